What follows belongs to an exercise in optimizing a design on an open flow for small area and a short achievable clock period; a production flow would make more cautious choices. Where RTL was checked, it was by simulation tests only, not by an equivalence proof against the original. Order is by start time. A run may have started before the one above it ended, and the first run may already hold edits. Not every run is shown, and edits may drop behaviour that the tests do not exercise. The RTL of runs 2 to 5, 14, 16, 24 and 29 was laid out without a check of its function. Power is estimated from default activity; no workload was simulated.

**flow/design.v**
```verilog
package dma_pkg;
    localparam int addr_w     = 32;
    localparam int data_w     = 64;
    localparam int beat_bytes = data_w / 8;
    localparam int pixel_w = 24;
    localparam int burst_len   = 16;
    localparam int burst_bytes = burst_len * beat_bytes;
    localparam int image_w = 16;
    localparam int image_h = 4;
    localparam int frame_bytes = image_w * image_h * beat_bytes;
    localparam int buff_num = 3;
    localparam int fifo_depth = 64;
    typedef logic [data_w-1:0] beat_t;
    typedef logic [addr_w-1:0] addr_t;
    typedef logic [1:0] slot_t;
    typedef logic [$clog2(burst_len+1)-1:0] beat_cnt_t;
    typedef logic [$clog2(fifo_depth+1)-1:0] level_t;
endpackage
module frame_sync (
    input  logic           M_AXI_ACLK,
    input  logic           M_AXI_ARESETN,
    input  logic           pre_vs,
    output logic           vs_rise,
    output logic           base_load,
    output dma_pkg::addr_t frame_base
);
    logic  vs_d;
    logic  vs_fall;
    dma_pkg::slot_t slot;
    dma_pkg::slot_t slot_next;
    always_ff @(posedge M_AXI_ACLK) begin
        if (!M_AXI_ARESETN) begin
            vs_d <= 1'b0;
        end else begin
            vs_d <= pre_vs;
        end
    end
    assign vs_rise = pre_vs && !vs_d;
    assign vs_fall = !pre_vs && vs_d;
    always_comb begin
        if (slot == dma_pkg::slot_t'(dma_pkg::buff_num - 1)) begin
            slot_next = '0;
        end else begin
            slot_next = slot + 1'b1;
        end
    end
    always_ff @(posedge M_AXI_ACLK) begin
        if (!M_AXI_ARESETN) begin
            slot       <= '0;
            frame_base <= '0;
        end else if (vs_fall) begin
            slot       <= slot_next;
            frame_base <= dma_pkg::addr_t'(slot_next) * dma_pkg::addr_t'(dma_pkg::frame_bytes);
        end
    end
    always_ff @(posedge M_AXI_ACLK) begin
        if (!M_AXI_ARESETN) begin
            base_load <= 1'b0;
        end else begin
            base_load <= vs_fall;
        end
    end
endmodule
module pixel_fifo #(
    parameter int depth = dma_pkg::fifo_depth
) (
    input  logic            M_AXI_ACLK,
    input  logic            M_AXI_ARESETN,
    input  logic            flush,
    input  logic            push,
    input  dma_pkg::beat_t  push_data,
    input  logic            pop,
    output dma_pkg::beat_t  head,
    output dma_pkg::level_t level
);
    localparam int ptr_w = (depth > 1) ? $clog2(depth) : 1;
    dma_pkg::beat_t            mem [depth];
    logic [ptr_w-1:0] wr_ptr;
    logic [ptr_w-1:0] rd_ptr;
    logic             full;
    logic             empty;
    logic             push_ok;
    logic             pop_ok;
    assign full    = (level == dma_pkg::level_t'(depth));
    assign empty   = (level == '0);
    assign push_ok = push && !full && !flush;
    assign pop_ok  = pop && !empty && !flush;
    assign head = empty ? '0 : mem[rd_ptr];
    always_ff @(posedge M_AXI_ACLK) begin
        if (push_ok) begin
            mem[wr_ptr] <= push_data;
        end
    end
    always_ff @(posedge M_AXI_ACLK) begin
        if (!M_AXI_ARESETN || flush) begin
            wr_ptr <= '0;
            rd_ptr <= '0;
            level  <= '0;
        end else begin
            if (push_ok) begin
                wr_ptr <= (wr_ptr == ptr_w'(depth - 1)) ? '0 : wr_ptr + 1'b1;
            end
            if (pop_ok) begin
                rd_ptr <= (rd_ptr == ptr_w'(depth - 1)) ? '0 : rd_ptr + 1'b1;
            end
            if (push_ok && !pop_ok) begin
                level <= level + 1'b1;
            end else if (pop_ok && !push_ok) begin
                level <= level - 1'b1;
            end
        end
    end
endmodule
module burst_ctrl #(
    parameter dma_pkg::addr_t wr_base_addr = 32'h0200_0000
) (
    input  logic            M_AXI_ACLK,
    input  logic            M_AXI_ARESETN,
    input  dma_pkg::level_t level,
    input  logic            wr_enable,
    input  logic            base_load,
    input  dma_pkg::addr_t  frame_base,
    input  logic            burst_end,
    input  logic            awready,
    output logic            awvalid,
    output dma_pkg::addr_t  awaddr,
    output logic            wr_req,
    output logic            wr_burst_now
);
    logic start;
    logic aw_hs;
    assign wr_req = (level >= dma_pkg::level_t'(dma_pkg::burst_len));
    assign start = wr_req && wr_enable && !wr_burst_now;
    assign aw_hs = awvalid && awready;
    always_ff @(posedge M_AXI_ACLK) begin
        if (!M_AXI_ARESETN) begin
            wr_burst_now <= 1'b0;
        end else if (burst_end) begin
            wr_burst_now <= 1'b0;
        end else if (start) begin
            wr_burst_now <= 1'b1;
        end
    end
    always_ff @(posedge M_AXI_ACLK) begin
        if (!M_AXI_ARESETN) begin
            awvalid <= 1'b0;
        end else if (aw_hs) begin
            awvalid <= 1'b0;
        end else if (start) begin
            awvalid <= 1'b1;
        end
    end
    always_ff @(posedge M_AXI_ACLK) begin
        if (!M_AXI_ARESETN) begin
            awaddr <= wr_base_addr;
        end else if (base_load) begin
            awaddr <= wr_base_addr + frame_base;
        end else if (aw_hs) begin
            awaddr <= awaddr + dma_pkg::addr_t'(dma_pkg::burst_bytes);
        end
    end
endmodule
module wdata_beat (
    input  logic M_AXI_ACLK,
    input  logic M_AXI_ARESETN,
    input  logic awvalid,
    input  logic awready,
    input  logic wready,
    output logic wvalid,
    output logic wlast,
    output logic pop,
    output logic burst_end
);
    dma_pkg::beat_cnt_t beat_cnt;
    logic      aw_hs;
    logic      w_hs;
    logic      on_last;
    assign aw_hs   = awvalid && awready;
    assign w_hs    = wvalid && wready;
    assign on_last = (beat_cnt == dma_pkg::beat_cnt_t'(dma_pkg::burst_len - 1));
    assign wlast = wvalid && on_last;
    assign pop = w_hs;
    assign burst_end = w_hs && on_last;
    always_ff @(posedge M_AXI_ACLK) begin
        if (!M_AXI_ARESETN) begin
            wvalid <= 1'b0;
        end else if (burst_end) begin
            wvalid <= 1'b0;
        end else if (aw_hs) begin
            wvalid <= 1'b1;
        end
    end
    always_ff @(posedge M_AXI_ACLK) begin
        if (!M_AXI_ARESETN) begin
            beat_cnt <= '0;
        end else if (burst_end) begin
            beat_cnt <= '0;
        end else if (w_hs) begin
            beat_cnt <= beat_cnt + 1'b1;
        end
    end
endmodule
module dma_frame_writer #(
    parameter dma_pkg::addr_t wr_base_addr = 32'h0200_0000
) (
    input  logic                             M_AXI_ACLK,
    input  logic                             M_AXI_ARESETN,
    output dma_pkg::addr_t                   m_axi_awaddr,
    output logic [7:0]                       m_axi_awlen,
    output logic [2:0]                       m_axi_awsize,
    output logic [1:0]                       m_axi_awburst,
    output logic                             m_axi_awvalid,
    input  logic                             m_axi_awready,
    output dma_pkg::beat_t                   m_axi_wdata,
    output logic [dma_pkg::beat_bytes-1:0]   m_axi_wstrb,
    output logic                             m_axi_wlast,
    output logic                             m_axi_wvalid,
    input  logic                             m_axi_wready,
    input  logic [1:0]                       m_axi_bresp,
    input  logic                             m_axi_bvalid,
    output logic                             m_axi_bready,
    input  logic                             pre_vs,
    input  logic                             pre_de,
    input  logic [dma_pkg::pixel_w-1:0]      pre_data,
    output logic                             wr_req,
    input  logic                             wr_enable,
    output logic                             wr_burst_now,
    output logic                             wr_burst_end
);
    logic   vs_rise;
    logic   base_load;
    dma_pkg::addr_t  frame_base;
    dma_pkg::beat_t  pixel_beat;
    logic   fifo_pop;
    dma_pkg::level_t fifo_level;
    assign m_axi_awlen   = 8'(dma_pkg::burst_len - 1);
    assign m_axi_awsize  = 3'($clog2(dma_pkg::beat_bytes));
    assign m_axi_awburst = 2'b01;
    assign m_axi_wstrb   = '1;
    assign pixel_beat = {{(dma_pkg::data_w - dma_pkg::pixel_w){1'b0}}, pre_data};
    always_ff @(posedge M_AXI_ACLK) begin
        if (!M_AXI_ARESETN) begin
            m_axi_bready <= 1'b0;
        end else begin
            m_axi_bready <= 1'b1;
        end
    end
    frame_sync u_frame_sync (
        .M_AXI_ACLK    (M_AXI_ACLK),
        .M_AXI_ARESETN (M_AXI_ARESETN),
        .pre_vs        (pre_vs),
        .vs_rise       (vs_rise),
        .base_load     (base_load),
        .frame_base    (frame_base)
    );
    pixel_fifo #(
        .depth (dma_pkg::fifo_depth)
    ) u_pixel_fifo (
        .M_AXI_ACLK    (M_AXI_ACLK),
        .M_AXI_ARESETN (M_AXI_ARESETN),
        .flush         (vs_rise),
        .push          (pre_de),
        .push_data     (pixel_beat),
        .pop           (fifo_pop),
        .head          (m_axi_wdata),
        .level         (fifo_level)
    );
    burst_ctrl #(
        .wr_base_addr (wr_base_addr)
    ) u_burst_ctrl (
        .M_AXI_ACLK    (M_AXI_ACLK),
        .M_AXI_ARESETN (M_AXI_ARESETN),
        .level         (fifo_level),
        .wr_enable     (wr_enable),
        .base_load     (base_load),
        .frame_base    (frame_base),
        .burst_end     (wr_burst_end),
        .awready       (m_axi_awready),
        .awvalid       (m_axi_awvalid),
        .awaddr        (m_axi_awaddr),
        .wr_req        (wr_req),
        .wr_burst_now  (wr_burst_now)
    );
    wdata_beat u_wdata_beat (
        .M_AXI_ACLK    (M_AXI_ACLK),
        .M_AXI_ARESETN (M_AXI_ARESETN),
        .awvalid       (m_axi_awvalid),
        .awready       (m_axi_awready),
        .wready        (m_axi_wready),
        .wvalid        (m_axi_wvalid),
        .wlast         (m_axi_wlast),
        .pop           (fifo_pop),
        .burst_end     (wr_burst_end)
    );
endmodule
```
**flow/config.mk**
```make
export PLATFORM = sky130hd
export DESIGN_NAME = dma_frame_writer
export DESIGN_NICKNAME = dma_frame_writer
export VERILOG_FILES = /design/flow/design.v
export SDC_FILE = /design/flow/constraint.sdc
export NUM_CORES = 4
export LEC_CHECK = 0
export CAP_MARGIN = 20
export CORE_MARGIN = 2
export CORE_UTILIZATION = 40
export SLEW_MARGIN = 20
```
**flow/run.sh**
```bash
#!/bin/bash
# synth_recipe.tcl (not shown) runs the flow's synth.tcl, then flattens the netlist and writes it again
# the make line also repeats each setting of config.mk as NAME=value (left out here)
make -C /OpenROAD-flow-scripts/flow DESIGN_CONFIG=/design/flow/config.mk WORK_HOME=/design/flow/orfs CLKGATE_MAP_FILE= SYNTH_SCRIPT=/design/flow/synth_recipe.tcl finish
```
**flow/constraint.sdc**
```tcl
create_clock -name core_clock -period 5.5 [get_ports {M_AXI_ACLK}]
set_input_delay 1.1000 -clock core_clock [delete_from_list [all_inputs] [get_ports {M_AXI_ACLK}]]
set_output_delay 1.1000 -clock core_clock [all_outputs]
set_load 0.01 [all_outputs]
```
==> notes.md, run 1 <==
- The stage delay of the slowest cell on the critical path is 0.77 ns.
- The H-tree generated during clock tree synthesis spans 4 levels.
- Measured along the y axis, the die boundary spans between 300 and 400 um.
- The number of hold buffers added after CTS is 0.
- CTS saw 1599 sinks.
- In this run the most critical hold path is launched from u_wdata_beat.beat_cnt[1]$_SDFFE_PP0P_.
- In the finished design, the share of the clock period the worst path needs comes to between 90% and 100%.
- The final setup violation count is 0.
- The clock reaches the later pin of the worst-skew pair after 0.81 ns.
- The synthesized design contains 1599 register bits.
- The reported max-cap violation count is 0.
- The power density over cell area is 350 mW/mm2.
- The via count of the first global-routing pass is 30145.
- The synthesized area per cell is 20.6 um2.
- The number of CTS-inserted buffers is 163.
- The count of final hold-check violations was 0.
- The count of unique library cells instantiated by Yosys is 74.
- The critical path goes through buf_12 > mux4_2 > mux2i_1 > a22oi_1 > o2111ai_1 > o21ai_1 > clkdlybuf4s50_1.
- Across all layers, the routed design uses about 31000 vias.
- The worst register-to-register path has a depth of 14.
- The parity-gate share of the synthesized area counting xor and xnor cells is 0.435%.
- Cells fill 46.1% of the core in the end.
- The wire length of the first global-routing pass is 230000 um.
- The capture point of the worst reg-to-reg path is u_pixel_fifo.level[6]$_SDFFE_PP0P_.
- The switching power total is 5.38 mW.
- The number of nets with antenna violations after detailed routing is 0.
- The worst reg-to-reg setup slack is 1.66 ns.
- The headroom to the max-slew limit is 35.6%.
- OpenSTA, run right after detailed placement, puts the worst setup slack at between 0.5 and 0.6 ns.
- The switching power as a share of total power is 21.4%.
- The initial antenna violation count is 6.
- The count of final max-slew check failures is 0.
- The number of top-level design ports is 158.
- The setup total negative slack is 0 ns.
- The post-synthesis simple-gate area fraction is about 2.8%.
- The core region is about 0.16 mm2.
- The kind of launch point of the worst setup path is a flip-flop.
- The area after detailed placement is between 0.06 and 0.07 mm2.
- The synthesized netlist devotes 2.94% of its cell area to compound gates.
- After synthesis, the share of flip-flops with an asynchronous set or reset is 0%.
- The largest net degree at the start of global routing is 72.
- The design draws about 25 mW.
- The floorplan step defined a die boundary enclosing between 0.15 and 0.2 mm2.
- At the pin with the least slew margin, the transition time is 0.963 ns.
- The gate count of the mapped netlist is between 3000 and 4000.
- After legalization and detailed placement, the total HPWL measured approximately 94000 um.
- The tree is rooted in a clkbuf_16.
- For hold timing, the worst endpoint is u_wdata_beat.beat_cnt[1]$_SDFFE_PP0P_.
- The number of detailed-route iterations in the first pass is 5.
- The maximum fanout encountered on the critical timing path is 37.
- The path class of the tightest hold or removal check is reg2reg.
- Registers take around 0.047 mm2.
- The run finished with no timing, DRC or antenna violations.
- The number of enable flip-flop cells after synthesis is 1536.
- The portion of total power attributed to sequential cells is 53.2%.
- No sink is reached through more buffers than the 3 on the longest clock path.
- The number of rows created at floorplan is 145.
- The maximum achievable frequency is 0.186 GHz.
- The critical path class is reg2out.
- The overall track demand over capacity in global routing is 20.5%.
- The warning count from the yosys run is 5.
- Setup repair after global routing left no endpoint under its margin.
- The routed wire length is 164000 um.
- Of the synthesized area, sequential elements account for roughly 76%.
- Combinational logic is responsible for 3.1% of the overall power.
- The number of nets in the layout is 3365.
- The wire length per cell is 29.8 um.
- The routability congestion estimate from global placement is 0.790.
- Data on the critical path is required at its endpoint by 4.40 ns.
- During placement, the flow inserted port buffers numbering 86.
- In this run, the clock network consumes 43.7% of the power.
- Across the VDD grid, the largest voltage drop is ~0.35 mV.
- The overflow left after global routing is 0.
- The post-route cell area is between 0.07 and 0.08 mm2.
- The post-route netlist has between 20% and 30% of its cells at a drive strength greater than 1.
- The number of DRC violations after detailed-routing iteration 0 is 4194.
- The number of cells on the worst hold path is 2.
- The mean number of vias per cell is roughly 5.7.
- On the final layout, the worst clock skew is slightly below 0.07 ns.
- On the critical path, the stage with the largest delay is an instance of dfxtp_4.
- The initial core utilization is 40.1%.
- The type of destination of the critical path is a primary output.
- The filler-free cell count of the finished design is 5508.
- In this run the horizontal extent of the chip is 399 um.
- The number of antenna diodes in the final layout is 0.
- By area, the combinational part of the netlist is dominated by multiplexers.
- Among all flip-flop cells after synthesis, the most frequent one is edfxtp_1.
- The post-placement cell count is 5204.
- For this run, design rule violations remaining after detail routing come to 0.
- The multi-input combinational cells in the finished layout cover a total of 0.0141 mm2.
- The worst path meets setup with 0.126 ns of slack.
- The TritonCTS clock tree is built.
- The portion of synthesized area spent on multiplexers is 15.3%.
- The cell area after technology mapping is ~0.062 mm2.
- The number of fillers in the final layout is 13003.
- For the worst setup path, the data arrival time is ~4.3 ns.
- The origin of the critical flop-to-flop path is u_pixel_fifo.level[0]$_SDFFE_PP0P_.
- The area growth from synthesis to layout is 15.0%.
- The fraction of the mapped netlist area in adder cells is 0.252%.
- The tightest hold path in the finished design has a slack of between 0.4 and 0.5 ns.
- Subtracting the final worst setup slack from the clock period gives 5.37 ns.
- The analysis attributes to cell leakage a power of 21.7 nW.
- The internal power of the cells is 19.7 mW.
- The clock edge transition at the registers on the reported setup and hold paths is 0.06 ns.
cells by family (layout without fill, tap and decap cells):
group | Yosys count | after routing
buffers and inverters | 236 | 585
and+or+nand+nor | 374 | 374
DFF | 1599 | 1599
muxes | 507 | 507
xor gates and xnor gates | 31 | 31
other | 2 | 68
AOI/OAI and AO/OA | 274 | 274
adders and majority gates | 12 | 12
timing repair:
| action | CTS | global route |
|---|---|---|
| resized for setup | 2 | 5 |
| setup endpoints to repair | 10 | 4 |
| hold endpoints to repair | 0 | 0 |
| setup buffers | 1 | 7 |
cell type report:
| class | instances | share of cell area (%) |
|---|---|---|
| clock inverters | 105 | 1.57 |
| multi-input cells | 1266 | 19.6 |
| clock buffers | 191 | 5.82 |
| inverters | 11 | 0.0575 |
| repair buffers | 278 | 3.41 |
| flip-flops and latches | 1599 | 66.0 |
| well taps | 2058 | 3.58 |
worst max path at each step:
| stage | from | end | slack [ns] | depth (start not counted) |
|---|---|---|---|---|
| after CTS | flip-flop | m_axi_wdata[9] | 0.03 | 8 |
| after floorplan | pre_vs | u_pixel_fifo.mem[61][0]$_DFFE_PP_ | 1.95 | 7 |
| after global placement | flip-flop | m_axi_wdata[14] | 0.62 | 7 |
| after global routing | flip-flop | m_axi_wdata[12] | 0.01 | 8 |
| final | flip-flop | m_axi_wdata[2] | 0.13 | 7 |
| after detailed placement | flip-flop | m_axi_wdata[14] | 0.56 | 7 |
critical path, delay by kind of cell (launching register included):
kind | cells | cell delay [ns]
buffers and inverters | 2 | 0.90
multiplexers | 2 | 0.36
AO/OA/AOI/OAI | 3 | 1.46
flip-flops | 1 | 0.77
synthesized netlist by cell type, types with 17 or more instances:
cell type	instances	area (um2)
a21oi_1	56	280
buf_4	110	826
nand2b_1	18	113
a22oi_1	39	293
o221ai_1	17	149
edfxtp_1	1536	46100
nand2_1	74	278
nand3_1	20	100
o21ai_0	30	150
nor2_1	172	646
dfxtp_1	63	1260
o22ai_1	20	125
o21ai_1	24	120
clkbuf_1	49	184
mux4_2	357	8040
buf_2	41	205
xor2_1	20	175
mux2i_1	135	1350
per-layer routing:
metal | share of wire (%) | global-route usage, % | wire (um)
met5 | 0 | 0 | 0
met4 | 2.3 | 5.36 | 3830
met3 | 7.9 | 3.33 | 12900
met2 | 47 | 32.1 | 77700
met1 | 42 | 29.8 | 69600
flip-flops by register name, indices dropped and copies added, names as in the netlist, named ones only:
| name | cells |
|---|---|
| u_frame_sync.frame_base | 2 |
| u_burst_ctrl.awaddr | 25 |
| u_frame_sync.vs_d | 1 |
| u_wdata_beat.beat_cnt | 5 |
| u_pixel_fifo.mem | 1536 |
| u_pixel_fifo.level | 7 |
| u_pixel_fifo.rd_ptr | 6 |
| u_wdata_beat.wvalid | 1 |
| u_burst_ctrl.awvalid | 1 |
| u_frame_sync.base_load | 1 |
| u_burst_ctrl.wr_burst_now | 1 |
| m_axi_bready | 1 |
| u_pixel_fifo.wr_ptr | 6 |
placed cells by master (no fill, tap or decap), types with 9 or more instances in the layout:
cell type        Yosys  routed
o2111ai_1           15      14
a211oi_1            13      12
xnor2_1             11      11
or3_1                9       9
conb_1               2      68
clkinv_2             0      27
nor2_1             172     108
ha_1                11      11
o21ai_0             30      30
nand3_1             20      20
clkbuf_16            0     163
dfxtp_1             63      58
edfxtp_1          1536    1536
a22oi_1             39      39
nand2_1             74      74
clkdlybuf4s50_1      0      62
o211ai_1            11      11
a21oi_1             56      55
xor2_1              20      20
o221ai_1            17      17
bufinv_16            0      14
o22ai_1             20      20
mux2i_1            135     135
mux2_2              15      15
buf_2               41      24
o21ai_1             24      24
buf_12               0      19
clkbuf_1            49      28
buf_4              110     170
nor3_1              16      16
nand2b_1            18      18
nand4_1              9       9
inv_1               10      10
mux4_2             357     357
clkinv_1             0      42
nor2_2               0      64
power by group through the flow:
| stage | sequential (mW) | clock, mW | combinational [mW] |
|---|---|---|---|
| after floorplan | 13.6 | 0 | 0.287 |
| after global placement | 13.6 | 0 | 0.752 |
| after detailed placement | 13.6 | 0 | 0.763 |
| after CTS | 13.4 | 11.2 | 0.766 |
| after global routing | 13.4 | 11.6 | 0.813 |
| final | 13.4 | 11.0 | 0.768 |
==> inputs of run 2 (changes only) <==
==> flow/design.v (replaced) <==
package dma_pkg;
    localparam int addr_w     = 32;
    localparam int data_w     = 64;
    localparam int beat_bytes = data_w / 8;
    localparam int pixel_w = 24;
    localparam int burst_len   = 16;
    localparam int burst_bytes = burst_len * beat_bytes;
    localparam int image_w = 16;
    localparam int image_h = 4;
    localparam int frame_bytes = image_w * image_h * beat_bytes;
    localparam int buff_num = 3;
    localparam int fifo_depth = 64;
    typedef logic [data_w-1:0] beat_t;
    typedef logic [addr_w-1:0] addr_t;
    typedef logic [1:0] slot_t;
    typedef logic [$clog2(burst_len+1)-1:0] beat_cnt_t;
    typedef logic [$clog2(fifo_depth+1)-1:0] level_t;
endpackage
module dma_frame_writer #(
    parameter dma_pkg::addr_t wr_base_addr = 32'h0200_0000
) (
    input  logic                             M_AXI_ACLK,
    input  logic                             M_AXI_ARESETN,
    output dma_pkg::addr_t                   m_axi_awaddr,
    output logic [7:0]                       m_axi_awlen,
    output logic [2:0]                       m_axi_awsize,
    output logic [1:0]                       m_axi_awburst,
    output logic                             m_axi_awvalid,
    input  logic                             m_axi_awready,
    output dma_pkg::beat_t                   m_axi_wdata,
    output logic [dma_pkg::beat_bytes-1:0]   m_axi_wstrb,
    output logic                             m_axi_wlast,
    output logic                             m_axi_wvalid,
    input  logic                             m_axi_wready,
    input  logic [1:0]                       m_axi_bresp,
    input  logic                             m_axi_bvalid,
    output logic                             m_axi_bready,
    input  logic                             pre_vs,
    input  logic                             pre_de,
    input  logic [dma_pkg::pixel_w-1:0]      pre_data,
    output logic                             wr_req,
    input  logic                             wr_enable,
    output logic                             wr_burst_now,
    output logic                             wr_burst_end
);
    localparam int pw    = dma_pkg::pixel_w;
    localparam int ring  = dma_pkg::fifo_depth - 1;
    localparam int rp_w  = $clog2(ring);
    assign m_axi_awlen   = 8'(dma_pkg::burst_len - 1);
    assign m_axi_awsize  = 3'($clog2(dma_pkg::beat_bytes));
    assign m_axi_awburst = 2'b01;
    assign m_axi_wstrb   = '1;
    always_ff @(posedge M_AXI_ACLK) begin
        if (!M_AXI_ARESETN) m_axi_bready <= 1'b0;
        else                m_axi_bready <= 1'b1;
    end
    logic       vs_d;
    logic       vs_rise, vs_fall;
    logic [1:0] slot;
    logic       base_load;
    assign vs_rise = pre_vs && !vs_d;
    assign vs_fall = !pre_vs && vs_d;
    always_ff @(posedge M_AXI_ACLK) begin
        if (!M_AXI_ARESETN) begin
            vs_d      <= 1'b0;
            slot      <= 2'd0;
            base_load <= 1'b0;
        end else begin
            vs_d      <= pre_vs;
            base_load <= vs_fall;
            if (vs_fall) slot <= (slot == 2'd2) ? 2'd0 : slot + 2'd1;
        end
    end
    logic [6:0]      level;
    logic [pw-1:0]   head;
    logic [pw-1:0]   mem [ring];
    logic [rp_w-1:0] wp, rp;
    logic            full, empty, one;
    logic            push_ok, pop_ok, to_head;
    logic            w_hs;
    assign full    = level[6];
    assign empty   = (level == 7'd0);
    assign one     = (level == 7'd1);
    assign push_ok = pre_de && !full && !vs_rise;
    assign pop_ok  = w_hs && !empty && !vs_rise;
    assign to_head = pop_ok ? one : empty;
    assign m_axi_wdata = {{(dma_pkg::data_w - pw){1'b0}}, head};
    always_ff @(posedge M_AXI_ACLK) begin
        if (push_ok && !to_head) mem[wp] <= pre_data;
    end
    always_ff @(posedge M_AXI_ACLK) begin
        if (!M_AXI_ARESETN || vs_rise) begin
            level <= 7'd0;
            wp    <= '0;
            rp    <= '0;
            head  <= '0;
        end else begin
            if (push_ok && !pop_ok) level <= level + 7'd1;
            else if (pop_ok && !push_ok) level <= level - 7'd1;
            if (push_ok && !to_head)
                wp <= (wp == rp_w'(ring - 1)) ? '0 : wp + 1'b1;
            if (pop_ok && !one)
                rp <= (rp == rp_w'(ring - 1)) ? '0 : rp + 1'b1;
            if (to_head)
                head <= push_ok ? pre_data : '0;
            else if (pop_ok)
                head <= mem[rp];
        end
    end
    assign wr_req = (level >= 7'd16);
    logic        start, aw_hs;
    logic [24:0] aw_hi;
    assign start = wr_req && wr_enable && !wr_burst_now;
    assign aw_hs = m_axi_awvalid && m_axi_awready;
    assign m_axi_awaddr = {aw_hi, wr_base_addr[6:0]};
    always_ff @(posedge M_AXI_ACLK) begin
        if (!M_AXI_ARESETN) begin
            wr_burst_now  <= 1'b0;
            m_axi_awvalid <= 1'b0;
            aw_hi         <= wr_base_addr[31:7];
        end else begin
            if (wr_burst_end) wr_burst_now <= 1'b0;
            else if (start)   wr_burst_now <= 1'b1;
            if (aw_hs)        m_axi_awvalid <= 1'b0;
            else if (start)   m_axi_awvalid <= 1'b1;
            if (base_load)    aw_hi <= wr_base_addr[31:7] + {21'd0, slot, 2'b00};
            else if (aw_hs)   aw_hi <= aw_hi + 25'd1;
        end
    end
    logic [3:0] beat_cnt;
    assign w_hs         = m_axi_wvalid && m_axi_wready;
    assign wr_burst_end = m_axi_wlast && m_axi_wready;
    always_ff @(posedge M_AXI_ACLK) begin
        if (!M_AXI_ARESETN) begin
            m_axi_wvalid <= 1'b0;
            m_axi_wlast  <= 1'b0;
            beat_cnt     <= 4'd0;
        end else begin
            if (wr_burst_end) m_axi_wvalid <= 1'b0;
            else if (aw_hs)   m_axi_wvalid <= 1'b1;
            if (wr_burst_end) beat_cnt <= 4'd0;
            else if (w_hs)    beat_cnt <= beat_cnt + 4'd1;
            m_axi_wlast <= m_axi_wlast ? !m_axi_wready
                                       : (w_hs && beat_cnt == 4'd14);
        end
    end
endmodule
==> run 2 against run 1 <==
Effect of this change: die area about the same; utilization down 0.42 points; worst hold slack better by 0.018 ns; non-clock buffer count decreased by 58; largest cell class unchanged; clock skew fell by 0.048 ns; combinational power is 29% lower; largest power group unchanged; sequential power about the same; register-to-register slack better by 0.35 ns; fmax is 41% higher; synthesized cell count shrank 0.56%; still clean on timing, DRC and antenna.
==> notes.md, run 2 <==
- The run finished with no timing, DRC or antenna violations.
- No sink is reached through more buffers than the 3 on the longest clock path.
- Based on the critical path, the design can be clocked at up to 0.262 GHz.
- The HPWL after detailed placement is 89700 um.
- The critical path is of the in2reg type.
- Setup total negative slack on the finished layout was measured at 0 ns.
- Power comes to 24.5 mW.
- The most instantiated library cell after synthesis is edfxtp_1.
- The arrival time reported for the critical path endpoint is around 4.3 ns.
- The min-delay analysis places its worst path in the category reg2reg.
- The number of detailed-route iterations in the first pass is 5.
- The main flop type after synthesis is edfxtp_1.
- The maximum fanout encountered on the critical timing path is 22.
- The area added between synthesis and finish is 13.9%.
- The number of cells on the worst hold path is 2.
- The flop and latch count out of synthesis is 1599.
- The via count of the first global-routing pass came to 30019.
- The clock period minus worst slack is 3.82 ns.
- The number of setup buffers added after CTS is 0.
- The fraction of the mapped netlist area in adder cells is less than 1%.
- The number of enable flip-flop cells after synthesis is 1512.
- The commonest cells after synthesis are edfxtp_1, mux4_2, nor2_1, buf_4, dfxtp_1.
- Cells with a size suffix above 1 make up roughly 27% of the layout.
- The vertical die dimension is 399 um.
- Setup repair after global routing left no endpoint under its margin.
- The H-tree was split into 4 levels.
- After synthesis, the largest family of logic cells by area is multiplexers.
- The worst reg-to-reg setup slack is around 2 ns.
- The first global-routing pass estimated 218000 um of wire.
- The leakage power figure is 21.6 nW.
- The final setup violation count is 0.
- Entering global routing, the biggest net connects 66 pins.
- For this run, the number of Yosys warnings is 1.
- Sequential cells were found to cover 75.5% of the synthesized design area.
- The cell type with the highest aggregate area in the netlist is edfxtp_1.
- The number of rows created at floorplan is 145.
- The quantity of gates resized following cts is 0.
- For the pin with the worst max-slew slack, the measured transition is approximately 1.1 ns.
- The tree is rooted in a clkbuf_16.
- The count of final max-slew check failures came to 0.
- For this run, asynchronously set or reset flops after synthesis account for 0%.
- The detail route stage leaves a number of antenna-violating nets equal to 0.
- The number of clock sinks is 1599.
- For the worst flop-to-flop path, the logic depth is 7.
- The parity-gate share of the synthesized area counting xor and xnor cells is 0.463%.
- The largest registers in the layout are mem x1512, aw_hi x25, head x24.
- The worst path required time is 5.93 ns.
- The count of final hold-check violations is 0.
- The die area is 0.159 mm2.
- The number of fillers in the final layout is 13057.
- Summing all non-filler instances in the final layout gives an area of roughly 0.071 mm2.
- The initial core utilization is between 40% and 50%.
- The most common cell after layout, fill and taps aside is edfxtp_1.
- The share of the synthesized area in compound gates (AO/OA/AOI/OAI) is 3.52%.
- The DRC violation count after routing is 0.
- The number of hold buffers added after CTS is 0.
- The maximum resistive drop on vdd is 0.305 mV.
- The power density over cell area is about 340 mW/mm2.
- The post-route worst setup slack is 1.68 ns.
- The register with the most flip-flops in the layout has 1512 of them.
- The cell area after technology mapping is roughly 0.062 mm2.
- The count of unique library cells instantiated by Yosys is 67.
- During placement, the flow inserted port buffers numbering 86.
- The detailed router placed between 30000 and 40000 vias in this run.
- Dividing the detail-routed wire length by the instance count gives 28.1 um.
- After the first detailed-routing iteration, the DRC count stood at 3387.
- The area after detailed placement is 0.0661 mm2.
- The final period utilization is 69.4%.
- The top cell type by area accounts for 72.7% of the synthesized area.
- The mean number of vias per cell is 5.59.
- After synthesis, the share of cell area in mux cells is 15.4%.
- The horizontal extent of the die is 399 um.
- Clock-pin slew was measured on the worst setup and hold paths at 0.06 ns.
- The initial antenna violation count is 6.
- The total inserted antenna cells is 0.
- Leaving out fill and tap cells, the most frequent cells in the layout are edfxtp_1, mux4_2, clkbuf_16.
- The gate count of the mapped netlist is 3018.
- The synthesized area per cell is ~21 um2.
- The placeable core region is 0.156 mm2.
- The number of nets in the layout is 3283.
- In this run the count of I/O pins placed on the die edge is 158.
- The type of destination of the critical path is a flip-flop.
- The routability congestion estimate from global placement is ~0.82.
- The synthesized netlist devotes 2.66% of its cell area to simple gates.
- The headroom to the max-slew limit is 26.2%.
- For the final database, setup skew stands at 0.0220 ns.
- Across the run, the number of max-cap violations was 0.
- Before CTS, the worst setup slack after placement is 0.898 ns.
- In the post-synthesis netlist, the biggest area contributors are edfxtp_1, mux4_2, dfxtp_1, mux2i_1, buf_4.
- The overflow left after global routing is 0.
- Ranked by flip-flop count, first place goes to mem.
- The worst setup path is launched from an input pin.
- In the global route stage, overall resource usage came out at 19.2%.
- Clock latency on the worst-skew pair, taken at its later pin, is 0.79 ns.
- In this run, CTS created clock tree buffers numbering 165.
- The routed wire length is 153000 um.
- The TritonCTS clock tree is built.
[run 2: cell count changes after synthesis, sizes merged, moves of 12 or more]
| cell | change |
|---|---|
| mux2 | +34 |
| o2111ai | -12 |
| o211ai | +44 |
| a21oi | -29 |
| or2 | +13 |
| nor2 | -42 |
| o21ai | -16 |
| dfxtp | +24 |
| mux2i | -54 |
| a22oi | +38 |
| edfxtp | -24 |
| o221ai | -16 |
[run 2: kinds of logic (layout without fill, tap and decap cells)]
family                   after synthesis  count (layout)
flip-flops                          1599            1599
multiplexers                         497             497
AND/OR/NAND/NOR                      344             344
AO/OA/AOI/OAI                        286             286
buffers and inverters                246             538
XOR/XNOR                              33              33
adder cells (fa/ha/maj)               11              11
other                                  2              68
[run 2: layout make-up]
cell class,count,area (um2),share of cell area [%]
Sequential cell,1599,47200,66.3
Inverter,13,48.8,0.0686
Clock inverter,81,707,0.993
Timing Repair Buffer,220,1890,2.65
Tap cell,2058,2570,3.62
Clock buffer,224,4410,6.20
Multi-Input combinational cell,1239,14400,20.2
[run 2: path summary, 6_finish.rpt]
check                              end                      start
max               mem[34][2]$_DFFE_PP_                     pre_vs
min          wr_burst_now$_SDFFE_PP0P_  wr_burst_now$_SDFFE_PP0P_
max reg2reg       mem[34][2]$_DFFE_PP_      level[0]$_SDFFE_PP0P_
min reg2reg  wr_burst_now$_SDFFE_PP0P_  wr_burst_now$_SDFFE_PP0P_
[run 2: metrics by stage]
| stage | util [%] | instances | hold WS [ns] |
|---|---|---|---|
| after floorplan | - | 3084 | 0.479 |
| after global placement | 42.4 | 5129 | 0.470 |
| after detailed placement | 42.4 | 5129 | 0.492 |
| after CTS | 45.7 | 5434 | 0.502 |
| after global routing | 45.7 | 5434 | 0.531 |
| final | 45.7 | 5434 | 0.505 |
[run 2: layer usage]
layer	global-route usage, %	wire (um)	up-vias
met5	0	26	-
met4	5.26	3380	4
met3	4.74	12500	191
met2	28.8	69700	1190
met1	28.0	67100	16162
li1	-	-	12822
[run 2: power breakdown]
group | internal (mW) | total (mW) | switching, mW
Sequential | 13.3 | 13.4 | 0.0259
Clock | 5.99 | 10.6 | 4.64
Combinational | 0.123 | 0.542 | 0.419
Total | 19.4 | 24.5 | 5.08
[run 2: worst max-delay path, stage by stage]
cell,delay (ns)
clkdlybuf4s50_1,0.49
nand2b_1,0.07
buf_4,0.20
a31oi_2,0.53
o21ai_2,0.19
or4b_1,0.91
nor2_2,0.30
buf_4,0.43
==> inputs of run 3 (changes only) <==
--- a/flow/design.v
+++ b/flow/design.v
@@ -86,7 +86,7 @@
     assign to_head = pop_ok ? one : empty;
     assign m_axi_wdata = {{(dma_pkg::data_w - pw){1'b0}}, head};
     always_ff @(posedge M_AXI_ACLK) begin
-        if (push_ok && !to_head) mem[wp] <= pre_data;
+        if (pre_de && !full) mem[wp] <= pre_data;
     end
     always_ff @(posedge M_AXI_ACLK) begin
         if (!M_AXI_ARESETN || vs_rise) begin
--- a/flow/config.mk
+++ b/flow/config.mk
@@ -8,4 +8,5 @@
 export CAP_MARGIN = 20
 export CORE_MARGIN = 2
 export CORE_UTILIZATION = 40
+export SETUP_SLACK_MARGIN = 2.6
 export SLEW_MARGIN = 20
==> run 3 against run 2 <==
Effect of this change: sequential share of layout area decreased by 1.0 points; sequential power about the same; non-clock buffer count increased by 51; via count up 2.5%; area after synthesis hardly changed; sequential cell count unchanged; critical endpoint is now mem[11][7]$_DFFE_PP_; final area rose by 1.7%; fmax rose by 25%; utilization up 0.76 points; cell count rose by 1.3%.
==> notes.md, run 3 <==
- Across the run, the number of max-cap violations was 0.
- The floorplan step defined a die boundary enclosing 0.159 mm2.
- Net switching is 20.9% of the power.
- The total length of routed met3 wires is approximately 13000 um.
- The overall track demand over capacity in global routing is 20.3%.
- Summed over all layers, the routed wires come to 163000 um.
- The library cell used as clock root buffer is clkbuf_16.
- The critical path class is in2reg.
- The number of top-level design ports is 158.
- The register ranked first by flip-flop count is mem.
- The wire length per cell is 29.6 um.
- In the post-synthesis netlist, the cell with the most instances is edfxtp_1.
- The TritonCTS clock tree is built.
- The cell area after technology mapping is 0.0625 mm2.
- Counting the buffers created by CTS gives between 150 and 200.
- The share of power burned in the clock network is 43.1%.
- The flow ran to the end and the layout has no timing, DRC or antenna violations.
- Once the floorplan was initialized, standard cells occupied between 40% and 50% of the core.
- The switching power total is between 5 and 6 mW.
- The count of final hold-check violations is 0.
- The main flop type after synthesis is edfxtp_1.
- The most common cell after layout, fill and taps aside is edfxtp_1.
- By count the netlist is led by edfxtp_1, mux4_2, nand2_1, nor2_1, mux2i_1.
- The placeable core region is 0.156 mm2.
- Dividing the final minimum period by the clock period gives 55.4%.
- The warning count from the yosys run is 1.
- The wire length of the first global-routing pass is 229000 um.
- The total met2 wirelength after detailed routing is about 77000 um.
- Sequential cells were found to cover between 70% and 80% of the synthesized design area.
- In this run the tightest slew margin relative to its limit is 27.8%.
- The buffer levels on the longest clock path is 3.
- The via count of the first global-routing pass is 30335.
- In this run, placement finished with an instance count of 5141.
- In this run the power density over the cells is 340 mW/mm2.
- The largest net degree at the start of global routing is 65.
- The H-tree was split into 4 levels.
- The total routed wire length on the met1 layer is slightly below 70000 um.
- The cell type with the highest aggregate area in the netlist is edfxtp_1.
- The capture point of the worst reg-to-reg path is head[22]$_SDFFE_PP0P_.
- The portion of total power attributed to sequential cells is ~54%.
- Input and output buffers added on the ports amount to 86.
- After routing, the total negative slack on setup checks comes to 0 ns.
- Across all layers, the routed design uses between 30000 and 40000 vias.
- The maximum fanout encountered on the critical timing path is 24.
- In this run the register-to-register setup slack is 2.64 ns.
- The type of destination of the critical path is a flip-flop.
- The worst setup path is launched from an input pin.
- The cell count of the worst reg-to-reg path is 7.
- For this run, design rule violations remaining after detail routing come to 0.
- Setup repair after global routing could not meet its margin everywhere.
- The routability congestion estimate from global placement is 0.894.
- After synthesis, the cell types taking the most area are edfxtp_1, mux4_2, dfxtp_1, mux2i_1, buf_4.
- At the worst endpoint, the arrival time is 3.47 ns.
- The internal power of the cells totals 19.5 mW.
- The later-pin clock latency in the skew report is about 0.8 ns.
- The overflow left after global routing is 0.
- The critical path ends at mem[11][7]$_DFFE_PP_.
- The vertical die dimension is 399 um.
- The leakage power figure is 22.1 nW.
- The top metal layer carrying routed signals is met5.
- The detailed router finished its first iteration with approximately 3500 violations.
- For the pin with the worst max-slew slack, the measured transition is between 1 and 1.5 ns.
- Counting flops and latches in the post-synthesis netlist gives 1599.
- The area fraction of the dominant cell type after synthesis is 72.6%.
- The largest registers in the layout are mem x1512, aw_hi x25, head x24.
- The number of detailed-route iterations in the first pass is 5.
- For the worst setup path, the data required time is 5.92 ns.
- At the end of the flow, the number of nets in the layout was 3359.
- The post-route netlist has 28.4% of its cells at a drive strength greater than 1.
- On the final layout, the worst clock skew is 0.0395 ns.
- Averaged over all synthesized cells, the footprint is just over 20 um2.
- The mean number of vias per cell is 5.65.
- Leaving out fill and tap cells, the most frequent cells in the layout are edfxtp_1, mux4_2, clkbuf_16.
- In this run, post-CTS hold repair placed 0 buffers.
- The register with the most flip-flops in the layout has around 1500 of them.
- The origin of the worst setup path is pre_de.
- The count of unique library cells instantiated by Yosys is approximately 60.
- The horizontal extent of the die is 399 um.
- The count of final max-slew check failures is 0.
- Setup violations remaining at the end of the flow were counted as 0.
- Combinational cells account for roughly 2.6% of the total power.
- The area growth from synthesis to layout is 15.8%.
- After clock tree synthesis, the clock-pin slew on the worst setup and hold paths is 0.06 ns.
- Yosys mapped a number of flops with a built-in enable equal to ~1500.
- The tightest min-delay check is of the reg2reg type.
- The maximum achievable frequency is roughly 0.33 GHz.
- The initialized floorplan defines 145 standard-cell rows.
- The HPWL after detailed placement is 92100 um.
- The initial antenna violation count came to 6.
- The maximum resistive drop on vdd is 0.308 mV.
- Subtracting the final worst setup slack from the clock period gives 3.05 ns.
- The number of clock sinks is 1599.
- Synthesis handed over a netlist of slightly above 3000 instances.
- In this run the remaining antenna-violating nets after routing total 0.
- The count of cells in the finished layout, fillers not included, comes to ~5500.
- The share of synthesized registers carrying an async set or reset is 0%.
==> run 3: changes by cell type after synthesis, sizes merged, moves of 12 or more <==
cell   change
a21o      +23
mux2      -44
or2       -12
nand2     +60
a22oi     -68
mux4      +26
o22ai     -15
a211o     +16
mux2i     +43
nand4     +23
==> run 3: cell type report <==
type                       instances  area, um2
multi-input combinational       1262      14800
antenna                            3       7.51
clock buffer                     208       4310
tap                             2058       2570
fill                           12953      83300
sequential                      1599      47200
inverter                          19       83.8
clock inverter                    83        729
timing repair buffer             271       2670
==> run 3: timing repair <==
item,CTS,global route
setup endpoints to repair,673,845
gates cloned,11,4
resized for setup,90,41
hold endpoints to repair,0,0
setup buffers,40,13
pin swaps,19,11
==> run 3: kinds of logic (layout without fill, tap and decap cells) <==
kind of cell | count (synthesis) | count (layout) | synth area share, %
flip-flops | 1599 | 1599 | 75.4
AND/OR/NAND/NOR | 416 | 429 | 3.19
other | 2 | 71 | 0.0120
adder cells (fa/ha/maj) | 11 | 11 | 0.220
XOR/XNOR | 37 | 37 | 0.518
multiplexers | 522 | 522 | 16.2
AO/OA/AOI/OAI | 195 | 195 | 2.19
buffers and inverters | 246 | 581 | 2.21
==> run 3: per-layer routing <==
metal	track usage, %	up-vias
met1	28.7	16570
met3	4.19	222
li1	-	12953
met4	6.97	2
met5	0	-
met2	31.5	1370
==> run 3: power by group through the flow <==
stage          logic (mW)  registers, mW  clock network, mW
4_1_cts             0.614           13.4               10.8
5_1_grt             0.673           13.4               11.3
3_5_place_dp        0.604           13.6                  0
6_report            0.638           13.4               10.6
2_1_floorplan       0.245           13.6                  0
3_3_place_gp        0.592           13.6                  0
==> run 3: how the worst min path moves through the flow <==
stage | from | to | slack [ns] | cells past startpoint
4_1_cts | wr_burst_now$_SDFFE_PP0P_ | wr_burst_now$_SDFFE_PP0P_ | 0.51 | 2
3_3_place_gp | wr_burst_now$_SDFFE_PP0P_ | wr_burst_now$_SDFFE_PP0P_ | 0.48 | 2
5_1_grt | wr_burst_now$_SDFFE_PP0P_ | wr_burst_now$_SDFFE_PP0P_ | 0.54 | 2
2_1_floorplan | beat_cnt[3]$_SDFFE_PP0P_ | beat_cnt[3]$_SDFFE_PP0P_ | 0.48 | 2
3_5_place_dp | wr_burst_now$_SDFFE_PP0P_ | wr_burst_now$_SDFFE_PP0P_ | 0.50 | 2
6_report | wr_burst_now$_SDFFE_PP0P_ | wr_burst_now$_SDFFE_PP0P_ | 0.50 | 2
==> run 3: per-stage QoR <==
| stage | total power, mW | setup slack [ns] | instance area [um2] | hold slack, ns | utilization (%) |
|---|---|---|---|---|---|
| finish | 24.6 | 2.45 | 72400 | 0.502 | 46.5 |
| global route | 25.3 | 2.39 | 72400 | 0.540 | 46.5 |
| CTS | 24.8 | 2.32 | 71900 | 0.511 | 46.2 |
| detailed placement | 14.2 | 1.40 | 66200 | 0.497 | 42.5 |
| global placement | 14.2 | 1.42 | 66200 | 0.482 | 42.5 |
| floorplan | 13.9 | 2.37 | 62900 | 0.479 | - |
==> run 3: worst max-delay path, stage by stage <==
cell and delay, ns:
clkdlybuf4s50_1 0.66, nand2b_1 0.28, nor2_2 0.38, nand3_1 0.21, buf_4 0.27, nor2_2 0.11, buf_4 0.40
==> inputs of run 4 (changes only) <==
--- a/flow/config.mk
+++ b/flow/config.mk
@@ -8,5 +8,4 @@
 export CAP_MARGIN = 20
 export CORE_MARGIN = 2
 export CORE_UTILIZATION = 40
-export SETUP_SLACK_MARGIN = 2.6
 export SLEW_MARGIN = 20
==> run 4 against run 3 <==
Effect of this change: still clean; fmax shrank 15%; critical path depth is the same; cell count shrank 1.4%; utilization shrank 0.75 points; sequential share of layout area grew 1.0 points; critical endpoint is now head[1]$_SDFFE_PP0P_; largest cell class unchanged.
==> notes.md, run 4 <==
- The number of nets in the layout is 3275.
- The run finished with no timing, DRC or antenna violations.
- The reported max-cap violation count is 0.
- The clock period minus worst slack is around 3.6 ns.
- For this block, wires on met1 add up to roughly 66000 um.
- The total chip power is 24.6 mW.
- The leakage power figure is 21.4 nW.
- Combinational logic burns under 10% of the power.
- The largest net degree at the start of global routing is 89.
- The number of antenna diodes in the final layout is 0.
- The floorplan step defined a core boundary enclosing 0.156 mm2.
- The worst setup path is launched from an input pin.
- The warning count from the yosys run is 1.
- Clock latency on the worst-skew pair, taken at its later pin, is 0.79 ns.
- The area added between synthesis and finish is 13.9%.
- The buffer levels on the longest clock path is 3.
- The share of power burned in the clock network is between 40% and 50%.
- The library cells used most frequently in the layout, excluding fill and tap cells, are edfxtp_1, mux4_2, clkbuf_16.
- The count of final hold-check violations came to 0.
- The register with the most flip-flops in the layout has 1512 of them.
- In the routed design, unresolved DRC markers number 0.
- The routability congestion estimate from global placement is around 0.81.
- After detailed routing, the average wire length per cell comes to 28.2 um.
- The main flop type after synthesis is edfxtp_1.
- Input and output buffers added on the ports amount to 86.
- The final setup violation count is 0.
- The clock arrives with about 0.026 ns of skew.
- Gates resized during post-CTS repair numbered 0.
- Clock tree synthesis inserted a total of 164 buffers.
- The layout has 13018 filler cells.
- The mean number of vias per cell is 5.60.
- In the global route stage, overall resource usage came out at about a fifth.
- The number of DRC violations after detailed-routing iteration 0 is 3630.
- The switching power as a share of total power is 20.6%.
- The proportion of synthesized chip area in sequential cells is 75.4%.
- The worst pin sits at a relative slew slack of between 20% and 30%.
- The first global-routing pass estimated between 200000 and 250000 um of wire.
- The maximum resistive drop on vdd is approximately 0.34 mV.
- Sorting the synthesized cells by area gives the leading types as edfxtp_1, mux4_2, dfxtp_1, mux2i_1, buf_4.
- The library cell used as clock root buffer is clkbuf_16.
- Synthesis produced a netlist whose cell count is 3028.
- By instance count, the leading cell after synthesis is edfxtp_1.
- Setup repair after global routing left no endpoint under its margin.
- The library cell used most frequently in the layout, excluding fill and tap cells, is edfxtp_1.
- The synthesized design contains 1512 enable-type register cells.
- The portion of total power attributed to sequential cells is 54.4%.
- For the worst setup path, the data required time is 6.20 ns.
- The mapped netlist covers 0.0625 mm2.
- Row generation in the floorplan step produced 145 rows.
- The type of the worst min-delay path is reg2reg.
- In the final timing run, aggregate negative setup slack is 0 ns.
- Dividing the synthesized area by the synthesized cell count gives 20.6 um2.
- The flop and latch count out of synthesis is around 1600.
- For this design the ratio of total power to cell area is 346 mW/mm2.
- For the pin with the worst max-slew slack, the measured transition is around 1.1 ns.
- 158 I/O pins were placed.
- The share of post-route cells with drive strength above 1 is 25.1%.
- For this block, the routed nets add up to 153000 um of wire.
- The first detailed-routing pass ran for 6 iterations.
- The initial antenna violation count is 5.
- The die area is 0.159 mm2.
- The critical path class is in2reg.
- After layout, the worst path uses 65.4% of the clock period.
- The commonest cells after synthesis are edfxtp_1, mux4_2, nand2_1, nor2_1, mux2i_1.
- Hold repair after CTS inserted 0 buffers.
- The number of nets with antenna violations after detailed routing is 0.
- For this run the aggregate overflow at the end of global routing stands at 0.
- After synthesis, the largest area contributor takes up approximately 73% of total cell area.
- The number of clock sinks is 1599.
- The largest registers in the layout are mem x1512, aw_hi x25, head x24.
- mem holds more flip-flops than any other register.
- Once the floorplan was initialized, standard cells occupied 40.2% of the core.
- TritonCTS built the clock tree.
- The netlist uses 59 different library cells.
- Data arrives at the worst endpoint at 4.30 ns.
- The die is 399 um wide.
- Wire segments on met2 add up to 72000 um in the final route.
- The HPWL after detailed placement is ~86000 um.
- The top metal layer carrying routed signals is met4.
- The vertical die dimension is 399 um.
- The switching power total is slightly above 5 mW.
- The cell type with the highest aggregate area in the netlist is edfxtp_1.
- The number of buffers inserted by post-CTS setup repair is 0.
- The internal power of the cells is 19.6 mW.
- The via count of the first global-routing pass is 29940.
- The count of final max-slew check failures is 0.
- The maximum level of the CTS H-tree is 4.
- The maximum achievable frequency is 0.278 GHz.
- After clock tree synthesis, the clock-pin slew on the worst setup and hold paths is 0.06 ns.
- Of all nets on the critical path, the largest fanout is 14.
- The share of synthesized registers carrying an async set or reset is 0%.
- The total length of routed met3 wires is 11000 um.
- The routed layout has 30391 vias.
- The type of destination of the critical path is a flip-flop.
## run 4: worst max-delay path: stages
cell and delay, ns:
clkdlybuf4s50_1 0.49, nand2_1 0.24, a211oi_4 0.39, inv_2 0.17
nor4_4 0.89, nand4_1 0.71, nand4_1 0.30
## run 4: power groups by stage
stage,logic [mW],clock network (mW),registers (mW)
finish,0.576,10.7,13.4
CTS,0.576,10.9,13.4
global route,0.619,11.3,13.4
floorplan,0.241,0,13.6
detailed placement,0.575,0,13.6
global placement,0.563,0,13.6
## run 4: path summary, 6_finish.rpt
check | start | to | slack (ns) | cells past startpoint
worst max-delay path | m_axi_wready | head[1]$_SDFFE_PP0P_ | 1.90 | 7
worst min-delay path | m_axi_wvalid$_SDFFE_PP0P_ | m_axi_wvalid$_SDFFE_PP0P_ | 0.50 | 2
worst max register to register | level[0]$_SDFFE_PP0P_ | head[1]$_SDFFE_PP0P_ | 2.04 | 8
worst min register to register | m_axi_wvalid$_SDFFE_PP0P_ | m_axi_wvalid$_SDFFE_PP0P_ | 0.50 | 2
## run 4: cell type report
cell class              instances  area (um2)  share of cell area (%)
clock inverters                84         602                   0.845
inverters                      19        73.8                   0.104
clock buffers                 220        4530                    6.36
repair buffers                197        1760                    2.47
multi-input cells            1249       14500                    20.4
flip-flops and latches       1599       47200                    66.2
well taps                    2058        2570                    3.62
## run 4: metrics by stage
step	instances	instance area (um2)	utilization [%]	hold WS (ns)	setup WS (ns)
4_1_cts	5425	71200	45.7	0.504	1.98
2_1_floorplan	3094	62800	-	0.479	1.39
5_1_grt	5426	71200	45.7	0.537	1.82
3_5_place_dp	5121	66000	42.4	0.486	1.16
3_3_place_gp	5121	66000	42.4	0.480	1.24
6_report	5426	71200	45.7	0.504	1.90
## run 4: layer usage
layer,GRT usage (%),up-vias
li1,-,12764
met1,28.0,16232
met2,30.1,1204
met3,3.21,191
met4,5.38,0
met5,0,-
## run 4: kinds of logic after synthesis
kind of cell	share of synthesized area (%)
AOI/OAI and AO/OA	2.19
xor gates and xnor gates	0.518
adders and majority gates	0.220
buffers and inverters	2.21
DFF	75.4
muxes	16.2
other	0.0120
and+or+nand+nor	3.19
==> inputs of run 5 (changes only) <==
--- a/flow/design.v
+++ b/flow/design.v
@@ -84,19 +84,35 @@
     assign push_ok = pre_de && !full && !vs_rise;
     assign pop_ok  = w_hs && !empty && !vs_rise;
     assign to_head = pop_ok ? one : empty;
+    logic [6:0] level_n;
+    always_comb begin
+        level_n = level;
+        if (push_ok && !pop_ok) level_n = level + 7'd1;
+        else if (pop_ok && !push_ok) level_n = level - 7'd1;
+    end
     assign m_axi_wdata = {{(dma_pkg::data_w - pw){1'b0}}, head};
+    logic [ring-1:0] rsel;
+    logic [pw-1:0]   rdata;
+    always_comb begin
+        rdata = '0;
+        for (int i = 0; i < ring; i++) begin
+            rsel[i] = (rp == rp_w'(i));
+            rdata   = rdata | ({pw{rsel[i]}} & mem[i]);
+        end
+    end
     always_ff @(posedge M_AXI_ACLK) begin
         if (pre_de && !full) mem[wp] <= pre_data;
     end
     always_ff @(posedge M_AXI_ACLK) begin
         if (!M_AXI_ARESETN || vs_rise) begin
-            level <= 7'd0;
+            level  <= 7'd0;
+            wr_req <= 1'b0;
             wp    <= '0;
             rp    <= '0;
             head  <= '0;
         end else begin
-            if (push_ok && !pop_ok) level <= level + 7'd1;
-            else if (pop_ok && !push_ok) level <= level - 7'd1;
+            level  <= level_n;
+            wr_req <= (level_n >= 7'd16);
             if (push_ok && !to_head)
                 wp <= (wp == rp_w'(ring - 1)) ? '0 : wp + 1'b1;
             if (pop_ok && !one)
@@ -104,10 +120,9 @@
             if (to_head)
                 head <= push_ok ? pre_data : '0;
             else if (pop_ok)
-                head <= mem[rp];
+                head <= rdata;
         end
     end
-    assign wr_req = (level >= 7'd16);
     logic        start, aw_hs;
     logic [24:0] aw_hi;
     assign start = wr_req && wr_enable && !wr_burst_now;
--- a/flow/config.mk
+++ b/flow/config.mk
@@ -8,4 +8,5 @@
 export CAP_MARGIN = 20
 export CORE_MARGIN = 2
 export CORE_UTILIZATION = 40
+export SETUP_SLACK_MARGIN = 2.9
 export SLEW_MARGIN = 20
==> run 5 against run 4 <==
Effect of this change: fmax increased by 27%; combinational power is 21% lower; sequential power is essentially flat; clock power increased by 5%; clock skew is 0.0069 ns higher; global-route usage up 17 points; via count is 47% higher; largest cell class unchanged.
==> notes.md, run 5 <==
- The run finished with no timing, DRC or antenna violations.
- After clock tree synthesis, the clock-pin slew on the worst setup and hold paths is 0.06 ns.
- Ranked by instance count, the synthesized netlist is headed by edfxtp_1, a22oi_1, and3_1, nor2_1, nand3_1.
- The number of DRC violations after detailed-routing iteration 0 is between 10000 and 15000.
- The maximum resistive drop on vdd is 0.347 mV.
- The dominant combinational cell family by area after synthesis is compound AO/OA/AOI/OAI gates.
- In this run the mean area of a mapped cell was 16.6 um2.
- The floorplan step set the die height to 393 um.
- The worst hold path belongs to the class reg2reg.
- The number of nets in the layout is 4328.
- The H-tree generated during clock tree synthesis spans 4 levels.
- Summing the areas of all xor and xnor instances in the mapped netlist gives 0.579% of the synthesized area.
- The critical path is of the reg2reg type.
- The gate count of the mapped netlist is 3636.
- The clock period minus worst slack is 2.84 ns.
- In the layout the commonest cells are edfxtp_1, a22oi_1, buf_4.
- The buffer levels on the longest clock path is 3.
- The routed wire length is roughly 290000 um.
- The headroom to the max-slew limit is between 20% and 30%.
- For this design the ratio of total power to cell area is 322 mW/mm2.
- The number of clock sinks is 1594.
- The library cell used most frequently in the layout, excluding fill and tap cells, is edfxtp_1.
- The cell type with the highest aggregate area in the netlist is edfxtp_1.
- The setup clock skew after layout is 0.0325 ns.
- The register with the most flip-flops in the final layout is mem.
- In this run the worst path has a maximum fanout of 10.
- Summed over all cells, the static leakage comes to roughly 26 nW.
- The flip-flop count of the largest register, all copies and words added is 1512.
- The share of synthesized registers carrying an async set or reset is 0%.
- The share of post-route cells with drive strength above 1 is 29.4%.
- The count of final hold-check violations was 0.
- The HPWL after detailed placement is 158000 um.
- The library cell used as clock root buffer is clkbuf_16.
- The initial antenna violation count came to 36.
- In this run the standard cell core region covers 0.150 mm2.
- The startpoint of the most critical hold path is wr_burst_now$_SDFFE_PP0P_.
- During I/O placement, the number of pins put on the boundary was 158.
- Using the TritonRoute via totals, the vias-per-cell ratio works out to 6.90.
- Setup repair after global routing could not meet its margin everywhere.
- The routability congestion estimate from global placement is 0.918.
- The area fraction of the dominant cell type after synthesis is 75.1%.
- Summing the areas of all compound-gate instances in the mapped netlist gives around a tenth of the synthesized area.
- The number of input and output port buffers inserted is 86.
- The number of detailed-route iterations in the first pass is 9.
- The wire length of the first global-routing pass is 365000 um.
- Static timing analysis puts the maximum clock frequency at 0.352 GHz.
- Compared with the post-synthesis result, the final layout area differs by 28.1%.
- After synthesis, flip-flops and latches occupy 77.8% of the total area.
- The floorplan step set the die width to 393 um.
- By area the synthesized netlist is led by edfxtp_1, a22oi_1, dfxtp_1, and3_1, nor2_1.
- The number of CTS-inserted buffers is 163.
- The later-pin clock latency in the skew report is 0.83 ns.
- The origin of the critical flop-to-flop path is rp[2]$_SDFFE_PP0P_.
- Summing the areas of all and, or, nand and nor instances in the mapped netlist gives 7.77% of the synthesized area.
- The TritonCTS clock tree is built.
- In the post-synthesis netlist, the cell with the most instances is edfxtp_1.
- The final setup violation count is 0.
- In the final layout, the registers with the most flip-flops are mem x1512, aw_hi x25, head x24.
- The count of final max-slew check failures came to 0.
- The total vias in the final route is 44546.
- The kind of launch point of the worst setup path is a flip-flop.
- The main flop type after synthesis is edfxtp_1.
- For the pin with the worst max-slew slack, the measured transition is 1.19 ns.
- Entering global routing, the biggest net connects 65 pins.
- The DRC violation count after routing is 0.
- The reported max-cap violation count is 0.
- The flop and latch count out of synthesis is between 1500 and 2000.
- The number of hold buffers added after CTS is 0.
- The number of fillers in the final layout is 11973.
- The die covers 0.154 mm2.
- The multiplexer share of the synthesized area is 0.720%.
- Summing the areas of all fa, ha and maj instances in the mapped netlist gives 0.269% of the synthesized area.
- The filler-free cell count of the finished design is 6457.
- The number of rows created at floorplan is 142.
- The capture point of the worst reg-to-reg path is head[2]$_SDFFE_PP0P_.
- The post-placement cell count is approximately 5800.
- The overflow left after global routing is 0.
- The worst hold path was traced through 2 stages.
- The worst hold path terminates at wr_burst_now$_SDFFE_PP0P_.
- The wire length per cell is 44.4 um.
- In this run the register-to-register setup slack is 2.66 ns.
- The via count of the first global-routing pass is 39381.
- In this run, distinct cell masters in the synthesized netlist total 89.
- The initial core utilization is about two fifths.
- The cell count of the worst reg-to-reg path is 9.
- Data on the critical path is required at its endpoint by just over 6 ns.
- The number of enable flip-flop cells after synthesis is approximately 1500.
- The warning count from the yosys run is 1.
- STA classifies the critical path endpoint as a flip-flop.
- The final period utilization is 51.6%.
- The synthesized netlist occupies a cell area of 0.0605 mm2.
- For the worst setup path, the data arrival time is 3.49 ns.
- Summed over all failing endpoints, the final setup total negative slack is 0 ns.
- The overall track demand over capacity in global routing is 36.1%.
- The number of nets with antenna violations after detailed routing is 0.
-- run 5: cell type report --
cell class | instances | area (um2) | share of cell area, %
multi-input cells | 1816 | 14900 | 19.2
diodes | 23 | 57.6 | 0.0743
well taps | 2016 | 2520 | 3.26
inverters | 20 | 86.3 | 0.111
repair buffers | 686 | 7510 | 9.69
flip-flops and latches | 1594 | 47100 | 60.8
clock inverters | 87 | 847 | 1.09
clock buffers | 215 | 4430 | 5.72
-- run 5: logic make-up (layout without fill, tap and decap cells) --
group | count (synthesis) | count (layout)
DFF | 1594 | 1594
and+or+nand+nor | 850 | 854
AOI/OAI and AO/OA | 799 | 799
buffers and inverters | 296 | 1008
muxes | 42 | 42
xor gates and xnor gates | 40 | 40
adders and majority gates | 13 | 13
other | 2 | 91
-- run 5: worst max-delay path by stage --
stage | startpoint | to | slack [ns] | depth (start not counted)
finish | rp[2]$_SDFFE_PP0P_ | head[2]$_SDFFE_PP0P_ | 2.66 | 9
global route | rp[0]$_SDFFE_PP0P_ | head[16]$_SDFFE_PP0P_ | 2.68 | 9
CTS | rp[2]$_SDFFE_PP0P_ | head[7]$_SDFFE_PP0P_ | 2.67 | 8
detailed placement | pre_de | mem[33][11]$_DFFE_PP_ | 1.36 | 5
global placement | pre_de | mem[33][11]$_DFFE_PP_ | 1.34 | 5
floorplan | pre_de | mem[49][0]$_DFFE_PP_ | 2.52 | 4
-- run 5: per-stage QoR --
stage                     power (mW)  setup slack [ns]  cell area, um2  util, %  hold slack [ns]
after floorplan                 13.7              2.52           61100        -            0.478
after global placement          14.0              1.34           65400     43.6            0.478
after detailed placement        14.0              1.36           65500     43.7            0.488
after CTS                       24.8              2.67           75900     50.6            0.499
after global routing            25.3              2.68           77400     51.6            0.533
final                           25.0              2.66           77500     51.7            0.498
-- run 5: where the power goes --
group / internal, mW / switching [mW] / total (mW)
Sequential: 13.3 / 0.0222 / 13.3
Clock: 6.35 / 4.86 / 11.2
Combinational: 0.0886 / 0.365 / 0.453
-- run 5: worst max-delay path, cell delays in order, from the launching register on --
cell and delay [ns]:
dfxtp_4 0.50, nand2b_2 0.26, buf_6 0.25, nor2_4 0.07, buf_12 0.20, buf_4 0.21, a2111oi_2 0.39, nand3_1 0.22
nor4_4 0.41, a221oi_1 0.14
-- run 5: routing by layer --
layer	up-vias	track usage, %	part of all wire (%)
li1	16093	-	-
met1	21880	44.4	31
met2	5152	50.2	40
met3	1383	16.0	19
met4	38	26.0	9.5
met5	-	1.02	0.12
-- run 5: what timing repair did --
item | CTS | global route
gates cloned | 8 | 5
setup buffers | 291 | 59
endpoints found under the setup margin | 1355 | 463
pin swaps | 190 | 114
resized for setup | 538 | 173
==> inputs of run 6 (changes only) <==
--- a/flow/design.v
+++ b/flow/design.v
@@ -74,7 +74,8 @@
     logic [6:0]      level;
     logic [pw-1:0]   head;
     logic [pw-1:0]   mem [ring];
-    logic [rp_w-1:0] wp, rp;
+    logic [rp_w-1:0] wp;
+    logic [ring-1:0] rsel;
     logic            full, empty, one;
     logic            push_ok, pop_ok, to_head;
     logic            w_hs;
@@ -91,12 +92,10 @@
         else if (pop_ok && !push_ok) level_n = level - 7'd1;
     end
     assign m_axi_wdata = {{(dma_pkg::data_w - pw){1'b0}}, head};
-    logic [ring-1:0] rsel;
     logic [pw-1:0]   rdata;
     always_comb begin
         rdata = '0;
         for (int i = 0; i < ring; i++) begin
-            rsel[i] = (rp == rp_w'(i));
             rdata   = rdata | ({pw{rsel[i]}} & mem[i]);
         end
     end
@@ -108,7 +107,7 @@
             level  <= 7'd0;
             wr_req <= 1'b0;
             wp    <= '0;
-            rp    <= '0;
+            rsel  <= ring'(1);
             head  <= '0;
         end else begin
             level  <= level_n;
@@ -116,7 +115,7 @@
             if (push_ok && !to_head)
                 wp <= (wp == rp_w'(ring - 1)) ? '0 : wp + 1'b1;
             if (pop_ok && !one)
-                rp <= (rp == rp_w'(ring - 1)) ? '0 : rp + 1'b1;
+                rsel <= {rsel[ring-2:0], rsel[ring-1]};
             if (to_head)
                 head <= push_ok ? pre_data : '0;
             else if (pop_ok)
--- a/flow/config.mk
+++ b/flow/config.mk
@@ -7,6 +7,6 @@
 export LEC_CHECK = 0
 export CAP_MARGIN = 20
 export CORE_MARGIN = 2
-export CORE_UTILIZATION = 40
-export SETUP_SLACK_MARGIN = 2.9
+export CORE_UTILIZATION = 60
+export SETUP_SLACK_MARGIN = 2.95
 export SLEW_MARGIN = 20
==> run 6 against run 5 <==
Effect of this change: utilization rose by 20 points; sequential power up 3%; worst hold slack got worse by 0.014 ns; via count decreased by 8.1%; critical path depth decreased by 3; setup slack improved by 0.13 ns; register-to-register slack better by 0.13 ns; clock power fell by 4%; clock skew grew 0.0028 ns; final area fell by 9.1%.
==> notes.md, run 6 <==
- The later-pin clock latency in the skew report is ~0.8 ns.
- In this run the standard cell core region covers 0.0987 mm2.
- The number of rows created at floorplan is ~120.
- The wire length of the first global-routing pass is 329000 um.
- In this run the horizontal extent of the chip is 320 um.
- Yosys instantiated no cell more often than edfxtp_1.
- The routed wire length is about 250000 um.
- The number of fillers in the final layout is 6124.
- The maximum resistive drop on vdd is ~0.3 mV.
- After the flow finishes, the layout carries non-filler instances totaling 5245.
- After clock tree synthesis, the flow added hold-fix buffers numbering 0.
- Clock-pin slew was measured on the worst setup and hold paths at 0.06 ns.
- The transition time at the pin with the least slew margin is between 1 and 1.5 ns.
- After Yosys synthesis, XOR and XNOR cells account for 0.527% of the synthesized area.
- The headroom to the max-slew limit is 18.6%.
- The kind of launch point of the worst setup path is a flip-flop.
- The share of the synthesized area in compound gates (AO/OA/AOI/OAI) is 11.5%.
- The number of DRC violations after detailed-routing iteration 0 is roughly 8800.
- The HPWL after detailed placement is about 140000 um.
- The initial utilization of the core area, before any placement, comes to 60.7%.
- The top cell type by area accounts for 75.8% of the synthesized area.
- Summing all multi-input logic gate instances after layout gives between 0.01 and 0.015 mm2.
- The count of final max-slew check failures was 0.
- The utilization after layout is 71.3%.
- The library cell used as clock root buffer is clkbuf_16.
- The post-route netlist has between 20% and 30% of its cells at a drive strength greater than 1.
- The register with the most flip-flops in the layout has 1512 of them.
- The number of nets with antenna violations after detailed routing is 0.
- The number of nets in the layout is a little under 4000.
- Summed over all instances, the cell type with the most area after synthesis is edfxtp_1.
- The via count of the first global-routing pass came to 37824.
- The worst path required time is between 6 and 7 ns.
- Global routing used about 50% of the available tracks.
- The type of the worst min-delay path is reg2reg.
- In this run the count of I/O pins placed on the die edge is around 160.
- Max-cap violations in this run came to 0.
- The routability congestion estimate from global placement is about 0.9.
- The largest net degree at the start of global routing is 65.
- The count of final hold-check violations is 0.
- Static timing analysis puts the maximum clock frequency at 0.370 GHz.
- The power density over cell area is 354 mW/mm2.
- By area, the combinational part of the netlist is dominated by compound AO/OA/AOI/OAI gates.
- Counting every instance in the synthesized netlist gives 3489.
- The floorplan step defined a die boundary enclosing 0.102 mm2.
- The number of CTS-inserted buffers is 162.
- The share of synthesized registers carrying an async set or reset is 0%.
- TritonCTS built the clock tree.
- The flow ran to the end and the layout has no timing, DRC or antenna violations.
- From synthesis to final layout, the design area changed by 17.6%.
- The post-synthesis simple-gate area fraction is 4.92%.
- Measured along the y axis, the die boundary spans around 320 um.
- The critical path class is reg2reg.
- In the layout the commonest cells are edfxtp_1, a22oi_1, buf_4.
- After detailed placement, the design holds a cell count of approximately 4800.
- The warning count from the yosys run is 1.
- In this run the number of H-tree levels came out at 4.
- The synthesized area per cell is roughly 17 um2.
- For this run, design rule violations remaining after detail routing come to 0.
- Summing the sequential cell areas from Yosys gives 80.5% of the chip area.
- The leakage power figure is around 23 nW.
- The arrival time reported for the critical path endpoint is 3.38 ns.
- The count of unique library cells instantiated by Yosys is 55.
- The area used by sequential logic in the layout is around 0.048 mm2.
- In the final timing run, aggregate negative setup slack is 0 ns.
- The buffer levels on the longest clock path is 3.
- By area the synthesized netlist is led by edfxtp_1, a22oi_1, dfxtp_1, a221oi_1, a22o_1.
- The synthesized netlist occupies a cell area of 0.0599 mm2.
- The overflow left after global routing is 0.
- Clock skew on the completed layout was measured at 0.0353 ns.
- The synthesized netlist devotes 0.188% of its cell area to adder and majority cells.
- The pre-antenna-repair detailed-routing pass consisted of 9 iterations.
- The register ranked first by flip-flop count is mem.
- The multiplexer share of the synthesized area is 0%.
- The worst path needs 2.71 ns of the cycle, external delays included.
- The largest registers in the layout are mem x1512, rsel x63, aw_hi x25.
- The main flop type after synthesis is edfxtp_1.
- After detailed routing, the number of vias per cell comes to 7.80.
- The most common cell after layout, fill and taps aside is edfxtp_1.
- STA classifies the critical path endpoint as a flip-flop.
- By count the netlist is led by edfxtp_1, a22oi_1, clkbuf_1, nand2_1.
- The number of input and output port buffers inserted is 86.
- Summing over every cut layer, the via total after detailed routing is 40926.
- The initial antenna violation count came to 16.
- The number of clock sinks is 1651.
- Setup repair after global routing could not meet its margin everywhere.
- The wire length per cell is 47.8 um.
- The final critical path takes up a little under 50% of the cycle.
- The number of enable flip-flop cells after synthesis is 1512.
- The synthesized design contains between 1500 and 2000 register bits.
- Setup violations remaining at the end of the flow were counted as 0.
- The hold slack is 0.484 ns.
- In this run the worst path has a maximum fanout of 17.
-- run 6: worst paths after layout --
| path | endpoint | slack (ns) | depth (start not counted) | start |
|---|---|---|---|---|
| worst max register to register | head[13]$_SDFFE_PP0P_ | 2.79 | 6 | rsel[15]$_SDFFE_PP0P_ |
| worst max-delay path | head[13]$_SDFFE_PP0P_ | 2.79 | 6 | rsel[15]$_SDFFE_PP0P_ |
| worst min register to register | aw_hi[1]$_SDFFE_PN0P_ | 0.48 | 2 | aw_hi[1]$_SDFFE_PN0P_ |
| worst min-delay path | aw_hi[1]$_SDFFE_PN0P_ | 0.48 | 2 | aw_hi[1]$_SDFFE_PN0P_ |
-- run 6: kinds of logic after synthesis --
kind of cell / count (synthesis)
AOI/OAI and AO/OA: 884
xor gates and xnor gates: 36
DFF: 1651
other: 2
adders and majority gates: 9
buffers and inverters: 311
and+or+nand+nor: 596
-- run 6: routing by layer --
metal  wire [um]  up-vias  part of all wire [%]  track usage (%)
li1            -    14845                     -                -
met1       78100    20250                    31             62.5
met2      103000     4601                    41             67.9
met3       46900     1216                    19             20.6
met4       22900       14                   9.1             35.0
met5          92        -                 0.037                0
-- run 6: final cells by class --
cell class | count | share of cell area (%)
clock inverter | 83 | 0.979
inverter | 8 | 0.0427
sequential | 1651 | 68.7
timing repair buffer | 398 | 5.74
clock buffer | 216 | 6.25
antenna | 7 | 0.0249
tap | 1287 | 2.29
multi-input combinational | 1595 | 16.0
-- run 6: where the power goes --
group | switching (mW) | internal [mW] | leakage [nW] | total (mW)
clock | 4.75 | 6.06 | 2.50 | 10.8
combinational | 0.341 | 0.0736 | 5.41 | 0.415
sequential | 0.0181 | 13.7 | 14.8 | 13.7
-- run 6: timing repair --
item,4_1_cts,5_1_grt
endpoints found under the setup margin,1449,628
pin swaps,54,13
setup buffers,107,14
endpoints found under the hold margin,0,0
gates resized for setup,229,77
gates cloned,3,3
-- run 6: worst max-delay path, stage by stage (launching register included) --
cell and delay, ns:
dfxtp_2 0.55, buf_4 0.42, a22oi_1 0.34, nand3_1 0.23, or4_4 0.50, nor4_4 0.43, a211oi_1 0.08
-- run 6: stage by stage --
stage                     instance area (um2)  power [mW]  worst slack (ns)
after floorplan                         60700        14.1              2.85
after global placement                  63200        14.4              1.40
after detailed placement                63400        14.4              1.51
after CTS                               69900        24.9              2.42
after global routing                    70400        25.4              2.89
final                                   70400        24.9              2.79
==> inputs of run 7 (changes only) <==
--- a/flow/config.mk
+++ b/flow/config.mk
@@ -7,6 +7,6 @@
 export LEC_CHECK = 0
 export CAP_MARGIN = 20
 export CORE_MARGIN = 2
-export CORE_UTILIZATION = 60
+export CORE_UTILIZATION = 40
 export SETUP_SLACK_MARGIN = 2.95
 export SLEW_MARGIN = 20
==> run 7 against run 6 <==
Effect of this change: sequential share of layout area down 0.83 points; final area grew 1.3%; wire length down 1.9%; sequential cell count stayed put; critical endpoint is now head[23]$_SDFFE_PP0P_; non-clock buffer count shrank 15; highest routed layer unchanged; synthesized cell count is the same.
==> notes.md, run 7 <==
- The power density over cell area is about 360 mW/mm2.
- The total chip power is 25.4 mW.
- The routability congestion estimate from global placement is approximately 0.89.
- In the global route stage, overall resource usage came out at 31.7%.
- Combinational logic is responsible for under 10% of the overall power.
- Across the routed clock network, the largest skew measured is between 0.03 and 0.04 ns.
- Summing the sequential cell areas from Yosys gives 80.5% of the chip area.
- The clock period minus worst slack is 2.64 ns.
- The number of rows created at floorplan is 141.
- The placeable core region is about 0.15 mm2.
- The warning count from the yosys run is 1.
- The die is 391 um tall.
- The min-delay analysis places its worst path in the category reg2reg.
- For the worst setup path, the data required time is a little over 6 ns.
- The number of enable flip-flop cells after synthesis is 1512.
- The origin of the critical flop-to-flop path is rsel[57]$_SDFFE_PP0P_.
- The number of nets with antenna violations after detailed routing is 0.
- Synthesis produced 3489 cells.
- Counting tap cells, the placed design contains a total of 5445 instances.
- The first global-routing pass estimated 322000 um of wire.
- The arrival time reported for the critical path endpoint is 3.33 ns.
- between 150 and 200 I/O pins were placed.
- The synthesized area per cell is 17.2 um2.
- After clock tree synthesis, the clock-pin slew on the worst setup and hold paths is 0.06 ns.
- The first routing iteration left 8467 violations.
- The portion of total power attributed to sequential cells is 53.9%.
- The stage delay of the slowest cell on the critical path is 0.70 ns.
- Setup repair after global routing could not meet its margin everywhere.
- The flow ran to the end and the layout has no timing, DRC or antenna violations.
- Port buffering added 86 buffers.
- The headroom to the max-slew limit is 18.4%.
- The count of final hold-check violations is 0.
- The most used flip-flop cell after synthesis is edfxtp_1.
- The library cells used most frequently in the layout, excluding fill and tap cells, are edfxtp_1, a22oi_1, buf_4.
- The horizontal extent of the die is 391 um.
- The leakage power figure is 22.7 nW.
- At the pin with the least slew margin, the transition time is 1.22 ns.
- The family with the most delay on the worst path is simple AND/OR/NAND/NOR gates.
- After synthesis the netlist holds a flip-flop and latch count of around 1700.
- In the routed layout, each cell is associated on average with a via count of 6.81.
- The longest clock path from root to sink contains 3 buffers.
- The number of detailed-route iterations in the first pass is 6.
- The later-pin clock latency in the skew report is 0.82 ns.
- Counting the buffers created by CTS gives 164.
- The HPWL after detailed placement is 138000 um.
- Hold is met by around 0.48 ns.
- Excluding fillers, the count of instances in the completed layout stands at 5889.
- Of all nets on the critical path, the largest fanout is 18.
- The startpoint of the most critical hold path is rsel[35]$_SDFFE_PP0P_.
- STA classifies the critical path startpoint as a flip-flop.
- The slowest cell on the critical path is dfxtp_2.
- The maximum resistive drop on vdd is roughly 0.33 mV.
- The total overflow left after global routing is 0.
- The tool flagged a number of max-cap violations equal to 0.
- The commonest cells after synthesis are edfxtp_1, a22oi_1, clkbuf_1, nand2_1.
- The mapped netlist covers 0.0599 mm2.
- The die area is 0.153 mm2.
- After detailed routing, the total wire length is 246000 um.
- After synthesis, the share of flip-flops with an asynchronous set or reset is 0%.
- The via count of the first global-routing pass came to 36305.
- The library cell used as clock root buffer is clkbuf_16.
- Clock tree synthesis found a total of around 1700 sinks.
- The type of destination of the critical path is a flip-flop.
- The wire length per cell is 41.8 um.
- Entering global routing, the biggest net connects 65 pins.
- mem holds more flip-flops than any other register.
- The critical path class is reg2reg.
- The switching power total is 5.28 mW.
- The origin of the worst setup path is rsel[57]$_SDFFE_PP0P_.
- Together, buffers and inverters on the worst path number 1.
- Traced cell by cell, the critical path runs through buf_4 > a22oi_1 > nand4_1 > or4_1 > nor4_2 > a211oi_1.
- Hold repair after CTS inserted 0 buffers.
- The setup total negative slack is 0 ns.
- Of the total power, the share spent switching nets is 20.8%.
- The number of nets in the layout is 3846.
- The initial core utilization is 40.4%.
- The count of unique library cells instantiated by Yosys is 55.
- The largest registers in the layout are mem x1512, rsel x63, aw_hi x25.
- The register with the most flip-flops in the layout has 1512 of them.
- The final period utilization is 47.9%.
- The final setup violation count is 0.
- The maximum achievable frequency is 0.379 GHz.
- The share of synthesized area in the top cell type comes to 75.8%.
- The maximum level of the CTS H-tree is 4.
- The area added between synthesis and finish is 19.1%.
- The count of final max-slew check failures is 0.
- By instance count, the leading cell after synthesis is edfxtp_1.
- The TritonCTS clock tree is built.
- The share of total power dissipated in the clock network is 44.5%.
- The cell type with the highest aggregate area in the netlist is edfxtp_1.
- Sorting the synthesized cells by area gives the leading types as edfxtp_1, a22oi_1, dfxtp_1, a221oi_1, a22o_1.
- The share of post-route cells with drive strength above 1 is 20.5%.
- Internal power comes to 20.2 mW.
- The total vias in the final route is 40115.
- The library cell used most frequently in the layout, excluding fill and tap cells, is edfxtp_1.
- For this run, design rule violations remaining after detail routing come to 0.
- The initial antenna violation count was 20.
==> run 7: cell types whose count changed in the layout (fill, tap and decap cells not counted), sizes merged <==
cell           change
bufinv             +3
dlymetal6s2s       -1
dlygate4sd2        -2
diode             +10
clkinv             +6
buf                -7
clkdlybuf4s15      -6
clkbuf             -1
bufbuf             +1
nand2              +1
and2               -1
clkinvlp           +1
inv                -4
clkdlybuf4s50      +1
==> run 7: cells by family (layout without fill, tap and decap cells) <==
family	after synthesis	after routing	share of synthesized area, %
compound gates	884	884	11.5
xor+xnor	36	36	0.527
fa+ha+maj	9	9	0.188
buf+inv	311	696	2.43
flops	1651	1651	80.5
other cells	2	85	0.0125
simple gates	596	598	4.92
==> run 7: power by group through the flow <==
stage	registers, mW	clock network, mW	logic, mW
CTS	13.7	11.3	0.393
finish	13.7	11.3	0.413
floorplan	14.0	0	0.144
global route	13.7	11.8	0.432
global placement	14.0	0	0.370
detailed placement	14.0	0	0.382
==> run 7: tightest hold or removal path: stages, from the launching register on <==
cell and delay, ns:
dfxtp_2 0.33, nand2_1 0.05, a21oi_1 0.06
==> run 7: metal layers <==
layer	track usage, %	share of wire (%)	vias up
met3	12.3	18	855
met2	45.6	42	4135
met1	41.3	34	20273
met4	16.8	6.3	24
met5	0.670	0.11	-
li1	-	-	14828
==> run 7: repair_timing <==
action,in CTS,in global routing
setup endpoints to repair,1387,387
gates cloned,2,1
setup buffers,114,5
gates resized for setup,242,47
pin swaps,59,5
==> run 7: final cells by class <==
| type | instances | area [um2] |
|---|---|---|
| clock buffer | 216 | 4510 |
| multi-input combinational | 1595 | 11200 |
| fill | 12213 | 76900 |
| inverter | 8 | 30.0 |
| timing repair buffer | 383 | 3820 |
| tap | 1930 | 2410 |
| sequential | 1651 | 48400 |
| clock inverter | 89 | 891 |
| antenna | 17 | 42.5 |
==> run 7: through the flow <==
stage | cell area [um2] | util, % | setup WS (ns)
detailed placement | 64100 | 43.2 | 1.44
floorplan | 60700 | - | 2.85
global placement | 64100 | 43.2 | 1.46
finish | 71300 | 48.1 | 2.86
CTS | 71100 | 48.0 | 2.41
global route | 71200 | 48.1 | 2.90
==> run 7: worst paths after layout <==
path / end / slack, ns / cells after the start
worst max-delay path: head[23]$_SDFFE_PP0P_ / 2.86 / 6
worst min-delay path: rsel[35]$_SDFFE_PP0P_ / 0.48 / 2
worst max register to register: head[23]$_SDFFE_PP0P_ / 2.86 / 6
worst min register to register: rsel[35]$_SDFFE_PP0P_ / 0.48 / 2
==> inputs of run 8 (changes only) <==
--- a/flow/config.mk
+++ b/flow/config.mk
@@ -8,5 +8,7 @@
 export CAP_MARGIN = 20
 export CORE_MARGIN = 2
 export CORE_UTILIZATION = 40
+export CTS_CLUSTER_DIAMETER = 100
+export CTS_CLUSTER_SIZE = 30
 export SETUP_SLACK_MARGIN = 2.95
 export SLEW_MARGIN = 20
==> run 8 against run 7 <==
Effect of this change: clock power decreased by 44%; wire length hardly changed; combinational power barely moved; critical endpoint is now head[20]$_SDFFE_PP0P_; highest routed layer unchanged.
==> notes.md, run 8 <==
- The run finished with no timing, DRC or antenna violations.
- On the final layout, the worst clock skew is 0.0603 ns.
- The total vias in the final route is 39401.
- For this run, the total global-route usage over all layers was measured as 31.4%.
- The main flop type after synthesis is edfxtp_1.
- The worst path required time is 6.10 ns.
- Hold is met by 0.486 ns.
- The proportion of synthesized chip area in sequential cells is 80.5%.
- The critical path class is reg2reg.
- In the final layout, the share of cells above drive strength 1 is 16.9%.
- The startpoint identified for the worst register-to-register timing path is rsel[18]$_SDFFE_PP0P_.
- The number of input and output port buffers inserted is 86.
- The overflow left after global routing is 0.
- Leaving out fill and tap cells, the most frequent cell in the layout is edfxtp_1.
- The number of top-level design ports is roughly 160.
- The setup total negative slack is 0 ns.
- The initial utilization of the core area, before any placement, comes to 40.4%.
- The type of the worst min-delay path is reg2reg.
- After technology mapping, the gate count stands at between 3000 and 4000.
- The origin of the worst setup path is rsel[18]$_SDFFE_PP0P_.
- In the post-synthesis netlist, the cell with the most instances is edfxtp_1.
- The leakage power figure is approximately 21 nW.
- In the layout the commonest cells are edfxtp_1, a22oi_1, buf_4.
- Counting instances in the post-synthesis netlist gives the leading cell types as edfxtp_1, a22oi_1, clkbuf_1, nand2_1.
- The total area inside the core boundary comes to 0.148 mm2.
- Counting flops per register, the top entry is mem.
- The DRC violation count after routing is 0.
- The area after detailed placement is 0.0641 mm2.
- The number of nets with antenna violations after detailed routing is 0.
- The vertical die dimension is 391 um.
- The maximum fanout encountered on the critical timing path is 16.
- The count of final hold-check violations is 0.
- The later-pin clock latency in the skew report is ~0.75 ns.
- The horizontal extent of the die is 391 um.
- Setup slack on the critical path of the routed design comes to 2.84 ns.
- The initial antenna violation count is 15.
- For the finished layout, the period the worst path requires is ~2.7 ns.
- The number of cells on the worst hold path is 2.
- The area growth from synthesis to layout is 14.1%.
- In this run the register-to-register setup slack is roughly 2.8 ns.
- Clock tree synthesis inserted a total of 66 buffers.
- The clock drives 1651 sinks.
- Counting the fill cells in the layout gives ~13000.
- Setup repair after global routing could not meet its margin everywhere.
- The count of unique library cells instantiated by Yosys is 55.
- The buffer levels on the longest clock path is 3.
- The number of hold buffers added after CTS was 0.
- The kind of launch point of the worst setup path is a flip-flop.
- The H-tree generated during clock tree synthesis spans 3 levels.
- The number of enable flip-flop cells after synthesis is 1512.
- Timing analysis after detailed placement gives a worst setup slack of roughly 1.4 ns.
- The final setup violation count is 0.
- After routing the design area is between 0.06 and 0.07 mm2.
- The tree is rooted in a clkbuf_16.
- The transition time at the pin with the least slew margin is 1.14 ns.
- The flop and latch count out of synthesis is 1651.
- The clock edge transition at the registers on the reported setup and hold paths is 0.12 ns.
- The worst path uses 48.3% of the clock period.
- In this run the core area contains between 100 and 150 standard-cell rows.
- The type of destination of the critical path is a flip-flop.
- The cell count of the worst reg-to-reg path is 5.
- Headroom to the max-slew limit came out at 23.8%.
- The cell type with the highest aggregate area in the netlist is edfxtp_1.
- The HPWL after detailed placement is 138000 um.
- The routability congestion estimate from global placement is 0.891.
- Wires add up to approximately 250000 um.
- Summing every instance area after synthesis gives 0.0599 mm2.
- In the final layout, the registers with the most flip-flops are mem x1512, rsel x63, aw_hi x25.
- The flip-flop count of the largest register, all copies and words added is 1512.
- In this run, the number of DRC markers left after iteration 0 of detailed routing was between 8000 and 9000.
- The number of detailed-route iterations in the first pass is 8.
- The area fraction of the dominant cell type after synthesis is 75.8%.
- The power density over cell area is 299 mW/mm2.
- The wire length of the first global-routing pass is 319000 um.
- The via count of the first global-routing pass was approximately 35000.
- After the last flow step, the layout net total stands at 3771.
- Derived from the worst setup path, the maximum achievable clock frequency is 0.376 GHz.
- After synthesis, the mean cell area works out to 17.2 um2.
- The tool flagged a number of max-cap violations equal to 0.
- Sorting the synthesized cells by area gives the leading types as edfxtp_1, a22oi_1, dfxtp_1, a221oi_1, a22o_1.
- The capture point of the worst reg-to-reg path is head[20]$_SDFFE_PP0P_.
- The die area is approximately 0.15 mm2.
- For this run, the number of Yosys warnings is 1.
- The maximum resistive drop on vdd is 0.244 mV.
- After detailed routing, the average wire length per cell comes to 43.0 um.
- The end of the critical path is head[20]$_SDFFE_PP0P_.
- Entering global routing, the biggest net connects 65 pins.
- After synthesis, the share of flip-flops with an asynchronous set or reset is 0%.
- The mean number of vias per cell is 6.89.
- The count of final max-slew check failures is 0.
- The arrival time reported for the critical path endpoint is 3.25 ns.
- The TritonCTS clock tree is built.
- The post-placement cell count is 5445.
- The filler-free cell count of the finished design is roughly 5700.
-- run 8: cell counts after synthesis --
No cell type changed its count.
-- run 8: repair_timing --
action / 4_1_cts / 5_1_grt
gates resized for setup: 190 / 45
setup endpoints to repair: 1513 / 332
pin swaps: 59 / 9
setup buffers: 125 / 11
gates cloned: 2 / 6
-- run 8: critical path: stages, from the launching register on --
cell,delay [ns]
dfxtp_2,0.62
buf_4,0.41
a221oi_1,0.59
nand4_1,0.31
nor4_1,0.47
a21oi_1,0.11
-- run 8: metrics by stage --
stage               utilization (%)  power, mW
detailed placement             43.2       14.4
floorplan                         -       14.1
finish                         46.1       20.4
global route                   46.1       20.8
CTS                            45.8       20.4
global placement               43.2       14.4
-- run 8: cell type report --
cell class | instances | area [um2] | area share (%)
antenna | 9 | 22.5 | 0.0330
clock buffer | 111 | 1840 | 2.70
clock inverter | 10 | 139 | 0.203
inverter | 8 | 30.0 | 0.0440
multi-input combinational | 1595 | 11200 | 16.4
sequential | 1651 | 48400 | 70.8
tap | 1930 | 2410 | 3.54
timing repair buffer | 406 | 4240 | 6.21
-- run 8: cells by family (layout without fill, tap and decap cells) --
family	Yosys count	after routing	share of synthesized area, %
buffers and inverters	311	535	2.43
XOR/XNOR	36	36	0.527
flip-flops	1651	1651	80.5
AO/OA/AOI/OAI	884	884	11.5
adder cells (fa/ha/maj)	9	9	0.188
AND/OR/NAND/NOR	596	598	4.92
other	2	77	0.0125
-- run 8: routing by layer --
| metal | vias to the layer above | global-route usage [%] | share of wire [%] |
|---|---|---|---|
| met5 | - | 0 | 0.085 |
| met4 | 20 | 16.0 | 6.7 |
| met3 | 797 | 11.3 | 17 |
| met2 | 3855 | 45.2 | 42 |
| met1 | 20176 | 41.7 | 34 |
| li1 | 14553 | - | - |
-- run 8: how the worst min path moves through the flow --
stage | from | to | slack, ns
after floorplan | beat_cnt[3]$_SDFFE_PP0P_ | beat_cnt[3]$_SDFFE_PP0P_ | 0.48
after global placement | rsel[35]$_SDFFE_PP0P_ | rsel[35]$_SDFFE_PP0P_ | 0.46
after detailed placement | rsel[56]$_SDFFE_PP0P_ | rsel[56]$_SDFFE_PP0P_ | 0.46
after CTS | rsel[56]$_SDFFE_PP0P_ | rsel[56]$_SDFFE_PP0P_ | 0.48
after global routing | rsel[56]$_SDFFE_PP0P_ | rsel[56]$_SDFFE_PP0P_ | 0.50
final | rsel[35]$_SDFFE_PP0P_ | rsel[35]$_SDFFE_PP0P_ | 0.49
-- run 8: power breakdown --
| group | switching (mW) | leakage (nW) | internal (mW) |
|---|---|---|---|
| Sequential | 0.0195 | 14.8 | 13.7 |
| Combinational | 0.338 | 5.59 | 0.0780 |
| Clock | 3.89 | 0.943 | 2.39 |
| Total | 4.24 | 21.3 | 16.2 |
==> inputs of run 9 (changes only) <==
==> flow/flow/run.sh (new file) <==
#!/bin/bash
# The standard layout (standard.sh) with two layout choices changed:
# clock tree sinks clustered more coarsely without dummy loads, and
# port buffers started from buf_2 (timing repair may still resize them).
set -euo pipefail
cat >> "$FLOW_CONFIG" <<'EOT'
export CTS_ARGS = -sink_clustering_enable -repair_clock_nets -dont_use_dummy_load -sink_clustering_size 24 -sink_clustering_max_diameter 100
export BUFFER_PORTS_ARGS = -buffer_cell sky130_fd_sc_hd__buf_2
EOT
bash standard.sh > standard.log 2>&1
==> flow/standard.sh (new file) <==
#!/bin/bash
# synth_recipe.tcl (not shown) runs the flow's synth.tcl, then flattens the netlist and writes it again
# the make line also repeats each setting of config.mk as NAME=value (left out here)
make -C /OpenROAD-flow-scripts/flow DESIGN_CONFIG=/design/flow/config.mk WORK_HOME=/design/flow/orfs CLKGATE_MAP_FILE= SYNTH_SCRIPT=/design/flow/synth_recipe.tcl "${@:-finish}"
--- a/flow/config.mk
+++ b/flow/config.mk
@@ -8,7 +8,7 @@
 export CAP_MARGIN = 20
 export CORE_MARGIN = 2
 export CORE_UTILIZATION = 40
-export CTS_CLUSTER_DIAMETER = 100
-export CTS_CLUSTER_SIZE = 30
 export SETUP_SLACK_MARGIN = 2.95
 export SLEW_MARGIN = 20
+export CTS_ARGS = -sink_clustering_enable -repair_clock_nets -dont_use_dummy_load -sink_clustering_size 24 -sink_clustering_max_diameter 100
+export BUFFER_PORTS_ARGS = -buffer_cell sky130_fd_sc_hd__buf_2
removed: flow/run.sh
==> run 9 against run 8 <==
Effect of this change: die area stayed put; non-clock buffer count fell by 25; register-to-register slack improved by 0.05 ns; global-route usage increased by 0.46 points; synthesized cell count is the same; final area is 1.6% lower; first-iteration DRC count rose by 3.9%; clock skew up 0.034 ns.
==> notes.md, run 9 <==
- The cell sitting at the root of the clock tree is a clkbuf_16.
- In the layout the commonest cells are edfxtp_1, a22oi_1, buf_4.
- Setup repair after global routing could not meet its margin everywhere.
- The setup total negative slack is 0 ns.
- Leaving out fill and tap cells, the most frequent cell in the layout is edfxtp_1.
- The initial core utilization is 40.4%.
- The kind of launch point of the worst setup path is a flip-flop.
- The final route contains 39438 vias.
- The number of nets with antenna violations after detailed routing is 0.
- The synthesized design contains around 1500 enable-type register cells.
- The startpoint of the most critical hold path is wr_burst_now$_SDFFE_PP0P_.
- The most instantiated library cell after synthesis is edfxtp_1.
- The run finished with no timing, DRC or antenna violations.
- The worst register-to-register path has a depth of 6.
- Clock latency on the worst-skew pair, taken at its later pin, is 0.74 ns.
- For this run, asynchronously set or reset flops after synthesis account for 0%.
- Measured along the x axis, the die boundary spans 391 um.
- The final setup violation count is 0.
- In this run the critical register-to-register path is launched from rsel[41]$_SDFFE_PP0P_.
- The number of top-level design ports is around 160.
- In this run, synthesis produced a sequential element count of approximately 1700.
- The area growth from synthesis to layout is 12.2%.
- Summing the sequential cell areas from Yosys gives between 80% and 90% of the chip area.
- The transition time at the pin with the least slew margin is 1.14 ns.
- mem holds more flip-flops than any other register.
- Summed over all nets, the half-perimeter wirelength after detailed placement is about 140000 um.
- For this design the static power due to leakage is between 20 and 25 nW.
- The routed design uses roughly 44000 um of met3 wire.
- After synthesis, the cell types taking the most area are edfxtp_1, a22oi_1, dfxtp_1, a221oi_1, a22o_1.
- The arrival time reported for the critical path endpoint is around 3.2 ns.
- The via count of the first global-routing pass is between 30000 and 40000.
- For this run, the post-layout net count is around 3800.
- The hold-critical path endpoint is wr_burst_now$_SDFFE_PP0P_.
- Routability-driven placement finished with a final weighted congestion of ~0.90.
- The area fraction of the dominant cell type after synthesis is 75.8%.
- The die is a little under 400 um tall.
- The number of rows created at floorplan is approximately 140.
- The reported max-cap violation count is 0.
- The main flop type after synthesis is edfxtp_1.
- The hold slack is 0.505 ns.
- For the worst setup path, the data required time is 6.05 ns.
- Walking the worst path, the cells encountered are buf_4 > a22o_1 > a221oi_2 > nand4_1 > nor4_2 > a211oi_1.
- The type of the worst min-delay path is reg2reg.
- The first detailed-routing pass ran for 8 iterations.
- Across every metal layer, demand over resource in global routing totals 31.8%.
- The count of final max-slew check failures was 0.
- In this run the tightest slew margin relative to its limit is 24.1%.
- The power density over cell area is 305 mW/mm2.
- The gate count of the mapped netlist is approximately 3500.
- The detailed router put a total of about 84000 um of wire on met1.
- The flip-flop count of the largest register, all copies and words added is 1512.
- The synthesized netlist occupies a cell area of 0.0599 mm2.
- The wire length of the first global-routing pass is 323000 um.
- The H-tree generated during clock tree synthesis spans 3 levels.
- The wire length per cell is 43.7 um.
- For this run, design rule violations remaining after detail routing come to 0.
- Along the worst path, the maximum fanout reaches 15.
- The worst hold path was traced through 2 stages.
- The clock passes through at most 3 buffers.
- The count of buffers added on input and output ports is 86.
- The core region is 0.148 mm2.
- The worst path uses between 40% and 50% of the clock period.
- The count of unique library cells instantiated by Yosys is 55.
- The worst reg-to-reg setup slack is ~2.9 ns.
- The die area is 0.153 mm2.
- The largest single stage delay on the critical path is 0.63 ns.
- The largest registers in the layout are mem x1512, rsel x63, aw_hi x25.
- The synthesized area per cell is roughly 17 um2.
- The post-route netlist has between 15 and 20% of its cells at a drive strength greater than 1.
- The routed wire length is 247000 um.
- After detailed routing, no signal wire sits above met5.
- Entering global routing, the biggest net connects 65 pins.
- The setup clock skew after layout is 0.0941 ns.
- For this run, the number of Yosys warnings is 1.
- By count the netlist is led by edfxtp_1, a22oi_1, clkbuf_1, nand2_1.
- After detailed routing, the number of vias per cell comes to about 7.
- The maximum achievable frequency is 0.383 GHz.
- After clock tree synthesis, the clock-pin slew on the worst setup and hold paths is 0.09 ns.
- After the first detailed-routing iteration, the DRC count stood at approximately 8500.
- The total met2 wirelength after detailed routing is about 100000 um.
- The count of final hold-check violations is 0.
- The worst setup path is of the reg2reg kind.
- The clock period minus worst slack is 2.61 ns.
- For this run the aggregate overflow at the end of global routing stands at 0.
- The total chip power is a little over 20 mW.
- The maximum resistive drop on vdd is 0.246 mV.
- The cell type with the highest aggregate area in the netlist is edfxtp_1.
- In this run, CTS created clock tree buffers numbering 80.
- The clock drives 1651 sinks.
- The initial antenna violation count is 18.
- In this run the critical register-to-register path is captured at head[10]$_SDFFE_PP0P_.
- The slowest cell on the critical path is dfxtp_2.
- The TritonCTS clock tree is built.
- The worst setup path is captured at a flip-flop.
run 9: worst max path at each step:
stage | start | slack (ns) | end | depth (start not counted)
global route | rsel[62]$_SDFFE_PP0P_ | 2.94 | head[3]$_SDFFE_PP0P_ | 6
finish | rsel[41]$_SDFFE_PP0P_ | 2.89 | head[10]$_SDFFE_PP0P_ | 6
detailed placement | pre_de | 1.74 | mem[11][23]$_DFFE_PP_ | 6
global placement | pre_de | 1.80 | mem[11][23]$_DFFE_PP_ | 6
floorplan | pre_de | 2.85 | mem[51][0]$_DFFE_PP_ | 4
CTS | head[7]$_SDFFE_PP0P_ | 2.95 | m_axi_wdata[7] | 1
run 9: kinds of logic (layout without fill, tap and decap cells):
family | count (synthesis) | after routing | synth area share (%)
AND/OR/NAND/NOR | 596 | 599 | 4.92
flip-flops | 1651 | 1651 | 80.5
XOR/XNOR | 36 | 36 | 0.527
adder cells (fa/ha/maj) | 9 | 9 | 0.188
other | 2 | 72 | 0.0125
buffers and inverters | 311 | 469 | 2.43
AO/OA/AOI/OAI | 884 | 884 | 11.5
run 9: repair_timing:
| action | CTS | global route |
|---|---|---|
| gates resized for setup | 41 | 20 |
| cloned | 3 | 0 |
| hold buffers | 0 | 0 |
| setup buffers | 121 | 11 |
| pin swaps | 55 | 6 |
| endpoints found under the setup margin | 976 | 92 |
run 9: metal layers:
layer	GRT usage [%]	vias to the layer above
met5	1.85	-
met3	12.6	867
met1	42.4	19989
met4	15.1	38
li1	-	14479
met2	45.3	4065
run 9: per-stage QoR:
step	cells	cell area, um2	util (%)	setup slack (ns)
after floorplan	3555	60700	-	2.85
after global placement	5425	63400	42.8	1.80
after detailed placement	5431	63500	42.9	1.74
after CTS	5635	67000	45.2	2.95
after global routing	5648	67200	45.3	2.94
final	5650	67200	45.3	2.89
run 9: power by group:
group          switching, mW  leakage [nW]  internal, mW
clock                   3.78         0.986          2.61
combinational          0.334          5.23        0.0651
sequential            0.0187          14.8          13.7
total                   4.13          21.0          16.4
run 9: area by class of cell:
cell class,count,area (um2)
antenna,4,10.0
inverter,8,30.0
multi-input combinational,1596,11200
tap,1930,2410
timing repair buffer,381,3210
sequential,1651,48300
clock buffer,80,2000
fill,12606,81000
run 9: critical path, delay by kind of cell, from the launching register on:
| kind | cells | cell delay (ns) |
|---|---|---|
| simple gates | 2 | 0.72 |
| flops | 1 | 0.63 |
| buf+inv | 1 | 0.40 |
| compound gates | 3 | 0.67 |
==> inputs of run 10 (changes only) <==
==> flow/flow/run.sh (replaced) <==
#!/bin/bash
# The standard layout (standard.sh) with two layout choices changed:
# clock tree sinks clustered more coarsely without dummy loads, and
# port buffers started from buf_2 (timing repair may still resize them).
set -euo pipefail
cat >> "$FLOW_CONFIG" <<'EOT'
export CTS_ARGS = -sink_clustering_enable -repair_clock_nets -dont_use_dummy_load -sink_clustering_size 20 -sink_clustering_max_diameter 80
export BUFFER_PORTS_ARGS = -buffer_cell sky130_fd_sc_hd__buf_2
EOT
bash standard.sh > standard.log 2>&1
--- a/flow/config.mk
+++ b/flow/config.mk
@@ -10,5 +10,5 @@
 export CORE_UTILIZATION = 40
 export SETUP_SLACK_MARGIN = 2.95
 export SLEW_MARGIN = 20
-export CTS_ARGS = -sink_clustering_enable -repair_clock_nets -dont_use_dummy_load -sink_clustering_size 24 -sink_clustering_max_diameter 100
+export CTS_ARGS = -sink_clustering_enable -repair_clock_nets -dont_use_dummy_load -sink_clustering_size 20 -sink_clustering_max_diameter 80
 export BUFFER_PORTS_ARGS = -buffer_cell sky130_fd_sc_hd__buf_2
==> run 10 against run 9 <==
Effect of this change: still clean; sequential cell count did not move; cell count up 0.41%; total power is 3.0% higher; combinational power about the same; global-route usage grew 0.11 points; fmax increased by 0.65%; non-clock buffer count is 3 higher; register-to-register slack better by 0.02 ns; clock skew rose by 0.0051 ns; synthesized cell count unchanged; clock power grew 9.6%; via count increased by 0.45%; critical path type unchanged.
==> notes.md, run 10 <==
- STA classifies the critical path startpoint as a flip-flop.
- The hold slack is between 0.5 and 0.6 ns.
- The area added between synthesis and finish is 12.9%.
- The number of clock sinks is 1651.
- Net switching is 20.3% of the power.
- Setup violations remaining at the end of the flow were counted as 0.
- The worst path required time is 6.13 ns.
- In the layout the commonest cells are edfxtp_1, a22oi_1, buf_4.
- The placeable core region is 0.148 mm2.
- The later-pin clock latency in the skew report is 0.77 ns.
- The main flop type after synthesis is edfxtp_1.
- The synthesized area per cell is 17.2 um2.
- The combinational share of power is 1.9%.
- Setup slack on the critical path of the routed design comes to about 2.9 ns.
- The warning count from the yosys run is 1.
- The initial core utilization is 40.4%.
- The number of hold buffers added after CTS is 0.
- The register with the most flip-flops in the final layout is mem.
- The post-placement cell count is 5431.
- The clock edge transition at the registers on the reported setup and hold paths is around 0.09 ns.
- TritonCTS built the clock tree.
- The cell area after technology mapping is 0.0599 mm2.
- The first global-routing pass estimated 324000 um of wire.
- The maximum fanout encountered on the critical timing path is 16.
- In this run the clock root is driven by a clkbuf_16.
- After detailed routing, the average wire length per cell comes to 43.7 um.
- In the finished design, the share of the clock period the worst path needs comes to 47.1%.
- The floorplan step set the die height to 391 um.
- The number of clock buffers added by TritonCTS is 95.
- The internal portion of the total power is 16.8 mW.
- In this run the critical register-to-register path is launched from rsel[62]$_SDFFE_PP0P_.
- By count the netlist is led by edfxtp_1, a22oi_1, clkbuf_1, nand2_1.
- The clock period minus worst slack is 2.59 ns.
- The register with the most flip-flops in the layout has 1512 of them.
- The number of input and output port buffers inserted is 86.
- The count of final max-slew check failures is 0.
- The horizontal extent of the die is 391 um.
- The area fraction of the dominant cell type after synthesis is 75.8%.
- The critical path class is reg2reg.
- The share of power burned in the clock network is 33.1%.
- Across the routed clock network, the largest skew measured is 0.0993 ns.
- The headroom to the max-slew limit is a little under a quarter.
- The clock tree synthesis step divided the H-tree into 3 levels.
- The share of synthesized registers carrying an async set or reset is 0%.
- The via count of the first global-routing pass is 35192.
- Counting flops and latches in the post-synthesis netlist gives 1651.
- The count of final hold-check violations came to 0.
- The buffer levels on the longest clock path is 3.
- The library cell used most frequently in the layout, excluding fill and tap cells, is edfxtp_1.
- The initial antenna violation count is 18.
- At the end of routability-driven placement, the weighted congestion stood at 0.900.
- By area the synthesized netlist is led by edfxtp_1, a22oi_1, dfxtp_1, a221oi_1, a22o_1.
- Summed over all nets, the half-perimeter wirelength after detailed placement is approximately 140000 um.
- The power density over cell area is between 300 and 400 mW/mm2.
- The overflow left after global routing is 0.
- The total vias in the final route is 39615.
- For this block, the routed nets add up to ~250000 um of wire.
- The count of nets left with antenna violations once routing finished came out at 0.
- For the pin with the worst max-slew slack, the measured transition is 1.14 ns.
- The origin of the worst setup path is rsel[62]$_SDFFE_PP0P_.
- The netlist uses 55 different library cells.
- Pin placement for this block handled 158 I/O pins.
- The worst hold path belongs to the class reg2reg.
- Across every metal layer, demand over resource in global routing totals a little under a third.
- The cell count after synthesis came out at 3489.
- The arrival time reported for the critical path endpoint is 3.22 ns.
- edfxtp_1 takes more of the synthesized area than any other cell.
- The most instantiated library cell after synthesis is edfxtp_1.
- Before CTS, the worst setup slack after placement is 1.74 ns.
- The number of enable flip-flop cells after synthesis is 1512.
- Entering global routing, the biggest net connects 65 pins.
- The number of rows created at floorplan is 141.
- Setup repair after global routing left no endpoint under its margin.
- The proportion of synthesized chip area in sequential cells is 80.5%.
- STA classifies the critical path endpoint as a flip-flop.
- The number of detailed-route iterations in the first pass is 8.
- The startpoint of the most critical hold path is wr_burst_now$_SDFFE_PP0P_.
- The mean number of vias per cell is between 6 and 7.
- The share of total power dissipated in sequential elements is 65.0%.
- The run finished with no timing, DRC or antenna violations.
- The die area is between 0.15 and 0.2 mm2.
- For this run, the share of the core covered by cells in the final layout is between 40% and 50%.
- The setup total negative slack is 0 ns.
- In this run the static leakage power is 21.2 nW.
- The analysis attributes to net switching a power of 4.28 mW.
- The reported max-cap violation count is 0.
- The filler-free cell count of the finished design is 5673.
- The number of DRC violations after detailed-routing iteration 0 is 8534.
- The number of nets in the layout is 3779.
- The largest registers in the layout are mem x1512, rsel x63, aw_hi x25.
- The maximum resistive drop on vdd is 0.222 mV.
- In the final layout, the share of cells above drive strength 1 is 17.7%.
- In the routed design, unresolved DRC markers number 0.
- Timing would allow up to 0.386 GHz.
-- run 10: cell types whose count changed in the layout (fill, tap and decap cells not counted), sizes merged --
cell    previous run  this run
diode              4         9
buf              381       384
clkbuf            80        95
-- run 10: what timing repair did --
action	4_1_cts	5_1_grt
endpoints found under the setup margin	999	114
setup buffers	120	15
pin swaps	54	9
gates resized for setup	38	19
gates cloned	3	0
-- run 10: cells by family (layout without fill, tap and decap cells) --
group,Yosys count,in the layout,share of synthesized area [%]
fa+ha+maj,9,9,0.188
buf+inv,311,487,2.43
xor+xnor,36,36,0.527
simple gates,596,599,4.92
compound gates,884,884,11.5
flops,1651,1651,80.5
other cells,2,77,0.0125
-- run 10: stage by stage --
stage / area, um2 / total power, mW
after CTS: 67300 / 21.0
after global placement: 63400 / 14.4
after floorplan: 60700 / 14.1
final: 67600 / 21.1
after global routing: 67600 / 21.5
after detailed placement: 63500 / 14.4
-- run 10: worst max-delay path: stages, from the launching register on --
cell and delay, ns:
dfxtp_2 0.57, buf_6 0.33, a22o_1 0.27, a221oi_2 0.32, nand3_1 0.10, or4_1 0.50
nor4_2 0.27, a211oi_1 0.08
-- run 10: power groups by stage --
stage               clock (mW)  sequential [mW]  combinational (mW)
finish                    6.99             13.7               0.403
global route              7.33             13.7               0.424
CTS                       6.93             13.7               0.380
detailed placement           0             14.0               0.373
global placement             0             14.0               0.362
floorplan                    0             14.0               0.144
-- run 10: area by class of cell --
cell class	count	area, um2
Timing Repair Buffer	384	3250
Tap cell	1930	2410
Clock buffer	95	2380
Antenna cell	9	22.5
Multi-Input combinational cell	1596	11200
Fill cell	12586	80600
Inverter	8	30.0
Sequential cell	1651	48300
-- run 10: final timing paths --
path,endpoint,slack [ns],cells after the start
setup / recovery,head[16]$_SDFFE_PP0P_,2.91,7
hold / removal,wr_burst_now$_SDFFE_PP0P_,0.50,2
setup reg to reg,head[16]$_SDFFE_PP0P_,2.91,7
hold reg to reg,wr_burst_now$_SDFFE_PP0P_,0.50,2
-- run 10: per-layer routing --
layer	vias up	routed length, um	global-route usage (%)
met5	-	258	0.447
met4	18	15400	15.4
met3	869	44800	13.0
met2	4177	103000	45.3
met1	20041	84600	42.5
li1	14510	-	-
==> inputs of run 11 (changes only) <==
--- a/flow/design.v
+++ b/flow/design.v
@@ -71,55 +71,56 @@
             if (vs_fall) slot <= (slot == 2'd2) ? 2'd0 : slot + 2'd1;
         end
     end
-    logic [6:0]      level;
     logic [pw-1:0]   head;
     logic [pw-1:0]   mem [ring];
-    logic [rp_w-1:0] wp;
-    logic [ring-1:0] rsel;
+    logic [ring:0]   occ;
+    logic            hv;
     logic            full, empty, one;
     logic            push_ok, pop_ok, to_head;
+    logic            ring_push, ring_pop;
     logic            w_hs;
-    assign full    = level[6];
-    assign empty   = (level == 7'd0);
-    assign one     = (level == 7'd1);
-    assign push_ok = pre_de && !full && !vs_rise;
-    assign pop_ok  = w_hs && !empty && !vs_rise;
-    assign to_head = pop_ok ? one : empty;
-    logic [6:0] level_n;
-    always_comb begin
-        level_n = level;
-        if (push_ok && !pop_ok) level_n = level + 7'd1;
-        else if (pop_ok && !push_ok) level_n = level - 7'd1;
-    end
+    assign full      = occ[ring];
+    assign empty     = !hv;
+    assign one       = hv && occ[0];
+    assign push_ok   = pre_de && !full && !vs_rise;
+    assign pop_ok    = w_hs && !empty && !vs_rise;
+    assign to_head   = pop_ok ? one : empty;
+    assign ring_push = push_ok && !to_head;
+    assign ring_pop  = pop_ok && !one;
     assign m_axi_wdata = {{(dma_pkg::data_w - pw){1'b0}}, head};
     logic [pw-1:0]   rdata;
     always_comb begin
         rdata = '0;
         for (int i = 0; i < ring; i++) begin
-            rdata   = rdata | ({pw{rsel[i]}} & mem[i]);
+            rdata = rdata | ({pw{occ[i+1]}} & mem[i]);
         end
     end
     always_ff @(posedge M_AXI_ACLK) begin
-        if (pre_de && !full) mem[wp] <= pre_data;
+        if (pre_de && !full) begin
+            mem[0] <= pre_data;
+            for (int i = 1; i < ring; i++) mem[i] <= mem[i-1];
+        end
     end
     always_ff @(posedge M_AXI_ACLK) begin
         if (!M_AXI_ARESETN || vs_rise) begin
-            level  <= 7'd0;
+            occ    <= (ring+1)'(1);
+            hv     <= 1'b0;
             wr_req <= 1'b0;
-            wp    <= '0;
-            rsel  <= ring'(1);
-            head  <= '0;
+            head   <= '0;
         end else begin
-            level  <= level_n;
-            wr_req <= (level_n >= 7'd16);
-            if (push_ok && !to_head)
-                wp <= (wp == rp_w'(ring - 1)) ? '0 : wp + 1'b1;
-            if (pop_ok && !one)
-                rsel <= {rsel[ring-2:0], rsel[ring-1]};
-            if (to_head)
+            if (ring_push && !ring_pop) begin
+                occ    <= {occ[ring-1:0], 1'b0};
+                wr_req <= wr_req || occ[14];
+            end else if (ring_pop && !ring_push) begin
+                occ    <= {1'b0, occ[ring:1]};
+                wr_req <= wr_req && !occ[15];
+            end
+            if (to_head) begin
                 head <= push_ok ? pre_data : '0;
-            else if (pop_ok)
+                hv   <= push_ok;
+            end else if (pop_ok) begin
                 head <= rdata;
+            end
         end
     end
     logic        start, aw_hs;
==> flow/flow/run.sh (replaced) <==
#!/bin/bash
# The standard layout (standard.sh) with two layout choices changed:
# clock tree sinks clustered more coarsely without dummy loads, and
# port buffers started from buf_2 (timing repair may still resize them).
set -euo pipefail
cat >> "$FLOW_CONFIG" <<'EOT'
export CTS_ARGS = -sink_clustering_enable -repair_clock_nets -dont_use_dummy_load -sink_clustering_size 24 -sink_clustering_max_diameter 100
export BUFFER_PORTS_ARGS = -buffer_cell sky130_fd_sc_hd__buf_2
EOT
bash standard.sh > standard.log 2>&1
--- a/flow/config.mk
+++ b/flow/config.mk
@@ -10,5 +10,5 @@
 export CORE_UTILIZATION = 40
 export SETUP_SLACK_MARGIN = 2.95
 export SLEW_MARGIN = 20
-export CTS_ARGS = -sink_clustering_enable -repair_clock_nets -dont_use_dummy_load -sink_clustering_size 20 -sink_clustering_max_diameter 80
+export CTS_ARGS = -sink_clustering_enable -repair_clock_nets -dont_use_dummy_load -sink_clustering_size 24 -sink_clustering_max_diameter 100
 export BUFFER_PORTS_ARGS = -buffer_cell sky130_fd_sc_hd__buf_2
==> run 11 against run 10 <==
Effect of this change: wire length shrank 21%; area after synthesis shrank 0.35%; global-route usage shrank 7.1 points; sequential power up 8%; critical path depth down 1; fmax is 0.33% lower; sequential share of layout area up 2.9 points; largest power group unchanged; non-clock buffer count fell by 199.
==> notes.md, run 11 <==
- The slowest stage of the critical path belongs to the cell dfxtp_2.
- The worst reg-to-reg setup slack is 2.90 ns.
- The DRC violation count after routing is 0.
- IR analysis of the VDD net gives a maximum drop of 0.206 mV.
- The capture point of the worst reg-to-reg path is head[20]$_SDFFE_PP0P_.
- The cell count of the worst reg-to-reg path is 6.
- Measured along the y axis, the die boundary spans 390 um.
- The run finished with no timing, DRC or antenna violations.
- The share of power burned in the clock network is between 20 and 30%.
- In this run the remaining antenna-violating nets after routing total 0.
- The count of unique library cells instantiated by Yosys is 48.
- The reported max-cap violation count is 0.
- The register ranked first by flip-flop count is mem.
- The biggest area contributor in the post-synthesis netlist is edfxtp_1.
- The overall track demand over capacity in global routing is 24.8%.
- The analysis attributes to cell leakage a power of between 20 and 25 nW.
- The number of detailed-route iterations in the first pass is 7.
- The share of total power dissipated in combinational logic is 1.9%.
- Yosys mapped a number of flops with a built-in enable equal to 1512.
- The placeable core region is 0.148 mm2.
- The mean number of vias per cell is 6.67.
- OpenSTA, run right after detailed placement, puts the worst setup slack at 1.59 ns.
- The total chip power is 21.5 mW.
- The synthesized design devotes to its leading area cell type 76.1% of total area.
- The transition time at the pin with the least slew margin is 1.15 ns.
- The flop and latch count out of synthesis is between 1500 and 2000.
- Summing the sequential cell areas from Yosys gives 80.4% of the chip area.
- The register with the most flip-flops in the layout has 1512 of them.
- The maximum level of the CTS H-tree is 3.
- STA puts the critical path data required time at 6.08 ns.
- The worst setup path is captured at a flip-flop.
- The count of final max-slew check failures came to 0.
- The family with the most delay on the worst path is compound AO/OA/AOI/OAI gates.
- Sorting the synthesized cells by how often they occur yields edfxtp_1, a221oi_1, a22o_1, nor2_1, dfxtp_1.
- The wire length of the first global-routing pass is between 200000 and 300000 um.
- The arrival time reported for the critical path endpoint is 3.18 ns.
- The via count of the first global-routing pass came to around 33000.
- In the layout the commonest cells are edfxtp_1, a22o_1, a221oi_1.
- In this run, post-CTS hold repair placed 0 buffers.
- The startpoint identified for the worst register-to-register timing path is occ[26]$_SDFFE_PP0P_.
- The largest registers in the layout are mem x1512, occ x64, aw_hi x25.
- The switching power total is between 4 and 5 mW.
- The wire length per cell is 37.1 um.
- Net switching is 20.9% of the power.
- Sorting the synthesized cells by area gives the leading types as edfxtp_1, a221oi_1, a22o_1, dfxtp_1, nand4_1.
- The number of rows created at floorplan is roughly 140.
- Setup repair after global routing left no endpoint under its margin.
- At the end of the flow, the number of nets in the layout was 3357.
- The number of DRC violations after detailed-routing iteration 0 is ~6300.
- The clock net in this run drives a total of 1640 sinks.
- In this run the worst path has a maximum fanout of 15.
- The final setup violation count is 0.
- The finished cells cover 0.0647 mm2.
- After clock tree synthesis, the clock-pin slew on the worst setup and hold paths is 0.10 ns.
- The synthesized area per cell is 18.2 um2.
- The most instantiated library cell after synthesis is edfxtp_1.
- The TritonCTS clock tree is built.
- The power density over cell area is 332 mW/mm2.
- The finished layout holds 5250 standard cells, fillers aside.
- The area added between synthesis and finish is 8.45%.
- Detailed placement finished with a half-perimeter wire length of 109000 um.
- The routed wire length is 195000 um.
- For this run the aggregate overflow at the end of global routing stands at 0.
- The critical path in this run is classified as reg2reg.
- The signal on the critical path passes through buf_4 > a22o_1 > a221oi_1 > nand4_1 > nor4_4 > o22ai_1.
- Clock skew on the completed layout was measured at 0.0870 ns.
- The worst hold path terminates at mem[44][6]$_DFFE_PP_.
- The kind of launch point of the worst setup path is a flip-flop.
- The min-delay analysis places its worst path in the category reg2reg.
- The routed layout has 35001 vias.
- The initial antenna violation count is 9.
- For this run, the leading register cell type out of synthesis is edfxtp_1.
- The root buffer cell chosen for the clock tree is clkbuf_16.
- Once placement finished, the instance area stood at 0.0621 mm2.
- The portion of total power attributed to sequential cells is 68.7%.
- Pin placement for this block handled approximately 160 I/O pins.
- Static timing analysis puts the maximum clock frequency at 0.384 GHz.
- Counting every instance in the synthesized netlist gives 3287.
- After detailed placement, the design holds a cell count of 5155.
- The number of CTS-inserted buffers is slightly below 80.
- At the end of routability-driven placement, the weighted congestion stood at 0.850.
- The cell area after technology mapping is 0.0597 mm2.
- The share of post-route cells with drive strength above 1 is 11.0%.
- The stage delay of the slowest cell on the critical path is 0.54 ns.
- The most common cell after layout, fill and taps aside is edfxtp_1.
- The largest net degree at the start of global routing is 193.
- The later-pin clock latency in the skew report is between 0.7 and 0.8 ns.
- The worst path in the final design needs a cycle of 2.60 ns, including I/O delays and setup.
- The internal portion of the total power is 17.0 mW.
- The number of cells on the worst hold path is 0.
- Together, buffers and inverters on the worst path number 1.
- The startpoint of the most critical hold path is mem[43][6]$_DFFE_PP_.
- The layout has ~13000 filler cells.
- No sink is reached through more buffers than the 3 on the longest clock path.
- Once the floorplan was initialized, standard cells occupied 40.4% of the core.
- The Yosys step of the flow raised 2 warnings.
- The floorplan step set the die width to 390 um.
- The headroom to the max-slew limit is 23.2%.
- The number of input and output port buffers inserted is 86.
- The floorplan step defined a die boundary enclosing 0.152 mm2.
- After routing, the total negative slack on setup checks comes to 0 ns.
- In the synthesized netlist the async set-or-reset flop fraction comes to 0%.
- Of the available clock period, the critical path in the final layout requires between 40% and 50%.
- The count of final hold-check violations is 0.
- Setup slack closes at 2.90 ns.
-- run 11: what timing repair did --
| action | CTS | global route |
|---|---|---|
| setup buffers | 5 | 4 |
| setup endpoints to repair | 616 | 744 |
| cloned | 3 | 1 |
| pin swaps | 3 | 3 |
| gates resized for setup | 44 | 35 |
| endpoints found under the hold margin | 0 | 0 |
-- run 11: worst register-to-register path, cell delays in order, from the launching register on --
cell and delay, ns:
dfxtp_2 0.54, buf_4 0.42, a22o_1 0.30, a221oi_1 0.35, nand4_1 0.23, nor4_4 0.47
o22ai_1 0.14
-- run 11: cell families (layout without fill, tap and decap cells) --
group | count (synthesis) | count (layout) | synth area share [%]
DFF | 1640 | 1640 | 80.4
AOI/OAI and AO/OA | 900 | 900 | 12.5
and+or+nand+nor | 349 | 349 | 3.06
buffers and inverters | 305 | 269 | 2.57
muxes | 62 | 62 | 1.04
xor gates and xnor gates | 25 | 25 | 0.367
adders and majority gates | 4 | 4 | 0.0839
other | 2 | 71 | 0.0126
-- run 11: per-stage QoR --
step | hold slack (ns) | util [%]
floorplan | 0.426 | -
global placement | 0.427 | 42.0
detailed placement | 0.434 | 42.0
CTS | 0.431 | 43.6
global route | 0.439 | 43.8
finish | 0.427 | 43.8
-- run 11: how the worst max path moves through the flow --
stage          depth (start not counted)               endpoint  slack [ns]                  from
2_1_floorplan                         11   occ[21]$_SDFFE_PP0P_      -20.88                pre_de
3_3_place_gp                           5   mem[6][15]$_DFFE_PP_        1.63                pre_de
3_5_place_dp                           5  mem[55][15]$_DFFE_PP_        1.59                pre_de
4_1_cts                               10   occ[11]$_SDFFE_PP0P_        2.95          m_axi_wready
5_1_grt                                6   head[6]$_SDFFE_PP0P_        2.95  occ[11]$_SDFFE_PP0P_
6_report                               6  head[20]$_SDFFE_PP0P_        2.90  occ[26]$_SDFFE_PP0P_
-- run 11: per-layer routing --
layer	GRT usage (%)	vias up	part of all wire [%]	wire, um
met3	5.71	454	13	25100
met1	34.9	18292	38	73600
met4	9.97	6	4.3	8440
li1	-	13630	-	-
met2	37.4	2619	45	87400
met5	0.255	-	0.039	76
-- run 11: power by group through the flow --
stage | sequential [mW] | combinational (mW) | clock [mW]
floorplan | 15.2 | 0.277 | 0
global placement | 15.0 | 0.374 | 0
detailed placement | 15.0 | 0.381 | 0
CTS | 14.8 | 0.401 | 6.44
global route | 14.8 | 0.440 | 6.80
finish | 14.8 | 0.410 | 6.32
-- run 11: final cells by class --
cell class                      count  area (um2)  share of cell area, %
Timing Repair Buffer              185        1550                   2.40
Clock buffer                       79        1980                   3.06
Sequential cell                  1640       48100                   74.3
Antenna cell                        3        7.51                 0.0116
Multi-Input combinational cell   1408       10600                   16.4
Inverter                            5        18.8                 0.0290
Tap cell                         1930        2410                   3.73
==> inputs of run 12 (changes only) <==
==> flow/flow/run.sh (replaced) <==
#!/bin/bash
# The standard layout (standard.sh) with two layout choices changed:
# clock tree sinks clustered more coarsely without dummy loads, and
# port buffers started from buf_2 (timing repair may still resize them).
set -euo pipefail
cat >> "$FLOW_CONFIG" <<'EOT'
export CTS_ARGS = -sink_clustering_enable -repair_clock_nets -dont_use_dummy_load -sink_clustering_size 20 -sink_clustering_max_diameter 80
export BUFFER_PORTS_ARGS = -buffer_cell sky130_fd_sc_hd__buf_2
EOT
bash standard.sh > standard.log 2>&1
--- a/flow/config.mk
+++ b/flow/config.mk
@@ -10,5 +10,5 @@
 export CORE_UTILIZATION = 40
 export SETUP_SLACK_MARGIN = 2.95
 export SLEW_MARGIN = 20
-export CTS_ARGS = -sink_clustering_enable -repair_clock_nets -dont_use_dummy_load -sink_clustering_size 24 -sink_clustering_max_diameter 100
+export CTS_ARGS = -sink_clustering_enable -repair_clock_nets -dont_use_dummy_load -sink_clustering_size 20 -sink_clustering_max_diameter 80
 export BUFFER_PORTS_ARGS = -buffer_cell sky130_fd_sc_hd__buf_2
==> run 12 against run 11 <==
Effect of this change: count of clock-buffer cells in the layout up 16; fmax grew 1.8%; still clean on timing, DRC and antenna; largest cell class unchanged; sequential share of layout area is 0.42 points lower; register-to-register slack better by 0.05 ns; area after synthesis unchanged; sequential power is essentially flat; die area is the same; synthesized cell count unchanged.
==> notes.md, run 12 <==
- The count of final hold-check violations came to 0.
- The number of clock buffers added by TritonCTS is 95.
- The initial core utilization is 40.4%.
- The clock tree synthesis step divided the H-tree into 3 levels.
- The power density over cell area is about 340 mW/mm2.
- The flip-flop count of the largest register, all copies and words added is 1512.
- The HPWL after detailed placement is 109000 um.
- Synthesis produced a netlist whose cell count is 3287.
- The number of nets in the layout is 3371.
- The library cell used most frequently in the layout, excluding fill and tap cells, is edfxtp_1.
- Of all nets on the critical path, the largest fanout is 18.
- Ranked by flip-flop count, first place goes to mem.
- The die is between 300 and 400 um wide.
- The first detailed-routing pass took 6 iterations.
- The most instantiated library cell after synthesis is edfxtp_1.
- After synthesis, the netlist uses 48 different library cells.
- For this design the static power due to leakage is 21.2 nW.
- The later pin in the worst-skew pair is clocked with a latency of 0.75 ns.
- In this run, the number of DRC markers left after iteration 0 of detailed routing was ~6400.
- At the worst endpoint, the required time is between 6 and 7 ns.
- In the layout the commonest cells are edfxtp_1, a22o_1, a221oi_1.
- The worst hold path belongs to the class reg2reg.
- The placeable core region is between 0.1 and 0.15 mm2.
- The count of final max-slew check failures is 0.
- In the final timing run, aggregate negative setup slack is 0 ns.
- The number of fillers in the final layout is 12678.
- For this run, asynchronously set or reset flops after synthesis account for 0%.
- The maximum resistive drop on vdd is 0.214 mV.
- The area fraction of the dominant cell type after synthesis is 76.1%.
- Synthesis inferred 1640 register bits.
- The setup clock skew after layout is 0.107 ns.
- The capture point of the worst reg-to-reg path is head[5]$_SDFFE_PP0P_.
- The clock passes through at most 3 buffers.
- The wire length of the first global-routing pass is 264000 um.
- The startpoint of the most critical hold path is mem[4][1]$_DFFE_PP_.
- Setup violations remaining at the end of the flow were counted as 0.
- The via count of the first global-routing pass is 32709.
- At the worst endpoint, the arrival time is 3.13 ns.
- TritonCTS built the clock tree.
- For flop-to-flop paths, the worst setup slack is 2.94 ns.
- The Yosys step of the flow raised 2 warnings.
- Global routing consumed, over all layers together, 24.9% of the routing resources.
- The transition time at the pin with the least slew margin is 1.07 ns.
- In the routed layout, each cell is associated on average with a via count of 6.68.
- The critical path class is reg2reg.
- The routed wire length is 195000 um.
- The DRC violation count after routing is 0.
- The largest net degree at the start of global routing is 193.
- Across all layers, the routed design uses 35151 vias.
- The number of enable flip-flop cells after synthesis is 1512.
- The number of placed instances, taps included, is 5155.
- Setup repair after global routing could not meet its margin everywhere.
- The origin of the worst setup path is occ[21]$_SDFFE_PP0P_.
- Sorting the synthesized cells by area gives the leading types as edfxtp_1, a221oi_1, a22o_1, dfxtp_1, nand4_1.
- The run finished with no timing, DRC or antenna violations.
- The reported max-cap violation count is 0.
- The kind of launch point of the worst setup path is a flip-flop.
- The overflow left after global routing is 0.
- In the final layout, the registers with the most flip-flops are mem x1512, occ x64, aw_hi x25.
- For this run, the top clock speed supported by timing is approximately 0.39 GHz.
- The worst register-to-register path begins at occ[21]$_SDFFE_PP0P_.
- Headroom to the max-slew limit came out at 28.5%.
- The initial antenna violation count is 9.
- In this run the clock root is driven by a clkbuf_16.
- The number of cells on the worst hold path is 0.
- The clock period minus worst slack is ~2.6 ns.
- The cell area after technology mapping is 0.0597 mm2.
- The number of nets with antenna violations after detailed routing is 0.
- The final period utilization is a little under half.
- The die area is 0.152 mm2.
- Cells with a size suffix above 1 make up 11.3% of the layout.
- The initialized floorplan defines 141 standard-cell rows.
- The number of input and output port buffers inserted is 86.
- The commonest cells after synthesis are edfxtp_1, a221oi_1, a22o_1, nor2_1, dfxtp_1.
- The largest total area in the synthesized netlist belongs to edfxtp_1.
- The hold-critical path endpoint is mem[5][1]$_DFFE_PP_.
- The area added between synthesis and finish is 9.08%.
- Of the synthesized area, sequential elements account for 80.4%.
- The filler-free cell count of the finished design is 5264.
- The main flop type after synthesis is edfxtp_1.
- The routability congestion estimate from global placement is 0.850.
- The worst setup path is captured at a flip-flop.
- Counting every sink on the clock net gives about 1600.
- The synthesized area per cell is 18.2 um2.
- The vertical die dimension is 390 um.
- The worst register-to-register path has a depth of 6.
- The wire length per cell is 37.0 um.
- During I/O placement, the number of pins put on the boundary was about 160.
- The clock edge transition at the registers on the reported setup and hold paths is roughly 0.080 ns.
run 12: how the worst max path moves through the flow:
| stage | end | slack, ns |
|---|---|---|
| 2_1_floorplan | occ[21]$_SDFFE_PP0P_ | -20.88 |
| 5_1_grt | occ[55]$_SDFFE_PP0P_ | 2.95 |
| 4_1_cts | head[1]$_SDFFE_PP0P_ | 2.95 |
| 3_5_place_dp | mem[55][15]$_DFFE_PP_ | 1.59 |
| 3_3_place_gp | mem[6][15]$_DFFE_PP_ | 1.63 |
| 6_report | head[5]$_SDFFE_PP0P_ | 2.94 |
run 12: cell type report:
class	count	area, um2	share of cell area [%]
Clock buffer	95	2380	3.65
Antenna cell	3	7.51	0.0115
Tap cell	1930	2410	3.71
Inverter	5	18.8	0.0288
Sequential cell	1640	48100	73.9
Multi-Input combinational cell	1408	10600	16.3
Timing Repair Buffer	183	1530	2.36
run 12: logic make-up after synthesis:
family | after synthesis | share of synthesized area (%)
simple gates | 349 | 3.06
xor+xnor | 25 | 0.367
fa+ha+maj | 4 | 0.0839
mux | 62 | 1.04
buf+inv | 305 | 2.57
flops | 1640 | 80.4
other cells | 2 | 0.0126
compound gates | 900 | 12.5
run 12: critical path: stages, from the launching register on:
cell,delay (ns)
dfxtp_2,0.52
buf_4,0.41
a22o_1,0.30
a221oi_1,0.32
nand4_1,0.21
nor4_4,0.44
o22ai_1,0.14
run 12: layer usage:
layer | routed length [um] | track usage [%]
met1 | 72700 | 35.1
met2 | 86600 | 37.6
met3 | 26600 | 5.74
met4 | 8740 | 9.55
met5 | 41 | 0
run 12: power breakdown:
part,switching (mW),total (mW),internal [mW]
Combinational,0.334,0.408,0.0737
Clock,3.89,6.95,3.06
Sequential,0.406,14.8,14.4
Total,4.63,22.1,17.5
run 12: stage by stage:
step	hold slack [ns]	power [mW]	worst slack, ns	area [um2]	util (%)
5_1_grt	0.422	22.7	2.95	65100	44.0
2_1_floorplan	0.426	15.5	-20.88	60000	-
3_5_place_dp	0.434	15.4	1.59	62100	42.0
6_report	0.414	22.1	2.94	65100	44.0
4_1_cts	0.421	22.2	2.95	64900	43.9
3_3_place_gp	0.427	15.4	1.63	62100	42.0
run 12: what timing repair did:
item | CTS | global route
endpoints found under the setup margin | 617 | 739
hold buffers | 0 | 0
setup buffers | 6 | 1
pin swaps | 3 | 3
resized for setup | 45 | 40
gates cloned | 3 | 1
==> inputs of run 13 (changes only) <==
--- a/flow/config.mk
+++ b/flow/config.mk
@@ -8,6 +8,7 @@
 export CAP_MARGIN = 20
 export CORE_MARGIN = 2
 export CORE_UTILIZATION = 40
+export PLACE_DENSITY = 0.7
 export SETUP_SLACK_MARGIN = 2.95
 export SLEW_MARGIN = 20
 export CTS_ARGS = -sink_clustering_enable -repair_clock_nets -dont_use_dummy_load -sink_clustering_size 20 -sink_clustering_max_diameter 80
==> run 13 against run 12 <==
Effect of this change: cell count up 0.25%; register-to-register slack lost 0.11 ns; utilization barely moved; clock power fell by 0.9%; highest routed layer is now met4; sequential power about the same; fmax fell by 4.2%; sequential cell count is the same; synthesized cell count stayed put; count of clock-buffer cells in the layout unchanged; combinational power increased by 1%; worst hold slack worse by 0.0093 ns; largest power group unchanged; still clean on timing, DRC and antenna; via count rose by 1.0%.
==> notes.md, run 13 <==
- In this run the worst path has a maximum fanout of 17.
- The worst setup path is captured at a flip-flop.
- Internal power comes to 17.5 mW.
- The most used flip-flop cell after synthesis is edfxtp_1.
- The floorplan step defined a die boundary enclosing 0.152 mm2.
- Compared with the post-synthesis result, the final layout area differs by 9.08%.
- The setup total negative slack is 0 ns.
- The number of DRC violations after detailed-routing iteration 0 is around 7000.
- The TritonCTS clock tree is built.
- After synthesis, the mean cell area works out to 18.2 um2.
- For this run, the total global-route usage over all layers was measured as 24.0%.
- STA classifies the critical path startpoint as a flip-flop.
- The final period utilization is 48.5%.
- Yosys mapped the design onto 48 distinct sky130hd cell types.
- The share of synthesized registers carrying an async set or reset is 0%.
- In the final layout, the registers with the most flip-flops are mem x1512, occ x64, aw_hi x25.
- The H-tree was split into 3 levels.
- During synthesis, Yosys emitted a total of 2 warnings.
- The number of nets in the layout is between 3000 and 4000.
- The tree built by TritonCTS fans out to 1640 sinks.
- Ranked by total cell area, the synthesized netlist is headed by edfxtp_1, a221oi_1, a22o_1, dfxtp_1, nand4_1.
- The flop and latch count out of synthesis is 1640.
- The headroom to the max-slew limit is 14.5%.
- The share of total power dissipated in the clock network is 31.2%.
- The filler-free cell count of the finished design is 5277.
- Buffers inserted to repair hold after CTS numbered 0.
- The largest net degree at the start of global routing is roughly 160.
- The analysis attributes to cell leakage a power of 21.2 nW.
- Based on the critical path, the design can be clocked at up to 0.375 GHz.
- For this configuration, the core starts out at a cell density of 40.4%.
- The register with the most flip-flops in the layout has 1512 of them.
- The number of input and output port buffers inserted is 86.
- The routed wire length is between 150000 and 200000 um.
- The synthesized design contains between 1500 and 2000 enable-type register cells.
- STA puts the critical path data arrival time at 3.19 ns.
- The number of top-level design ports is 158.
- Data on the critical path is required at its endpoint by 6.03 ns.
- The most common cell after layout, fill and taps aside is edfxtp_1.
- Registers are responsible for 66.9% of the overall power.
- The final setup violation count is 0.
- In this run the power spent charging and discharging nets is 4.57 mW.
- The gate count of the mapped netlist is 3287.
- The filler cells instantiated in the layout total 12446.
- The share of post-route cells with drive strength above 1 is 11.6%.
- Across all register-to-register paths, the minimum setup slack is about 2.8 ns.
- Measured along the x axis, the die boundary spans 390 um.
- The die is 390 um tall.
- Once detailed placement completed, the half-perimeter wirelength came to 108000 um.
- The routability congestion estimate from global placement is a little under 0.9.
- Dividing the detail-routed via count by the number of cells gives between 6 and 7.
- In this run the worst hold path is classified as reg2reg.
- The transition time at the pin with the least slew margin is 1.28 ns.
- Sequential elements use 80.4% of the synthesized area.
- The core region is 0.148 mm2.
- The buffer levels on the longest clock path is 3.
- The clock reaches the later pin of the worst-skew pair after 0.75 ns.
- Setup repair after global routing could not meet its margin everywhere.
- The count of final hold-check violations is 0.
- Hold is met by 0.405 ns.
- The library cells used most frequently in the layout, excluding fill and tap cells, are edfxtp_1, a22o_1, a221oi_1.
- In the synthesized netlist, the cells that appear most often are edfxtp_1, a221oi_1, a22o_1, nor2_1, dfxtp_1.
- Across all layers, the routed design uses 35518 vias.
- After clock tree synthesis, the clock-pin slew on the worst setup and hold paths is 0.09 ns.
- The initial antenna violation count is 5.
- The number of nets with antenna violations after detailed routing is 0.
- Net switching is 20.7% of the power.
- The post-placement cell count is 5155.
- The top cell type by area accounts for 76.1% of the synthesized area.
- Measured on the finished design, the core utilization comes to around 44%.
- The wire length of the first global-routing pass is about 260000 um.
- The power density over cell area is around 340 mW/mm2.
- The cell area after technology mapping is between 0.05 and 0.06 mm2.
- The reported max-cap violation count is 0.
- After detailed routing, the number of remaining DRC violations is 0.
- The critical path class is reg2reg.
- The maximum resistive drop on vdd is 0.237 mV.
- The share of total power dissipated in combinational logic is 1.9%.
- Summed over all layers, the global routing overflow is 0.
- The run finished with no timing, DRC or antenna violations.
- The tree is rooted in a clkbuf_16.
- The count of final max-slew check failures is 0.
- The number of rows created at floorplan is 141.
- Clock skew on the completed layout was measured at 0.122 ns.
- The most instantiated library cell after synthesis is edfxtp_1.
- The wire length per cell is 35.8 um.
- The number of detailed-route iterations in the first pass is 6.
- Clock tree synthesis inserted a total of 95 buffers.
- The cell type with the highest aggregate area in the netlist is edfxtp_1.
- The via count of the first global-routing pass was ~33000.
- Subtracting the final worst setup slack from the clock period gives 2.67 ns.
- The register ranked first by flip-flop count is mem.
-- run 13: cell counts after synthesis --
Identical to the previous run, type by type.
-- run 13: stage by stage --
stage | total power, mW | setup slack [ns] | area (um2)
finish | 22.1 | 2.83 | 65100
floorplan | 15.5 | -20.88 | 60000
global placement | 15.4 | 1.83 | 62100
detailed placement | 15.4 | 1.79 | 62100
CTS | 22.1 | 2.80 | 64800
global route | 22.6 | 2.86 | 65100
-- run 13: logic make-up (layout without fill, tap and decap cells) --
group                      after synthesis  after routing  share of synthesized area (%)
other                                    2             72                         0.0126
AOI/OAI and AO/OA                      900            900                           12.5
adders and majority gates                4              4                         0.0839
DFF                                   1640           1640                           80.4
and+or+nand+nor                        349            349                           3.06
buffers and inverters                  305            295                           2.57
xor gates and xnor gates                25             25                          0.367
muxes                                   62             62                           1.04
-- run 13: metal layers --
layer	up-vias	GRT usage [%]	wire, um
met4	0	10.3	9820
met2	3294	35.6	82600
li1	13680	-	-
met1	17928	32.7	65300
met3	616	7.19	31200
met5	-	0	0
-- run 13: worst paths after layout --
check | startpoint | endpoint | depth (start not counted)
hold reg to reg | mem[30][2]$_DFFE_PP_ | mem[31][2]$_DFFE_PP_ | 0
setup reg to reg | occ[59]$_SDFFE_PP0P_ | head[0]$_SDFFE_PP0P_ | 6
hold / removal | mem[30][2]$_DFFE_PP_ | mem[31][2]$_DFFE_PP_ | 0
setup / recovery | occ[59]$_SDFFE_PP0P_ | head[0]$_SDFFE_PP0P_ | 6
-- run 13: repair_timing --
item | in CTS | in global routing
pin swaps | 2 | 1
setup buffers | 5 | 14
setup endpoints to repair | 1338 | 1042
resized for setup | 32 | 25
gates cloned | 3 | 1
-- run 13: layout make-up --
cell class	instances	area, um2	share of cell area [%]
clock buffer	95	2380	3.65
sequential	1640	48100	73.9
tap	1930	2410	3.71
multi-input combinational	1408	10600	16.3
inverter	5	18.8	0.0288
timing repair buffer	195	1580	2.43
antenna	4	10.0	0.0154
-- run 13: power groups by stage --
stage,sequential [mW],clock [mW],combinational [mW]
after floorplan,15.2,0,0.277
final,14.8,6.89,0.412
after global placement,15.0,0,0.364
after global routing,14.8,7.31,0.438
after detailed placement,15.0,0,0.372
after CTS,14.8,6.94,0.396
-- run 13: worst max-delay path: stages, from the launching register on --
cell and delay (ns):
dfxtp_2 0.63, buf_4 0.43, a22o_1 0.27, a221oi_1 0.30, nand4_1 0.25, nor4_4 0.46, o22ai_1 0.15
==> inputs of run 14 (changes only) <==
--- a/flow/design.v
+++ b/flow/design.v
@@ -89,11 +89,21 @@
     assign ring_pop  = pop_ok && !one;
     assign m_axi_wdata = {{(dma_pkg::data_w - pw){1'b0}}, head};
     logic [pw-1:0]   rdata;
+    localparam int ngrp = ring / 3;
+    logic [pw-1:0] grp_n [ngrp];
+    for (genvar g = 0; g < ngrp; g++) begin : g_grp
+        for (genvar b = 0; b < pw; b++) begin : g_bit
+            ring_aoi u_aoi (
+                .s0 (occ[3*g+1]), .d0 (mem[3*g][b]),
+                .s1 (occ[3*g+2]), .d1 (mem[3*g+1][b]),
+                .s2 (occ[3*g+3]), .d2 (mem[3*g+2][b]),
+                .y_n(grp_n[g][b])
+            );
+        end
+    end
     always_comb begin
         rdata = '0;
-        for (int i = 0; i < ring; i++) begin
-            rdata = rdata | ({pw{occ[i+1]}} & mem[i]);
-        end
+        for (int g = 0; g < ngrp; g++) rdata = rdata | ~grp_n[g];
     end
     always_ff @(posedge M_AXI_ACLK) begin
         if (pre_de && !full) begin
@@ -160,3 +170,9 @@
         end
     end
 endmodule
+module ring_aoi (
+    input  logic s0, d0, s1, d1, s2, d2,
+    output logic y_n
+);
+    assign y_n = !((s0 && d0) || (s1 && d1) || (s2 && d2));
+endmodule
--- a/flow/config.mk
+++ b/flow/config.mk
@@ -8,8 +8,9 @@
 export CAP_MARGIN = 20
 export CORE_MARGIN = 2
 export CORE_UTILIZATION = 40
-export PLACE_DENSITY = 0.7
 export SETUP_SLACK_MARGIN = 2.95
 export SLEW_MARGIN = 20
+export SYNTH_HIERARCHICAL = 1
+export SYNTH_MINIMUM_KEEP_SIZE = 0
 export CTS_ARGS = -sink_clustering_enable -repair_clock_nets -dont_use_dummy_load -sink_clustering_size 20 -sink_clustering_max_diameter 80
 export BUFFER_PORTS_ARGS = -buffer_cell sky130_fd_sc_hd__buf_2
==> run 14 against run 13 <==
Effect of this change: fmax shrank 0.26%; total power shrank 1.2%; utilization grew 0.48 points; worst hold slack gained 0.0084 ns; largest power group unchanged; sequential cell count is the same; clock skew shrank 0.065 ns; area after synthesis shrank 3.2%.
==> notes.md, run 14 <==
- In this run the remaining antenna-violating nets after routing total 0.
- Setup repair after global routing could not meet its margin everywhere.
- The reported max-cap violation count is 0.
- The commonest cells after synthesis are edfxtp_1, a222oi_1, nor2_1, dfxtp_1, nand4_1.
- Summed over all nets, the switching power comes to approximately 4.4 mW.
- The cell area after technology mapping is 0.0578 mm2.
- The number of clock sinks is 1640.
- In the post-synthesis netlist, the cell with the most instances is edfxtp_1.
- The type of the worst min-delay path is reg2reg.
- The cell type with the highest aggregate area in the netlist is edfxtp_1.
- The end of the critical path is head[11]$_SDFFE_PP0P_.
- Net switching is about a fifth of the power.
- Tracing the worst setup path back leads to its startpoint at occ[1]$_SDFFE_PP0P_.
- The routed layout has about 31000 vias.
- After global routing the overflow that remains totals 0.
- The area added between synthesis and finish is 10.5%.
- Along the worst hold path, the cell count comes to 0.
- After technology mapping, the gate count stands at 2954.
- The arrival time reported for the critical path endpoint is 3.25 ns.
- The count of final max-slew check failures is 0.
- The worst setup path is launched from a flip-flop.
- The cell count of the worst reg-to-reg path is 5.
- For this run, the detailed router's first-pass iteration total came to 9.
- The via count of the first global-routing pass came to 29399.
- The type of destination of the critical path is a flip-flop.
- The filler-free cell count of the finished design is 5071.
- The largest net degree at the start of global routing is 159.
- The power density over cell area is between 300 and 400 mW/mm2.
- TritonCTS built the clock tree.
- The DRC violation count after routing is 0.
- In this run, placement finished with an instance count of 4955.
- The register with the most flip-flops in the layout has roughly 1500 of them.
- The worst reg-to-reg setup slack is 2.83 ns.
- Among all flip-flop cells after synthesis, the most frequent one is edfxtp_1.
- The startpoint identified for the worst hold timing path is mem[8][6]$_DFFE_PP_.
- STA puts the critical path data required time at just over 6 ns.
- The overall track demand over capacity in global routing is 17.1%.
- The floorplan has around 140 rows.
- The repair_antennas step left the layout with diodes totalling 0.
- The largest single stage delay on the critical path is 1.02 ns.
- The combinational share of power is 1.9%.
- After legalization and detailed placement, the total HPWL measured 79000 um.
- The number of CTS-inserted buffers is just over 90.
- At the end of routability-driven placement, the weighted congestion stood at 0.774.
- The vertical die dimension is 384 um.
- The warning count from the yosys run is 10.
- In the final layout, the registers with the most flip-flops are mem x1512, occ x64, aw_hi x25.
- The number of top-level design ports is 158.
- The proportion of synthesized chip area in sequential cells is 83.0%.
- The maximum level of the CTS H-tree is 3.
- The total number of cells along the worst setup path is 5.
- The final setup violation count is 0.
- The mean number of vias per cell is about 6.1.
- The flow ran to the end and the layout has no timing, DRC or antenna violations.
- Based on the critical path, the design can be clocked at up to 0.374 GHz.
- The horizontal extent of the die is 384 um.
- The count of final hold-check violations came to 0.
- The flop and latch count out of synthesis is between 1500 and 2000.
- By area the synthesized netlist is led by edfxtp_1, a222oi_1, dfxtp_1, nor2_1, nand4_1.
- After floorplanning, the core was sized to cover 0.143 mm2.
- After clock tree synthesis, the clock-pin slew on the worst setup and hold paths is 0.08 ns.
- The critical path class is reg2reg.
- Counting flops with a built-in enable in the synthesized netlist gives 1512.
- The die covers 0.147 mm2.
- The setup total negative slack is 0 ns.
- Dividing the final minimum period by the clock period gives 48.6%.
- The register ranked first by flip-flop count is mem.
- For the finished layout, the period the worst path requires is 2.67 ns.
- Of the total power, the clock network draws 30.7%.
- The area fraction of the dominant cell type after synthesis is about four fifths.
- The transition time at the pin with the least slew margin is approximately 1.2 ns.
- The buffer levels on the longest clock path is 3.
- The tree is rooted in a clkbuf_16.
- The critical path goes through a222oi_1 > nand4_1 > nor4_4 > nand3_2 > o2111a_1.
- The headroom to the max-slew limit is approximately 23%.
- The wire length per cell is 25.7 um.
- After the last flow step, the layout net total stands at 3208.
- The count of unique library cells instantiated by Yosys is 40.
- Internal power comes to around 17 mW.
- The leakage power figure is 20.7 nW.
- The library cells used most frequently in the layout, excluding fill and tap cells, are edfxtp_1, a222oi_1, nor2_1.
- The family with the most delay on the worst path is compound AO/OA/AOI/OAI gates.
- For this block, the initial DRC count from the detailed router was 6260.
- The initial antenna violation count came to 1.
- The capture point of the worst reg-to-reg path is head[11]$_SDFFE_PP0P_.
- The most common cell after layout, fill and taps aside is edfxtp_1.
- Across the VDD grid, the largest voltage drop is 0.272 mV.
- The routed wire length is 130000 um.
- The share of synthesized registers carrying an async set or reset is 0%.
- In this run the mean area of a mapped cell was 19.6 um2.
- The later-pin clock latency in the skew report is roughly 0.70 ns.
- The number of input and output port buffers inserted is 86.
- Across the routed clock network, the largest skew measured is 0.0576 ns.
- The first global-routing pass estimated 194000 um of wire.
- The slowest cell on the critical path is a222oi_1.
- The share of post-route cells with drive strength above 1 is 10.7%.
- The share of total power dissipated in sequential elements is 67.4%.
- Together, buffers and inverters on the worst path number 0.
- The initial core utilization is about two fifths.
- Along the worst path, the maximum fanout reaches 9.
- The worst register-to-register path begins at occ[1]$_SDFFE_PP0P_.
==> run 14: cell count changes in the layout (fill, tap and decap cells not counted), sizes merged, moves of 17 or more <==
cell | previous run | this run
a21o | 0 | 24
a221oi | 360 | 0
a222oi | 24 | 504
a22o | 360 | 0
a22oi | 24 | 0
buf | 191 | 167
nand2 | 14 | 40
nand3 | 12 | 60
o2111a | 0 | 24
o21ai | 27 | 9
o22ai | 24 | 0
xor2 | 20 | 3
==> run 14: power by group through the flow <==
| stage | registers [mW] | logic, mW | clock network [mW] |
|---|---|---|---|
| 2_1_floorplan | 15.2 | 0.296 | 0 |
| 3_3_place_gp | 14.9 | 0.384 | 0 |
| 3_5_place_dp | 15.0 | 0.398 | 0 |
| 4_1_cts | 14.7 | 0.421 | 6.92 |
| 5_1_grt | 14.8 | 0.463 | 7.30 |
| 6_report | 14.7 | 0.425 | 6.69 |
==> run 14: cells by family (layout without fill, tap and decap cells) <==
kind of cell	Yosys count	count (layout)	synth area share, %
AND/OR/NAND/NOR	445	445	3.78
flip-flops	1640	1640	83.0
XOR/XNOR	13	13	0.197
other	2	68	0.0130
buffers and inverters	129	277	1.29
adder cells (fa/ha/maj)	4	4	0.0866
multiplexers	62	62	1.07
AO/OA/AOI/OAI	659	659	10.5
==> run 14: worst min-delay path by stage <==
stage                                       end  slack (ns)
after floorplan            mem[10][0]$_DFFE_PP_        0.43
after global placement    mem[58][17]$_DFFE_PP_        0.43
after detailed placement   mem[40][5]$_DFFE_PP_        0.43
after CTS                   mem[9][6]$_DFFE_PP_        0.42
after global routing        mem[9][6]$_DFFE_PP_        0.43
final                       mem[9][6]$_DFFE_PP_        0.41
==> run 14: Yosys stat by module, one instance, submodules excluded <==
module | flops+latches | area (um2) | times used | cells
dma_frame_writer | 1640 | 52700 | 1 | 2450
ring_aoi | 0 | 10.0 | 504 | 1
==> run 14: what timing repair did <==
item                                    4_1_cts  5_1_grt
pin swaps                                    35       21
setup buffers                                13        5
endpoints found under the setup margin     1075      496
gates cloned                                  3        2
resized for setup                            70       25
hold buffers                                  0        0
==> run 14: stage by stage <==
step                cell area, um2  hold slack [ns]  utilization (%)  power [mW]  worst slack [ns]
CTS                          63700            0.415             44.4        22.0              2.72
finish                       63900            0.413             44.5        21.8              2.83
global route                 63900            0.425             44.5        22.5              2.86
detailed placement           60700            0.431             42.3        15.4              1.50
global placement             60700            0.426             42.3        15.3              1.52
floorplan                    58100            0.425                -        15.5            -20.36
==> run 14: metal layers <==
layer / GRT usage [%] / part of all wire (%) / vias up
li1: - / - / 13363
met2: 25.9 / 45 / 1417
met1: 26.3 / 45 / 16157
met4: 3.94 / 1.6 / 0
met5: 0 / 0 / -
met3: 2.00 / 7.9 / 117
==> run 14: cell type report <==
| cell class | instances | area [um2] |
|---|---|---|
| Tap cell | 1903 | 2380 |
| Fill cell | 12220 | 79600 |
| Sequential cell | 1640 | 48000 |
| Inverter | 12 | 45.0 |
| Timing Repair Buffer | 173 | 1450 |
| Clock buffer | 92 | 2300 |
| Multi-Input combinational cell | 1251 | 9650 |
==> inputs of run 15 (changes only) <==
--- a/flow/design.v
+++ b/flow/design.v
@@ -89,21 +89,11 @@
     assign ring_pop  = pop_ok && !one;
     assign m_axi_wdata = {{(dma_pkg::data_w - pw){1'b0}}, head};
     logic [pw-1:0]   rdata;
-    localparam int ngrp = ring / 3;
-    logic [pw-1:0] grp_n [ngrp];
-    for (genvar g = 0; g < ngrp; g++) begin : g_grp
-        for (genvar b = 0; b < pw; b++) begin : g_bit
-            ring_aoi u_aoi (
-                .s0 (occ[3*g+1]), .d0 (mem[3*g][b]),
-                .s1 (occ[3*g+2]), .d1 (mem[3*g+1][b]),
-                .s2 (occ[3*g+3]), .d2 (mem[3*g+2][b]),
-                .y_n(grp_n[g][b])
-            );
-        end
-    end
     always_comb begin
         rdata = '0;
-        for (int g = 0; g < ngrp; g++) rdata = rdata | ~grp_n[g];
+        for (int i = 0; i < ring; i++) begin
+            rdata = rdata | ({pw{occ[i+1]}} & mem[i]);
+        end
     end
     always_ff @(posedge M_AXI_ACLK) begin
         if (pre_de && !full) begin
@@ -170,9 +160,3 @@
         end
     end
 endmodule
-module ring_aoi (
-    input  logic s0, d0, s1, d1, s2, d2,
-    output logic y_n
-);
-    assign y_n = !((s0 && d0) || (s1 && d1) || (s2 && d2));
-endmodule
--- a/flow/config.mk
+++ b/flow/config.mk
@@ -10,7 +10,6 @@
 export CORE_UTILIZATION = 40
 export SETUP_SLACK_MARGIN = 2.95
 export SLEW_MARGIN = 20
-export SYNTH_HIERARCHICAL = 1
-export SYNTH_MINIMUM_KEEP_SIZE = 0
+export TNS_END_PERCENT = 10
 export CTS_ARGS = -sink_clustering_enable -repair_clock_nets -dont_use_dummy_load -sink_clustering_size 20 -sink_clustering_max_diameter 80
 export BUFFER_PORTS_ARGS = -buffer_cell sky130_fd_sc_hd__buf_2
==> run 15 against run 14 <==
Effect of this change: total power increased by 1.4%; critical endpoint is now head[1]$_SDFFE_PP0P_; largest cell class unchanged; synthesized cell count grew 11%; sequential cell count unchanged; sequential share of layout area fell by 1.2 points; combinational power is 4% lower; worst hold slack improved by 0.0026 ns; count of clock-buffer cells in the layout is 3 higher; die area up 3.3%; first-iteration DRC count is 2.9% higher; still clean on timing, DRC and antenna; register-to-register slack worse by 0.04 ns; via count rose by 14%; critical path type unchanged; utilization down 0.55 points.
==> notes.md, run 15 <==
- The critical path goes through buf_4 > a22o_1 > a221oi_1 > nand4_1 > nor4_1 > o22ai_1.
- The die area is 0.152 mm2.
- The initial antenna violation count is 10.
- Once routing completed, OpenROAD measured the worst setup slack at 2.78 ns.
- The flop and latch count out of synthesis is 1640.
- The arrival time reported for the critical path endpoint is 3.20 ns.
- Buffers inserted during clock tree synthesis total 95.
- For this design the ratio of total power to cell area is 340 mW/mm2.
- The most common cell after layout, fill and taps aside is edfxtp_1.
- Setup slack on the worst reg-to-reg path comes out at roughly 2.8 ns.
- The type of destination of the critical path is a flip-flop.
- Counting every instance in the synthesized netlist gives around 3300.
- The leakage power figure is 21.2 nW.
- The area taken by multi-input logic gates is 0.0106 mm2.
- The critical path class is reg2reg.
- Yosys mapped a number of flops with a built-in enable equal to 1512.
- The number of top-level design ports is 158.
- The cell family contributing the most delay on the critical path is compound AO/OA/AOI/OAI gates.
- TritonCTS built the clock tree.
- The die is 390 um wide.
- The clock period minus worst slack is 2.72 ns.
- The wire length per cell is 37.0 um.
- The transition time at the pin with the least slew margin is roughly 1.2 ns.
- Compared with the post-synthesis result, the final layout area differs by 8.92%.
- Averaged over all synthesized cells, the footprint is 18.2 um2.
- In the final layout, the share of cells above drive strength 1 is 11.2%.
- Counting distinct cell types in the post-synthesis netlist gives 48.
- STA classifies the critical path startpoint as a flip-flop.
- The clock tree synthesis step divided the H-tree into 3 levels.
- The count of final max-slew check failures came to 0.
- The tool flagged a number of max-cap violations equal to 0.
- The setup clock skew after layout is 0.106 ns.
- The synthesized design spends more area on one cell type than any other, namely edfxtp_1.
- Setup repair after global routing could not meet its margin everywhere.
- Before antenna repair, the detailed router went through 6 iterations.
- The combined buffer and inverter count along the critical path is 1.
- The vertical die dimension is just under 400 um.
- Row generation in the floorplan step produced approximately 140 rows.
- At the end of routability-driven placement, the weighted congestion stood at between 0.8 and 0.9.
- The later-pin clock latency in the skew report is between 0.7 and 0.8 ns.
- The warning count from the yosys run is 2.
- The slowest cell on the critical path is nor4_1.
- After synthesis the cells add up to slightly below 0.06 mm2.
- The stage delay of the slowest cell on the critical path is 0.56 ns.
- Timing would allow up to 0.368 GHz.
- Of the available clock period, the critical path in the final layout requires 49.4%.
- Entering global routing, the biggest net connects 193 pins.
- Ranked by instance count, the synthesized netlist is headed by edfxtp_1, a221oi_1, a22o_1, nor2_1, dfxtp_1.
- In this run the tool buffered the top-level ports with 86 buffer cells.
- The number of nets in the layout is 3375.
- The final setup violation count is 0.
- Data on the critical path is required at its endpoint by 5.99 ns.
- The routed layout has approximately 35000 vias.
- The routed design has 195000 um of wire.
- The initial utilization of the core area, before any placement, comes to 40.4%.
- The number of fillers in the final layout is 12705.
- The proportion of synthesized chip area in sequential cells is 80.4%.
- In the routed design, unresolved DRC markers number 0.
- The via count of the first global-routing pass came to around 33000.
- Using the TritonRoute via totals, the vias-per-cell ratio works out to 6.70.
- Sorting the synthesized cells by area gives the leading types as edfxtp_1, a221oi_1, a22o_1, dfxtp_1, nand4_1.
- By instance count, the leading cell after synthesis is edfxtp_1.
- The overflow left after global routing is 0.
- The count of final hold-check violations is 0.
- The share of synthesized registers carrying an async set or reset is 0%.
- Of the post-synthesis cell area, the dominant cell type holds between 70% and 80%.
- The run finished with no timing, DRC or antenna violations.
- For this run, the total global-route usage over all layers was measured as 24.9%.
- For this run, the leading register cell type out of synthesis is edfxtp_1.
- The detail route stage leaves a number of antenna-violating nets equal to 0.
- The number of DRC violations after detailed-routing iteration 0 is 6441.
- The area used by sequential logic in the layout is roughly 0.048 mm2.
- Headroom to the max-slew limit came out at 21.9%.
- The first global-routing pass estimated 263000 um of wire.
- Timing analysis after detailed placement gives a worst setup slack of 1.59 ns.
- VDD sags by at most 0.213 mV.
- The placeable core region is between 0.1 and 0.15 mm2.
- The clock passes through at most 3 buffers.
- The number of hold buffers added after CTS is 0.
- The path class of the tightest hold or removal check is reg2reg.
- The setup total negative slack is 0 ns.
- The register with the most flip-flops in the layout has 1512 of them.
- Ranked by flip-flop count, first place goes to mem.
- The HPWL after detailed placement is approximately 110000 um.
- The clock edge transition at the registers on the reported setup and hold paths is 0.09 ns.
- In the final layout, the registers with the most flip-flops are mem x1512, occ x64, aw_hi x25.
- In this run the clock root is driven by a clkbuf_16.
- Leaving out fill and tap cells, the most frequent cells in the layout are edfxtp_1, a22o_1, a221oi_1.
- The maximum fanout encountered on the critical timing path is 19.
- Clock tree synthesis found a total of ~1600 sinks.
-- run 15: logic make-up after synthesis --
logic type,synth area share (%)
other,0.0126
XOR/XNOR,0.367
adder cells (fa/ha/maj),0.0839
multiplexers,1.04
AND/OR/NAND/NOR,3.06
AO/OA/AOI/OAI,12.5
buffers and inverters,2.57
flip-flops,80.4
-- run 15: path summary, 6_finish.rpt --
path,startpoint,endpoint,depth (start not counted)
worst min-delay path,mem[4][1]$_DFFE_PP_,mem[5][1]$_DFFE_PP_,0
worst max register to register,occ[12]$_SDFFE_PP0P_,head[1]$_SDFFE_PP0P_,6
worst max-delay path,occ[12]$_SDFFE_PP0P_,head[1]$_SDFFE_PP0P_,6
worst min register to register,mem[4][1]$_DFFE_PP_,mem[5][1]$_DFFE_PP_,0
-- run 15: through the flow --
step	area, um2	power [mW]	hold slack (ns)	cells	utilization [%]
global placement	62100	15.4	0.427	5155	42.0
detailed placement	62100	15.4	0.434	5155	42.0
finish	65000	22.1	0.416	5267	44.0
CTS	64700	22.2	0.421	5254	43.8
floorplan	60000	15.5	0.426	3353	-
global route	65000	22.7	0.422	5266	44.0
-- run 15: final cells by class --
cell class / instances / share of cell area (%)
Inverter: 5 / 0.0289
Timing Repair Buffer: 187 / 2.35
Sequential cell: 1640 / 74.0
Multi-Input combinational cell: 1408 / 16.3
Antenna cell: 2 / 0.00770
Tap cell: 1930 / 3.72
Clock buffer: 95 / 3.66
-- run 15: report_power, final --
group | switching, mW | internal (mW)
clock | 3.88 | 3.06
combinational | 0.335 | 0.0714
sequential | 0.408 | 14.4
total | 4.62 | 17.5
-- run 15: layer usage --
layer | part of all wire [%] | up-vias | GRT usage [%]
li1 | - | 13667 | -
met1 | 38 | 18499 | 35.1
met2 | 44 | 2717 | 37.4
met3 | 13 | 423 | 5.76
met4 | 4.4 | 4 | 9.67
met5 | 0.011 | - | 0
-- run 15: worst reg2reg max path: stages (launching register included) --
cell	delay (ns)
dfxtp_2	0.48
buf_4	0.43
a22o_1	0.34
a221oi_1	0.33
nand4_1	0.15
nor4_1	0.56
o22ai_1	0.18
-- run 15: what timing repair did --
item / 4_1_cts / 5_1_grt
resized for setup: 21 / 38
setup buffers: 2 / 9
cloned: 2 / 2
endpoints found under the setup margin: 617 / 918
pin swaps: 2 / 3
==> inputs of run 16 (changes only) <==
--- a/flow/design.v
+++ b/flow/design.v
@@ -89,11 +89,21 @@
     assign ring_pop  = pop_ok && !one;
     assign m_axi_wdata = {{(dma_pkg::data_w - pw){1'b0}}, head};
     logic [pw-1:0]   rdata;
+    localparam int ngrp = ring / 3;
+    logic [pw-1:0] grp_n [ngrp];
+    for (genvar g = 0; g < ngrp; g++) begin : g_grp
+        for (genvar b = 0; b < pw; b++) begin : g_bit
+            ring_aoi u_aoi (
+                .s0 (occ[3*g+1]), .d0 (mem[3*g][b]),
+                .s1 (occ[3*g+2]), .d1 (mem[3*g+1][b]),
+                .s2 (occ[3*g+3]), .d2 (mem[3*g+2][b]),
+                .y_n(grp_n[g][b])
+            );
+        end
+    end
     always_comb begin
         rdata = '0;
-        for (int i = 0; i < ring; i++) begin
-            rdata = rdata | ({pw{occ[i+1]}} & mem[i]);
-        end
+        for (int g = 0; g < ngrp; g++) rdata = rdata | ~grp_n[g];
     end
     always_ff @(posedge M_AXI_ACLK) begin
         if (pre_de && !full) begin
@@ -160,3 +170,9 @@
         end
     end
 endmodule
+module ring_aoi (
+    input  logic s0, d0, s1, d1, s2, d2,
+    output logic y_n
+);
+    assign y_n = !((s0 && d0) || (s1 && d1) || (s2 && d2));
+endmodule
--- a/flow/config.mk
+++ b/flow/config.mk
@@ -10,6 +10,8 @@
 export CORE_UTILIZATION = 40
 export SETUP_SLACK_MARGIN = 2.95
 export SLEW_MARGIN = 20
+export SYNTH_HIERARCHICAL = 1
+export SYNTH_MINIMUM_KEEP_SIZE = 0
 export TNS_END_PERCENT = 10
 export CTS_ARGS = -sink_clustering_enable -repair_clock_nets -dont_use_dummy_load -sink_clustering_size 20 -sink_clustering_max_diameter 80
 export BUFFER_PORTS_ARGS = -buffer_cell sky130_fd_sc_hd__buf_2
==> run 16 against run 15 <==
Effect of this change: clock power down 3.6%; die area down 3.1%; non-clock buffer count down 21; cell count down 3.8%; area after synthesis down 3.2%; register-to-register slack worse by 0.03 ns; combinational power up 2%; sequential cell count unchanged; total power down 1.4%; utilization up 0.38 points; wire length down 34%.
==> notes.md, run 16 <==
- The flow ran to the end and the layout has no timing, DRC or antenna violations.
- The die is between 300 and 400 um wide.
- The startpoint of the most critical hold path is mem[8][6]$_DFFE_PP_.
- VDD sags by at most 0.272 mV.
- mem holds more flip-flops than any other register.
- Adding up every negative setup slack in the final design gives 0 ns.
- The worst hold path belongs to the class reg2reg.
- The tree is rooted in a clkbuf_16.
- The clock edge transition at the registers on the reported setup and hold paths is 0.08 ns.
- Net switching is between 20 and 25% of the power.
- STA classifies the critical path startpoint as an input pin.
- Power spread over the standard cell area amounts to 343 mW/mm2.
- The signal on the critical path passes through buf_2 > nor2b_4 > buf_4 > buf_16 > bufbuf_16.
- In the routed layout, each cell is associated on average with a via count of between 6 and 7.
- The largest registers in the layout are mem x1512, occ x64, aw_hi x25.
- For this run, the slowest stage of the critical path takes 0.70 ns.
- For hold timing, the worst endpoint is mem[9][6]$_DFFE_PP_.
- The clock period minus worst slack is 2.80 ns.
- The H-tree was split into 3 levels.
- At the later pin of the worst-skew pair, clock insertion delay measures 0.70 ns.
- The register with the most flip-flops in the layout has between 1500 and 2000 of them.
- Sorting the synthesized cells by area gives the leading types as edfxtp_1, a222oi_1, dfxtp_1, nor2_1, nand4_1.
- The cell type with the highest aggregate area in the netlist is edfxtp_1.
- Ranked by instance count, the synthesized netlist is headed by edfxtp_1, a222oi_1, nor2_1, dfxtp_1, nand4_1.
- For this design the static power due to leakage is 20.6 nW.
- In this run the power spent charging and discharging nets is 4.38 mW.
- The count of final max-slew check failures was 0.
- The count of final hold-check violations is 0.
- Pin placement for this block handled about 160 I/O pins.
- The number of enable flip-flop cells after synthesis is roughly 1500.
- The vertical die dimension is 384 um.
- In the layout the commonest cells are edfxtp_1, a222oi_1, nor2_1.
- The worst reg-to-reg setup slack is 2.75 ns.
- Measured in cells, the most critical reg-to-reg path has a length of 6.
- After technology mapping, the gate count stands at 2954.
- The area fraction of the dominant cell type after synthesis is 78.6%.
- The tool flagged a number of max-cap violations equal to 0.
- After detailed routing, the wire length on met1 is 58300 um.
- After the first detailed-routing iteration, the DRC count stood at 6151.
- The share of power burned in the clock network is about 31%.
- The initial antenna violation count came to 2.
- The overflow left after global routing is 0.
- The most instantiated library cell after synthesis is edfxtp_1.
- In the synthesized netlist the async set-or-reset flop fraction comes to 0%.
- The headroom to the max-slew limit is between 20% and 30%.
- The internal power of the cells is between 15 and 20 mW.
- The die area is 0.147 mm2.
- The number of clock sinks is 1640.
- Entering global routing, the biggest net connects 162 pins.
- The wire length of the first global-routing pass is 193000 um.
- Between clock sinks in the finished design, the worst skew comes to 0.0560 ns.
- The number of cells on the worst hold path is 0.
- Clock tree synthesis inserted a total of 92 buffers.
- The via count of the first global-routing pass is 29377.
- The maximum fanout encountered on the critical timing path is 158.
- The floorplan step defined a core boundary enclosing between 0.1 and 0.15 mm2.
- The total vias in the final route is 31015.
- The congestion estimate from routability-driven global placement came to between 0.7 and 0.8.
- Compared with the post-synthesis result, the final layout area differs by 10.1%.
- For the pin with the worst max-slew slack, the measured transition is 1.18 ns.
- Yosys mapped the design onto 40 distinct sky130hd cell types.
- The final period utilization is 51.0%.
- The capture point of the worst reg-to-reg path is head[4]$_SDFFE_PP0P_.
- Data on the critical path is required at its endpoint by 5.86 ns.
- Of the total power, registers draw 67.4%.
- The overall track demand over capacity in global routing is 17.0%.
- The total chip power is between 20 and 25 mW.
- The buffer levels on the longest clock path is 3.
- Together, buffers and inverters on the worst path number 4.
- The routed wire length is 129000 um.
- The synthesized design contains around 1600 register bits.
- The number of nets with antenna violations after detailed routing is 0.
- The highest metal layer carrying signal wires in the routed design is met4.
- The worst setup path is captured at a flip-flop.
- The total met2 wirelength after detailed routing is 58900 um.
- Port buffering added 86 buffers.
- The number of rows created at floorplan is 139.
- The number of hold buffers added after CTS is 0.
- Summing every instance area after synthesis gives 0.0578 mm2.
- The proportion of synthesized chip area in sequential cells is 83.0%.
- The family with the most delay on the worst path is buffers and inverters.
- The startpoint identified for the worst register-to-register timing path is occ[3]$_SDFFE_PP0P_.
- The combinational share of power is 1.9%.
- Setup repair after global routing could not meet its margin everywhere.
- Summed over all nets, wire length on met3 after detailed routing comes to 9930 um.
- The number of nets in the layout is 3201.
- The TritonCTS clock tree is built.
- By startpoint and endpoint, the worst setup path is classified as in2reg.
- The main flop type after synthesis is edfxtp_1.
- The share of post-route cells with drive strength above 1 is 10.2%.
- Dividing the detail-routed wire length by the instance count gives 25.5 um.
- The Yosys step of the flow raised 10 warnings.
- Leaving out fill and tap cells, the most frequent cell in the layout is edfxtp_1.
- A synthesized cell averages between 15 and 20 um2.
- At the worst endpoint, the arrival time is 3.16 ns.
- Based on the critical path, the design can be clocked at up to 0.357 GHz.
- The slowest cell on the critical path is bufbuf_16.
- The DRC violation count after routing is 0.
- The final setup violation count is 0.
- The number of detailed-route iterations in the first pass is 10.
- The HPWL after detailed placement is ~79000 um.
- The initial utilization of the core area, before any placement, comes to approximately two fifths.
-- run 16: kinds of logic after synthesis --
group                    after synthesis  synth area share [%]
other                                  2                0.0130
buffers and inverters                129                  1.29
XOR/XNOR                              13                 0.197
multiplexers                          62                  1.07
AO/OA/AOI/OAI                        659                  10.5
adder cells (fa/ha/maj)                4                0.0866
AND/OR/NAND/NOR                      445                  3.78
flip-flops                          1640                  83.0
-- run 16: layout make-up --
class / instances / area (um2)
diodes: 2 / 5.00
repair buffers: 166 / 1290
flip-flops and latches: 1640 / 48000
clock buffers: 92 / 2300
inverters: 12 / 45.0
fillers: 12248 / 79900
multi-input cells: 1251 / 9580
well taps: 1903 / 2380
-- run 16: per-stage QoR --
stage | cell area, um2 | hold WS, ns | cells | util, % | setup WS, ns
global placement | 60700 | 0.426 | 4955 | 42.3 | 1.52
finish | 63600 | 0.410 | 5066 | 44.3 | 2.70
floorplan | 58100 | 0.425 | 3020 | - | -20.36
global route | 63600 | 0.425 | 5065 | 44.3 | 2.65
CTS | 63500 | 0.415 | 5062 | 44.3 | 2.67
detailed placement | 60700 | 0.431 | 4955 | 42.3 | 1.50
-- run 16: per-module statistics from Yosys, one instance, submodules excluded --
module	cells	flip-flops and latches	copies in the design	cell area (um2)
ring_aoi	1	0	504	10.0
dma_frame_writer	2450	1640	1	52700
-- run 16: worst max path at each step --
stage / startpoint / to / cells past startpoint
floorplan: pre_de / occ[28]$_SDFFE_PP0P_ / 13
global placement: m_axi_wready / occ[50]$_SDFFE_PP0P_ / 11
detailed placement: m_axi_wready / occ[48]$_SDFFE_PP0P_ / 11
CTS: pre_de / mem[3][3]$_DFFE_PP_ / 5
global route: pre_de / mem[22][19]$_DFFE_PP_ / 5
finish: pre_de / mem[9][19]$_DFFE_PP_ / 5
-- run 16: power groups by stage --
stage / logic (mW) / registers, mW / clock network, mW
2_1_floorplan: 0.296 / 15.2 / 0
3_3_place_gp: 0.384 / 14.9 / 0
3_5_place_dp: 0.398 / 15.0 / 0
4_1_cts: 0.414 / 14.7 / 6.92
5_1_grt: 0.453 / 14.8 / 7.30
6_report: 0.414 / 14.7 / 6.69
-- run 16: timing repair --
action                      CTS  global route
pin swaps                    35             0
setup endpoints to repair  1075           932
setup buffers                13             0
cloned                        2             0
resized for setup            53             7
-- run 16: per-layer routing --
| metal | vias to the layer above | GRT usage, % |
|---|---|---|
| li1 | 13357 | - |
| met1 | 16156 | 26.3 |
| met2 | 1387 | 25.8 |
| met3 | 115 | 1.99 |
| met4 | 0 | 3.96 |
| met5 | - | 0 |
==> inputs of run 17 (changes only) <==
--- a/flow/design.v
+++ b/flow/design.v
@@ -71,7 +71,7 @@
             if (vs_fall) slot <= (slot == 2'd2) ? 2'd0 : slot + 2'd1;
         end
     end
-    logic [pw-1:0]   head;
+    logic [pw-1:0]   head_lo, head_hi;
     logic [pw-1:0]   mem [ring];
     logic [ring:0]   occ;
     logic            hv;
@@ -87,8 +87,7 @@
     assign to_head   = pop_ok ? one : empty;
     assign ring_push = push_ok && !to_head;
     assign ring_pop  = pop_ok && !one;
-    assign m_axi_wdata = {{(dma_pkg::data_w - pw){1'b0}}, head};
-    logic [pw-1:0]   rdata;
+    assign m_axi_wdata = {{(dma_pkg::data_w - pw){1'b0}}, head_lo | head_hi};
     localparam int ngrp = ring / 3;
     logic [pw-1:0] grp_n [ngrp];
     for (genvar g = 0; g < ngrp; g++) begin : g_grp
@@ -101,9 +100,15 @@
             );
         end
     end
+    localparam int nlo = (ngrp + 1) / 2;
+    logic [pw-1:0] rd_lo, rd_hi;
     always_comb begin
-        rdata = '0;
-        for (int g = 0; g < ngrp; g++) rdata = rdata | ~grp_n[g];
+        rd_lo = '0;
+        rd_hi = '0;
+        for (int g = 0; g < ngrp; g++) begin
+            if (g < nlo) rd_lo = rd_lo | ~grp_n[g];
+            else         rd_hi = rd_hi | ~grp_n[g];
+        end
     end
     always_ff @(posedge M_AXI_ACLK) begin
         if (pre_de && !full) begin
@@ -116,7 +121,8 @@
             occ    <= (ring+1)'(1);
             hv     <= 1'b0;
             wr_req <= 1'b0;
-            head   <= '0;
+            head_lo <= '0;
+            head_hi <= '0;
         end else begin
             if (ring_push && !ring_pop) begin
                 occ    <= {occ[ring-1:0], 1'b0};
@@ -126,10 +132,12 @@
                 wr_req <= wr_req && !occ[15];
             end
             if (to_head) begin
-                head <= push_ok ? pre_data : '0;
-                hv   <= push_ok;
+                head_lo <= push_ok ? pre_data : '0;
+                head_hi <= '0;
+                hv      <= push_ok;
             end else if (pop_ok) begin
-                head <= rdata;
+                head_lo <= rd_lo;
+                head_hi <= rd_hi;
             end
         end
     end
==> flow/flow/run.sh (replaced) <==
#!/bin/bash
# The standard layout (standard.sh) with two layout choices changed:
# clock tree sinks clustered more coarsely without dummy loads, and
# port buffers started from buf_2 (timing repair may still resize them).
set -euo pipefail
cat >> "$FLOW_CONFIG" <<'EOT'
export CTS_ARGS = -sink_clustering_enable -repair_clock_nets -dont_use_dummy_load -sink_clustering_size 20 -sink_clustering_max_diameter 80 -buf_list sky130_fd_sc_hd__clkbuf_8
export BUFFER_PORTS_ARGS = -buffer_cell sky130_fd_sc_hd__buf_2
EOT
bash standard.sh > standard.log 2>&1
--- a/flow/config.mk
+++ b/flow/config.mk
@@ -12,6 +12,5 @@
 export SLEW_MARGIN = 20
 export SYNTH_HIERARCHICAL = 1
 export SYNTH_MINIMUM_KEEP_SIZE = 0
-export TNS_END_PERCENT = 10
-export CTS_ARGS = -sink_clustering_enable -repair_clock_nets -dont_use_dummy_load -sink_clustering_size 20 -sink_clustering_max_diameter 80
+export CTS_ARGS = -sink_clustering_enable -repair_clock_nets -dont_use_dummy_load -sink_clustering_size 20 -sink_clustering_max_diameter 80 -buf_list sky130_fd_sc_hd__clkbuf_8
 export BUFFER_PORTS_ARGS = -buffer_cell sky130_fd_sc_hd__buf_2
==> run 17 against run 16 <==
Effect of this change: still clean on timing, DRC and antenna; final area grew 0.22%; setup slack gained 0.11 ns; first-iteration DRC count shrank 8.9%; via count grew 0.47%; critical path depth shrank 3; sequential power is essentially flat; synthesized cell count grew 3.8%; total power shrank 6.5%; fmax grew 3.9%; sequential cell count grew 24; critical endpoint is now m_axi_wdata[12]; largest cell class unchanged; highest routed layer unchanged.
==> notes.md, run 17 <==
- During synthesis, Yosys emitted a total of 10 warnings.
- The setup total negative slack is 0 ns.
- The origin of the critical flop-to-flop path is occ[18]$_SDFFE_PP0P_.
- The TritonCTS clock tree is built.
- For this block, the routed nets add up to roughly 130000 um of wire.
- The routed design could run at a clock period as short as 2.70 ns.
- The number of nets in the layout is between 3000 and 4000.
- The worst reg-to-reg setup slack is 2.94 ns.
- The cell type with the highest aggregate area in the netlist is edfxtp_1.
- The number of fillers in the final layout is 12577.
- The first global-routing pass estimated 191000 um of wire.
- The DRC violation count after routing is 0.
- The worst path required time is 4.40 ns.
- Once detail routing completed, the nets flagged for antenna violations numbered 0.
- The count of unique library cells instantiated by Yosys is 50.
- Setup violations remaining at the end of the flow were counted as 0.
- The horizontal extent of the die is 387 um.
- The most common cell after layout, fill and taps aside is edfxtp_1.
- At the end of routability-driven placement, the weighted congestion stood at 0.766.
- Setup repair after global routing could not meet its margin everywhere.
- The final period utilization is 49.0%.
- The slowest cell on the critical path is dfxtp_2.
- The core region is between 0.1 and 0.15 mm2.
- The hold-critical path endpoint is mem[11][0]$_DFFE_PP_.
- The area fraction of the dominant cell type after synthesis is 77.4%.
- The pre-CTS setup slack is around 1.8 ns.
- The maximum resistive drop on vdd is 0.194 mV.
- The type of destination of the critical path is a primary output.
- After Yosys synthesis, and, or, nand and nor cells account for 4.04% of the synthesized area.
- The number of clock sinks is 1664.
- The arrival time reported for the critical path endpoint is 1.60 ns.
- Max-cap violations in this run came to 0.
- During I/O placement, the number of pins put on the boundary was 158.
- The count of final hold-check violations is 0.
- Ranked by total cell area, the synthesized netlist is headed by edfxtp_1, a222oi_1, dfxtp_1, nor2_1, nand4_1.
- The leakage power figure is 20.4 nW.
- The share of the synthesized area in compound gates (AO/OA/AOI/OAI) is 10.7%.
- The largest registers in the layout are mem x1512, occ x64, aw_hi x25.
- The vertical die dimension is 387 um.
- The cell area after technology mapping is 0.0586 mm2.
- The number of buffers and inverters on the critical path is 1.
- Leaving out fill and tap cells, the most frequent cells in the layout are edfxtp_1, a222oi_1, nor2_1.
- More flip-flops sit in one register than any other, and that register is mem.
- The endpoint identified for the worst register-to-register timing path is head_lo[7]$_SDFFE_PP0P_.
- The synthesized design contains ~1700 register bits.
- The maximum fanout encountered on the critical timing path is 2.
- The worst setup path is of the reg2out kind.
- The cell count of the worst reg-to-reg path is 5.
- The floorplan step defined a die boundary enclosing ~0.15 mm2.
- The fraction of the mapped netlist area in adder cells is less than 1%.
- The initial utilization of the core area, before any placement, comes to about two fifths.
- In the post-route analysis, the smallest setup slack over all paths is between 2 and 3 ns.
- The area used by sequential logic in the layout is approximately 0.05 mm2.
- The overall track demand over capacity in global routing is 16.3%.
- The flip-flop count of the largest register, all copies and words added is between 1500 and 2000.
- The initial antenna violation count is 2.
- After global routing the overflow that remains totals 0.
- The post-route netlist has 11.9% of its cells at a drive strength greater than 1.
- The headroom to the max-slew limit is 19.1%.
- Traced cell by cell, the critical path runs through or2_4 > buf_2.
- Dividing total power by cell area gives a power density of 320 mW/mm2.
- The main flop type after synthesis is edfxtp_1.
- The number of input and output port buffers inserted is 86.
- For this run, the slowest stage of the critical path takes ~0.37 ns.
- The family with the most delay on the worst path is flip-flops.
- The total vias in the final route is 31161.
- The H-tree generated during clock tree synthesis spans 3 levels.
- The flow ran to the end and the layout has no timing, DRC or antenna violations.
- By count the netlist is led by edfxtp_1, a222oi_1, nor2_1, dfxtp_1, nand4_1.
- The kind of launch point of the worst setup path is a flip-flop.
- The buffer levels on the longest clock path is 3.
- In the final layout, the multi-input gates occupy 0.00982 mm2.
- The number of enable flip-flop cells after synthesis is between 1500 and 2000.
- After detailed routing, the number of vias per cell comes to between 5 and 6.
- The worst hold path was traced through 0 stages.
- For this run, asynchronously set or reset flops after synthesis account for 0%.
- The area added between synthesis and finish is 8.73%.
- Detailed placement ended at an HPWL of 77900 um.
- The multiplexer share of the synthesized area is 1.06%.
- The number of CTS-inserted buffers is 94.
- The transition time at the pin with the least slew margin is 1.21 ns.
- The type of the worst min-delay path is reg2reg.
- Counting every instance in the synthesized netlist gives slightly above 3000.
- The dominant combinational cell family by area after synthesis is compound AO/OA/AOI/OAI gates.
- The worst hold path begins at mem[10][0]$_DFFE_PP_.
- The library cell used as clock root buffer is clkbuf_8.
- Between clock sinks in the finished design, the worst skew comes to around 0.095 ns.
- The detailed router finished its first iteration with between 5000 and 6000 violations.
- The maximum achievable frequency is 0.371 GHz.
- The proportion of synthesized chip area in sequential cells is 82.6%.
- Entering global routing, the biggest net connects 192 pins.
- The number of detailed-route iterations in the first pass is 9.
- After detailed routing, the average wire length per cell comes to 24.3 um.
- The synthesized area per cell is approximately 19 um2.
- The parity-gate share of the synthesized area counting xor and xnor cells is less than 1%.
- Among all cell types in the netlist, the one instantiated most often is edfxtp_1.
- The count of final max-slew check failures was 0.
- The initialized floorplan defines 140 standard-cell rows.
- The later-pin clock latency in the skew report is 0.82 ns.
- The via count of the first global-routing pass is 30243.
- The clock edge transition at the registers on the reported setup and hold paths is 0.11 ns.
run 17: logic make-up (layout without fill, tap and decap cells):
group,Yosys count,count (layout)
other cells,2,70
mux,62,62
buf+inv,133,302
fa+ha+maj,4,4
simple gates,481,481
flops,1664,1664
xor+xnor,15,15
compound gates,705,705
run 17: power breakdown:
| group | switching [mW] | internal [mW] | total [mW] |
|---|---|---|---|
| registers | 0.323 | 14.5 | 14.8 |
| logic | 0.345 | 0.0940 | 0.439 |
| clock network | 3.54 | 1.55 | 5.09 |
| total | 4.21 | 16.2 | 20.4 |
run 17: timing repair:
item,CTS,global route
hold buffers,0,0
setup endpoints to repair,769,106
pin swaps,17,5
setup buffers,13,8
resized for setup,129,14
gates cloned,1,0
run 17: final cells by class:
cell class,instances,share of cell area (%)
Antenna cell,2,0.00785
Inverter,11,0.0648
Tap cell,1917,3.76
Clock buffer,94,2.03
Multi-Input combinational cell,1335,15.4
Timing Repair Buffer,197,2.55
Sequential cell,1664,76.2
run 17: through the flow:
stage               utilization, %  instances  hold WS [ns]  instance area, um2  power [mW]
detailed placement            42.5       5102         0.431               61800        15.5
global placement              42.5       5102         0.426               61800        15.5
finish                        43.8       5220         0.416               63800        20.4
CTS                           43.7       5210         0.368               63600        20.6
global route                  43.8       5220         0.413               63800        21.1
floorplan                        -       3132         0.425               59000        15.7
run 17: layer usage:
| layer | vias to the layer above | global-route usage, % | wire (um) |
|---|---|---|---|
| met2 | 1084 | 26.5 | 61600 |
| li1 | 13726 | - | - |
| met3 | 169 | 1.96 | 7030 |
| met4 | 0 | 4.76 | 2840 |
| met5 | - | 0 | 0 |
| met1 | 16182 | 23.2 | 55100 |
run 17: modules after synthesis (local to each module, per instance):
module            copies in the design  flops+latches  area [um2]  cells
dma_frame_writer                     1           1664       53600   2562
ring_aoi                           504              0        10.0      1
run 17: worst max-delay path by stage:
stage	to	startpoint	slack (ns)	cells after the start
2_1_floorplan	occ[28]$_SDFFE_PP0P_	pre_de	-19.87	11
3_3_place_gp	occ[55]$_SDFFE_PP0P_	pre_de	1.83	10
3_5_place_dp	occ[53]$_SDFFE_PP0P_	pre_de	1.80	10
4_1_cts	m_axi_wdata[12]	head_lo[12]$_SDFFE_PP0P_	2.69	2
5_1_grt	m_axi_wdata[12]	head_lo[12]$_SDFFE_PP0P_	2.73	2
6_report	m_axi_wdata[12]	head_lo[12]$_SDFFE_PP0P_	2.80	2
==> inputs of run 18 (changes only) <==
==> flow/flow/run.sh (replaced) <==
#!/bin/bash
# The standard layout (standard.sh) with two layout choices changed:
# clock tree sinks clustered more coarsely without dummy loads, and
# port buffers started from buf_2 (timing repair may still resize them).
set -euo pipefail
cat >> "$FLOW_CONFIG" <<'EOT'
export CTS_ARGS = -sink_clustering_enable -repair_clock_nets -dont_use_dummy_load -sink_clustering_size 20 -sink_clustering_max_diameter 80
export BUFFER_PORTS_ARGS = -buffer_cell sky130_fd_sc_hd__buf_2
EOT
bash standard.sh > standard.log 2>&1
--- a/flow/config.mk
+++ b/flow/config.mk
@@ -12,5 +12,5 @@
 export SLEW_MARGIN = 20
 export SYNTH_HIERARCHICAL = 1
 export SYNTH_MINIMUM_KEEP_SIZE = 0
-export CTS_ARGS = -sink_clustering_enable -repair_clock_nets -dont_use_dummy_load -sink_clustering_size 20 -sink_clustering_max_diameter 80 -buf_list sky130_fd_sc_hd__clkbuf_8
+export CTS_ARGS = -sink_clustering_enable -repair_clock_nets -dont_use_dummy_load -sink_clustering_size 20 -sink_clustering_max_diameter 80
 export BUFFER_PORTS_ARGS = -buffer_cell sky130_fd_sc_hd__buf_2
==> run 18 against run 17 <==
Effect of this change: largest cell class unchanged; final area rose by 1.6%; die area did not move; area after synthesis did not move; combinational power rose by 3%; critical path depth did not move.
==> notes.md, run 18 <==
- The power density over cell area is 341 mW/mm2.
- Among cell families on the critical path, the largest total delay comes from flip-flops.
- The clock arrives with 0.0721 ns of skew.
- Relative to the synthesized area, the layout overhead comes to 10.5%.
- The via count of the first global-routing pass came to 30211.
- Of the synthesized area, sequential elements account for 82.6%.
- Setup repair after global routing could not meet its margin everywhere.
- The number of nets in the layout is ~3300.
- The flow ran to the end and the layout has no timing, DRC or antenna violations.
- The library cell used most frequently in the layout, excluding fill and tap cells, is edfxtp_1.
- For this run, the top clock speed supported by timing is a little under 0.4 GHz.
- After detailed routing, the average wire length per cell comes to 24.4 um.
- The worst setup path is captured at a primary output.
- STA classifies the critical path startpoint as a flip-flop.
- The number of detailed-route iterations in the first pass is 12.
- In this run the tightest slew margin relative to its limit is 29.6%.
- Counting instances in the post-synthesis netlist gives the leading cell types as edfxtp_1, a222oi_1, nor2_1, dfxtp_1, nand4_1.
- The number of hold buffers added after CTS is 0.
- Once the floorplan was initialized, standard cells occupied 40.3% of the core.
- The number of enable flip-flop cells after synthesis is around 1500.
- The warning count from the yosys run is 10.
- The main flop type after synthesis is edfxtp_1.
- After detailed routing, the total wire length is 127000 um.
- Of all flip-flops after synthesis, the portion carrying an async set or reset was 0%.
- The initial antenna violation count is 0.
- The number of CTS-inserted buffers is 94.
- The register with the most flip-flops in the layout has 1512 of them.
- The TritonCTS clock tree is built.
- The die covers 0.150 mm2.
- Clock tree synthesis found a total of roughly 1700 sinks.
- The clock period minus worst slack is 2.57 ns.
- The tree is rooted in a clkbuf_16.
- For this run, the share of the core covered by cells in the final layout is 44.5%.
- At the end of routability-driven placement, the weighted congestion stood at 0.766.
- The final period utilization is 46.8%.
- The worst path required time is roughly 4.4 ns.
- Counting every instance in the synthesized netlist gives roughly 3100.
- The count of final max-slew check failures is 0.
- The number of rows created at floorplan is 140.
- The critical path starts at head_lo[12]$_SDFFE_PP0P_.
- Using the TritonRoute via totals, the vias-per-cell ratio works out to 5.99.
- For the pin with the worst max-slew slack, the measured transition is about 1.1 ns.
- At the worst endpoint, the arrival time is 1.47 ns.
- The multi-input combinational cells in the finished layout cover a total of 0.00981 mm2.
- The largest net degree at the start of global routing is 192.
- The wire length of the first global-routing pass is 191000 um.
- The overall track demand over capacity in global routing is 16.3%.
- The stage delay of the slowest cell on the critical path is 0.36 ns.
- The flop and latch count out of synthesis is 1664.
- The area used by sequential logic in the layout is 0.0485 mm2.
- The origin of the critical flop-to-flop path is occ[3]$_SDFFE_PP0P_.
- IR analysis of the VDD net gives a maximum drop of 0.298 mV.
- The placed instances occupy a cell area of 0.0618 mm2.
- The combined buffer and inverter count along the critical path is 1.
- The critical path class is reg2out.
- The count of final hold-check violations came to 0.
- Final hold analysis gives a worst-case slack of 0.422 ns.
- The HPWL after detailed placement is slightly below 80000 um.
- The setup total negative slack is 0 ns.
- The buffer levels on the longest clock path is 3.
- The detail route stage leaves a number of antenna-violating nets equal to 0.
- The largest registers in the layout are mem x1512, occ x64, aw_hi x25.
- In this run the static leakage power is 20.9 nW.
- The floorplan step set the die height to 387 um.
- The clock edge transition at the registers on the reported setup and hold paths is around 0.080 ns.
- The type of the worst min-delay path is reg2reg.
- Traced cell by cell, the critical path runs through or2_4 > buf_2.
- In this run the cell area of the synthesized design comes to a little under 0.06 mm2.
- By area the synthesized netlist is led by edfxtp_1, a222oi_1, dfxtp_1, nor2_1, nand4_1.
- The startpoint of the most critical hold path is mem[10][0]$_DFFE_PP_.
- between 150 and 200 I/O pins were placed.
- The slowest cell on the critical path is dfxtp_2.
- The post-route cell area is 0.0648 mm2.
- After floorplanning, the core was sized to cover 0.146 mm2.
- After filler insertion, the fill cell instance count of the layout stands at approximately 12000.
- The library cells used most frequently in the layout, excluding fill and tap cells, are edfxtp_1, a222oi_1, nor2_1.
- The largest total area in the synthesized netlist belongs to edfxtp_1.
- The total inserted antenna cells is 0.
- The synthesized area per cell is about 19 um2.
- Among all cell types in the netlist, the one instantiated most often is edfxtp_1.
- The maximum fanout encountered on the critical timing path is 2.
- The synthesized netlist contains 50 unique library cells.
- The maximum level of the CTS H-tree is 3.
- For this block, the initial DRC count from the detailed router was 5677.
- The synthesized design devotes to its leading area cell type 77.4% of total area.
- The horizontal extent of the die is 387 um.
- The register ranked first by flip-flop count is mem.
- Setup violations remaining at the end of the flow were counted as 0.
- In this run the tool buffered the top-level ports with 86 buffer cells.
- Of the cells placed in the final design, the portion with a size suffix greater than 1 is 11.1%.
- The overflow left after global routing is 0.
- For this run, design rule violations remaining after detail routing come to 0.
- The total vias in the final route is 31248.
- The tool flagged a number of max-cap violations equal to 0.
- The later-pin clock latency in the skew report is 0.71 ns.
==> run 18: cell count changes in the layout (fill, tap and decap cells not counted), moves of 2 or more <==
cell and delta:
clkbuf_16 +97, clkbuf_8 -94, dfxtp_1 +25, dfxtp_4 -14
dfxtp_2 -11, buf_4 -8, buf_12 -2, buf_16 +2
buf_6 +2, diode_2 -2
==> run 18: cell families after synthesis <==
kind of cell	synth area share, %
XOR/XNOR	0.224
adder cells (fa/ha/maj)	0.0854
multiplexers	1.06
flip-flops	82.6
AO/OA/AOI/OAI	10.7
AND/OR/NAND/NOR	4.04
other	0.0128
buffers and inverters	1.30
==> run 18: cell type report <==
cell class                 count  share of cell area, %
sequential                  1664                   74.8
multi-input combinational   1335                   15.1
tap                         1917                   3.70
clock buffer                  94                   3.63
timing repair buffer         195                   2.61
inverter                      11                 0.0637
==> run 18: what timing repair did <==
| item | CTS | global route |
|---|---|---|
| pin swaps | 16 | 3 |
| setup buffers | 6 | 10 |
| gates cloned | 1 | 3 |
| setup endpoints to repair | 1132 | 546 |
| resized for setup | 95 | 15 |
| hold endpoints to repair | 0 | 0 |
==> run 18: where the power goes <==
group	switching (mW)	internal [mW]
Sequential	0.323	14.5
Combinational	0.349	0.102
Clock	3.76	3.03
==> run 18: Yosys stat by module (local to each module, per instance) <==
| module | flops+latches | copies in the design | cell area, um2 |
|---|---|---|---|
| dma_frame_writer | 1664 | 1 | 53600 |
| ring_aoi | 0 | 504 | 10.0 |
==> run 18: stage by stage <==
| stage | setup WS [ns] | instances | total power [mW] |
|---|---|---|---|
| floorplan | -19.87 | 3132 | 15.7 |
| CTS | 2.85 | 5203 | 22.3 |
| finish | 2.93 | 5216 | 22.1 |
| global route | 2.88 | 5216 | 22.9 |
| global placement | 1.83 | 5102 | 15.5 |
| detailed placement | 1.80 | 5102 | 15.5 |
==> run 18: final timing paths <==
kind / end / slack (ns) / depth (start not counted)
min: mem[11][0]$_DFFE_PP_ / 0.42 / 0
max reg2reg: head_lo[19]$_SDFFE_PP0P_ / 3.03 / 5
max: m_axi_wdata[12] / 2.93 / 2
min reg2reg: mem[11][0]$_DFFE_PP_ / 0.42 / 0
==> run 18: routing by layer <==
| layer | up-vias | share of wire, % | global-route usage (%) |
|---|---|---|---|
| met5 | - | 0 | 0 |
| met4 | 0 | 2.1 | 4.49 |
| met3 | 146 | 5.9 | 1.99 |
| met2 | 1173 | 49 | 26.5 |
| met1 | 16167 | 43 | 23.2 |
| li1 | 13762 | - | - |
==> run 18: worst register-to-register path: stages, from the launching register on <==
cell	delay [ns]
dfxtp_1	0.47
buf_4	0.35
a222oi_1	0.67
nand4_1	0.25
o41ai_4	0.48
a21oi_1	0.13
==> inputs of run 19 (changes only) <==
--- a/flow/config.mk
+++ b/flow/config.mk
@@ -8,7 +8,7 @@
 export CAP_MARGIN = 20
 export CORE_MARGIN = 2
 export CORE_UTILIZATION = 40
-export SETUP_SLACK_MARGIN = 2.95
+export SETUP_SLACK_MARGIN = 2.85
 export SLEW_MARGIN = 20
 export SYNTH_HIERARCHICAL = 1
 export SYNTH_MINIMUM_KEEP_SIZE = 0
==> run 19 against run 18 <==
Effect of this change: setup slack worse by 0.027 ns; wire length down 0.82%; register-to-register slack got worse by 0.09 ns; count of clock-buffer cells in the layout is the same; largest cell class unchanged; fmax decreased by 1.0%; sequential cell count unchanged; combinational power decreased by 6.0%; clock power about the same; final area is 0.54% lower; sequential power about the same.
==> notes.md, run 19 <==
- The run finished with no timing, DRC or antenna violations.
- The commonest cells after synthesis are edfxtp_1, a222oi_1, nor2_1, dfxtp_1, nand4_1.
- The number of placed instances, taps included, is 5102.
- Counting flops per register, the top entry is mem.
- The H-tree was split into 3 levels.
- The most common cell after layout, fill and taps aside is edfxtp_1.
- The fraction of the mapped netlist area in adder cells is 0.0854%.
- The analysis attributes to cell leakage a power of 20.8 nW.
- The synthesized netlist devotes a little over 4% of its cell area to simple gates.
- The DRC violation count after routing is 0.
- The final setup violation count is 0.
- The kind of launch point of the worst setup path is an input pin.
- Global routing used 16.2% of the available tracks.
- The mean number of vias per cell is 5.99.
- The share of the synthesized area in compound gates (AO/OA/AOI/OAI) is 10.7%.
- In this run switching power makes up between 10% and 20% of total power.
- The pre-CTS setup slack is 1.80 ns.
- The combinational share of power is 1.9%.
- Sorting the synthesized cells by area gives the leading types as edfxtp_1, a222oi_1, dfxtp_1, nor2_1, nand4_1.
- The area growth from synthesis to layout is 9.93%.
- After synthesis, the largest family of logic cells by area is compound AO/OA/AOI/OAI gates.
- The buffer levels on the longest clock path is 3.
- Traced cell by cell, the critical path runs through buf_2 > and2_1 > buf_2.
- Of the post-synthesis cell area, the part taken by muxes is 1.06%.
- The reported max-cap violation count is 0.
- The first detailed-routing pass took 10 iterations.
- The netlist uses 50 different library cells.
- Counting I/O delays and the setup requirement, the final critical path takes ~2.6 ns.
- The most repeated library cell on the critical path is buf_2.
- Measured against its own limit, the worst slew margin works out to 17.2%.
- The slowest cell on the critical path is and2_1.
- The clock network burns 30.7% of the power.
- The routability congestion estimate from global placement is 0.766.
- Input and output buffers added on the ports amount to between 80 and 90.
- The routed wire length is approximately 130000 um.
- Clock latency on the worst-skew pair, taken at its later pin, is 0.71 ns.
- The share of synthesized registers carrying an async set or reset is 0%.
- The number of nets in the layout is 3332.
- The largest registers in the layout are mem x1512, occ x64, aw_hi x25.
- The register with the most flip-flops in the layout has about 1500 of them.
- The gate count of the mapped netlist is 3066.
- The die covers 0.150 mm2.
- The die is 387 um tall.
- Data arrives at the worst endpoint at 1.50 ns.
- The power density over cell area is 342 mW/mm2.
- The internal portion of the total power is 17.6 mW.
- The total vias in the final route is 31195.
- The most instantiated library cell after synthesis is edfxtp_1.
- In this run, CTS created clock tree buffers numbering 94.
- 0 antenna diodes ended up in the layout.
- At the pin with the least slew margin, the transition time is ~1.2 ns.
- Clock-pin slew was measured on the worst setup and hold paths at 0.08 ns.
- At the worst endpoint, the required time is 4.40 ns.
- The stage delay of the slowest cell on the critical path is 0.14 ns.
- Once the floorplan was initialized, standard cells occupied slightly above 40% of the core.
- After detailed routing, the average wire length per cell comes to 24.2 um.
- VDD sags by at most 0.297 mV.
- Counting flops with a built-in enable in the synthesized netlist gives between 1500 and 2000.
- The initial antenna violation count is 0.
- In this run the power spent charging and discharging nets is 4.41 mW.
- The via count of the first global-routing pass is between 30000 and 40000.
- TritonCTS built the clock tree.
- Measured along the x axis, the die boundary spans just under 400 um.
- The filler-free cell count of the finished design is 5209.
- In this run the standard cell core region covers 0.146 mm2.
- The maximum achievable frequency is about 0.38 GHz.
- The library cell used as clock root buffer is clkbuf_16.
- The type of the worst min-delay path is reg2reg.
- Of all cell types, the one taking the most synthesized area is edfxtp_1.
- Detailed placement ended at an HPWL of approximately 78000 um.
- The library cells used most frequently in the layout, excluding fill and tap cells, are edfxtp_1, a222oi_1, nor2_1.
- The largest net degree at the start of global routing is 192.
- In this run, post-CTS hold repair placed 0 buffers.
- STA classifies the critical path endpoint as a primary output.
- Summed over its instances, the top area cell type makes up 77.4% of the synthesized netlist area.
- The proportion of synthesized chip area in sequential cells is 82.6%.
- The count of final hold-check violations is 0.
- The final period utilization is 47.3%.
- The first global-routing pass estimated 190000 um of wire.
- The share of post-route cells with drive strength above 1 is around 10%.
- The warning count from the yosys run is 10.
- Averaged over all synthesized cells, the footprint is 19.1 um2.
- The critical path class is in2out.
- Setup repair after global routing left no endpoint under its margin.
- The main flop type after synthesis is edfxtp_1.
- The flop and latch count out of synthesis is around 1700.
- The count of final max-slew check failures is 0.
- The number of top-level design ports is 158.
- The overflow left after global routing is 0.
- Once detail routing completed, the nets flagged for antenna violations numbered 0.
- For the final routed database, the setup TNS stands at 0 ns.
- Row generation in the floorplan step produced 140 rows.
- The setup clock skew after layout is 0.0729 ns.
- The post-route worst setup slack is between 2 and 3 ns.
- The number of clock sinks is 1664.
- The synthesized netlist occupies a cell area of 0.0586 mm2.
- The first routing iteration left 5635 violations.
- Of all nets on the critical path, the largest fanout is 4.
- The synthesized netlist devotes 0.224% of its cell area to XOR and XNOR gates.
- Registers are responsible for approximately two thirds of the overall power.
-- run 19: area by class of cell --
| type | instances | area, um2 |
|---|---|---|
| Inverter | 11 | 41.3 |
| Tap cell | 1917 | 2400 |
| Multi-Input combinational cell | 1335 | 9760 |
| Clock buffer | 94 | 2350 |
| Fill cell | 12493 | 81100 |
| Timing Repair Buffer | 188 | 1440 |
| Sequential cell | 1664 | 48500 |
-- run 19: layer usage --
layer  wire length (um)  GRT usage (%)  up-vias
li1                   -              -    13752
met1              54700           23.0    16176
met2              61500           26.3     1113
met3               7250           1.91      154
met4               2630           4.56        0
met5                  0              0        -
-- run 19: what timing repair did --
action / in CTS / in global routing
cloned: 0 / 1
setup buffers: 3 / 9
setup endpoints to repair: 812 / 129
pin swaps: 1 / 1
resized for setup: 33 / 3
-- run 19: worst max-delay path: cells and delay by family --
kind,cells,cell delay [ns]
buffers and inverters,2,0.26
and+or+nand+nor,1,0.14
-- run 19: final timing paths --
check / startpoint / end / slack [ns] / cells after the start
worst max register to register: occ[3]$_SDFFE_PP0P_ / head_lo[19]$_SDFFE_PP0P_ / 2.94 / 5
worst max-delay path: m_axi_wready / wr_burst_end / 2.90 / 3
worst min-delay path: mem[27][1]$_DFFE_PP_ / mem[28][1]$_DFFE_PP_ / 0.42 / 0
worst min register to register: mem[27][1]$_DFFE_PP_ / mem[28][1]$_DFFE_PP_ / 0.42 / 0
-- run 19: per-stage QoR --
stage,utilization [%],power (mW),area [um2],hold WS [ns]
global placement,42.5,15.5,61800,0.426
finish,44.3,22.1,64500,0.421
global route,44.3,22.8,64500,0.423
floorplan,-,15.7,59000,0.425
CTS,44.2,22.3,64300,0.413
detailed placement,42.5,15.5,61800,0.431
-- run 19: power by group through the flow --
stage,registers (mW),logic [mW],clock network [mW]
CTS,14.9,0.423,7.04
floorplan,15.4,0.299,0
global route,14.9,0.461,7.44
detailed placement,15.1,0.413,0
global placement,15.1,0.396,0
finish,14.9,0.424,6.78
-- run 19: logic make-up (layout without fill, tap and decap cells) --
group,count (synthesis),count (layout)
AO/OA/AOI/OAI,705,705
XOR/XNOR,15,15
adder cells (fa/ha/maj),4,4
buffers and inverters,133,293
flip-flops,1664,1664
multiplexers,62,62
other,2,68
AND/OR/NAND/NOR,481,481
-- run 19: modules after synthesis, one instance, submodules excluded --
module,copies in the design,cells
dma_frame_writer,1,2562
ring_aoi,504,1
==> inputs of run 20 (changes only) <==
==> flow/flow/run.sh (replaced) <==
#!/bin/bash
# The standard layout (standard.sh) with two layout choices changed:
# clock tree sinks clustered more coarsely without dummy loads, and
# port buffers started from buf_2 (timing repair may still resize them).
set -euo pipefail
cat >> "$FLOW_CONFIG" <<'EOT'
export CTS_ARGS = -sink_clustering_enable -repair_clock_nets -dont_use_dummy_load -sink_clustering_size 24 -sink_clustering_max_diameter 100
export BUFFER_PORTS_ARGS = -buffer_cell sky130_fd_sc_hd__buf_2
EOT
bash standard.sh > standard.log 2>&1
==> flow/config.mk (replaced) <==
export PLATFORM = sky130hd
export DESIGN_NAME = dma_frame_writer
export DESIGN_NICKNAME = dma_frame_writer
export VERILOG_FILES = /design/flow/design.v
export SDC_FILE = /design/flow/constraint.sdc
export NUM_CORES = 4
export LEC_CHECK = 0
export CAP_MARGIN = 20
export CORE_MARGIN = 2
export CORE_UTILIZATION = 40
export SETUP_SLACK_MARGIN = 2.95
export SLEW_MARGIN = 20
export SYNTH_HIERARCHICAL = 1
export SYNTH_MINIMUM_KEEP_SIZE = 0
export CTS_ARGS = -sink_clustering_enable -repair_clock_nets -dont_use_dummy_load -sink_clustering_size 24 -sink_clustering_max_diameter 100
export BUFFER_PORTS_ARGS = -buffer_cell sky130_fd_sc_hd__buf_2
==> run 20 against run 19 <==
Effect of this change: still clean; sequential share of layout area barely moved; count of clock-buffer cells in the layout fell by 15; global-route usage barely moved; first-iteration DRC count fell by 4.0%; sequential cell count did not move; setup slack improved by 0.044 ns; area after synthesis did not move; non-clock buffer count rose by 9; largest cell class unchanged.
==> notes.md, run 20 <==
- The routability congestion estimate from global placement is 0.766.
- Entering global routing, the biggest net connects 192 pins.
- The maximum resistive drop on vdd is 0.228 mV.
- CTS saw roughly 1700 sinks.
- The synthesized area per cell is about 19 um2.
- The post-route worst setup slack is between 2 and 3 ns.
- The kind of launch point of the worst setup path is a flip-flop.
- Cells fill 44.3% of the core in the end.
- The register with the most flip-flops in the layout has between 1500 and 2000 of them.
- The tool flagged a number of max-cap violations equal to 0.
- The overall track demand over capacity in global routing is between 10% and 20%.
- The area fraction of the dominant cell type after synthesis is approximately 77%.
- The placeable core region is 0.146 mm2.
- The cell area after technology mapping is between 0.05 and 0.06 mm2.
- The area added between synthesis and finish is 9.98%.
- The worst hold path terminates at mem[50][14]$_DFFE_PP_.
- The TritonCTS clock tree is built.
- The maximum level of the CTS H-tree is 3.
- In this run the tool buffered the top-level ports with 86 buffer cells.
- The largest registers in the layout are mem x1512, occ x64, aw_hi x25.
- Summed over all layers, the global routing overflow is 0.
- The origin of the critical flop-to-flop path is occ[3]$_SDFFE_PP0P_.
- The critical path class is reg2out.
- The warning count from the yosys run is 10.
- For the pin with the worst max-slew slack, the measured transition is 1.04 ns.
- The synthesized design contains ~1700 register bits.
- In this run the horizontal extent of the chip is 387 um.
- The filler-free cell count of the finished design is about 5200.
- The area after detailed placement is 0.0618 mm2.
- The number of top-level design ports is 158.
- The cell count of the worst reg-to-reg path is 5.
- The most instantiated library cell after synthesis is edfxtp_1.
- Dividing the detail-routed wire length by the instance count gives approximately 24 um.
- The commonest cells after synthesis are edfxtp_1, a222oi_1, nor2_1, dfxtp_1, nand4_1.
- The detailed router placed 31154 vias in this run.
- The library cell used most frequently in the layout, excluding fill and tap cells, is edfxtp_1.
- The run finished with no timing, DRC or antenna violations.
- Fill cells in the final layout number 12504.
- The final setup violation count is 0.
- Once placement completed, the tool counted placed cells totaling roughly 5100.
- The number of antenna diodes in the final layout is 0.
- The post-route netlist has roughly 11% of its cells at a drive strength greater than 1.
- Synthesis produced 3066 cells.
- The post-route cell area is 0.0645 mm2.
- The setup total negative slack is 0 ns.
- The leakage power figure is roughly 21 nW.
- The first routing iteration left 5411 violations.
- The via count of the first global-routing pass is 29996.
- Counting along the longest clock path gives a buffer depth of 3.
- The number of nets in the layout is 3326.
- The startpoint of the most critical hold path is mem[49][14]$_DFFE_PP_.
- The count of final hold-check violations is 0.
- The count of final max-slew check failures was 0.
- The proportion of synthesized chip area in sequential cells is just over 80%.
- TritonCTS created 79 clock buffers.
- In the final layout, flip-flops and latches occupy 0.0485 mm2.
- The die area is 0.150 mm2.
- The HPWL after detailed placement is approximately 80000 um.
- In the final layout, the multi-input gates occupy 0.00982 mm2.
- Along the worst path, the maximum fanout reaches 2.
- The worst path required time is 4.40 ns.
- The number of nets with antenna violations after detailed routing is 0.
- The number of enable flip-flop cells after synthesis is 1512.
- The path class of the tightest hold or removal check is reg2reg.
- The initial antenna violation count is 0.
- The power density over cell area is 334 mW/mm2.
- The arrival time reported for the critical path endpoint is 1.46 ns.
- The mean number of vias per cell is 5.99.
- The die is 387 um tall.
- The number of cells on the worst hold path is 0.
- Yosys mapped the design onto 50 distinct sky130hd cell types.
- The register ranked first by flip-flop count is mem.
- Among all flip-flop cells after synthesis, the most frequent one is edfxtp_1.
- Setup repair after global routing could not meet its margin everywhere.
- The clock period minus worst slack is between 2 and 3 ns.
- The DRC violation count after routing is 0.
- The capture point of the worst reg-to-reg path is head_lo[16]$_SDFFE_PP0P_.
- The initial utilization of the core area, before any placement, comes to roughly two fifths.
- Of all cell types, the one taking the most synthesized area is edfxtp_1.
- The headroom to the max-slew limit is a little under a third.
- The routed wire length is 127000 um.
- The setup clock skew after layout is 0.0535 ns.
- The number of detailed-route iterations in the first pass is 9.
- The worst reg-to-reg setup slack is ~3 ns.
- On the final layout, the worst hold slack is 0.399 ns.
- The wire length of the first global-routing pass is around 190000 um.
- The later-pin clock latency in the skew report is around 0.68 ns.
- Summing internal, switching and leakage power gives 21.5 mW.
- The maximum achievable frequency is 0.391 GHz.
- The share of synthesized registers carrying an async set or reset is 0%.
- The tree is rooted in a clkbuf_16.
- After clock tree synthesis, the clock-pin slew on the worst setup and hold paths is 0.09 ns.
- At the placement stage, the worst setup path has a slack of 1.80 ns.
- The library cells used most frequently in the layout, excluding fill and tap cells, are edfxtp_1, a222oi_1, nor2_1.
- The final period utilization is 46.5%.
- By area the synthesized netlist is led by edfxtp_1, a222oi_1, dfxtp_1, nor2_1, nand4_1.
- The floorplan has 140 rows.
- The worst setup path is captured at a primary output.
-- run 20: cell types whose count changed in the layout (fill, tap and decap cells not counted), moves of 5 or more --
cell and delta:
dfxtp_2 +20, or2_4 +12, dfxtp_1 -24, buf_2 -21, buf_6 +22, or2_2 -12, buf_12 -5, clkbuf_16 -12
-- run 20: worst max-delay path, stage by stage (launching register included) --
cell and delay (ns):
dfxtp_4 0.37, or2_4 0.28, buf_6 0.13
-- run 20: how the worst max path moves through the flow --
stage	start	endpoint	slack, ns	cells past startpoint
5_1_grt	head_lo[12]$_SDFFE_PP0P_	m_axi_wdata[12]	2.91	2
4_1_cts	head_hi[12]$_SDFFE_PP0N_	m_axi_wdata[12]	2.90	2
3_5_place_dp	pre_de	occ[53]$_SDFFE_PP0P_	1.80	10
6_report	head_lo[12]$_SDFFE_PP0P_	m_axi_wdata[12]	2.94	2
2_1_floorplan	pre_de	occ[28]$_SDFFE_PP0P_	-19.87	11
3_3_place_gp	pre_de	occ[55]$_SDFFE_PP0P_	1.83	10
-- run 20: repair_timing --
item	in CTS	in global routing
cloned	1	4
setup buffers	4	13
pin swaps	12	6
gates resized for setup	95	19
endpoints found under the setup margin	1140	679
hold buffers	0	0
-- run 20: cell type report --
| type | instances | share of cell area, % |
|---|---|---|
| sequential | 1664 | 75.2 |
| multi-input combinational | 1335 | 15.2 |
| tap | 1917 | 3.72 |
| clock buffer | 79 | 3.07 |
| timing repair buffer | 197 | 2.70 |
| inverter | 11 | 0.0640 |
-- run 20: routing by layer --
layer / track usage, % / share of wire (%) / up-vias
li1: - / - / 13733
met1: 23.1 / 43 / 16192
met2: 26.3 / 49 / 1084
met3: 1.92 / 6.0 / 145
met4: 4.16 / 2.1 / 0
met5: 0 / 0 / -
-- run 20: per-module statistics from Yosys, one instance, submodules excluded --
module | cells inside | flops+latches | cell area [um2]
dma_frame_writer | 2562 | 1664 | 53600
ring_aoi | 1 | 0 | 10.0
-- run 20: cell families after synthesis --
group / synth area share [%]
xor gates and xnor gates: 0.224
other: 0.0128
DFF: 82.6
AOI/OAI and AO/OA: 10.7
muxes: 1.06
buffers and inverters: 1.30
adders and majority gates: 0.0854
and+or+nand+nor: 4.04
-- run 20: report_power, final --
part           internal, mW  switching (mW)
clock                  2.58            3.65
sequential             14.5           0.324
combinational         0.103           0.349
total                  17.2            4.33
==> inputs of run 21 (changes only) <==
--- a/flow/config.mk
+++ b/flow/config.mk
@@ -8,7 +8,7 @@
 export CAP_MARGIN = 20
 export CORE_MARGIN = 2
 export CORE_UTILIZATION = 40
-export SETUP_SLACK_MARGIN = 2.95
+export SETUP_SLACK_MARGIN = 3.0
 export SLEW_MARGIN = 20
 export SYNTH_HIERARCHICAL = 1
 export SYNTH_MINIMUM_KEEP_SIZE = 0
==> run 21 against run 20 <==
Effect of this change: non-clock buffer count is 1 lower; cell count barely moved; clock power is essentially flat; critical path depth stayed put; still clean; largest power group unchanged.
==> notes.md, run 21 <==
- In this run the tool buffered the top-level ports with 86 buffer cells.
- Ranked by instance count, the synthesized netlist is headed by edfxtp_1, a222oi_1, nor2_1, dfxtp_1, nand4_1.
- The type of the worst min-delay path is reg2reg.
- TritonCTS built the clock tree.
- The reported max-cap violation count is 0.
- The overall track demand over capacity in global routing is 16.2%.
- The vertical die dimension is 387 um.
- After routing, the total negative slack on setup checks comes to 0 ns.
- After floorplanning, the core was divided into 140 placement rows.
- The average instance in the mapped netlist occupies 19.1 um2.
- The origin of the critical flop-to-flop path is occ[3]$_SDFFE_PP0P_.
- Traced cell by cell, the critical path runs through or2_4 > buf_6.
- The placeable core region is 0.146 mm2.
- Counting flops with an async set or reset pin after synthesis yields a share of 0%.
- In the routed layout, each cell is associated on average with a via count of 6.02.
- The main flop type after synthesis is edfxtp_1.
- Setup repair after global routing could not meet its margin everywhere.
- The largest total area in the synthesized netlist belongs to edfxtp_1.
- The count of unique library cells instantiated by Yosys is 50.
- The transition time at the pin with the least slew margin is 0.983 ns.
- The maximum level of the CTS H-tree is 3.
- After global routing the overflow that remains totals 0.
- The number of hold buffers added after CTS is 0.
- The worst reg-to-reg setup slack is roughly 3 ns.
- Leaving out fill and tap cells, the most frequent cell in the layout is edfxtp_1.
- The worst path meets setup with 2.95 ns of slack.
- The via count of the first global-routing pass is 30079.
- The run finished with no timing, DRC or antenna violations.
- The cell count of the worst reg-to-reg path is 5.
- The top cell types in the final layout, fill and taps aside, are edfxtp_1, a222oi_1, nor2_1.
- The final period utilization is 46.4%.
- The clock passes through at most 3 buffers.
- Data on the critical path arrives at its endpoint at around 1.5 ns.
- After the flow finishes, the layout carries non-filler instances totaling around 5200.
- The repair_antennas step left the layout with diodes totalling 0.
- The later-pin clock latency in the skew report is 0.69 ns.
- The power density over cell area is roughly 330 mW/mm2.
- The post-placement cell count is 5102.
- The most critical setup path has its startpoint at head_lo[12]$_SDFFE_PP0P_.
- For this run, the number of Yosys warnings is 10.
- After synthesis the netlist holds a flip-flop and latch count of 1664.
- For this run, the share of the core covered by cells in the final layout is 44.4%.
- The total number of cells along the worst setup path is 2.
- STA classifies the critical path startpoint as a flip-flop.
- The wire length of the first global-routing pass is 190000 um.
- In this run the static leakage power is 20.8 nW.
- The critical path class is reg2out.
- Counting every instance in the synthesized netlist gives between 3000 and 4000.
- mem holds more flip-flops than any other register.
- The initial core utilization is 40.3%.
- The maximum achievable frequency is 0.392 GHz.
- Of the cells placed in the final design, the portion with a size suffix greater than 1 is 11.1%.
- The smallest clock period supported by the final layout is computed as between 2 and 3 ns.
- The clock net in this run drives a total of 1664 sinks.
- The wire-length estimate of the detail-placed layout is about 78000 um.
- The wire length per cell is 24.5 um.
- The end of the critical path is m_axi_wdata[12].
- VDD sags by at most 0.226 mV.
- The cell area after technology mapping is 0.0586 mm2.
- Once detail routing completed, the nets flagged for antenna violations numbered 0.
- The detailed router finished its first iteration with 5615 violations.
- The number of nets in the layout is 3325.
- The DRC violation count after routing is 0.
- The type of destination of the critical path is a primary output.
- The combined buffer and inverter count along the critical path is 1.
- The largest net degree at the start of global routing is 192.
- The number of top-level design ports is 158.
- The flip-flop count of the largest register, all copies and words added is 1512.
- The endpoint identified for the worst register-to-register timing path is head_lo[20]$_SDFFE_PP0P_.
- The slowest stage of the critical path is the dfxtp_4 cell.
- The synthesized design devotes to its leading area cell type between 70 and 80% of total area.
- Counting flops with a built-in enable in the synthesized netlist gives 1512.
- The count of final max-slew check failures is 0.
- The most common cell in the synthesized netlist is edfxtp_1.
- The pre-CTS setup slack is 1.80 ns.
- The area added between synthesis and finish is 10.1%.
- The final setup violation count is 0.
- The worst path required time is ~4.4 ns.
- The initial antenna violation count is 0.
- The number of detailed-route iterations in the first pass is 7.
- The largest registers in the layout are mem x1512, occ x64, aw_hi x25.
- The headroom to the max-slew limit is 34.4%.
- The routed wire length is 127000 um.
- The library cell used as clock root buffer is clkbuf_16.
- The clock edge transition at the registers on the reported setup and hold paths is 0.10 ns.
- In this design, the stage delay of the slowest critical-path cell is 0.37 ns.
- The die area is 0.150 mm2.
- The horizontal extent of the die is around 390 um.
- The total vias in the final route is around 31000.
- The count of final hold-check violations was 0.
- Of all nets on the critical path, the largest fanout is 2.
- The family with the most delay on the worst path is flip-flops.
- The proportion of synthesized chip area in sequential cells is approximately 83%.
- The number of CTS-inserted buffers is 79.
- The routability congestion estimate from global placement is 0.766.
- Between clock sinks in the finished design, the worst skew comes to about 0.055 ns.
- The startpoint of the most critical hold path is mem[49][14]$_DFFE_PP_.
- By area the synthesized netlist is led by edfxtp_1, a222oi_1, dfxtp_1, nor2_1, nand4_1.
run 21: worst min path at each step:
| stage | end | slack [ns] | cells past startpoint |
|---|---|---|---|
| after floorplan | mem[10][0]$_DFFE_PP_ | 0.43 | 0 |
| after global placement | mem[61][15]$_DFFE_PP_ | 0.43 | 0 |
| after detailed placement | mem[52][13]$_DFFE_PP_ | 0.43 | 0 |
| after CTS | mem[50][14]$_DFFE_PP_ | 0.40 | 0 |
| after global routing | mem[31][20]$_DFFE_PP_ | 0.41 | 0 |
| final | mem[50][14]$_DFFE_PP_ | 0.40 | 0 |
run 21: power by group:
| part | internal, mW | switching, mW | total, mW |
|---|---|---|---|
| clock network | 2.58 | 3.65 | 6.23 |
| logic | 0.106 | 0.352 | 0.458 |
| registers | 14.5 | 0.324 | 14.9 |
| total | 17.2 | 4.32 | 21.5 |
run 21: cell type report:
cell class | instances | area [um2]
Timing Repair Buffer | 196 | 1790
Clock buffer | 79 | 1980
Fill cell | 12494 | 81000
Inverter | 11 | 41.3
Tap cell | 1917 | 2400
Multi-Input combinational cell | 1335 | 9850
Sequential cell | 1664 | 48500
run 21: logic make-up (layout without fill, tap and decap cells):
group | after synthesis | after routing | synth area share [%]
mux | 62 | 62 | 1.06
other cells | 2 | 68 | 0.0128
fa+ha+maj | 4 | 4 | 0.0854
buf+inv | 133 | 286 | 1.30
simple gates | 481 | 481 | 4.04
xor+xnor | 15 | 15 | 0.224
flops | 1664 | 1664 | 82.6
compound gates | 705 | 705 | 10.7
run 21: timing repair:
item                                     CTS  global route
setup buffers                             12             2
cloned                                     1             6
resized for setup                        108            24
endpoints found under the hold margin      0             0
endpoints found under the setup margin  1196           814
pin swaps                                 22             8
run 21: Yosys stat by module (local to each module, per instance):
| module | flops+latches | cell area, um2 | cells inside |
|---|---|---|---|
| dma_frame_writer | 1664 | 53600 | 2562 |
| ring_aoi | 0 | 10.0 | 1 |
run 21: routing by layer:
metal / vias to the layer above / global-route usage, % / part of all wire, %
met5: - / 0 / 0
met4: 0 / 4.15 / 2.1
met3: 152 / 1.93 / 5.6
met2: 1092 / 26.4 / 48
met1: 16342 / 23.2 / 44
li1: 13733 / - / -
run 21: metrics by stage:
stage	hold WS, ns	power, mW	cell area, um2
2_1_floorplan	0.425	15.7	59000
3_3_place_gp	0.426	15.5	61800
3_5_place_dp	0.431	15.5	61800
4_1_cts	0.400	21.8	64300
5_1_grt	0.415	22.3	64600
6_report	0.396	21.5	64600
==> inputs of run 22 (changes only) <==
--- a/flow/config.mk
+++ b/flow/config.mk
@@ -7,8 +7,8 @@
 export LEC_CHECK = 0
 export CAP_MARGIN = 20
 export CORE_MARGIN = 2
-export CORE_UTILIZATION = 40
-export SETUP_SLACK_MARGIN = 3.0
+export CORE_UTILIZATION = 50
+export SETUP_SLACK_MARGIN = 2.95
 export SLEW_MARGIN = 20
 export SYNTH_HIERARCHICAL = 1
 export SYNTH_MINIMUM_KEEP_SIZE = 0
==> run 22 against run 21 <==
Effect of this change: fmax down 1.1%; total power is 0.22% lower; clock skew decreased by 0.0081 ns; highest routed layer is now met5; worst hold slack better by 0.034 ns; global-route usage increased by 4.4 points; first-iteration DRC count increased by 10%; final area is 1.1% lower; sequential share of layout area rose by 0.89 points; count of clock-buffer cells in the layout is the same; non-clock buffer count is 26 lower.
==> notes.md, run 22 <==
- The total vias in the final route is 31547.
- The gate count of the mapped netlist is 3066.
- The flip-flop count of the largest register, all copies and words added is 1512.
- At the pin with the least slew margin, the transition time is around 1.0 ns.
- The number of input and output port buffers inserted is 86.
- The number of top-level design ports is approximately 160.
- The HPWL after detailed placement is 75700 um.
- The number of CTS-inserted buffers is 79.
- A synthesized cell averages 19.1 um2.
- The buffer levels on the longest clock path is 3.
- The vertical die dimension is 346 um.
- The warning count from the yosys run is 10.
- The reported max-cap violation count is 0.
- Entering global routing, the biggest net connects 210 pins.
- The initial antenna violation count came to 4.
- The number of nets with antenna violations after detailed routing is 0.
- For this design, the slowest cell found on the critical path is dfxtp_4.
- The power density over cell area is 336 mW/mm2.
- For this run, the total global-route usage over all layers was measured as approximately a fifth.
- The later-pin clock latency in the skew report is between 0.6 and 0.7 ns.
- After detailed routing, the total wire length is 128000 um.
- The setup clock skew after layout is between 0.04 and 0.05 ns.
- The wire length of the first global-routing pass is 190000 um.
- The worst setup path is launched from a flip-flop.
- The library cell used as clock root buffer is clkbuf_16.
- Timing analysis after detailed placement gives a worst setup slack of 1.59 ns.
- Ranked by total cell area, the synthesized netlist is headed by edfxtp_1, a222oi_1, dfxtp_1, nor2_1, nand4_1.
- In this run the tightest slew margin relative to its limit is 30.6%.
- Sorting the synthesized cells by how often they occur yields edfxtp_1, a222oi_1, nor2_1, dfxtp_1, nand4_1.
- The cell type with the highest aggregate area in the netlist is edfxtp_1.
- The area after detailed placement is 0.0612 mm2.
- The most instantiated library cell after synthesis is edfxtp_1.
- The type of destination of the critical path is a primary output.
- The register with the most flip-flops in the final layout is mem.
- The end of the critical path is m_axi_wdata[12].
- The via count of the first global-routing pass came to 29950.
- The post-route worst setup slack is 2.92 ns.
- The internal power of the cells is between 15 and 20 mW.
- At the end of routability-driven placement, the weighted congestion stood at 0.800.
- Of all nets on the critical path, the largest fanout is 2.
- The first TritonRoute pass finished after 10 iterations.
- The count of final hold-check violations was 0.
- The area fraction of the dominant cell type after synthesis is 77.4%.
- The area added between synthesis and finish is 8.91%.
- The flop and latch count out of synthesis is between 1500 and 2000.
- Global routing finished with a remaining overflow of 0.
- The capture point of the worst reg-to-reg path is mem[16][10]$_DFFE_PP_.
- In this run the standard cell core region covers 0.116 mm2.
- The routed design could run at a clock period as short as 2.58 ns.
- After floorplanning, the core was divided into 125 placement rows.
- The number of DRC violations after detailed-routing iteration 0 is 6189.
- The cell area after technology mapping is 0.0586 mm2.
- The net count of the finished layout is 3299.
- The portion of total power attributed to sequential cells is between 60% and 70%.
- The tightest min-delay check is of the reg2reg type.
- The maximum achievable frequency is roughly 0.39 GHz.
- The top cell types in the final layout, fill and taps aside, are edfxtp_1, a222oi_1, nor2_1.
- The final period utilization is 47.0%.
- Hold is met by 0.431 ns.
- The wire length per cell is 26.8 um.
- Summed over all nets, the switching power comes to 4.29 mW.
- The worst register-to-register path has a depth of 3.
- The setup total negative slack is 0 ns.
- The largest registers in the layout are mem x1512, occ x64, aw_hi x25.
- The post-route cell area is 0.0639 mm2.
- The utilization after layout is 55.0%.
- Tracing the worst setup path back leads to its startpoint at head_lo[12]$_SDFFE_PP0P_.
- The share of post-route cells with drive strength above 1 is a little over a tenth.
- The multi-input combinational cells in the finished layout cover a total of ~0.0098 mm2.
- The worst setup path is of the reg2out kind.
- The arrival time reported for the critical path endpoint is 1.48 ns.
- Counting distinct cell types in the post-synthesis netlist gives 50.
- The share of total power dissipated in the clock network is 28.8%.
- The combinational share of power is under 10%.
- The maximum level of the CTS H-tree is 3.
- Hold repair after CTS inserted 0 buffers.
- The proportion of synthesized chip area in sequential cells is 82.6%.
- The share of synthesized registers carrying an async set or reset is 0%.
- The switching power as a share of total power is 19.9%.
- The stage delay of the slowest cell on the critical path is 0.40 ns.
- VDD sags by at most 0.233 mV.
- The floorplan step defined a die boundary enclosing between 0.1 and 0.15 mm2.
- The setup check on the worst reg-to-reg path leaves a slack of ~3.1 ns.
- The TritonCTS clock tree is built.
- In the final layout, flip-flops and latches occupy a little under 0.05 mm2.
- The count of final max-slew check failures was 0.
- Counting the fill cells in the layout gives 8927.
- The mean number of vias per cell is 6.59.
- Setup repair after global routing could not meet its margin everywhere.
- The final setup violation count is 0.
- At the worst endpoint, the required time is 4.40 ns.
- The initial utilization of the core area, before any placement, comes to 50.5%.
- For this design, the sink count on the clock tree is 1664.
- The clock edge transition at the registers on the reported setup and hold paths is 0.09 ns.
- The main flop type after synthesis is edfxtp_1.
- The most common cell after layout, fill and taps aside is edfxtp_1.
- Measured along the x axis, the die boundary spans 346 um.
- Yosys mapped a number of flops with a built-in enable equal to 1512.
- The total chip power is 21.5 mW.
- The analysis attributes to cell leakage a power of 20.6 nW.
- The origin of the critical flop-to-flop path is occ[63]$_SDFFE_PP0P_.
- The number of placed instances, taps included, is between 4000 and 5000.
- The run finished with no timing, DRC or antenna violations.
- After detailed routing, the number of remaining DRC violations is 0.
- The signal on the critical path passes through or2_4 > buf_2.
- The filler-free cell count of the finished design is about 4800.
==> run 22: area by class of cell <==
cell class / count / share of cell area [%]
antenna: 1 / 0.00392
clock buffer: 79 / 3.10
timing repair buffer: 170 / 2.47
multi-input combinational: 1335 / 15.4
tap: 1524 / 2.99
inverter: 11 / 0.0647
sequential: 1664 / 76.0
==> run 22: worst min-delay path by stage <==
stage,cells past startpoint,start,to
finish,0,mem[17][10]$_DFFE_PP_,mem[18][10]$_DFFE_PP_
global route,0,mem[6][4]$_DFFE_PP_,mem[7][4]$_DFFE_PP_
CTS,0,mem[11][4]$_DFFE_PP_,mem[12][4]$_DFFE_PP_
detailed placement,0,mem[33][3]$_DFFE_PP_,mem[34][3]$_DFFE_PP_
global placement,0,mem[26][16]$_DFFE_PP_,mem[27][16]$_DFFE_PP_
floorplan,0,mem[9][0]$_DFFE_PP_,mem[10][0]$_DFFE_PP_
==> run 22: routing by layer <==
layer | vias up | share of wire (%) | GRT usage, %
met5 | - | 0.0094 | 0
met4 | 2 | 2.4 | 5.26
met3 | 178 | 8.1 | 4.02
met2 | 1394 | 47 | 32.1
met1 | 16279 | 43 | 29.8
li1 | 13694 | - | -
==> run 22: cells by family (layout without fill, tap and decap cells) <==
| kind of cell | count (synthesis) | in the layout | share of synthesized area (%) |
|---|---|---|---|
| AO/OA/AOI/OAI | 705 | 705 | 10.7 |
| XOR/XNOR | 15 | 15 | 0.224 |
| multiplexers | 62 | 62 | 1.06 |
| flip-flops | 1664 | 1664 | 82.6 |
| other | 2 | 69 | 0.0128 |
| adder cells (fa/ha/maj) | 4 | 4 | 0.0854 |
| buffers and inverters | 133 | 260 | 1.30 |
| AND/OR/NAND/NOR | 481 | 481 | 4.04 |
==> run 22: worst max-delay path, delay by kind of cell (launching register included) <==
| kind | cells | cell delay (ns) |
|---|---|---|
| DFF | 1 | 0.40 |
| and+or+nand+nor | 1 | 0.26 |
| buffers and inverters | 1 | 0.15 |
==> run 22: timing repair <==
item                                    CTS  global route
gates cloned                              4             2
gates resized for setup                 113            12
pin swaps                                13             2
setup buffers                             8             3
endpoints found under the setup margin  275           622
==> run 22: per-module statistics from Yosys, one instance, submodules excluded <==
module	area (um2)	flops+latches
dma_frame_writer	53600	1664
ring_aoi	10.0	0
==> run 22: power by group through the flow <==
stage	Clock, mW	Sequential (mW)	Combinational [mW]
after detailed placement	0	15.1	0.407
after floorplan	0	15.4	0.299
after global routing	6.77	14.9	0.475
after CTS	6.40	14.9	0.432
after global placement	0	15.1	0.383
final	6.19	14.9	0.440
==> inputs of run 23 (changes only) <==
--- a/flow/design.v
+++ b/flow/design.v
@@ -116,21 +116,44 @@
             for (int i = 1; i < ring; i++) mem[i] <= mem[i-1];
         end
     end
+    logic            occ_clr, occ_up, occ_dn, occ_hold;
+    logic [ring:0]   occ_d;
+    assign occ_clr  = !M_AXI_ARESETN || vs_rise;
+    assign occ_up   = ring_push && !ring_pop;
+    assign occ_dn   = ring_pop && !ring_push;
+    assign occ_hold = !(occ_up || occ_dn);
+    occ_cell_set u_occ0 (
+        .clr  (occ_clr),
+        .up   (occ_up),
+        .dn   (occ_dn),
+        .hold (occ_hold),
+        .prev (1'b0),
+        .self (occ[0]),
+        .nxt  (occ[1]),
+        .d    (occ_d[0])
+    );
+    for (genvar i = 1; i <= ring; i++) begin : g_occ
+        occ_cell u_occ (
+            .clr  (occ_clr),
+            .up   (occ_up),
+            .dn   (occ_dn),
+            .hold (occ_hold),
+            .prev (occ[i-1]),
+            .self (occ[i]),
+            .nxt  ((i == ring) ? 1'b0 : occ[(i == ring) ? ring : i+1]),
+            .d    (occ_d[i])
+        );
+    end
+    always_ff @(posedge M_AXI_ACLK) occ <= occ_d;
     always_ff @(posedge M_AXI_ACLK) begin
         if (!M_AXI_ARESETN || vs_rise) begin
-            occ    <= (ring+1)'(1);
             hv     <= 1'b0;
             wr_req <= 1'b0;
             head_lo <= '0;
             head_hi <= '0;
         end else begin
-            if (ring_push && !ring_pop) begin
-                occ    <= {occ[ring-1:0], 1'b0};
-                wr_req <= wr_req || occ[14];
-            end else if (ring_pop && !ring_push) begin
-                occ    <= {1'b0, occ[ring:1]};
-                wr_req <= wr_req && !occ[15];
-            end
+            if (occ_up)      wr_req <= wr_req || occ[14];
+            else if (occ_dn) wr_req <= wr_req && !occ[15];
             if (to_head) begin
                 head_lo <= push_ok ? pre_data : '0;
                 head_hi <= '0;
@@ -184,3 +207,15 @@
 );
     assign y_n = !((s0 && d0) || (s1 && d1) || (s2 && d2));
 endmodule
+module occ_cell (
+    input  logic clr, up, dn, hold, prev, self, nxt,
+    output logic d
+);
+    assign d = !clr && ((up && prev) || (dn && nxt) || (hold && self));
+endmodule
+module occ_cell_set (
+    input  logic clr, up, dn, hold, prev, self, nxt,
+    output logic d
+);
+    assign d = clr || (up && prev) || (dn && nxt) || (hold && self);
+endmodule
--- a/flow/config.mk
+++ b/flow/config.mk
@@ -7,7 +7,7 @@
 export LEC_CHECK = 0
 export CAP_MARGIN = 20
 export CORE_MARGIN = 2
-export CORE_UTILIZATION = 50
+export CORE_UTILIZATION = 40
 export SETUP_SLACK_MARGIN = 2.95
 export SLEW_MARGIN = 20
 export SYNTH_HIERARCHICAL = 1
==> run 23 against run 22 <==
Effect of this change: still clean on timing, DRC and antenna; setup slack worse by 0.027 ns; final area down 0.37%; utilization down 11 points; wire length down 0.51%; first-iteration DRC count down 2.4%; total power up 0.25%; sequential cell count unchanged; count of clock-buffer cells in the layout up 1; die area up 23%; register-to-register slack better by 0.05 ns; largest cell class unchanged; largest power group unchanged.
==> notes.md, run 23 <==
- The run finished with no timing, DRC or antenna violations.
- At the worst endpoint, the arrival time is between 2 and 3 ns.
- The most common cell in the synthesized netlist is edfxtp_1.
- The startpoint of the most critical hold path is mem[7][16]$_DFFE_PP_.
- After synthesis the cells add up to 0.0580 mm2.
- The origin of the worst setup path is pre_de.
- The main flop type after synthesis is edfxtp_1.
- The routed wire length is 127000 um.
- The post-placement cell count is ~4900.
- The finished layout holds 5030 standard cells, fillers aside.
- In this run, synthesis produced a sequential element count of about 1700.
- The switching power total is 4.31 mW.
- Combinational logic burns 2.0% of the power.
- The warning count from the yosys run is 10.
- The count of final hold-check violations came to 0.
- The startpoint identified for the worst register-to-register timing path is occ[63]$_DFF_P_.
- The library cell used as clock root buffer is clkbuf_16.
- The power density over cell area is 339 mW/mm2.
- The number of detailed-route iterations in the first pass is 10.
- The via count of the first global-routing pass is 29092.
- In the final timing run, aggregate negative setup slack is 0 ns.
- The die area is 0.148 mm2.
- The reported max-cap violation count is 0.
- The final period utilization is 47.5%.
- The share of synthesized registers carrying an async set or reset is 0%.
- The DRC violation count after routing is 0.
- Net switching is 20.0% of the power.
- The initial antenna violation count is 6.
- STA classifies the critical path endpoint as a flip-flop.
- Leaving out fill and tap cells, the most frequent cell in the layout is edfxtp_1.
- Data on the critical path is required at its endpoint by 5.80 ns.
- The wire length per cell is roughly 25 um.
- The initial utilization of the core area, before any placement, comes to 40.3%.
- In this run the core area contains 139 standard-cell rows.
- The number of input and output port buffers inserted is 86.
- The family with the most delay on the worst path is buffers and inverters.
- The worst setup path is of the in2reg kind.
- The area used by sequential logic in the layout is 0.0486 mm2.
- The kind of launch point of the worst setup path is an input pin.
- Clock-pin slew was measured on the worst setup and hold paths at 0.09 ns.
- The wire-length estimate of the detail-placed layout is 74200 um.
- The buffer levels on the longest clock path is 3.
- The proportion of synthesized chip area in sequential cells is 83.5%.
- The leakage power figure is 20.4 nW.
- The first routing iteration left about 6000 violations.
- In the final layout, the registers with the most flip-flops are mem x1512, occ x64, aw_hi x25.
- The flip-flop count of the largest register, all copies and words added is 1512.
- Entering global routing, the biggest net connects 145 pins.
- On the final layout, the worst hold slack is just over 0.4 ns.
- Once layout is done, the placed cells without fillers occupy 0.0636 mm2.
- Of the cells placed in the final design, the portion with a size suffix greater than 1 is around 11%.
- The final setup violation count is 0.
- The transition time at the pin with the least slew margin is 1.15 ns.
- The final route contains around 31000 vias.
- At the later pin of the worst-skew pair, clock insertion delay measures 0.67 ns.
- The count of unique library cells instantiated by Yosys is 42.
- Measured against its own limit, the worst slew margin works out to 23.1%.
- The TritonCTS clock tree is built.
- The area fraction of the dominant cell type after synthesis is 78.3%.
- For this run, the slowest stage of the critical path takes 0.57 ns.
- During I/O placement, the number of pins put on the boundary was 158.
- The mean number of vias per cell is ~6.1.
- For this run, the post-layout net count is 3166.
- The count of final max-slew check failures is 0.
- The number of clock sinks is 1664.
- The maximum resistive drop on vdd is 0.235 mV.
- The maximum level of the CTS H-tree is 3.
- Leaving out fill and tap cells, the most frequent cells in the layout are edfxtp_1, a222oi_1, nor2_1.
- The critical path contains buffers and inverters numbering 4 combined.
- The vertical die dimension is slightly below 400 um.
- The number of CTS-inserted buffers is 80.
- The cell type with the highest aggregate area in the netlist is edfxtp_1.
- The number of enable flip-flop cells after synthesis is 1512.
- More flip-flops sit in one register than any other, and that register is mem.
- The internal power of the cells is ~17 mW.
- The slowest cell on the critical path is buf_12.
- The number of hold buffers added after CTS was 0.
- Ranked by instance count, the synthesized netlist is headed by edfxtp_1, a222oi_1, dfxtp_1, nor2_1, nand4_1.
- Traced cell by cell, the critical path runs through buf_2 > inv_12 > nor2_4 > buf_16 > buf_12.
- The die is 385 um wide.
- The synthesized area per cell is approximately 20 um2.
- The maximum achievable frequency is 0.383 GHz.
- The filler cells instantiated in the layout total 12242.
- The setup clock skew after layout is 0.0447 ns.
- The share of power burned in the clock network is 29.0%.
- The wire length of the first global-routing pass is approximately 190000 um.
- The portion of total power attributed to sequential cells is 68.9%.
- Once placement finished, the instance area stood at 0.0609 mm2.
- Yosys attributes the largest share of cell area to edfxtp_1, a222oi_1, dfxtp_1, nand4_1, nor2_1.
- The cell count after synthesis came out at 2927.
- For this run the aggregate overflow at the end of global routing stands at 0.
- At the end of routability-driven placement, the weighted congestion stood at approximately 0.74.
- The clock period minus worst slack is 2.61 ns.
- The overall track demand over capacity in global routing is about 17%.
- The total chip power is 21.5 mW.
- The area taken by multi-input logic gates is 0.00930 mm2.
- Once detail routing completed, the nets flagged for antenna violations numbered 0.
- Setup repair after global routing could not meet its margin everywhere.
- The maximum fanout encountered on the critical timing path is 144.
- The area added between synthesis and finish is 9.69%.
- The type of the worst min-delay path is reg2reg.
- The placeable core region is about 0.14 mm2.
-- run 23: worst reg2reg max path: cells and delay by family, from the launching register on --
| family | cells | cell delay (ns) |
|---|---|---|
| DFF | 1 | 0.45 |
| and+or+nand+nor | 1 | 0.35 |
| buffers and inverters | 2 | 1.07 |
-- run 23: power by group through the flow --
stage / Sequential (mW) / Clock, mW / Combinational (mW)
2_1_floorplan: 15.4 / 0 / 0.289
3_3_place_gp: 15.1 / 0 / 0.385
3_5_place_dp: 15.1 / 0 / 0.397
4_1_cts: 14.8 / 6.48 / 0.440
5_1_grt: 14.9 / 6.87 / 0.475
6_report: 14.8 / 6.25 / 0.438
-- run 23: metrics by stage --
stage / util, % / worst slack, ns
global route: 44.2 / 2.85
detailed placement: 42.4 / 1.72
CTS: 44.2 / 2.88
floorplan: - / -20.56
global placement: 42.4 / 1.74
finish: 44.2 / 2.89
-- run 23: cells by family after synthesis --
kind of cell    after synthesis  share of synthesized area [%]
simple gates                455                           3.99
compound gates              683                           11.0
xor+xnor                     14                          0.211
mux                           1                         0.0173
fa+ha+maj                     5                          0.108
flops                      1664                           83.5
other cells                   2                         0.0129
buf+inv                     103                           1.12
-- run 23: timing repair --
action,CTS,global route
setup endpoints to repair,1425,498
pin swaps,13,2
resized for setup,110,1
cloned,5,0
hold endpoints to repair,0,0
setup buffers,4,5
-- run 23: layout make-up --
cell class / count / share of cell area (%)
antenna: 2 / 0.00787
clock buffer: 80 / 3.15
inverter: 12 / 0.0944
multi-input combinational: 1228 / 14.6
sequential: 1664 / 76.3
tap: 1903 / 3.74
timing repair buffer: 141 / 2.07
-- run 23: final timing paths --
path	endpoint	cells past startpoint	slack, ns
setup / recovery	mem[61][15]$_DFFE_PP_	5	2.89
hold / removal	mem[8][16]$_DFFE_PP_	0	0.41
setup reg to reg	mem[61][15]$_DFFE_PP_	3	3.12
hold reg to reg	mem[8][16]$_DFFE_PP_	0	0.41
-- run 23: per-layer routing --
layer  wire (um)  share of wire, %  up-vias  global-route usage, %
li1            -                 -    13406                      -
met4        2630               2.1        2                   4.17
met5          13             0.010        -                      0
met2       59100                46     1310                   25.6
met3       10700               8.4      142                   3.12
met1       55000                43    15984                   24.1
-- run 23: Yosys stat by module, one instance, submodules excluded --
module / cells / cell area, um2 / times used
dma_frame_writer: 2294 / 52100 / 1
occ_cell_set: 3 / 16.3 / 1
occ_cell: 2 / 13.8 / 63
ring_aoi: 1 / 10.0 / 504
==> inputs of run 24 (changes only) <==
--- a/flow/design.v
+++ b/flow/design.v
@@ -110,10 +110,26 @@
             else         rd_hi = rd_hi | ~grp_n[g];
         end
     end
-    always_ff @(posedge M_AXI_ACLK) begin
-        if (pre_de && !full) begin
-            mem[0] <= pre_data;
-            for (int i = 1; i < ring; i++) mem[i] <= mem[i-1];
+    localparam int half = (ring + 1) / 2;
+    logic [1:0] shift_en [pw];
+    for (genvar b = 0; b < pw; b++) begin : g_en
+        for (genvar h = 0; h < 2; h++) begin : g_half
+            ring_en u_en (
+                .de   (pre_de),
+                .full (full),
+                .en   (shift_en[b][h])
+            );
+        end
+    end
+    always_ff @(posedge M_AXI_ACLK) begin
+        for (int b = 0; b < pw; b++) begin
+            if (shift_en[b][0]) begin
+                mem[0][b] <= pre_data[b];
+                for (int i = 1; i < half; i++) mem[i][b] <= mem[i-1][b];
+            end
+            if (shift_en[b][1]) begin
+                for (int i = half; i < ring; i++) mem[i][b] <= mem[i-1][b];
+            end
         end
     end
     logic            occ_clr, occ_up, occ_dn, occ_hold;
@@ -219,3 +235,9 @@
 );
     assign d = clr || (up && prev) || (dn && nxt) || (hold && self);
 endmodule
+module ring_en (
+    input  logic de, full,
+    output logic en
+);
+    assign en = de && !full;
+endmodule
--- a/flow/config.mk
+++ b/flow/config.mk
@@ -8,7 +8,7 @@
 export CAP_MARGIN = 20
 export CORE_MARGIN = 2
 export CORE_UTILIZATION = 40
-export SETUP_SLACK_MARGIN = 2.95
+export SETUP_SLACK_MARGIN = 3.0
 export SLEW_MARGIN = 20
 export SYNTH_HIERARCHICAL = 1
 export SYNTH_MINIMUM_KEEP_SIZE = 0
==> run 24 against run 23 <==
Effect of this change: synthesized cell count increased by 1.7%; critical path depth decreased by 3; non-clock buffer count increased by 38; largest power group unchanged; utilization increased by 0.42 points; global-route usage increased by 3.7 points; setup slack got worse by 0.021 ns; total power increased by 1.2%; final area increased by 2.3%; clock skew increased by 0.027 ns; still clean on timing, DRC and antenna; highest routed layer is now met4; area after synthesis increased by 1.3%; register-to-register slack got worse by 0.03 ns; combinational power increased by 18%.
==> notes.md, run 24 <==
- The run finished with no timing, DRC or antenna violations.
- Clock-pin slew was measured on the worst setup and hold paths at 0.10 ns.
- Buffers inserted to repair hold after CTS numbered 0.
- The type of the worst min-delay path is reg2reg.
- The die covers 0.150 mm2.
- The area growth from synthesis to layout is 10.7%.
- The final setup violation count is 0.
- The first TritonRoute pass finished after 13 iterations.
- TritonCTS built the clock tree.
- Summing over every cut layer, the via total after detailed routing is 33107.
- The type of destination of the critical path is a primary output.
- The maximum level of the CTS H-tree is 3.
- The number of nets in the layout is ~3300.
- The share of total power dissipated in sequential elements is 68.3%.
- The worst path required time is between 4 and 5 ns.
- The worst hold path was traced through 0 stages.
- For this run, asynchronously set or reset flops after synthesis account for 0%.
- The number of DRC violations after detailed-routing iteration 0 is approximately 6700.
- Summed over all layers, the routed wires come to 157000 um.
- The multi-input combinational cells in the finished layout cover a total of around 0.010 mm2.
- After global routing the overflow that remains totals 0.
- The share of synthesized area in the top cell type comes to 77.2%.
- The synthesized area per cell is 19.7 um2.
- The later-pin clock latency in the skew report is 0.72 ns.
- The headroom to the max-slew limit is 22.5%.
- The switching power as a share of total power is 20.6%.
- The setup total negative slack is 0 ns.
- The combinational share of power is 2.4%.
- The number of fillers in the final layout is between 10000 and 15000.
- The count of final hold-check violations is 0.
- The worst setup path is of the reg2out kind.
- The maximum achievable frequency is 0.380 GHz.
- In this run the cell area of the synthesized design comes to 0.0588 mm2.
- In this run the static leakage power is 21.2 nW.
- After detailed routing, the number of remaining DRC violations is 0.
- Summing the sequential cell areas from Yosys gives about 82% of the chip area.
- The maximum fanout encountered on the critical timing path is 2.
- The initial antenna violation count is 8.
- Across every metal layer, demand over resource in global routing totals 20.2%.
- The number of enable flip-flop cells after synthesis is 1512.
- By instance count, the leading cell after synthesis is edfxtp_1.
- In the layout the commonest cells are edfxtp_1, a222oi_1, nor2_1.
- The library cell used as clock root buffer is clkbuf_16.
- In the final layout, the registers with the most flip-flops are mem x1512, occ x64, aw_hi x25.
- The clock period could shrink to 2.63 ns.
- Measured along the y axis, the die boundary spans slightly below 400 um.
- The switching power total is 4.48 mW.
- The cell type with the highest aggregate area in the netlist is edfxtp_1.
- The register with the most flip-flops in the layout has 1512 of them.
- The share of power burned in the clock network is 29.3%.
- The count of unique library cells instantiated by Yosys is ~50.
- The number of top-level design ports is 158.
- The via count of the first global-routing pass is 31584.
- Leaving out fill and tap cells, the most frequent cell in the layout is edfxtp_1.
- The floorplan has 140 rows.
- The count of buffers added on input and output ports is 86.
- The final period utilization is 47.8%.
- The maximum resistive drop on vdd is 0.213 mV.
- The share of post-route cells with drive strength above 1 is 14.2%.
- Setup repair after global routing could not meet its margin everywhere.
- The gate count of the mapped netlist is roughly 3000.
- The count of final max-slew check failures was 0.
- The wire length per cell is 30.3 um.
- The longest clock path from root to sink contains 3 buffers.
- After detailed routing, the number of vias per cell comes to approximately 6.4.
- The region available for standard cell placement spans 0.146 mm2.
- By count the netlist is led by edfxtp_1, a222oi_1, dfxtp_1, nor2_1, nand4_1.
- The reported max-cap violation count is 0.
- Counting flops per register, the top entry is mem.
- The post-route worst setup slack is about 2.9 ns.
- The wire length of the first global-routing pass is 224000 um.
- The largest net degree at the start of global routing is 66.
- The arrival time reported for the critical path endpoint is 1.53 ns.
- For the pin with the worst max-slew slack, the measured transition is 1.16 ns.
- TritonCTS created between 80 and 90 clock buffers.
- Sorting the synthesized cells by area gives the leading types as edfxtp_1, a222oi_1, dfxtp_1, nand4_1, nor2b_4.
- Timing analysis after detailed placement gives a worst setup slack of 1.94 ns.
- The congestion estimate from routability-driven global placement came to 0.780.
- The HPWL after detailed placement is between 80000 and 90000 um.
- Summing all flip-flop and latch instances after layout gives around 0.049 mm2.
- The initial core utilization is approximately two fifths.
- The flop and latch count out of synthesis is 1664.
- The clock net in this run drives a total of 1664 sinks.
- The most used flip-flop cell after synthesis is edfxtp_1.
- From left edge to right edge, the die measures between 300 and 400 um.
- The internal power of the cells is 17.3 mW.
- The worst setup path is launched from a flip-flop.
- The power density over cell area is 335 mW/mm2.
- In this run the remaining antenna-violating nets after routing total 0.
- For the worst flop-to-flop path, the logic depth is 6.
- The setup clock skew after layout is 0.0714 ns.
- Yosys printed 11 warnings.
[run 24: changes by cell type in the layout (fill, tap and decap cells not counted), moves of 4 or more]
| cell | delta |
|---|---|
| buf_16 | -5 |
| buf_12 | +15 |
| nor2b_4 | +79 |
| or3_1 | -4 |
| bufbuf_16 | -5 |
| xnor2_1 | -4 |
| buf_4 | +36 |
| xor2_1 | +5 |
| dfxtp_1 | +14 |
| dfxtp_4 | +5 |
| nand4_1 | +5 |
| dfxtp_2 | -19 |
[run 24: per-module statistics from Yosys (local to each module, per instance)]
module	cells	times used	flops+latches	area (um2)
ring_en	1	48	0	13.8
dma_frame_writer	2297	1	1664	52200
occ_cell	2	63	0	13.8
occ_cell_set	3	1	0	16.3
ring_aoi	1	504	0	10.0
[run 24: final cells by class]
cell class              instances  area share [%]
flip-flops and latches       1664            74.6
multi-input cells            1311            16.1
well taps                    1917            3.69
clock buffers                  81            3.11
repair buffers                179            2.41
inverters                       9          0.0577
diodes                          4          0.0154
[run 24: worst max-delay path, cell delays in order (launching register included)]
cell     delay (ns)
dfxtp_4        0.41
or2_4          0.25
buf_2          0.14
[run 24: final timing paths]
kind | slack (ns) | to | from
setup / recovery | 2.87 | m_axi_wdata[10] | head_lo[10]$_SDFFE_PP0P_
hold / removal | 0.41 | mem[3][2]$_DFFE_PP_ | mem[2][2]$_DFFE_PP_
setup reg to reg | 3.09 | head_lo[7]$_SDFFE_PP0P_ | occ[6]$_DFF_P_
hold reg to reg | 0.41 | mem[3][2]$_DFFE_PP_ | mem[2][2]$_DFFE_PP_
[run 24: metal layers]
metal	vias to the layer above	share of wire, %	GRT usage (%)
met5	-	0	0
met4	0	2.3	5.01
met3	233	10	3.65
met2	1885	48	32.6
met1	17232	40	28.4
li1	13757	-	-
[run 24: through the flow]
stage / cells / total power, mW / hold slack, ns / util, % / instance area, um2
finish: 5165 / 21.8 / 0.415 / 44.7 / 65100
global route: 5165 / 22.4 / 0.426 / 44.7 / 65100
CTS: 5143 / 21.9 / 0.413 / 44.4 / 64700
detailed placement: 5023 / 15.6 / 0.432 / 42.4 / 61800
global placement: 5023 / 15.5 / 0.427 / 42.4 / 61800
floorplan: 3046 / 15.3 / 0.425 / - / 59100
[run 24: repair_timing]
action / CTS / global route
cloned: 31 / 0
resized for setup: 143 / 10
setup buffers: 8 / 18
endpoints found under the setup margin: 1042 / 251
pin swaps: 21 / 2
[run 24: power groups by stage]
stage          Combinational (mW)  Sequential (mW)  Clock, mW
2_1_floorplan               0.321             15.0          0
3_3_place_gp                0.420             15.1          0
3_5_place_dp                0.435             15.2          0
4_1_cts                     0.489             14.9       6.55
5_1_grt                     0.554             15.0       6.92
6_report                    0.515             14.9       6.39
[run 24: cells by family after synthesis]
kind of cell    Yosys count  share of synthesized area, %
buf+inv                 102                          1.16
xor+xnor                 15                         0.224
simple gates            507                          5.15
fa+ha+maj                 5                         0.106
compound gates          682                          10.9
other cells               2                        0.0128
mux                       1                        0.0170
flops                  1664                          82.4
==> inputs of run 25 (changes only) <==
--- a/flow/design.v
+++ b/flow/design.v
@@ -110,26 +110,10 @@
             else         rd_hi = rd_hi | ~grp_n[g];
         end
     end
-    localparam int half = (ring + 1) / 2;
-    logic [1:0] shift_en [pw];
-    for (genvar b = 0; b < pw; b++) begin : g_en
-        for (genvar h = 0; h < 2; h++) begin : g_half
-            ring_en u_en (
-                .de   (pre_de),
-                .full (full),
-                .en   (shift_en[b][h])
-            );
-        end
-    end
-    always_ff @(posedge M_AXI_ACLK) begin
-        for (int b = 0; b < pw; b++) begin
-            if (shift_en[b][0]) begin
-                mem[0][b] <= pre_data[b];
-                for (int i = 1; i < half; i++) mem[i][b] <= mem[i-1][b];
-            end
-            if (shift_en[b][1]) begin
-                for (int i = half; i < ring; i++) mem[i][b] <= mem[i-1][b];
-            end
+    always_ff @(posedge M_AXI_ACLK) begin
+        if (pre_de && !full) begin
+            mem[0] <= pre_data;
+            for (int i = 1; i < ring; i++) mem[i] <= mem[i-1];
         end
     end
     logic            occ_clr, occ_up, occ_dn, occ_hold;
@@ -235,9 +219,3 @@
 );
     assign d = clr || (up && prev) || (dn && nxt) || (hold && self);
 endmodule
-module ring_en (
-    input  logic de, full,
-    output logic en
-);
-    assign en = de && !full;
-endmodule
==> run 25 against run 24 <==
Effect of this change: final area shrank 2.1%; global-route usage shrank 3.7 points; fmax grew 2.6%; utilization shrank 0.35 points; critical path depth is the same; sequential share of layout area grew 1.6 points; die area shrank 1.3%; highest routed layer is now met5; clock skew shrank 0.022 ns; wire length shrank 19%; largest cell class unchanged; critical endpoint is now m_axi_wdata[14]; sequential power is essentially flat; clock power shrank 2%; cell count shrank 2.5%.
==> notes.md, run 25 <==
- The number of input and output port buffers inserted is 86.
- The worst setup path is launched from a flip-flop.
- The number of hold buffers added after CTS is 0.
- For this run, global-route usage on met3 was measured as 3.12%.
- The transition time at the pin with the least slew margin is 1.16 ns.
- The routability congestion estimate from global placement is 0.742.
- Using the TritonRoute via totals, the vias-per-cell ratio works out to 6.15.
- The cell type with the highest aggregate area in the netlist is edfxtp_1.
- The tightest min-delay check is of the reg2reg type.
- Data on the critical path arrives at its endpoint at about 1.5 ns.
- The largest registers in the layout are mem x1512, occ x64, aw_hi x25.
- The area added between synthesis and finish is 9.85%.
- The wire length per cell is between 20 and 30 um.
- The gate count of the mapped netlist is 2927.
- The largest net degree at the start of global routing is 145.
- The setup total negative slack is 0 ns.
- Max-cap violations in this run came to 0.
- In the global route stage, met1 resource usage came out at 24.1%.
- By startpoint and endpoint, the worst setup path is classified as reg2out.
- The setup clock skew after layout is 0.0491 ns.
- The initial core utilization is about 40%.
- The H-tree was split into 3 levels.
- The number of nets with antenna violations after detailed routing is 0.
- The leakage power figure is 20.4 nW.
- The flop and latch count out of synthesis is 1664.
- The top cell types in the final layout, fill and taps aside, are edfxtp_1, a222oi_1, nor2_1.
- The run finished with no timing, DRC or antenna violations.
- The warning count from the yosys run is 10.
- The utilization after layout is between 40 and 50%.
- The post-route worst setup slack is approximately 3 ns.
- After synthesis the cells add up to 0.0580 mm2.
- Once detailed placement completed, the half-perimeter wirelength came to 74200 um.
- Setup violations remaining at the end of the flow were counted as 0.
- The clock period minus worst slack is 2.57 ns.
- The count of final hold-check violations was 0.
- The headroom to the max-slew limit is 22.8%.
- The final period utilization is 46.7%.
- For this run, the post-layout net count is between 3000 and 4000.
- The proportion of synthesized chip area in sequential cells is between 80% and 90%.
- Detailed routing inserted a total of 30986 vias.
- In this run the worst path has a maximum fanout of 2.
- The library cell used most frequently in the layout, excluding fill and tap cells, is edfxtp_1.
- The count of final max-slew check failures was 0.
- Pin placement for this block handled 158 I/O pins.
- The pre-CTS setup slack is approximately 1.7 ns.
- The initial antenna violation count is 6.
- The number of detailed-route iterations in the first pass is 10.
- Counting instances in the post-synthesis netlist gives the leading cell types as edfxtp_1, a222oi_1, dfxtp_1, nor2_1, nand4_1.
- For this design, the sink count on the clock tree is ~1700.
- The maximum achievable frequency is around 0.39 GHz.
- VDD sags by at most 0.237 mV.
- The type of destination of the critical path is a primary output.
- The wire length of the first global-routing pass is 189000 um.
- In this run the cell area measured after placement is 0.0609 mm2.
- In this run the most used layer during global routing was met2.
- In this run the core area contains around 140 standard-cell rows.
- The main flop type after synthesis is edfxtp_1.
- Yosys mapped the design onto 42 distinct sky130hd cell types.
- The via count of the first global-routing pass is 29157.
- The worst path required time is 4.40 ns.
- After synthesis, the share of flip-flops with an asynchronous set or reset is 0%.
- Measured along the x axis, the die boundary spans around 380 um.
- The post-route cell area is 0.0637 mm2.
- The clock edge transition at the registers on the reported setup and hold paths is 0.10 ns.
- Ranked by flip-flop count, first place goes to mem.
- The area fraction of the dominant cell type after synthesis is a little under 80%.
- Ranked by total cell area, the synthesized netlist is headed by edfxtp_1, a222oi_1, dfxtp_1, nand4_1, nor2_1.
- The flip-flop count of the largest register, all copies and words added is about 1500.
- Global routing used 16.5% of the available tracks across all layers.
- The met2 track demand over resource in global routing is about a quarter.
- The later pin in the worst-skew pair is clocked with a latency of 0.69 ns.
- The routed wire length is 128000 um.
- The buffer levels on the longest clock path is 3.
- The DRC violation count after routing is 0.
- Dividing total power by cell area gives a power density of 338 mW/mm2.
- Cells with a size suffix above 1 make up 11.5% of the layout.
- After global routing the overflow that remains totals 0.
- The die is 385 um tall.
- Setup repair after global routing could not meet its margin everywhere.
- The number of enable flip-flop cells after synthesis is roughly 1500.
- The synthesized area per cell is 19.8 um2.
- The number of DRC violations after detailed-routing iteration 0 is roughly 6000.
- The root buffer cell chosen for the clock tree is clkbuf_16.
- The most instantiated library cell after synthesis is edfxtp_1.
- The number of CTS-inserted buffers is 80.
- The placeable core region is approximately 0.14 mm2.
- The die area is 0.148 mm2.
- The TritonCTS clock tree is built.
==> run 25: cell count changes in the layout (fill, tap and decap cells not counted), moves of 4 or more <==
cell       delta
bufbuf_16     +5
or3_1         +4
nand4_1       -5
buf_16        +7
dfxtp_1      -20
xor2_1        -5
dfxtp_2      +24
buf_12       -16
dfxtp_4       -4
xnor2_1       +4
nor2b_4      -79
buf_4        -34
==> run 25: repair_timing <==
action | in CTS | in global routing
setup buffers | 7 | 6
pin swaps | 17 | 2
cloned | 5 | 0
endpoints found under the setup margin | 1454 | 876
resized for setup | 118 | 6
==> run 25: layout make-up <==
type                       instances  area (um2)
fill                           12233       80100
tap                             1903        2380
sequential                      1664       48600
antenna                            3        7.51
multi-input combinational       1228        9300
inverter                          12        60.1
timing repair buffer             145        1400
clock buffer                      80        2000
==> run 25: report_power, final <==
| part | leakage [nW] | switching (mW) | internal, mW |
|---|---|---|---|
| clock | 0.986 | 3.65 | 2.61 |
| combinational | 3.36 | 0.337 | 0.106 |
| sequential | 16.1 | 0.327 | 14.5 |
==> run 25: worst paths after layout <==
check	start	endpoint	slack [ns]	depth (start not counted)
min	mem[16][22]$_DFFE_PP_	mem[17][22]$_DFFE_PP_	0.41	0
max	head_lo[14]$_SDFFE_PP0P_	m_axi_wdata[14]	2.93	2
min reg2reg	mem[16][22]$_DFFE_PP_	mem[17][22]$_DFFE_PP_	0.41	0
max reg2reg	m_axi_wvalid$_SDFFE_PP0P_	occ[16]$_DFF_P_	3.19	8
==> run 25: metrics by stage <==
stage | std cells | hold WS, ns | total power, mW
floorplan | 2995 | 0.425 | 15.7
global placement | 4933 | 0.427 | 15.5
detailed placement | 4933 | 0.432 | 15.5
CTS | 5025 | 0.405 | 21.8
global route | 5033 | 0.419 | 22.3
finish | 5035 | 0.411 | 21.5
==> run 25: layer usage <==
metal | vias up | share of wire, %
met1 | 16122 | 43
li1 | 13412 | -
met3 | 145 | 8.4
met4 | 2 | 2.2
met2 | 1305 | 46
met5 | - | 0.014
==> run 25: worst max-delay path, stage by stage, from the launching register on <==
cell and delay, ns:
dfxtp_4 0.37, or2_4 0.27, buf_6 0.13
==> run 25: kinds of logic (layout without fill, tap and decap cells) <==
family	Yosys count	in the layout	share of synthesized area (%)
XOR/XNOR	14	14	0.211
adder cells (fa/ha/maj)	5	5	0.108
buffers and inverters	103	237	1.12
multiplexers	1	1	0.0173
other	2	73	0.0129
AND/OR/NAND/NOR	455	455	3.99
flip-flops	1664	1664	83.5
AO/OA/AOI/OAI	683	683	11.0
==> run 25: modules after synthesis (local to each module, per instance) <==
module / copies in the design / flops+latches / area [um2] / cells inside
occ_cell: 63 / 0 / 13.8 / 2
dma_frame_writer: 1 / 1664 / 52100 / 2294
ring_aoi: 504 / 0 / 10.0 / 1
occ_cell_set: 1 / 0 / 16.3 / 3
==> inputs of run 26 (changes only) <==
==> flow/flow/run.sh (replaced) <==
#!/bin/bash
# The standard layout (standard.sh) with two layout choices changed:
# clock tree sinks clustered more coarsely without dummy loads, and
# port buffers started from buf_2 (timing repair may still resize them).
set -euo pipefail
cat >> "$FLOW_CONFIG" <<'EOT'
export CTS_ARGS = -sink_clustering_enable -repair_clock_nets -dont_use_dummy_load -sink_clustering_size 28 -sink_clustering_max_diameter 110
export BUFFER_PORTS_ARGS = -buffer_cell sky130_fd_sc_hd__buf_2
EOT
bash standard.sh > standard.log 2>&1
--- a/flow/config.mk
+++ b/flow/config.mk
@@ -12,5 +12,5 @@
 export SLEW_MARGIN = 20
 export SYNTH_HIERARCHICAL = 1
 export SYNTH_MINIMUM_KEEP_SIZE = 0
-export CTS_ARGS = -sink_clustering_enable -repair_clock_nets -dont_use_dummy_load -sink_clustering_size 24 -sink_clustering_max_diameter 100
+export CTS_ARGS = -sink_clustering_enable -repair_clock_nets -dont_use_dummy_load -sink_clustering_size 28 -sink_clustering_max_diameter 110
 export BUFFER_PORTS_ARGS = -buffer_cell sky130_fd_sc_hd__buf_2
==> run 26 against run 25 <==
Effect of this change: setup slack got worse by 0.0068 ns; utilization fell by 0.13 points; largest power group unchanged; clock skew increased by 0.015 ns; global-route usage rose by 0.079 points; die area is the same; final area decreased by 0.28%; area after synthesis did not move; non-clock buffer count grew 1; critical path depth did not move.
==> notes.md, run 26 <==
- The number of clock sinks is 1664.
- The clock arrives with 0.0639 ns of skew.
- Leaving out fill and tap cells, the most frequent cell in the layout is edfxtp_1.
- The number of fillers in the final layout is around 12000.
- The cell area after technology mapping is approximately 0.058 mm2.
- The leakage power figure is 20.3 nW.
- The die area is 0.148 mm2.
- The buffer levels on the longest clock path is 3.
- The switching power as a share of total power is 20.1%.
- The overall track demand over capacity in global routing is about 17%.
- In the layout the commonest cells are edfxtp_1, a222oi_1, nor2_1.
- The initial core utilization is 40.3%.
- The power density over cell area is 333 mW/mm2.
- Summed over all layers, the routed wires come to 127000 um.
- Setup repair after global routing could not meet its margin everywhere.
- For this run, the top clock speed supported by timing is 0.389 GHz.
- The worst pin sits at a relative slew slack of 22.6%.
- The maximum fanout encountered on the critical timing path is 2.
- Once layout is complete, the utilization of the core stands at 44.2%.
- The portion of total power attributed to sequential cells is 70.1%.
- The number of DRC violations after detailed-routing iteration 0 is 6075.
- The cell count after synthesis came out at between 2000 and 3000.
- The smallest clock period supported by the final layout is computed as 2.57 ns.
- In this run the worst hold path is classified as reg2reg.
- The share of post-route cells with drive strength above 1 is 11.3%.
- The routed layout has 30825 vias.
- The TritonCTS clock tree is built.
- Sequential elements use 83.5% of the synthesized area.
- The congestion estimate from routability-driven global placement came to roughly 0.74.
- In this run, placement finished with an instance count of 4933.
- The worst path required time is 4.40 ns.
- The share of power burned in the clock network is 27.8%.
- The synthesized design contains 1512 enable-type register cells.
- Clock-pin slew was measured on the worst setup and hold paths at 0.10 ns.
- The number of clock buffers added by TritonCTS is 70.
- The number of cells on the worst hold path is 0.
- The cell type with the highest aggregate area in the netlist is edfxtp_1.
- Using the TritonRoute via totals, the vias-per-cell ratio works out to about 6.
- The internal power of the cells totals 16.9 mW.
- The library cell used as clock root buffer is clkbuf_16.
- The share of total power dissipated in combinational logic is 2.1%.
- The die is a little under 400 um tall.
- The number of input and output port buffers inserted is 86.
- The run finished with no timing, DRC or antenna violations.
- The wire length per cell is 25.3 um.
- The via count of the first global-routing pass is 28949.
- The worst register-to-register path has a depth of 4.
- In this run, synthesis produced a sequential element count of 1664.
- Of all flip-flops after synthesis, the portion carrying an async set or reset was 0%.
- The maximum level of the CTS H-tree is 3.
- The overflow left after global routing is 0.
- The worst path uses a little under half of the clock period.
- Counting instances in the post-synthesis netlist gives the leading cell types as edfxtp_1, a222oi_1, dfxtp_1, nor2_1, nand4_1.
- By startpoint and endpoint, the worst setup path is classified as reg2out.
- The area added between synthesis and finish is 9.54%.
- Counting distinct cell types in the post-synthesis netlist gives between 40 and 50.
- In the post-synthesis netlist, the biggest area contributors are edfxtp_1, a222oi_1, dfxtp_1, nand4_1, nor2_1.
- Among all flip-flop cells after synthesis, the most frequent one is edfxtp_1.
- Once detail routing completed, the nets flagged for antenna violations numbered 0.
- The reported max-cap violation count is 0.
- In the final layout, the registers with the most flip-flops are mem x1512, occ x64, aw_hi x25.
- The count of final hold-check violations came to 0.
- The warning count from the yosys run is 10.
- The number of detailed-route iterations in the first pass is 10.
- The worst path meets setup with ~2.9 ns of slack.
- The analysis attributes to net switching a power of 4.25 mW.
- The clock reaches the later pin of the worst-skew pair after 0.67 ns.
- The number of hold buffers added after CTS is 0.
- In this run the core area contains between 100 and 150 standard-cell rows.
- IR analysis of the VDD net gives a maximum drop of 0.227 mV.
- Entering global routing, the biggest net connects 104 pins.
- The initial antenna violation count came to 6.
- The synthesized area per cell is 19.8 um2.
- The number of nets in the layout is about 3200.
- The count of final max-slew check failures came to 0.
- For the final routed database, the setup TNS stands at 0 ns.
- The placeable core region is 0.144 mm2.
- The register with the most flip-flops in the layout has ~1500 of them.
- Among all cell types in the netlist, the one instantiated most often is edfxtp_1.
- The horizontal extent of the die is 385 um.
- The HPWL after detailed placement is 74200 um.
- The area fraction of the dominant cell type after synthesis is 78.3%.
- The register ranked first by flip-flop count is mem.
- The worst setup path is launched from a flip-flop.
- In the final layout, the multi-input gates occupy approximately 0.0093 mm2.
- The area used by sequential logic in the layout is between 0.04 and 0.05 mm2.
- STA classifies the critical path endpoint as a primary output.
- At the pin with the least slew margin, the transition time is between 1 and 1.5 ns.
- The DRC violation count after routing is 0.
- The first global-routing pass estimated 189000 um of wire.
- The number of top-level design ports is around 160.
- The arrival time reported for the critical path endpoint is 1.47 ns.
- The pre-CTS setup slack is 1.72 ns.
- Setup violations remaining at the end of the flow were counted as 0.
- The finished layout holds 5024 standard cells, fillers aside.
-- run 26: per-layer routing --
metal	global-route usage (%)	part of all wire (%)	vias to the layer above	routed length [um]
met2	25.8	47	1302	59400
met3	3.25	8.4	136	10600
li1	-	-	13380	-
met1	24.3	43	16005	54700
met4	3.67	2.0	2	2510
met5	0	0.014	-	18
-- run 26: area by class of cell --
cell class	count	area share, %
tap	1903	3.75
antenna	1	0.00394
clock buffer	70	2.76
multi-input combinational	1228	14.6
timing repair buffer	146	2.31
sequential	1664	76.4
inverter	12	0.0945
-- run 26: logic make-up (layout without fill, tap and decap cells) --
group                      Yosys count  in the layout  synth area share, %
DFF                               1664           1664                 83.5
and+or+nand+nor                    455            455                 3.99
buffers and inverters              103            228                 1.12
other                                2             71               0.0129
xor gates and xnor gates            14             14                0.211
muxes                                1              1               0.0173
AOI/OAI and AO/OA                  683            683                 11.0
adders and majority gates            5              5                0.108
-- run 26: path summary, 6_finish.rpt --
kind | from | endpoint | slack, ns
max | head_lo[15]$_SDFFE_PP0P_ | m_axi_wdata[15] | 2.93
min reg2reg | mem[7][15]$_DFFE_PP_ | mem[8][15]$_DFFE_PP_ | 0.43
min | mem[7][15]$_DFFE_PP_ | mem[8][15]$_DFFE_PP_ | 0.43
max reg2reg | aw_hi[3]$_SDFFE_PN0P_ | aw_hi[22]$_SDFFE_PN0P_ | 3.26
-- run 26: modules after synthesis, one instance, submodules excluded --
module | area [um2] | times used | flops+latches | cells inside
occ_cell | 13.8 | 63 | 0 | 2
dma_frame_writer | 52100 | 1 | 1664 | 2294
occ_cell_set | 16.3 | 1 | 0 | 3
ring_aoi | 10.0 | 504 | 0 | 1
-- run 26: power by group through the flow --
stage / Sequential, mW / Combinational, mW / Clock [mW]
global route: 14.9 / 0.488 / 6.50
global placement: 15.1 / 0.385 / 0
detailed placement: 15.1 / 0.397 / 0
finish: 14.8 / 0.448 / 5.88
CTS: 14.8 / 0.452 / 6.12
floorplan: 15.4 / 0.289 / 0
-- run 26: timing repair --
| action | in CTS | in global routing |
|---|---|---|
| endpoints found under the setup margin | 1449 | 489 |
| pin swaps | 17 | 3 |
| cloned | 7 | 0 |
| setup buffers | 8 | 4 |
| gates resized for setup | 117 | 20 |
-- run 26: through the flow --
step           power, mW  instance area [um2]  hold slack [ns]
2_1_floorplan       15.7                58300            0.425
3_3_place_gp        15.5                60900            0.427
3_5_place_dp        15.5                60900            0.432
4_1_cts             21.4                63400            0.430
5_1_grt             21.9                63500            0.439
6_report            21.2                63500            0.426
-- run 26: worst max-delay path, cell delays in order (launching register included) --
cell,delay (ns)
dfxtp_2,0.37
or2_4,0.27
buf_2,0.15
==> inputs of run 27 (changes only) <==
==> flow/flow/run.sh (replaced) <==
#!/bin/bash
# The standard layout (standard.sh) with two layout choices changed:
# clock tree sinks clustered more coarsely without dummy loads, and
# port buffers started from buf_2 (timing repair may still resize them).
set -euo pipefail
cat >> "$FLOW_CONFIG" <<'EOT'
export CTS_ARGS = -sink_clustering_enable -repair_clock_nets -dont_use_dummy_load -sink_clustering_size 24 -sink_clustering_max_diameter 100
export BUFFER_PORTS_ARGS = -buffer_cell sky130_fd_sc_hd__buf_2
EOT
bash standard.sh > standard.log 2>&1
==> flow/config.mk (replaced) <==
export PLATFORM = sky130hd
export DESIGN_NAME = dma_frame_writer
export DESIGN_NICKNAME = dma_frame_writer
export VERILOG_FILES = /design/flow/design.v
export SDC_FILE = /design/flow/constraint.sdc
export NUM_CORES = 4
export LEC_CHECK = 0
export CAP_MARGIN = 20
export CORE_MARGIN = 2
export CORE_UTILIZATION = 40
export SETUP_SLACK_MARGIN = 3.05
export SLEW_MARGIN = 20
export SYNTH_HIERARCHICAL = 1
export SYNTH_MINIMUM_KEEP_SIZE = 0
export CTS_ARGS = -sink_clustering_enable -repair_clock_nets -dont_use_dummy_load -sink_clustering_size 24 -sink_clustering_max_diameter 100
export BUFFER_PORTS_ARGS = -buffer_cell sky130_fd_sc_hd__buf_2
==> run 27 against run 26 <==
Effect of this change: worst hold slack got worse by 0.015 ns; sequential share of layout area decreased by 0.34 points; wire length increased by 0.78%; sequential power about the same; critical path depth unchanged; via count increased by 0.26%; global-route usage about the same; highest routed layer unchanged.
==> notes.md, run 27 <==
- The final setup violation count is 0.
- The Yosys step of the flow raised 10 warnings.
- The later pin in the worst-skew pair is clocked with a latency of 0.69 ns.
- The number of clock sinks is 1664.
- The die covers 0.148 mm2.
- The routed design uses approximately 59000 um of met2 wire.
- The gate count of the mapped netlist is 2927.
- The headroom to the max-slew limit is a little under a quarter.
- The initial antenna violation count is 6.
- The total length of routed met3 wires is 10800 um.
- The count of final max-slew check failures was 0.
- The largest registers in the layout are mem x1512, occ x64, aw_hi x25.
- The tightest min-delay check is of the reg2reg type.
- Once layout is complete, the utilization of the core stands at 44.4%.
- The cell type with the highest aggregate area in the netlist is edfxtp_1.
- The setup clock skew after layout is roughly 0.044 ns.
- The first detailed-routing pass took 13 iterations.
- The area growth from synthesis to layout is 10.0%.
- In this run the worst path has a maximum fanout of 2.
- For this run, the register share of the synthesized area comes to a little over four fifths.
- Traced cell by cell, the critical path runs through or2_4 > buf_2.
- The top metal layer carrying routed signals is met5.
- The number of rows created at floorplan is 139.
- The maximum resistive drop on vdd is 0.236 mV.
- The slowest cell on the critical path is dfxtp_2.
- The number of enable flip-flop cells after synthesis is ~1500.
- The buffer levels on the longest clock path is 3.
- The total area inside the core boundary comes to 0.144 mm2.
- The stage delay of the slowest cell on the critical path is 0.36 ns.
- Summed over all cells, the static leakage comes to ~20 nW.
- The total vias in the final route is 30906.
- The via count of the first global-routing pass is around 29000.
- Of the cells placed in the final design, the portion with a size suffix greater than 1 is 11.8%.
- Setup repair after global routing could not meet its margin everywhere.
- In this run the clock root is driven by a clkbuf_16.
- The overflow left after global routing is 0.
- The number of top-level design ports is around 160.
- Dividing the synthesized area by the synthesized cell count gives between 15 and 20 um2.
- The largest net degree at the start of global routing is 104.
- The worst setup path is of the reg2out kind.
- Counting distinct cell types in the post-synthesis netlist gives 42.
- In the synthesized netlist, the cells that appear most often are edfxtp_1, a222oi_1, dfxtp_1, nor2_1, nand4_1.
- The top cell types in the final layout, fill and taps aside, are edfxtp_1, a222oi_1, nor2_1.
- Yosys attributes the largest share of cell area to edfxtp_1, a222oi_1, dfxtp_1, nand4_1, nor2_1.
- The area fraction of the dominant cell type after synthesis is about four fifths.
- Counting flops per register, the top entry is mem.
- The arrival time reported for the critical path endpoint is ~1.5 ns.
- At the pin with the least slew margin, the transition time is 1.15 ns.
- Static timing analysis puts the maximum clock frequency at 0.390 GHz.
- The die is 385 um wide.
- In the synthesized netlist the dominant register cell turns out to be edfxtp_1.
- The initial utilization of the core area, before any placement, comes to 40.3%.
- The count of nets left with antenna violations once routing finished came out at 0.
- The overall track demand over capacity in global routing is 16.6%.
- The number of CTS-inserted buffers is 80.
- For the worst setup path, the data required time is 4.40 ns.
- For this design, the CTS-stage hold fixing added 0 buffers.
- The mean number of vias per cell is 6.13.
- The count of final hold-check violations is 0.
- The wire length per cell is 25.5 um.
- The flip-flop count of the largest register, all copies and words added is 1512.
- After synthesis, the share of flip-flops with an asynchronous set or reset is 0%.
- The flop and latch count out of synthesis is ~1700.
- The worst reg-to-reg setup slack is around 3.2 ns.
- The power density over cell area is 338 mW/mm2.
- The clock period minus worst slack is 2.57 ns.
- After layout, the worst setup slack is 2.93 ns.
- Detailed placement finished with a half-perimeter wire length of about 74000 um.
- edfxtp_1 is the most common cell in the netlist.
- The cell area after technology mapping is 0.0580 mm2.
- The die is 385 um tall.
- The detailed router put a total of around 55000 um of wire on met1.
- At the end of routability-driven placement, the weighted congestion stood at 0.742.
- Buffers placed on the I/O ports in this run total 86.
- STA classifies the critical path endpoint as a primary output.
- For this block, the initial DRC count from the detailed router was 5888.
- The DRC violation count after routing is 0.
- The clock edge transition at the registers on the reported setup and hold paths is 0.09 ns.
- The routed wire length is 128000 um.
- The reported max-cap violation count is 0.
- TritonCTS built the clock tree.
- The number of nets in the layout is roughly 3200.
- The first global-routing pass estimated approximately 190000 um of wire.
- OpenSTA, run right after detailed placement, puts the worst setup slack at between 1.5 and 2 ns.
- The number of fillers in the final layout is around 12000.
- The maximum level of the CTS H-tree is 3.
- The run finished with no timing, DRC or antenna violations.
- The worst path uses between 40% and 50% of the clock period.
- After routing, the total negative slack on setup checks comes to 0 ns.
- The worst setup path is launched from a flip-flop.
- The most common cell after layout, fill and taps aside is edfxtp_1.
[run 27: cell types whose count changed in the layout (fill, tap and decap cells not counted), sizes merged]
cell,previous run,this run
buf,143,144
bufbuf,3,4
clkbuf,70,81
diode,1,2
[run 27: cell families (layout without fill, tap and decap cells)]
kind of cell | Yosys count | count (layout) | synth area share (%)
other | 2 | 72 | 0.0129
XOR/XNOR | 14 | 14 | 0.211
buffers and inverters | 103 | 241 | 1.12
multiplexers | 1 | 1 | 0.0173
flip-flops | 1664 | 1664 | 83.5
adder cells (fa/ha/maj) | 5 | 5 | 0.108
AO/OA/AOI/OAI | 683 | 683 | 11.0
AND/OR/NAND/NOR | 455 | 455 | 3.99
[run 27: area by class of cell]
cell class	instances	area (um2)	share of cell area, %
multi-input cells	1228	9310	14.6
inverters	12	60.1	0.0941
diodes	2	5.00	0.00784
repair buffers	149	1490	2.34
well taps	1903	2380	3.73
flip-flops and latches	1664	48600	76.1
clock buffers	80	2000	3.14
[run 27: modules after synthesis, one instance, submodules excluded]
module | cells inside | times used | flops+latches | cell area (um2)
ring_aoi | 1 | 504 | 0 | 10.0
occ_cell_set | 3 | 1 | 0 | 16.3
occ_cell | 2 | 63 | 0 | 13.8
dma_frame_writer | 2294 | 1 | 1664 | 52100
[run 27: report_power, final]
group / internal [mW] / total (mW) / leakage, nW / switching, mW
Sequential: 14.5 / 14.8 / 16.1 / 0.327
Clock: 2.61 / 6.26 / 0.986 / 3.65
Combinational: 0.111 / 0.453 / 3.40 / 0.342
Total: 17.2 / 21.6 / 20.5 / 4.32
[run 27: layer usage]
layer | track usage [%] | vias up
met4 | 4.22 | 2
met1 | 24.2 | 16035
met5 | 0 | -
li1 | - | 13432
met3 | 3.26 | 144
met2 | 25.8 | 1293
[run 27: worst paths after layout]
kind,depth (start not counted),end,from
worst min register to register,0,mem[8][16]$_DFFE_PP_,mem[7][16]$_DFFE_PP_
worst max-delay path,2,m_axi_wdata[15],head_lo[15]$_SDFFE_PP0P_
worst min-delay path,0,mem[8][16]$_DFFE_PP_,mem[7][16]$_DFFE_PP_
worst max register to register,8,occ[11]$_DFF_P_,occ[0]$_DFF_P_
[run 27: critical path, delay by kind of cell, from the launching register on]
| kind | cells | cell delay [ns] |
|---|---|---|
| AND/OR/NAND/NOR | 1 | 0.27 |
| flip-flops | 1 | 0.36 |
| buffers and inverters | 1 | 0.15 |
[run 27: metrics by stage]
step | instances | instance area [um2] | power, mW | hold WS (ns)
after detailed placement | 4933 | 60900 | 15.5 | 0.432
final | 5038 | 63800 | 21.6 | 0.411
after CTS | 5029 | 63700 | 21.8 | 0.405
after global placement | 4933 | 60900 | 15.5 | 0.427
after global routing | 5037 | 63800 | 22.3 | 0.419
after floorplan | 2995 | 58300 | 15.7 | 0.425
[run 27: what timing repair did]
item                                     CTS  global route
endpoints found under the setup margin  1458           193
resized for setup                        132             8
setup buffers                              8             5
pin swaps                                 17             6
gates cloned                               8             1
hold endpoints to repair                   0             0
==> inputs of run 28 (changes only) <==
--- a/flow/config.mk
+++ b/flow/config.mk
@@ -8,7 +8,7 @@
 export CAP_MARGIN = 20
 export CORE_MARGIN = 2
 export CORE_UTILIZATION = 40
-export SETUP_SLACK_MARGIN = 3.05
+export SETUP_SLACK_MARGIN = 3.1
 export SLEW_MARGIN = 20
 export SYNTH_HIERARCHICAL = 1
 export SYNTH_MINIMUM_KEEP_SIZE = 0
==> run 28 against run 27 <==
Effect of this change: largest cell class unchanged; sequential cell count unchanged; sequential share of layout area about the same; count of clock-buffer cells in the layout unchanged; clock power about the same; clock skew increased by 0.0031 ns; worst hold slack about the same; cell count unchanged; final area about the same.
==> notes.md, run 28 <==
- The slowest cell on the critical path is dfxtp_2.
- The number of DRC violations after detailed-routing iteration 0 is 6155.
- The largest registers in the layout are mem x1512, occ x64, aw_hi x25.
- The switching power as a share of total power is 20.0%.
- Combinational cells account for roughly 2.1% of the total power.
- The run finished with no timing, DRC or antenna violations.
- The proportion of synthesized chip area in sequential cells is 83.5%.
- For this run, the share of the core covered by cells in the final layout is 44.4%.
- In the final layout, the multi-input gates occupy 0.00931 mm2.
- For this block, the routed nets add up to ~130000 um of wire.
- The met2 track demand over resource in global routing is between 20% and 30%.
- The portion of total power attributed to sequential cells is 68.9%.
- The share of post-route cells with drive strength above 1 is 12.1%.
- The via count of the first global-routing pass is 29180.
- The clock edge transition at the registers on the reported setup and hold paths is approximately 0.09 ns.
- In the global route stage, met1 resource usage came out at ~24%.
- 158 I/O pins were placed.
- During placement, the flow inserted port buffers numbering 86.
- The placeable core region is 0.144 mm2.
- The total vias in the final route is 30827.
- Summing all placed instances gives a cell area of 0.0609 mm2.
- Once layout is complete, the cells apart from fillers number roughly 5000.
- On the critical path the largest part of the delay comes from flip-flops.
- Setup violations remaining at the end of the flow were counted as 0.
- At the end of the flow, the number of nets in the layout was about 3200.
- The top cell types in the final layout, fill and taps aside, are edfxtp_1, a222oi_1, nor2_1.
- The buffer levels on the longest clock path is 3.
- The die covers 0.148 mm2.
- The mean number of vias per cell is 6.12.
- The hold slack is between 0.4 and 0.5 ns.
- A synthesized cell averages about 20 um2.
- Together, buffers and inverters on the worst path number 1.
- The maximum fanout encountered on the critical timing path is 2.
- In the synthesized netlist the async set-or-reset flop fraction comes to 0%.
- The floorplan step set the die width to 385 um.
- The library cell used most frequently in the layout, excluding fill and tap cells, is edfxtp_1.
- The critical path is of the reg2out type.
- The worst-case IR drop observed on VDD is between 0.2 and 0.25 mV.
- The transition time at the pin with the least slew margin is roughly 1.1 ns.
- The internal power of the cells totals 17.2 mW.
- By area the synthesized netlist is led by edfxtp_1, a222oi_1, dfxtp_1, nand4_1, nor2_1.
- Ranked by instance count, the synthesized netlist is headed by edfxtp_1, a222oi_1, dfxtp_1, nor2_1, nand4_1.
- The most instantiated library cell after synthesis is edfxtp_1.
- The initial antenna violation count is 6.
- The count of final max-slew check failures came to 0.
- The register with the most flip-flops in the layout has 1512 of them.
- The leakage power figure is about 20 nW.
- Across the run, the number of max-cap violations was 0.
- The stage delay of the slowest cell on the critical path is ~0.36 ns.
- The worst reg-to-reg setup slack is about 3.3 ns.
- The wire length of the first global-routing pass is 190000 um.
- The type of the worst min-delay path is reg2reg.
- In this run the power density over the cells is 338 mW/mm2.
- The maximum level of the CTS H-tree is 3.
- The number of clock sinks is 1664.
- After legalization and detailed placement, the total HPWL measured 74200 um.
- The pre-antenna-repair detailed-routing pass consisted of 12 iterations.
- TritonCTS built the clock tree.
- For met3 alone, demand over resource in global routing was approximately 3.3%.
- The flop and latch count out of synthesis is 1664.
- The number of nets with antenna violations after detailed routing is 0.
- The synthesized design contains about 1500 enable-type register cells.
- The warning count from the yosys run is 10.
- Ranked by flip-flop count, first place goes to mem.
- The biggest area contributor in the post-synthesis netlist is edfxtp_1.
- The overall track demand over capacity in global routing is ~17%.
- In this run the cell area of the synthesized design comes to about 0.058 mm2.
- The post-route cell area is 0.0639 mm2.
- The area added between synthesis and finish is 10.1%.
- The clock period minus worst slack is 2.56 ns.
- The number of placed instances, taps included, is 4933.
- Summed over all nets, the switching power comes to 4.32 mW.
- The setup clock skew after layout is 0.0473 ns.
- For this configuration, the core starts out at a cell density of 40.3%.
- The worst path required time is 4.40 ns.
- The wire length per cell is 25.5 um.
- The setup total negative slack is 0 ns.
- The signal on the critical path passes through or2_4 > buf_2.
- For the worst setup path, the data arrival time is 1.46 ns.
- The clock network accounts for 29.0% of the total power.
- For this run, the leading register cell type out of synthesis is edfxtp_1.
- Entering global routing, the biggest net connects 104 pins.
- The initialized floorplan defines 139 standard-cell rows.
- The kind of launch point of the worst setup path is a flip-flop.
- In this run the most used layer during global routing was met2.
- The headroom to the max-slew limit is 23.5%.
- The gate count of the mapped netlist is 2927.
- Setup repair after global routing could not meet its margin everywhere.
- In the routed design, unresolved DRC markers number 0.
- Buffers inserted during clock tree synthesis total 80.
- For this run the aggregate overflow at the end of global routing stands at 0.
- The vertical die dimension is 385 um.
- After filler insertion, the fill cell instance count of the layout stands at 12223.
- The count of final hold-check violations came to 0.
- The type of destination of the critical path is a primary output.
- The root buffer cell chosen for the clock tree is clkbuf_16.
- Clock latency on the worst-skew pair, taken at its later pin, is about 0.7 ns.
- After layout, the worst path uses 46.6% of the clock period.
- The area used by sequential logic in the layout is 0.0486 mm2.
- The area fraction of the dominant cell type after synthesis is between 70 and 80%.
- The count of unique library cells instantiated by Yosys is 42.
- The routability congestion estimate from global placement is 0.742.
- The maximum achievable frequency is roughly 0.39 GHz.
-- run 28: cell counts after synthesis --
No cell type changed its count.
-- run 28: final cells by class --
class / instances / area share [%]
antenna: 2 / 0.00784
clock buffer: 80 / 3.14
sequential: 1664 / 76.1
tap: 1903 / 3.73
inverter: 12 / 0.0941
multi-input combinational: 1228 / 14.6
timing repair buffer: 149 / 2.35
-- run 28: metal layers --
layer,routed length (um),up-vias
met3,11200,133
met1,54900,15978
met5,13,-
li1,-,13412
met2,59700,1302
met4,2470,2
-- run 28: logic make-up after synthesis --
| kind of cell | Yosys count | share of synthesized area [%] |
|---|---|---|
| XOR/XNOR | 14 | 0.211 |
| adder cells (fa/ha/maj) | 5 | 0.108 |
| AO/OA/AOI/OAI | 683 | 11.0 |
| multiplexers | 1 | 0.0173 |
| buffers and inverters | 103 | 1.12 |
| AND/OR/NAND/NOR | 455 | 3.99 |
| other | 2 | 0.0129 |
| flip-flops | 1664 | 83.5 |
-- run 28: repair_timing --
item,4_1_cts,5_1_grt
endpoints found under the hold margin,0,0
pin swaps,17,4
cloned,8,1
gates resized for setup,139,14
endpoints found under the setup margin,1463,472
setup buffers,10,3
hold buffers,0,0
-- run 28: final timing paths --
path,from,endpoint,cells after the start
setup / recovery,head_lo[15]$_SDFFE_PP0P_,m_axi_wdata[15],2
hold / removal,mem[7][16]$_DFFE_PP_,mem[8][16]$_DFFE_PP_,0
setup reg to reg,occ[0]$_DFF_P_,occ[50]$_DFF_P_,8
hold reg to reg,mem[7][16]$_DFFE_PP_,mem[8][16]$_DFFE_PP_,0
-- run 28: Yosys stat by module (local to each module, per instance) --
module / cell area, um2 / flops+latches / times used
occ_cell_set: 16.3 / 0 / 1
ring_aoi: 10.0 / 0 / 504
occ_cell: 13.8 / 0 / 63
dma_frame_writer: 52100 / 1664 / 1
-- run 28: power by group through the flow --
stage | logic (mW) | clock network [mW] | registers, mW
after detailed placement | 0.397 | 0 | 15.1
after CTS | 0.456 | 6.48 | 14.8
after floorplan | 0.289 | 0 | 15.4
final | 0.453 | 6.26 | 14.8
after global routing | 0.492 | 6.87 | 14.9
after global placement | 0.385 | 0 | 15.1
-- run 28: stage by stage --
step	total power, mW	worst slack, ns
after global routing	22.3	2.88
after CTS	21.8	2.88
final	21.6	2.94
after global placement	15.5	1.74
after detailed placement	15.5	1.72
after floorplan	15.7	-20.56
==> inputs of run 29 (changes only) <==
--- a/flow/design.v
+++ b/flow/design.v
@@ -71,7 +71,7 @@
             if (vs_fall) slot <= (slot == 2'd2) ? 2'd0 : slot + 2'd1;
         end
     end
-    logic [pw-1:0]   head_lo, head_hi;
+    logic [pw-1:0]   head;
     logic [pw-1:0]   mem [ring];
     logic [ring:0]   occ;
     logic            hv;
@@ -87,7 +87,7 @@
     assign to_head   = pop_ok ? one : empty;
     assign ring_push = push_ok && !to_head;
     assign ring_pop  = pop_ok && !one;
-    assign m_axi_wdata = {{(dma_pkg::data_w - pw){1'b0}}, head_lo | head_hi};
+    assign m_axi_wdata = {{(dma_pkg::data_w - pw){1'b0}}, head};
     localparam int ngrp = ring / 3;
     logic [pw-1:0] grp_n [ngrp];
     for (genvar g = 0; g < ngrp; g++) begin : g_grp
@@ -100,15 +100,10 @@
             );
         end
     end
-    localparam int nlo = (ngrp + 1) / 2;
-    logic [pw-1:0] rd_lo, rd_hi;
+    logic [pw-1:0] rdata;
     always_comb begin
-        rd_lo = '0;
-        rd_hi = '0;
-        for (int g = 0; g < ngrp; g++) begin
-            if (g < nlo) rd_lo = rd_lo | ~grp_n[g];
-            else         rd_hi = rd_hi | ~grp_n[g];
-        end
+        rdata = '0;
+        for (int g = 0; g < ngrp; g++) rdata = rdata | ~grp_n[g];
     end
     always_ff @(posedge M_AXI_ACLK) begin
         if (pre_de && !full) begin
@@ -149,18 +144,15 @@
         if (!M_AXI_ARESETN || vs_rise) begin
             hv     <= 1'b0;
             wr_req <= 1'b0;
-            head_lo <= '0;
-            head_hi <= '0;
+            head   <= '0;
         end else begin
             if (occ_up)      wr_req <= wr_req || occ[14];
             else if (occ_dn) wr_req <= wr_req && !occ[15];
             if (to_head) begin
-                head_lo <= push_ok ? pre_data : '0;
-                head_hi <= '0;
-                hv      <= push_ok;
+                head <= push_ok ? pre_data : '0;
+                hv   <= push_ok;
             end else if (pop_ok) begin
-                head_lo <= rd_lo;
-                head_hi <= rd_hi;
+                head <= rdata;
             end
         end
     end
--- a/flow/config.mk
+++ b/flow/config.mk
@@ -8,7 +8,7 @@
 export CAP_MARGIN = 20
 export CORE_MARGIN = 2
 export CORE_UTILIZATION = 40
-export SETUP_SLACK_MARGIN = 3.1
+export SETUP_SLACK_MARGIN = 3.0
 export SLEW_MARGIN = 20
 export SYNTH_HIERARCHICAL = 1
 export SYNTH_MINIMUM_KEEP_SIZE = 0
==> run 29 against run 28 <==
Effect of this change: still clean; critical path type is now reg2reg; clock power is 2% lower; via count is 1.1% lower; sequential share of layout area hardly changed.
==> notes.md, run 29 <==
- For this run, the register share of the synthesized area comes to 83.9%.
- The number of nets in the layout is 3083.
- The top cell types in the final layout, fill and taps aside, are edfxtp_1, a222oi_1, nor2_1.
- For the pin with the worst max-slew slack, the measured transition is 1.14 ns.
- The origin of the critical flop-to-flop path is occ[1]$_DFF_P_.
- The type of destination of the critical path is a flip-flop.
- The main flop type after synthesis is edfxtp_1.
- The routed wire length is 126000 um.
- The final period utilization is 47.9%.
- The longest clock path from root to sink contains 3 buffers.
- The clock edge transition at the registers on the reported setup and hold paths is 0.09 ns.
- The kind of launch point of the worst setup path is a flip-flop.
- The die area is 0.146 mm2.
- The initial core utilization is 40.3%.
- Leaving out fill and tap cells, the most frequent cell in the layout is edfxtp_1.
- The largest net degree at the start of global routing is 191.
- The largest registers in the layout are mem x1512, occ x64, aw_hi x25.
- For this run, asynchronously set or reset flops after synthesis account for 0%.
- The final setup violation count is 0.
- The run finished with no timing, DRC or antenna violations.
- The clock period minus worst slack is ~2.6 ns.
- The detail route stage leaves a number of antenna-violating nets equal to 0.
- Input and output buffers added on the ports amount to 86.
- The number of cells on the worst hold path is 0.
- The DRC violation count after routing is 0.
- The post-placement cell count is 4826.
- The via count of the first global-routing pass is 28832.
- The arrival time reported for the critical path endpoint is ~3.2 ns.
- In this run the critical register-to-register path is captured at head[0]$_SDFFE_PP0P_.
- For the worst setup path, the data required time is 6.05 ns.
- The repair_antennas step left the layout with diodes totalling 0.
- The placeable core region is 0.142 mm2.
- Counting the fill cells in the layout gives 12069.
- Yosys printed 10 warnings.
- The reported max-cap violation count is 0.
- Detailed placement finished with a half-perimeter wire length of 76900 um.
- The mean number of vias per cell is 6.18.
- Setup repair after global routing could not meet its margin everywhere.
- The wire length of the first global-routing pass is 187000 um.
- Summed over all instances, the cell type with the most area after synthesis is edfxtp_1.
- The worst reg-to-reg setup slack is 2.86 ns.
- The critical path class is reg2reg.
- The cell count after synthesis came out at 2795.
- Averaged over all synthesized cells, the footprint is 20.4 um2.
- The routability congestion estimate from global placement is between 0.7 and 0.8.
- The post-route netlist has 10.7% of its cells at a drive strength greater than 1.
- Ranked by total cell area, the synthesized netlist is headed by edfxtp_1, a222oi_1, dfxtp_1, nand4_1, buf_4.
- The clock net in this run drives a total of 1640 sinks.
- After synthesis, the most frequently instantiated cells are edfxtp_1, a222oi_1, dfxtp_1, nor2_1, nand4_1.
- In this run the worst hold path is classified as reg2reg.
- During I/O placement, the number of pins put on the boundary was about 160.
- The floorplan step set the die width to approximately 380 um.
- The headroom to the max-slew limit is 23.9%.
- The number of CTS-inserted buffers is 78.
- From bottom edge to top edge, the die measures approximately 380 um.
- The register ranked first by flip-flop count is mem.
- Based on the critical path, the design can be clocked at up to about 0.38 GHz.
- The overall track demand over capacity in global routing is approximately 17%.
- In this run, post-CTS hold repair placed 0 buffers.
- In this run the most critical hold path is launched from mem[4][7]$_DFFE_PP_.
- The maximum level of the CTS H-tree is 3.
- Across the VDD grid, the largest voltage drop is 0.238 mV.
- The initial antenna violation count was 4.
- The most critical setup path has its startpoint at occ[1]$_DFF_P_.
- The register with the most flip-flops in the layout has 1512 of them.
- The number of detailed-route iterations in the first pass is 12.
- The TritonCTS clock tree is built.
- The count of final hold-check violations was 0.
- For this block, the via count after detailed routing is 30488.
- For the worst flop-to-flop path, the logic depth is 5.
- The most instantiated library cell after synthesis is edfxtp_1.
- The library cell used as clock root buffer is clkbuf_16.
- The filler-free cell count of the finished design is 4932.
- In the final timing run, aggregate negative setup slack is 0 ns.
- The number of rows created at floorplan is about 140.
- The leakage power figure is 20.6 nW.
- The mapped netlist covers ~0.057 mm2.
- The maximum fanout encountered on the critical timing path is 8.
- The total overflow left after global routing is 0.
- Counting flops with a built-in enable in the synthesized netlist gives 1512.
- Once layout is complete, the utilization of the core stands at 44.5%.
- The number of DRC violations after detailed-routing iteration 0 is between 6000 and 7000.
- For the final database, setup skew stands at 0.0541 ns.
- In this run, distinct cell masters in the synthesized netlist total between 40 and 50.
- Dividing the detail-routed wire length by the instance count gives about 26 um.
- The later-pin clock latency in the skew report is 0.68 ns.
- The top cell type by area accounts for 79.5% of the synthesized area.
- The count of final max-slew check failures is 0.
- The power density over cell area is about 340 mW/mm2.
- The synthesized design contains 1640 register bits.
- From synthesis to final layout, the design area changed by 10.4%.
- The worst hold path terminates at mem[5][7]$_DFFE_PP_.
[run 29: cell count changes in the layout (fill, tap and decap cells not counted), moves of 26 or more]
cell	delta
a31o_2	-26
a21oi_1	-26
nor3_1	-26
buf_4	+44
dfxtp_1	+39
nand3_1	+41
dfxtp_2	-51
[run 29: kinds of logic (layout without fill, tap and decap cells)]
group	Yosys count	after routing	synth area share, %
buf+inv	96	275	1.11
mux	3	3	0.0526
compound gates	654	654	11.1
simple gates	382	382	3.46
flops	1640	1640	83.9
fa+ha+maj	5	5	0.109
xor+xnor	13	13	0.199
other cells	2	70	0.0131
[run 29: worst max-delay path: stages, from the launching register on]
cell      delay (ns)
dfxtp_4         0.42
a222oi_1        0.99
nand4_1         0.31
nor4_4          0.43
nand3_1         0.20
o2111a_1        0.17
[run 29: cell type report]
class,instances,area (um2),area share (%)
Multi-Input combinational cell,1127,9180,14.6
Tap cell,1890,2360,3.75
Clock buffer,78,1950,3.09
Sequential cell,1640,48000,76.1
Inverter,9,36.3,0.0575
Timing Repair Buffer,188,1550,2.45
[run 29: worst max-delay path by stage]
stage,slack (ns),cells after the start,end
finish,2.86,5,head[0]$_SDFFE_PP0P_
global route,2.76,5,head[1]$_SDFFE_PP0P_
CTS,2.95,3,wr_burst_end
detailed placement,1.67,8,wr_req$_SDFFE_PP0N_
global placement,1.65,8,wr_req$_SDFFE_PP0N_
floorplan,-20.22,9,wr_req$_SDFFE_PP0N_
[run 29: per-module statistics from Yosys (local to each module, per instance)]
module | cells | flip-flops and latches
occ_cell_set | 3 | 0
ring_aoi | 1 | 0
dma_frame_writer | 2162 | 1640
occ_cell | 2 | 0
[run 29: metrics by stage]
stage          power, mW  cell area, um2  setup slack [ns]  hold WS (ns)
3_3_place_gp        15.3           60300              1.65         0.426
4_1_cts             21.4           62800              2.95         0.412
2_1_floorplan       15.5           57400            -20.22         0.425
6_report            21.2           63100              2.86         0.408
5_1_grt             21.9           63100              2.76         0.410
3_5_place_dp        15.3           60300              1.67         0.432
[run 29: what timing repair did]
| action | CTS | global route |
|---|---|---|
| gates cloned | 3 | 1 |
| setup buffers | 9 | 14 |
| setup endpoints to repair | 627 | 56 |
| endpoints found under the hold margin | 0 | 0 |
| pin swaps | 37 | 31 |
| gates resized for setup | 56 | 18 |
[run 29: report_power, final]
| group | total, mW | leakage [nW] | switching [mW] | internal, mW |
|---|---|---|---|---|
| logic | 0.413 | 3.81 | 0.328 | 0.0849 |
| registers | 14.7 | 15.8 | 0.326 | 14.4 |
| clock network | 6.14 | 0.961 | 3.59 | 2.55 |
[run 29: routing by layer]
layer  GRT usage [%]  wire (um)  up-vias
met4            3.89       2350        4
met2            24.9      57300     1435
met1            24.6      55000    15832
li1                -          -    13102
met3            3.41      11800      115
met5               0         18        -
==> inputs of run 30 (changes only) <==
--- a/flow/design.v
+++ b/flow/design.v
@@ -71,7 +71,7 @@
             if (vs_fall) slot <= (slot == 2'd2) ? 2'd0 : slot + 2'd1;
         end
     end
-    logic [pw-1:0]   head;
+    logic [pw-1:0]   head_lo, head_hi;
     logic [pw-1:0]   mem [ring];
     logic [ring:0]   occ;
     logic            hv;
@@ -87,7 +87,7 @@
     assign to_head   = pop_ok ? one : empty;
     assign ring_push = push_ok && !to_head;
     assign ring_pop  = pop_ok && !one;
-    assign m_axi_wdata = {{(dma_pkg::data_w - pw){1'b0}}, head};
+    assign m_axi_wdata = {{(dma_pkg::data_w - pw){1'b0}}, head_lo | head_hi};
     localparam int ngrp = ring / 3;
     logic [pw-1:0] grp_n [ngrp];
     for (genvar g = 0; g < ngrp; g++) begin : g_grp
@@ -100,10 +100,15 @@
             );
         end
     end
-    logic [pw-1:0] rdata;
+    localparam int nlo = (ngrp + 1) / 2;
+    logic [pw-1:0] rd_lo, rd_hi;
     always_comb begin
-        rdata = '0;
-        for (int g = 0; g < ngrp; g++) rdata = rdata | ~grp_n[g];
+        rd_lo = '0;
+        rd_hi = '0;
+        for (int g = 0; g < ngrp; g++) begin
+            if (g < nlo) rd_lo = rd_lo | ~grp_n[g];
+            else         rd_hi = rd_hi | ~grp_n[g];
+        end
     end
     always_ff @(posedge M_AXI_ACLK) begin
         if (pre_de && !full) begin
@@ -144,15 +149,18 @@
         if (!M_AXI_ARESETN || vs_rise) begin
             hv     <= 1'b0;
             wr_req <= 1'b0;
-            head   <= '0;
+            head_lo <= '0;
+            head_hi <= '0;
         end else begin
             if (occ_up)      wr_req <= wr_req || occ[14];
             else if (occ_dn) wr_req <= wr_req && !occ[15];
             if (to_head) begin
-                head <= push_ok ? pre_data : '0;
-                hv   <= push_ok;
+                head_lo <= push_ok ? pre_data : '0;
+                head_hi <= '0;
+                hv      <= push_ok;
             end else if (pop_ok) begin
-                head <= rdata;
+                head_lo <= rd_lo;
+                head_hi <= rd_hi;
             end
         end
     end
==> flow/flow/run.sh (replaced) <==
#!/bin/bash
# The standard layout (standard.sh) with two layout choices changed:
# clock tree sinks clustered more coarsely without dummy loads, and
# port buffers started from buf_2 (timing repair may still resize them).
set -euo pipefail
cat >> "$FLOW_CONFIG" <<'EOT'
export CTS_ARGS = -sink_clustering_enable -repair_clock_nets -dont_use_dummy_load -sink_clustering_size 20 -sink_clustering_max_diameter 80 -buf_list "sky130_fd_sc_hd__clkbuf_8 sky130_fd_sc_hd__clkbuf_16"
export BUFFER_PORTS_ARGS = -buffer_cell sky130_fd_sc_hd__buf_2
EOT
bash standard.sh > standard.log 2>&1
--- a/flow/config.mk
+++ b/flow/config.mk
@@ -12,5 +12,5 @@
 export SLEW_MARGIN = 20
 export SYNTH_HIERARCHICAL = 1
 export SYNTH_MINIMUM_KEEP_SIZE = 0
-export CTS_ARGS = -sink_clustering_enable -repair_clock_nets -dont_use_dummy_load -sink_clustering_size 24 -sink_clustering_max_diameter 100
+export CTS_ARGS = -sink_clustering_enable -repair_clock_nets -dont_use_dummy_load -sink_clustering_size 20 -sink_clustering_max_diameter 80 -buf_list "sky130_fd_sc_hd__clkbuf_8 sky130_fd_sc_hd__clkbuf_16"
 export BUFFER_PORTS_ARGS = -buffer_cell sky130_fd_sc_hd__buf_2
==> run 30 against run 29 <==
Effect of this change: still clean on timing, DRC and antenna; via count increased by 1.8%; count of clock-buffer cells in the layout increased by 18; wire length increased by 1.7%; worst hold slack improved by 0.0032 ns; area after synthesis increased by 1.5%; final area increased by 1.7%; largest power group unchanged.
==> notes.md, run 30 <==
- The floorplan step set the die height to 385 um.
- The reported max-cap violation count is 0.
- Data arrives at the worst endpoint at approximately 1.5 ns.
- The flow ran to the end and the layout has no timing, DRC or antenna violations.
- Entering global routing, the biggest net connects 145 pins.
- STA classifies the critical path startpoint as a flip-flop.
- The library cell used as clock root buffer is clkbuf_16.
- The largest registers in the layout are mem x1512, occ x64, aw_hi x25.
- Headroom to the max-slew limit came out at 23.6%.
- The library cell used most frequently in the layout, excluding fill and tap cells, is edfxtp_1.
- The count of unique library cells instantiated by Yosys is 42.
- In this design, the stage delay of the slowest critical-path cell is 0.36 ns.
- Once the floorplan was initialized, standard cells occupied 40.3% of the core.
- The via count of the first global-routing pass is around 29000.
- Setup violations remaining at the end of the flow were counted as 0.
- Of the total synthesized cell area, the portion taken by full adders, half adders and majority gates is 0.108%.
- The count of final hold-check violations is 0.
- During synthesis, Yosys emitted a total of 10 warnings.
- The final period utilization is 47.2%.
- The number of enable flip-flop cells after synthesis is 1512.
- The floorplan step defined a die boundary enclosing 0.148 mm2.
- In the synthesized netlist, the cells that appear most often are edfxtp_1, a222oi_1, dfxtp_1, nor2_1, nand4_1.
- The wire length of the first global-routing pass is 191000 um.
- The clock edge transition at the registers on the reported setup and hold paths is 0.08 ns.
- The share of synthesized registers carrying an async set or reset is 0%.
- More flip-flops sit in one register than any other, and that register is mem.
- The number of input and output port buffers inserted is 86.
- The flip-flop count of the largest register, all copies and words added is 1512.
- Once detailed placement completed, the half-perimeter wirelength came to roughly 74000 um.
- Based on the critical path, the design can be clocked at up to 0.385 GHz.
- The overflow left after global routing is 0.
- The dominant combinational cell family by area after synthesis is compound AO/OA/AOI/OAI gates.
- The maximum level of the CTS H-tree is 3.
- Detailed routing inserted a total of 31031 vias.
- The share of post-route cells with drive strength above 1 is 12.1%.
- By area the synthesized netlist is led by edfxtp_1, a222oi_1, dfxtp_1, nand4_1, nor2_1.
- The gate count of the mapped netlist is slightly below 3000.
- In the synthesized netlist the dominant register cell turns out to be edfxtp_1.
- Together, buffers and inverters on the worst path number 1.
- The largest individual stage delay along the critical path comes from the cell dfxtp_2.
- 158 I/O pins were placed.
- The die is 385 um wide.
- The area fraction of the dominant cell type after synthesis is 78.3%.
- The TritonCTS clock tree is built.
- Setup repair after global routing could not meet its margin everywhere.
- For this run, design rule violations remaining after detail routing come to 0.
- Once placement completed, the tool counted placed cells totaling 4933.
- The family with the most delay on the worst path is flip-flops.
- The setup total negative slack is 0 ns.
- Setup slack closes at ~2.9 ns.
- The number of rows created at floorplan is 139.
- The later pin in the worst-skew pair is clocked with a latency of about 0.71 ns.
- A synthesized cell averages 19.8 um2.
- For this run, the share of the core covered by cells in the final layout is 44.6%.
- The type of destination of the critical path is a primary output.
- The clock arrives with 0.0757 ns of skew.
- The routed wire length is 129000 um.
- The signal on the critical path passes through or2_4 > buf_2.
- The type of the worst min-delay path is reg2reg.
- The maximum fanout encountered on the critical timing path is 2.
- Summed over all cells, the static leakage comes to 20.6 nW.
- OpenSTA, run right after detailed placement, puts the worst setup slack at 1.72 ns.
- Summing the areas of all compound-gate instances in the mapped netlist gives between 10 and 15% of the synthesized area.
- The critical path class is reg2out.
- The mean number of vias per cell is between 6 and 7.
- Clock tree synthesis inserted a total of 96 buffers.
- Relative to the synthesized area, the layout overhead comes to 10.6%.
- The parity-gate share of the synthesized area counting xor and xnor cells is less than 1%.
- The power density over cell area is 346 mW/mm2.
- The multiplexer share of the synthesized area is 0.0173%.
- The detail route stage leaves a number of antenna-violating nets equal to 0.
- The transition time at the pin with the least slew margin is 1.14 ns.
- The most instantiated library cell after synthesis is edfxtp_1.
- The count of final max-slew check failures came to 0.
- The filler-free cell count of the finished design is 5052.
- The number of nets in the layout is 3188.
- After floorplanning, the core was sized to cover 0.144 mm2.
- The proportion of synthesized chip area in sequential cells is 83.5%.
- The maximum resistive drop on vdd is 0.230 mV.
- In this run the deepest clock path goes through 3 buffers.
- The number of detailed-route iterations in the first pass is 11.
- The initial antenna violation count is 6.
- Global routing used between 15 and 20% of the available tracks across all layers.
- Dividing the detail-routed wire length by the instance count gives 25.4 um.
- The top cell types in the final layout, fill and taps aside, are edfxtp_1, a222oi_1, nor2_1.
- In this run the register-to-register setup slack is 3.24 ns.
- The post-synthesis simple-gate area fraction is 3.99%.
- The largest total area in the synthesized netlist belongs to edfxtp_1.
- The synthesized netlist occupies a cell area of 0.0580 mm2.
- For this block, the initial DRC count from the detailed router was 5729.
- The clock period minus worst slack is 2.60 ns.
- At the worst endpoint, the required time is 4.40 ns.
- The flop and latch count out of synthesis is between 1500 and 2000.
- The routability congestion estimate from global placement is 0.742.
- The number of clock sinks is between 1500 and 2000.
run 30: final timing paths:
check                                start  cells after the start               endpoint
setup reg to reg           occ[63]$_DFF_P_                      3  mem[43][21]$_DFFE_PP_
setup / recovery  head_lo[15]$_SDFFE_PP0P_                      2        m_axi_wdata[15]
hold / removal        mem[4][16]$_DFFE_PP_                      0   mem[5][16]$_DFFE_PP_
hold reg to reg       mem[4][16]$_DFFE_PP_                      0   mem[5][16]$_DFFE_PP_
run 30: cell families after synthesis:
| family | after synthesis |
|---|---|
| compound gates | 683 |
| xor+xnor | 14 |
| fa+ha+maj | 5 |
| buf+inv | 103 |
| flops | 1664 |
| mux | 1 |
| other cells | 2 |
| simple gates | 455 |
run 30: report_power, final:
part	switching, mW	internal [mW]	total (mW)
Sequential	0.327	14.5	14.8
Clock	3.79	3.09	6.88
Combinational	0.341	0.106	0.447
run 30: area by class of cell:
type                       instances  area (um2)
antenna                            2        5.00
sequential                      1664       48600
clock buffer                      96        2400
inverter                          12        60.1
timing repair buffer             147        1440
fill                           12188       79700
multi-input combinational       1228        9300
tap                             1903        2380
run 30: timing repair:
action,CTS,global route
gates resized for setup,121,15
setup buffers,7,6
cloned,5,2
hold buffers,0,0
endpoints found under the setup margin,1426,597
pin swaps,16,6
run 30: per-module statistics from Yosys, one instance, submodules excluded:
module            flops+latches  times used  area, um2  cells inside
dma_frame_writer           1664           1      52100          2294
occ_cell                      0          63       13.8             2
occ_cell_set                  0           1       16.3             3
ring_aoi                      0         504       10.0             1
run 30: per-layer routing:
layer	vias to the layer above	wire length (um)	global-route usage, %
met5	-	18	0
met4	2	3030	5.19
met3	162	10500	3.25
met2	1367	59100	25.6
met1	16055	55900	24.4
li1	13445	-	-
run 30: worst register-to-register path, cell delays in order, from the launching register on:
cell     delay [ns]
dfxtp_1        0.44
nor2_4         0.34
buf_16         0.48
buf_8          0.61
run 30: metrics by stage:
stage                     hold WS, ns  total power, mW  area, um2
after floorplan                 0.425             15.7      58300
after global placement          0.427             15.5      60900
after detailed placement        0.432             15.5      60900
after CTS                       0.415             22.4      64000
after global routing            0.425             22.9      64200
final                           0.411             22.2      64200
==> inputs of run 31 (changes only) <==
==> flow/flow/run.sh (replaced) <==
#!/bin/bash
# The standard layout (standard.sh) with two layout choices changed:
# clock tree sinks clustered more coarsely without dummy loads, and
# port buffers started from buf_2 (timing repair may still resize them).
set -euo pipefail
cat >> "$FLOW_CONFIG" <<'EOT'
export CTS_ARGS = -sink_clustering_enable -repair_clock_nets -dont_use_dummy_load -sink_clustering_size 14 -sink_clustering_max_diameter 60 -buf_list sky130_fd_sc_hd__clkbuf_8
export BUFFER_PORTS_ARGS = -buffer_cell sky130_fd_sc_hd__buf_2
EOT
bash standard.sh > standard.log 2>&1
--- a/flow/config.mk
+++ b/flow/config.mk
@@ -12,5 +12,5 @@
 export SLEW_MARGIN = 20
 export SYNTH_HIERARCHICAL = 1
 export SYNTH_MINIMUM_KEEP_SIZE = 0
-export CTS_ARGS = -sink_clustering_enable -repair_clock_nets -dont_use_dummy_load -sink_clustering_size 20 -sink_clustering_max_diameter 80 -buf_list "sky130_fd_sc_hd__clkbuf_8 sky130_fd_sc_hd__clkbuf_16"
+export CTS_ARGS = -sink_clustering_enable -repair_clock_nets -dont_use_dummy_load -sink_clustering_size 14 -sink_clustering_max_diameter 60 -buf_list sky130_fd_sc_hd__clkbuf_8
 export BUFFER_PORTS_ARGS = -buffer_cell sky130_fd_sc_hd__buf_2
==> run 31 against run 30 <==
Effect of this change: still clean; sequential power about the same; area after synthesis unchanged; wire length is 0.90% higher; utilization decreased by 0.10 points.
==> notes.md, run 31 <==
- The number of nets with antenna violations after detailed routing is 0.
- The type of the worst min-delay path is in2reg.
- In this run the cell area of the synthesized design comes to slightly below 0.06 mm2.
- The commonest cells after synthesis are edfxtp_1, a222oi_1, dfxtp_1, nor2_1, nand4_1.
- The overall track demand over capacity in global routing is 16.9%.
- The most instantiated library cell after synthesis is edfxtp_1.
- The pre-antenna-repair detailed-routing pass consisted of 11 iterations.
- Yosys mapped the design onto 42 distinct sky130hd cell types.
- For the pin with the worst max-slew slack, the measured transition is ~1.2 ns.
- In the final design database the tool counted 3254 nets.
- The final setup violation count is 0.
- The share of synthesized registers carrying an async set or reset is 0%.
- The mean number of vias per cell is 6.10.
- For this run, design rule violations remaining after detail routing come to 0.
- The run finished with no timing, DRC or antenna violations.
- The floorplan step defined a core boundary enclosing 0.144 mm2.
- The die is 385 um tall.
- The initial antenna violation count is 4.
- For this run, the leading register cell type out of synthesis is edfxtp_1.
- Clock tree synthesis found a total of 1664 sinks.
- For the worst-skew pair, the clock arrives at the later sink with an insertion delay of 0.87 ns.
- The number of clock buffers added by TritonCTS is 140.
- The HPWL after detailed placement is roughly 74000 um.
- The finished cells cover 0.0640 mm2.
- The power density over cell area is 333 mW/mm2.
- The area fraction of the dominant cell type after synthesis is 78.3%.
- The maximum level of the CTS H-tree is 4.
- The critical path class is reg2out.
- For the worst setup path, the data required time is around 4.4 ns.
- The count of final hold-check violations is 0.
- The floorplan step set the die width to approximately 380 um.
- The reported max-cap violation count is 0.
- After detailed routing, the average wire length per cell comes to 25.3 um.
- In the post-synthesis netlist, the biggest area contributors are edfxtp_1, a222oi_1, dfxtp_1, nand4_1, nor2_1.
- The flop and latch count out of synthesis is approximately 1700.
- Once placement finished, the instance area stood at 0.0609 mm2.
- The longest clock path from root to sink contains 3 buffers.
- After clock tree synthesis, the clock-pin slew on the worst setup and hold paths is around 0.09 ns.
- The area added between synthesis and finish is 10.4%.
- Static timing analysis puts the maximum clock frequency at between 0.3 and 0.4 GHz.
- TritonCTS built the clock tree.
- The count of final max-slew check failures was 0.
- The number of rows created at floorplan is 139.
- In the final layout, the share of cells above drive strength 1 is 14.6%.
- The overflow left after global routing is 0.
- The cell type with the highest aggregate area in the netlist is edfxtp_1.
- Detailed routing inserted a total of between 30000 and 40000 vias.
- The kind of launch point of the worst setup path is a flip-flop.
- The die covers 0.148 mm2.
- Setup repair after global routing could not meet its margin everywhere.
- Ranked by flip-flop count, first place goes to mem.
- The register with the most flip-flops in the layout has 1512 of them.
- The wire length of the first global-routing pass is 192000 um.
- The warning count from the yosys run is 10.
- The proportion of synthesized chip area in sequential cells is 83.5%.
- The largest registers in the layout are mem x1512, occ x64, aw_hi x25.
- In this run the static leakage power is a little over 20 nW.
- The setup clock skew after layout is 0.0622 ns.
- The maximum fanout encountered on the critical timing path is 2.
- The clock period minus worst slack is approximately 2.8 ns.
- In the layout the commonest cells are edfxtp_1, a222oi_1, clkbuf_8.
- For this design the top-level I/O count stands at about 160.
- The via count of the first global-routing pass is 29879.
- The headroom to the max-slew limit is around 23%.
- Overall power consumption after layout is estimated at 21.3 mW.
- The library cell used as clock root buffer is clkbuf_8.
- The congestion estimate from routability-driven global placement came to 0.742.
- The initial core utilization is 40.3%.
- The final period utilization is 50.0%.
- STA classifies the critical path endpoint as a primary output.
- The largest net degree at the start of global routing is between 150 and 200.
- Yosys mapped a number of flops with a built-in enable equal to 1512.
- The library cell used most frequently in the layout, excluding fill and tap cells, is edfxtp_1.
- At the worst endpoint, the arrival time is ~1.7 ns.
- The number of hold buffers added after CTS is 0.
- The routed design has 130000 um of wire.
- The gate count of the mapped netlist is 2927.
- The number of input and output port buffers inserted is 86.
- Summed over all failing endpoints, the final setup total negative slack is 0 ns.
- Setup slack on the worst reg-to-reg path comes out at 3.08 ns.
- A synthesized cell averages 19.8 um2.
- The number of DRC violations after detailed-routing iteration 0 is around 5900.
- The maximum resistive drop on vdd is 0.230 mV.
- After filler insertion, the fill cell instance count of the layout stands at 12249.
==> run 31: cell counts after synthesis <==
No cell type changed its count.
==> run 31: logic make-up (layout without fill, tap and decap cells) <==
kind of cell	after synthesis	count (layout)	share of synthesized area (%)
multiplexers	1	1	0.0173
other	2	75	0.0129
buffers and inverters	103	321	1.12
XOR/XNOR	14	14	0.211
flip-flops	1664	1664	83.5
AND/OR/NAND/NOR	455	455	3.99
adder cells (fa/ha/maj)	5	5	0.108
AO/OA/AOI/OAI	683	683	11.0
==> run 31: timing repair <==
action | 4_1_cts | 5_1_grt
resized for setup | 173 | 9
setup buffers | 30 | 6
gates cloned | 4 | 2
endpoints found under the setup margin | 1070 | 654
pin swaps | 17 | 5
==> run 31: Yosys stat by module, one instance, submodules excluded <==
module	flip-flops and latches	cells
dma_frame_writer	1664	2294
occ_cell	0	2
ring_aoi	0	1
occ_cell_set	0	3
==> run 31: report_power, final <==
group / internal [mW] / switching, mW
logic: 0.105 / 0.340
clock network: 2.28 / 3.74
registers: 14.5 / 0.327
==> run 31: final cells by class <==
cell class	count	area [um2]	area share (%)
Antenna cell	5	12.5	0.0195
Clock buffer	140	1930	3.01
Inverter	12	60.1	0.0938
Multi-Input combinational cell	1228	9300	14.5
Sequential cell	1664	48600	76.0
Tap cell	1903	2380	3.72
Timing Repair Buffer	169	1700	2.66
==> run 31: worst max-delay path: stages, from the launching register on <==
cell     delay [ns]
dfxtp_4        0.38
or2_4          0.27
buf_6          0.13
==> run 31: worst paths after layout <==
check                           startpoint                    end  cells past startpoint
setup / recovery  head_lo[14]$_SDFFE_PP0P_        m_axi_wdata[14]                      2
setup reg to reg           occ[63]$_DFF_P_  mem[23][16]$_DFFE_PP_                      3
hold / removal                 pre_data[7]    mem[0][7]$_DFFE_PP_                      1
hold reg to reg       mem[16][1]$_DFFE_PP_   mem[17][1]$_DFFE_PP_                      0
==> run 31: metal layers <==
layer	routed length (um)	vias to the layer above	global-route usage (%)
met2	60000	1414	25.9
met4	2730	0	4.88
li1	-	13549	-
met3	10300	196	3.04
met1	56700	16057	24.8
met5	0	-	0
==> run 31: per-stage QoR <==
stage | hold slack (ns) | setup slack, ns | cells | utilization (%)
after detailed placement | 0.432 | 1.72 | 4933 | 42.4
final | 0.412 | 2.75 | 5121 | 44.5
after global routing | 0.363 | 2.67 | 5120 | 44.5
after global placement | 0.427 | 1.74 | 4933 | 42.4
after floorplan | 0.425 | -20.56 | 2995 | -
after CTS | 0.319 | 2.66 | 5107 | 44.4

-- what the ideal ports hide --
Ports are ideal in the flow. The routed layouts listed here were re-timed in OpenROAD. Step 1 (the two cells are an assumption about what drives the block):
set clk [get_ports {M_AXI_ACLK}]
set_driving_cell -lib_cell sky130_fd_sc_hd__clkbuf_16 $clk
set_driving_cell -lib_cell sky130_fd_sc_hd__buf_2 [delete_from_list [all_inputs] $clk]
Step 2, shift: input delay + t, output delay - t, t = (earliest + latest rising clock arrival at the registers) / 2. This alone moves slack from input paths to output paths. Slacks: ideal / step 1 / step 2; pairs: ideal / step 1.
run | t (ns) | slack for setup (ns) | slew at the worst register clock pin (ns) | worst data-port slew with drivers (ns) | pins driven straight from the clock port
run 1 | 0.857 | 0.126 / 0.045 / 0.901 | 0.07 / 0.07 | 0.09 | 1
run 2 | 0.863 | 1.681 / 1.725 / 0.863 | 0.06 / 0.06 | 0.10 | 1
run 3 | 0.863 | 2.454 / 2.509 / 1.647 | 0.06 / 0.06 | 0.08 | 1
run 4 | 0.859 | 1.903 / 1.948 / 1.089 | 0.06 / 0.06 | 0.11 | 1
run 5 | 0.895 | 2.661 / 2.661 / 2.052 | 0.07 / 0.07 | 0.25 | 1
run 6 | 0.868 | 2.794 / 2.794 / 2.177 | 0.07 / 0.07 | 0.34 | 1
run 7 | 0.881 | 2.865 / 2.865 / 2.055 | 0.07 / 0.07 | 0.24 | 1
run 8 | 0.800 | 2.844 / 2.844 / 2.153 | 0.12 / 0.12 | 0.25 | 1
run 9 | 0.785 | 2.890 / 2.890 / 2.170 | 0.10 / 0.10 | 0.17 | 1
run 10 | 0.805 | 2.907 / 2.882 / 2.166 | 0.09 / 0.09 | 0.16 | 1
run 11 | 0.760 | 2.898 / 2.898 / 2.269 | 0.10 / 0.10 | 0.07 | 1
run 12 | 0.782 | 2.944 / 2.934 / 2.264 | 0.09 / 0.09 | 0.07 | 1
run 13 | 0.760 | 2.833 / 2.833 / 2.227 | 0.09 / 0.09 | 0.07 | 1
run 14 | 0.746 | 2.826 / 2.826 / 2.316 | 0.09 / 0.09 | 0.07 | 1
run 15 | 0.774 | 2.783 / 2.783 / 2.243 | 0.09 / 0.09 | 0.07 | 1
run 16 | 0.750 | 2.697 / 2.741 / 1.990 | 0.09 / 0.09 | 0.07 | 1
run 17 | 0.854 | 2.802 / 2.722 / 2.214 | 0.12 / 0.12 | 0.06 | 1
run 18 | 0.750 | 2.926 / 2.849 / 2.302 | 0.09 / 0.09 | 0.06 | 1
run 19 | 0.750 | 2.899 / 2.837 / 2.206 | 0.09 / 0.09 | 0.05 | 1
run 20 | 0.738 | 2.942 / 2.862 / 2.310 | 0.10 / 0.10 | 0.06 | 1
run 21 | 0.738 | 2.946 / 2.865 / 2.398 | 0.10 / 0.10 | 0.06 | 1
run 22 | 0.719 | 2.917 / 2.848 / 2.264 | 0.10 / 0.10 | 0.05 | 1
run 23 | 0.726 | 2.890 / 2.858 / 2.189 | 0.10 / 0.10 | 0.22 | 1
run 24 | 0.768 | 2.869 / 2.792 / 2.263 | 0.10 / 0.10 | 0.07 | 1
run 25 | 0.726 | 2.934 / 2.863 / 2.330 | 0.10 / 0.10 | 0.22 | 1
run 26 | 0.721 | 2.927 / 2.854 / 2.325 | 0.11 / 0.11 | 0.21 | 1
run 27 | 0.726 | 2.933 / 2.861 / 2.392 | 0.10 / 0.10 | 0.20 | 1
run 28 | 0.726 | 2.937 / 2.866 / 2.443 | 0.10 / 0.10 | 0.21 | 1
run 29 | 0.725 | 2.863 / 2.863 / 2.343 | 0.10 / 0.10 | 0.07 | 1
run 30 | 0.754 | 2.902 / 2.830 / 2.218 | 0.09 / 0.09 | 0.22 | 1
run 31 | 0.910 | 2.748 / 2.678 / 2.149 | 0.09 / 0.09 | 0.21 | 1
After both steps every run listed still meets setup and hold. For run 2, which loses most, drivers alone change the setup slack by +0.044 ns; drivers and shift together by -0.818 ns.
